From an optimization exercise on the open Yosys and OpenROAD flow, aimed at small area and a short achievable clock period; shortcuts taken in it are not production practice.
At most, simulation tests tie the RTL to the original design; equivalence was not proved.
Runs are listed by start time; runs that overlapped did not see each other's results, and the first one shown may already differ from the original design.
The series may have gaps, and a smaller design here may also do less where the tests do not look.
No functional check of the RTL was part of runs 2 to 6, 12, 14 to 19, 31, 35 and 40.

==> design.v <==
module conv3x3_pe #(
    parameter int SHIFT = 4,
    parameter int ACC_W = 21
) (
    input  logic         clk,
    input  logic         rst,
    input  logic [7:0]   p00,
    input  logic [7:0]   p01,
    input  logic [7:0]   p02,
    input  logic [7:0]   p10,
    input  logic [7:0]   p11,
    input  logic [7:0]   p12,
    input  logic [7:0]   p20,
    input  logic [7:0]   p21,
    input  logic [7:0]   p22,
    input  logic         window_valid,
    input  logic         w_load,
    input  logic [3:0]   w_idx,
    input  logic [7:0]   w_data,
    output logic [7:0]   out_pixel,
    output logic         out_valid,
    output logic [15:0]  out_count
);
    localparam logic signed [ACC_W-1:0] SAT_MAX = ACC_W'(127);
    localparam logic signed [ACC_W-1:0] SAT_MIN = ACC_W'(-128);
    logic [7:0]               pix [0:8];
    logic signed [7:0]        k_q [0:9];
    logic signed [16:0]       prod_q [0:8];
    logic signed [7:0]        bias1_q;
    logic                     v1_q;
    logic signed [ACC_W-1:0]  acc_d, acc_q;
    logic                     v2_q;
    logic signed [ACC_W-1:0]  shifted;
    logic [7:0]               sat_d;
    logic [7:0]               pix_q;
    logic                     v3_q;
    logic [15:0]              cnt_q;
    assign pix[0] = p00;
    assign pix[1] = p01;
    assign pix[2] = p02;
    assign pix[3] = p10;
    assign pix[4] = p11;
    assign pix[5] = p12;
    assign pix[6] = p20;
    assign pix[7] = p21;
    assign pix[8] = p22;
    always_ff @(posedge clk) begin
        if (rst) begin
            for (int i = 0; i < 10; i++) k_q[i] <= '0;
            k_q[4] <= 8'(1 << SHIFT);
        end else if (w_load && w_idx <= 4'd9) begin
            k_q[w_idx] <= w_data;
        end
    end
    always_ff @(posedge clk) begin
        if (rst) begin
            v1_q <= 1'b0;
        end else begin
            v1_q <= window_valid;
            if (window_valid) begin
                for (int i = 0; i < 9; i++)
                    prod_q[i] <= 17'($signed({1'b0, pix[i]})) * 17'(k_q[i]);
                bias1_q <= k_q[9];
            end
        end
    end
    always_comb begin
        acc_d = {{(ACC_W-8){bias1_q[7]}}, bias1_q};
        for (int i = 0; i < 9; i++)
            acc_d = acc_d + {{(ACC_W-17){prod_q[i][16]}}, prod_q[i]};
    end
    always_ff @(posedge clk) begin
        if (rst) begin
            v2_q <= 1'b0;
        end else begin
            v2_q <= v1_q;
            if (v1_q) acc_q <= acc_d;
        end
    end
    always_comb begin
        shifted = acc_q >>> SHIFT;
        sat_d   = shifted[7:0];
        if (shifted > SAT_MAX)      sat_d = SAT_MAX[7:0];
        else if (shifted < SAT_MIN) sat_d = SAT_MIN[7:0];
    end
    always_ff @(posedge clk) begin
        if (rst) begin
            v3_q  <= 1'b0;
            pix_q <= '0;
            cnt_q <= '0;
        end else begin
            v3_q <= v2_q;
            if (v2_q) begin
                pix_q <= sat_d;
                cnt_q <= cnt_q + 16'd1;
            end
        end
    end
    assign out_pixel = pix_q;
    assign out_valid = v3_q;
    assign out_count = cnt_q;
endmodule
==> run.sh <==
#!/bin/bash
# synth_recipe.tcl (not shown) runs the flow's synth.tcl, then flattens the netlist and writes it again
# the make line also repeats each setting of config.mk as NAME=value (left out here)
make -C /OpenROAD-flow-scripts/flow DESIGN_CONFIG=/design/flow/config.mk WORK_HOME=/design/flow/orfs CLKGATE_MAP_FILE= SYNTH_SCRIPT=/design/flow/synth_recipe.tcl finish
==> config.mk <==
export PLATFORM = sky130hd
export DESIGN_NAME = conv3x3_pe
export DESIGN_NICKNAME = conv3x3_pe
export VERILOG_FILES = /design/flow/design.v
export SDC_FILE = /design/flow/constraint.sdc
export NUM_CORES = 4
export LEC_CHECK = 0
export CAP_MARGIN = 20
export CORE_MARGIN = 2
export CORE_UTILIZATION = 40
export SLEW_MARGIN = 20
==> constraint.sdc <==
create_clock -name core_clock -period 5.5 [get_ports {clk}]
set_input_delay 1.1000 -clock core_clock [delete_from_list [all_inputs] [get_ports {clk}]]
set_output_delay 1.1000 -clock core_clock [all_outputs]
set_load 0.01 [all_outputs]
==> run summary, run 1 <==
* Status: finished clean
* Root Buffer: clkbuf_16
* Area growth from synthesis to layout at 15.4%
* GPL Wtd Cong at 0.843
* Mapped cell area at 0.0331 sq mm
* Vias/cell at 4.81
* Core ar. at 0.0820 sq mm
* Port bufs at ~110
* Crit path DAT at 5.58 ns
* Mapped Cells at 3189
* DRC at 0
* Congestion Overflow GR at 0
* Syn_area_per_cell at a little over 10 sq um
* Share of cells above drive strength 1 at 0.0804
* Vias after detailed routing at 22193
* Initial antenna violation count at 1
* Max Cap Viol at 0
* Yosys cell types at 64
* Synthesized flop and latch total at about 290
* Fin Clk Skew at 0.0159 ns
* DP Wirelength at 63.3 mm
* CTS tree: built
* Final hold slack at approximately 0.42 ns
* Largest net degree at the start of global routing at 77
* Ys Warns at 3
* CP startpoint kind: flop
* IO Pins at 113
* Max Slew Vio Count at 0
* HP Class: reg2reg
* Critical path type: reg2reg
* DIE AREA at 0.0850 sq mm
* Area post-placement at 0.0370 sq mm
* Final Hold Viols at 0
* Async S/R FF share, synth at 0
* Crit. End Element: flop
* Vert. Die Dim at ~300 microns
* Reg-to-reg slack, setup at 0.22 ns
* Max Freq at 189 MHz
* Post-synth top flop: edfxtp_1
* Worst skew pair latency at roughly 0.56 ns
* First-pass GRT wire length at 126 mm
* DR pass1 iterations at 5
* Tcrit/Tclk final at 0.960
* Post-synth EDFFs at 250
* FP Rows at 105
* Antenna Cells at 0
* Yosys top cell by area: fa_1
* Die W at 292 microns
* Hold_buf cts at 0
* Ranking of synthesized cells by area: fa_1 (29%), edfxtp_1 (23%), ha_1 (16%), inv_1 (7.7%), and2_1 (6.0%)
* Max clock buf depth at 3
* Setup violations, final at 0
* H-tree levels at 2
* Top cell type's share of synthesized area at 0.286
* Number of global-route vias before repair at ~23000
* Final WL at ~77 mm
* Design area at 0.0381 sq mm
* Sequential-to-total area share from yosys stat at 0.248
* Post-layout util at 0.465
* Layout Nets at 4489
* TritonCTS buffer count at 35
* CP max FO at 6
* Wire length per cell at 16.6 microns
* Initial Utilization at 0.403
* Total GRT Usage at 0.187
* Reg clk slew, reported paths at 0.06 ns
* RSZ-0062 raised after global routing: false
* Fin crit period at roughly 5.3 ns
* Worst-margin pin slew at 1.19 ns
* Initial drt markers at 1140
* CTS Sinks at 285
* Required time worst endpoint at 5.80 ns
* Routed Antenna Nets at 0
* Headroom to the max-slew limit at 0.205
## layout by cell type, fill, tap and decap left out, types with 11 or more instances in the layout
cell type        count
a21oi_1             91
and2_1             315
and3_1              17
buf_4              192
clkbuf_16           35
clkdlybuf4s50_1    111
dfxtp_1             35
edfxtp_1           250
fa_1               472
ha_1               410
inv_1              676
nand2_1            265
nand2b_1            64
nand3_1             31
nor2_1             187
nor2b_1             25
nor3_1              18
nor4_1              14
o21a_1              23
o21ai_0             35
or3_1               11
xnor2_1             92
xor2_1              24
## cells in the mapped netlist, types with 31 or more instances
master	n
xnor2_1	92
fa_1	472
nor2_1	187
o21ai_0	35
nand2b_1	64
inv_1	677
and2_1	315
dfxtp_1	35
nand3_1	31
edfxtp_1	250
nand2_1	265
ha_1	410
a21oi_1	92
## per-layer routing
layer / GRT usage / part of all wire / up-vias
met5: 0 / 0.00010 / -
met4: 0.0527 / 0.027 / 2
met3: 0.0179 / 0.030 / 88
met2: 0.334 / 0.50 / 330
met1: 0.242 / 0.44 / 11016
li1: - / - / 10757
## cell type report
cell class	instances	area, sq um
Inverter	677	2540
Sequential cell	285	8210
Tap cell	1070	1340
Clock inverter	16	208
Fill cell	7746	43800
Clock buffer	46	947
Timing Repair Buffer	307	2630
Multi-Input combinational cell	2213	22300
## stage by stage
step	worst slack, ns	TNS [ns]	instances
finish	0.219	0	4614
global route	0.00337	0	4614
CTS	0.258	0	4614
detailed placement	-0.254	-4.20	4552
global placement	-0.256	-3.36	4551
floorplan	0.488	0	3189
## sequential cells by signal, summed over array words and instances (netlist names)
signal   count
k_q         80
prod_q     153
v2_q         1
pix_q        8
v3_q         1
v1_q         1
cnt_q       16
bias1_q      8
acc_q       17
## critical path, cell delays in order (launching register included)
cell	delay, ns
edfxtp_1	0.39
clkinvlp_4	0.22
fa_1	0.67
inv_1	0.08
fa_1	0.49
fa_1	0.44
fa_1	0.50
inv_1	0.05
fa_1	0.47
inv_1	0.04
ha_1	0.33
and3_1	0.23
a221oi_1	0.30
o211a_1	0.20
o21ai_0	0.16
a21oi_2	0.20
o21bai_1	0.09
xnor2_1	0.13
## repair_timing
action	4_1_cts	5_1_grt
endpoints found under the setup margin	0	1
gates resized for setup	0	2
hold endpoints to repair	0	0
setup buffers	0	0
## cell families (layout without fill, tap and decap cells)
family / count (synthesis) / after routing / synth area share
xor+xnor: 116 / 116 / 0.0307
simple gates: 965 / 965 / 0.147
fa+ha+maj: 882 / 882 / 0.441
mux: 4 / 4 / 0.00121
compound gates: 246 / 246 / 0.0535
flops: 285 / 285 / 0.248
buf+inv: 691 / 1046 / 0.0784
## path summary, 6_finish.rpt
check / start / cells after the start / endpoint
worst max-delay path: bias1_q[7] / 17 / acc_q[20]
worst min-delay path: k_q[9][5] / 0 / bias1_q[5]
worst max register to register: bias1_q[7] / 17 / acc_q[20]
worst min register to register: k_q[9][5] / 0 / bias1_q[5]
Power of run 1 is not shown: the default activity estimate is doubtful for this run.
## Run 2: large edit since run 1, in outline
design.v: 102 -> 795 lines; modules unchanged: 0
  conv3x3_pe: edited, 102 -> 785 lines, shown in part
  csa_fa: new, 10 lines
==> module conv3x3_pe, changes in run 2, first 38 of 815 lines <==
@@ -22,77 +22,760 @@
     output logic [15:0]  out_count
 );
-    localparam logic signed [ACC_W-1:0] SAT_MAX = ACC_W'(127);
-    localparam logic signed [ACC_W-1:0] SAT_MIN = ACC_W'(-128);
-    logic [7:0]               pix [0:8];
-    logic signed [7:0]        k_q [0:9];
-    logic signed [16:0]       prod_q [0:8];
-    logic signed [7:0]        bias1_q;
-    logic                     v1_q;
-    logic signed [ACC_W-1:0]  acc_d, acc_q;
-    logic                     v2_q;
-    logic signed [ACC_W-1:0]  shifted;
-    logic [7:0]               sat_d;
-    logic [7:0]               pix_q;
-    logic                     v3_q;
-    logic [15:0]              cnt_q;
-    assign pix[0] = p00;
-    assign pix[1] = p01;
-    assign pix[2] = p02;
-    assign pix[3] = p10;
-    assign pix[4] = p11;
-    assign pix[5] = p12;
-    assign pix[6] = p20;
-    assign pix[7] = p21;
-    assign pix[8] = p22;
+    logic [7:0]  px_q [0:8];
+    logic [7:0]  k_q  [0:9];
+    logic        v1_q, v2_q, v3_q;
+    logic        wl_q;
+    logic [3:0]  wi_q;
+    logic [7:0]  wd_q;
+    logic [65:0] r2_q;
+    logic [19:0] acc_a, acc_b;
+    logic [15:0] cnt_q;
+    logic t1, t2, t3, t4, t5, t6, t7, t8, t9, t10, t11, t12, t13, t14, t15, t16;
+    logic t17, t18, t19, t20, t21, t22, t23, t24, t25, t26, t27, t28, t29, t30, t31, t32;
+    logic t33, t34, t35, t36, t37, t38, t39, t40, t41, t42, t43, t44, t45, t46, t47, t48;
==> module csa_fa as of run 2 <==
module csa_fa (
    input  logic a,
    input  logic b,
    input  logic c,
    output logic s,
    output logic co
);
    assign s  = a ^ b ^ c;
    assign co = (a & b) | (a & c) | (b & c);
endmodule
--- a/config.mk
+++ b/config.mk
@@ -9,3 +9,6 @@
 export CORE_MARGIN = 2
 export CORE_UTILIZATION = 40
+export SETUP_SLACK_MARGIN = 0
 export SLEW_MARGIN = 20
+export SYNTH_HIERARCHICAL = 1
+export SYNTH_MINIMUM_KEEP_SIZE = 0
==> run 2 against run 1 <==
Highest routed layer is now met4. Non-clock buffer count shrank 188. Worst hold slack gained 0.016 ns. Global-route usage grew 8.0 points. Synthesized area shrank 33%. Critical path type unchanged. Largest cell class unchanged. Cell count shrank 41%. Via count shrank 32%. Synthesized cell count shrank 40%. Wire length shrank 3.5%. Clock skew grew 0.030 ns. Maximum frequency grew 15%.
==> run summary, run 2 <==
* DRC at 0 (unchanged)
* Initial antenna violation count at 1 (unchanged)
* FF-to-FF path depth at 13 (-4)
* Max FFs per register at 80 (-48%)
* Synthesized flop and latch total at 258 (-9.5%)
* Largest net degree at the start of global routing at 26 (-66%)
* Hold Path Origin: v1_q
* TritonCTS buffer count at 31 (-11%)
* Number of global-route vias before repair at 16573 (-29%)
* CTS tree: built
* Top cell type's share of synthesized area at 0.506 (+0.221)
* Fin Clk Skew at 0.0464 ns (+0.0305 ns)
* Total GRT Usage at 0.268 (+0.0802)
* H-tree levels at 1 (-1)
* Setup Total Neg Slack at 0 ns (unchanged)
* Yosys top cell by area: fa_1
* Layout Nets at 2599 (-42%)
* Max Freq at 217 MHz (+15%)
* Worst skew pair latency at 0.62 ns (+0.06 ns)
* Met3 usage at 0.0467 (+0.0287)
* Initial Utilization at 0.403 (about the same)
* Commonest non-fill, non-tap cell in the layout: fa_1
* IO Pins at 113 (unchanged)
* Dpl ws at 0.977 ns (+1.23 ns)
* Share of cells above drive strength 1 at 0.0378 (-0.0427)
* Final Hold Viols at 0 (unchanged)
* CP max FO at 8 (+2)
* Worst-margin pin slew at 0.802 ns (-0.387 ns)
* Async S/R FF share, synth at 0 (unchanged)
* Post-synth EDFFs at 72 (-71%)
* Core ar. at 0.0550 sq mm (-33%)
* Top-count cell post-synth: fa_1
* Crit path DAT at 5.08 ns (-0.50 ns)
* Critical path type: reg2reg
* GPL Wtd Cong at 0.985 (+17%)
* Mapped cell area at 0.0222 sq mm (-33%)
* Crit. End Element: flop
* Global route hottest layer: met2
* Congestion Overflow GR at 0 (unchanged)
* Simple-gate share of the synthesized area at 0.152 (+0.00517)
* Largest family of logic cells by synthesized area: adder cells
* Port bufs at 112 (unchanged)
* Reg clk slew, reported paths at 0.06 ns (about the same)
* Initial drt markers at 1720 (+51%)
* FF-to-FF End: pix_q[1]
* Ranking of synthesized cells by area: fa_1 (51%), dfxtp_1 (17%), edfxtp_1 (9.7%), nand2_1 (9.3%), clkbuf_1 (2.5%)
* Vias/cell at 5.54 (+15%)
* Reg-to-reg slack, setup at 0.90 ns (+0.68 ns)
* Largest regs: k_q: 80 flops, px_q: 72 flops, r2_q: 66 flops
* Final WL at 73.9 mm (-3.5%)
* Hold Path Sink: v2_q
* FP Rows at 86 (-18%)
* Post-layout util at 0.452 (-0.0134)
* Post-CTS Setup Inserts at 0 (unchanged)
* Adder-cell area share of the yosys netlist at 0.515 (+0.0738)
* WHS Path Cells at 1 (+1)
* Post-synth top flop: dfxtp_1
* Max clock buf depth at 3 (unchanged)
* Setup WS post-layout at 0.897 ns (+0.678 ns)
* Vias after detailed routing at 15014 (-32%)
* DIE AREA at 0.0574 sq mm (-33%)
* Status: finished clean
* First-pass GRT wire length at 109 mm (-13%)
* M2 GR Usage at 0.429 (+0.0951)
* Met1 GRT Util at 0.346 (+0.104)
* RR Startpoint: r2_q[45]
* Syn_area_per_cell at 11.5 sq um (+11%)
* CTS Sinks at 258 (-9.5%)
* Die W at 239 microns (-18%)
* Ys Warns at 9 (+6)
* Post-synthesis mux area share at 0.000451 (-0.000760)
* Setup violations, final at 0 (unchanged)
* Sequential-to-total area share from yosys stat at 0.265 (+0.0171)
* RSZ-0062 raised after global routing: false
* HP Class: reg2reg
* Compound-Gate Fraction of Synth Area at 0.0253 (-0.0282)
* Headroom to the max-slew limit at 0.458 (+0.253)
* Mapped Cells at 1922 (-40%)
* Antenna Cells at 0 (unchanged)
* Vert. Die Dim at 239 microns (-18%)
* Hold_buf cts at 0 (unchanged)
* Fin crit period at 4.60 ns (-0.678 ns)
* Area growth from synthesis to layout at 12.0%
* Max Cap Viol at 0 (unchanged)
* Wire length per cell at 27.3 microns (+64%)
* Root Buffer: clkbuf_16
* DP Wirelength at 61.0 mm (-3.7%)
* Largest Register: k_q
* Post-synthesis xor/xnor area fraction at 0.00790 (-0.0228)
* Routed Antenna Nets at 0 (unchanged)
* CP startpoint kind: flop
* Most frequent cells in the layout: fa_1 (561), nand2_1 (552), dfxtp_1 (186), clkdlybuf4s50_1 (112), nor2_1 (91)
* Tcrit/Tclk final at 0.837 (-0.123)
* Max Slew Vio Count at 0 (unchanged)
* Yosys cell types at 64 (unchanged)
* Post-synth top cells: fa_1 (561), nand2_1 (552), dfxtp_1 (186), clkbuf_1 (145), nor2_1 (91)
* Post-cts sizing count at 0 (unchanged)
* DR pass1 iterations at 7 (+2)
* Required time worst endpoint at 5.98 ns (+0.18 ns)
* Fill cells at 5070 (-35%)
## run 2: cell count changes in the layout (fill, tap and decap cells not counted), moves of 178 or more
cell      before  now
buf_4        192    7
and2_1       315   75
edfxtp_1     250   72
ha_1         410   15
nand2_1      265  552
inv_1        676   48
## run 2: cells by family (layout without fill, tap and decap cells)
kind of cell | Yosys count | in the layout
simple gates | 794 | 794
fa+ha+maj | 576 | 576
flops | 258 | 258
buf+inv | 198 | 226
compound gates | 74 | 74
xor+xnor | 20 | 20
other cells | 1 | 11
mux | 1 | 1
## run 2: area by class of cell
| cell class | count | area [sq um] | share of cell area |
|---|---|---|---|
| multi-input cells | 1476 | 15600 | 0.627 |
| repair buffers | 119 | 1170 | 0.0472 |
| flip-flops and latches | 258 | 5890 | 0.237 |
| clock buffers | 43 | 912 | 0.0367 |
| clock inverters | 15 | 179 | 0.00720 |
| inverters | 49 | 184 | 0.00740 |
| well taps | 748 | 936 | 0.0377 |
## run 2: worst max-delay path by stage
stage / depth (start not counted) / endpoint / start
floorplan: 13 / pix_q[5] / r2_q[45]
finish: 13 / pix_q[1] / r2_q[45]
global route: 13 / pix_q[5] / r2_q[45]
CTS: 13 / pix_q[1] / r2_q[45]
detailed placement: 13 / pix_q[1] / r2_q[45]
global placement: 13 / pix_q[1] / r2_q[45]
## run 2: Yosys stat by module, one instance, submodules excluded
module	cells inside	cell area, sq um	flip-flops and latches
csa_fa	1	20.0	0
conv3x3_pe	1361	11000	258
## run 2: layer usage
layer | vias to the layer above | routed length, microns
li1 | 5916 | -
met1 | 7880 | 28200
met2 | 974 | 34000
met3 | 244 | 6490
met4 | 0 | 5170
met5 | - | 0
## run 2: worst max-delay path, cell delays in order (launching register included)
cell     delay (ns)
dfxtp_1        0.32
fa_1           0.55
fa_1           0.44
fa_1           0.51
inv_1          0.05
ha_1           0.36
a21oi_1        0.28
o21ai_1        0.21
or4_1          0.46
o311a_1        0.16
a22oi_2        0.20
a41oi_2        0.20
or4_1          0.57
o311a_1        0.14
## run 2: stage by stage
| stage | instances | hold slack (ns) | cell area, sq um |
|---|---|---|---|
| 2_1_floorplan | 1932 | 0.414 | 22200 |
| 3_3_place_gp | 2650 | 0.423 | 23800 |
| 3_5_place_dp | 2650 | 0.440 | 23800 |
| 4_1_cts | 2708 | 0.441 | 24900 |
| 5_1_grt | 2708 | 0.461 | 24900 |
| 6_report | 2708 | 0.434 | 24900 |
Power of run 2 is not shown: the default activity estimate is doubtful for this run.
==> run 3, diff against run 2 <==
--- a/config.mk
+++ b/config.mk
@@ -9,5 +9,5 @@
 export CORE_MARGIN = 2
 export CORE_UTILIZATION = 40
-export SETUP_SLACK_MARGIN = 0
+export SETUP_SLACK_MARGIN = 1.5
 export SLEW_MARGIN = 20
 export SYNTH_HIERARCHICAL = 1
==> run 3 against run 2 <==
Still clean on timing, DRC and antenna. Register-to-register slack improved by 0.36 ns. First-iteration DRC count grew 1.0%. Non-clock buffer count up 146. Maximum frequency is 8.6% higher. Flip-flop and latch count unchanged. Wire length up 5.8%. Core utilization grew 3.6 points. Die area unchanged. Synthesized cell count is the same. Clock skew shrank 0.011 ns. Worst hold slack gained 0.0029 ns. Critical path type unchanged. Largest cell class unchanged. Highest routed layer is now met5.
==> run summary, run 3 <==
* GPL Wtd Cong at 1.01 (+2.4%)
* Largest net degree at the start of global routing at 25 (-3.8%)
* Worst-margin pin slew at 0.783 ns (-0.0186 ns)
* CP Capture Point: pix_q[6]
* Top-count cell post-synth: fa_1
* Crit path DAT at 4.66 ns (-0.42 ns)
* Antenna Cells at 0 (unchanged)
* H-tree levels at 2 (+1)
* Max FFs per register at 80 (unchanged)
* Fin crit period at 4.24 ns (-0.365 ns)
* Congestion Overflow GR at 0 (unchanged)
* Reg-to-reg slack, setup at 1.26 ns (+0.36 ns)
* Status: finished clean
* Worst Setup SP: r2_q[45]
* Root Buffer: clkbuf_16
* Largest regs: k_q: 80 flops, px_q: 72 flops, r2_q: 66 flops
* Headroom to the max-slew limit at 0.471 (+0.0126)
* Initial antenna violation count at 2 (+1)
* Initial drt markers at 1738 (+1.0%)
* CTS tree: built
* Largest Register: k_q
* Initial Utilization at 0.403 (unchanged)
* Worst skew pair latency at 0.57 ns (-0.05 ns)
* Synthesized flop and latch total at 258 (unchanged)
* Post-layout util at 0.488 (+0.0360)
* Critical path type: reg2reg
* Simple-gate share of the synthesized area at 0.152 (unchanged)
* Yosys cell types at 64 (unchanged)
* Vias after detailed routing at 15739 (+4.8%)
* Total GRT Usage at 0.285 (+0.0178)
* Max Cap Viol at 0 (unchanged)
* Hold_buf cts at 0 (unchanged)
* Mapped cell area at 0.0222 sq mm (unchanged)
* Reg clk slew, reported paths at 0.05 ns (about the same)
* Top cell type's share of synthesized area at 0.506 (unchanged)
* Max clock buf depth at 3 (unchanged)
* Mapped Cells at 1922 (unchanged)
* Crit. End Element: flop
* Post-synthesis mux area share at 0.000451 (unchanged)
* Setup violations, final at 0 (unchanged)
* FP Rows at 86 (unchanged)
* Vias/cell at 5.51 (-0.67%)
* Highest metal used: met5
* Post-synthesis xor/xnor area fraction at 0.00790 (unchanged)
* Syn_area_per_cell at 11.5 sq um (unchanged)
* Fill cells at 4999 (-1.4%)
* Core ar. at 0.0550 sq mm (unchanged)
* Share of cells above drive strength 1 at 0.194 (+0.157)
* Port bufs at 112 (unchanged)
* DRC at 0 (unchanged)
* Compound-Gate Fraction of Synth Area at 0.0253 (unchanged)
* DR pass1 iterations at 6 (-1)
* Post-synth top cells: fa_1 (561), nand2_1 (552), dfxtp_1 (186), clkbuf_1 (145), nor2_1 (91)
* TritonCTS buffer count at 34 (+9.7%)
* Post-synth top flop: dfxtp_1
* Vert. Die Dim at 239 microns (unchanged)
* Async S/R FF share, synth at 0 (unchanged)
* FF-to-FF path depth at 13 (unchanged)
* RSZ-0062 raised after global routing: true
* Ranking of synthesized cells by area: fa_1 (51%), dfxtp_1 (17%), edfxtp_1 (9.7%), nand2_1 (9.3%), clkbuf_1 (2.5%)
* Commonest non-fill, non-tap cell in the layout: nand2_1
* DIE AREA at 0.0574 sq mm (unchanged)
* Most frequent cells in the layout: nand2_1 (550), fa_1 (480), buf_4 (124), dfxtp_1 (116), clkdlybuf4s50_1 (112)
* Wire length per cell at 27.3 microns (+0.21%)
* CP startpoint kind: flop
* Required time worst endpoint at 5.92 ns (-0.06 ns)
* DP Wirelength at 63.2 mm (+3.6%)
* Wire length on met2 at 35.2 mm (+3.5%)
* Sequential-to-total area share from yosys stat at 0.265 (unchanged)
* RR Startpoint: r2_q[45]
* Adder-cell area share of the yosys netlist at 0.515 (unchanged)
* Final Hold Viols at 0 (unchanged)
* Yosys top cell by area: fa_1
* First-pass GRT wire length at 115 mm (+5.6%)
* Area post-placement at 0.0238 sq mm (+0.31%)
* Final WL at 78.1 mm (+5.8%)
* Post-synth EDFFs at 72 (unchanged)
* Routed Antenna Nets at 0 (unchanged)
* Max Slew Vio Count at 0 (unchanged)
* CP max FO at 6 (-2)
* Layout Nets at 2748 (+5.7%)
* Area growth from synthesis to layout at 21.0%
* Number of global-route vias before repair at 17463 (+5.4%)
* Ys Warns at 9 (unchanged)
* Setup Total Neg Slack at 0 ns (unchanged)
* IO Pins at 113 (unchanged)
* Largest family of logic cells by synthesized area: adder cells
* Fin Clk Skew at 0.0355 ns (-0.0109 ns)
* Met3 routed WL at 7.47 mm (+15%)
* FF-to-FF End: pix_q[6]
* Tcrit/Tclk final at 0.771 (-0.0663)
* Met1 Routed Length at 29.6 mm (+4.9%)
* Max Freq at 236 MHz (+8.6%)
* HP Class: reg2reg
* Design area at 0.0268 sq mm (+8.0%)
* CTS Sinks at 258 (unchanged)
* Die W at 239 microns (unchanged)
run 3: metal layers:
layer / vias to the layer above / GRT usage
met5: - / 0
met4: 2 / 0.174
met3: 249 / 0.0522
met2: 1040 / 0.445
met1: 8216 / 0.372
li1: 6232 / -
run 3: Yosys stat by module (local to each module, per instance):
module / copies in the design / area, sq um / cells
conv3x3_pe: 1 / 11000 / 1361
csa_fa: 561 / 20.0 / 1
run 3: cell type report:
| class | instances | area (sq um) | area share |
|---|---|---|---|
| clock buffers | 44 | 961 | 0.0358 |
| clock inverters | 18 | 159 | 0.00592 |
| inverters | 49 | 184 | 0.00685 |
| multi-input cells | 1476 | 16000 | 0.597 |
| flip-flops and latches | 258 | 5980 | 0.223 |
| well taps | 748 | 936 | 0.0349 |
| repair buffers | 265 | 2600 | 0.0968 |
run 3: cells by family after synthesis:
kind of cell,count (synthesis)
xor gates and xnor gates,20
other,1
AOI/OAI and AO/OA,74
DFF,258
muxes,1
buffers and inverters,198
and+or+nand+nor,794
adders and majority gates,576
run 3: worst max-delay path, cell delays in order (launching register included):
cell and delay [ns]:
dfxtp_2 0.32, fa_2 0.39, fa_2 0.37, fa_2 0.35, fa_2 0.34, fa_2 0.34
fa_2 0.40, inv_2 0.09, ha_4 0.21, or2_2 0.34, o31a_1 0.13, and2_4 0.16
or4_1 0.52, o311a_1 0.14
run 3: timing repair:
action / in CTS / in global routing
gates resized for setup: 94 / 93
pin swaps: 11 / 43
endpoints found under the setup margin: 31 / 24
setup buffers: 121 / 24
hold endpoints to repair: 0 / 0
run 3: stage by stage:
step	setup WS [ns]	hold slack (ns)	cells
after floorplan	1.50	0.414	1932
after global placement	1.19	0.421	2651
after detailed placement	1.14	0.428	2651
after CTS	1.30	0.441	2834
after global routing	1.15	0.465	2858
final	1.26	0.437	2858
run 3: worst min path at each step:
stage          from  endpoint  slack, ns  cells past startpoint
6_report       v1_q      v2_q       0.44                      1
5_1_grt        v1_q      v2_q       0.47                      1
4_1_cts        v1_q      v2_q       0.44                      1
3_5_place_dp   v1_q      v2_q       0.43                      1
3_3_place_gp   v1_q      v2_q       0.42                      1
2_1_floorplan  v1_q      v2_q       0.41                      1
Power of run 3 is not shown: the default activity estimate is doubtful for this run.
==> run 4: too many edits to list; what changed since run 3 <==
design.v: 795 -> 797 lines; modules unchanged: 1
  conv3x3_pe: edited, 785 -> 787 lines, shown in part
==> module conv3x3_pe, changes in run 4, first 25 of 621 lines <==
@@ -28,5 +28,5 @@
     logic [3:0]  wi_q;
     logic [7:0]  wd_q;
-    logic [65:0] r2_q;
+    logic [67:0] r2_q;
     logic [19:0] acc_a, acc_b;
     logic [15:0] cnt_q;
@@ -140,6 +140,6 @@
     csa_fa u_t17 (.a(~(k_q[5][0] & px_q[5][1])), .b(~(k_q[5][1] & px_q[5][0])), .c(~(k_q[6][0] & px_q[6][1])), .s(t17), .co(t18));
     csa_fa u_t19 (.a(~(k_q[6][1] & px_q[6][0])), .b(~(k_q[7][0] & px_q[7][1])), .c(~(k_q[7][1] & px_q[7][0])), .s(t19), .co(t20));
-    csa_fa u_t21 (.a(~(k_q[8][0] & px_q[8][1])), .b(~(k_q[8][1] & px_q[8][0])), .c(t2), .s(t21), .co(t22));
-    csa_fa u_t23 (.a(t9), .b(t4), .c(t6), .s(t23), .co(t24));
+    csa_fa u_t21 (.a(~(k_q[8][0] & px_q[8][1])), .b(~(k_q[8][1] & px_q[8][0])), .c(t9), .s(t21), .co(t22));
+    csa_fa u_t23 (.a(t2), .b(t4), .c(t6), .s(t23), .co(t24));
     csa_fa u_t25 (.a(t11), .b(t13), .c(t15), .s(t25), .co(t26));
     csa_fa u_t27 (.a(t17), .b(t19), .c(t21), .s(t27), .co(t28));
@@ -184,5 +184,5 @@
     csa_fa u_t105 (.a(t85), .b(t87), .c(t89), .s(t105), .co(t106));
     csa_fa u_t107 (.a(t91), .b(t50), .c(t52), .s(t107), .co(t108));
-    csa_fa u_t109 (.a(t54), .b(t93), .c(t56), .s(t109), .co(t110));
+    csa_fa u_t109 (.a(t93), .b(t54), .c(t56), .s(t109), .co(t110));
     csa_fa u_t111 (.a(t58), .b(t95), .c(t97), .s(t111), .co(t112));
     csa_fa u_t113 (.a(t99), .b(t101), .c(t103), .s(t113), .co(t114));
@@ -206,6 +206,6 @@
     csa_fa u_t149 (.a(~(k_q[7][2] & px_q[7][2])), .b(~(k_q[7][3] & px_q[7][1])), .c(~(k_q[7][4] & px_q[7][0])), .s(t149), .co(t150));
--- a/config.mk
+++ b/config.mk
@@ -6,8 +6,8 @@
 export NUM_CORES = 4
 export LEC_CHECK = 0
+export ABC_CLOCK_PERIOD_IN_PS = 2000
 export CAP_MARGIN = 20
 export CORE_MARGIN = 2
 export CORE_UTILIZATION = 40
-export SETUP_SLACK_MARGIN = 1.5
 export SLEW_MARGIN = 20
 export SYNTH_HIERARCHICAL = 1
==> run 4 against run 3 <==
Still clean. Sequential share of layout area rose by 1.8 points. Non-clock buffer count shrank 152. Via count shrank 7.7%. Synthesized area fell by 0.78%. Wire length fell by 8.9%. Core utilization shrank 3.3 points. Die area shrank 0.77%. Worst hold slack improved by 0.075 ns. First-iteration DRC count decreased by 7.7%. Worst setup slack got worse by 0.30 ns. Critical path type unchanged.
==> run summary, run 4 <==
* Async S/R FF share, synth at 0 (unchanged)
* Setup violations, final at 0 (unchanged)
* Post-cts sizing count at 0 (-100%)
* Mapped cell area at 0.0220 sq mm (-0.78%)
* Mapped Cells at 1894 (-1.5%)
* FP Rows at 85 (-1.2%)
* Layout Nets at 2569 (-6.5%)
* Top cell type's share of synthesized area at 0.510 (+0.00400)
* Congestion Overflow GR at 0 (unchanged)
* Setup Total Neg Slack at 0 ns (unchanged)
* DR pass1 iterations at 6 (unchanged)
* Commonest non-fill, non-tap cell in the layout: fa_1
* Hold_buf cts at 0 (unchanged)
* Ranking of synthesized cells by area: fa_1 (51%), dfxtp_1 (17%), edfxtp_1 (9.8%), nand2_1 (9.1%), clkbuf_1 (2.5%)
* Antenna Cells at 0 (unchanged)
* Crit path DAT at 4.95 ns (+0.29 ns)
* Root Buffer: clkbuf_16
* Design area at 0.0246 sq mm (-8.3%)
* CP startpoint kind: flop
* IO Pins at 113 (unchanged)
* Share of cells above drive strength 1 at 0.0342 (-0.160)
* Area growth from synthesis to layout at 11.8%
* Max clock buf depth at 3 (unchanged)
* Max Freq at 221 MHz (-6.5%)
* Fin crit period at 4.53 ns (+0.295 ns)
* Initial antenna violation count at 0 (-2)
* GPL Wtd Cong at 0.981 (-2.7%)
* Post-CTS Setup Inserts at 0 (-100%)
* Initial Utilization at 0.407 (+0.00314)
* Crit. End Element: flop
* Worst skew pair latency at 0.61 ns (+0.04 ns)
* Vias after detailed routing at 14527 (-7.7%)
* H-tree levels at 1 (-1)
* Reg clk slew, reported paths at 0.06 ns (about the same)
* Max FFs per register at 80 (unchanged)
* Ys Warns at 9 (unchanged)
* Max Cap Viol at 0 (unchanged)
* First-pass GRT wire length at 106 mm (-8.5%)
* Wire length per cell at 27.1 microns (-0.80%)
* Top-count cell post-synth: fa_1
* Final WL at 71.2 mm (-8.9%)
* Max Slew Vio Count at 0 (unchanged)
* Die W at 239 microns (-0.39%)
* Core ar. at 0.0541 sq mm (-1.5%)
* TritonCTS buffer count at 31 (-8.8%)
* Synthesized flop and latch total at 260 (+0.78%)
* Routed Antenna Nets at 0 (unchanged)
* Total GRT Usage at 0.260 (-0.0250)
* CTS tree: built
* Largest net degree at the start of global routing at 42 (+68%)
* Post-synth top cells: fa_1 (561), nand2_1 (536), dfxtp_1 (188), clkbuf_1 (144), nor2_1 (112)
* Most frequent cells in the layout: fa_1 (561), nand2_1 (536), dfxtp_1 (188), nor2_1 (112), clkdlybuf4s50_1 (111)
* Headroom to the max-slew limit at 0.489 (+0.0183)
* Required time worst endpoint at 5.92 ns (about the same)
* RSZ-0062 raised after global routing: false
* Fin Clk Skew at 0.0505 ns (+0.0150 ns)
* Vias/cell at 5.53 (+0.45%)
* Vert. Die Dim at 239 microns (-0.39%)
* DIE AREA at 0.0569 sq mm (-0.77%)
* Area post-placement at 0.0235 sq mm (-1.4%)
* Fill cells at 4962 (-0.74%)
* CP max FO at 7 (+1)
* Post-synth top flop: dfxtp_1
* CTS Sinks at 260 (+0.78%)
* Initial drt markers at 1604 (-7.7%)
* Worst-margin pin slew at 0.765 ns (-0.0178 ns)
* Largest Register: k_q
* Port bufs at 112 (unchanged)
* Yosys top cell by area: fa_1
* Number of global-route vias before repair at 16015 (-8.3%)
* HP Class: reg2reg
* Syn_area_per_cell at 11.6 sq um (+0.68%)
* Status: finished clean
* Yosys cell types at 47 (-27%)
* Post-synth EDFFs at 72 (unchanged)
* Tcrit/Tclk final at 0.824 (+0.0537)
* Final Hold Viols at 0 (unchanged)
* Largest regs: k_q: 80 flops, px_q: 72 flops, r2_q: 68 flops
* Critical path type: reg2reg
* Sequential-to-total area share from yosys stat at 0.269 (+0.00392)
* DRC at 0 (unchanged)
* DP Wirelength at 59.3 mm (-6.2%)
[run 4: area by class of cell]
cell class | count | area [sq um] | share of cell area
clock buffers | 38 | 863 | 0.0351
clock inverters | 20 | 250 | 0.0102
inverters | 49 | 184 | 0.00747
multi-input cells | 1450 | 15400 | 0.625
flip-flops and latches | 260 | 5930 | 0.241
well taps | 696 | 871 | 0.0354
repair buffers | 113 | 1120 | 0.0457
[run 4: modules after synthesis (local to each module, per instance)]
| module | cells inside | area [sq um] | copies in the design | flip-flops and latches |
|---|---|---|---|---|
| conv3x3_pe | 1333 | 10800 | 1 | 260 |
| csa_fa | 1 | 20.0 | 561 | 0 |
[run 4: worst paths after layout]
path / start / depth (start not counted) / slack, ns / end
setup / recovery: r2_q[28] / 14 / 0.97 / pix_q[0]
hold / removal: v1_q / 1 / 0.51 / v2_q
setup reg to reg: r2_q[28] / 14 / 0.97 / pix_q[0]
hold reg to reg: v1_q / 1 / 0.51 / v2_q
[run 4: metrics by stage]
stage,utilization,instances,setup slack [ns],hold slack (ns)
global route,0.455,2626,0.730,0.536
floorplan,-,1904,1.39,0.414
finish,0.455,2626,0.966,0.512
CTS,0.455,2626,0.975,0.522
detailed placement,0.434,2568,1.01,0.504
global placement,0.434,2568,1.12,0.498
[run 4: kinds of logic after synthesis]
logic type	synth area share
other	0.000170
buffers and inverters	0.0331
AND/OR/NAND/NOR	0.148
adder cells (fa/ha/maj)	0.519
AO/OA/AOI/OAI	0.0193
multiplexers	0.00136
flip-flops	0.269
XOR/XNOR	0.00995
[run 4: per-layer routing]
metal	vias to the layer above	track usage	part of all wire
li1	5767	-	-
met4	0	0.140	0.066
met2	970	0.421	0.47
met3	192	0.0475	0.095
met5	-	0	0
met1	7598	0.335	0.37
[run 4: critical path: stages (launching register included)]
cell and delay, ns:
dfxtp_1 0.32, fa_1 0.43, fa_1 0.46, fa_1 0.39
fa_1 0.48, inv_1 0.04, ha_1 0.38, nand2_1 0.18
nor3_1 0.20, o21ai_0 0.18, mux2i_1 0.23, nand2_1 0.09
a2111o_1 0.34, o41ai_4 0.50, a221oi_1 0.18
Power of run 4 is not shown: the default activity estimate is doubtful for this run.
==> run 5, diff against run 4 <==
--- a/design.v
+++ b/design.v
@@ -28,5 +28,5 @@
     logic [3:0]  wi_q;
     logic [7:0]  wd_q;
-    logic [67:0] r2_q;
+    logic [69:0] r2_q;
     logic [19:0] acc_a, acc_b;
     logic [15:0] cnt_q;
@@ -543,152 +543,152 @@
     csa_fa u_t823 (.a(t722), .b(t724), .c(t815), .s(t823), .co(t824));
     csa_fa u_t825 (.a(t726), .b(t728), .c(t817), .s(t825), .co(t826));
-    csa_fa u_t827 (.a(t819), .b(t821), .c(t730), .s(t827), .co(t828));
-    csa_fa u_t829 (.a(1'b1), .b(~(k_q[0][4] & px_q[0][7])), .c(~(k_q[0][5] & px_q[0][6])), .s(t829), .co(t830));
-    csa_fa u_t831 (.a(~(k_q[0][6] & px_q[0][5])), .b((k_q[0][7] & px_q[0][4])), .c(~(k_q[1][4] & px_q[1][7])), .s(t831), .co(t832));
-    csa_fa u_t833 (.a(~(k_q[1][5] & px_q[1][6])), .b(~(k_q[1][6] & px_q[1][5])), .c((k_q[1][7] & px_q[1][4])), .s(t833), .co(t834));
-    csa_fa u_t835 (.a(~(k_q[2][4] & px_q[2][7])), .b(~(k_q[2][5] & px_q[2][6])), .c(~(k_q[2][6] & px_q[2][5])), .s(t835), .co(t836));
-    csa_fa u_t837 (.a((k_q[2][7] & px_q[2][4])), .b(~(k_q[3][4] & px_q[3][7])), .c(~(k_q[3][5] & px_q[3][6])), .s(t837), .co(t838));
-    csa_fa u_t839 (.a(~(k_q[3][6] & px_q[3][5])), .b((k_q[3][7] & px_q[3][4])), .c(~(k_q[4][4] & px_q[4][7])), .s(t839), .co(t840));
-    csa_fa u_t841 (.a(~(k_q[4][5] & px_q[4][6])), .b(~(k_q[4][6] & px_q[4][5])), .c((k_q[4][7] & px_q[4][4])), .s(t841), .co(t842));
-    csa_fa u_t843 (.a(~(k_q[5][4] & px_q[5][7])), .b(~(k_q[5][5] & px_q[5][6])), .c(~(k_q[5][6] & px_q[5][5])), .s(t843), .co(t844));
-    csa_fa u_t845 (.a((k_q[5][7] & px_q[5][4])), .b(~(k_q[6][4] & px_q[6][7])), .c(~(k_q[6][5] & px_q[6][6])), .s(t845), .co(t846));
-    csa_fa u_t847 (.a(~(k_q[6][6] & px_q[6][5])), .b((k_q[6][7] & px_q[6][4])), .c(~(k_q[7][4] & px_q[7][7])), .s(t847), .co(t848));
-    csa_fa u_t849 (.a(~(k_q[7][5] & px_q[7][6])), .b(~(k_q[7][6] & px_q[7][5])), .c((k_q[7][7] & px_q[7][4])), .s(t849), .co(t850));
-    csa_fa u_t851 (.a(~(k_q[8][4] & px_q[8][7])), .b(~(k_q[8][5] & px_q[8][6])), .c(~(k_q[8][6] & px_q[8][5])), .s(t851), .co(t852));
-    csa_fa u_t853 (.a((k_q[8][7] & px_q[8][4])), .b(t736), .c(t738), .s(t853), .co(t854));
-    csa_fa u_t855 (.a(t740), .b(t742), .c(t744), .s(t855), .co(t856));
-    csa_fa u_t857 (.a(t746), .b(t748), .c(t750), .s(t857), .co(t858));
-    csa_fa u_t859 (.a(t752), .b(t754), .c(t756), .s(t859), .co(t860));
-    csa_fa u_t861 (.a(t758), .b(t760), .c(t762), .s(t861), .co(t862));
-    csa_fa u_t863 (.a(t764), .b(t829), .c(t831), .s(t863), .co(t864));
-    csa_fa u_t865 (.a(t833), .b(t835), .c(t837), .s(t865), .co(t866));
-    csa_fa u_t867 (.a(t839), .b(t841), .c(t843), .s(t867), .co(t868));
-    csa_fa u_t869 (.a(t845), .b(t847), .c(t849), .s(t869), .co(t870));
-    csa_fa u_t871 (.a(t851), .b(t766), .c(t768), .s(t871), .co(t872));
-    csa_fa u_t873 (.a(t770), .b(t772), .c(t774), .s(t873), .co(t874));
-    csa_fa u_t875 (.a(t776), .b(t778), .c(t853), .s(t875), .co(t876));
-    csa_fa u_t877 (.a(t780), .b(t782), .c(t784), .s(t877), .co(t878));
-    csa_fa u_t879 (.a(t786), .b(t855), .c(t857), .s(t879), .co(t880));
-    csa_fa u_t881 (.a(t859), .b(t861), .c(t863), .s(t881), .co(t882));
-    csa_fa u_t883 (.a(t865), .b(t867), .c(t869), .s(t883), .co(t884));
-    csa_fa u_t885 (.a(t788), .b(t790), .c(t792), .s(t885), .co(t886));
-    csa_fa u_t887 (.a(t871), .b(t873), .c(t875), .s(t887), .co(t888));
-    csa_fa u_t889 (.a(t794), .b(t796), .c(t798), .s(t889), .co(t890));
-    csa_fa u_t891 (.a(t800), .b(t802), .c(t877), .s(t891), .co(t892));
-    csa_fa u_t893 (.a(t879), .b(t881), .c(t883), .s(t893), .co(t894));
-    csa_fa u_t895 (.a(t804), .b(t806), .c(t885), .s(t895), .co(t896));
-    csa_fa u_t897 (.a(t808), .b(t810), .c(t887), .s(t897), .co(t898));
-    csa_fa u_t899 (.a(t812), .b(t889), .c(t814), .s(t899), .co(t900));
-    csa_fa u_t901 (.a(t891), .b(t893), .c(t816), .s(t901), .co(t902));
-    csa_fa u_t903 (.a(t895), .b(t818), .c(t820), .s(t903), .co(t904));
-    csa_fa u_t905 (.a(t897), .b(t822), .c(t899), .s(t905), .co(t906));
-    csa_fa u_t907 (.a(~(k_q[0][5] & px_q[0][7])), .b(~(k_q[0][6] & px_q[0][6])), .c((k_q[0][7] & px_q[0][5])), .s(t907), .co(t908));
-    csa_fa u_t909 (.a(~(k_q[1][5] & px_q[1][7])), .b(~(k_q[1][6] & px_q[1][6])), .c((k_q[1][7] & px_q[1][5])), .s(t909), .co(t910));
-    csa_fa u_t911 (.a(~(k_q[2][5] & px_q[2][7])), .b(~(k_q[2][6] & px_q[2][6])), .c((k_q[2][7] & px_q[2][5])), .s(t911), .co(t912));
-    csa_fa u_t913 (.a(~(k_q[3][5] & px_q[3][7])), .b(~(k_q[3][6] & px_q[3][6])), .c((k_q[3][7] & px_q[3][5])), .s(t913), .co(t914));
-    csa_fa u_t915 (.a(~(k_q[4][5] & px_q[4][7])), .b(~(k_q[4][6] & px_q[4][6])), .c((k_q[4][7] & px_q[4][5])), .s(t915), .co(t916));
-    csa_fa u_t917 (.a(~(k_q[5][5] & px_q[5][7])), .b(~(k_q[5][6] & px_q[5][6])), .c((k_q[5][7] & px_q[5][5])), .s(t917), .co(t918));
-    csa_fa u_t919 (.a(~(k_q[6][5] & px_q[6][7])), .b(~(k_q[6][6] & px_q[6][6])), .c((k_q[6][7] & px_q[6][5])), .s(t919), .co(t920));
-    csa_fa u_t921 (.a(~(k_q[7][5] & px_q[7][7])), .b(~(k_q[7][6] & px_q[7][6])), .c((k_q[7][7] & px_q[7][5])), .s(t921), .co(t922));
-    csa_fa u_t923 (.a(~(k_q[8][5] & px_q[8][7])), .b(~(k_q[8][6] & px_q[8][6])), .c((k_q[8][7] & px_q[8][5])), .s(t923), .co(t924));
-    csa_fa u_t925 (.a(t830), .b(t832), .c(t834), .s(t925), .co(t926));
-    csa_fa u_t927 (.a(t836), .b(t838), .c(t840), .s(t927), .co(t928));
-    csa_fa u_t929 (.a(t842), .b(t844), .c(t846), .s(t929), .co(t930));
-    csa_fa u_t931 (.a(t848), .b(t850), .c(t852), .s(t931), .co(t932));
-    csa_fa u_t933 (.a(t907), .b(t909), .c(t911), .s(t933), .co(t934));
-    csa_fa u_t935 (.a(t913), .b(t915), .c(t917), .s(t935), .co(t936));
-    csa_fa u_t937 (.a(t919), .b(t921), .c(t923), .s(t937), .co(t938));
-    csa_fa u_t939 (.a(t854), .b(t856), .c(t858), .s(t939), .co(t940));
-    csa_fa u_t941 (.a(t860), .b(t862), .c(t864), .s(t941), .co(t942));
-    csa_fa u_t943 (.a(t925), .b(t866), .c(t868), .s(t943), .co(t944));
-    csa_fa u_t945 (.a(t870), .b(t927), .c(t929), .s(t945), .co(t946));
-    csa_fa u_t947 (.a(t931), .b(t933), .c(t935), .s(t947), .co(t948));
-    csa_fa u_t949 (.a(t937), .b(t872), .c(t874), .s(t949), .co(t950));
-    csa_fa u_t951 (.a(t876), .b(t939), .c(t941), .s(t951), .co(t952));
-    csa_fa u_t953 (.a(t878), .b(t880), .c(t882), .s(t953), .co(t954));
-    csa_fa u_t955 (.a(t943), .b(t884), .c(t945), .s(t955), .co(t956));
-    csa_fa u_t957 (.a(t947), .b(t886), .c(t949), .s(t957), .co(t958));
-    csa_fa u_t959 (.a(t888), .b(t890), .c(t951), .s(t959), .co(t960));
-    csa_fa u_t961 (.a(t892), .b(t953), .c(t894), .s(t961), .co(t962));
-    csa_fa u_t963 (.a(t955), .b(t896), .c(t957), .s(t963), .co(t964));
-    csa_fa u_t965 (.a(t898), .b(t959), .c(t900), .s(t965), .co(t966));
-    csa_fa u_t967 (.a(~(k_q[0][6] & px_q[0][7])), .b((k_q[0][7] & px_q[0][6])), .c(~(k_q[1][6] & px_q[1][7])), .s(t967), .co(t968));
-    csa_fa u_t969 (.a((k_q[1][7] & px_q[1][6])), .b(~(k_q[2][6] & px_q[2][7])), .c((k_q[2][7] & px_q[2][6])), .s(t969), .co(t970));
-    csa_fa u_t971 (.a(~(k_q[3][6] & px_q[3][7])), .b((k_q[3][7] & px_q[3][6])), .c(~(k_q[4][6] & px_q[4][7])), .s(t971), .co(t972));
-    csa_fa u_t973 (.a((k_q[4][7] & px_q[4][6])), .b(~(k_q[5][6] & px_q[5][7])), .c((k_q[5][7] & px_q[5][6])), .s(t973), .co(t974));
-    csa_fa u_t975 (.a(~(k_q[6][6] & px_q[6][7])), .b((k_q[6][7] & px_q[6][6])), .c(~(k_q[7][6] & px_q[7][7])), .s(t975), .co(t976));
-    csa_fa u_t977 (.a((k_q[7][7] & px_q[7][6])), .b(~(k_q[8][6] & px_q[8][7])), .c((k_q[8][7] & px_q[8][6])), .s(t977), .co(t978));
-    csa_fa u_t979 (.a(t908), .b(t910), .c(t912), .s(t979), .co(t980));
-    csa_fa u_t981 (.a(t914), .b(t916), .c(t918), .s(t981), .co(t982));
-    csa_fa u_t983 (.a(t920), .b(t922), .c(t924), .s(t983), .co(t984));
-    csa_fa u_t985 (.a(t967), .b(t969), .c(t971), .s(t985), .co(t986));
-    csa_fa u_t987 (.a(t973), .b(t975), .c(t977), .s(t987), .co(t988));
-    csa_fa u_t989 (.a(t926), .b(t928), .c(t930), .s(t989), .co(t990));
-    csa_fa u_t991 (.a(t932), .b(t934), .c(t936), .s(t991), .co(t992));
-    csa_fa u_t993 (.a(t938), .b(t979), .c(t981), .s(t993), .co(t994));
-    csa_fa u_t995 (.a(t983), .b(t985), .c(t987), .s(t995), .co(t996));
-    csa_fa u_t997 (.a(t940), .b(t942), .c(t944), .s(t997), .co(t998));
-    csa_fa u_t999 (.a(t989), .b(t946), .c(t991), .s(t999), .co(t1000));
-    csa_fa u_t1001 (.a(t948), .b(t993), .c(t995), .s(t1001), .co(t1002));
-    csa_fa u_t1003 (.a(t950), .b(t952), .c(t997), .s(t1003), .co(t1004));
-    csa_fa u_t1005 (.a(t954), .b(t956), .c(t999), .s(t1005), .co(t1006));
-    csa_fa u_t1007 (.a(t1001), .b(t958), .c(t960), .s(t1007), .co(t1008));
-    csa_fa u_t1009 (.a(t1003), .b(t962), .c(t1005), .s(t1009), .co(t1010));
-    csa_fa u_t1011 (.a((k_q[0][7] & px_q[0][7])), .b((k_q[1][7] & px_q[1][7])), .c((k_q[2][7] & px_q[2][7])), .s(t1011), .co(t1012));
-    csa_fa u_t1013 (.a((k_q[3][7] & px_q[3][7])), .b((k_q[4][7] & px_q[4][7])), .c((k_q[5][7] & px_q[5][7])), .s(t1013), .co(t1014));
-    csa_fa u_t1015 (.a((k_q[6][7] & px_q[6][7])), .b((k_q[7][7] & px_q[7][7])), .c((k_q[8][7] & px_q[8][7])), .s(t1015), .co(t1016));
-    csa_fa u_t1017 (.a(t968), .b(t970), .c(t972), .s(t1017), .co(t1018));
-    csa_fa u_t1019 (.a(t974), .b(t976), .c(t978), .s(t1019), .co(t1020));
-    csa_fa u_t1021 (.a(t1011), .b(t1013), .c(t1015), .s(t1021), .co(t1022));
-    csa_fa u_t1023 (.a(t980), .b(t982), .c(t984), .s(t1023), .co(t1024));
-    csa_fa u_t1025 (.a(t986), .b(t988), .c(t1017), .s(t1025), .co(t1026));
-    csa_fa u_t1027 (.a(t1019), .b(t1021), .c(t990), .s(t1027), .co(t1028));
-    csa_fa u_t1029 (.a(t992), .b(t1023), .c(t994), .s(t1029), .co(t1030));
-    csa_fa u_t1031 (.a(t996), .b(t1025), .c(t1027), .s(t1031), .co(t1032));
-    csa_fa u_t1033 (.a(t998), .b(t1000), .c(t1002), .s(t1033), .co(t1034));
-    csa_fa u_t1035 (.a(t1029), .b(t1031), .c(t1004), .s(t1035), .co(t1036));
-    csa_fa u_t1037 (.a(1'b1), .b(t1012), .c(t1014), .s(t1037), .co(t1038));
-    csa_fa u_t1039 (.a(t1016), .b(t1018), .c(t1020), .s(t1039), .co(t1040));
-    csa_fa u_t1041 (.a(t1037), .b(t1022), .c(t1024), .s(t1041), .co(t1042));
-    csa_fa u_t1043 (.a(t1039), .b(t1026), .c(t1028), .s(t1043), .co(t1044));
-    csa_fa u_t1045 (.a(t1041), .b(t1030), .c(t1032), .s(t1045), .co(t1046));
-    csa_fa u_t1047 (.a(t1043), .b(t1034), .c(t1045), .s(t1047), .co(t1048));
-    csa_fa u_t1049 (.a(1'b1), .b(t1038), .c(t1040), .s(t1049), .co(t1050));
-    csa_fa u_t1051 (.a(t1042), .b(t1049), .c(t1044), .s(t1051), .co(t1052));
-    csa_fa u_t1053 (.a(1'b1), .b(t1050), .c(t1052), .s(t1053), .co(t1054));
-    csa_fa u_t1055 (.a(r2_q[10]), .b(r2_q[11]), .c(r2_q[12]), .s(t1055), .co(t1056));
-    csa_fa u_t1057 (.a(r2_q[14]), .b(r2_q[15]), .c(r2_q[16]), .s(t1057), .co(t1058));
-    csa_fa u_t1059 (.a(r2_q[17]), .b(r2_q[18]), .c(r2_q[19]), .s(t1059), .co(t1060));
-    csa_fa u_t1061 (.a(r2_q[20]), .b(r2_q[21]), .c(t1058), .s(t1061), .co(t1062));
-    csa_fa u_t1063 (.a(r2_q[22]), .b(r2_q[23]), .c(r2_q[24]), .s(t1063), .co(t1064));
-    csa_fa u_t1065 (.a(r2_q[25]), .b(r2_q[26]), .c(r2_q[27]), .s(t1065), .co(t1066));
-    csa_fa u_t1067 (.a(t1060), .b(t1063), .c(t1065), .s(t1067), .co(t1068));
-    csa_fa u_t1069 (.a(r2_q[28]), .b(r2_q[29]), .c(r2_q[30]), .s(t1069), .co(t1070));
-    csa_fa u_t1071 (.a(r2_q[31]), .b(r2_q[32]), .c(r2_q[33]), .s(t1071), .co(t1072));
-    csa_fa u_t1073 (.a(r2_q[34]), .b(t1064), .c(t1066), .s(t1073), .co(t1074));
-    csa_fa u_t1075 (.a(t1069), .b(t1071), .c(t1073), .s(t1075), .co(t1076));
-    csa_fa u_t1077 (.a(r2_q[35]), .b(r2_q[36]), .c(r2_q[37]), .s(t1077), .co(t1078));
-    csa_fa u_t1079 (.a(r2_q[38]), .b(r2_q[39]), .c(t1070), .s(t1079), .co(t1080));
-    csa_fa u_t1081 (.a(t1072), .b(t1077), .c(t1079), .s(t1081), .co(t1082));
-    csa_fa u_t1083 (.a(t1074), .b(t1081), .c(t1076), .s(t1083), .co(t1084));
-    csa_fa u_t1085 (.a(r2_q[40]), .b(r2_q[41]), .c(r2_q[42]), .s(t1085), .co(t1086));
-    csa_fa u_t1087 (.a(r2_q[43]), .b(r2_q[44]), .c(r2_q[45]), .s(t1087), .co(t1088));
-    csa_fa u_t1089 (.a(t1078), .b(t1085), .c(t1087), .s(t1089), .co(t1090));
-    csa_fa u_t1091 (.a(t1080), .b(t1089), .c(t1082), .s(t1091), .co(t1092));
-    csa_fa u_t1093 (.a(r2_q[46]), .b(r2_q[47]), .c(r2_q[48]), .s(t1093), .co(t1094));
-    csa_fa u_t1095 (.a(r2_q[49]), .b(r2_q[50]), .c(r2_q[51]), .s(t1095), .co(t1096));
-    csa_fa u_t1097 (.a(t1086), .b(t1088), .c(t1093), .s(t1097), .co(t1098));
-    csa_fa u_t1099 (.a(t1095), .b(t1090), .c(t1097), .s(t1099), .co(t1100));
-    csa_fa u_t1101 (.a(r2_q[52]), .b(r2_q[53]), .c(r2_q[54]), .s(t1101), .co(t1102));
-    csa_fa u_t1103 (.a(r2_q[55]), .b(t1094), .c(t1096), .s(t1103), .co(t1104));
-    csa_fa u_t1105 (.a(t1101), .b(t1098), .c(t1103), .s(t1105), .co(t1106));
-    csa_fa u_t1107 (.a(r2_q[56]), .b(r2_q[57]), .c(r2_q[58]), .s(t1107), .co(t1108));
-    csa_fa u_t1109 (.a(r2_q[59]), .b(r2_q[60]), .c(t1102), .s(t1109), .co(t1110));
-    csa_fa u_t1111 (.a(t1107), .b(t1109), .c(t1104), .s(t1111), .co(t1112));
-    csa_fa u_t1113 (.a(r2_q[61]), .b(r2_q[62]), .c(t1108), .s(t1113), .co(t1114));
-    csa_fa u_t1115 (.a(t1110), .b(t1113), .c(t1112), .s(t1115), .co(t1116));
-    csa_fa u_t1117 (.a(r2_q[63]), .b(r2_q[64]), .c(r2_q[65]), .s(t1117), .co(t1118));
+    csa_fa u_t827 (.a(1'b1), .b(~(k_q[0][4] & px_q[0][7])), .c(~(k_q[0][5] & px_q[0][6])), .s(t827), .co(t828));
+    csa_fa u_t829 (.a(~(k_q[0][6] & px_q[0][5])), .b((k_q[0][7] & px_q[0][4])), .c(~(k_q[1][4] & px_q[1][7])), .s(t829), .co(t830));
+    csa_fa u_t831 (.a(~(k_q[1][5] & px_q[1][6])), .b(~(k_q[1][6] & px_q[1][5])), .c((k_q[1][7] & px_q[1][4])), .s(t831), .co(t832));
+    csa_fa u_t833 (.a(~(k_q[2][4] & px_q[2][7])), .b(~(k_q[2][5] & px_q[2][6])), .c(~(k_q[2][6] & px_q[2][5])), .s(t833), .co(t834));
+    csa_fa u_t835 (.a((k_q[2][7] & px_q[2][4])), .b(~(k_q[3][4] & px_q[3][7])), .c(~(k_q[3][5] & px_q[3][6])), .s(t835), .co(t836));
+    csa_fa u_t837 (.a(~(k_q[3][6] & px_q[3][5])), .b((k_q[3][7] & px_q[3][4])), .c(~(k_q[4][4] & px_q[4][7])), .s(t837), .co(t838));
+    csa_fa u_t839 (.a(~(k_q[4][5] & px_q[4][6])), .b(~(k_q[4][6] & px_q[4][5])), .c((k_q[4][7] & px_q[4][4])), .s(t839), .co(t840));
+    csa_fa u_t841 (.a(~(k_q[5][4] & px_q[5][7])), .b(~(k_q[5][5] & px_q[5][6])), .c(~(k_q[5][6] & px_q[5][5])), .s(t841), .co(t842));
+    csa_fa u_t843 (.a((k_q[5][7] & px_q[5][4])), .b(~(k_q[6][4] & px_q[6][7])), .c(~(k_q[6][5] & px_q[6][6])), .s(t843), .co(t844));
+    csa_fa u_t845 (.a(~(k_q[6][6] & px_q[6][5])), .b((k_q[6][7] & px_q[6][4])), .c(~(k_q[7][4] & px_q[7][7])), .s(t845), .co(t846));
+    csa_fa u_t847 (.a(~(k_q[7][5] & px_q[7][6])), .b(~(k_q[7][6] & px_q[7][5])), .c((k_q[7][7] & px_q[7][4])), .s(t847), .co(t848));
+    csa_fa u_t849 (.a(~(k_q[8][4] & px_q[8][7])), .b(~(k_q[8][5] & px_q[8][6])), .c(~(k_q[8][6] & px_q[8][5])), .s(t849), .co(t850));
+    csa_fa u_t851 (.a((k_q[8][7] & px_q[8][4])), .b(t736), .c(t738), .s(t851), .co(t852));
+    csa_fa u_t853 (.a(t740), .b(t742), .c(t744), .s(t853), .co(t854));
+    csa_fa u_t855 (.a(t746), .b(t748), .c(t750), .s(t855), .co(t856));
+    csa_fa u_t857 (.a(t752), .b(t754), .c(t756), .s(t857), .co(t858));
+    csa_fa u_t859 (.a(t758), .b(t760), .c(t762), .s(t859), .co(t860));
+    csa_fa u_t861 (.a(t764), .b(t827), .c(t829), .s(t861), .co(t862));
+    csa_fa u_t863 (.a(t831), .b(t833), .c(t835), .s(t863), .co(t864));
+    csa_fa u_t865 (.a(t837), .b(t839), .c(t841), .s(t865), .co(t866));
+    csa_fa u_t867 (.a(t843), .b(t845), .c(t847), .s(t867), .co(t868));
+    csa_fa u_t869 (.a(t849), .b(t766), .c(t768), .s(t869), .co(t870));
+    csa_fa u_t871 (.a(t770), .b(t772), .c(t774), .s(t871), .co(t872));
+    csa_fa u_t873 (.a(t776), .b(t778), .c(t851), .s(t873), .co(t874));
+    csa_fa u_t875 (.a(t780), .b(t782), .c(t784), .s(t875), .co(t876));
+    csa_fa u_t877 (.a(t786), .b(t853), .c(t855), .s(t877), .co(t878));
+    csa_fa u_t879 (.a(t857), .b(t859), .c(t861), .s(t879), .co(t880));
+    csa_fa u_t881 (.a(t863), .b(t865), .c(t867), .s(t881), .co(t882));
+    csa_fa u_t883 (.a(t788), .b(t790), .c(t792), .s(t883), .co(t884));
+    csa_fa u_t885 (.a(t869), .b(t871), .c(t873), .s(t885), .co(t886));
+    csa_fa u_t887 (.a(t794), .b(t796), .c(t798), .s(t887), .co(t888));
+    csa_fa u_t889 (.a(t800), .b(t802), .c(t875), .s(t889), .co(t890));
+    csa_fa u_t891 (.a(t877), .b(t879), .c(t881), .s(t891), .co(t892));
+    csa_fa u_t893 (.a(t804), .b(t806), .c(t883), .s(t893), .co(t894));
+    csa_fa u_t895 (.a(t808), .b(t810), .c(t885), .s(t895), .co(t896));
+    csa_fa u_t897 (.a(t812), .b(t887), .c(t814), .s(t897), .co(t898));
+    csa_fa u_t899 (.a(t889), .b(t891), .c(t816), .s(t899), .co(t900));
+    csa_fa u_t901 (.a(t893), .b(t818), .c(t820), .s(t901), .co(t902));
+    csa_fa u_t903 (.a(t895), .b(t822), .c(t897), .s(t903), .co(t904));
+    csa_fa u_t905 (.a(~(k_q[0][5] & px_q[0][7])), .b(~(k_q[0][6] & px_q[0][6])), .c((k_q[0][7] & px_q[0][5])), .s(t905), .co(t906));
+    csa_fa u_t907 (.a(~(k_q[1][5] & px_q[1][7])), .b(~(k_q[1][6] & px_q[1][6])), .c((k_q[1][7] & px_q[1][5])), .s(t907), .co(t908));
+    csa_fa u_t909 (.a(~(k_q[2][5] & px_q[2][7])), .b(~(k_q[2][6] & px_q[2][6])), .c((k_q[2][7] & px_q[2][5])), .s(t909), .co(t910));
+    csa_fa u_t911 (.a(~(k_q[3][5] & px_q[3][7])), .b(~(k_q[3][6] & px_q[3][6])), .c((k_q[3][7] & px_q[3][5])), .s(t911), .co(t912));
+    csa_fa u_t913 (.a(~(k_q[4][5] & px_q[4][7])), .b(~(k_q[4][6] & px_q[4][6])), .c((k_q[4][7] & px_q[4][5])), .s(t913), .co(t914));
+    csa_fa u_t915 (.a(~(k_q[5][5] & px_q[5][7])), .b(~(k_q[5][6] & px_q[5][6])), .c((k_q[5][7] & px_q[5][5])), .s(t915), .co(t916));
+    csa_fa u_t917 (.a(~(k_q[6][5] & px_q[6][7])), .b(~(k_q[6][6] & px_q[6][6])), .c((k_q[6][7] & px_q[6][5])), .s(t917), .co(t918));
+    csa_fa u_t919 (.a(~(k_q[7][5] & px_q[7][7])), .b(~(k_q[7][6] & px_q[7][6])), .c((k_q[7][7] & px_q[7][5])), .s(t919), .co(t920));
+    csa_fa u_t921 (.a(~(k_q[8][5] & px_q[8][7])), .b(~(k_q[8][6] & px_q[8][6])), .c((k_q[8][7] & px_q[8][5])), .s(t921), .co(t922));
+    csa_fa u_t923 (.a(t828), .b(t830), .c(t832), .s(t923), .co(t924));
+    csa_fa u_t925 (.a(t834), .b(t836), .c(t838), .s(t925), .co(t926));
+    csa_fa u_t927 (.a(t840), .b(t842), .c(t844), .s(t927), .co(t928));
+    csa_fa u_t929 (.a(t846), .b(t848), .c(t850), .s(t929), .co(t930));
+    csa_fa u_t931 (.a(t905), .b(t907), .c(t909), .s(t931), .co(t932));
+    csa_fa u_t933 (.a(t911), .b(t913), .c(t915), .s(t933), .co(t934));
+    csa_fa u_t935 (.a(t917), .b(t919), .c(t921), .s(t935), .co(t936));
+    csa_fa u_t937 (.a(t852), .b(t854), .c(t856), .s(t937), .co(t938));
+    csa_fa u_t939 (.a(t858), .b(t860), .c(t862), .s(t939), .co(t940));
+    csa_fa u_t941 (.a(t923), .b(t864), .c(t866), .s(t941), .co(t942));
+    csa_fa u_t943 (.a(t868), .b(t925), .c(t927), .s(t943), .co(t944));
+    csa_fa u_t945 (.a(t929), .b(t931), .c(t933), .s(t945), .co(t946));
+    csa_fa u_t947 (.a(t935), .b(t870), .c(t872), .s(t947), .co(t948));
+    csa_fa u_t949 (.a(t874), .b(t937), .c(t939), .s(t949), .co(t950));
+    csa_fa u_t951 (.a(t876), .b(t878), .c(t880), .s(t951), .co(t952));
+    csa_fa u_t953 (.a(t941), .b(t882), .c(t943), .s(t953), .co(t954));
+    csa_fa u_t955 (.a(t945), .b(t884), .c(t947), .s(t955), .co(t956));
+    csa_fa u_t957 (.a(t886), .b(t888), .c(t949), .s(t957), .co(t958));
+    csa_fa u_t959 (.a(t890), .b(t951), .c(t892), .s(t959), .co(t960));
+    csa_fa u_t961 (.a(t953), .b(t894), .c(t955), .s(t961), .co(t962));
+    csa_fa u_t963 (.a(t896), .b(t957), .c(t898), .s(t963), .co(t964));
+    csa_fa u_t965 (.a(~(k_q[0][6] & px_q[0][7])), .b((k_q[0][7] & px_q[0][6])), .c(~(k_q[1][6] & px_q[1][7])), .s(t965), .co(t966));
+    csa_fa u_t967 (.a((k_q[1][7] & px_q[1][6])), .b(~(k_q[2][6] & px_q[2][7])), .c((k_q[2][7] & px_q[2][6])), .s(t967), .co(t968));
+    csa_fa u_t969 (.a(~(k_q[3][6] & px_q[3][7])), .b((k_q[3][7] & px_q[3][6])), .c(~(k_q[4][6] & px_q[4][7])), .s(t969), .co(t970));
+    csa_fa u_t971 (.a((k_q[4][7] & px_q[4][6])), .b(~(k_q[5][6] & px_q[5][7])), .c((k_q[5][7] & px_q[5][6])), .s(t971), .co(t972));
+    csa_fa u_t973 (.a(~(k_q[6][6] & px_q[6][7])), .b((k_q[6][7] & px_q[6][6])), .c(~(k_q[7][6] & px_q[7][7])), .s(t973), .co(t974));
+    csa_fa u_t975 (.a((k_q[7][7] & px_q[7][6])), .b(~(k_q[8][6] & px_q[8][7])), .c((k_q[8][7] & px_q[8][6])), .s(t975), .co(t976));
+    csa_fa u_t977 (.a(t906), .b(t908), .c(t910), .s(t977), .co(t978));
+    csa_fa u_t979 (.a(t912), .b(t914), .c(t916), .s(t979), .co(t980));
+    csa_fa u_t981 (.a(t918), .b(t920), .c(t922), .s(t981), .co(t982));
+    csa_fa u_t983 (.a(t965), .b(t967), .c(t969), .s(t983), .co(t984));
+    csa_fa u_t985 (.a(t971), .b(t973), .c(t975), .s(t985), .co(t986));
+    csa_fa u_t987 (.a(t924), .b(t926), .c(t928), .s(t987), .co(t988));
+    csa_fa u_t989 (.a(t930), .b(t932), .c(t934), .s(t989), .co(t990));
+    csa_fa u_t991 (.a(t936), .b(t977), .c(t979), .s(t991), .co(t992));
+    csa_fa u_t993 (.a(t981), .b(t983), .c(t985), .s(t993), .co(t994));
+    csa_fa u_t995 (.a(t938), .b(t940), .c(t942), .s(t995), .co(t996));
+    csa_fa u_t997 (.a(t987), .b(t944), .c(t989), .s(t997), .co(t998));
+    csa_fa u_t999 (.a(t946), .b(t991), .c(t993), .s(t999), .co(t1000));
+    csa_fa u_t1001 (.a(t948), .b(t950), .c(t995), .s(t1001), .co(t1002));
+    csa_fa u_t1003 (.a(t952), .b(t954), .c(t997), .s(t1003), .co(t1004));
+    csa_fa u_t1005 (.a(t999), .b(t956), .c(t958), .s(t1005), .co(t1006));
+    csa_fa u_t1007 (.a(t1001), .b(t960), .c(t1003), .s(t1007), .co(t1008));
+    csa_fa u_t1009 (.a((k_q[0][7] & px_q[0][7])), .b((k_q[1][7] & px_q[1][7])), .c((k_q[2][7] & px_q[2][7])), .s(t1009), .co(t1010));
+    csa_fa u_t1011 (.a((k_q[3][7] & px_q[3][7])), .b((k_q[4][7] & px_q[4][7])), .c((k_q[5][7] & px_q[5][7])), .s(t1011), .co(t1012));
+    csa_fa u_t1013 (.a((k_q[6][7] & px_q[6][7])), .b((k_q[7][7] & px_q[7][7])), .c((k_q[8][7] & px_q[8][7])), .s(t1013), .co(t1014));
+    csa_fa u_t1015 (.a(t966), .b(t968), .c(t970), .s(t1015), .co(t1016));
+    csa_fa u_t1017 (.a(t972), .b(t974), .c(t976), .s(t1017), .co(t1018));
+    csa_fa u_t1019 (.a(t1009), .b(t1011), .c(t1013), .s(t1019), .co(t1020));
+    csa_fa u_t1021 (.a(t978), .b(t980), .c(t982), .s(t1021), .co(t1022));
+    csa_fa u_t1023 (.a(t984), .b(t986), .c(t1015), .s(t1023), .co(t1024));
+    csa_fa u_t1025 (.a(t1017), .b(t1019), .c(t988), .s(t1025), .co(t1026));
+    csa_fa u_t1027 (.a(t990), .b(t1021), .c(t992), .s(t1027), .co(t1028));
+    csa_fa u_t1029 (.a(t994), .b(t1023), .c(t1025), .s(t1029), .co(t1030));
+    csa_fa u_t1031 (.a(t996), .b(t998), .c(t1000), .s(t1031), .co(t1032));
+    csa_fa u_t1033 (.a(t1027), .b(t1029), .c(t1002), .s(t1033), .co(t1034));
+    csa_fa u_t1035 (.a(1'b1), .b(t1010), .c(t1012), .s(t1035), .co(t1036));
+    csa_fa u_t1037 (.a(t1014), .b(t1016), .c(t1018), .s(t1037), .co(t1038));
+    csa_fa u_t1039 (.a(t1035), .b(t1020), .c(t1022), .s(t1039), .co(t1040));
+    csa_fa u_t1041 (.a(t1037), .b(t1024), .c(t1026), .s(t1041), .co(t1042));
+    csa_fa u_t1043 (.a(t1039), .b(t1028), .c(t1030), .s(t1043), .co(t1044));
+    csa_fa u_t1045 (.a(1'b1), .b(t1036), .c(t1038), .s(t1045), .co(t1046));
+    csa_fa u_t1047 (.a(t1040), .b(t1045), .c(t1042), .s(t1047), .co(t1048));
+    csa_fa u_t1049 (.a(1'b1), .b(t1046), .c(t1048), .s(t1049), .co(t1050));
+    csa_fa u_t1051 (.a(r2_q[10]), .b(r2_q[11]), .c(r2_q[12]), .s(t1051), .co(t1052));
+    csa_fa u_t1053 (.a(r2_q[14]), .b(r2_q[15]), .c(r2_q[16]), .s(t1053), .co(t1054));
+    csa_fa u_t1055 (.a(r2_q[17]), .b(r2_q[18]), .c(r2_q[19]), .s(t1055), .co(t1056));
+    csa_fa u_t1057 (.a(r2_q[20]), .b(r2_q[21]), .c(t1054), .s(t1057), .co(t1058));
+    csa_fa u_t1059 (.a(r2_q[22]), .b(r2_q[23]), .c(r2_q[24]), .s(t1059), .co(t1060));
+    csa_fa u_t1061 (.a(r2_q[25]), .b(r2_q[26]), .c(r2_q[27]), .s(t1061), .co(t1062));
+    csa_fa u_t1063 (.a(t1056), .b(t1059), .c(t1061), .s(t1063), .co(t1064));
+    csa_fa u_t1065 (.a(r2_q[28]), .b(r2_q[29]), .c(r2_q[30]), .s(t1065), .co(t1066));
+    csa_fa u_t1067 (.a(r2_q[31]), .b(r2_q[32]), .c(r2_q[33]), .s(t1067), .co(t1068));
+    csa_fa u_t1069 (.a(r2_q[34]), .b(t1060), .c(t1062), .s(t1069), .co(t1070));
+    csa_fa u_t1071 (.a(t1065), .b(t1067), .c(t1069), .s(t1071), .co(t1072));
+    csa_fa u_t1073 (.a(r2_q[35]), .b(r2_q[36]), .c(r2_q[37]), .s(t1073), .co(t1074));
+    csa_fa u_t1075 (.a(r2_q[38]), .b(r2_q[39]), .c(r2_q[40]), .s(t1075), .co(t1076));
+    csa_fa u_t1077 (.a(r2_q[41]), .b(t1066), .c(t1068), .s(t1077), .co(t1078));
+    csa_fa u_t1079 (.a(t1073), .b(t1075), .c(t1070), .s(t1079), .co(t1080));
+    csa_fa u_t1081 (.a(t1077), .b(t1079), .c(t1072), .s(t1081), .co(t1082));
+    csa_fa u_t1083 (.a(r2_q[42]), .b(r2_q[43]), .c(r2_q[44]), .s(t1083), .co(t1084));
+    csa_fa u_t1085 (.a(r2_q[45]), .b(r2_q[46]), .c(t1074), .s(t1085), .co(t1086));
+    csa_fa u_t1087 (.a(t1076), .b(t1083), .c(t1085), .s(t1087), .co(t1088));
+    csa_fa u_t1089 (.a(t1078), .b(t1080), .c(t1087), .s(t1089), .co(t1090));
+    csa_fa u_t1091 (.a(r2_q[47]), .b(r2_q[48]), .c(r2_q[49]), .s(t1091), .co(t1092));
+    csa_fa u_t1093 (.a(r2_q[50]), .b(r2_q[51]), .c(r2_q[52]), .s(t1093), .co(t1094));
+    csa_fa u_t1095 (.a(t1084), .b(t1091), .c(t1093), .s(t1095), .co(t1096));
+    csa_fa u_t1097 (.a(t1086), .b(t1095), .c(t1088), .s(t1097), .co(t1098));
+    csa_fa u_t1099 (.a(r2_q[53]), .b(r2_q[54]), .c(r2_q[55]), .s(t1099), .co(t1100));
+    csa_fa u_t1101 (.a(r2_q[56]), .b(t1092), .c(t1094), .s(t1101), .co(t1102));
+    csa_fa u_t1103 (.a(t1099), .b(t1101), .c(t1096), .s(t1103), .co(t1104));
+    csa_fa u_t1105 (.a(r2_q[57]), .b(r2_q[58]), .c(r2_q[59]), .s(t1105), .co(t1106));
+    csa_fa u_t1107 (.a(r2_q[60]), .b(r2_q[61]), .c(t1100), .s(t1107), .co(t1108));
+    csa_fa u_t1109 (.a(t1105), .b(t1107), .c(t1102), .s(t1109), .co(t1110));
+    csa_fa u_t1111 (.a(r2_q[62]), .b(r2_q[63]), .c(r2_q[64]), .s(t1111), .co(t1112));
+    csa_fa u_t1113 (.a(r2_q[65]), .b(t1106), .c(t1111), .s(t1113), .co(t1114));
+    csa_fa u_t1115 (.a(t1108), .b(t1113), .c(t1110), .s(t1115), .co(t1116));
+    csa_fa u_t1117 (.a(r2_q[66]), .b(r2_q[67]), .c(t1112), .s(t1117), .co(t1118));
     csa_fa u_t1119 (.a(t1117), .b(t1114), .c(t1116), .s(t1119), .co(t1120));
-    csa_fa u_t1121 (.a(r2_q[66]), .b(t1118), .c(t1120), .s(t1121), .co(t1122));
+    csa_fa u_t1121 (.a(r2_q[68]), .b(t1118), .c(t1120), .s(t1121), .co(t1122));
     always_ff @(posedge clk) begin
         r2_q[0] <= t5;
@@ -727,60 +727,59 @@
         r2_q[33] <= t628;
         r2_q[34] <= t733;
-        r2_q[35] <= t732;
-        r2_q[36] <= t823;
-        r2_q[37] <= t734;
-        r2_q[38] <= t825;
-        r2_q[39] <= t827;
-        r2_q[40] <= t901;
-        r2_q[41] <= t824;
-        r2_q[42] <= t826;
-        r2_q[43] <= t903;
-        r2_q[44] <= t905;
-        r2_q[45] <= t828;
-        r2_q[46] <= t961;
-        r2_q[47] <= t902;
-        r2_q[48] <= t963;
-        r2_q[49] <= t904;
-        r2_q[50] <= t965;
-        r2_q[51] <= t906;
-        r2_q[52] <= t964;
-        r2_q[53] <= t1007;
-        r2_q[54] <= t966;
-        r2_q[55] <= t1009;
-        r2_q[56] <= t1033;
-        r2_q[57] <= t1006;
-        r2_q[58] <= t1035;
-        r2_q[59] <= t1008;
-        r2_q[60] <= t1010;
-        r2_q[61] <= t1036;
-        r2_q[62] <= t1047;
-        r2_q[63] <= t1046;
-        r2_q[64] <= t1051;
-        r2_q[65] <= t1048;
-        r2_q[66] <= t1053;
-        r2_q[67] <= t1054;
+        r2_q[35] <= t819;
+        r2_q[36] <= t821;
+        r2_q[37] <= t730;
+        r2_q[38] <= t732;
+        r2_q[39] <= t823;
+        r2_q[40] <= t734;
+        r2_q[41] <= t825;
+        r2_q[42] <= t899;
+        r2_q[43] <= t824;
+        r2_q[44] <= t826;
+        r2_q[45] <= t901;
+        r2_q[46] <= t903;
+        r2_q[47] <= t959;
+        r2_q[48] <= t900;
+        r2_q[49] <= t961;
+        r2_q[50] <= t902;
+        r2_q[51] <= t963;
+        r2_q[52] <= t904;
+        r2_q[53] <= t962;
+        r2_q[54] <= t1005;
+        r2_q[55] <= t964;
+        r2_q[56] <= t1007;
+        r2_q[57] <= t1031;
+        r2_q[58] <= t1004;
+        r2_q[59] <= t1033;
+        r2_q[60] <= t1006;
+        r2_q[61] <= t1008;
+        r2_q[62] <= t1041;
+        r2_q[63] <= t1032;
+        r2_q[64] <= t1043;
+        r2_q[65] <= t1034;
+        r2_q[66] <= t1044;
+        r2_q[67] <= t1047;
+        r2_q[68] <= t1049;
+        r2_q[69] <= t1050;
     end
-    assign acc_a = {1'b1, r2_q[67], t1121, t1119, t1115, t1106, t1100, t1092, t1084, t1083, t1068, t1062, t1059, t1056, r2_q[13], r2_q[8], r2_q[6], r2_q[4], r2_q[2], r2_q[0]};
-    assign acc_b = {1'b0, t1122, 1'b0, 1'b0, 1'b0, t1111, t1105, t1099, t1091, 1'b0, t1075, t1067, t1061, t1057, t1055, r2_q[9], r2_q[7], r2_q[5], r2_q[3], r2_q[1]};
+    assign acc_a = {1'b1, r2_q[69], t1121, t1119, t1115, t1104, t1098, t1090, t1082, t1081, t1064, t1058, t1055, t1052, r2_q[13], r2_q[8], r2_q[6], r2_q[4], r2_q[2], r2_q[0]};
+    assign acc_b = {1'b0, t1122, 1'b0, 1'b0, 1'b0, t1109, t1103, t1097, t1089, 1'b0, t1071, t1063, t1057, t1053, t1051, r2_q[9], r2_q[7], r2_q[5], r2_q[3], r2_q[1]};
     logic [19:0] acc;
-    logic [15:0] sh;
-    logic [7:0]  sat_d, pix_q;
+    logic [15:0] sh_q;
     assign acc = ~acc_a + ~acc_b;
-    assign sh  = acc[19:4];
-    always_comb begin
-        if (sh[15] && !(&sh[14:7])) sat_d = 8'h80;
-        else if (!sh[15] && (|sh[14:7])) sat_d = 8'h7f;
-        else sat_d = sh[7:0];
-    end
     always_ff @(posedge clk) begin
         if (rst) begin
-            pix_q <= '0;
+            sh_q  <= '0;
             cnt_q <= '0;
         end else if (v2_q) begin
-            pix_q <= sat_d;
+            sh_q  <= acc[19:4];
             cnt_q <= cnt_q + 16'd1;
         end
     end
-    assign out_pixel = pix_q;
+    always_comb begin
+        if (sh_q[15] && !(&sh_q[14:7])) out_pixel = 8'h80;
+        else if (!sh_q[15] && (|sh_q[14:7])) out_pixel = 8'h7f;
+        else out_pixel = sh_q[7:0];
+    end
     assign out_valid = v3_q;
     assign out_count = cnt_q;
--- a/config.mk
+++ b/config.mk
@@ -10,4 +10,6 @@
 export CORE_MARGIN = 2
 export CORE_UTILIZATION = 40
+export CTS_BUF_LIST = sky130_fd_sc_hd__clkbuf_8
+export CTS_CLUSTER_SIZE = 30
 export SLEW_MARGIN = 20
 export SYNTH_HIERARCHICAL = 1
==> run 5 against run 4 <==
Still clean on timing, DRC and antenna. Synthesized cell count grew 2.7%. Worst setup slack gained 0.31 ns. Worst hold slack lost 0.072 ns. Non-clock buffer count grew 3. First-iteration DRC count shrank 5.7%. Largest cell class unchanged.
==> run summary, run 5 <==
* Yosys top cell by area: fa_1
* Largest net degree at the start of global routing at 49 (+17%)
* Final Hold Viols at 0 (unchanged)
* CP max FO at 9 (+2)
* Sequential-to-total area share from yosys stat at 0.273 (+0.00350)
* DP Wirelength at 62.3 mm (+5.0%)
* First-pass GRT wire length at 111 mm (+5.4%)
* Root Buffer: clkbuf_8
* Mapped Cells at 1946 (+2.7%)
* Setup violations, final at 0 (unchanged)
* Post-synth top cells: fa_1 (561), nand2_1 (546), dfxtp_1 (198), clkbuf_1 (142), nor2_1 (112)
* Top cell type's share of synthesized area at 0.500 (-0.0103)
* CTS tree: built
* Worst skew pair latency at 0.67 ns (+0.06 ns)
* DIE AREA at 0.0581 sq mm (+2.0%)
* Headroom to the max-slew limit at 0.389 (-0.100)
* Hold_buf cts at 0 (unchanged)
* CTS Sinks at 270 (+3.8%)
* Ys Warns at 9 (unchanged)
* FF-to-FF End: r2_q[46]
* Total GRT Usage at 0.272 (+0.0114)
* Dpl ws at 1.35 ns (+0.344 ns)
* Yosys cell types at 59 (+26%)
* H-tree levels at 2 (+1)
* DR pass1 iterations at 5 (-1)
* Core ar. at 0.0553 sq mm (+2.2%)
* Syn_area_per_cell at 11.5 sq um (-0.67%)
* Async S/R FF share, synth at 0 (unchanged)
* WHS Path Cells at 1 (unchanged)
* Tcrit/Tclk final at 0.768 (-0.0562)
* Initial drt markers at 1512 (-5.7%)
* Fin crit period at 4.23 ns (-0.309 ns)
* Number of global-route vias before repair at 16744 (+4.6%)
* Post-synth top flop: dfxtp_1
* Post-synth EDFFs at 72 (unchanged)
* Max clock buf depth at 3 (unchanged)
* Final WL at 75.5 mm (+6.1%)
* Vias/cell at 5.46 (-1.2%)
* IO Pins at 113 (unchanged)
* Fin Clk Skew at 0.0626 ns (+0.0121 ns)
* FP Rows at 86 (+1.2%)
* Initial antenna violation count at 0 (unchanged)
* Status: finished clean
* CP startpoint kind: flop
* Port bufs at 112 (unchanged)
* HP Class: reg2reg
* Vert. Die Dim at 241 microns (+1.0%)
* Max Slew Vio Count at 0 (unchanged)
* Crit. End Element: flop
* Most frequent cells in the layout: fa_1 (561), nand2_1 (546), dfxtp_1 (198), nor2_1 (112), clkdlybuf4s50_1 (111)
* Largest Register: k_q
* Top-count cell post-synth: fa_1
* Critical path type: reg2reg
* GPL Wtd Cong at 1.01 (+3.2%)
* Worst-margin pin slew at 0.915 ns (+0.150 ns)
* DRC at 0 (unchanged)
* Setup WS post-layout at 1.27 ns (+0.309 ns)
* Area growth from synthesis to layout at 11.8% (about the same)
* Ranking of synthesized cells by area: fa_1 (50%), dfxtp_1 (18%), edfxtp_1 (9.6%), nand2_1 (9.1%), clkbuf_1 (2.4%)
* Post-cts sizing count at 0 (unchanged)
* Setup Total Neg Slack at 0 ns (unchanged)
* FF-to-FF path depth at 7 (-7)
* Max Freq at 237 MHz (+7.3%)
* RR Startpoint: k_q[4][6]
* Post-CTS Setup Inserts at 0 (unchanged)
* Max FFs per register at 80 (unchanged)
* Congestion Overflow GR at 0 (unchanged)
* Reg clk slew, reported paths at 0.06 ns (about the same)
* RSZ-0062 raised after global routing: false
* Largest regs: k_q: 80 flops, px_q: 72 flops, r2_q: 70 flops
* TritonCTS buffer count at 49 (+58%)
* Required time worst endpoint at 5.99 ns (+0.07 ns)
* Initial Utilization at 0.406 (-0.000469)
* Hold Path Sink: v2_q
* Layout Nets at 2639 (+2.7%)
* Reg-to-reg slack, setup at 1.27 ns (+0.31 ns)
* Routed Antenna Nets at 0 (unchanged)
* Mapped cell area at 0.0225 sq mm (+2.1%)
* Share of cells above drive strength 1 at 0.0477 (+0.0135)
* Crit path DAT at 4.72 ns (-0.23 ns)
* Commonest non-fill, non-tap cell in the layout: fa_1
* Max Cap Viol at 0 (unchanged)
* Vias after detailed routing at 15079 (+3.8%)
* Synthesized flop and latch total at 270 (+3.8%)
* Wire length per cell at 27.4 microns (+0.93%)
* Die W at 241 microns (+1.0%)
* Hold Path Origin: v1_q
* Final hold slack at 0.439 ns (-0.0724 ns)
[run 5: cell families after synthesis]
logic type,share of synthesized area
DFF,0.273
adders and majority gates,0.508
muxes,0.00267
xor gates and xnor gates,0.00780
other,0.000167
and+or+nand+nor,0.152
buffers and inverters,0.0334
AOI/OAI and AO/OA,0.0230
[run 5: Yosys stat by module (local to each module, per instance)]
module      flops+latches  times used
csa_fa                  0         561
conv3x3_pe            270           1
[run 5: routing by layer]
layer / track usage / part of all wire / up-vias
li1: - / - / 5996
met4: 0.109 / 0.040 / 0
met3: 0.0684 / 0.099 / 212
met2: 0.444 / 0.48 / 974
met5: 0 / 0 / -
met1: 0.348 / 0.39 / 7897
[run 5: how the worst max path moves through the flow]
stage / from / to / slack (ns) / cells after the start
after detailed placement: px_q[0][4] / r2_q[16] / 1.35 / 8
final: k_q[4][6] / r2_q[46] / 1.27 / 7
after global routing: k_q[4][6] / r2_q[68] / 1.19 / 8
after CTS: px_q[0][4] / r2_q[16] / 1.34 / 8
after floorplan: k_q[0][0] / r2_q[16] / 1.75 / 9
after global placement: px_q[0][4] / r2_q[16] / 1.33 / 8
[run 5: critical path: stages, from the launching register on]
cell and delay [ns]:
dfxtp_1 0.92, nand2_1 0.18, fa_1 0.58, fa_1 0.59, fa_1 0.46, fa_1 0.42, fa_1 0.52, fa_1 0.40
[run 5: through the flow]
stage | utilization | std cells | cell area [sq um]
floorplan | - | 1956 | 22500
global placement | 0.434 | 2672 | 24000
detailed placement | 0.434 | 2672 | 24000
CTS | 0.454 | 2759 | 25100
global route | 0.454 | 2759 | 25100
finish | 0.454 | 2760 | 25100
[run 5: cell type report]
class | instances | area (sq um)
clock inverters | 35 | 385
flip-flops and latches | 270 | 6130
well taps | 748 | 936
clock buffers | 52 | 716
multi-input cells | 1489 | 15600
diodes | 1 | 2.50
inverters | 49 | 184
fillers | 5142 | 30200
repair buffers | 116 | 1150
Power of run 5 is not shown: the default activity estimate is doubtful for this run.
==> run 6, diff against run 5 <==
--- a/config.mk
+++ b/config.mk
@@ -10,6 +10,4 @@
 export CORE_MARGIN = 2
 export CORE_UTILIZATION = 40
-export CTS_BUF_LIST = sky130_fd_sc_hd__clkbuf_8
-export CTS_CLUSTER_SIZE = 30
 export SLEW_MARGIN = 20
 export SYNTH_HIERARCHICAL = 1
==> run 6 against run 5 <==
Wire length about the same. Worst setup slack got worse by 0.0088 ns. First-iteration DRC count decreased by 7.8%. Global-route usage decreased by 0.16 points. Worst hold slack got worse by 0.0021 ns. Critical path depth increased by 1. Highest routed layer unchanged. Critical endpoint is now r2_q[16]. Core utilization decreased by 0.14 points.
==> run summary, run 6 <==
* DIE AREA at 0.0581 sq mm (unchanged)
* Hold Path Sink: v2_q
* Largest Register: k_q
* Max Cap Viol at 0 (unchanged)
* CTS Sinks at 270 (unchanged)
* Ys Warns at 9 (unchanged)
* Post-synth top cells: fa_1 (561), nand2_1 (546), dfxtp_1 (198), clkbuf_1 (142), nor2_1 (112)
* Ranking of synthesized cells by area: fa_1 (50%), dfxtp_1 (18%), edfxtp_1 (9.6%), nand2_1 (9.1%), clkbuf_1 (2.4%)
* Yosys cell types at 59 (unchanged)
* Layout Nets at 2621 (-0.68%)
* Mapped Cells at 1946 (unchanged)
* Design area at 0.0250 sq mm (-0.31%)
* Port bufs at 112 (unchanged)
* Post-synth top flop: dfxtp_1
* GPL Wtd Cong at 1.01 (unchanged)
* Headroom to the max-slew limit at 0.378 (-0.0109)
* Setup Total Neg Slack at 0 ns (unchanged)
* Post-synthesis xor/xnor area fraction at 0.00780 (unchanged)
* Initial drt markers at 1394 (-7.8%)
* CP startpoint kind: flop
* Largest regs: k_q: 80 flops, px_q: 72 flops, r2_q: 70 flops
* FP Rows at 86 (unchanged)
* Top-count cell post-synth: fa_1
* Adder-cell area share of the yosys netlist at 0.508 (unchanged)
* Routed Antenna Nets at 0 (unchanged)
* Post-synthesis mux area share at 0.00267 (unchanged)
* Max clock buf depth at 3 (unchanged)
* Max FFs per register at 80 (unchanged)
* Top cell type's share of synthesized area at 0.500 (unchanged)
* Largest family of logic cells by synthesized area: adder cells
* Root Buffer: clkbuf_16
* Final hold slack at 0.437 ns (-0.00208 ns)
* Sequential-to-total area share from yosys stat at 0.273 (unchanged)
* Worst-margin pin slew at 0.931 ns (+0.0163 ns)
* Share of cells above drive strength 1 at 0.0348 (-0.0129)
* Initial antenna violation count at 0 (unchanged)
* Async S/R FF share, synth at 0 (unchanged)
* Number of global-route vias before repair at 16468 (-1.6%)
* Max Slew Vio Count at 0 (unchanged)
* Vert. Die Dim at 241 microns (unchanged)
* HP Class: reg2reg
* Wire length per cell at 27.7 microns (+1.1%)
* Reg-to-reg slack, setup at 1.27 ns (about the same)
* IO Pins at 113 (unchanged)
* Largest net degree at the start of global routing at 49 (unchanged)
* Mapped cell area at 0.0225 sq mm (unchanged)
* FF-to-FF End: r2_q[16]
* WHS Path Cells at 1 (unchanged)
* DP Wirelength at 62.3 mm (unchanged)
* Most frequent cells in the layout: fa_1 (561), nand2_1 (546), dfxtp_1 (198), nor2_1 (112), clkdlybuf4s50_1 (111)
* Vias/cell at 5.48 (+0.31%)
* Congestion Overflow GR at 0 (unchanged)
* Final Hold Viols at 0 (unchanged)
* Fin Clk Skew at 0.0290 ns (-0.0336 ns)
* Dpl ws at 1.35 ns (unchanged)
* Yosys top cell by area: fa_1
* TritonCTS buffer count at 31 (-37%)
* Antenna Cells at 0 (-1)
* Hold Path Origin: v1_q
* Core ar. at 0.0553 sq mm (unchanged)
* Setup violations, final at 0 (unchanged)
* Post-CTS Setup Inserts at 0 (unchanged)
* Setup WS post-layout at 1.27 ns (-0.00877 ns)
* Max Freq at 236 MHz (-0.21%)
* FF-to-FF path depth at 8 (+1)
* Fin crit period at 4.23 ns (+0.00877 ns)
* Post-cts sizing count at 0 (unchanged)
* H-tree levels at 1 (-1)
* CP max FO at 8 (-1)
* RSZ-0062 raised after global routing: false
* Post-synth EDFFs at 72 (unchanged)
* Commonest non-fill, non-tap cell in the layout: fa_1
* Reg clk slew, reported paths at 0.06 ns (about the same)
* DR pass1 iterations at 5 (unchanged)
* Crit. End Element: flop
* Hold_buf cts at 0 (unchanged)
* Syn_area_per_cell at 11.5 sq um (unchanged)
* Simple-gate share of the synthesized area at 0.152 (unchanged)
* Die W at 241 microns (unchanged)
* Final WL at 75.5 mm (about the same)
* Vias after detailed routing at 14961 (-0.78%)
* First-pass GRT wire length at 111 mm (-0.33%)
* Tcrit/Tclk final at 0.770 (+0.00159)
* Synthesized flop and latch total at 270 (unchanged)
* Total GRT Usage at 0.270 (-0.00161)
* Critical path type: reg2reg
* Area post-placement at 0.0240 sq mm (unchanged)
* Initial Utilization at 0.406 (unchanged)
* RR Startpoint: px_q[0][4]
* Crit path DAT at 4.72 ns (about the same)
* CTS tree: built
* DRC at 0 (unchanged)
* Status: finished clean
* Compound-Gate Fraction of Synth Area at 0.0230 (unchanged)
* Required time worst endpoint at 5.99 ns (about the same)
* Area growth from synthesis to layout at 11.5%
* Worst skew pair latency at 0.63 ns (-0.04 ns)
==> run 6: cell types whose count changed in the layout (fill, tap and decap cells not counted), sizes merged <==
cell      delta
diode        -1
bufinv       -5
inv          -8
clkinvlp     +1
clkbuf      -12
clkinv       -5
==> run 6: kinds of logic after synthesis <==
logic type | count (synthesis)
mux | 6
compound gates | 71
simple gates | 805
fa+ha+maj | 576
flops | 270
xor+xnor | 20
buf+inv | 197
other cells | 1
==> run 6: worst max-delay path: stages, from the launching register on <==
cell     delay, ns
dfxtp_1       0.59
nand2_1       0.13
fa_1          0.48
fa_1          0.45
fa_1          0.47
fa_1          0.59
fa_1          0.46
fa_1          0.52
fa_1          0.40
==> run 6: worst max path at each step <==
stage | endpoint | from | cells after the start
6_report | r2_q[16] | px_q[0][4] | 8
5_1_grt | r2_q[16] | px_q[0][4] | 8
4_1_cts | r2_q[16] | px_q[0][4] | 8
3_5_place_dp | r2_q[16] | px_q[0][4] | 8
3_3_place_gp | r2_q[16] | px_q[0][4] | 8
2_1_floorplan | r2_q[16] | k_q[0][0] | 9
==> run 6: stage by stage <==
step                 util  cells
detailed placement  0.434   2672
CTS                 0.453   2730
floorplan               -   1956
global placement    0.434   2672
finish              0.453   2730
global route        0.453   2730
==> run 6: Yosys stat by module, one instance, submodules excluded <==
module      cells inside  times used  flip-flops and latches
conv3x3_pe          1385           1                     270
csa_fa                 1         561                       0
==> run 6: cell type report <==
type	count	area (sq um)
clock buffer	40	830
timing repair buffer	116	1150
inverter	49	184
tap	748	936
clock inverter	18	196
fill	5130	30300
multi-input combinational	1489	15600
sequential	270	6130
==> run 6: routing by layer <==
layer  track usage  vias to the layer above  part of all wire
li1              -                     5954                 -
met1         0.350                     7906              0.39
met2         0.442                      920              0.47
met3        0.0661                      181              0.10
met4        0.0993                        0             0.038
met5             0                        -                 0
Power of run 6 is not shown: the default activity estimate is doubtful for this run.
==> run 7: too many edits to list; what changed since run 6 <==
design.v: 796 -> 793 lines; modules unchanged: 1
  conv3x3_pe: edited, 786 -> 783 lines, shown in part
==> module conv3x3_pe, changes in run 7, first 36 of 571 lines <==
@@ -28,5 +28,5 @@
     logic [3:0]  wi_q;
     logic [7:0]  wd_q;
-    logic [69:0] r2_q;
+    logic [65:0] r2_q;
     logic [19:0] acc_a, acc_b;
     logic [15:0] cnt_q;
@@ -126,6 +126,7 @@
             for (int i = 0; i < 10; i++) k_q[i] <= '0;
             k_q[4] <= 8'(1 << SHIFT);
-        end else if (wl_q) begin
-            k_q[wi_q] <= wd_q;
+        end else begin
+            for (int i = 0; i < 10; i++)
+                if (wl_q && wi_q == 4'(i)) k_q[i] <= wd_q;
         end
     end
@@ -265,5 +266,5 @@
     csa_fa u_t267 (.a(t251), .b(t172), .c(t253), .s(t267), .co(t268));
     csa_fa u_t269 (.a(t174), .b(t255), .c(t176), .s(t269), .co(t270));
-    csa_fa u_t271 (.a(t257), .b(t178), .c(t180), .s(t271), .co(t272));
+    csa_fa u_t271 (.a(t178), .b(t257), .c(t180), .s(t271), .co(t272));
     csa_fa u_t273 (.a(t182), .b(t259), .c(t261), .s(t273), .co(t274));
     csa_fa u_t275 (.a(t263), .b(t265), .c(t267), .s(t275), .co(t276));
@@ -315,11 +316,11 @@
     csa_fa u_t367 (.a(t347), .b(t349), .c(t254), .s(t367), .co(t368));
     csa_fa u_t369 (.a(t351), .b(t256), .c(t258), .s(t369), .co(t370));
-    csa_fa u_t371 (.a(t353), .b(t355), .c(t260), .s(t371), .co(t372));
-    csa_fa u_t373 (.a(t262), .b(t264), .c(t357), .s(t373), .co(t374));
+    csa_fa u_t371 (.a(t353), .b(t260), .c(t262), .s(t371), .co(t372));
+    csa_fa u_t373 (.a(t355), .b(t264), .c(t357), .s(t373), .co(t374));
     csa_fa u_t375 (.a(t266), .b(t359), .c(t361), .s(t375), .co(t376));
     csa_fa u_t377 (.a(t363), .b(t365), .c(t367), .s(t377), .co(t378));
     csa_fa u_t379 (.a(t268), .b(t270), .c(t369), .s(t379), .co(t380));
-    csa_fa u_t381 (.a(t272), .b(t371), .c(t274), .s(t381), .co(t382));
-    csa_fa u_t383 (.a(t373), .b(t375), .c(t377), .s(t383), .co(t384));
==> run 7 against run 6 <==
Via count is 1.4% lower. Synthesized cell count is 2.4% higher. Critical path type unchanged. Synthesized area is 0.76% lower. Global-route usage is 0.38 points higher. First-iteration DRC count is 5.8% lower. Cell count is 1.2% higher. Still clean. Critical path depth stayed put. Clock-buffer cell count is 7 higher. Register-to-register slack worse by 0.07 ns.
==> run summary, run 7 <==
* Synthesized flop and latch total at 266 (-1.5%)
* Max FFs per register at 80 (unchanged)
* Root Buffer: clkbuf_16
* Commonest non-fill, non-tap cell in the layout: fa_1
* Setup violations, final at 0 (unchanged)
* Crit path DAT at 4.74 ns (+0.02 ns)
* Most frequent cells in the layout: fa_1 (561), nand2_1 (532), dfxtp_1 (266), clkdlybuf4s50_1 (111), nor2_1 (105)
* Number of global-route vias before repair at 16367 (-0.61%)
* HP Class: reg2reg
* GPL Wtd Cong at 0.942 (-7.0%)
* Initial Utilization at 0.405 (-0.00150)
* FP Rows at 86 (unchanged)
* Hold Path Sink: v2_q
* Max clock buf depth at 3 (unchanged)
* Syn_area_per_cell at 11.2 sq um (-3.1%)
* H-tree levels at 2 (+1)
* Reg-to-reg slack, setup at 1.20 ns (-0.07 ns)
* Fin Clk Skew at 0.0148 ns (-0.0142 ns)
* Largest Register: k_q
* Post-synth EDFFs at 0 (-100%)
* Mapped cell area at 0.0223 sq mm (-0.76%)
* Wire length per cell at 27.1 microns (-2.0%)
* Port bufs at 112 (unchanged)
* Vias/cell at 5.34 (-2.5%)
* Dpl ws at 1.16 ns (-0.187 ns)
* Hold Path Origin: v1_q
* Initial drt markers at 1313 (-5.8%)
* IO Pins at 113 (unchanged)
* Async S/R FF share, synth at 0 (unchanged)
* DIE AREA at 0.0576 sq mm (-0.75%)
* Reg clk slew, reported paths at 0.06 ns (about the same)
* TritonCTS buffer count at 35 (+13%)
* Final WL at 74.9 mm (-0.80%)
* Post-synth top flop: dfxtp_1
* Vert. Die Dim at 240 microns (-0.37%)
* Worst-margin pin slew at 1.06 ns (+0.130 ns)
* DR pass1 iterations at 5 (unchanged)
* Initial antenna violation count at 0 (unchanged)
* Largest regs: k_q: 80 flops, px_q: 72 flops, r2_q: 66 flops
* Congestion Overflow GR at 0 (unchanged)
* Setup Total Neg Slack at 0 ns (unchanged)
* CP startpoint kind: flop
* First-pass GRT wire length at 110 mm (-0.50%)
* Max Cap Viol at 0 (unchanged)
* Top cell type's share of synthesized area at 0.504 (+0.00382)
* Post-CTS Setup Inserts at 0 (unchanged)
* Post-synth top cells: fa_1 (561), nand2_1 (532), dfxtp_1 (266), clkbuf_1 (164), nor2_1 (106)
* CP max FO at 9 (+1)
* Critical path type: reg2reg
* Mapped Cells at 1993 (+2.4%)
* RSZ-0062 raised after global routing: false
* Ranking of synthesized cells by area: fa_1 (50%), dfxtp_1 (24%), nand2_1 (9.0%), mux2i_1 (3.7%), clkbuf_1 (2.8%)
* Total GRT Usage at 0.274 (+0.00377)
* DP Wirelength at 62.6 mm (+0.44%)
* CTS Sinks at 266 (-1.5%)
* Die W at 240 microns (-0.37%)
* Status: finished clean
* Top-count cell post-synth: fa_1
* Post-cts sizing count at 0 (unchanged)
* Yosys top cell by area: fa_1
* Layout Nets at 2653 (+1.2%)
* FF-to-FF path depth at 8 (unchanged)
* WHS Path Cells at 1 (unchanged)
* Vias after detailed routing at 14757 (-1.4%)
* Required time worst endpoint at 5.93 ns (-0.06 ns)
* Tcrit/Tclk final at 0.783 (+0.0128)
* Worst skew pair latency at 0.57 ns (-0.06 ns)
* CTS tree: built
* Area growth from synthesis to layout at 12.1%
* Sequential-to-total area share from yosys stat at 0.239 (-0.0338)
* Yosys cell types at 56 (-5.1%)
* Hold_buf cts at 0 (unchanged)
* Final Hold Viols at 0 (unchanged)
* Fin crit period at 4.30 ns (+0.0701 ns)
* Largest net degree at the start of global routing at 69 (+41%)
* Crit. End Element: flop
* RR Startpoint: k_q[0][4]
* Headroom to the max-slew limit at 0.291 (-0.0869)
* Routed Antenna Nets at 0 (unchanged)
* FF-to-FF End: r2_q[60]
* DRC at 0 (unchanged)
* Core ar. at 0.0551 sq mm (-0.39%)
* Setup WS post-layout at 1.20 ns (-0.0701 ns)
* Share of cells above drive strength 1 at 0.0392 (+0.00441)
* Ys Warns at 11 (+2)
* Max Slew Vio Count at 0 (unchanged)
* Max Freq at 232 MHz (-1.6%)
[run 7: routing by layer]
layer	share of wire	vias up	GRT usage
met5	0	-	0
met4	0.064	0	0.154
met3	0.080	168	0.0664
met2	0.48	754	0.448
met1	0.38	7759	0.333
li1	-	6076	-
[run 7: layout make-up]
class | instances | area, sq um
Antenna cell | 1 | 2.50
Multi-Input combinational cell | 1527 | 16200
Tap cell | 748 | 936
Inverter | 43 | 161
Sequential cell | 266 | 5330
Clock buffer | 47 | 1000
Fill cell | 5133 | 30100
Clock inverter | 15 | 195
Timing Repair Buffer | 116 | 1150
[run 7: per-stage QoR]
step                      cell area (sq um)  hold WS, ns  cells  utilization
after floorplan                       22300        0.414   2003            -
after CTS                             25000        0.441   2762        0.453
after detailed placement              23800        0.428   2700        0.432
after global placement                23800        0.425   2700        0.432
after global routing                  25000        0.450   2762        0.453
final                                 25000        0.436   2763        0.453
[run 7: Yosys stat by module (local to each module, per instance)]
module      cell area [sq um]  cells inside  times used
csa_fa                   20.0             1         561
conv3x3_pe              11100          1432           1
[run 7: how the worst max path moves through the flow]
stage | start | end | slack, ns | cells past startpoint
2_1_floorplan | k_q[2][4] | r2_q[57] | 1.59 | 9
3_3_place_gp | px_q[1][4] | r2_q[60] | 1.22 | 8
3_5_place_dp | px_q[1][7] | r2_q[57] | 1.16 | 8
4_1_cts | px_q[1][7] | r2_q[60] | 1.18 | 8
5_1_grt | k_q[0][4] | r2_q[57] | 1.07 | 8
6_report | k_q[0][4] | r2_q[60] | 1.20 | 8
[run 7: cells by family after synthesis]
kind of cell / after synthesis / synth area share
AO/OA/AOI/OAI: 74 / 0.0252
XOR/XNOR: 19 / 0.00747
adder cells (fa/ha/maj): 576 / 0.512
buffers and inverters: 210 / 0.0355
flip-flops: 266 / 0.239
multiplexers: 83 / 0.0373
other: 1 / 0.000168
AND/OR/NAND/NOR: 764 / 0.143
[run 7: worst max-delay path: stages, from the launching register on]
cell and delay (ns):
dfxtp_1 0.70, nand2_1 0.17, fa_1 0.50, fa_1 0.48, fa_1 0.45, fa_1 0.52
fa_1 0.44, fa_1 0.48, fa_1 0.43
Power of run 7 is not shown: the default activity estimate is doubtful for this run.
==> run 8, diff against run 7 <==
--- a/config.mk
+++ b/config.mk
@@ -10,4 +10,5 @@
 export CORE_MARGIN = 2
 export CORE_UTILIZATION = 40
+export SETUP_SLACK_MARGIN = 1.8
 export SLEW_MARGIN = 20
 export SYNTH_HIERARCHICAL = 1
==> run 8 against run 7 <==
Die area unchanged. Clock-buffer cell count is 2 lower. Worst hold slack got worse by 0.0053 ns. Largest cell class unchanged. Cell count increased by 1.8%. Global-route usage rose by 0.68 points. Register-to-register slack improved by 0.49 ns. Worst setup slack better by 0.49 ns. Flip-flop and latch count is the same. Core utilization increased by 2.8 points. Maximum frequency rose by 13%. Synthesized area unchanged. First-iteration DRC count fell by 3.5%.
==> run summary, run 8 <==
* Status: finished clean
* Final WL at 77.8 mm (+3.8%)
* CP startpoint kind: flop
* Ys Warns at 11 (unchanged)
* DP Wirelength at 63.7 mm (+1.8%)
* GPL Wtd Cong at 0.937 (-0.52%)
* Max Cap Viol at 0 (unchanged)
* Setup violations, final at 0 (unchanged)
* IO Pins at 113 (unchanged)
* Largest regs: k_q: 80 flops, px_q: 72 flops, r2_q: 66 flops
* Crit. End Element: flop
* Max FFs per register at 80 (unchanged)
* Sequential-to-total area share from yosys stat at 0.239 (unchanged)
* H-tree levels at 2 (unchanged)
* Top-count cell post-synth: fa_1
* Fill cells at 5041 (-1.8%)
* CTS Sinks at 266 (unchanged)
* Initial Utilization at 0.405 (unchanged)
* RSZ-0062 raised after global routing: true
* CP max FO at 6 (-3)
* TritonCTS buffer count at 36 (+2.9%)
* Wire length per cell at 27.7 microns (+2.0%)
* Critical path type: reg2reg
* CTS tree: built
* Worst-margin pin slew at 1.13 ns (+0.0707 ns)
* DIE AREA at 0.0576 sq mm (unchanged)
* Vias/cell at 5.39 (+0.86%)
* Layout Nets at 2704 (+1.9%)
* Most frequent cells in the layout: nand2_1 (522), fa_1 (391), fa_2 (170), dfxtp_1 (122), dfxtp_4 (122)
* DRC at 0 (unchanged)
* Required time worst endpoint at 5.94 ns (about the same)
* Headroom to the max-slew limit at 0.242 (-0.0490)
* Setup Total Neg Slack at 0 ns (unchanged)
* Yosys top cell by area: fa_1
* Mapped Cells at 1993 (unchanged)
* Post-synth EDFFs at 0 (unchanged)
* Congestion Overflow GR at 0 (unchanged)
* Vias after detailed routing at 15148 (+2.6%)
* Commonest non-fill, non-tap cell in the layout: nand2_1
* Fin crit period at 3.81 ns (-0.494 ns)
* Final Hold Viols at 0 (unchanged)
* Crit path DAT at 4.25 ns (-0.49 ns)
* Area growth from synthesis to layout at 19.0%
* Initial antenna violation count at 1 (+1)
* Vert. Die Dim at 240 microns (unchanged)
* Ranking of synthesized cells by area: fa_1 (50%), dfxtp_1 (24%), nand2_1 (9.0%), mux2i_1 (3.7%), clkbuf_1 (2.8%)
* Initial drt markers at 1267 (-3.5%)
* Reg clk slew, reported paths at 0.06 ns (about the same)
* Post-synth top cells: fa_1 (561), nand2_1 (532), dfxtp_1 (266), clkbuf_1 (164), nor2_1 (106)
* Max clock buf depth at 3 (unchanged)
* Synthesized flop and latch total at 266 (unchanged)
* Port bufs at 112 (unchanged)
* Largest net degree at the start of global routing at 77 (+12%)
* First-pass GRT wire length at 113 mm (+2.6%)
* DR pass1 iterations at 7 (+2)
* Root Buffer: clkbuf_16
* Mapped cell area at 0.0223 sq mm (unchanged)
* FP Rows at 86 (unchanged)
* Top cell type's share of synthesized area at 0.504 (unchanged)
* Share of cells above drive strength 1 at 0.225 (+0.186)
* Max Slew Vio Count at 0 (unchanged)
* Number of global-route vias before repair at 16551 (+1.1%)
* Die W at 240 microns (unchanged)
* Syn_area_per_cell at 11.2 sq um (unchanged)
* Max Freq at 262 MHz (+13%)
* Worst skew pair latency at 0.58 ns (about the same)
* Yosys cell types at 56 (unchanged)
* Largest Register: k_q
* Routed Antenna Nets at 0 (unchanged)
* Total GRT Usage at 0.281 (+0.00676)
* Tcrit/Tclk final at 0.693 (-0.0898)
* Fin Clk Skew at 0.0297 ns (+0.0149 ns)
* HP Class: reg2reg
* Hold_buf cts at 0 (unchanged)
* Post-synth top flop: dfxtp_1
* Async S/R FF share, synth at 0 (unchanged)
* Core ar. at 0.0551 sq mm (unchanged)
-- run 8: cell count changes in the layout (fill, tap and decap cells not counted), moves of 4 or more --
cell / change
and2_1: -6
and2_4: +6
buf_12: +5
buf_4: +31
buf_6: +12
clkbuf_8: -4
dfxtp_1: -144
dfxtp_2: +22
dfxtp_4: +122
fa_1: -170
fa_2: +170
nand2_1: -10
nand2_2: +9
-- run 8: per-layer routing --
metal | vias to the layer above | global-route usage | part of all wire
met3 | 164 | 0.0434 | 0.071
met4 | 2 | 0.118 | 0.047
met1 | 8095 | 0.358 | 0.39
met2 | 710 | 0.477 | 0.49
li1 | 6177 | - | -
met5 | - | 0 | 0.00017
-- run 8: cell type report --
type,count,area (sq um),area share
diodes,1,2.50,0.0000944
flip-flops and latches,266,5810,0.219
clock buffers,45,975,0.0368
multi-input cells,1527,16800,0.632
inverters,43,161,0.00609
repair buffers,166,1630,0.0614
clock inverters,16,246,0.00929
well taps,748,936,0.0353
-- run 8: what timing repair did --
item,4_1_cts,5_1_grt
setup endpoints to repair,53,36
gates resized for setup,344,130
setup buffers,35,14
pin swaps,49,72
-- run 8: Yosys stat by module, one instance, submodules excluded --
module,times used,cells
conv3x3_pe,1,1432
csa_fa,561,1
-- run 8: path summary, 6_finish.rpt --
kind / slack (ns) / depth (start not counted) / to / startpoint
setup / recovery: 1.69 / 8 / r2_q[16] / k_q[2][4]
hold / removal: 0.43 / 1 / v2_q / v1_q
setup reg to reg: 1.69 / 8 / r2_q[16] / k_q[2][4]
hold reg to reg: 0.43 / 1 / v2_q / v1_q
-- run 8: cell families (layout without fill, tap and decap cells) --
family | Yosys count | in the layout | share of synthesized area
flops | 266 | 266 | 0.239
buf+inv | 210 | 270 | 0.0355
mux | 83 | 83 | 0.0373
compound gates | 74 | 74 | 0.0252
fa+ha+maj | 576 | 576 | 0.512
other cells | 1 | 12 | 0.000168
xor+xnor | 19 | 19 | 0.00747
simple gates | 764 | 764 | 0.143
-- run 8: per-stage QoR --
step / utilization / worst slack, ns / hold WS [ns] / cells / cell area [sq um]
6_report: 0.481 / 1.69 / 0.431 / 2812 / 26500
3_3_place_gp: 0.432 / 1.23 / 0.423 / 2701 / 23800
4_1_cts: 0.473 / 1.71 / 0.434 / 2797 / 26100
5_1_grt: 0.481 / 1.64 / 0.449 / 2811 / 26500
2_1_floorplan: - / 1.74 / 0.414 / 2003 / 22400
3_5_place_dp: 0.432 / 1.21 / 0.422 / 2701 / 23800
-- run 8: critical path: stages, from the launching register on --
cell and delay, ns:
dfxtp_4 0.43, buf_4 0.16, nand2_1 0.06, fa_1 0.54
fa_1 0.47, fa_2 0.60, fa_1 0.45, fa_1 0.54
fa_2 0.43
Power of run 8 is not shown: the default activity estimate is doubtful for this run.
==> run 9, diff against run 8 <==
--- a/config.mk
+++ b/config.mk
@@ -10,5 +10,5 @@
 export CORE_MARGIN = 2
 export CORE_UTILIZATION = 40
-export SETUP_SLACK_MARGIN = 1.8
+export SETUP_SLACK_MARGIN = 1.4
 export SLEW_MARGIN = 20
 export SYNTH_HIERARCHICAL = 1
==> run 9 against run 8 <==
Sequential share of layout area shrank 0.090 points. Wire length shrank 3.3%. Flip-flop and latch count is the same. Synthesized cell count is the same. Core utilization shrank 2.4 points. Synthesized area is the same. Via count shrank 1.5%. Clock-buffer cell count grew 2. Clock skew shrank 0.012 ns. Highest routed layer is now met4.
==> run summary, run 9 <==
* Status: finished clean
* Post-synth top flop: dfxtp_1
* Root Buffer: clkbuf_16
* Crit. End Element: flop
* CTS tree: built
* FP Rows at 86 (unchanged)
* Max clock buf depth at 3 (unchanged)
* HP Class: reg2reg
* Fin crit period at 4.02 ns (+0.211 ns)
* FF/Latch Area at 0.00549 sq mm (-5.4%)
* Most frequent cells in the layout: fa_1 (557), nand2_1 (532), dfxtp_1 (165), clkdlybuf4s50_1 (111), nor2_1 (105)
* Ranking of synthesized cells by area: fa_1 (50%), dfxtp_1 (24%), nand2_1 (9.0%), mux2i_1 (3.7%), clkbuf_1 (2.8%)
* H-tree levels at 2 (unchanged)
* TritonCTS buffer count at 35 (-2.8%)
* Share of cells above drive strength 1 at 0.0924 (-0.133)
* Layout Nets at 2653 (-1.9%)
* Number of global-route vias before repair at 16357 (-1.2%)
* Largest net degree at the start of global routing at 69 (-10%)
* CP cell instances: nand2_1, fa_1, fa_1, fa_1, fa_1, fa_1, fa_1, fa_1
* Crit path max-delay cell type: dfxtp_1
* IO Pins at 113 (unchanged)
* Worst-margin pin slew at 1.10 ns (-0.0363 ns)
* CP bufs+invs at 0 (-1)
* Wire length per cell at 27.2 microns (-1.6%)
* Ys Warns at 11 (unchanged)
* Yosys top cell by area: fa_1
* Largest regs: k_q: 80 flops, px_q: 72 flops, r2_q: 66 flops
* Area growth from synthesis to layout at 13.0%
* Core ar. at 0.0551 sq mm (unchanged)
* Async S/R FF share, synth at 0 (unchanged)
* Max FFs per register at 80 (unchanged)
* Synthesized flop and latch total at 266 (unchanged)
* Total GRT Usage at 0.274 (-0.00642)
* DIE AREA at 0.0576 sq mm (unchanged)
* Setup violations, final at 0 (unchanged)
* Final WL at 75.2 mm (-3.3%)
* Top delay family on crit path: adder cells
* Post-synth top cells: fa_1 (561), nand2_1 (532), dfxtp_1 (266), clkbuf_1 (164), nor2_1 (106)
* Setup Total Neg Slack at 0 ns (unchanged)
* RSZ-0062 raised after global routing: false
* Vert. Die Dim at 240 microns (unchanged)
* Commonest non-fill, non-tap cell in the layout: fa_1
* Reg clk slew, reported paths at 0.06 ns (about the same)
* Port bufs at 112 (unchanged)
* CP max FO at 8 (+2)
* Max Cap Viol at 0 (unchanged)
* Fill cells at 5106 (+1.3%)
* DRC at 0 (unchanged)
* Sequential-to-total area share from yosys stat at 0.239 (unchanged)
* Hold_buf cts at 0 (unchanged)
* CP startpoint kind: flop
* CP peak stage delay at 0.57 ns (-0.03 ns)
* GPL Wtd Cong at 0.942 (+0.52%)
* First-pass GRT wire length at 111 mm (-2.4%)
* Die W at 240 microns (unchanged)
* Tcrit/Tclk final at 0.731 (+0.0384)
* Fin Clk Skew at 0.0175 ns (-0.0122 ns)
* Post-CTS Setup Inserts at 0 (-100%)
* Yosys cell types at 56 (unchanged)
* Crit path DAT at 4.47 ns (+0.22 ns)
* Max Slew Vio Count at 0 (unchanged)
* Headroom to the max-slew limit at 0.268 (+0.0260)
* Most used cell, CP: fa_1
* Initial Utilization at 0.405 (unchanged)
* Final hold slack at 0.436 ns (+0.00534 ns)
* Worst skew pair latency at 0.58 ns (about the same)
* Initial antenna violation count at 0 (-1)
* Top cell type's share of synthesized area at 0.504 (unchanged)
* Antenna Cells at 0 (-1)
* DR pass1 iterations at 5 (-2)
* Syn_area_per_cell at 11.2 sq um (unchanged)
* Vias after detailed routing at 14917 (-1.5%)
* DP Wirelength at 62.6 mm (-1.7%)
* Routed Antenna Nets at 0 (unchanged)
* Largest Register: k_q
* Required time worst endpoint at 5.95 ns (about the same)
* Top-count cell post-synth: fa_1
* CTS Sinks at 266 (unchanged)
* Vias/cell at 5.40 (+0.26%)
* Max Freq at 249 MHz (-5.3%)
* Final Hold Viols at 0 (unchanged)
* Critical path type: reg2reg
* Mapped Cells at 1993 (unchanged)
* Post-synth EDFFs at 0 (unchanged)
* Initial drt markers at 1259 (-0.63%)
* Area of the multi-input gates at 0.0162 sq mm (-3.1%)
* Congestion Overflow GR at 0 (unchanged)
* Mapped cell area at 0.0223 sq mm (unchanged)
==> run 9: cell counts after synthesis <==
Identical to the previous run, type by type.
==> run 9: metrics by stage <==
step / area, sq um / instances / worst slack (ns) / util
CTS: 25100 / 2762 / 1.39 / 0.455
floorplan: 22300 / 2003 / 1.59 / -
detailed placement: 23800 / 2700 / 1.16 / 0.432
finish: 25200 / 2762 / 1.48 / 0.457
global route: 25200 / 2762 / 1.40 / 0.457
global placement: 23800 / 2700 / 1.22 / 0.432
==> run 9: final timing paths <==
| check | startpoint | end | slack (ns) | depth (start not counted) |
|---|---|---|---|---|
| max | px_q[2][0] | r2_q[32] | 1.48 | 8 |
| min | v1_q | v2_q | 0.44 | 1 |
| max reg2reg | px_q[2][0] | r2_q[32] | 1.48 | 8 |
| min reg2reg | v1_q | v2_q | 0.44 | 1 |
==> run 9: layer usage <==
metal  global-route usage  share of wire
met5                    0              0
met4                0.152          0.066
met3               0.0653          0.082
met2                0.448           0.48
met1                0.335           0.37
==> run 9: logic make-up after synthesis <==
family / after synthesis / synth area share
AO/OA/AOI/OAI: 74 / 0.0252
XOR/XNOR: 19 / 0.00747
adder cells (fa/ha/maj): 576 / 0.512
buffers and inverters: 210 / 0.0355
flip-flops: 266 / 0.239
multiplexers: 83 / 0.0373
other: 1 / 0.000168
AND/OR/NAND/NOR: 764 / 0.143
==> run 9: layout make-up <==
class / instances / share of cell area
multi-input cells: 1527 / 0.645
inverters: 43 / 0.00641
flip-flops and latches: 266 / 0.218
well taps: 748 / 0.0372
repair buffers: 116 / 0.0456
clock buffers: 47 / 0.0398
clock inverters: 15 / 0.00775
==> run 9: modules after synthesis (local to each module, per instance) <==
| module | times used | area [sq um] | flip-flops and latches |
|---|---|---|---|
| csa_fa | 561 | 20.0 | 0 |
| conv3x3_pe | 1 | 11100 | 266 |
==> run 9: what timing repair did <==
item | CTS | global route
setup endpoints to repair | 8 | 13
endpoints found under the hold margin | 0 | 0
resized for setup | 47 | 79
pin swaps | 1 | 2
Power of run 9 is not shown: the default activity estimate is doubtful for this run.
==> run 10, diff against run 9 <==
==> flow/run.sh (new file) <==
#!/bin/bash
# Own flow: the standard layout (standard.sh: the standard synthesis and
# ORFS steps, unchanged), except that the port buffers buffer_ports inserts
# during global placement are plain buf_1 cells instead of the default pick.
set -euo pipefail
export BUFFER_PORTS_ARGS="-buffer_cell sky130_fd_sc_hd__buf_1"
bash standard.sh > standard_flow.log 2>&1
==> standard.sh (new file) <==
#!/bin/bash
# synth_recipe.tcl (not shown) runs the flow's synth.tcl, then flattens the netlist and writes it again
# the make line also repeats each setting of config.mk as NAME=value (left out here)
make -C /OpenROAD-flow-scripts/flow DESIGN_CONFIG=/design/flow/config.mk WORK_HOME=/design/flow/orfs CLKGATE_MAP_FILE= SYNTH_SCRIPT=/design/flow/synth_recipe.tcl "${@:-finish}"
--- a/config.mk
+++ b/config.mk
@@ -10,5 +10,5 @@
 export CORE_MARGIN = 2
 export CORE_UTILIZATION = 40
-export SETUP_SLACK_MARGIN = 1.4
+export SETUP_SLACK_MARGIN = 2.2
 export SLEW_MARGIN = 20
 export SYNTH_HIERARCHICAL = 1
removed: run.sh
==> run 10 against run 9 <==
Cell count is 3.9% higher. First-iteration DRC count is 2.6% higher. Highest routed layer unchanged. Still clean on timing, DRC and antenna. Clock-buffer cell count is 3 lower.
==> run summary, run 10 <==
* Syn_area_per_cell at 11.2 sq um (unchanged)
* Vias/cell at 5.33 (-1.2%)
* Top-count cell post-synth: fa_1
* Largest net degree at the start of global routing at 83 (+20%)
* DP Wirelength at 60.0 mm (-4.1%)
* Crit path max-delay cell type: fa_2
* Async S/R FF share, synth at 0 (unchanged)
* DIE AREA at 0.0576 sq mm (unchanged)
* Ys Warns at 11 (unchanged)
* Initial drt markers at 1292 (+2.6%)
* Initial Utilization at 0.405 (unchanged)
* CTS tree: built
* Max Slew Vio Count at 0 (unchanged)
* CP startpoint kind: flop
* Status: finished clean
* H-tree levels at 2 (unchanged)
* Max Cap Viol at 0 (unchanged)
* CP max FO at 4 (-4)
* Headroom to the max-slew limit at 0.274 (+0.00609)
* Yosys top cell by area: fa_1
* Vert. Die Dim at 240 microns (unchanged)
* Post-synth top flop: dfxtp_1
* Hold_buf cts at 0 (unchanged)
* Yosys cell types at 56 (unchanged)
* DR pass1 iterations at 6 (+1)
* Most frequent cells in the layout: nand2_1 (480), fa_2 (402), fa_1 (159), dfxtp_4 (140), dfxtp_1 (120)
* GPL Wtd Cong at 0.936 (-0.62%)
* Final Hold Viols at 0 (unchanged)
* Critical path type: reg2reg
* CP cell instances: fa_2, fa_2, fa_2, fa_2, fa_2, fa_2, nand3_4, buf_6, nor3b_4, a21oi_4, a211o_1, a21oi_1
* Share of cells above drive strength 1 at 0.392 (+0.299)
* Top cell type's share of synthesized area at 0.504 (unchanged)
* Setup WS post-layout at 1.73 ns (+0.249 ns)
* IO Pins at 113 (unchanged)
* FP Rows at 86 (unchanged)
* Initial antenna violation count at 1 (+1)
* Post-synth top cells: fa_1 (561), nand2_1 (532), dfxtp_1 (266), clkbuf_1 (164), nor2_1 (106)
* Total GRT Usage at 0.267 (-0.00718)
* Mapped Cells at 1993 (unchanged)
* Fin Clk Skew at 0.0261 ns (+0.00852 ns)
* Max FFs per register at 80 (unchanged)
* RSZ-0062 raised after global routing: true
* Post-layout util at 0.498 (+0.0412)
* Post-synth EDFFs at 0 (unchanged)
* CP peak stage delay at 0.69 ns (+0.12 ns)
* Tcrit/Tclk final at 0.686 (-0.0453)
* Required time worst endpoint at 5.99 ns (+0.04 ns)
* Reg clk slew, reported paths at 0.06 ns (about the same)
* Max clock buf depth at 3 (unchanged)
* Crit path DAT at 4.26 ns (-0.21 ns)
* CTS Sinks at 266 (unchanged)
* Synthesized flop and latch total at 266 (unchanged)
* Fin crit period at 3.77 ns (-0.249 ns)
* Area growth from synthesis to layout at 23.2%
* Routed Antenna Nets at 0 (unchanged)
* Number of global-route vias before repair at 16856 (+3.1%)
* TritonCTS buffer count at 34 (-2.9%)
* Core ar. at 0.0551 sq mm (unchanged)
* Setup violations, final at 0 (unchanged)
* Crit. End Element: flop
* DRC at 0 (unchanged)
* Worst-margin pin slew at 1.09 ns (-0.00763 ns)
* Vias after detailed routing at 15311 (+2.6%)
* Port bufs at 112 (unchanged)
* Congestion Overflow GR at 0 (unchanged)
* Die W at 240 microns (unchanged)
* Most used cell, CP: fa_2
* Wire length per cell at 25.8 microns (-5.2%)
* HP Class: reg2reg
* Ranking of synthesized cells by area: fa_1 (50%), dfxtp_1 (24%), nand2_1 (9.0%), mux2i_1 (3.7%), clkbuf_1 (2.8%)
* Max Freq at 265 MHz (+6.6%)
* Root Buffer: clkbuf_16
* Dpl ws at 1.44 ns (+0.275 ns)
* Commonest non-fill, non-tap cell in the layout: nand2_1
* Setup Total Neg Slack at 0 ns (unchanged)
* Largest regs: k_q: 80 flops, px_q: 72 flops, r2_q: 66 flops
* Sequential-to-total area share from yosys stat at 0.239 (unchanged)
* Largest Register: k_q
* Worst skew pair latency at 0.57 ns (about the same)
* Final WL at 74.1 mm (-1.5%)
* Layout Nets at 2758 (+4.0%)
* First-pass GRT wire length at 109 mm (-1.5%)
* Mapped cell area at 0.0223 sq mm (unchanged)
run 10: changes by cell type in the layout (fill, tap and decap cells not counted), sizes merged:
cell,previous run,this run
clkdlybuf4s50,111,0
clkbuf,47,45
buf,5,221
inv,46,49
bufinv,3,4
diode,0,2
clkinvlp,3,2
run 10: logic make-up after synthesis:
| group | share of synthesized area |
|---|---|
| AO/OA/AOI/OAI | 0.0252 |
| multiplexers | 0.0373 |
| XOR/XNOR | 0.00747 |
| flip-flops | 0.239 |
| AND/OR/NAND/NOR | 0.143 |
| other | 0.000168 |
| adder cells (fa/ha/maj) | 0.512 |
| buffers and inverters | 0.0355 |
run 10: final timing paths:
path / cells past startpoint / end / startpoint / slack [ns]
worst max-delay path: 12 / sh_q[15] / r2_q[45] / 1.73
worst min-delay path: 1 / v2_q / v1_q / 0.45
worst max register to register: 12 / sh_q[15] / r2_q[45] / 1.73
worst min register to register: 1 / v2_q / v1_q / 0.45
run 10: modules after synthesis (local to each module, per instance):
module / times used / flip-flops and latches
conv3x3_pe: 1 / 266
csa_fa: 561 / 0
run 10: worst max-delay path: cells and delay by family, from the launching register on:
family,cells,cell delay [ns]
buf+inv,1,0.13
fa+ha+maj,6,2.47
simple gates,2,0.31
flops,1,0.32
compound gates,3,0.46
run 10: area by class of cell:
cell class | count | area [sq um]
diodes | 2 | 5.00
clock buffers | 44 | 938
clock inverters | 18 | 235
fillers | 4899 | 27600
inverters | 43 | 161
multi-input cells | 1527 | 17700
flip-flops and latches | 266 | 5860
well taps | 748 | 936
repair buffers | 222 | 1600
run 10: metal layers:
| metal | global-route usage | wire, microns |
|---|---|---|
| met1 | 0.341 | 28800 |
| met2 | 0.426 | 34800 |
| met3 | 0.0561 | 5890 |
| met4 | 0.147 | 4610 |
| met5 | 0 | 0 |
run 10: timing repair:
item	CTS	global route
resized for setup	455	149
setup buffers	58	49
pin swaps	130	136
endpoints found under the setup margin	67	61
endpoints found under the hold margin	0	0
run 10: stage by stage:
stage / instance area, sq um / hold WS, ns / cells
final: 27500 / 0.455 / 2870
after global routing: 27400 / 0.467 / 2868
after CTS: 26500 / 0.459 / 2819
after detailed placement: 23800 / 0.438 / 2699
after global placement: 23800 / 0.423 / 2699
after floorplan: 23800 / 0.414 / 2003
Power of run 10 is not shown: the default activity estimate is doubtful for this run.
==> run 11, diff against run 10 <==
--- a/config.mk
+++ b/config.mk
@@ -10,5 +10,5 @@
 export CORE_MARGIN = 2
 export CORE_UTILIZATION = 40
-export SETUP_SLACK_MARGIN = 2.2
+export SETUP_SLACK_MARGIN = 1.4
 export SLEW_MARGIN = 20
 export SYNTH_HIERARCHICAL = 1
==> run 11 against run 10 <==
Synthesized area did not move. Worst hold slack got worse by 0.016 ns. Core utilization fell by 5.4 points. Maximum frequency fell by 6.7%. Critical path type unchanged. Highest routed layer unchanged.
==> run summary, run 11 <==
* Status: finished clean
* DIE AREA at 0.0576 sq mm (unchanged)
* Met1 GRT Util at 0.337 (-0.00402)
* Fill cells at 5223 (+6.6%)
* Routed Antenna Nets at 0 (unchanged)
* Initial drt markers at 1386 (+7.3%)
* Reg-to-reg slack, setup at 1.46 ns (-0.27 ns)
* Ys Warns at 11 (unchanged)
* Yosys top cell by area: fa_1
* Sequential-to-total area share from yosys stat at 0.239 (unchanged)
* Syn_area_per_cell at 11.2 sq um (unchanged)
* Most used cell, CP: fa_1
* Post-synth top flop: dfxtp_1
* GPL Wtd Cong at 0.937 (about the same)
* Total GRT Usage at 0.271 (+0.00361)
* Layout Nets at 2653 (-3.8%)
* IO Pins at 113 (unchanged)
* HP Class: reg2reg
* Area growth from synthesis to layout at 9.76%
* Hold Path Origin: v1_q
* CTS Sinks at 266 (unchanged)
* Vias after detailed routing at 14779 (-3.5%)
* DP Wirelength at 61.7 mm (+2.8%)
* Share of cells above drive strength 1 at 0.0923 (-0.299)
* WHS Path Cells at 1 (unchanged)
* Global route hottest layer: met2
* Final WL at 74.5 mm (+0.57%)
* First-pass GRT wire length at 110 mm (+1.2%)
* Crit path DAT at 4.48 ns (+0.22 ns)
* Root Buffer: clkbuf_16
* Ranking of synthesized cells by area: fa_1 (50%), dfxtp_1 (24%), nand2_1 (9.0%), mux2i_1 (3.7%), clkbuf_1 (2.8%)
* Hold_buf cts at 0 (unchanged)
* Die W at 240 microns (unchanged)
* Reg clk slew, reported paths at 0.06 ns (about the same)
* Initial antenna violation count at 2 (+1)
* Synthesized flop and latch total at 266 (unchanged)
* Mapped cell area at 0.0223 sq mm (unchanged)
* CP max FO at 8 (+4)
* Top-count cell post-synth: fa_1
* Crit path max-delay cell type: dfxtp_1
* Commonest non-fill, non-tap cell in the layout: fa_1
* Post-synthesis mux area share at 0.0373 (unchanged)
* Largest family of logic cells by synthesized area: adder cells
* Number of global-route vias before repair at 16527 (-2.0%)
* Setup Total Neg Slack at 0 ns (unchanged)
* FF-to-FF End: r2_q[57]
* Hold Path Sink: v2_q
* Compound-Gate Fraction of Synth Area at 0.0252 (unchanged)
* RR Startpoint: px_q[6][6]
* Most frequent cells in the layout: fa_1 (558), nand2_1 (532), dfxtp_1 (165), buf_1 (111), nor2_1 (106)
* Met3 usage at 0.0559 (-0.000230)
* Simple-gate share of the synthesized area at 0.143 (unchanged)
* Post-synthesis xor/xnor area fraction at 0.00747 (unchanged)
* Required time worst endpoint at 5.94 ns (-0.05 ns)
* RSZ-0062 raised after global routing: true
* Mapped Cells at 1993 (unchanged)
* Setup violations, final at 0 (unchanged)
* CP peak stage delay at 0.59 ns (-0.10 ns)
* Max FFs per register at 80 (unchanged)
* Post-synth EDFFs at 0 (unchanged)
* Wire length per cell at 27.0 microns (+4.4%)
* Top cell type's share of synthesized area at 0.504 (unchanged)
* FP Rows at 86 (unchanged)
* Async S/R FF share, synth at 0 (unchanged)
* Post-CTS Setup Inserts at 0 (-100%)
* Congestion Overflow GR at 0 (unchanged)
* Worst skew pair latency at 0.57 ns (about the same)
* Headroom to the max-slew limit at 0.211 (-0.0637)
* Vert. Die Dim at 240 microns (unchanged)
* Post-synth top cells: fa_1 (561), nand2_1 (532), dfxtp_1 (266), clkbuf_1 (164), nor2_1 (106)
* M2 GR Usage at 0.454 (+0.0275)
* Max Slew Vio Count at 0 (unchanged)
* H-tree levels at 2 (unchanged)
* CP cell instances: nand2_1, fa_1, fa_1, fa_1, fa_1, fa_1, fa_1, fa_1
* Core ar. at 0.0551 sq mm (unchanged)
* CTS tree: built
* Final Hold Viols at 0 (unchanged)
* Port bufs at 112 (unchanged)
* Tcrit/Tclk final at 0.735 (+0.0490)
* Fin Clk Skew at 0.0272 ns (+0.00117 ns)
* Max Freq at 247 MHz (-6.7%)
* Critical path type: reg2reg
* Worst-margin pin slew at 1.18 ns (+0.0913 ns)
* Max Cap Viol at 0 (unchanged)
* CP startpoint kind: flop
* TritonCTS buffer count at 36 (+5.9%)
* Max clock buf depth at 3 (unchanged)
* Crit. End Element: flop
* Largest Register: k_q
* DR pass1 iterations at 6 (unchanged)
* Fin crit period at 4.04 ns (+0.270 ns)
* DRC at 0 (unchanged)
* Initial Utilization at 0.405 (unchanged)
* Adder-cell area share of the yosys netlist at 0.512 (unchanged)
* Yosys cell types at 56 (unchanged)
* Area of the multi-input gates at 0.0163 sq mm (-8.3%)
* Vias/cell at 5.35 (+0.23%)
* Post-layout util at 0.444 (-0.0543)
* Largest regs: k_q: 80 flops, px_q: 72 flops, r2_q: 66 flops
* FF-to-FF path depth at 8 (-4)
* FF/Latch Area at 0.00550 sq mm (-6.1%)
* Largest net degree at the start of global routing at 88 (+6.0%)
[run 11: timing repair]
item	CTS	global route
pin swaps	0	3
endpoints found under the hold margin	0	0
resized for setup	43	86
setup endpoints to repair	7	18
cloned	0	0
[run 11: cell families after synthesis]
logic type                 count (synthesis)
and+or+nand+nor                          764
muxes                                     83
AOI/OAI and AO/OA                         74
other                                      1
buffers and inverters                    210
adders and majority gates                576
xor gates and xnor gates                  19
DFF                                      266
[run 11: metal layers]
metal | vias up | wire (microns)
met5 | - | 0
met4 | 0 | 3910
met3 | 167 | 5550
met2 | 724 | 36400
met1 | 7809 | 28600
li1 | 6079 | -
[run 11: worst max-delay path, delay by kind of cell (launching register included)]
family	cells	cell delay, ns
simple gates	1	0.17
fa+ha+maj	7	3.16
flops	1	0.59
[run 11: worst max-delay path by stage]
stage	start	end	slack (ns)	cells past startpoint
floorplan	k_q[2][4]	r2_q[57]	1.59	9
global placement	px_q[1][4]	r2_q[57]	1.28	8
detailed placement	px_q[1][4]	r2_q[57]	1.20	8
CTS	px_q[7][7]	r2_q[57]	1.38	8
global route	r2_q[45]	sh_q[15]	1.36	11
finish	px_q[6][6]	r2_q[57]	1.46	8
[run 11: modules after synthesis, one instance, submodules excluded]
module,copies in the design,cells,flip-flops and latches
csa_fa,561,1,0
conv3x3_pe,1,1432,266
[run 11: through the flow]
stage	hold WS, ns	std cells	cell area [sq um]	worst slack, ns
6_report	0.439	2764	24500	1.46
5_1_grt	0.460	2763	24500	1.36
4_1_cts	0.442	2763	24300	1.38
3_5_place_dp	0.429	2699	23100	1.20
3_3_place_gp	0.430	2699	23100	1.28
2_1_floorplan	0.414	2003	22300	1.59
[run 11: cell type report]
cell class / count / area share
Inverter: 43 / 0.00660
Multi-Input combinational cell: 1527 / 0.664
Antenna cell: 1 / 0.000102
Tap cell: 748 / 0.0383
Clock inverter: 19 / 0.00731
Sequential cell: 266 / 0.225
Clock buffer: 45 / 0.0403
Timing Repair Buffer: 115 / 0.0183
Power of run 11 is not shown: the default activity estimate is doubtful for this run.
--- run 12: outline of the changes from run 11 ---
design.v: 793 -> 817 lines; modules unchanged: 1
  conv3x3_pe: edited, 783 -> 807 lines, shown in part
==> module conv3x3_pe, changes in run 12, first 21 of 536 lines <==
@@ -28,5 +28,5 @@
     logic [3:0]  wi_q;
     logic [7:0]  wd_q;
-    logic [65:0] r2_q;
+    logic [67:0] r2_q;
     logic [19:0] acc_a, acc_b;
     logic [15:0] cnt_q;
@@ -498,198 +498,198 @@
     csa_fa u_t731 (.a(t721), .b(t618), .c(t723), .s(t731), .co(t732));
     csa_fa u_t733 (.a(t620), .b(t622), .c(t725), .s(t733), .co(t734));
-    csa_fa u_t735 (.a(t727), .b(t624), .c(t729), .s(t735), .co(t736));
-    csa_fa u_t737 (.a(1'b1), .b(~(k_q[0][3] & px_q[0][7])), .c(~(k_q[0][4] & px_q[0][6])), .s(t737), .co(t738));
-    csa_fa u_t739 (.a(~(k_q[0][5] & px_q[0][5])), .b(~(k_q[0][6] & px_q[0][4])), .c((k_q[0][7] & px_q[0][3])), .s(t739), .co(t740));
-    csa_fa u_t741 (.a(~(k_q[1][3] & px_q[1][7])), .b(~(k_q[1][4] & px_q[1][6])), .c(~(k_q[1][5] & px_q[1][5])), .s(t741), .co(t742));
-    csa_fa u_t743 (.a(~(k_q[1][6] & px_q[1][4])), .b((k_q[1][7] & px_q[1][3])), .c(~(k_q[2][3] & px_q[2][7])), .s(t743), .co(t744));
-    csa_fa u_t745 (.a(~(k_q[2][4] & px_q[2][6])), .b(~(k_q[2][5] & px_q[2][5])), .c(~(k_q[2][6] & px_q[2][4])), .s(t745), .co(t746));
-    csa_fa u_t747 (.a((k_q[2][7] & px_q[2][3])), .b(~(k_q[3][3] & px_q[3][7])), .c(~(k_q[3][4] & px_q[3][6])), .s(t747), .co(t748));
-    csa_fa u_t749 (.a(~(k_q[3][5] & px_q[3][5])), .b(~(k_q[3][6] & px_q[3][4])), .c((k_q[3][7] & px_q[3][3])), .s(t749), .co(t750));
-    csa_fa u_t751 (.a(~(k_q[4][3] & px_q[4][7])), .b(~(k_q[4][4] & px_q[4][6])), .c(~(k_q[4][5] & px_q[4][5])), .s(t751), .co(t752));
-    csa_fa u_t753 (.a(~(k_q[4][6] & px_q[4][4])), .b((k_q[4][7] & px_q[4][3])), .c(~(k_q[5][3] & px_q[5][7])), .s(t753), .co(t754));
-    csa_fa u_t755 (.a(~(k_q[5][4] & px_q[5][6])), .b(~(k_q[5][5] & px_q[5][5])), .c(~(k_q[5][6] & px_q[5][4])), .s(t755), .co(t756));
==> run 12 against run 11 <==
Still clean on timing, DRC and antenna. Cell count increased by 0.58%. Cell area about the same. Flip-flop and latch count unchanged. Worst setup slack got worse by 0.0042 ns. Die area increased by 0.42%. Global-route usage decreased by 1.9 points. Clock-buffer cell count increased by 2. Synthesized cell count increased by 0.95%. Wire length decreased by 6.3%. Worst hold slack about the same. Synthesized area increased by 0.43%. Core utilization decreased by 0.066 points. Critical endpoint is now r2_q[27].
==> run summary, run 12 <==
* Status: finished clean
* CP max FO at 8 (unchanged)
* Max clock buf depth at 3 (unchanged)
* Yosys top cell by area: fa_1
* Async S/R FF share, synth at 0 (unchanged)
* IO Pins at 113 (unchanged)
* Top delay family on crit path: adder cells
* DIE AREA at 0.0579 sq mm (+0.42%)
* Mapped Cells at 2012 (+0.95%)
* Vert. Die Dim at 241 microns (+0.21%)
* Largest net degree at the start of global routing at 83 (-5.7%)
* Global route hottest layer: met2
* DRC at 0 (unchanged)
* M2 GR Usage at 0.398 (-0.0555)
* GPL Wtd Cong at 0.949 (+1.4%)
* First-pass GRT wire length at 104 mm (-5.9%)
* CTS Sinks at 266 (unchanged)
* Max Cap Viol at 0 (unchanged)
* TritonCTS buffer count at 34 (-5.6%)
* Fin Clk Skew at 0.0249 ns (-0.00237 ns)
* Fin crit period at 4.05 ns (+0.00419 ns)
* Most frequent cells in the layout: fa_1 (553), nand2_1 (538), dfxtp_1 (233), nor2_1 (116), buf_1 (111)
* Vias after detailed routing at 14605 (-1.2%)
* Final WL at 69.8 mm (-6.3%)
* Ys Warns at 11 (unchanged)
* Routed Antenna Nets at 0 (unchanged)
* Crit. End Element: flop
* Root Buffer: clkbuf_16
* Die W at 241 microns (+0.21%)
* Largest regs: k_q: 80 flops, px_q: 72 flops, r2_q: 68 flops
* Worst-margin pin slew at 1.13 ns (-0.0497 ns)
* CP cell instances: nand2_1, fa_1, fa_1, fa_1, fa_1, fa_1, fa_1
* Share of cells above drive strength 1 at 0.0571 (-0.0352)
* Crit path max-delay cell type: dfxtp_1
* Crit path DAT at 4.47 ns (about the same)
* Number of global-route vias before repair at 16089 (-2.7%)
* Fill cells at 5156 (-1.3%)
* Max Slew Vio Count at 0 (unchanged)
* Post-synth top flop: dfxtp_1
* H-tree levels at 2 (unchanged)
* CTS tree: built
* Max FFs per register at 80 (unchanged)
* Reg clk slew, reported paths at 0.06 ns (about the same)
* Headroom to the max-slew limit at 0.243 (+0.0327)
* Largest Register: k_q
* Setup violations, final at 0 (unchanged)
* Synthesized flop and latch total at 266 (unchanged)
* Initial antenna violation count at 0 (-2)
* Tcrit/Tclk final at 0.736 (+0.000762)
* Syn_area_per_cell at 11.1 sq um (-0.52%)
* Initial Utilization at 0.406 (+0.000934)
* Final Hold Viols at 0 (unchanged)
* Commonest non-fill, non-tap cell in the layout: fa_1
* Sequential-to-total area share from yosys stat at 0.238 (-0.00101)
* Mapped cell area at 0.0224 sq mm (+0.43%)
* FP Rows at 86 (unchanged)
* Initial drt markers at 1207 (-13%)
* Port bufs at 112 (unchanged)
* Final hold slack at 0.438 ns (-0.000183 ns)
* Vias/cell at 5.25 (-1.7%)
* Area growth from synthesis to layout at 9.34%
* Wire length per cell at 25.1 microns (-6.9%)
* Congestion Overflow GR at 0 (unchanged)
* DP Wirelength at 58.4 mm (-5.5%)
* HP Class: reg2reg
* Worst skew pair latency at 0.56 ns (about the same)
* Critical path type: reg2reg
* Yosys cell types at 54 (-3.6%)
* Top-count cell post-synth: fa_1
* Met1 GRT Util at 0.327 (-0.00998)
* Met3 usage at 0.0499 (-0.00604)
* CP peak stage delay at 0.67 ns (+0.08 ns)
* Total GRT Usage at 0.252 (-0.0187)
* Layout Nets at 2677 (+0.90%)
* Post-synth top cells: fa_1 (563), nand2_1 (538), dfxtp_1 (266), clkbuf_1 (159), nor2_1 (117)
* DR pass1 iterations at 5 (-1)
* Ranking of synthesized cells by area: fa_1 (50%), dfxtp_1 (24%), nand2_1 (9.0%), mux2i_1 (3.7%), clkbuf_1 (2.7%)
* Required time worst endpoint at 5.92 ns (-0.02 ns)
* RSZ-0062 raised after global routing: true
* CP bufs+invs at 0 (unchanged)
* Most used cell, CP: fa_1
* Post-synth EDFFs at 0 (unchanged)
* Setup Total Neg Slack at 0 ns (unchanged)
* Core ar. at 0.0552 sq mm (+0.20%)
* Top cell type's share of synthesized area at 0.504 (about the same)
* Max Freq at 247 MHz (-0.10%)
* CP startpoint kind: flop
-- run 12: cell types whose count changed in the layout (fill, tap and decap cells not counted), sizes merged, moves of 5 or more --
| cell | delta |
|---|---|
| xor2 | +6 |
| nand2 | +6 |
| clkinvlp | -5 |
| o21ai | -7 |
| nor2 | +15 |
| nand2b | +11 |
| clkinv | -8 |
| a21o | -12 |
-- run 12: repair_timing --
action / in CTS / in global routing
setup buffers: 1 / 3
endpoints found under the setup margin: 3 / 13
hold buffers: 0 / 0
pin swaps: 2 / 12
resized for setup: 8 / 43
-- run 12: cells by family (layout without fill, tap and decap cells) --
| family | count (synthesis) | after routing | share of synthesized area |
|---|---|---|---|
| multiplexers | 84 | 84 | 0.0377 |
| other | 1 | 13 | 0.000168 |
| flip-flops | 266 | 266 | 0.238 |
| AO/OA/AOI/OAI | 48 | 48 | 0.0141 |
| buffers and inverters | 207 | 215 | 0.0353 |
| AND/OR/NAND/NOR | 800 | 800 | 0.152 |
| adder cells (fa/ha/maj) | 580 | 580 | 0.513 |
| XOR/XNOR | 26 | 26 | 0.0102 |
-- run 12: layout make-up --
type                    instances  area (sq um)  area share
multi-input cells            1549         16400       0.669
flip-flops and latches        266          5370       0.219
clock buffers                  47           961      0.0393
well taps                     748           936      0.0382
repair buffers                118           469      0.0192
clock inverters                10           203     0.00828
inverters                      40           150     0.00613
diodes                          2          5.00    0.000204
-- run 12: path summary, 6_finish.rpt --
check / startpoint / end / slack, ns / cells after the start
worst max-delay path: px_q[7][4] / r2_q[27] / 1.45 / 7
worst min-delay path: v1_q / v2_q / 0.44 / 1
worst max register to register: px_q[7][4] / r2_q[27] / 1.45 / 7
worst min register to register: v1_q / v2_q / 0.44 / 1
-- run 12: routing by layer --
metal | share of wire | up-vias
li1 | - | 6099
met1 | 0.39 | 7667
met2 | 0.47 | 681
met3 | 0.074 | 158
met4 | 0.061 | 0
met5 | 0 | -
-- run 12: Yosys stat by module, one instance, submodules excluded --
module,times used,area (sq um)
csa_fa,561,20.0
conv3x3_pe,1,11200
-- run 12: stage by stage --
| stage | instances | cell area, sq um | utilization | setup WS (ns) |
|---|---|---|---|---|
| 2_1_floorplan | 2022 | 22400 | - | 1.43 |
| 3_3_place_gp | 2717 | 23200 | 0.420 | 1.24 |
| 3_5_place_dp | 2717 | 23200 | 0.420 | 1.23 |
| 4_1_cts | 2775 | 24400 | 0.441 | 1.40 |
| 6_report | 2780 | 24500 | 0.443 | 1.45 |
| 5_1_grt | 2778 | 24500 | 0.443 | 1.38 |
-- run 12: worst reg2reg max path: stages (launching register included) --
cell	delay, ns
dfxtp_1	0.67
nand2_1	0.18
fa_1	0.49
fa_1	0.50
fa_1	0.53
fa_1	0.46
fa_1	0.67
fa_1	0.44
Power of run 12 is not shown: the default activity estimate is doubtful for this run.
==> run 13, diff against run 12 <==
==> design.v: back to that of run 7 <==
--- a/config.mk
+++ b/config.mk
@@ -9,5 +9,6 @@
 export CAP_MARGIN = 20
 export CORE_MARGIN = 2
-export CORE_UTILIZATION = 40
+export CORE_UTILIZATION = 60
+export PLACE_DENSITY = 0.75
 export SETUP_SLACK_MARGIN = 1.4
 export SLEW_MARGIN = 20
==> run 13 against run 12 <==
Flip-flop and latch count unchanged. Worst hold slack improved by 0.0062 ns. Register-to-register slack worse by 0.04 ns. Synthesized cell count is 0.94% lower. Die area down 33%. First-iteration DRC count increased by 33%.
==> run summary, run 13 <==
* Total GRT Usage at 0.399 (+0.147)
* Max FFs per register at 80 (unchanged)
* Area post-placement at 0.0227 sq mm (-1.8%)
* DR pass1 iterations at 6 (+1)
* TritonCTS buffer count at 30 (-12%)
* Most frequent cells in the layout: fa_1 (556), nand2_1 (532), dfxtp_1 (184), buf_1 (111), nor2_1 (106)
* Synthesized flop and latch total at 266 (unchanged)
* FP Rows at 70 (-19%)
* Setup WS post-layout at 1.41 ns (-0.0394 ns)
* Die W at 197 microns (-18%)
* Adder-cell area share of the yosys netlist at 0.512 (-0.000730)
* FF-to-FF path depth at 8 (+1)
* Area growth from synthesis to layout at 7.39%
* Post-synthesis mux area share at 0.0373 (-0.000401)
* CP max FO at 8 (unchanged)
* Initial antenna violation count at 0 (unchanged)
* CTS Sinks at 266 (unchanged)
* Worst skew pair latency at 0.60 ns (+0.04 ns)
* CP startpoint kind: flop
* Routed Antenna Nets at 0 (unchanged)
* Max Cap Viol at 0 (unchanged)
* Post-synth EDFFs at 0 (unchanged)
* Post-synth top cells: fa_1 (561), nand2_1 (532), dfxtp_1 (266), clkbuf_1 (164), nor2_1 (106)
* Top-count cell post-synth: fa_1
* Required time worst endpoint at 5.98 ns (+0.06 ns)
* Final Hold Viols at 0 (unchanged)
* Critical path depth at 8 (+1)
* WHS Path Cells at 1 (unchanged)
* Commonest non-fill, non-tap cell in the layout: fa_1
* Compound-Gate Fraction of Synth Area at 0.0252 (+0.0111)
* CP cell instances: and2_1, fa_1, fa_1, fa_1, fa_1, fa_1, fa_1, fa_1
* Number of global-route vias before repair at 16515 (+2.6%)
* RSZ-0062 raised after global routing: true
* DRC at 0 (unchanged)
* Share of cells above drive strength 1 at 0.0801 (+0.0230)
* Layout Nets at 2650 (-1.0%)
* Ys Warns at 11 (unchanged)
* Max clock buf depth at 3 (unchanged)
* Status: finished clean
* Yosys cell types at 56 (+3.7%)
* CP bufs+invs at 0 (unchanged)
* Worst-margin pin slew at 1.13 ns (+0.00283 ns)
* Largest Register: k_q
* Sequential-to-total area share from yosys stat at 0.239 (+0.00101)
* Port bufs at 112 (unchanged)
* IO Pins at 113 (unchanged)
* Headroom to the max-slew limit at 0.244 (+0.000381)
* DP Wirelength at 60.3 mm (+3.3%)
* Design area at 0.0239 sq mm (-2.2%)
* Initial Utilization at 0.609 (+0.203)
* Root Buffer: clkbuf_16
* CP peak stage delay at 0.51 ns (-0.16 ns)
* Top cell type's share of synthesized area at 0.504 (about the same)
* Vias/cell at 6.10 (+16%)
* Initial drt markers at 1602 (+33%)
* Post-synthesis xor/xnor area fraction at 0.00747 (-0.00271)
* Antenna Cells at 0 (-2)
* Final WL at 73.3 mm (+5.0%)
* Fin crit period at 4.09 ns (+0.0394 ns)
* Congestion Overflow GR at 0 (unchanged)
* Post-synth top flop: dfxtp_1
* Ranking of synthesized cells by area: fa_1 (50%), dfxtp_1 (24%), nand2_1 (9.0%), mux2i_1 (3.7%), clkbuf_1 (2.8%)
* Setup violations, final at 0 (unchanged)
* Largest regs: k_q: 80 flops, px_q: 72 flops, r2_q: 66 flops
* H-tree levels at 1 (-1)
* Tcrit/Tclk final at 0.743 (+0.00717)
* CTS tree: built
* Final hold slack at 0.445 ns (+0.00625 ns)
* Wire length per cell at 29.6 microns (+18%)
* GPL Wtd Cong at 1.01 (+6.4%)
* Mapped Cells at 1993 (-0.94%)
* Yosys top cell by area: fa_1
* Simple-gate share of the synthesized area at 0.143 (-0.00845)
* Largest family of logic cells by synthesized area: adder cells
* Dpl ws at 1.15 ns (-0.0720 ns)
* HP Class: reg2reg
* Reg clk slew, reported paths at 0.06 ns (about the same)
* Hold_buf cts at 0 (unchanged)
* Critical path type: reg2reg
* Most used cell, CP: fa_1
* Top delay family on crit path: adder cells
* Vert. Die Dim at 197 microns (-18%)
* First-pass GRT wire length at 108 mm (+4.2%)
* Setup Total Neg Slack at 0 ns (unchanged)
* Crit path max-delay cell type: fa_1
* Crit path DAT at 4.56 ns (+0.09 ns)
* Core ar. at 0.0366 sq mm (-34%)
* Max Freq at 245 MHz (-0.96%)
* Vias after detailed routing at 15104 (+3.4%)
* DIE AREA at 0.0387 sq mm (-33%)
* Largest net degree at the start of global routing at 80 (-3.6%)
* Max Slew Vio Count at 0 (unchanged)
* Async S/R FF share, synth at 0 (unchanged)
* Crit. End Element: flop
* Fin Clk Skew at 0.0354 ns (+0.0105 ns)
* Mapped cell area at 0.0223 sq mm (-0.42%)
* Syn_area_per_cell at 11.2 sq um (+0.52%)
run 13: changes by cell type after synthesis, sizes merged, moves of 4 or more:
cell	previous run	this run
a21o	2	14
a21oi	17	13
a31o	0	4
buf	8	3
clkbuf	159	164
nand2	538	532
nand2b	12	1
nor2	121	106
o21ai	5	12
xor2	18	12
run 13: per-stage QoR:
step	util	std cells
2_1_floorplan	-	2003
3_3_place_gp	0.621	2420
3_5_place_dp	0.621	2421
4_1_cts	0.650	2476
5_1_grt	0.654	2477
6_report	0.654	2477
run 13: worst paths after layout:
kind              start       end  slack (ns)
min reg2reg        v1_q      v2_q        0.44
max          px_q[0][4]  r2_q[57]        1.41
min                v1_q      v2_q        0.44
max reg2reg  px_q[0][4]  r2_q[57]        1.41
run 13: layout make-up:
type	count	area, sq um
Clock buffer	40	828
Clock inverter	15	178
Fill cell	2853	12700
Inverter	43	161
Multi-Input combinational cell	1527	16300
Sequential cell	266	5450
Tap cell	468	586
Timing Repair Buffer	118	469
run 13: per-layer routing:
layer  GRT usage  routed length (microns)  vias up
li1            -                        -     6063
met1       0.523                    26800     7778
met2       0.629                    34000     1036
met3      0.0825                     7200      227
met4       0.219                     5200        0
met5           0                        0        -
run 13: repair_timing:
action | 4_1_cts | 5_1_grt
gates resized for setup | 28 | 74
setup buffers | 0 | 1
endpoints found under the setup margin | 6 | 12
pin swaps | 3 | 3
gates cloned | 0 | 0
run 13: cell families (layout without fill, tap and decap cells):
family          Yosys count  count (layout)
compound gates           74              74
xor+xnor                 19              19
fa+ha+maj               576             576
buf+inv                 210             216
flops                   266             266
mux                      83              83
other cells               1              11
simple gates            764             764
run 13: Yosys stat by module, one instance, submodules excluded:
module / times used / cells / cell area (sq um) / flops+latches
csa_fa: 561 / 1 / 20.0 / 0
conv3x3_pe: 1 / 1432 / 11100 / 266
Power of run 13 is not shown: the default activity estimate is doubtful for this run.
==> run 14: too many edits to list; what changed since run 13 <==
design.v: 793 -> 836 lines; modules unchanged: 1
  conv3x3_pe: edited, 783 -> 826 lines, shown in part
==> module conv3x3_pe as of run 14, first 40 of 826 lines <==
module conv3x3_pe #(
    parameter int SHIFT = 4,
    parameter int ACC_W = 21
) (
    input  logic         clk,
    input  logic         rst,
    input  logic [7:0]   p00,
    input  logic [7:0]   p01,
    input  logic [7:0]   p02,
    input  logic [7:0]   p10,
    input  logic [7:0]   p11,
    input  logic [7:0]   p12,
    input  logic [7:0]   p20,
    input  logic [7:0]   p21,
    input  logic [7:0]   p22,
    input  logic         window_valid,
    input  logic         w_load,
    input  logic [3:0]   w_idx,
    input  logic [7:0]   w_data,
    output logic [7:0]   out_pixel,
    output logic         out_valid,
    output logic [15:0]  out_count
);
    logic [7:0]  px_q [0:8];
    logic [7:0]  k_q  [0:9];
    logic        v1_q, v2_q, v3_q;
    logic        wl_q;
    logic [3:0]  wi_q;
    logic [7:0]  wd_q;
    logic [86:0] r2_q;
    logic [19:0] acc_a, acc_b;
    logic [15:0] cnt_q;
    logic t1, t2, t3, t4, t5, t6, t7, t8, t9, t10, t11, t12, t13, t14, t15, t16;
    logic t17, t18, t19, t20, t21, t22, t23, t24, t25, t26, t27, t28, t29, t30, t31, t32;
    logic t33, t34, t35, t36, t37, t38, t39, t40, t41, t42, t43, t44, t45, t46, t47, t48;
    logic t49, t50, t51, t52, t53, t54, t55, t56, t57, t58, t59, t60, t61, t62, t63, t64;
    logic t65, t66, t67, t68, t69, t70, t71, t72, t73, t74, t75, t76, t77, t78, t79, t80;
    logic t81, t82, t83, t84, t85, t86, t87, t88, t89, t90, t91, t92, t93, t94, t95, t96;
    logic t97, t98, t99, t100, t101, t102, t103, t104, t105, t106, t107, t108, t109, t110, t111, t112;
    logic t113, t114, t115, t116, t117, t118, t119, t120, t121, t122, t123, t124, t125, t126, t127, t128;
--- a/config.mk
+++ b/config.mk
@@ -9,6 +9,5 @@
 export CAP_MARGIN = 20
 export CORE_MARGIN = 2
-export CORE_UTILIZATION = 60
-export PLACE_DENSITY = 0.75
+export CORE_UTILIZATION = 40
 export SETUP_SLACK_MARGIN = 1.4
 export SLEW_MARGIN = 20
==> run 14 against run 13 <==
Core utilization down 21 points. Cell count up 14%. Worst hold slack lost 0.0011 ns. Clock skew down 0.0062 ns. Clock-buffer cell count increased by 7. Sequential share of layout area up 0.21 points. Via count increased by 1.3%. Global-route usage is 14 points lower. First-iteration DRC count fell by 15%. Register-to-register slack lost 0.34 ns. Synthesized area grew 2.3%. Wire length down 0.31%. Highest routed layer unchanged.
==> run summary, run 14 <==
* Die W at 243 microns (+23%)
* FP Rows at 87 (+24%)
* Synthesized flop and latch total at 285 (+7.1%)
* Largest net degree at the start of global routing at 76 (-5.0%)
* DIE AREA at 0.0589 sq mm (+52%)
* Sequential-to-total area share from yosys stat at 0.250 (+0.0114)
* Routed Antenna Nets at 0 (unchanged)
* Post-synth top cells: fa_1 (563), nand2_1 (535), dfxtp_1 (285), clkbuf_1 (161), nor2_1 (114)
* Congestion Overflow GR at 0 (unchanged)
* Fin Clk Skew at 0.0292 ns (-0.00615 ns)
* WHS Path Cells at 1 (unchanged)
* Vias/cell at 5.43 (-11%)
* Syn_area_per_cell at 11.2 sq um (about the same)
* H-tree levels at 2 (+1)
* Max Cap Viol at 0 (unchanged)
* Mapped cell area at 0.0228 sq mm (+2.3%)
* DR pass1 iterations at 5 (-1)
* Crit. End Element: flop
* Post-layout util at 0.440 (-0.213)
* Post-synth top flop: dfxtp_1
* Largest Register: r2_q
* Final non-filler cell total at 2815 (+14%)
* Required time worst endpoint at 5.97 ns (about the same)
* Ys Warns at 11 (unchanged)
* Critical path type: reg2reg
* Wire length per cell at 26.0 microns (-12%)
* Max FFs per register at 87 (+8.8%)
* Worst-margin pin slew at 0.996 ns (-0.137 ns)
* Status: finished clean
* Headroom to the max-slew limit at 0.336 (+0.0926)
* Async S/R FF share, synth at 0 (unchanged)
* Max Freq at 226 MHz (-7.6%)
* Reg clk slew, reported paths at 0.06 ns (about the same)
* Global route hottest layer: met2
* Core ar. at 0.0564 sq mm (+54%)
* TritonCTS buffer count at 34 (+13%)
* Worst skew pair latency at 0.56 ns (-0.04 ns)
* Met3 usage at 0.0606 (-0.0219)
* Layout Nets at 2701 (+1.9%)
* Ranking of synthesized cells by area: fa_1 (49%), dfxtp_1 (25%), nand2_1 (8.8%), mux2i_1 (3.6%), clkbuf_1 (2.7%)
* Post-synth EDFFs at 0 (unchanged)
* Share of cells above drive strength 1 at 0.0461 (-0.0340)
* Fin crit period at 4.42 ns (+0.338 ns)
* Root Buffer: clkbuf_16
* Yosys top cell by area: fa_1
* Yosys cell types at 52 (-7.1%)
* Final hold slack at 0.443 ns (-0.00113 ns)
* Mapped Cells at 2037 (+2.2%)
* CP max FO at 3 (-5)
* Vert. Die Dim at 243 microns (+23%)
* Hold_buf cts at 0 (unchanged)
* Crit path DAT at 4.89 ns (+0.33 ns)
* FF-to-FF path depth at 13 (+5)
* DP Wirelength at 60.1 mm (-0.25%)
* Commonest non-fill, non-tap cell in the layout: fa_1
* Max Slew Vio Count at 0 (unchanged)
* Final WL at 73.1 mm (-0.31%)
* M2 GR Usage at 0.401 (-0.228)
* Port bufs at 112 (unchanged)
* CTS tree: built
* Placed Cells at 2750 (+14%)
* RSZ-0062 raised after global routing: true
* DRC at 0 (unchanged)
* Number of global-route vias before repair at 16620 (+0.64%)
* Initial antenna violation count at 1 (+1)
* CTS Sinks at 285 (+7.1%)
* Total GRT Usage at 0.255 (-0.144)
* Met1 GRT Util at 0.323 (-0.200)
* GPL Wtd Cong at 0.957 (-5.3%)
* Initial drt markers at 1367 (-15%)
* Largest regs: r2_q: 87 flops, k_q: 80 flops, px_q: 72 flops
* Initial Utilization at 0.404 (-0.205)
* Setup violations, final at 0 (unchanged)
* Max clock buf depth at 3 (unchanged)
* Final Hold Viols at 0 (unchanged)
* CP startpoint kind: flop
* HP Class: reg2reg
* First-pass GRT wire length at 109 mm (+0.63%)
* Vias after detailed routing at 15296 (+1.3%)
* Top-count cell post-synth: fa_1
* Area growth from synthesis to layout at 8.97%
* Most frequent cells in the layout: fa_1 (552), nand2_1 (535), dfxtp_1 (284), nor2_1 (113), buf_1 (111)
* Setup Total Neg Slack at 0 ns (unchanged)
* Tcrit/Tclk final at 0.804 (+0.0614)
* IO Pins at 113 (unchanged)
* Antenna Cells at 0 (unchanged)
* Top cell type's share of synthesized area at 0.495 (-0.00934)
[run 14: cell count changes after synthesis, moves of 4 or more]
cell / previous run / this run
dfxtp_1: 266 / 285
a21o_1: 13 / 4
nand2b_1: 1 / 10
nor2_1: 106 / 114
a21oi_1: 13 / 19
inv_1: 43 / 39
nand3_1: 10 / 14
o22ai_1: 5 / 1
xor2_1: 12 / 16
[run 14: final cells by class]
class | count | area, sq um
clock inverters | 15 | 166
inverters | 40 | 150
well taps | 756 | 946
multi-input cells | 1554 | 16400
fillers | 5381 | 31600
repair buffers | 118 | 473
clock buffers | 47 | 981
flip-flops and latches | 285 | 5710
[run 14: metal layers]
layer,wire length [microns],up-vias
met3,7020,228
met1,27900,7960
met5,0,-
li1,-,6187
met4,4820,0
met2,33300,921
[run 14: stage by stage]
stage               cell area [sq um]  setup WS [ns]
finish                          24800           1.08
detailed placement              23600           1.01
global placement                23600           1.06
floorplan                       22900           1.26
global route                    24800          0.893
CTS                             24800           1.05
[run 14: timing repair]
action                                  4_1_cts  5_1_grt
gates cloned                                  0        0
gates resized for setup                       7        9
pin swaps                                     1        2
setup buffers                                 1        1
endpoints found under the setup margin        2        4
[run 14: logic make-up after synthesis]
logic type	Yosys count	synth area share
flops	285	0.250
other cells	1	0.000165
simple gates	797	0.148
xor+xnor	26	0.00999
compound gates	58	0.0172
mux	82	0.0360
fa+ha+maj	580	0.504
buf+inv	208	0.0348
[run 14: worst max-delay path, cell delays in order, from the launching register on]
cell     delay [ns]
dfxtp_2        0.32
fa_2           0.38
fa_1           0.48
fa_2           0.35
fa_2           0.34
fa_2           0.35
fa_2           0.38
fa_2           0.59
nand3_2        0.10
nor2_2         0.14
o21ai_1        0.09
xnor2_1        0.14
or4_1          0.51
a31oi_1        0.18
[run 14: modules after synthesis (local to each module, per instance)]
module / cells / times used / area (sq um)
csa_fa: 1 / 561 / 20.0
conv3x3_pe: 1476 / 1 / 11600
[run 14: final timing paths]
| kind | startpoint | to | slack, ns |
|---|---|---|---|
| min reg2reg | v1_q | v2_q | 0.44 |
| max reg2reg | r2_q[68] | ok0_q | 1.08 |
| max | r2_q[68] | ok0_q | 1.08 |
| min | v1_q | v2_q | 0.44 |
Power of run 14 is not shown: the default activity estimate is doubtful for this run.
==> run 15, diff against run 14 <==
--- a/design.v
+++ b/design.v
@@ -795,4 +795,13 @@
     assign h0 = na[19:11] + nb[19:11];
     assign h1 = {na[19:11], 1'b1} + {nb[19:11], 1'b1};
+    logic [8:0] hx, hy, ht;
+    logic       z0, z1, m0, m1;
+    assign hx = na[19:11];
+    assign hy = nb[19:11];
+    assign ht = hx ^ hy;
+    assign z0 = &(ht[8:1] ~^ (hx[7:0] | hy[7:0])) && !ht[0];
+    assign z1 = &(ht[8:1] ~^ (hx[7:0] | hy[7:0])) &&  ht[0];
+    assign m0 = &(ht[8:1] ^ (hx[7:0] & hy[7:0])) &&  ht[0];
+    assign m1 = &(ht[8:1] ^ (hx[7:0] & hy[7:0])) && !ht[0];
     always_ff @(posedge clk) begin
         if (rst) begin
@@ -809,6 +818,6 @@
             lo_q  <= lo[10:4];
             c11_q <= lo[11];
-            ok0_q <= (h0 == 9'h000) || (h0 == 9'h1ff);
-            ok1_q <= (h1[9:1] == 9'h000) || (h1[9:1] == 9'h1ff);
+            ok0_q <= z0 || m0;
+            ok1_q <= z1 || m1;
             sg0_q <= h0[8];
             sg1_q <= h1[9];
==> run 15 against run 14 <==
Maximum frequency up 4.7%. Die area down 0.21%. Highest routed layer unchanged. Non-clock buffer count unchanged. First-iteration DRC count up 2.0%. Clock-buffer cell count up 3. Register-to-register slack better by 0.20 ns. Still clean on timing, DRC and antenna. Wire length down 4.8%.
==> run summary, run 15 <==
* Status: finished clean
* Setup Total Neg Slack at 0 ns (unchanged)
* CP startpoint kind: flop
* Met1 GRT Util at 0.330 (+0.00674)
* Root Buffer: clkbuf_16
* Critical path type: reg2reg
* IO Pins at 113 (unchanged)
* DIE AREA at 0.0588 sq mm (-0.21%)
* HP Class: reg2reg
* Async S/R FF share, synth at 0 (unchanged)
* Share of cells above drive strength 1 at 0.0425 (-0.00366)
* Final non-filler cell total at 2806 (-0.32%)
* H-tree levels at 2 (unchanged)
* Max Slew Vio Count at 0 (unchanged)
* Headroom to the max-slew limit at 0.468 (+0.132)
* Ys Warns at 11 (unchanged)
* Largest net degree at the start of global routing at 54 (-29%)
* Routed Antenna Nets at 0 (unchanged)
* Initial Utilization at 0.404 (about the same)
* Fin Clk Skew at 0.0318 ns (+0.00255 ns)
* Post-synth top cells: fa_1 (564), nand2_1 (542), dfxtp_1 (285), clkbuf_1 (157), nor2_1 (105)
* Most frequent cells in the layout: fa_1 (557), nand2_1 (542), dfxtp_1 (283), buf_1 (111), nor2_1 (105)
* CTS tree: built
* Initial antenna violation count at 0 (-1)
* Wire length per cell at 24.8 microns (-4.5%)
* Most used cell, CP: fa_2
* Yosys cell types at 53 (+1.9%)
* Post-synth EDFFs at 0 (unchanged)
* Max clock buf depth at 3 (unchanged)
* Final Hold Viols at 0 (unchanged)
* Crit path max-delay cell type: fa_1
* Vias after detailed routing at 14946 (-2.3%)
* Die W at 242 microns (-0.11%)
* Global route hottest layer: met2
* Max Freq at 237 MHz (+4.7%)
* Port bufs at 112 (unchanged)
* Commonest non-fill, non-tap cell in the layout: fa_1
* Core ar. at 0.0563 sq mm (-0.19%)
* CTS Sinks at 285 (unchanged)
* Sequential-to-total area share from yosys stat at 0.251 (+0.000537)
* Max Cap Viol at 0 (unchanged)
* Setup violations, final at 0 (unchanged)
* Largest Register: r2_q
* Worst skew pair latency at 0.57 ns (about the same)
* Hold_buf cts at 0 (unchanged)
* First-pass GRT wire length at 105 mm (-3.8%)
* Initial drt markers at 1394 (+2.0%)
* Top-count cell post-synth: fa_1
* Mapped Cells at 2017 (-0.98%)
* TritonCTS buffer count at 38 (+12%)
* Area post-placement at 0.0236 sq mm (-0.17%)
* Syn_area_per_cell at 11.3 sq um (+0.78%)
* Reg clk slew, reported paths at 0.06 ns (about the same)
* Crit path DAT at 4.70 ns (-0.19 ns)
* Worst-margin pin slew at 0.796 ns (-0.199 ns)
* DRC at 0 (unchanged)
* CP peak stage delay at 0.50 ns (-0.09 ns)
* Total GRT Usage at 0.243 (-0.0121)
* M2 GR Usage at 0.389 (-0.0121)
* Post-synth top flop: dfxtp_1
* Mapped cell area at 0.0227 sq mm (-0.21%)
* Synthesized flop and latch total at 285 (unchanged)
* DP Wirelength at 58.2 mm (-3.2%)
* DR pass1 iterations at 5 (unchanged)
* Fin crit period at 4.23 ns (-0.198 ns)
* Congestion Overflow GR at 0 (unchanged)
* Crit. End Element: flop
* Yosys top cell by area: fa_1
* Met3 usage at 0.0353 (-0.0253)
* Number of global-route vias before repair at 16145 (-2.9%)
* Tcrit/Tclk final at 0.768 (-0.0359)
* CP cell instances: fa_2, fa_1, fa_2, fa_2, fa_2, fa_2, fa_1, inv_1, fa_1, nand4_1, nor4_2, mux2i_1, a21oi_1
* Final WL at 69.5 mm (-4.8%)
* FP Rows at 87 (unchanged)
* Max FFs per register at 87 (unchanged)
* Layout Nets at 2695 (-0.22%)
* Largest regs: r2_q: 87 flops, k_q: 80 flops, px_q: 72 flops
* Vert. Die Dim at 242 microns (-0.11%)
* Vias/cell at 5.33 (-2.0%)
* Top cell type's share of synthesized area at 0.496 (+0.00194)
* Ranking of synthesized cells by area: fa_1 (50%), dfxtp_1 (25%), nand2_1 (8.9%), mux2i_1 (3.6%), clkbuf_1 (2.6%)
* Area growth from synthesis to layout at 9.48%
* Design area at 0.0249 sq mm (+0.25%)
* RSZ-0062 raised after global routing: true
* GPL Wtd Cong at 0.939 (-1.9%)
* Placed Cells at 2734 (-0.58%)
* CP max FO at 2 (-1)
* Required time worst endpoint at 5.97 ns (about the same)
-- run 15: changes by cell type in the layout (fill, tap and decap cells not counted), moves of 4 or more --
| cell | before | now |
|---|---|---|
| clkbuf_16 | 35 | 39 |
| nand2_1 | 535 | 542 |
| fa_1 | 552 | 557 |
| nor2_1 | 113 | 105 |
| ha_1 | 15 | 24 |
| inv_1 | 38 | 43 |
| xor2_1 | 16 | 12 |
| nand3_1 | 13 | 4 |
| fa_2 | 11 | 7 |
-- run 15: through the flow --
stage                     worst slack, ns   util  hold WS (ns)
after floorplan                      1.27      -         0.414
after global placement               1.10  0.419         0.424
after detailed placement             1.10  0.419         0.449
after CTS                            1.26  0.442         0.456
after global routing                 1.08  0.442         0.465
final                                1.27  0.442         0.452
-- run 15: worst max-delay path: cells and delay by family (launching register included) --
| family | cells | cell delay (ns) |
|---|---|---|
| buffers and inverters | 1 | 0.05 |
| multiplexers | 1 | 0.12 |
| adder cells (fa/ha/maj) | 8 | 3.21 |
| AND/OR/NAND/NOR | 2 | 0.28 |
| flip-flops | 1 | 0.33 |
| AO/OA/AOI/OAI | 1 | 0.16 |
-- run 15: modules after synthesis (local to each module, per instance) --
module / copies in the design / cells inside
csa_fa: 561 / 1
conv3x3_pe: 1 / 1456
-- run 15: logic make-up after synthesis --
group / synth area share
AO/OA/AOI/OAI: 0.0143
XOR/XNOR: 0.00770
buffers and inverters: 0.0357
flip-flops: 0.251
AND/OR/NAND/NOR: 0.146
adder cells (fa/ha/maj): 0.510
other: 0.000165
multiplexers: 0.0361
-- run 15: per-layer routing --
layer	part of all wire	vias to the layer above
met5	0	-
met4	0.047	0
met3	0.071	127
met2	0.48	709
met1	0.40	7972
li1	-	6138
-- run 15: path summary, 6_finish.rpt --
kind | from | end | slack, ns | depth (start not counted)
worst max-delay path | r2_q[65] | ok1_q | 1.27 | 13
worst min-delay path | v1_q | v2_q | 0.45 | 1
worst max register to register | r2_q[65] | ok1_q | 1.27 | 13
worst min register to register | v1_q | v2_q | 0.45 | 1
-- run 15: repair_timing --
action,4_1_cts,5_1_grt
setup buffers,1,0
pin swaps,4,2
endpoints found under the setup margin,2,4
resized for setup,2,2
-- run 15: area by class of cell --
class                      count  area, sq um
antenna                        2         5.00
clock buffer                  50         1060
clock inverter                19          260
fill                        5257        31400
inverter                      44          165
multi-input combinational   1532        16300
sequential                   285         5710
tap                          756          946
timing repair buffer         118          469
Power of run 15 is not shown: the default activity estimate is doubtful for this run.
==> run 16, diff against run 15 <==
--- a/design.v
+++ b/design.v
@@ -785,50 +785,34 @@
     logic [19:0] na, nb;
     logic [11:0] lo;
-    logic [8:0]  h0;
-    logic [9:0]  h1;
     logic [6:0]  lo_q;
-    logic        c11_q, ok0_q, ok1_q, sg0_q, sg1_q, b0_q, b1_q;
-    logic        ok, sg, b11;
+    logic        c11_q;
+    logic [8:0]  hx_q, hy_q, ht, hs;
+    logic        zz, mm, ok;
     assign na = ~acc_a;
     assign nb = ~acc_b;
     assign lo = {1'b0, na[10:0]} + {1'b0, nb[10:0]};
-    assign h0 = na[19:11] + nb[19:11];
-    assign h1 = {na[19:11], 1'b1} + {nb[19:11], 1'b1};
-    logic [8:0] hx, hy, ht;
-    logic       z0, z1, m0, m1;
-    assign hx = na[19:11];
-    assign hy = nb[19:11];
-    assign ht = hx ^ hy;
-    assign z0 = &(ht[8:1] ~^ (hx[7:0] | hy[7:0])) && !ht[0];
-    assign z1 = &(ht[8:1] ~^ (hx[7:0] | hy[7:0])) &&  ht[0];
-    assign m0 = &(ht[8:1] ^ (hx[7:0] & hy[7:0])) &&  ht[0];
-    assign m1 = &(ht[8:1] ^ (hx[7:0] & hy[7:0])) && !ht[0];
     always_ff @(posedge clk) begin
         if (rst) begin
             lo_q  <= '0;
             c11_q <= 1'b0;
-            ok0_q <= 1'b1;
-            ok1_q <= 1'b1;
-            sg0_q <= 1'b0;
-            sg1_q <= 1'b0;
-            b0_q  <= 1'b0;
-            b1_q  <= 1'b0;
+            hx_q  <= '0;
+            hy_q  <= '0;
             cnt_q <= '0;
         end else if (v2_q) begin
             lo_q  <= lo[10:4];
             c11_q <= lo[11];
-            ok0_q <= z0 || m0;
-            ok1_q <= z1 || m1;
-            sg0_q <= h0[8];
-            sg1_q <= h1[9];
-            b0_q  <= h0[0];
-            b1_q  <= h1[1];
+            hx_q  <= na[19:11];
+            hy_q  <= nb[19:11];
             cnt_q <= cnt_q + 16'd1;
         end
     end
-    assign ok  = c11_q ? ok1_q : ok0_q;
-    assign sg  = c11_q ? sg1_q : sg0_q;
-    assign b11 = c11_q ? b1_q : b0_q;
-    assign out_pixel = ok ? {b11, lo_q} : (sg ? 8'h80 : 8'h7f);
+    assign ht = hx_q ^ hy_q;
+    assign zz = &(ht ~^ {hx_q[7:0] | hy_q[7:0], c11_q});
+    assign mm = &(ht ^ {hx_q[7:0] & hy_q[7:0], c11_q});
+    assign ok = zz || mm;
+    logic [9:0] hsum;
+    assign hsum = {hx_q, 1'b1} + {hy_q, c11_q};
+    assign hs = hsum[9:1];
+    assign out_pixel = ok ? {hs[0], lo_q} : (hs[8] ? 8'h80 : 8'h7f);
     assign out_valid = v3_q;
     assign out_count = cnt_q;
==> run 16 against run 15 <==
Largest cell class unchanged. First-iteration DRC count fell by 5.4%. Cell count rose by 0.64%. Critical endpoint is now out_pixel[6]. Synthesized cell count rose by 1.0%. Sequential share of layout area rose by 0.35 points. Critical path depth fell by 5. Still clean. Clock skew fell by 0.0084 ns. Global-route usage rose by 0.42 points.
==> run summary, run 16 <==
* Largest regs: r2_q: 87 flops, k_q: 80 flops, px_q: 72 flops
* IO Pins at 113 (unchanged)
* Final Hold Viols at 0 (unchanged)
* CP bufs+invs at 2 (+1)
* Mapped Cells at 2038 (+1.0%)
* Initial drt markers at 1319 (-5.4%)
* Vias/cell at 5.27 (-1.0%)
* Number of global-route vias before repair at 16250 (+0.65%)
* Sequential-to-total area share from yosys stat at 0.255 (+0.00376)
* Top-count cell post-synth: fa_1
* Area post-placement at 0.0239 sq mm (+1.2%)
* DRC at 0 (unchanged)
* Syn_area_per_cell at 11.3 sq um (+0.24%)
* Max Freq at 259 MHz (+9.6%)
* Hold_buf cts at 0 (unchanged)
* Max Cap Viol at 0 (unchanged)
* Worst skew pair latency at 0.57 ns (about the same)
* TritonCTS buffer count at 39 (+2.6%)
* Initial Utilization at 0.406 (+0.00206)
* Setup Total Neg Slack at 0 ns (unchanged)
* Largest Register: r2_q
* Largest net degree at the start of global routing at 47 (-13%)
* Commonest non-fill, non-tap cell in the layout: fa_1
* RSZ-0062 raised after global routing: false
* Port bufs at 112 (unchanged)
* First-pass GRT wire length at 106 mm (+1.4%)
* Total GRT Usage at 0.247 (+0.00417)
* Max Slew Vio Count at 0 (unchanged)
* Required time worst endpoint at 4.40 ns (-1.57 ns)
* CP peak stage delay at 0.46 ns (-0.04 ns)
* Setup violations, final at 0 (unchanged)
* Crit path max-delay cell type: fa_1
* Max FFs per register at 87 (unchanged)
* Ranking of synthesized cells by area: fa_1 (49%), dfxtp_1 (25%), nand2_1 (8.4%), mux2i_1 (3.7%), clkbuf_1 (2.6%)
* Fin crit period at 3.85 ns (-0.371 ns)
* Core ar. at 0.0567 sq mm (+0.77%)
* Setup WS post-layout at 1.65 ns (+0.371 ns)
* Vert. Die Dim at 244 microns (+0.63%)
* Status: finished clean
* Antenna Cells at 0 (-2)
* Worst-margin pin slew at 0.914 ns (+0.117 ns)
* DR pass1 iterations at 5 (unchanged)
* Design area at 0.0252 sq mm (+1.2%)
* Top cell type's share of synthesized area at 0.491 (-0.00544)
* CP startpoint kind: flop
* GPL Wtd Cong at 0.940 (+0.11%)
* Die W at 244 microns (+0.63%)
* Synthesized flop and latch total at 293 (+2.8%)
* CP cell instances: ha_1, inv_1, fa_1, nand4b_1, nor3_1, nor2_4, mux2i_1, buf_1
* Reg-to-reg slack, setup at 1.68 ns (+0.41 ns)
* Mapped cell area at 0.0230 sq mm (+1.3%)
* Post-synth top flop: dfxtp_1
* Area growth from synthesis to layout at 9.43% (about the same)
* Fill cells at 5269 (+0.23%)
* Final WL at 71.7 mm (+3.2%)
* Post-layout util at 0.444 (+0.00205)
* CTS Sinks at 293 (+2.8%)
* Post-CTS Setup Inserts at 0 (-1)
* Critical path type: reg2out
* FP Rows at 87 (unchanged)
* Post-synth top cells: fa_1 (565), nand2_1 (516), dfxtp_1 (293), clkbuf_1 (162), nor2_1 (120)
* Vias after detailed routing at 14887 (-0.39%)
* DP Wirelength at 60.0 mm (+3.1%)
* Crit. End Element: primary output
* H-tree levels at 2 (unchanged)
* Congestion Overflow GR at 0 (unchanged)
* Wire length per cell at 25.4 microns (+2.5%)
* Crit path DAT at 2.75 ns (-1.95 ns)
* Yosys top cell by area: fa_1
* Top delay family on crit path: simple AND/OR/NAND/NOR gates
* Yosys cell types at 47 (-11%)
* Async S/R FF share, synth at 0 (unchanged)
* Max clock buf depth at 3 (unchanged)
* Tcrit/Tclk final at 0.701 (-0.0674)
* Dpl ws at 1.69 ns (+0.596 ns)
* Initial antenna violation count at 0 (unchanged)
* Share of cells above drive strength 1 at 0.0411 (-0.00138)
* Fin Clk Skew at 0.0233 ns (-0.00842 ns)
* HP Class: reg2reg
* Routed Antenna Nets at 0 (unchanged)
* CP max FO at 7 (+5)
* Post-synth EDFFs at 0 (unchanged)
* DIE AREA at 0.0595 sq mm (+1.3%)
* Reg clk slew, reported paths at 0.06 ns (about the same)
* CTS tree: built
* Layout Nets at 2719 (+0.89%)
* Most frequent cells in the layout: fa_1 (565), nand2_1 (516), dfxtp_1 (292), nor2_1 (119), buf_1 (111)
* Headroom to the max-slew limit at 0.389 (-0.0795)
* Ys Warns at 11 (unchanged)
* Root Buffer: clkbuf_16
==> run 16: logic make-up (layout without fill, tap and decap cells) <==
logic type,after synthesis,count (layout),share of synthesized area
multiplexers,84,84,0.0365
AO/OA/AOI/OAI,53,53,0.0167
XOR/XNOR,29,29,0.0110
adder cells (fa/ha/maj),591,591,0.505
other,1,11,0.000163
buffers and inverters,218,238,0.0357
AND/OR/NAND/NOR,769,769,0.140
flip-flops,293,293,0.255
==> run 16: routing by layer <==
layer	vias to the layer above	global-route usage	routed length, microns
li1	6194	-	-
met1	7891	0.324	28400
met2	650	0.391	34100
met3	152	0.0495	5250
met4	0	0.123	3990
met5	-	0	0
==> run 16: path summary, 6_finish.rpt <==
| check | from | end | cells after the start |
|---|---|---|---|
| min | v1_q | v2_q | 1 |
| min reg2reg | v1_q | v2_q | 1 |
| max | hx_q[0] | out_pixel[6] | 8 |
| max reg2reg | px_q[0][4] | r2_q[74] | 7 |
==> run 16: through the flow <==
stage	instances	hold WS, ns
6_report	2824	0.459
5_1_grt	2824	0.477
4_1_cts	2824	0.456
3_5_place_dp	2755	0.450
3_3_place_gp	2755	0.424
2_1_floorplan	2048	0.414
==> run 16: cell type report <==
type / count / area, sq um / area share
flip-flops and latches: 293 / 5870 / 0.233
clock inverters: 22 / 284 / 0.0113
clock buffers: 47 / 1050 / 0.0415
multi-input cells: 1537 / 16400 / 0.651
well taps: 756 / 946 / 0.0375
inverters: 51 / 191 / 0.00759
repair buffers: 118 / 469 / 0.0186
==> run 16: per-module statistics from Yosys, one instance, submodules excluded <==
module      area [sq um]  copies in the design  cells  flops+latches
csa_fa              20.0                   561      1              0
conv3x3_pe         11800                     1   1477            293
==> run 16: what timing repair did <==
action | in CTS | in global routing
endpoints found under the hold margin | 0 | 0
setup endpoints to repair | 7 | 8
resized for setup | 2 | 3
Power of run 16 is not shown: the default activity estimate is doubtful for this run.
==> run 17, diff against run 16 <==
--- a/config.mk
+++ b/config.mk
@@ -10,5 +10,5 @@
 export CORE_MARGIN = 2
 export CORE_UTILIZATION = 40
-export SETUP_SLACK_MARGIN = 1.4
+export SETUP_SLACK_MARGIN = 1.8
 export SLEW_MARGIN = 20
 export SYNTH_HIERARCHICAL = 1
==> run 17 against run 16 <==
Cell count up 0.18%. Core utilization rose by 0.50 points. Worst hold slack lost 0.0018 ns. Critical path depth up 1. Flip-flop and latch count did not move. Clock skew about the same. Maximum frequency rose by 5.1%. Sequential share of layout area up 0.31 points. Highest routed layer unchanged.
==> run summary, run 17 <==
* Status: finished clean
* Number of global-route vias before repair at 16314 (+0.39%)
* Congestion Overflow GR at 0 (unchanged)
* Initial Utilization at 0.406 (unchanged)
* Post-synthesis mux area share at 0.0365 (unchanged)
* RSZ-0062 raised after global routing: true
* Yosys cell types at 47 (unchanged)
* Reg clk slew, reported paths at 0.06 ns (about the same)
* Post-synth top cells: fa_1 (565), nand2_1 (516), dfxtp_1 (293), clkbuf_1 (162), nor2_1 (120)
* Critical path type: reg2out
* DP Wirelength at 60.0 mm (unchanged)
* Crit. End Element: primary output
* Final Hold Viols at 0 (unchanged)
* Async S/R FF share, synth at 0 (unchanged)
* Most frequent cells in the layout: fa_1 (564), nand2_1 (516), dfxtp_1 (192), nor2_1 (119), buf_1 (104)
* FP Rows at 87 (unchanged)
* Max Cap Viol at 0 (unchanged)
* IO Pins at 113 (unchanged)
* Fin Clk Skew at 0.0233 ns (-0.00000980 ns)
* Vias after detailed routing at 14932 (+0.30%)
* Sequential-to-total area share from yosys stat at 0.255 (unchanged)
* Vias/cell at 5.28 (+0.13%)
* Syn_area_per_cell at 11.3 sq um (unchanged)
* Post-synth EDFFs at 0 (unchanged)
* Fin crit period at 3.67 ns (-0.188 ns)
* CP startpoint kind: flop
* GPL Wtd Cong at 0.940 (unchanged)
* Synthesized flop and latch total at 293 (unchanged)
* Fill cells at 5236 (-0.63%)
* Required time worst endpoint at 4.40 ns (about the same)
* Root Buffer: clkbuf_16
* Max Slew Vio Count at 0 (unchanged)
* Routed Antenna Nets at 0 (unchanged)
* Core ar. at 0.0567 sq mm (unchanged)
* Initial antenna violation count at 0 (unchanged)
* Area growth from synthesis to layout at 10.7%
* Post-synth top flop: dfxtp_1
* Ys Warns at 11 (unchanged)
* CTS Sinks at 293 (unchanged)
* Die W at 244 microns (unchanged)
* Ranking of synthesized cells by area: fa_1 (49%), dfxtp_1 (25%), nand2_1 (8.4%), mux2i_1 (3.7%), clkbuf_1 (2.6%)
* Max Freq at 273 MHz (+5.1%)
* DR pass1 iterations at 5 (unchanged)
* Largest family of logic cells by synthesized area: adder cells
* Tcrit/Tclk final at 0.667 (-0.0341)
* H-tree levels at 2 (unchanged)
* Largest regs: r2_q: 87 flops, k_q: 80 flops, px_q: 72 flops
* Largest Register: r2_q
* Max FFs per register at 87 (unchanged)
* Initial drt markers at 1194 (-9.5%)
* DIE AREA at 0.0595 sq mm (unchanged)
* Vert. Die Dim at 244 microns (unchanged)
* Headroom to the max-slew limit at 0.389 (about the same)
* Final WL at 71.9 mm (+0.32%)
* CP max FO at 7 (unchanged)
* Compound-Gate Fraction of Synth Area at 0.0167 (unchanged)
* Setup violations, final at 0 (unchanged)
* Largest net degree at the start of global routing at 47 (unchanged)
* Total GRT Usage at 0.247 (+0.000588)
* Crit path DAT at 2.57 ns (-0.18 ns)
* FF/Latch Area at 0.00601 sq mm (+2.5%)
* Hold_buf cts at 0 (unchanged)
* Layout Nets at 2724 (+0.18%)
* First-pass GRT wire length at 106 mm (+0.30%)
* Antenna Cells at 0 (unchanged)
* Wire length per cell at 25.4 microns (+0.14%)
* Worst skew pair latency at 0.57 ns (about the same)
* TritonCTS buffer count at 39 (unchanged)
* Max clock buf depth at 3 (unchanged)
* Simple-gate share of the synthesized area at 0.140 (unchanged)
* Port bufs at 112 (unchanged)
* Adder-cell area share of the yosys netlist at 0.505 (unchanged)
* Worst-margin pin slew at 0.915 ns (+0.00150 ns)
* Setup Total Neg Slack at 0 ns (unchanged)
* Post-synthesis xor/xnor area fraction at 0.0110 (unchanged)
* Mapped Cells at 2038 (unchanged)
* Commonest non-fill, non-tap cell in the layout: fa_1
* Top-count cell post-synth: fa_1
* Mapped cell area at 0.0230 sq mm (unchanged)
* Top cell type's share of synthesized area at 0.491 (unchanged)
* Yosys top cell by area: fa_1
* CTS tree: built
* DRC at 0 (unchanged)
* Share of cells above drive strength 1 at 0.0984 (+0.0573)
* Area of the multi-input gates at 0.0165 sq mm (+0.46%)
* HP Class: reg2reg
[run 17: changes by cell type in the layout (fill, tap and decap cells not counted), moves of 4 or more]
cell,before,now
dfxtp_1,292,192
dfxtp_2,1,93
dfxtp_4,0,8
buf_1,111,104
buf_2,0,7
buf_4,6,10
[run 17: critical path: stages (launching register included)]
cell and delay (ns):
dfxtp_2 0.34, ha_1 0.19, inv_1 0.06, fa_1 0.43, nand4b_1 0.25, nor3_4 0.21
nor2_4 0.05, buf_12 0.15, mux2i_1 0.16, buf_2 0.15
[run 17: cell families (layout without fill, tap and decap cells)]
logic type                 after synthesis  in the layout
other                                    1             11
DFF                                    293            293
xor gates and xnor gates                29             29
adders and majority gates              591            591
muxes                                   84             84
buffers and inverters                  218            243
AOI/OAI and AO/OA                       53             53
and+or+nand+nor                        769            769
[run 17: final timing paths]
path              startpoint      endpoint  slack (ns)  cells past startpoint
setup reg to reg  px_q[2][1]      r2_q[37]        1.85                      7
hold reg to reg         v1_q          v2_q        0.46                      1
hold / removal          v1_q          v2_q        0.46                      1
setup / recovery     hx_q[0]  out_pixel[3]        1.83                      9
[run 17: routing by layer]
metal | share of wire | GRT usage
met5 | 0 | 0
met4 | 0.055 | 0.123
met3 | 0.072 | 0.0495
met2 | 0.48 | 0.393
met1 | 0.40 | 0.324
[run 17: final cells by class]
| type | count | area share |
|---|---|---|
| Clock inverter | 22 | 0.0111 |
| Clock buffer | 47 | 0.0410 |
| Multi-Input combinational cell | 1537 | 0.646 |
| Inverter | 51 | 0.00766 |
| Timing Repair Buffer | 123 | 0.0207 |
| Sequential cell | 293 | 0.236 |
| Tap cell | 756 | 0.0371 |
[run 17: per-module statistics from Yosys (local to each module, per instance)]
module | copies in the design | cells inside | cell area [sq um]
conv3x3_pe | 1 | 1477 | 11800
csa_fa | 561 | 1 | 20.0
[run 17: per-stage QoR]
| step | instances | hold slack (ns) | cell area [sq um] | setup slack (ns) | util |
|---|---|---|---|---|---|
| after floorplan | 2048 | 0.414 | 23100 | 2.05 | - |
| after global placement | 2755 | 0.424 | 23900 | 1.69 | 0.421 |
| after detailed placement | 2755 | 0.450 | 23900 | 1.69 | 0.421 |
| after CTS | 2828 | 0.456 | 25300 | 1.79 | 0.447 |
| after global routing | 2829 | 0.477 | 25500 | 1.69 | 0.449 |
| final | 2829 | 0.457 | 25500 | 1.83 | 0.449 |
[run 17: what timing repair did]
| item | CTS | global route |
|---|---|---|
| setup buffers | 4 | 1 |
| pin swaps | 4 | 2 |
| endpoints found under the setup margin | 15 | 17 |
| resized for setup | 48 | 83 |
Power of run 17 is not shown: the default activity estimate is doubtful for this run.
==> run 18, diff against run 17 <==
--- a/config.mk
+++ b/config.mk
@@ -10,5 +10,5 @@
 export CORE_MARGIN = 2
 export CORE_UTILIZATION = 40
-export SETUP_SLACK_MARGIN = 1.8
+export SETUP_SLACK_MARGIN = 2.1
 export SLEW_MARGIN = 20
 export SYNTH_HIERARCHICAL = 1
==> run 18 against run 17 <==
Via count grew 0.74%. Cell area is 2.9% higher. Synthesized cell count unchanged. Maximum frequency increased by 1.5%. Clock-buffer cell count down 5. Global-route usage is 0.24 points lower. Clock skew shrank 0.0036 ns. Worst setup slack gained 0.054 ns. First-iteration DRC count rose by 20%. Critical path depth shrank 1. Worst hold slack lost 0.015 ns. Critical path type unchanged. Largest cell class unchanged.
==> run summary, run 18 <==
* Yosys cell types at 47 (unchanged)
* CTS Sinks at 293 (unchanged)
* CP max FO at 7 (unchanged)
* Required time worst endpoint at 4.40 ns (about the same)
* GPL Wtd Cong at 0.954 (+1.5%)
* Vias after detailed routing at 15043 (+0.74%)
* Reg-to-reg slack, setup at 2.14 ns (+0.29 ns)
* Post-synth top flop: dfxtp_1
* Commonest non-fill, non-tap cell in the layout: nand2_1
* Top-count cell post-synth: fa_1
* Final non-filler cell total at 2845 (+0.57%)
* Port bufs at 112 (unchanged)
* WHS Path Cells at 1 (unchanged)
* Largest regs: r2_q: 87 flops, k_q: 80 flops, px_q: 72 flops
* Vert. Die Dim at 244 microns (unchanged)
* FP Rows at 87 (unchanged)
* Fill cells at 5182 (-1.0%)
* Headroom to the max-slew limit at 0.347 (-0.0419)
* Root Buffer: clkbuf_16
* Routed Antenna Nets at 0 (unchanged)
* Setup Total Neg Slack at 0 ns (unchanged)
* Final WL at 72.1 mm (+0.16%)
* Worst-margin pin slew at 0.978 ns (+0.0630 ns)
* Top cell type's share of synthesized area at 0.491 (unchanged)
* H-tree levels at 2 (unchanged)
* DR pass1 iterations at 5 (unchanged)
* Most frequent cells in the layout: nand2_1 (513), fa_1 (483), dfxtp_1 (147), nor2_1 (119), dfxtp_4 (113)
* Setup violations, final at 0 (unchanged)
* Async S/R FF share, synth at 0 (unchanged)
* Crit path DAT at 2.51 ns (-0.06 ns)
* Sequential-to-total area share from yosys stat at 0.255 (unchanged)
* Max Slew Vio Count at 0 (unchanged)
* RR Startpoint: k_q[1][4]
* Fin crit period at 3.61 ns (-0.0544 ns)
* FF-to-FF path depth at 7 (unchanged)
* Post-synth EDFFs at 0 (unchanged)
* CP startpoint kind: flop
* DRC at 0 (unchanged)
* Synthesized flop and latch total at 293 (unchanged)
* Number of global-route vias before repair at 16182 (-0.81%)
* Dpl ws at 1.77 ns (+0.0749 ns)
* Fin Clk Skew at 0.0197 ns (-0.00358 ns)
* Worst skew pair latency at 0.56 ns (about the same)
* Max FFs per register at 87 (unchanged)
* First-pass GRT wire length at 105 mm (-1.3%)
* Syn_area_per_cell at 11.3 sq um (unchanged)
* Post-synth top cells: fa_1 (565), nand2_1 (516), dfxtp_1 (293), clkbuf_1 (162), nor2_1 (120)
* HP Class: reg2reg
* FF-to-FF End: r2_q[22]
* Hold Path Origin: v1_q
* Total GRT Usage at 0.245 (-0.00244)
* Placed Cells at 2753 (-0.073%)
* Antenna Cells at 0 (unchanged)
* Largest Register: r2_q
* Share of cells above drive strength 1 at 0.171 (+0.0725)
* Tcrit/Tclk final at 0.657 (-0.00989)
* Mapped Cells at 2038 (unchanged)
* Crit. End Element: primary output
* Layout Nets at 2741 (+0.62%)
* Ys Warns at 11 (unchanged)
* Initial Utilization at 0.406 (unchanged)
* Final Hold Viols at 0 (unchanged)
* Max Cap Viol at 0 (unchanged)
* Initial antenna violation count at 1 (+1)
* Max clock buf depth at 3 (unchanged)
* Congestion Overflow GR at 0 (unchanged)
* TritonCTS buffer count at 37 (-5.1%)
* Hold_buf cts at 0 (unchanged)
* Reg clk slew, reported paths at 0.06 ns (about the same)
* DIE AREA at 0.0595 sq mm (unchanged)
* Max Freq at 277 MHz (+1.5%)
* Critical path type: reg2out
* IO Pins at 113 (unchanged)
* RSZ-0062 raised after global routing: true
* Initial drt markers at 1427 (+20%)
* Hold Path Sink: v2_q
* Final hold slack at 0.443 ns (-0.0147 ns)
* Die W at 244 microns (unchanged)
* CTS tree: built
* Area growth from synthesis to layout at 13.8%
* Setup WS post-layout at 1.89 ns (+0.0544 ns)
* Status: finished clean
* Ranking of synthesized cells by area: fa_1 (49%), dfxtp_1 (25%), nand2_1 (8.4%), mux2i_1 (3.7%), clkbuf_1 (2.6%)
* Mapped cell area at 0.0230 sq mm (unchanged)
* Largest net degree at the start of global routing at 60 (+28%)
* Yosys top cell by area: fa_1
* Vias/cell at 5.29 (+0.18%)
* Core ar. at 0.0567 sq mm (unchanged)
* DP Wirelength at 59.9 mm (-0.19%)
* Wire length per cell at 25.3 microns (-0.40%)
## run 18: cell counts after synthesis
Identical to the previous run, type by type.
## run 18: metrics by stage
step                 util  area [sq um]
floorplan               -         23100
global placement    0.420         23800
detailed placement  0.420         23800
CTS                 0.453         25700
global route        0.462         26200
finish              0.462         26200
## run 18: layer usage
layer | GRT usage | share of wire
met1 | 0.326 | 0.40
met2 | 0.396 | 0.48
met3 | 0.0316 | 0.067
met4 | 0.123 | 0.056
met5 | 0 | 0
## run 18: worst max path at each step
stage,end,start,slack (ns)
3_5_place_dp,out_pixel[5],hy_q[6],1.77
5_1_grt,out_pixel[2],hx_q[0],1.79
2_1_floorplan,r2_q[74],k_q[0][1],2.11
6_report,out_pixel[6],hx_q[0],1.89
3_3_place_gp,r2_q[82],k_q[0][6],1.77
4_1_cts,out_pixel[5],hy_q[6],1.81
## run 18: logic make-up (layout without fill, tap and decap cells)
family          after synthesis  count (layout)  share of synthesized area
simple gates                769             769                      0.140
fa+ha+maj                   591             591                      0.505
flops                       293             293                      0.255
buf+inv                     218             259                     0.0357
mux                          84              84                     0.0365
compound gates               53              53                     0.0167
xor+xnor                     29              29                     0.0110
other cells                   1              11                   0.000163
## run 18: timing repair
action                                  CTS  global route
endpoints found under the setup margin   64            24
resized for setup                       254           126
setup buffers                             7            19
endpoints found under the hold margin     0             0
pin swaps                                10            19
## run 18: area by class of cell
class | instances | area [sq um] | share of cell area
inverters | 51 | 195 | 0.00744
flip-flops and latches | 293 | 6330 | 0.241
well taps | 756 | 946 | 0.0361
multi-input cells | 1537 | 16700 | 0.637
clock buffers | 42 | 975 | 0.0372
repair buffers | 142 | 757 | 0.0289
clock inverters | 24 | 302 | 0.0115
## run 18: worst max-delay path, cell delays in order (launching register included)
cell	delay (ns)
dfxtp_4	0.37
ha_4	0.13
inv_2	0.03
fa_1	0.49
nand4b_1	0.16
nor3_4	0.07
nor2_4	0.31
mux2i_1	0.24
buf_2	0.15
## run 18: per-module statistics from Yosys, one instance, submodules excluded
module	copies in the design	area [sq um]	flip-flops and latches
conv3x3_pe	1	11800	293
csa_fa	561	20.0	0
Power of run 18 is not shown: the default activity estimate is doubtful for this run.
==> run 19, diff against run 18 <==
--- a/design.v
+++ b/design.v
@@ -787,5 +787,7 @@
     logic [6:0]  lo_q;
     logic        c11_q;
-    logic [8:0]  hx_q, hy_q, ht, hs;
+    logic [8:0]  ht_q;
+    logic [7:0]  hu_q, hw_q;
+    logic [8:0]  cy;
     logic        zz, mm, ok;
     assign na = ~acc_a;
@@ -796,23 +798,25 @@
             lo_q  <= '0;
             c11_q <= 1'b0;
-            hx_q  <= '0;
-            hy_q  <= '0;
+            ht_q  <= '0;
+            hu_q  <= '0;
+            hw_q  <= '0;
             cnt_q <= '0;
         end else if (v2_q) begin
             lo_q  <= lo[10:4];
             c11_q <= lo[11];
-            hx_q  <= na[19:11];
-            hy_q  <= nb[19:11];
+            ht_q  <= na[19:11] ^ nb[19:11];
+            hu_q  <= na[18:11] | nb[18:11];
+            hw_q  <= na[18:11] & nb[18:11];
             cnt_q <= cnt_q + 16'd1;
         end
     end
-    assign ht = hx_q ^ hy_q;
-    assign zz = &(ht ~^ {hx_q[7:0] | hy_q[7:0], c11_q});
-    assign mm = &(ht ^ {hx_q[7:0] & hy_q[7:0], c11_q});
+    assign zz = &(ht_q ~^ {hu_q, c11_q});
+    assign mm = &(ht_q ^ {hw_q, c11_q});
     assign ok = zz || mm;
-    logic [9:0] hsum;
-    assign hsum = {hx_q, 1'b1} + {hy_q, c11_q};
-    assign hs = hsum[9:1];
-    assign out_pixel = ok ? {hs[0], lo_q} : (hs[8] ? 8'h80 : 8'h7f);
+    always_comb begin
+        cy[0] = c11_q;
+        for (int i = 0; i < 8; i++) cy[i+1] = hw_q[i] | (ht_q[i] & cy[i]);
+    end
+    assign out_pixel = ok ? {ht_q[0] ^ c11_q, lo_q} : ((ht_q[8] ^ cy[8]) ? 8'h80 : 8'h7f);
     assign out_valid = v3_q;
     assign out_count = cnt_q;
--- a/config.mk
+++ b/config.mk
@@ -10,5 +10,5 @@
 export CORE_MARGIN = 2
 export CORE_UTILIZATION = 40
-export SETUP_SLACK_MARGIN = 2.1
+export SETUP_SLACK_MARGIN = 1.8
 export SLEW_MARGIN = 20
 export SYNTH_HIERARCHICAL = 1
==> run 19 against run 18 <==
Cell area down 2.8%. Worst hold slack better by 0.0020 ns. Cell count up 0.14%. Core utilization down 1.9 points. Critical path type is now reg2reg. Critical endpoint is now r2_q[77].
==> run summary, run 19 <==
* Status: finished clean
* Max clock buf depth at 3 (unchanged)
* CP bufs+invs at 0 (-2)
* Top cell type's share of synthesized area at 0.485 (-0.00595)
* Top-count cell post-synth: fa_1
* Setup violations, final at 0 (unchanged)
* CP cell instances: nand2_1, fa_1, fa_1, fa_1, fa_1, fa_1, fa_1
* Wire length per cell at 24.6 microns (-3.0%)
* Max Cap Viol at 0 (unchanged)
* Root Buffer: clkbuf_16
* Share of cells above drive strength 1 at 0.0801 (-0.0908)
* DP Wirelength at 58.3 mm (-2.7%)
* RSZ-0062 raised after global routing: true
* Sequential-to-total area share from yosys stat at 0.260 (+0.00562)
* Yosys top cell by area: fa_1
* Final WL at 70.0 mm (-2.9%)
* FP Rows at 88 (+1.1%)
* Post-synth EDFFs at 0 (unchanged)
* Mapped Cells at 2054 (+0.79%)
* Tcrit/Tclk final at 0.669 (+0.0121)
* Final Hold Viols at 0 (unchanged)
* Layout Nets at 2726 (-0.55%)
* H-tree levels at 2 (unchanged)
* Core ar. at 0.0575 sq mm (+1.3%)
* Post-synth top flop: dfxtp_1
* Hold_buf cts at 0 (unchanged)
* Initial Utilization at 0.403 (-0.00334)
* Crit path DAT at 4.11 ns (+1.60 ns)
* Max FFs per register at 87 (unchanged)
* Antenna Cells at 0 (unchanged)
* Post-synth top cells: fa_1 (561), nand2_1 (519), dfxtp_1 (301), clkbuf_1 (160), nor2_1 (131)
* Max Freq at 272 MHz (-1.8%)
* Largest Register: r2_q
* Placed Cells at 2778 (+0.91%)
* Crit. End Element: flop
* First-pass GRT wire length at 105 mm (about the same)
* Commonest non-fill, non-tap cell in the layout: fa_1
* Largest regs: r2_q: 87 flops, k_q: 80 flops, px_q: 72 flops
* Fin crit period at 3.68 ns (+0.0668 ns)
* Most frequent cells in the layout: fa_1 (556), nand2_1 (519), dfxtp_1 (219), nor2_1 (130), buf_1 (111)
* CTS tree: built
* Max Slew Vio Count at 0 (unchanged)
* Most used cell, CP: fa_1
* Crit path max-delay cell type: dfxtp_1
* DRC at 0 (unchanged)
* Number of global-route vias before repair at 16371 (+1.2%)
* Vias/cell at 5.31 (+0.43%)
* Area growth from synthesis to layout at 10.0%
* Fin Clk Skew at 0.0210 ns (+0.00123 ns)
* Port bufs at 112 (unchanged)
* IO Pins at 113 (unchanged)
* Ys Warns at 11 (unchanged)
* Synthesized flop and latch total at 301 (+2.7%)
* DIE AREA at 0.0598 sq mm (+0.50%)
* Ranking of synthesized cells by area: fa_1 (49%), dfxtp_1 (26%), nand2_1 (8.4%), mux2i_1 (3.9%), clkbuf_1 (2.6%)
* Top delay family on crit path: adder cells
* Vias after detailed routing at 15129 (+0.57%)
* CTS Sinks at 301 (+2.7%)
* Syn_area_per_cell at 11.3 sq um (-0.27%)
* Setup Total Neg Slack at 0 ns (unchanged)
* Worst-margin pin slew at 1.05 ns (+0.0706 ns)
* CP max FO at 9 (+2)
* Reg clk slew, reported paths at 0.06 ns (about the same)
* Total GRT Usage at 0.241 (-0.00416)
* Vert. Die Dim at 245 microns (+0.25%)
* TritonCTS buffer count at 39 (+5.4%)
* GPL Wtd Cong at 0.958 (+0.41%)
* Routed Antenna Nets at 0 (unchanged)
* Async S/R FF share, synth at 0 (unchanged)
* DR pass1 iterations at 5 (unchanged)
* Die W at 245 microns (+0.25%)
* Initial antenna violation count at 0 (-1)
* Critical path type: reg2reg
* Required time worst endpoint at 5.93 ns (+1.53 ns)
* Mapped cell area at 0.0232 sq mm (+0.51%)
* Congestion Overflow GR at 0 (unchanged)
* Largest net degree at the start of global routing at 84 (+40%)
* CP peak stage delay at 0.64 ns (+0.15 ns)
* Headroom to the max-slew limit at 0.301 (-0.0464)
* CP startpoint kind: flop
* HP Class: reg2reg
* Final non-filler cell total at 2849 (+0.14%)
* Initial drt markers at 1457 (+2.1%)
* Yosys cell types at 47 (unchanged)
* Worst skew pair latency at 0.57 ns (about the same)
-- run 19: per-layer routing --
layer  part of all wire  up-vias  wire (microns)  global-route usage
met2               0.47      676           32800               0.379
met1               0.41     8033           28500               0.326
met4              0.057        0            3980               0.127
met5                  0        -               0                   0
li1                   -     6277               -                   -
met3              0.067      143            4700              0.0319
-- run 19: per-module statistics from Yosys (local to each module, per instance) --
module	cell area [sq um]	cells inside	copies in the design	flops+latches
conv3x3_pe	11900	1493	1	301
csa_fa	20.0	1	561	0
-- run 19: kinds of logic (layout without fill, tap and decap cells) --
group | count (synthesis) | in the layout | share of synthesized area
flops | 301 | 301 | 0.260
xor+xnor | 27 | 27 | 0.0102
other cells | 1 | 11 | 0.000162
fa+ha+maj | 582 | 582 | 0.496
compound gates | 66 | 66 | 0.0196
simple gates | 775 | 775 | 0.140
mux | 91 | 91 | 0.0393
buf+inv | 211 | 231 | 0.0343
-- run 19: path summary, 6_finish.rpt --
check             from        to  slack (ns)  depth (start not counted)
min               v1_q      v2_q        0.44                          1
max          k_q[5][4]  r2_q[77]        1.82                          7
max reg2reg  k_q[5][4]  r2_q[77]        1.82                          7
min reg2reg       v1_q      v2_q        0.44                          1
-- run 19: timing repair --
item	4_1_cts	5_1_grt
endpoints found under the setup margin	15	10
pin swaps	1	1
resized for setup	16	71
setup buffers	2	0
-- run 19: per-stage QoR --
| step | utilization | area (sq um) | hold WS [ns] | setup WS, ns |
|---|---|---|---|---|
| floorplan | - | 23200 | 0.414 | 1.83 |
| global placement | 0.417 | 24000 | 0.441 | 1.64 |
| detailed placement | 0.418 | 24000 | 0.432 | 1.66 |
| CTS | 0.442 | 25400 | 0.449 | 1.76 |
| global route | 0.443 | 25500 | 0.462 | 1.77 |
| finish | 0.443 | 25500 | 0.445 | 1.82 |
-- run 19: area by class of cell --
class | count | area (sq um)
clock buffers | 51 | 1100
repair buffers | 121 | 504
multi-input cells | 1552 | 16400
fillers | 5403 | 32000
clock inverters | 18 | 228
inverters | 41 | 154
flip-flops and latches | 301 | 6130
well taps | 765 | 957
Power of run 19 is not shown: the default activity estimate is doubtful for this run.
==> run 20, diff against run 19 <==
--- a/design.v
+++ b/design.v
@@ -28,5 +28,5 @@
     logic [3:0]  wi_q;
     logic [7:0]  wd_q;
-    logic [86:0] r2_q;
+    logic [89:0] r2_q;
     logic [19:0] acc_a, acc_b;
     logic [15:0] cnt_q;
@@ -568,127 +568,127 @@
     csa_fa u_t871 (.a(t788), .b(t790), .c(t861), .s(t871), .co(t872));
     csa_fa u_t873 (.a(t863), .b(t792), .c(t794), .s(t873), .co(t874));
-    csa_fa u_t875 (.a(t865), .b(t867), .c(t796), .s(t875), .co(t876));
-    csa_fa u_t877 (.a(~(k_q[0][5] & px_q[0][7])), .b(~(k_q[0][6] & px_q[0][6])), .c((k_q[0][7] & px_q[0][5])), .s(t877), .co(t878));
-    csa_fa u_t879 (.a(~(k_q[1][5] & px_q[1][7])), .b(~(k_q[1][6] & px_q[1][6])), .c((k_q[1][7] & px_q[1][5])), .s(t879), .co(t880));
-    csa_fa u_t881 (.a(~(k_q[2][5] & px_q[2][7])), .b(~(k_q[2][6] & px_q[2][6])), .c((k_q[2][7] & px_q[2][5])), .s(t881), .co(t882));
-    csa_fa u_t883 (.a(~(k_q[3][5] & px_q[3][7])), .b(~(k_q[3][6] & px_q[3][6])), .c((k_q[3][7] & px_q[3][5])), .s(t883), .co(t884));
-    csa_fa u_t885 (.a(~(k_q[4][5] & px_q[4][7])), .b(~(k_q[4][6] & px_q[4][6])), .c((k_q[4][7] & px_q[4][5])), .s(t885), .co(t886));
-    csa_fa u_t887 (.a(~(k_q[5][5] & px_q[5][7])), .b(~(k_q[5][6] & px_q[5][6])), .c((k_q[5][7] & px_q[5][5])), .s(t887), .co(t888));
-    csa_fa u_t889 (.a(~(k_q[6][5] & px_q[6][7])), .b(~(k_q[6][6] & px_q[6][6])), .c((k_q[6][7] & px_q[6][5])), .s(t889), .co(t890));
-    csa_fa u_t891 (.a(~(k_q[7][5] & px_q[7][7])), .b(~(k_q[7][6] & px_q[7][6])), .c((k_q[7][7] & px_q[7][5])), .s(t891), .co(t892));
-    csa_fa u_t893 (.a(~(k_q[8][5] & px_q[8][7])), .b(~(k_q[8][6] & px_q[8][6])), .c((k_q[8][7] & px_q[8][5])), .s(t893), .co(t894));
-    csa_fa u_t895 (.a(t804), .b(t806), .c(t808), .s(t895), .co(t896));
-    csa_fa u_t897 (.a(t810), .b(t812), .c(t814), .s(t897), .co(t898));
-    csa_fa u_t899 (.a(t816), .b(t818), .c(t820), .s(t899), .co(t900));
-    csa_fa u_t901 (.a(t822), .b(t824), .c(t826), .s(t901), .co(t902));
-    csa_fa u_t903 (.a(t877), .b(t879), .c(t881), .s(t903), .co(t904));
-    csa_fa u_t905 (.a(t883), .b(t885), .c(t887), .s(t905), .co(t906));
-    csa_fa u_t907 (.a(t889), .b(t891), .c(t893), .s(t907), .co(t908));
-    csa_fa u_t909 (.a(t828), .b(t830), .c(t832), .s(t909), .co(t910));
-    csa_fa u_t911 (.a(t834), .b(t836), .c(t838), .s(t911), .co(t912));
-    csa_fa u_t913 (.a(t895), .b(t840), .c(t842), .s(t913), .co(t914));
-    csa_fa u_t915 (.a(t844), .b(t897), .c(t899), .s(t915), .co(t916));
-    csa_fa u_t917 (.a(t901), .b(t903), .c(t905), .s(t917), .co(t918));
-    csa_fa u_t919 (.a(t907), .b(t846), .c(t848), .s(t919), .co(t920));
-    csa_fa u_t921 (.a(t850), .b(t909), .c(t852), .s(t921), .co(t922));
-    csa_fa u_t923 (.a(t854), .b(t856), .c(t911), .s(t923), .co(t924));
-    csa_fa u_t925 (.a(t913), .b(t858), .c(t915), .s(t925), .co(t926));
-    csa_fa u_t927 (.a(t917), .b(t860), .c(t919), .s(t927), .co(t928));
-    csa_fa u_t929 (.a(t862), .b(t864), .c(t921), .s(t929), .co(t930));
-    csa_fa u_t931 (.a(t866), .b(t923), .c(t868), .s(t931), .co(t932));
-    csa_fa u_t933 (.a(~(k_q[0][6] & px_q[0][7])), .b((k_q[0][7] & px_q[0][6])), .c(~(k_q[1][6] & px_q[1][7])), .s(t933), .co(t934));
-    csa_fa u_t935 (.a((k_q[1][7] & px_q[1][6])), .b(~(k_q[2][6] & px_q[2][7])), .c((k_q[2][7] & px_q[2][6])), .s(t935), .co(t936));
-    csa_fa u_t937 (.a(~(k_q[3][6] & px_q[3][7])), .b((k_q[3][7] & px_q[3][6])), .c(~(k_q[4][6] & px_q[4][7])), .s(t937), .co(t938));
-    csa_fa u_t939 (.a((k_q[4][7] & px_q[4][6])), .b(~(k_q[5][6] & px_q[5][7])), .c((k_q[5][7] & px_q[5][6])), .s(t939), .co(t940));
-    csa_fa u_t941 (.a(~(k_q[6][6] & px_q[6][7])), .b((k_q[6][7] & px_q[6][6])), .c(~(k_q[7][6] & px_q[7][7])), .s(t941), .co(t942));
-    csa_fa u_t943 (.a((k_q[7][7] & px_q[7][6])), .b(~(k_q[8][6] & px_q[8][7])), .c((k_q[8][7] & px_q[8][6])), .s(t943), .co(t944));
-    csa_fa u_t945 (.a(t878), .b(t880), .c(t882), .s(t945), .co(t946));
-    csa_fa u_t947 (.a(t884), .b(t886), .c(t888), .s(t947), .co(t948));
-    csa_fa u_t949 (.a(t890), .b(t892), .c(t894), .s(t949), .co(t950));
-    csa_fa u_t951 (.a(t933), .b(t935), .c(t937), .s(t951), .co(t952));
-    csa_fa u_t953 (.a(t939), .b(t941), .c(t943), .s(t953), .co(t954));
-    csa_fa u_t955 (.a(t896), .b(t898), .c(t900), .s(t955), .co(t956));
-    csa_fa u_t957 (.a(t902), .b(t904), .c(t906), .s(t957), .co(t958));
-    csa_fa u_t959 (.a(t908), .b(t945), .c(t947), .s(t959), .co(t960));
-    csa_fa u_t961 (.a(t949), .b(t951), .c(t953), .s(t961), .co(t962));
-    csa_fa u_t963 (.a(t910), .b(t912), .c(t914), .s(t963), .co(t964));
-    csa_fa u_t965 (.a(t955), .b(t916), .c(t957), .s(t965), .co(t966));
-    csa_fa u_t967 (.a(t918), .b(t959), .c(t961), .s(t967), .co(t968));
-    csa_fa u_t969 (.a(t920), .b(t922), .c(t963), .s(t969), .co(t970));
-    csa_fa u_t971 (.a(t924), .b(t926), .c(t965), .s(t971), .co(t972));
-    csa_fa u_t973 (.a(t967), .b(t928), .c(t930), .s(t973), .co(t974));
-    csa_fa u_t975 (.a((k_q[0][7] & px_q[0][7])), .b((k_q[1][7] & px_q[1][7])), .c((k_q[2][7] & px_q[2][7])), .s(t975), .co(t976));
-    csa_fa u_t977 (.a((k_q[3][7] & px_q[3][7])), .b((k_q[4][7] & px_q[4][7])), .c((k_q[5][7] & px_q[5][7])), .s(t977), .co(t978));
-    csa_fa u_t979 (.a((k_q[6][7] & px_q[6][7])), .b((k_q[7][7] & px_q[7][7])), .c((k_q[8][7] & px_q[8][7])), .s(t979), .co(t980));
-    csa_fa u_t981 (.a(t934), .b(t936), .c(t938), .s(t981), .co(t982));
-    csa_fa u_t983 (.a(t940), .b(t942), .c(t944), .s(t983), .co(t984));
-    csa_fa u_t985 (.a(t975), .b(t977), .c(t979), .s(t985), .co(t986));
-    csa_fa u_t987 (.a(t946), .b(t948), .c(t950), .s(t987), .co(t988));
-    csa_fa u_t989 (.a(t952), .b(t954), .c(t981), .s(t989), .co(t990));
-    csa_fa u_t991 (.a(t983), .b(t985), .c(t956), .s(t991), .co(t992));
-    csa_fa u_t993 (.a(t958), .b(t960), .c(t987), .s(t993), .co(t994));
-    csa_fa u_t995 (.a(t962), .b(t989), .c(t991), .s(t995), .co(t996));
-    csa_fa u_t997 (.a(t964), .b(t966), .c(t968), .s(t997), .co(t998));
-    csa_fa u_t999 (.a(t993), .b(t995), .c(t970), .s(t999), .co(t1000));
-    csa_fa u_t1001 (.a(1'b1), .b(t976), .c(t978), .s(t1001), .co(t1002));
-    csa_fa u_t1003 (.a(t980), .b(t982), .c(t984), .s(t1003), .co(t1004));
-    csa_fa u_t1005 (.a(t1001), .b(t986), .c(t988), .s(t1005), .co(t1006));
-    csa_fa u_t1007 (.a(t1003), .b(t990), .c(t992), .s(t1007), .co(t1008));
-    csa_fa u_t1009 (.a(t1005), .b(t994), .c(t996), .s(t1009), .co(t1010));
-    csa_fa u_t1011 (.a(1'b1), .b(t1002), .c(t1004), .s(t1011), .co(t1012));
-    csa_fa u_t1013 (.a(t1006), .b(t1011), .c(t1008), .s(t1013), .co(t1014));
-    csa_fa u_t1015 (.a(r2_q[8]), .b(r2_q[9]), .c(r2_q[10]), .s(t1015), .co(t1016));
-    csa_fa u_t1017 (.a(r2_q[12]), .b(r2_q[13]), .c(r2_q[14]), .s(t1017), .co(t1018));
-    csa_fa u_t1019 (.a(r2_q[15]), .b(r2_q[16]), .c(t1016), .s(t1019), .co(t1020));
-    csa_fa u_t1021 (.a(r2_q[17]), .b(r2_q[18]), .c(r2_q[19]), .s(t1021), .co(t1022));
-    csa_fa u_t1023 (.a(r2_q[20]), .b(r2_q[21]), .c(r2_q[22]), .s(t1023), .co(t1024));
-    csa_fa u_t1025 (.a(t1018), .b(t1021), .c(t1023), .s(t1025), .co(t1026));
-    csa_fa u_t1027 (.a(r2_q[23]), .b(r2_q[24]), .c(r2_q[25]), .s(t1027), .co(t1028));
-    csa_fa u_t1029 (.a(r2_q[26]), .b(r2_q[27]), .c(r2_q[28]), .s(t1029), .co(t1030));
-    csa_fa u_t1031 (.a(r2_q[29]), .b(t1022), .c(t1024), .s(t1031), .co(t1032));
-    csa_fa u_t1033 (.a(t1027), .b(t1029), .c(t1031), .s(t1033), .co(t1034));
-    csa_fa u_t1035 (.a(r2_q[30]), .b(r2_q[31]), .c(r2_q[32]), .s(t1035), .co(t1036));
-    csa_fa u_t1037 (.a(r2_q[33]), .b(r2_q[34]), .c(r2_q[35]), .s(t1037), .co(t1038));
-    csa_fa u_t1039 (.a(r2_q[36]), .b(r2_q[37]), .c(t1028), .s(t1039), .co(t1040));
-    csa_fa u_t1041 (.a(t1030), .b(t1035), .c(t1037), .s(t1041), .co(t1042));
-    csa_fa u_t1043 (.a(t1039), .b(t1032), .c(t1041), .s(t1043), .co(t1044));
-    csa_fa u_t1045 (.a(r2_q[38]), .b(r2_q[39]), .c(r2_q[40]), .s(t1045), .co(t1046));
-    csa_fa u_t1047 (.a(r2_q[41]), .b(r2_q[42]), .c(r2_q[43]), .s(t1047), .co(t1048));
-    csa_fa u_t1049 (.a(r2_q[44]), .b(r2_q[45]), .c(r2_q[46]), .s(t1049), .co(t1050));
-    csa_fa u_t1051 (.a(t1036), .b(t1038), .c(t1045), .s(t1051), .co(t1052));
-    csa_fa u_t1053 (.a(t1047), .b(t1049), .c(t1040), .s(t1053), .co(t1054));
-    csa_fa u_t1055 (.a(t1042), .b(t1051), .c(t1053), .s(t1055), .co(t1056));
-    csa_fa u_t1057 (.a(r2_q[47]), .b(r2_q[48]), .c(r2_q[49]), .s(t1057), .co(t1058));
-    csa_fa u_t1059 (.a(r2_q[50]), .b(r2_q[51]), .c(r2_q[52]), .s(t1059), .co(t1060));
-    csa_fa u_t1061 (.a(r2_q[53]), .b(r2_q[54]), .c(r2_q[55]), .s(t1061), .co(t1062));
-    csa_fa u_t1063 (.a(t1046), .b(t1048), .c(t1050), .s(t1063), .co(t1064));
-    csa_fa u_t1065 (.a(t1057), .b(t1059), .c(t1061), .s(t1065), .co(t1066));
-    csa_fa u_t1067 (.a(t1052), .b(t1063), .c(t1065), .s(t1067), .co(t1068));
-    csa_fa u_t1069 (.a(t1054), .b(t1067), .c(t1056), .s(t1069), .co(t1070));
-    csa_fa u_t1071 (.a(r2_q[56]), .b(r2_q[57]), .c(r2_q[58]), .s(t1071), .co(t1072));
-    csa_fa u_t1073 (.a(r2_q[59]), .b(r2_q[60]), .c(r2_q[61]), .s(t1073), .co(t1074));
-    csa_fa u_t1075 (.a(r2_q[62]), .b(t1058), .c(t1060), .s(t1075), .co(t1076));
-    csa_fa u_t1077 (.a(t1062), .b(t1071), .c(t1073), .s(t1077), .co(t1078));
-    csa_fa u_t1079 (.a(t1064), .b(t1075), .c(t1066), .s(t1079), .co(t1080));
-    csa_fa u_t1081 (.a(t1077), .b(t1068), .c(t1079), .s(t1081), .co(t1082));
-    csa_fa u_t1083 (.a(r2_q[63]), .b(r2_q[64]), .c(r2_q[65]), .s(t1083), .co(t1084));
-    csa_fa u_t1085 (.a(r2_q[66]), .b(r2_q[67]), .c(r2_q[68]), .s(t1085), .co(t1086));
-    csa_fa u_t1087 (.a(r2_q[69]), .b(r2_q[70]), .c(t1072), .s(t1087), .co(t1088));
-    csa_fa u_t1089 (.a(t1074), .b(t1083), .c(t1085), .s(t1089), .co(t1090));
-    csa_fa u_t1091 (.a(t1087), .b(t1076), .c(t1078), .s(t1091), .co(t1092));
-    csa_fa u_t1093 (.a(t1089), .b(t1080), .c(t1091), .s(t1093), .co(t1094));
-    csa_fa u_t1095 (.a(r2_q[71]), .b(r2_q[72]), .c(r2_q[73]), .s(t1095), .co(t1096));
-    csa_fa u_t1097 (.a(r2_q[74]), .b(t1084), .c(t1086), .s(t1097), .co(t1098));
+    csa_fa u_t875 (.a(~(k_q[0][5] & px_q[0][7])), .b(~(k_q[0][6] & px_q[0][6])), .c((k_q[0][7] & px_q[0][5])), .s(t875), .co(t876));
+    csa_fa u_t877 (.a(~(k_q[1][5] & px_q[1][7])), .b(~(k_q[1][6] & px_q[1][6])), .c((k_q[1][7] & px_q[1][5])), .s(t877), .co(t878));
+    csa_fa u_t879 (.a(~(k_q[2][5] & px_q[2][7])), .b(~(k_q[2][6] & px_q[2][6])), .c((k_q[2][7] & px_q[2][5])), .s(t879), .co(t880));
+    csa_fa u_t881 (.a(~(k_q[3][5] & px_q[3][7])), .b(~(k_q[3][6] & px_q[3][6])), .c((k_q[3][7] & px_q[3][5])), .s(t881), .co(t882));
+    csa_fa u_t883 (.a(~(k_q[4][5] & px_q[4][7])), .b(~(k_q[4][6] & px_q[4][6])), .c((k_q[4][7] & px_q[4][5])), .s(t883), .co(t884));
+    csa_fa u_t885 (.a(~(k_q[5][5] & px_q[5][7])), .b(~(k_q[5][6] & px_q[5][6])), .c((k_q[5][7] & px_q[5][5])), .s(t885), .co(t886));
+    csa_fa u_t887 (.a(~(k_q[6][5] & px_q[6][7])), .b(~(k_q[6][6] & px_q[6][6])), .c((k_q[6][7] & px_q[6][5])), .s(t887), .co(t888));
+    csa_fa u_t889 (.a(~(k_q[7][5] & px_q[7][7])), .b(~(k_q[7][6] & px_q[7][6])), .c((k_q[7][7] & px_q[7][5])), .s(t889), .co(t890));
+    csa_fa u_t891 (.a(~(k_q[8][5] & px_q[8][7])), .b(~(k_q[8][6] & px_q[8][6])), .c((k_q[8][7] & px_q[8][5])), .s(t891), .co(t892));
+    csa_fa u_t893 (.a(t804), .b(t806), .c(t808), .s(t893), .co(t894));
+    csa_fa u_t895 (.a(t810), .b(t812), .c(t814), .s(t895), .co(t896));
+    csa_fa u_t897 (.a(t816), .b(t818), .c(t820), .s(t897), .co(t898));
+    csa_fa u_t899 (.a(t822), .b(t824), .c(t826), .s(t899), .co(t900));
+    csa_fa u_t901 (.a(t875), .b(t877), .c(t879), .s(t901), .co(t902));
+    csa_fa u_t903 (.a(t881), .b(t883), .c(t885), .s(t903), .co(t904));
+    csa_fa u_t905 (.a(t887), .b(t889), .c(t891), .s(t905), .co(t906));
+    csa_fa u_t907 (.a(t828), .b(t830), .c(t832), .s(t907), .co(t908));
+    csa_fa u_t909 (.a(t834), .b(t836), .c(t838), .s(t909), .co(t910));
+    csa_fa u_t911 (.a(t893), .b(t840), .c(t842), .s(t911), .co(t912));
+    csa_fa u_t913 (.a(t844), .b(t895), .c(t897), .s(t913), .co(t914));
+    csa_fa u_t915 (.a(t899), .b(t901), .c(t903), .s(t915), .co(t916));
+    csa_fa u_t917 (.a(t905), .b(t846), .c(t848), .s(t917), .co(t918));
+    csa_fa u_t919 (.a(t850), .b(t907), .c(t852), .s(t919), .co(t920));
+    csa_fa u_t921 (.a(t854), .b(t856), .c(t909), .s(t921), .co(t922));
+    csa_fa u_t923 (.a(t911), .b(t858), .c(t913), .s(t923), .co(t924));
+    csa_fa u_t925 (.a(t915), .b(t860), .c(t917), .s(t925), .co(t926));
+    csa_fa u_t927 (.a(t862), .b(t864), .c(t919), .s(t927), .co(t928));
+    csa_fa u_t929 (.a(t866), .b(t921), .c(t868), .s(t929), .co(t930));
+    csa_fa u_t931 (.a(~(k_q[0][6] & px_q[0][7])), .b((k_q[0][7] & px_q[0][6])), .c(~(k_q[1][6] & px_q[1][7])), .s(t931), .co(t932));
+    csa_fa u_t933 (.a((k_q[1][7] & px_q[1][6])), .b(~(k_q[2][6] & px_q[2][7])), .c((k_q[2][7] & px_q[2][6])), .s(t933), .co(t934));
+    csa_fa u_t935 (.a(~(k_q[3][6] & px_q[3][7])), .b((k_q[3][7] & px_q[3][6])), .c(~(k_q[4][6] & px_q[4][7])), .s(t935), .co(t936));
+    csa_fa u_t937 (.a((k_q[4][7] & px_q[4][6])), .b(~(k_q[5][6] & px_q[5][7])), .c((k_q[5][7] & px_q[5][6])), .s(t937), .co(t938));
+    csa_fa u_t939 (.a(~(k_q[6][6] & px_q[6][7])), .b((k_q[6][7] & px_q[6][6])), .c(~(k_q[7][6] & px_q[7][7])), .s(t939), .co(t940));
+    csa_fa u_t941 (.a((k_q[7][7] & px_q[7][6])), .b(~(k_q[8][6] & px_q[8][7])), .c((k_q[8][7] & px_q[8][6])), .s(t941), .co(t942));
+    csa_fa u_t943 (.a(t876), .b(t878), .c(t880), .s(t943), .co(t944));
+    csa_fa u_t945 (.a(t882), .b(t884), .c(t886), .s(t945), .co(t946));
+    csa_fa u_t947 (.a(t888), .b(t890), .c(t892), .s(t947), .co(t948));
+    csa_fa u_t949 (.a(t931), .b(t933), .c(t935), .s(t949), .co(t950));
+    csa_fa u_t951 (.a(t937), .b(t939), .c(t941), .s(t951), .co(t952));
+    csa_fa u_t953 (.a(t894), .b(t896), .c(t898), .s(t953), .co(t954));
+    csa_fa u_t955 (.a(t900), .b(t902), .c(t904), .s(t955), .co(t956));
+    csa_fa u_t957 (.a(t906), .b(t943), .c(t945), .s(t957), .co(t958));
+    csa_fa u_t959 (.a(t947), .b(t949), .c(t951), .s(t959), .co(t960));
+    csa_fa u_t961 (.a(t908), .b(t910), .c(t912), .s(t961), .co(t962));
+    csa_fa u_t963 (.a(t953), .b(t914), .c(t955), .s(t963), .co(t964));
+    csa_fa u_t965 (.a(t916), .b(t957), .c(t959), .s(t965), .co(t966));
+    csa_fa u_t967 (.a(t918), .b(t920), .c(t961), .s(t967), .co(t968));
+    csa_fa u_t969 (.a(t922), .b(t924), .c(t963), .s(t969), .co(t970));
+    csa_fa u_t971 (.a((k_q[0][7] & px_q[0][7])), .b((k_q[1][7] & px_q[1][7])), .c((k_q[2][7] & px_q[2][7])), .s(t971), .co(t972));
+    csa_fa u_t973 (.a((k_q[3][7] & px_q[3][7])), .b((k_q[4][7] & px_q[4][7])), .c((k_q[5][7] & px_q[5][7])), .s(t973), .co(t974));
+    csa_fa u_t975 (.a((k_q[6][7] & px_q[6][7])), .b((k_q[7][7] & px_q[7][7])), .c((k_q[8][7] & px_q[8][7])), .s(t975), .co(t976));
+    csa_fa u_t977 (.a(t932), .b(t934), .c(t936), .s(t977), .co(t978));
+    csa_fa u_t979 (.a(t938), .b(t940), .c(t942), .s(t979), .co(t980));
+    csa_fa u_t981 (.a(t971), .b(t973), .c(t975), .s(t981), .co(t982));
+    csa_fa u_t983 (.a(t944), .b(t946), .c(t948), .s(t983), .co(t984));
+    csa_fa u_t985 (.a(t950), .b(t952), .c(t977), .s(t985), .co(t986));
+    csa_fa u_t987 (.a(t979), .b(t981), .c(t954), .s(t987), .co(t988));
+    csa_fa u_t989 (.a(t956), .b(t958), .c(t983), .s(t989), .co(t990));
+    csa_fa u_t991 (.a(t960), .b(t985), .c(t987), .s(t991), .co(t992));
+    csa_fa u_t993 (.a(t962), .b(t964), .c(t966), .s(t993), .co(t994));
+    csa_fa u_t995 (.a(1'b1), .b(t972), .c(t974), .s(t995), .co(t996));
+    csa_fa u_t997 (.a(t976), .b(t978), .c(t980), .s(t997), .co(t998));
+    csa_fa u_t999 (.a(t995), .b(t982), .c(t984), .s(t999), .co(t1000));
+    csa_fa u_t1001 (.a(t997), .b(t986), .c(t988), .s(t1001), .co(t1002));
+    csa_fa u_t1003 (.a(t999), .b(t990), .c(t992), .s(t1003), .co(t1004));
+    csa_fa u_t1005 (.a(1'b1), .b(t996), .c(t998), .s(t1005), .co(t1006));
+    csa_fa u_t1007 (.a(t1000), .b(t1005), .c(t1002), .s(t1007), .co(t1008));
+    csa_fa u_t1009 (.a(r2_q[8]), .b(r2_q[9]), .c(r2_q[10]), .s(t1009), .co(t1010));
+    csa_fa u_t1011 (.a(r2_q[12]), .b(r2_q[13]), .c(r2_q[14]), .s(t1011), .co(t1012));
+    csa_fa u_t1013 (.a(r2_q[15]), .b(r2_q[16]), .c(t1010), .s(t1013), .co(t1014));
+    csa_fa u_t1015 (.a(r2_q[17]), .b(r2_q[18]), .c(r2_q[19]), .s(t1015), .co(t1016));
+    csa_fa u_t1017 (.a(r2_q[20]), .b(r2_q[21]), .c(r2_q[22]), .s(t1017), .co(t1018));
+    csa_fa u_t1019 (.a(t1012), .b(t1015), .c(t1017), .s(t1019), .co(t1020));
+    csa_fa u_t1021 (.a(r2_q[23]), .b(r2_q[24]), .c(r2_q[25]), .s(t1021), .co(t1022));
+    csa_fa u_t1023 (.a(r2_q[26]), .b(r2_q[27]), .c(r2_q[28]), .s(t1023), .co(t1024));
+    csa_fa u_t1025 (.a(r2_q[29]), .b(t1016), .c(t1018), .s(t1025), .co(t1026));
+    csa_fa u_t1027 (.a(t1021), .b(t1023), .c(t1025), .s(t1027), .co(t1028));
+    csa_fa u_t1029 (.a(r2_q[30]), .b(r2_q[31]), .c(r2_q[32]), .s(t1029), .co(t1030));
+    csa_fa u_t1031 (.a(r2_q[33]), .b(r2_q[34]), .c(r2_q[35]), .s(t1031), .co(t1032));
+    csa_fa u_t1033 (.a(r2_q[36]), .b(r2_q[37]), .c(t1022), .s(t1033), .co(t1034));
+    csa_fa u_t1035 (.a(t1024), .b(t1029), .c(t1031), .s(t1035), .co(t1036));
+    csa_fa u_t1037 (.a(t1033), .b(t1026), .c(t1035), .s(t1037), .co(t1038));
+    csa_fa u_t1039 (.a(r2_q[38]), .b(r2_q[39]), .c(r2_q[40]), .s(t1039), .co(t1040));
+    csa_fa u_t1041 (.a(r2_q[41]), .b(r2_q[42]), .c(r2_q[43]), .s(t1041), .co(t1042));
+    csa_fa u_t1043 (.a(r2_q[44]), .b(r2_q[45]), .c(r2_q[46]), .s(t1043), .co(t1044));
+    csa_fa u_t1045 (.a(t1030), .b(t1032), .c(t1039), .s(t1045), .co(t1046));
+    csa_fa u_t1047 (.a(t1041), .b(t1043), .c(t1034), .s(t1047), .co(t1048));
+    csa_fa u_t1049 (.a(t1036), .b(t1045), .c(t1047), .s(t1049), .co(t1050));
+    csa_fa u_t1051 (.a(r2_q[47]), .b(r2_q[48]), .c(r2_q[49]), .s(t1051), .co(t1052));
+    csa_fa u_t1053 (.a(r2_q[50]), .b(r2_q[51]), .c(r2_q[52]), .s(t1053), .co(t1054));
+    csa_fa u_t1055 (.a(r2_q[53]), .b(r2_q[54]), .c(r2_q[55]), .s(t1055), .co(t1056));
+    csa_fa u_t1057 (.a(t1040), .b(t1042), .c(t1044), .s(t1057), .co(t1058));
+    csa_fa u_t1059 (.a(t1051), .b(t1053), .c(t1055), .s(t1059), .co(t1060));
+    csa_fa u_t1061 (.a(t1046), .b(t1057), .c(t1059), .s(t1061), .co(t1062));
+    csa_fa u_t1063 (.a(t1048), .b(t1061), .c(t1050), .s(t1063), .co(t1064));
+    csa_fa u_t1065 (.a(r2_q[56]), .b(r2_q[57]), .c(r2_q[58]), .s(t1065), .co(t1066));
+    csa_fa u_t1067 (.a(r2_q[59]), .b(r2_q[60]), .c(r2_q[61]), .s(t1067), .co(t1068));
+    csa_fa u_t1069 (.a(r2_q[62]), .b(r2_q[63]), .c(r2_q[64]), .s(t1069), .co(t1070));
+    csa_fa u_t1071 (.a(t1052), .b(t1054), .c(t1056), .s(t1071), .co(t1072));
+    csa_fa u_t1073 (.a(t1065), .b(t1067), .c(t1069), .s(t1073), .co(t1074));
+    csa_fa u_t1075 (.a(t1058), .b(t1060), .c(t1071), .s(t1075), .co(t1076));
+    csa_fa u_t1077 (.a(t1073), .b(t1062), .c(t1075), .s(t1077), .co(t1078));
+    csa_fa u_t1079 (.a(r2_q[65]), .b(r2_q[66]), .c(r2_q[67]), .s(t1079), .co(t1080));
+    csa_fa u_t1081 (.a(r2_q[68]), .b(r2_q[69]), .c(r2_q[70]), .s(t1081), .co(t1082));
+    csa_fa u_t1083 (.a(r2_q[71]), .b(t1066), .c(t1068), .s(t1083), .co(t1084));
+    csa_fa u_t1085 (.a(t1070), .b(t1079), .c(t1081), .s(t1085), .co(t1086));
+    csa_fa u_t1087 (.a(t1072), .b(t1083), .c(t1074), .s(t1087), .co(t1088));
+    csa_fa u_t1089 (.a(t1085), .b(t1076), .c(t1087), .s(t1089), .co(t1090));
+    csa_fa u_t1091 (.a(r2_q[72]), .b(r2_q[73]), .c(r2_q[74]), .s(t1091), .co(t1092));
+    csa_fa u_t1093 (.a(r2_q[75]), .b(r2_q[76]), .c(r2_q[77]), .s(t1093), .co(t1094));
+    csa_fa u_t1095 (.a(t1080), .b(t1082), .c(t1091), .s(t1095), .co(t1096));
+    csa_fa u_t1097 (.a(t1093), .b(t1084), .c(t1086), .s(t1097), .co(t1098));
     csa_fa u_t1099 (.a(t1095), .b(t1088), .c(t1097), .s(t1099), .co(t1100));
-    csa_fa u_t1101 (.a(t1090), .b(t1092), .c(t1099), .s(t1101), .co(t1102));
-    csa_fa u_t1103 (.a(r2_q[75]), .b(r2_q[76]), .c(r2_q[77]), .s(t1103), .co(t1104));
-    csa_fa u_t1105 (.a(r2_q[78]), .b(t1096), .c(t1103), .s(t1105), .co(t1106));
-    csa_fa u_t1107 (.a(t1098), .b(t1105), .c(t1100), .s(t1107), .co(t1108));
-    csa_fa u_t1109 (.a(r2_q[79]), .b(r2_q[80]), .c(r2_q[81]), .s(t1109), .co(t1110));
-    csa_fa u_t1111 (.a(r2_q[82]), .b(t1104), .c(t1109), .s(t1111), .co(t1112));
+    csa_fa u_t1101 (.a(r2_q[78]), .b(r2_q[79]), .c(r2_q[80]), .s(t1101), .co(t1102));
+    csa_fa u_t1103 (.a(r2_q[81]), .b(r2_q[82]), .c(t1092), .s(t1103), .co(t1104));
+    csa_fa u_t1105 (.a(t1094), .b(t1101), .c(t1103), .s(t1105), .co(t1106));
+    csa_fa u_t1107 (.a(t1096), .b(t1105), .c(t1098), .s(t1107), .co(t1108));
+    csa_fa u_t1109 (.a(r2_q[83]), .b(r2_q[84]), .c(r2_q[85]), .s(t1109), .co(t1110));
+    csa_fa u_t1111 (.a(t1102), .b(t1109), .c(t1104), .s(t1111), .co(t1112));
     csa_fa u_t1113 (.a(t1106), .b(t1111), .c(t1108), .s(t1113), .co(t1114));
-    csa_fa u_t1115 (.a(r2_q[83]), .b(r2_q[84]), .c(t1110), .s(t1115), .co(t1116));
+    csa_fa u_t1115 (.a(r2_q[86]), .b(r2_q[87]), .c(t1110), .s(t1115), .co(t1116));
     csa_fa u_t1117 (.a(t1115), .b(t1112), .c(t1114), .s(t1117), .co(t1118));
-    csa_fa u_t1119 (.a(1'b1), .b(r2_q[85]), .c(r2_q[86]), .s(t1119), .co(t1120));
+    csa_fa u_t1119 (.a(1'b1), .b(r2_q[88]), .c(r2_q[89]), .s(t1119), .co(t1120));
     csa_fa u_t1121 (.a(t1119), .b(t1116), .c(t1118), .s(t1121), .co(t1122));
     always_ff @(posedge clk) begin
@@ -749,38 +749,41 @@
         r2_q[54] <= t801;
         r2_q[55] <= t714;
-        r2_q[56] <= t869;
-        r2_q[57] <= t798;
-        r2_q[58] <= t800;
-        r2_q[59] <= t871;
-        r2_q[60] <= t802;
-        r2_q[61] <= t873;
-        r2_q[62] <= t875;
-        r2_q[63] <= t925;
-        r2_q[64] <= t870;
-        r2_q[65] <= t927;
-        r2_q[66] <= t872;
-        r2_q[67] <= t929;
-        r2_q[68] <= t874;
-        r2_q[69] <= t931;
-        r2_q[70] <= t876;
-        r2_q[71] <= t969;
-        r2_q[72] <= t932;
-        r2_q[73] <= t971;
-        r2_q[74] <= t973;
-        r2_q[75] <= t997;
-        r2_q[76] <= t972;
-        r2_q[77] <= t999;
-        r2_q[78] <= t974;
-        r2_q[79] <= t1007;
-        r2_q[80] <= t998;
-        r2_q[81] <= t1009;
-        r2_q[82] <= t1000;
-        r2_q[83] <= t1010;
-        r2_q[84] <= t1013;
-        r2_q[85] <= t1012;
-        r2_q[86] <= t1014;
+        r2_q[56] <= t865;
+        r2_q[57] <= t867;
+        r2_q[58] <= t796;
+        r2_q[59] <= t869;
+        r2_q[60] <= t798;
+        r2_q[61] <= t800;
+        r2_q[62] <= t871;
+        r2_q[63] <= t802;
+        r2_q[64] <= t873;
+        r2_q[65] <= t923;
+        r2_q[66] <= t870;
+        r2_q[67] <= t925;
+        r2_q[68] <= t872;
+        r2_q[69] <= t927;
+        r2_q[70] <= t874;
+        r2_q[71] <= t929;
+        r2_q[72] <= t965;
+        r2_q[73] <= t926;
+        r2_q[74] <= t928;
+        r2_q[75] <= t967;
+        r2_q[76] <= t930;
+        r2_q[77] <= t969;
+        r2_q[78] <= t989;
+        r2_q[79] <= t991;
+        r2_q[80] <= t968;
+        r2_q[81] <= t993;
+        r2_q[82] <= t970;
+        r2_q[83] <= t1001;
+        r2_q[84] <= t994;
+        r2_q[85] <= t1003;
+        r2_q[86] <= t1004;
+        r2_q[87] <= t1007;
+        r2_q[88] <= t1006;
+        r2_q[89] <= t1008;
     end
-    assign acc_a = {1'b1, t1120, t1121, t1117, t1113, t1102, t1094, t1082, t1070, t1069, t1044, t1034, t1026, t1020, t1017, r2_q[11], r2_q[6], r2_q[4], r2_q[2], r2_q[0]};
-    assign acc_b = {1'b0, t1122, 1'b0, 1'b0, 1'b0, t1107, t1101, t1093, t1081, 1'b0, t1055, t1043, t1033, t1025, t1019, t1015, r2_q[7], r2_q[5], r2_q[3], r2_q[1]};
+    assign acc_a = {1'b1, t1120, t1121, t1117, t1113, t1100, t1090, t1078, t1064, t1063, t1038, t1028, t1020, t1014, t1011, r2_q[11], r2_q[6], r2_q[4], r2_q[2], r2_q[0]};
+    assign acc_b = {1'b0, t1122, 1'b0, 1'b0, 1'b0, t1107, t1099, t1089, t1077, 1'b0, t1049, t1037, t1027, t1019, t1013, t1009, r2_q[7], r2_q[5], r2_q[3], r2_q[1]};
     logic [19:0] na, nb;
     logic [11:0] lo;
--- a/config.mk
+++ b/config.mk
@@ -10,5 +10,5 @@
 export CORE_MARGIN = 2
 export CORE_UTILIZATION = 40
-export SETUP_SLACK_MARGIN = 1.8
+export SETUP_SLACK_MARGIN = 2.1
 export SLEW_MARGIN = 20
 export SYNTH_HIERARCHICAL = 1
==> run 20 against run 19 <==
Non-clock buffer count did not move. Critical path depth rose by 4. Worst hold slack got worse by 0.0097 ns. Worst setup slack improved by 0.050 ns. Flip-flop and latch count rose by 3. Synthesized area rose by 0.26%. Via count fell by 0.14%. Largest cell class unchanged.
==> run summary, run 20 <==
* Max FFs per register at 90 (+3.4%)
* Post-synth top flop: dfxtp_1
* Largest Register: r2_q
* Post-synth EDFFs at 0 (unchanged)
* Share of cells above drive strength 1 at 0.123 (+0.0426)
* Top cell type's share of synthesized area at 0.484 (-0.00126)
* Port bufs at 112 (unchanged)
* Final Hold Viols at 0 (unchanged)
* Met3 usage at 0.0397 (+0.00775)
* Final WL at 72.5 mm (+3.6%)
* Number of global-route vias before repair at 16414 (+0.26%)
* DIE AREA at 0.0600 sq mm (+0.25%)
* Post-layout util at 0.448 (+0.00474)
* Area growth from synthesis to layout at 11.1%
* Yosys cell types at 47 (unchanged)
* Yosys top cell by area: fa_1
* DR pass1 iterations at 5 (unchanged)
* Largest regs: r2_q: 90 flops, k_q: 80 flops, px_q: 72 flops
* Initial Utilization at 0.403 (about the same)
* Max Cap Viol at 0 (unchanged)
* Max clock buf depth at 3 (unchanged)
* Required time worst endpoint at 5.90 ns (-0.03 ns)
* Routed Antenna Nets at 0 (unchanged)
* Mapped Cells at 2057 (+0.15%)
* DP Wirelength at 59.8 mm (+2.7%)
* Antenna Cells at 0 (unchanged)
* DRC at 0 (unchanged)
* Root Buffer: clkbuf_16
* Worst skew pair latency at 0.57 ns (about the same)
* M2 GR Usage at 0.401 (+0.0217)
* Initial drt markers at 1152 (-21%)
* Final non-filler cell total at 2850 (+0.035%)
* H-tree levels at 2 (unchanged)
* Reg clk slew, reported paths at 0.06 ns (about the same)
* Met1 GRT Util at 0.337 (+0.0113)
* Setup Total Neg Slack at 0 ns (unchanged)
* Status: finished clean
* TritonCTS buffer count at 37 (-5.1%)
* Fin Clk Skew at 0.0280 ns (+0.00702 ns)
* Vias after detailed routing at 15108 (-0.14%)
* Vias/cell at 5.30 (-0.17%)
* Global route hottest layer: met2
* HP Class: reg2reg
* Mapped cell area at 0.0232 sq mm (+0.26%)
* FP Rows at 88 (unchanged)
* Post-synth top cells: fa_1 (561), nand2_1 (519), dfxtp_1 (304), clkbuf_1 (160), nor2_1 (131)
* Ranking of synthesized cells by area: fa_1 (48%), dfxtp_1 (26%), nand2_1 (8.4%), mux2i_1 (3.9%), clkbuf_1 (2.6%)
* Total GRT Usage at 0.250 (+0.00907)
* Largest net degree at the start of global routing at 76 (-9.5%)
* Headroom to the max-slew limit at 0.334 (+0.0335)
* Vert. Die Dim at 245 microns (+0.13%)
* Top-count cell post-synth: fa_1
* IO Pins at 113 (unchanged)
* CTS Sinks at 304 (+1.0%)
* Async S/R FF share, synth at 0 (unchanged)
* Initial antenna violation count at 0 (unchanged)
* Layout Nets at 2727 (+0.037%)
* Die W at 245 microns (+0.13%)
* Sequential-to-total area share from yosys stat at 0.262 (+0.00191)
* CP max FO at 2 (-7)
* Max Slew Vio Count at 0 (unchanged)
* First-pass GRT wire length at 108 mm (+2.8%)
* Core ar. at 0.0576 sq mm (+0.19%)
* Congestion Overflow GR at 0 (unchanged)
* Max Freq at 276 MHz (+1.4%)
* Crit. End Element: flop
* GPL Wtd Cong at 0.945 (-1.3%)
* Worst-margin pin slew at 0.999 ns (-0.0502 ns)
* Fin crit period at 3.63 ns (-0.0500 ns)
* Wire length per cell at 25.4 microns (+3.6%)
* Commonest non-fill, non-tap cell in the layout: fa_1
* Syn_area_per_cell at 11.3 sq um (+0.11%)
* CTS tree: built
* Synthesized flop and latch total at 304 (+1.0%)
* CP startpoint kind: flop
* Crit path DAT at 4.03 ns (-0.08 ns)
* Critical path type: reg2reg
* Tcrit/Tclk final at 0.660 (-0.00909)
* RSZ-0062 raised after global routing: true
* Most frequent cells in the layout: fa_1 (543), nand2_1 (518), dfxtp_1 (155), nor2_1 (129), buf_1 (111)
* Placed Cells at 2778 (unchanged)
* Setup violations, final at 0 (unchanged)
* Ys Warns at 11 (unchanged)
## run 20: changes by cell type in the layout (fill, tap and decap cells not counted), moves of 13 or more
cell and delta:
fa_1 -13, dfxtp_4 +40, fa_2 +13, dfxtp_2 +27, dfxtp_1 -64
## run 20: critical path: stages, from the launching register on
cell and delay, ns:
dfxtp_2 0.32, fa_2 0.38, fa_1 0.51, fa_1 0.44
fa_2 0.35, fa_2 0.34, fa_2 0.34, fa_2 0.35
inv_2 0.07, ha_4 0.19, mux2i_1 0.12, nor2_1 0.05
## run 20: cell type report
class / count / area [sq um]
multi-input cells: 1552 / 16500
well taps: 765 / 957
clock buffers: 54 / 1130
clock inverters: 13 / 154
flip-flops and latches: 304 / 6370
inverters: 41 / 154
fillers: 5301 / 31800
repair buffers: 121 / 504
## run 20: worst paths after layout
check | end | cells after the start | slack (ns) | start
worst max-delay path | ht_q[7] | 11 | 1.87 | r2_q[72]
worst min register to register | v2_q | 1 | 0.43 | v1_q
worst min-delay path | v2_q | 1 | 0.43 | v1_q
worst max register to register | ht_q[7] | 11 | 1.87 | r2_q[72]
## run 20: cells by family (layout without fill, tap and decap cells)
kind of cell	after synthesis	count (layout)	share of synthesized area
buffers and inverters	211	229	0.0342
AND/OR/NAND/NOR	775	775	0.139
multiplexers	91	91	0.0392
other	1	11	0.000162
adder cells (fa/ha/maj)	582	582	0.495
flip-flops	304	304	0.262
XOR/XNOR	27	27	0.0102
AO/OA/AOI/OAI	66	66	0.0196
## run 20: modules after synthesis, one instance, submodules excluded
module	cells	flops+latches	cell area [sq um]
conv3x3_pe	1496	304	12000
csa_fa	1	0	20.0
## run 20: routing by layer
metal,wire (microns),up-vias,part of all wire
li1,-,6276,-
met1,28700,7987,0.40
met2,34900,713,0.48
met3,5450,132,0.075
met4,3440,0,0.047
met5,0,-,0
## run 20: per-stage QoR
stage	hold WS [ns]	setup slack [ns]	instance area [sq um]
final	0.435	1.87	25800
after detailed placement	0.423	1.75	24000
after CTS	0.437	1.84	25600
after global routing	0.448	1.78	25800
after floorplan	0.414	1.93	23300
after global placement	0.422	1.78	24000
## run 20: timing repair
action | CTS | global route
endpoints found under the setup margin | 62 | 54
hold buffers | 0 | 0
setup buffers | 3 | 2
endpoints found under the hold margin | 0 | 0
gates resized for setup | 151 | 68
pin swaps | 3 | 4
Power of run 20 is not shown: the default activity estimate is doubtful for this run.
==> run 21, diff against run 20 <==
--- a/config.mk
+++ b/config.mk
@@ -10,5 +10,5 @@
 export CORE_MARGIN = 2
 export CORE_UTILIZATION = 40
-export SETUP_SLACK_MARGIN = 2.1
+export SETUP_SLACK_MARGIN = 2.4
 export SLEW_MARGIN = 20
 export SYNTH_HIERARCHICAL = 1
==> run 21 against run 20 <==
Still clean on timing, DRC and antenna. Register-to-register slack worse by 0.02 ns. Cell count grew 3.4%. Die area unchanged. Synthesized area unchanged. Cell area increased by 9.4%. Synthesized cell count unchanged. Global-route usage increased by 0.26 points. Critical path depth stayed put. Wire length increased by 2.9%. First-iteration DRC count grew 11%. Non-clock buffer count is 94 higher. Worst hold slack improved by 0.0017 ns. Highest routed layer unchanged.
==> run summary, run 21 <==
* Status: finished clean
* Vias after detailed routing at 15698 (+3.9%)
* Worst-margin pin slew at 1.12 ns (+0.124 ns)
* IO Pins at 113 (unchanged)
* CP max FO at 2 (unchanged)
* Mapped cell area at 0.0232 sq mm (unchanged)
* Max Freq at 274 MHz (-0.45%)
* Yosys cell types at 47 (unchanged)
* Required time worst endpoint at 5.90 ns (about the same)
* Fin crit period at 3.65 ns (+0.0165 ns)
* Max clock buf depth at 3 (unchanged)
* Tcrit/Tclk final at 0.663 (+0.00300)
* H-tree levels at 2 (unchanged)
* Top cell type's share of synthesized area at 0.484 (unchanged)
* Max Slew Vio Count at 0 (unchanged)
* Crit path DAT at 4.04 ns (about the same)
* Vert. Die Dim at 245 microns (unchanged)
* Post-synth top cells: fa_1 (561), nand2_1 (519), dfxtp_1 (304), clkbuf_1 (160), nor2_1 (131)
* First-pass GRT wire length at 109 mm (+1.4%)
* TritonCTS buffer count at 38 (+2.7%)
* Wire length per cell at 25.3 microns (-0.49%)
* DR pass1 iterations at 7 (+2)
* Initial antenna violation count at 0 (unchanged)
* Critical path type: reg2reg
* Sequential-to-total area share from yosys stat at 0.262 (unchanged)
* Initial Utilization at 0.403 (unchanged)
* HP Class: reg2reg
* Port bufs at 112 (unchanged)
* Crit. End Element: flop
* Setup Total Neg Slack at 0 ns (unchanged)
* CTS Sinks at 304 (unchanged)
* Headroom to the max-slew limit at 0.249 (-0.0851)
* Area growth from synthesis to layout at 21.6%
* RSZ-0062 raised after global routing: true
* GPL Wtd Cong at 0.926 (-2.1%)
* Largest regs: r2_q: 90 flops, k_q: 80 flops, px_q: 72 flops
* Reg clk slew, reported paths at 0.06 ns (about the same)
* DRC at 0 (unchanged)
* Final WL at 74.6 mm (+2.9%)
* Core ar. at 0.0576 sq mm (unchanged)
* Syn_area_per_cell at 11.3 sq um (unchanged)
* Post-synth top flop: dfxtp_1
* Yosys top cell by area: fa_1
* Antenna Cells at 0 (unchanged)
* Top-count cell post-synth: fa_1
* Largest net degree at the start of global routing at 77 (+1.3%)
* CP startpoint kind: flop
* Share of cells above drive strength 1 at 0.335 (+0.212)
* Ys Warns at 11 (unchanged)
* Routed Antenna Nets at 0 (unchanged)
* Root Buffer: clkbuf_16
* Vias/cell at 5.33 (+0.49%)
* Most frequent cells in the layout: nand2_1 (454), fa_2 (303), fa_1 (258), dfxtp_1 (152), dfxtp_4 (140)
* Final Hold Viols at 0 (unchanged)
* Die W at 245 microns (unchanged)
* Setup violations, final at 0 (unchanged)
* Layout Nets at 2822 (+3.5%)
* Post-synth EDFFs at 0 (unchanged)
* Max FFs per register at 90 (unchanged)
* FP Rows at 88 (unchanged)
* Fin Clk Skew at 0.0440 ns (+0.0160 ns)
* Largest Register: r2_q
* DIE AREA at 0.0600 sq mm (unchanged)
* Hold_buf cts at 0 (unchanged)
* Total GRT Usage at 0.252 (+0.00259)
* Synthesized flop and latch total at 304 (unchanged)
* Commonest non-fill, non-tap cell in the layout: nand2_1
* Max Cap Viol at 0 (unchanged)
* Congestion Overflow GR at 0 (unchanged)
* Ranking of synthesized cells by area: fa_1 (48%), dfxtp_1 (26%), nand2_1 (8.4%), mux2i_1 (3.9%), clkbuf_1 (2.6%)
* Number of global-route vias before repair at 17037 (+3.8%)
* Mapped Cells at 2057 (unchanged)
* Async S/R FF share, synth at 0 (unchanged)
* CTS tree: built
* Worst skew pair latency at 0.59 ns (+0.02 ns)
* DP Wirelength at 58.8 mm (-1.8%)
* Initial drt markers at 1278 (+11%)
-- run 21: cell counts after synthesis --
Identical to the previous run, type by type.
-- run 21: metrics by stage --
step           hold slack [ns]  area, sq um  worst slack, ns  utilization  std cells
3_5_place_dp             0.429        24100             1.78        0.419       2777
6_report                 0.437        28200             1.85        0.490       2947
2_1_floorplan            0.414        23600             1.93            -       2067
5_1_grt                  0.466        28200             1.78        0.490       2947
3_3_place_gp             0.420        24100             1.77        0.419       2777
4_1_cts                  0.442        27400             1.85        0.476       2915
-- run 21: what timing repair did --
item                       in CTS  in global routing
setup endpoints to repair      97                 82
setup buffers                  67                 32
pin swaps                     161                137
cloned                          1                  0
gates resized for setup       602                166
-- run 21: routing by layer --
metal  vias to the layer above  global-route usage  part of all wire  wire length [microns]
li1                       6492                   -                 -                      -
met1                      8302               0.332              0.39                  29300
met2                       757               0.412              0.48                  35900
met3                       147              0.0465             0.083                   6160
met4                         0               0.104             0.044                   3280
met5                         -                   0                 0                      0
-- run 21: modules after synthesis, one instance, submodules excluded --
module,flip-flops and latches,cells inside
conv3x3_pe,304,1496
csa_fa,0,1
-- run 21: worst paths after layout --
check        slack [ns]       to  cells past startpoint     start
max                1.85  ht_q[7]                     11  r2_q[72]
min                0.44     v2_q                      1      v1_q
max reg2reg        1.85  ht_q[7]                     11  r2_q[72]
min reg2reg        0.44     v2_q                      1      v1_q
-- run 21: logic make-up after synthesis --
logic type / after synthesis / synth area share
buf+inv: 211 / 0.0342
other cells: 1 / 0.000162
xor+xnor: 27 / 0.0102
flops: 304 / 0.262
simple gates: 775 / 0.139
fa+ha+maj: 582 / 0.495
compound gates: 66 / 0.0196
mux: 91 / 0.0392
-- run 21: critical path: stages (launching register included) --
cell and delay (ns):
dfxtp_2 0.32, fa_2 0.38, fa_1 0.51, fa_1 0.43, fa_2 0.35, fa_2 0.35, fa_2 0.35, fa_2 0.36
inv_2 0.08, ha_4 0.19, mux2i_1 0.13, nor2_1 0.06
-- run 21: final cells by class --
class                   count  area, sq um
fillers                  5106        29400
multi-input cells        1552        17600
flip-flops and latches    304         6630
repair buffers            215         1550
clock buffers              53         1080
well taps                 765          957
clock inverters            17          224
inverters                  41          154
Power of run 21 is not shown: the default activity estimate is doubtful for this run.
==> run 22, diff against run 21 <==
--- a/config.mk
+++ b/config.mk
@@ -10,5 +10,5 @@
 export CORE_MARGIN = 2
 export CORE_UTILIZATION = 40
-export SETUP_SLACK_MARGIN = 2.4
+export SETUP_SLACK_MARGIN = 1.8
 export SLEW_MARGIN = 20
 export SYNTH_HIERARCHICAL = 1
==> run 22 against run 21 <==
Still clean on timing, DRC and antenna. Cell count is 3.4% lower. Synthesized cell count unchanged. Critical path depth unchanged. Core utilization decreased by 5.0 points. Via count shrank 4.7%. Die area unchanged. First-iteration DRC count shrank 3.0%. Cell area is 10% lower. Global-route usage down 0.89 points. Maximum frequency down 1.2%. Critical path type unchanged. Highest routed layer unchanged.
==> run summary, run 22 <==
* Wire length per cell at 24.7 microns (-2.5%)
* DP Wirelength at 58.5 mm (-0.37%)
* Critical path type: reg2reg
* Largest regs: r2_q: 90 flops, k_q: 80 flops, px_q: 72 flops
* Setup violations, final at 0 (unchanged)
* Ys Warns at 11 (unchanged)
* Total GRT Usage at 0.243 (-0.00891)
* Post-synth EDFFs at 0 (unchanged)
* Worst skew pair latency at 0.57 ns (-0.02 ns)
* Core ar. at 0.0576 sq mm (unchanged)
* Mapped Cells at 2057 (unchanged)
* GPL Wtd Cong at 0.944 (+2.0%)
* CP startpoint kind: flop
* Congestion Overflow GR at 0 (unchanged)
* Top cell type's share of synthesized area at 0.484 (unchanged)
* Antenna Cells at 0 (unchanged)
* Area growth from synthesis to layout at 9.27%
* Area post-placement at 0.0240 sq mm (-0.32%)
* Number of global-route vias before repair at 16459 (-3.4%)
* IO Pins at 113 (unchanged)
* HP Class: reg2reg
* DRC at 0 (unchanged)
* Headroom to the max-slew limit at 0.279 (+0.0298)
* Async S/R FF share, synth at 0 (unchanged)
* Fin crit period at 3.69 ns (+0.0435 ns)
* Vias after detailed routing at 14960 (-4.7%)
* First-pass GRT wire length at 105 mm (-3.5%)
* Initial drt markers at 1240 (-3.0%)
* Mapped cell area at 0.0232 sq mm (unchanged)
* Tcrit/Tclk final at 0.671 (+0.00792)
* Vert. Die Dim at 245 microns (unchanged)
* Fill cells at 5370 (+5.2%)
* Max Slew Vio Count at 0 (unchanged)
* Design area at 0.0254 sq mm (-10%)
* H-tree levels at 2 (unchanged)
* Vias/cell at 5.25 (-1.4%)
* Ranking of synthesized cells by area: fa_1 (48%), dfxtp_1 (26%), nand2_1 (8.4%), mux2i_1 (3.9%), clkbuf_1 (2.6%)
* TritonCTS buffer count at 37 (-2.6%)
* Largest Register: r2_q
* Fin Clk Skew at 0.0364 ns (-0.00754 ns)
* CP max FO at 2 (unchanged)
* Final hold slack at 0.436 ns (-0.000744 ns)
* Largest net degree at the start of global routing at 82 (+6.5%)
* Max clock buf depth at 3 (unchanged)
* Routed Antenna Nets at 0 (unchanged)
* Yosys cell types at 47 (unchanged)
* Initial antenna violation count at 0 (unchanged)
* Max Freq at 271 MHz (-1.2%)
* Commonest non-fill, non-tap cell in the layout: fa_1
* Layout Nets at 2724 (-3.5%)
* RSZ-0062 raised after global routing: true
* Hold_buf cts at 0 (unchanged)
* Highest metal used: met4
* Setup Total Neg Slack at 0 ns (unchanged)
* Post-synth top flop: dfxtp_1
* Crit. End Element: flop
* Reg clk slew, reported paths at 0.06 ns (about the same)
* CTS Sinks at 304 (unchanged)
* Share of cells above drive strength 1 at 0.0447 (-0.290)
* Top-count cell post-synth: fa_1
* Post-synth top cells: fa_1 (561), nand2_1 (519), dfxtp_1 (304), clkbuf_1 (160), nor2_1 (131)
* Die W at 245 microns (unchanged)
* Final WL at 70.3 mm (-5.9%)
* Initial Utilization at 0.403 (unchanged)
* Syn_area_per_cell at 11.3 sq um (unchanged)
* Wire length on met2 at 32.6 mm (-9.2%)
* Worst-margin pin slew at 1.08 ns (-0.0445 ns)
* Final Hold Viols at 0 (unchanged)
* Required time worst endpoint at 5.91 ns (about the same)
* Max Cap Viol at 0 (unchanged)
* Max FFs per register at 90 (unchanged)
* Synthesized flop and latch total at 304 (unchanged)
* Met3 routed WL at 5.26 mm (-15%)
* Most frequent cells in the layout: fa_1 (557), nand2_1 (519), dfxtp_1 (288), nor2_1 (129), buf_1 (111)
* Port bufs at 112 (unchanged)
* Crit path DAT at 4.10 ns (+0.06 ns)
* CTS tree: built
* Root Buffer: clkbuf_16
* Met1 Routed Length at 27.9 mm (-4.8%)
* DIE AREA at 0.0600 sq mm (unchanged)
* FP Rows at 88 (unchanged)
* Status: finished clean
* DR pass1 iterations at 7 (unchanged)
* Yosys top cell by area: fa_1
* Sequential-to-total area share from yosys stat at 0.262 (unchanged)
-- run 22: worst max-delay path: stages, from the launching register on --
cell and delay [ns]:
dfxtp_1 0.31, fa_1 0.43, fa_1 0.50, fa_1 0.44, fa_2 0.37, fa_2 0.35
fa_2 0.35, fa_2 0.35, inv_1 0.06, ha_1 0.21, mux2i_1 0.13, nor2_1 0.06
-- run 22: kinds of logic (layout without fill, tap and decap cells) --
group / Yosys count / after routing / share of synthesized area
adder cells (fa/ha/maj): 582 / 582 / 0.495
other: 1 / 11 / 0.000162
XOR/XNOR: 27 / 27 / 0.0102
buffers and inverters: 211 / 226 / 0.0342
multiplexers: 91 / 91 / 0.0392
AO/OA/AOI/OAI: 66 / 66 / 0.0196
flip-flops: 304 / 304 / 0.262
AND/OR/NAND/NOR: 775 / 775 / 0.139
-- run 22: final timing paths --
check	start	end	slack, ns	cells after the start
min reg2reg	v1_q	v2_q	0.44	1
min	v1_q	v2_q	0.44	1
max	r2_q[72]	ht_q[7]	1.81	11
max reg2reg	r2_q[72]	ht_q[7]	1.81	11
-- run 22: final cells by class --
type	instances	area [sq um]	area share
Clock buffer	54	1110	0.0439
Clock inverter	13	164	0.00646
Inverter	41	154	0.00607
Multi-Input combinational cell	1552	16400	0.647
Sequential cell	304	6110	0.241
Tap cell	765	957	0.0377
Timing Repair Buffer	118	469	0.0185
-- run 22: stage by stage --
step	util	worst slack [ns]	cells
after detailed placement	0.418	1.71	2778
final	0.440	1.81	2847
after global routing	0.440	1.66	2847
after global placement	0.417	1.66	2778
after floorplan	-	1.82	2067
after CTS	0.440	1.75	2845
-- run 22: timing repair --
| item | CTS | global route |
|---|---|---|
| endpoints found under the setup margin | 10 | 15 |
| setup buffers | 0 | 2 |
| gates resized for setup | 3 | 15 |
| pin swaps | 1 | 1 |
-- run 22: modules after synthesis (local to each module, per instance) --
module / flip-flops and latches / cell area (sq um) / copies in the design / cells
conv3x3_pe: 304 / 12000 / 1 / 1496
csa_fa: 0 / 20.0 / 561 / 1
-- run 22: metal layers --
| metal | GRT usage | up-vias |
|---|---|---|
| met5 | 0 | - |
| met4 | 0.141 | 0 |
| met3 | 0.0477 | 155 |
| met2 | 0.374 | 701 |
| met1 | 0.322 | 7834 |
| li1 | - | 6270 |
Power of run 22 is not shown: the default activity estimate is doubtful for this run.
==> run 23, diff against run 22 <==
--- a/config.mk
+++ b/config.mk
@@ -10,4 +10,6 @@
 export CORE_MARGIN = 2
 export CORE_UTILIZATION = 40
+export CTS_CLUSTER_DIAMETER = 150
+export CTS_CLUSTER_SIZE = 30
 export SETUP_SLACK_MARGIN = 1.8
 export SLEW_MARGIN = 20
==> run 23 against run 22 <==
Cell area shrank 3.3%. Worst hold slack better by 0.0095 ns. Critical path depth unchanged. Critical path type unchanged.
==> run summary, run 23 <==
* Status: finished clean
* Synthesized flop and latch total at 304 (unchanged)
* Area of the multi-input gates at 0.0164 sq mm (about the same)
* Required time worst endpoint at 5.92 ns (about the same)
* Final non-filler cell total at 2800 (-1.7%)
* Max Freq at 273 MHz (+0.88%)
* RSZ-0062 raised after global routing: true
* DRC at 0 (unchanged)
* Hold Path Origin: v1_q
* DIE AREA at 0.0600 sq mm (unchanged)
* Total GRT Usage at 0.240 (-0.00354)
* Vert. Die Dim at 245 microns (unchanged)
* CTS tree: built
* Initial Utilization at 0.403 (unchanged)
* GPL Wtd Cong at 0.944 (unchanged)
* Number of global-route vias before repair at 16189 (-1.6%)
* Post-layout util at 0.426 (-0.0143)
* Max clock buf depth at 3 (unchanged)
* Largest net degree at the start of global routing at 82 (unchanged)
* Root Buffer: clkbuf_16
* Final Hold Viols at 0 (unchanged)
* Yosys top cell by area: fa_1
* Setup Total Neg Slack at 0 ns (unchanged)
* Mapped cell area at 0.0232 sq mm (unchanged)
* Ys Warns at 11 (unchanged)
* Core ar. at 0.0576 sq mm (unchanged)
* Async S/R FF share, synth at 0 (unchanged)
* Post-synth top cells: fa_1 (561), nand2_1 (519), dfxtp_1 (304), clkbuf_1 (160), nor2_1 (131)
* Commonest non-fill, non-tap cell in the layout: fa_1
* Setup violations, final at 0 (unchanged)
* Final hold slack at 0.445 ns (+0.00948 ns)
* Crit. End Element: flop
* Antenna Cells at 0 (unchanged)
* Headroom to the max-slew limit at 0.269 (-0.00971)
* Layout Nets at 2702 (-0.81%)
* CP startpoint kind: flop
* Max Cap Viol at 0 (unchanged)
* Post-synth top flop: dfxtp_1
* First-pass GRT wire length at 105 mm (-0.94%)
* Critical path type: reg2reg
* Max FFs per register at 90 (unchanged)
* Top cell type's share of synthesized area at 0.484 (unchanged)
* Initial antenna violation count at 0 (unchanged)
* RR Startpoint: r2_q[72]
* Tcrit/Tclk final at 0.665 (-0.00582)
* H-tree levels at 1 (-1)
* DR pass1 iterations at 6 (-1)
* Vias/cell at 5.31 (+1.1%)
* Fin crit period at 3.66 ns (-0.0320 ns)
* Max Slew Vio Count at 0 (unchanged)
* Sequential-to-total area share from yosys stat at 0.262 (unchanged)
* Worst skew pair latency at 0.54 ns (-0.03 ns)
* Ranking of synthesized cells by area: fa_1 (48%), dfxtp_1 (26%), nand2_1 (8.4%), mux2i_1 (3.9%), clkbuf_1 (2.6%)
* Worst Setup SP: r2_q[72]
* Most frequent cells in the layout: fa_1 (556), nand2_1 (519), dfxtp_1 (286), nor2_1 (129), buf_1 (111)
* Port bufs at 112 (unchanged)
* Largest regs: r2_q: 90 flops, k_q: 80 flops, px_q: 72 flops
* Placed Cells at 2778 (unchanged)
* Top-count cell post-synth: fa_1
* Die W at 245 microns (unchanged)
* CP max FO at 2 (unchanged)
* Reg clk slew, reported paths at 0.12 ns (+0.06 ns)
* Vias after detailed routing at 14880 (-0.53%)
* DP Wirelength at 58.5 mm (unchanged)
* FP Rows at 88 (unchanged)
* Congestion Overflow GR at 0 (unchanged)
* Share of cells above drive strength 1 at 0.0270 (-0.0176)
* HP Class: reg2reg
* Initial drt markers at 1241 (+0.081%)
* CTS Sinks at 304 (unchanged)
* IO Pins at 113 (unchanged)
* Mapped Cells at 2057 (unchanged)
* Post-synth EDFFs at 0 (unchanged)
* Area growth from synthesis to layout at 5.71%
* FF/Latch Area at 0.00611 sq mm (about the same)
* Wire length per cell at 24.8 microns (+0.63%)
* Syn_area_per_cell at 11.3 sq um (unchanged)
* Worst-margin pin slew at 1.09 ns (+0.0145 ns)
* Routed Antenna Nets at 0 (unchanged)
* Yosys cell types at 47 (unchanged)
* Crit path DAT at 4.08 ns (-0.02 ns)
* Fin Clk Skew at 0.0215 ns (-0.0150 ns)
* Largest Register: r2_q
* Final WL at 69.5 mm (-1.0%)
* Fill cells at 5426 (+1.0%)
* TritonCTS buffer count at 15 (-59%)
-- run 23: cell families (layout without fill, tap and decap cells) --
group	Yosys count	count (layout)	synth area share
buffers and inverters	211	179	0.0342
AND/OR/NAND/NOR	775	775	0.139
XOR/XNOR	27	27	0.0102
flip-flops	304	304	0.262
adder cells (fa/ha/maj)	582	582	0.495
other	1	11	0.000162
AO/OA/AOI/OAI	66	66	0.0196
multiplexers	91	91	0.0392
-- run 23: worst max-delay path, stage by stage (launching register included) --
cell     delay (ns)
dfxtp_2        0.34
fa_2           0.38
fa_1           0.52
fa_1           0.44
fa_2           0.37
fa_2           0.35
fa_2           0.34
fa_2           0.35
inv_1          0.06
ha_1           0.21
mux2i_1        0.13
nor2_1         0.06
-- run 23: stage by stage --
stage	setup slack, ns	cell area, sq um
6_report	1.84	24500
5_1_grt	1.69	24500
4_1_cts	1.80	24500
3_5_place_dp	1.71	24000
3_3_place_gp	1.66	24000
2_1_floorplan	1.82	23300
-- run 23: final timing paths --
path              to  slack (ns)  depth (start not counted)
max reg2reg  ht_q[7]        1.84                         11
min             v2_q        0.45                          1
max          ht_q[7]        1.84                         11
min reg2reg     v2_q        0.45                          1
-- run 23: per-layer routing --
layer,global-route usage,vias to the layer above,part of all wire
li1,-,6198,-
met1,0.324,7842,0.40
met2,0.371,681,0.46
met3,0.0412,159,0.070
met4,0.129,0,0.067
met5,0,-,0
-- run 23: layout make-up --
class,instances,share of cell area
Inverter,41,0.00627
Timing Repair Buffer,118,0.0191
Tap cell,765,0.0390
Clock inverter,4,0.00275
Clock buffer,16,0.0154
Sequential cell,304,0.249
Multi-Input combinational cell,1552,0.668
-- run 23: Yosys stat by module (local to each module, per instance) --
module	flops+latches	cells inside
conv3x3_pe	304	1496
csa_fa	0	1
-- run 23: what timing repair did --
action,CTS,global route
gates cloned,0,0
pin swaps,3,2
hold endpoints to repair,0,0
setup buffers,0,2
endpoints found under the setup margin,10,14
resized for setup,8,13
hold buffers,0,0
Power of run 23 is not shown: the default activity estimate is doubtful for this run.
## Run 24: large edit since run 23, in outline
design.v: 836 -> 646 lines; modules unchanged: 1
  conv3x3_pe: edited, 826 -> 636 lines, shown in part
==> module conv3x3_pe, changes in run 24, first 27 of 1208 lines <==
@@ -23,10 +23,12 @@
 );
     logic [7:0]  px_q [0:8];
-    logic [7:0]  k_q  [0:9];
+    logic [11:0] kb_q [0:8];
+    logic [7:0]  bias_q;
+    logic [11:0] wenc;
     logic        v1_q, v2_q, v3_q;
     logic        wl_q;
     logic [3:0]  wi_q;
     logic [7:0]  wd_q;
-    logic [89:0] r2_q;
+    logic [88:0] r2_q;
     logic [19:0] acc_a, acc_b;
     logic [15:0] cnt_q;
@@ -78,28 +80,5 @@
     logic t721, t722, t723, t724, t725, t726, t727, t728, t729, t730, t731, t732, t733, t734, t735, t736;
     logic t737, t738, t739, t740, t741, t742, t743, t744, t745, t746, t747, t748, t749, t750, t751, t752;
-    logic t753, t754, t755, t756, t757, t758, t759, t760, t761, t762, t763, t764, t765, t766, t767, t768;
-    logic t769, t770, t771, t772, t773, t774, t775, t776, t777, t778, t779, t780, t781, t782, t783, t784;
-    logic t785, t786, t787, t788, t789, t790, t791, t792, t793, t794, t795, t796, t797, t798, t799, t800;
-    logic t801, t802, t803, t804, t805, t806, t807, t808, t809, t810, t811, t812, t813, t814, t815, t816;
-    logic t817, t818, t819, t820, t821, t822, t823, t824, t825, t826, t827, t828, t829, t830, t831, t832;
-    logic t833, t834, t835, t836, t837, t838, t839, t840, t841, t842, t843, t844, t845, t846, t847, t848;
-    logic t849, t850, t851, t852, t853, t854, t855, t856, t857, t858, t859, t860, t861, t862, t863, t864;
-    logic t865, t866, t867, t868, t869, t870, t871, t872, t873, t874, t875, t876, t877, t878, t879, t880;
-    logic t881, t882, t883, t884, t885, t886, t887, t888, t889, t890, t891, t892, t893, t894, t895, t896;
--- a/config.mk
+++ b/config.mk
@@ -10,6 +10,4 @@
 export CORE_MARGIN = 2
 export CORE_UTILIZATION = 40
-export CTS_CLUSTER_DIAMETER = 150
-export CTS_CLUSTER_SIZE = 30
 export SETUP_SLACK_MARGIN = 1.8
 export SLEW_MARGIN = 20
==> run 24 against run 23 <==
Highest routed layer is now met5. Critical path type unchanged. Die area is 1.3% higher. Non-clock buffer count is 7 higher. Still clean. Critical endpoint is now r2_q[85]. Register-to-register slack improved by 0.08 ns. Synthesized area up 1.3%. First-iteration DRC count increased by 22%. Clock-buffer cell count up 34. Flip-flop and latch count up 34. Cell area grew 4.8%.
==> run summary, run 24 <==
* Status: finished clean
* Largest net degree at the start of global routing at 108 (+32%)
* Final WL at 77.9 mm (+12%)
* Total GRT Usage at 0.258 (+0.0181)
* Initial antenna violation count at 3 (+3)
* Tcrit/Tclk final at 0.651 (-0.0137)
* TritonCTS buffer count at 42 (+27)
* Yosys cell types at 35 (-26%)
* FF-to-FF path depth at 7 (-4)
* CP peak stage delay at 0.71 ns (+0.19 ns)
* CTS Sinks at 338 (+11%)
* First-pass GRT wire length at 111 mm (+6.6%)
* Root Buffer: clkbuf_16
* Required time worst endpoint at 5.97 ns (+0.05 ns)
* Core ar. at 0.0579 sq mm (+0.57%)
* Hold Path Sink: v2_q
* Die W at 247 microns (+0.66%)
* H-tree levels at 2 (+1)
* DIE AREA at 0.0608 sq mm (+1.3%)
* Most used cell, CP: fa_1
* Top cell type's share of synthesized area at 0.323 (-0.160)
* Ys Warns at 11 (unchanged)
* Sequential-to-total area share from yosys stat at 0.288 (+0.0255)
* Top-count cell post-synth: fa_1
* Wire length per cell at 26.8 microns (+8.1%)
* Initial drt markers at 1508 (+22%)
* Layout Nets at 2592 (-4.1%)
* Antenna Cells at 0 (unchanged)
* CP max FO at 12 (+10)
* Area growth from synthesis to layout at 9.37%
* FF-to-FF End: r2_q[85]
* Final Hold Viols at 0 (unchanged)
* Reg-to-reg slack, setup at 1.92 ns (+0.08 ns)
* Largest Register: kb_q
* Port bufs at 112 (unchanged)
* Largest regs: kb_q: 108 flops, r2_q: 87 flops, px_q: 72 flops
* Reg clk slew, reported paths at 0.06 ns (-0.06 ns)
* RR Startpoint: kb_q[2][5]
* Post-synth top flop: dfxtp_1
* RSZ-0062 raised after global routing: true
* DR pass1 iterations at 6 (unchanged)
* Vert. Die Dim at 247 microns (+0.66%)
* Headroom to the max-slew limit at 0.214 (-0.0548)
* Most frequent cells in the layout: fa_1 (380), xnor2_1 (338), dfxtp_1 (333), a22oi_1 (252), nand2_1 (173)
* Initial Utilization at 0.406 (+0.00306)
* Crit path max-delay cell type: dfxtp_1
* Mapped Cells at 2160 (+5.0%)
* HP Class: reg2reg
* Congestion Overflow GR at 0 (unchanged)
* Post-synth EDFFs at 0 (unchanged)
* Setup Total Neg Slack at 0 ns (unchanged)
* Max clock buf depth at 3 (unchanged)
* IO Pins at 113 (unchanged)
* Share of cells above drive strength 1 at 0.0492 (+0.0221)
* Final non-filler cell total at 2901 (+3.6%)
* Synthesized flop and latch total at 338 (+11%)
* Fin crit period at 3.58 ns (-0.0753 ns)
* Mapped cell area at 0.0235 sq mm (+1.3%)
* Crit path DAT at 4.05 ns (-0.03 ns)
* Yosys top cell by area: fa_1
* DRC at 0 (unchanged)
* Hold Path Origin: v1_q
* Worst Setup SP: kb_q[2][5]
* Max Freq at 279 MHz (+2.1%)
* Post-synth top cells: fa_1 (380), dfxtp_1 (338), xnor2_1 (338), a22oi_1 (252), clkbuf_1 (176)
* Number of global-route vias before repair at 15845 (-2.1%)
* Async S/R FF share, synth at 0 (unchanged)
* Commonest non-fill, non-tap cell in the layout: fa_1
* CTS tree: built
* Max FFs per register at 108 (+20%)
* Routed Antenna Nets at 0 (unchanged)
* DP Wirelength at 61.8 mm (+5.6%)
* Fin Clk Skew at 0.0281 ns (+0.00663 ns)
* CP cell instances: inv_1, fa_1, fa_1, fa_1, fa_1, fa_1, fa_1
* Crit. End Element: flop
* Worst-margin pin slew at 1.17 ns (+0.0809 ns)
* FP Rows at 88 (unchanged)
* CP bufs+invs at 1 (unchanged)
* Ranking of synthesized cells by area: fa_1 (32%), dfxtp_1 (29%), xnor2_1 (13%), a22oi_1 (8.0%), mux2i_1 (3.1%)
* Vias after detailed routing at 15941 (+7.1%)
* Post-CTS Setup Inserts at 0 (unchanged)
* Vias/cell at 5.50 (+3.4%)
* Max Slew Vio Count at 0 (unchanged)
* WHS Path Cells at 1 (unchanged)
* Setup violations, final at 0 (unchanged)
* Top delay family on crit path: adder cells
* Worst skew pair latency at 0.60 ns (+0.06 ns)
* Max Cap Viol at 0 (unchanged)
* GPL Wtd Cong at 0.979 (+3.7%)
* Critical path type: reg2reg
* Syn_area_per_cell at 10.9 sq um (-3.5%)
* CP startpoint kind: flop
* Placed Cells at 2823 (+1.6%)
## run 24: cell count changes in the layout (fill, tap and decap cells not counted), moves of 10 or more
cell and delta:
a21oi_1 +44, nand2_1 -346, and2_1 -71, o21ai_0 -11
inv_1 +18, dfxtp_1 +47, o31ai_1 -10, mux2i_1 -18
clkbuf_16 +27, a22oi_1 +251, dfxtp_2 -13, fa_1 -176
xnor2_1 +330, a211oi_1 +23
## run 24: layer usage
layer | part of all wire | global-route usage | vias to the layer above
met5 | 0.00032 | 0 | -
met4 | 0.053 | 0.118 | 4
met3 | 0.064 | 0.0430 | 163
met2 | 0.46 | 0.409 | 723
met1 | 0.42 | 0.346 | 8128
li1 | - | - | 6923
## run 24: Yosys stat by module, one instance, submodules excluded
| module | flops+latches | cells | area, sq um |
|---|---|---|---|
| csa_fa | 0 | 1 | 20.0 |
| conv3x3_pe | 338 | 1780 | 15900 |
## run 24: how the worst max path moves through the flow
stage | to | slack (ns) | cells past startpoint
after floorplan | r2_q[85] | 1.94 | 8
after global placement | r2_q[85] | 1.90 | 7
after detailed placement | r2_q[85] | 1.83 | 7
after CTS | r2_q[85] | 1.82 | 7
after global routing | r2_q[85] | 1.79 | 7
final | r2_q[85] | 1.92 | 7
## run 24: timing repair
action,CTS,global route
resized for setup,0,5
hold buffers,0,0
setup endpoints to repair,0,3
## run 24: metrics by stage
| step | setup slack (ns) | hold slack [ns] | cell area (sq um) | util |
|---|---|---|---|---|
| 2_1_floorplan | 1.94 | 0.414 | 23500 | - |
| 6_report | 1.92 | 0.444 | 25700 | 0.444 |
| 3_5_place_dp | 1.83 | 0.438 | 24200 | 0.417 |
| 3_3_place_gp | 1.90 | 0.432 | 24200 | 0.417 |
| 4_1_cts | 1.82 | 0.447 | 25700 | 0.444 |
| 5_1_grt | 1.79 | 0.464 | 25700 | 0.444 |
## run 24: cell type report
class	count	area (sq um)
Clock buffer	50	1130
Clock inverter	28	415
Fill cell	5509	32200
Inverter	59	221
Multi-Input combinational cell	1536	15700
Sequential cell	338	6770
Tap cell	765	957
Timing Repair Buffer	125	534
## run 24: logic make-up after synthesis
kind of cell,share of synthesized area
AOI/OAI and AO/OA,0.106
xor gates and xnor gates,0.131
adders and majority gates,0.335
buffers and inverters,0.0465
DFF,0.288
muxes,0.0311
other,0.000159
and+or+nand+nor,0.0627
Power of run 24 is not shown: the default activity estimate is doubtful for this run.
==> run 25, diff against run 24 <==
==> design.v: back to that of run 20 <==
--- a/config.mk
+++ b/config.mk
@@ -10,4 +10,6 @@
 export CORE_MARGIN = 2
 export CORE_UTILIZATION = 40
+export CTS_CLUSTER_DIAMETER = 100
+export CTS_CLUSTER_SIZE = 25
 export SETUP_SLACK_MARGIN = 1.8
 export SLEW_MARGIN = 20
==> run 25 against run 24 <==
Clock skew is 0.015 ns higher. Non-clock buffer count is 7 lower. Clock-buffer cell count is 27 lower. Via count is 6.5% lower. Core utilization is 1.2 points lower. Still clean on timing, DRC and antenna. Global-route usage is 1.8 points lower. Cell count is 3.0% lower. Worst setup slack worse by 0.12 ns. Largest cell class unchanged. Worst hold slack worse by 0.0013 ns.
==> run summary, run 25 <==
* Status: finished clean
* Wire length on met2 at 32.2 mm (-10%)
* Critical path type: reg2reg
* Worst-margin pin slew at 1.08 ns (-0.0911 ns)
* Crit path max-delay cell type: fa_1
* Max FFs per register at 90 (-17%)
* Highest metal used: met4
* CP cell instances: fa_1, fa_1, fa_1, fa_2, fa_2, fa_2, fa_2, inv_1, ha_1, mux2i_1, nor2_1
* IO Pins at 113 (unchanged)
* CP peak stage delay at 0.50 ns (-0.21 ns)
* Crit path DAT at 4.12 ns (+0.07 ns)
* Vert. Die Dim at 245 microns (-0.65%)
* CP startpoint kind: flop
* DR pass1 iterations at 5 (-1)
* Post-synth top flop: dfxtp_1
* Share of cells above drive strength 1 at 0.0337 (-0.0155)
* First-pass GRT wire length at 105 mm (-6.1%)
* DRC at 0 (unchanged)
* Fin crit period at 3.70 ns (+0.119 ns)
* H-tree levels at 1 (-1)
* Crit. End Element: flop
* Ranking of synthesized cells by area: fa_1 (48%), dfxtp_1 (26%), nand2_1 (8.4%), mux2i_1 (3.9%), clkbuf_1 (2.6%)
* Port bufs at 112 (unchanged)
* HP Class: reg2reg
* Yosys cell types at 47 (+34%)
* Required time worst endpoint at 5.92 ns (-0.05 ns)
* Die W at 245 microns (-0.65%)
* Commonest non-fill, non-tap cell in the layout: fa_1
* Tcrit/Tclk final at 0.673 (+0.0216)
* Ys Warns at 11 (unchanged)
* Max clock buf depth at 3 (unchanged)
* Mapped cell area at 0.0232 sq mm (-1.3%)
* Final Hold Viols at 0 (unchanged)
* Total GRT Usage at 0.240 (-0.0181)
* CTS Sinks at 304 (-10%)
* Largest regs: r2_q: 90 flops, k_q: 80 flops, px_q: 72 flops
* Initial drt markers at 1302 (-14%)
* RSZ-0062 raised after global routing: true
* FP Rows at 88 (unchanged)
* Area growth from synthesis to layout at 7.17%
* Setup violations, final at 0 (unchanged)
* Syn_area_per_cell at 11.3 sq um (+3.6%)
* Worst skew pair latency at 0.58 ns (-0.02 ns)
* Post-synth EDFFs at 0 (unchanged)
* Max Slew Vio Count at 0 (unchanged)
* TritonCTS buffer count at 22 (-48%)
* Vias/cell at 5.30 (-3.6%)
* Synthesized flop and latch total at 304 (-10%)
* Reg clk slew, reported paths at 0.09 ns (+0.03 ns)
* Wire length per cell at 24.8 microns (-7.7%)
* Post-synth top cells: fa_1 (561), nand2_1 (519), dfxtp_1 (304), clkbuf_1 (160), nor2_1 (131)
* Number of global-route vias before repair at 16291 (+2.8%)
* WHS Path Cells at 1 (unchanged)
* Async S/R FF share, synth at 0 (unchanged)
* Yosys top cell by area: fa_1
* Initial Utilization at 0.403 (-0.00306)
* DIE AREA at 0.0600 sq mm (-1.3%)
* Core ar. at 0.0576 sq mm (-0.57%)
* Final WL at 69.7 mm (-10%)
* Top-count cell post-synth: fa_1
* CTS tree: built
* Mapped Cells at 2057 (-4.8%)
* Antenna Cells at 0 (unchanged)
* Largest net degree at the start of global routing at 82 (-24%)
* Met1 Routed Length at 27.8 mm (-16%)
* Max Freq at 270 MHz (-3.2%)
* Routed Antenna Nets at 0 (unchanged)
* Headroom to the max-slew limit at 0.276 (+0.0616)
* Initial antenna violation count at 0 (-3)
* Largest Register: r2_q
* Setup Total Neg Slack at 0 ns (unchanged)
* Most used cell, CP: fa_2
* Root Buffer: clkbuf_16
* Sequential-to-total area share from yosys stat at 0.262 (-0.0255)
* Most frequent cells in the layout: fa_1 (557), nand2_1 (519), dfxtp_1 (286), nor2_1 (129), buf_1 (111)
* Congestion Overflow GR at 0 (unchanged)
* DP Wirelength at 58.5 mm (-5.3%)
* GPL Wtd Cong at 0.944 (-3.6%)
* FF-to-FF path depth at 11 (+4)
* CP max FO at 2 (-10)
* Layout Nets at 2709 (+4.5%)
* Met3 routed WL at 5.14 mm (+2.9%)
* Vias after detailed routing at 14911 (-6.5%)
* Top cell type's share of synthesized area at 0.484 (+0.160)
* Max Cap Viol at 0 (unchanged)
* Fin Clk Skew at 0.0427 ns (+0.0146 ns)
run 25: cell types whose count changed in the layout (fill, tap and decap cells not counted), sizes merged, moves of 23 or more:
| cell | delta |
|---|---|
| dfxtp | -34 |
| fa | +181 |
| clkbuf | -27 |
| a22oi | -251 |
| a211oi | -23 |
| and2 | +71 |
| a21oi | -47 |
| nand2 | +346 |
| xnor2 | -330 |
run 25: final cells by class:
type	instances	area (sq um)
clock buffers	23	576
inverters	41	154
multi-input cells	1552	16400
repair buffers	118	469
clock inverters	11	213
flip-flops and latches	304	6110
well taps	765	957
fillers	5390	32700
run 25: per-module statistics from Yosys (local to each module, per instance):
module,times used,flip-flops and latches,cells inside
conv3x3_pe,1,304,1496
csa_fa,561,0,1
run 25: cells by family (layout without fill, tap and decap cells):
family | after synthesis | after routing | share of synthesized area
AOI/OAI and AO/OA | 66 | 66 | 0.0196
xor gates and xnor gates | 27 | 27 | 0.0102
adders and majority gates | 582 | 582 | 0.495
buffers and inverters | 211 | 193 | 0.0342
DFF | 304 | 304 | 0.262
muxes | 91 | 91 | 0.0392
other | 1 | 11 | 0.000162
and+or+nand+nor | 775 | 775 | 0.139
run 25: through the flow:
step                setup slack (ns)  cells   util  hold slack [ns]  cell area [sq um]
finish                          1.80   2814  0.432            0.443              24900
detailed placement              1.71   2778  0.418            0.427              24000
global placement                1.66   2778  0.417            0.420              24000
CTS                             1.73   2812  0.431            0.447              24800
global route                    1.64   2814  0.432            0.459              24900
floorplan                       1.82   2067      -            0.414              23300
run 25: final timing paths:
check | from | endpoint | slack, ns
setup / recovery | r2_q[72] | ht_q[7] | 1.80
hold / removal | v1_q | v2_q | 0.44
setup reg to reg | r2_q[72] | ht_q[7] | 1.80
hold reg to reg | v1_q | v2_q | 0.44
run 25: repair_timing:
| item | in CTS | in global routing |
|---|---|---|
| endpoints found under the setup margin | 10 | 15 |
| pin swaps | 1 | 1 |
| gates resized for setup | 3 | 17 |
| hold buffers | 0 | 0 |
| setup buffers | 0 | 2 |
run 25: worst max-delay path, delay by kind of cell, from the launching register on:
family / cells / cell delay [ns]
fa+ha+maj: 8 / 3.00
buf+inv: 1 / 0.06
simple gates: 1 / 0.06
flops: 1 / 0.33
mux: 1 / 0.13
run 25: per-layer routing:
layer | vias to the layer above | track usage
met5 | - | 0
li1 | 6225 | -
met4 | 0 | 0.128
met1 | 7836 | 0.322
met3 | 159 | 0.0429
met2 | 691 | 0.373
Power of run 25 is not shown: the default activity estimate is doubtful for this run.
==> run 26, diff against run 25 <==
--- a/config.mk
+++ b/config.mk
@@ -10,6 +10,6 @@
 export CORE_MARGIN = 2
 export CORE_UTILIZATION = 40
-export CTS_CLUSTER_DIAMETER = 100
-export CTS_CLUSTER_SIZE = 25
+export CTS_CLUSTER_DIAMETER = 120
+export CTS_CLUSTER_SIZE = 20
 export SETUP_SLACK_MARGIN = 1.8
 export SLEW_MARGIN = 20
==> run 26 against run 25 <==
Core utilization down 0.33 points. Via count rose by 0.36%. Clock skew shrank 0.0045 ns. Cell area shrank 0.76%. Critical path depth is 4 lower. Largest cell class unchanged.
==> run summary, run 26 <==
* Port bufs at 112 (unchanged)
* Max Cap Viol at 0 (unchanged)
* Hold_buf cts at 0 (unchanged)
* H-tree levels at 1 (unchanged)
* Yosys cell types at 47 (unchanged)
* Initial antenna violation count at 0 (unchanged)
* Synthesized flop and latch total at 304 (unchanged)
* Sequential-to-total area share from yosys stat at 0.262 (unchanged)
* Headroom to the max-slew limit at 0.267 (-0.00859)
* CP startpoint kind: flop
* Total GRT Usage at 0.240 (+0.000559)
* DIE AREA at 0.0600 sq mm (unchanged)
* Routed Antenna Nets at 0 (unchanged)
* Max Freq at 273 MHz (+0.96%)
* Area growth from synthesis to layout at 6.36%
* Ys Warns at 11 (unchanged)
* Critical path type: reg2reg
* Final Hold Viols at 0 (unchanged)
* Max FFs per register at 90 (unchanged)
* Core ar. at 0.0576 sq mm (unchanged)
* Highest metal used: met4
* FP Rows at 88 (unchanged)
* Top-count cell post-synth: fa_1
* Final WL at 70.1 mm (+0.53%)
* DRC at 0 (unchanged)
* Most frequent cells in the layout: fa_1 (556), nand2_1 (519), dfxtp_1 (283), nor2_1 (129), buf_1 (111)
* Final hold slack at 0.442 ns (-0.000770 ns)
* Wire length per cell at 25.0 microns (+0.82%)
* Fill cells at 5410 (+0.37%)
* CP max FO at 9 (+7)
* Met3 routed WL at 4.85 mm (-5.5%)
* Vias after detailed routing at 14964 (+0.36%)
* Vert. Die Dim at 245 microns (unchanged)
* Status: finished clean
* Tcrit/Tclk final at 0.666 (-0.00637)
* Root Buffer: clkbuf_16
* First-pass GRT wire length at 105 mm (+0.44%)
* Largest Register: r2_q
* Max Slew Vio Count at 0 (unchanged)
* Initial drt markers at 1277 (-1.9%)
* Worst skew pair latency at 0.56 ns (-0.02 ns)
* Async S/R FF share, synth at 0 (unchanged)
* Setup Total Neg Slack at 0 ns (unchanged)
* Ranking of synthesized cells by area: fa_1 (48%), dfxtp_1 (26%), nand2_1 (8.4%), mux2i_1 (3.9%), clkbuf_1 (2.6%)
* HP Class: reg2reg
* Number of global-route vias before repair at 16244 (-0.29%)
* TritonCTS buffer count at 20 (-9.1%)
* Initial Utilization at 0.403 (unchanged)
* GPL Wtd Cong at 0.944 (unchanged)
* Post-synth top flop: dfxtp_1
* Reg clk slew, reported paths at 0.09 ns (about the same)
* DP Wirelength at 58.5 mm (unchanged)
* Post-synth top cells: fa_1 (561), nand2_1 (519), dfxtp_1 (304), clkbuf_1 (160), nor2_1 (131)
* Fin Clk Skew at 0.0382 ns (-0.00450 ns)
* Met1 Routed Length at 28.4 mm (+2.2%)
* Vias/cell at 5.33 (+0.64%)
* Crit. End Element: flop
* Syn_area_per_cell at 11.3 sq um (unchanged)
* Layout Nets at 2708 (-0.037%)
* RSZ-0062 raised after global routing: true
* Wire length on met2 at 33.0 mm (+2.5%)
* Congestion Overflow GR at 0 (unchanged)
* Max clock buf depth at 3 (unchanged)
* Worst-margin pin slew at 1.09 ns (+0.0128 ns)
* Crit path DAT at 4.08 ns (-0.04 ns)
* Setup violations, final at 0 (unchanged)
* CTS tree: built
* Yosys top cell by area: fa_1
* Antenna Cells at 0 (unchanged)
* IO Pins at 113 (unchanged)
* DR pass1 iterations at 5 (unchanged)
* Commonest non-fill, non-tap cell in the layout: fa_1
* CTS Sinks at 304 (unchanged)
* Die W at 245 microns (unchanged)
* Post-synth EDFFs at 0 (unchanged)
* Required time worst endpoint at 5.92 ns (about the same)
* Mapped Cells at 2057 (unchanged)
* Share of cells above drive strength 1 at 0.0323 (-0.00134)
* Fin crit period at 3.67 ns (-0.0350 ns)
* Top cell type's share of synthesized area at 0.484 (unchanged)
* Largest net degree at the start of global routing at 82 (unchanged)
* Largest regs: r2_q: 90 flops, k_q: 80 flops, px_q: 72 flops
* Mapped cell area at 0.0232 sq mm (unchanged)
-- run 26: metal layers --
layer / up-vias / GRT usage
met2: 682 / 0.382
met3: 123 / 0.0371
li1: 6217 / -
met4: 0 / 0.109
met1: 7942 / 0.326
met5: - / 0
-- run 26: critical path: stages (launching register included) --
cell and delay [ns]:
dfxtp_1 0.59, nand2_1 0.13, fa_1 0.43, fa_1 0.43, fa_1 0.51, fa_1 0.47, fa_1 0.54, fa_1 0.42
-- run 26: kinds of logic after synthesis --
| kind of cell | after synthesis | share of synthesized area |
|---|---|---|
| AOI/OAI and AO/OA | 66 | 0.0196 |
| xor gates and xnor gates | 27 | 0.0102 |
| adders and majority gates | 582 | 0.495 |
| buffers and inverters | 211 | 0.0342 |
| DFF | 304 | 0.262 |
| muxes | 91 | 0.0392 |
| other | 1 | 0.000162 |
| and+or+nand+nor | 775 | 0.139 |
-- run 26: final cells by class --
type / instances / area, sq um / share of cell area
clock buffer: 22 / 529 / 0.0214
timing repair buffer: 119 / 477 / 0.0193
tap: 765 / 957 / 0.0388
clock inverter: 3 / 48.8 / 0.00198
inverter: 41 / 154 / 0.00623
sequential: 304 / 6110 / 0.248
multi-input combinational: 1552 / 16400 / 0.665
-- run 26: through the flow --
step                      setup slack, ns  instances  instance area [sq um]  utilization
after detailed placement             1.71       2778                  24000        0.418
after global placement               1.66       2778                  24000        0.417
after global routing                 1.71       2806                  24700        0.429
after CTS                            1.78       2803                  24600        0.428
final                                1.83       2806                  24700        0.429
after floorplan                      1.82       2067                  23300            -
-- run 26: per-module statistics from Yosys, one instance, submodules excluded --
module / copies in the design / area (sq um)
csa_fa: 561 / 20.0
conv3x3_pe: 1 / 12000
-- run 26: path summary, 6_finish.rpt --
path,cells after the start,end,slack [ns],start
worst max-delay path,7,r2_q[37],1.83,k_q[1][0]
worst max register to register,7,r2_q[37],1.83,k_q[1][0]
worst min register to register,1,v2_q,0.44,v1_q
worst min-delay path,1,v2_q,0.44,v1_q
-- run 26: what timing repair did --
item                                    CTS  global route
resized for setup                         7            19
endpoints found under the hold margin     0             0
pin swaps                                 1             2
endpoints found under the setup margin   10            14
setup buffers                             0             3
Power of run 26 is not shown: the default activity estimate is doubtful for this run.
==> run 27, diff against run 26 <==
--- a/config.mk
+++ b/config.mk
@@ -12,5 +12,5 @@
 export CTS_CLUSTER_DIAMETER = 120
 export CTS_CLUSTER_SIZE = 20
-export SETUP_SLACK_MARGIN = 1.8
+export SETUP_SLACK_MARGIN = 2.0
 export SLEW_MARGIN = 20
 export SYNTH_HIERARCHICAL = 1
==> run 27 against run 26 <==
Non-clock buffer count fell by 1. Worst hold slack gained 0.0040 ns. Worst setup slack improved by 0.0097 ns. Cell count about the same. Global-route usage fell by 0.11 points. Register-to-register slack barely moved. Synthesized cell count unchanged. Wire length barely moved. Cell area up 0.82%. Via count about the same. Flip-flop and latch count unchanged. Still clean. Maximum frequency is 0.27% higher.
==> run summary, run 27 <==
* Vias after detailed routing at 14957 (-0.047%)
* Tcrit/Tclk final at 0.665 (-0.00177)
* Worst-margin pin slew at 0.990 ns (-0.105 ns)
* Vert. Die Dim at 245 microns (unchanged)
* Worst skew pair latency at 0.56 ns (about the same)
* Max Freq at 274 MHz (+0.27%)
* DIE AREA at 0.0600 sq mm (unchanged)
* Total GRT Usage at 0.239 (-0.00106)
* Largest Register: r2_q
* Area post-placement at 0.0240 sq mm (about the same)
* TritonCTS buffer count at 20 (unchanged)
* Design area at 0.0249 sq mm (+0.82%)
* CP max FO at 2 (-7)
* Post-synth top cells: fa_1 (561), nand2_1 (519), dfxtp_1 (304), clkbuf_1 (160), nor2_1 (131)
* Critical path type: reg2reg
* Mapped cell area at 0.0232 sq mm (unchanged)
* CP peak stage delay at 0.51 ns (-0.08 ns)
* DP Wirelength at 58.6 mm (about the same)
* Final Hold Viols at 0 (unchanged)
* Sequential-to-total area share from yosys stat at 0.262 (unchanged)
* Initial drt markers at 1352 (+5.9%)
* Yosys top cell by area: fa_1
* Ranking of synthesized cells by area: fa_1 (48%), dfxtp_1 (26%), nand2_1 (8.4%), mux2i_1 (3.9%), clkbuf_1 (2.6%)
* Die W at 245 microns (unchanged)
* Setup violations, final at 0 (unchanged)
* Fin Clk Skew at 0.0272 ns (-0.0111 ns)
* Largest net degree at the start of global routing at 81 (-1.2%)
* Max clock buf depth at 3 (unchanged)
* Layout Nets at 2707 (-0.037%)
* Met3 usage at 0.0489 (+0.0118)
* Yosys cell types at 47 (unchanged)
* Root Buffer: clkbuf_16
* Setup Total Neg Slack at 0 ns (unchanged)
* Max Slew Vio Count at 0 (unchanged)
* DR pass1 iterations at 6 (+1)
* Number of global-route vias before repair at 16312 (+0.42%)
* Share of cells above drive strength 1 at 0.0809 (+0.0486)
* Post-synth EDFFs at 0 (unchanged)
* CP bufs+invs at 1 (+1)
* RSZ-0062 raised after global routing: true
* Max Cap Viol at 0 (unchanged)
* Commonest non-fill, non-tap cell in the layout: fa_1
* Syn_area_per_cell at 11.3 sq um (unchanged)
* CTS tree: built
* Final non-filler cell total at 2804 (-0.071%)
* Crit. End Element: flop
* Post-synth top flop: dfxtp_1
* Vias/cell at 5.33 (about the same)
* Area growth from synthesis to layout at 7.23%
* GPL Wtd Cong at 0.960 (+1.6%)
* CTS Sinks at 304 (unchanged)
* Fin crit period at 3.66 ns (-0.00972 ns)
* FP Rows at 88 (unchanged)
* Ys Warns at 11 (unchanged)
* HP Class: reg2reg
* IO Pins at 113 (unchanged)
* Routed Antenna Nets at 0 (unchanged)
* Max FFs per register at 90 (unchanged)
* Port bufs at 112 (unchanged)
* CP cell instances: fa_2, fa_1, fa_1, fa_2, fa_2, fa_2, fa_2, inv_2, ha_4, mux2i_1, nor2_1
* CP startpoint kind: flop
* Headroom to the max-slew limit at 0.338 (+0.0705)
* Initial Utilization at 0.403 (unchanged)
* M2 GR Usage at 0.379 (-0.00333)
* Required time worst endpoint at 5.89 ns (-0.03 ns)
* Core ar. at 0.0576 sq mm (unchanged)
* First-pass GRT wire length at 105 mm (-0.39%)
* Status: finished clean
* Synthesized flop and latch total at 304 (unchanged)
* Crit path max-delay cell type: fa_1
* Initial antenna violation count at 0 (unchanged)
* Async S/R FF share, synth at 0 (unchanged)
* Top cell type's share of synthesized area at 0.484 (unchanged)
* Top-count cell post-synth: fa_1
* Global route hottest layer: met2
* Hold_buf cts at 0 (unchanged)
* Antenna Cells at 0 (unchanged)
* Congestion Overflow GR at 0 (unchanged)
* Met1 GRT Util at 0.315 (-0.0114)
* Crit path DAT at 4.05 ns (-0.03 ns)
* H-tree levels at 1 (unchanged)
* Reg clk slew, reported paths at 0.10 ns (about the same)
* Wire length per cell at 25.0 microns (+0.10%)
* Placed Cells at 2778 (unchanged)
* Mapped Cells at 2057 (unchanged)
* DRC at 0 (unchanged)
* Most used cell, CP: fa_2
* Largest regs: r2_q: 90 flops, k_q: 80 flops, px_q: 72 flops
* Final WL at 70.1 mm (about the same)
* Most frequent cells in the layout: fa_1 (550), nand2_1 (519), dfxtp_1 (195), nor2_1 (129), buf_1 (111)
* Top delay family on crit path: adder cells
run 27: cell counts after synthesis:
No cell type changed its count.
run 27: layout make-up:
type | instances | area (sq um)
timing repair buffer | 118 | 482
fill | 5363 | 32700
tap | 765 | 957
multi-input combinational | 1552 | 16500
inverter | 41 | 154
clock buffer | 21 | 526
clock inverter | 3 | 48.8
sequential | 304 | 6260
run 27: worst paths after layout:
path | start | endpoint | slack, ns | cells after the start
setup / recovery | r2_q[72] | ht_q[7] | 1.84 | 11
hold / removal | v1_q | v2_q | 0.45 | 1
setup reg to reg | r2_q[72] | ht_q[7] | 1.84 | 11
hold reg to reg | v1_q | v2_q | 0.45 | 1
run 27: cells by family after synthesis:
kind of cell               Yosys count  synth area share
buffers and inverters              211            0.0342
xor gates and xnor gates            27            0.0102
adders and majority gates          582             0.495
DFF                                304             0.262
muxes                               91            0.0392
and+or+nand+nor                    775             0.139
other                                1          0.000162
AOI/OAI and AO/OA                   66            0.0196
run 27: stage by stage:
stage | util | hold slack (ns) | setup slack [ns]
2_1_floorplan | - | 0.414 | 1.93
4_1_cts | 0.430 | 0.455 | 1.79
3_3_place_gp | 0.418 | 0.425 | 1.76
3_5_place_dp | 0.418 | 0.431 | 1.79
5_1_grt | 0.432 | 0.467 | 1.74
6_report | 0.432 | 0.446 | 1.84
run 27: layer usage:
metal	wire length, microns	vias to the layer above
met5	0	-
met4	4360	0
met3	5270	162
met2	32800	711
met1	27700	7867
li1	-	6217
run 27: modules after synthesis, one instance, submodules excluded:
module / cells / copies in the design
conv3x3_pe: 1496 / 1
csa_fa: 1 / 561
run 27: worst reg2reg max path, cell delays in order (launching register included):
cell and delay (ns):
dfxtp_2 0.34, fa_2 0.38, fa_1 0.51, fa_1 0.44, fa_2 0.35, fa_2 0.34
fa_2 0.34, fa_2 0.35, inv_2 0.07, ha_4 0.19, mux2i_1 0.13, nor2_1 0.05
run 27: repair_timing:
action	in CTS	in global routing
gates resized for setup	54	85
setup buffers	2	0
pin swaps	4	3
setup endpoints to repair	28	46
Power of run 27 is not shown: the default activity estimate is doubtful for this run.
==> run 28, diff against run 27 <==
==> design.v: back to that of run 24 <==
--- a/config.mk
+++ b/config.mk
@@ -12,5 +12,5 @@
 export CTS_CLUSTER_DIAMETER = 120
 export CTS_CLUSTER_SIZE = 20
-export SETUP_SLACK_MARGIN = 2.0
+export SETUP_SLACK_MARGIN = 1.8
 export SLEW_MARGIN = 20
 export SYNTH_HIERARCHICAL = 1
==> run 28 against run 27 <==
Worst setup slack improved by 0.097 ns. Non-clock buffer count increased by 7. Maximum frequency increased by 2.7%. Via count increased by 4.4%. First-iteration DRC count increased by 8.3%. Worst hold slack improved by 0.0016 ns. Still clean on timing, DRC and antenna. Clock skew decreased by 0.0010 ns.
==> run summary, run 28 <==
* DIE AREA at 0.0608 sq mm (+1.3%)
* DP Wirelength at 61.8 mm (+5.5%)
* RSZ-0062 raised after global routing: false
* Post-synth EDFFs at 0 (unchanged)
* Reg-to-reg slack, setup at 1.94 ns (+0.10 ns)
* Status: finished clean
* HP Class: reg2reg
* Post-synth top cells: fa_1 (380), dfxtp_1 (338), xnor2_1 (338), a22oi_1 (252), clkbuf_1 (176)
* Post-synth top flop: dfxtp_1
* Max Cap Viol at 0 (unchanged)
* Hold Path Origin: v1_q
* H-tree levels at 1 (unchanged)
* Tcrit/Tclk final at 0.647 (-0.0176)
* Root Buffer: clkbuf_16
* IO Pins at 113 (unchanged)
* Final Hold Viols at 0 (unchanged)
* Syn_area_per_cell at 10.9 sq um (-3.5%)
* Crit path DAT at 4.01 ns (-0.04 ns)
* CP startpoint kind: flop
* Max FFs per register at 108 (+20%)
* Yosys top cell by area: fa_1
* Max Slew Vio Count at 0 (unchanged)
* Commonest non-fill, non-tap cell in the layout: fa_1
* Wire length per cell at 27.1 microns (+8.3%)
* RR Startpoint: kb_q[8][5]
* Setup violations, final at 0 (unchanged)
* Layout Nets at 2571 (-5.0%)
* Largest Register: kb_q
* Largest net degree at the start of global routing at 108 (+33%)
* Critical path type: reg2reg
* Largest regs: kb_q: 108 flops, r2_q: 87 flops, px_q: 72 flops
* GPL Wtd Cong at 0.979 (+2.0%)
* Worst Setup SP: kb_q[8][5]
* Sequential-to-total area share from yosys stat at 0.288 (+0.0255)
* Yosys cell types at 35 (-26%)
* Max Freq at 281 MHz (+2.7%)
* Crit. End Element: flop
* Share of cells above drive strength 1 at 0.0264 (-0.0545)
* FP Rows at 88 (unchanged)
* FF-to-FF End: r2_q[85]
* Ys Warns at 11 (unchanged)
* DRC at 0 (unchanged)
* Port bufs at 112 (unchanged)
* Top cell type's share of synthesized area at 0.323 (-0.160)
* Final WL at 77.1 mm (+10%)
* Top-count cell post-synth: fa_1
* Reg clk slew, reported paths at 0.09 ns (about the same)
* Antenna Cells at 0 (unchanged)
* Setup Total Neg Slack at 0 ns (unchanged)
* Initial Utilization at 0.406 (+0.00306)
* Mapped cell area at 0.0235 sq mm (+1.3%)
* FF-to-FF path depth at 7 (-4)
* Total GRT Usage at 0.254 (+0.0146)
* Congestion Overflow GR at 0 (unchanged)
* CTS Sinks at 338 (+11%)
* Async S/R FF share, synth at 0 (unchanged)
* Hold Path Sink: v2_q
* Area growth from synthesis to layout at 5.18%
* Worst skew pair latency at 0.58 ns (+0.02 ns)
* Core ar. at 0.0579 sq mm (+0.57%)
* Number of global-route vias before repair at 15596 (-4.4%)
* First-pass GRT wire length at 110 mm (+5.3%)
* Mapped Cells at 2160 (+5.0%)
* Required time worst endpoint at 5.95 ns (+0.06 ns)
* Worst-margin pin slew at 1.11 ns (+0.122 ns)
* Final hold slack at 0.448 ns (+0.00158 ns)
* Initial drt markers at 1464 (+8.3%)
* Vias after detailed routing at 15616 (+4.4%)
* Most frequent cells in the layout: fa_1 (380), xnor2_1 (338), dfxtp_1 (332), a22oi_1 (252), nand2_1 (173)
* DR pass1 iterations at 6 (unchanged)
* Routed Antenna Nets at 0 (unchanged)
* Fin Clk Skew at 0.0261 ns (-0.00105 ns)
* Fin crit period at 3.56 ns (-0.0968 ns)
* WHS Path Cells at 1 (unchanged)
* Ranking of synthesized cells by area: fa_1 (32%), dfxtp_1 (29%), xnor2_1 (13%), a22oi_1 (8.0%), mux2i_1 (3.1%)
* Vias/cell at 5.48 (+2.8%)
* Synthesized flop and latch total at 338 (+11%)
* Initial antenna violation count at 4 (+4)
* CTS tree: built
* Vert. Die Dim at 247 microns (+0.66%)
* CP max FO at 12 (+10)
* TritonCTS buffer count at 21 (+5.0%)
* Headroom to the max-slew limit at 0.256 (-0.0820)
* Max clock buf depth at 3 (unchanged)
* Die W at 247 microns (+0.66%)
[run 28: per-stage QoR]
stage / worst slack, ns / area [sq um] / instances / util
global route: 1.81 / 24700 / 2848 / 0.427
finish: 1.94 / 24700 / 2848 / 0.427
floorplan: 1.94 / 23500 / 2163 / -
CTS: 1.86 / 24700 / 2848 / 0.427
detailed placement: 1.83 / 24200 / 2823 / 0.417
global placement: 1.90 / 24200 / 2823 / 0.417
[run 28: area by class of cell]
type | count | area, sq um
clock buffers | 21 | 526
clock inverters | 4 | 37.5
fillers | 5591 | 33200
inverters | 59 | 221
multi-input cells | 1536 | 15700
flip-flops and latches | 338 | 6770
well taps | 765 | 957
repair buffers | 125 | 534
[run 28: worst max-delay path by stage]
stage | end | slack (ns) | cells after the start
after floorplan | r2_q[85] | 1.94 | 8
after global placement | r2_q[85] | 1.90 | 7
after CTS | r2_q[85] | 1.86 | 7
after global routing | out_pixel[0] | 1.81 | 6
after detailed placement | r2_q[85] | 1.83 | 7
final | r2_q[85] | 1.94 | 7
[run 28: timing repair]
item / 4_1_cts / 5_1_grt
endpoints found under the setup margin: 1 / 1
hold buffers: 0 / 0
gates resized for setup: 1 / 4
setup buffers: 0 / 0
[run 28: per-module statistics from Yosys, one instance, submodules excluded]
| module | flops+latches | cell area (sq um) |
|---|---|---|
| conv3x3_pe | 338 | 15900 |
| csa_fa | 0 | 20.0 |
[run 28: logic make-up (layout without fill, tap and decap cells)]
group	count (synthesis)	count (layout)	share of synthesized area
multiplexers	73	73	0.0311
AO/OA/AOI/OAI	352	352	0.106
buffers and inverters	289	209	0.0465
XOR/XNOR	352	352	0.131
flip-flops	338	338	0.288
AND/OR/NAND/NOR	353	353	0.0627
other	1	4	0.000159
adder cells (fa/ha/maj)	402	402	0.335
[run 28: worst max-delay path, stage by stage (launching register included)]
cell     delay, ns
dfxtp_1       0.78
inv_1         0.14
fa_1          0.45
fa_1          0.42
fa_1          0.44
fa_1          0.38
fa_1          0.38
fa_1          0.45
[run 28: metal layers]
layer	up-vias	global-route usage	share of wire
li1	6844	-	-
met1	7993	0.341	0.42
met2	643	0.411	0.47
met3	134	0.0393	0.068
met4	2	0.101	0.045
met5	-	0	0.00017
Power of run 28 is not shown: the default activity estimate is doubtful for this run.
==> run 29, diff against run 28 <==
--- a/config.mk
+++ b/config.mk
@@ -12,5 +12,5 @@
 export CTS_CLUSTER_DIAMETER = 120
 export CTS_CLUSTER_SIZE = 20
-export SETUP_SLACK_MARGIN = 1.8
+export SETUP_SLACK_MARGIN = 2.1
 export SLEW_MARGIN = 20
 export SYNTH_HIERARCHICAL = 1
==> run 29 against run 28 <==
Still clean. Worst hold slack lost 0.0038 ns. Core utilization grew 0.29 points. Cell area grew 0.69%. Wire length grew 0.33%. Global-route usage grew 0.33 points. Critical path depth shrank 1. Worst setup slack gained 0.18 ns. First-iteration DRC count grew 15%. Flip-flop and latch count is the same. Cell count is essentially flat. Clock-buffer cell count grew 1.
==> run summary, run 29 <==
* Status: finished clean
* Max FFs per register at 108 (unchanged)
* Post-synth top flop: dfxtp_1
* Core ar. at 0.0579 sq mm (unchanged)
* Hold Path Origin: v1_q
* Mapped Cells at 2160 (unchanged)
* H-tree levels at 1 (unchanged)
* Max Slew Vio Count at 0 (unchanged)
* Final WL at 77.3 mm (+0.33%)
* Crit path max-delay cell type: fa_1
* Max clock buf depth at 3 (unchanged)
* Critical path type: reg2reg
* Syn_area_per_cell at 10.9 sq um (unchanged)
* Total GRT Usage at 0.257 (+0.00333)
* CP max FO at 8 (-4)
* TritonCTS buffer count at 21 (unchanged)
* CTS tree: built
* Initial antenna violation count at 2 (-2)
* CP startpoint kind: flop
* CP peak stage delay at 0.59 ns (-0.19 ns)
* Most frequent cells in the layout: fa_1 (372), xnor2_1 (336), dfxtp_1 (305), a22oi_1 (252), nand2_1 (173)
* Reg clk slew, reported paths at 0.09 ns (about the same)
* Yosys cell types at 35 (unchanged)
* Setup violations, final at 0 (unchanged)
* DP Wirelength at 61.9 mm (about the same)
* Congestion Overflow GR at 0 (unchanged)
* Worst-margin pin slew at 1.09 ns (-0.0169 ns)
* Synthesized flop and latch total at 338 (unchanged)
* Fin Clk Skew at 0.0364 ns (+0.0102 ns)
* Headroom to the max-slew limit at 0.271 (+0.0146)
* Required time worst endpoint at 5.88 ns (-0.07 ns)
* Crit. End Element: flop
* RR Startpoint: px_q[4][0]
* CP cell instances: a22oi_1, xnor2_1, fa_1, fa_1, fa_1, fa_1
* Setup Total Neg Slack at 0 ns (unchanged)
* Top cell type's share of synthesized area at 0.323 (unchanged)
* Post-synth EDFFs at 0 (unchanged)
* Yosys top cell by area: fa_1
* Dpl ws at 1.84 ns (+0.00801 ns)
* DRC at 0 (unchanged)
* Wire length per cell at 27.1 microns (+0.26%)
* Largest Register: kb_q
* Number of global-route vias before repair at 16132 (+3.4%)
* Root Buffer: clkbuf_16
* Hold_buf cts at 0 (unchanged)
* Fin crit period at 3.38 ns (-0.184 ns)
* Port bufs at 112 (unchanged)
* Vias after detailed routing at 15775 (+1.0%)
* Mapped cell area at 0.0235 sq mm (unchanged)
* Top delay family on crit path: adder cells
* Ranking of synthesized cells by area: fa_1 (32%), dfxtp_1 (29%), xnor2_1 (13%), a22oi_1 (8.0%), mux2i_1 (3.1%)
* Layout Nets at 2573 (+0.078%)
* Max Cap Viol at 0 (unchanged)
* Largest regs: kb_q: 108 flops, r2_q: 87 flops, px_q: 72 flops
* Sequential-to-total area share from yosys stat at 0.288 (unchanged)
* Share of cells above drive strength 1 at 0.0480 (+0.0216)
* Tcrit/Tclk final at 0.614 (-0.0334)
* First-pass GRT wire length at 112 mm (+1.6%)
* Post-synth top cells: fa_1 (380), dfxtp_1 (338), xnor2_1 (338), a22oi_1 (252), clkbuf_1 (176)
* IO Pins at 113 (unchanged)
* Antenna Cells at 0 (unchanged)
* Async S/R FF share, synth at 0 (unchanged)
* Max Freq at 296 MHz (+5.4%)
* Routed Antenna Nets at 0 (unchanged)
* Initial drt markers at 1687 (+15%)
* Commonest non-fill, non-tap cell in the layout: fa_1
* Initial Utilization at 0.406 (unchanged)
* CP bufs+invs at 0 (-1)
* Vias/cell at 5.54 (+0.95%)
* DIE AREA at 0.0608 sq mm (unchanged)
* Setup WS post-layout at 2.12 ns (+0.184 ns)
* DR pass1 iterations at 6 (unchanged)
* Largest net degree at the start of global routing at 118 (+9.3%)
* Die W at 247 microns (unchanged)
* Ys Warns at 11 (unchanged)
* RSZ-0062 raised after global routing: false
* Worst skew pair latency at 0.56 ns (-0.02 ns)
* CTS Sinks at 338 (unchanged)
* Most used cell, CP: fa_1
* Area growth from synthesis to layout at 5.90%
* Top-count cell post-synth: fa_1
* HP Class: reg2reg
* Post-layout util at 0.430 (+0.00294)
* Worst Setup SP: px_q[4][0]
* Final Hold Viols at 0 (unchanged)
* Crit path DAT at 3.75 ns (-0.26 ns)
* GPL Wtd Cong at 1.00 (+2.6%)
* FP Rows at 88 (unchanged)
* Vert. Die Dim at 247 microns (unchanged)
## run 29: cell counts after synthesis
No cell type changed its count.
## run 29: kinds of logic after synthesis
kind of cell,Yosys count,synth area share
fa+ha+maj,402,0.335
simple gates,353,0.0627
compound gates,352,0.106
xor+xnor,352,0.131
flops,338,0.288
buf+inv,289,0.0465
mux,73,0.0311
other cells,1,0.000159
## run 29: area by class of cell
class                   count  area, sq um
clock inverters             3         50.0
flip-flops and latches    338         6830
inverters                  59          221
repair buffers            127          551
well taps                 765          957
fillers                  5530        33000
clock buffers              22          529
multi-input cells        1536        15800
## run 29: final timing paths
check	end	slack, ns	depth (start not counted)
min reg2reg	v2_q	0.44	1
max reg2reg	r2_q[8]	2.12	6
min	v2_q	0.44	1
max	r2_q[8]	2.12	6
## run 29: repair_timing
action	CTS	global route
setup buffers	0	1
gates resized for setup	30	26
endpoints found under the setup margin	35	26
pin swaps	0	4
## run 29: Yosys stat by module (local to each module, per instance)
| module | cell area, sq um | cells | flip-flops and latches |
|---|---|---|---|
| conv3x3_pe | 15900 | 1780 | 338 |
| csa_fa | 20.0 | 1 | 0 |
## run 29: metal layers
| metal | up-vias | share of wire | GRT usage |
|---|---|---|---|
| li1 | 6854 | - | - |
| met1 | 8105 | 0.43 | 0.354 |
| met2 | 685 | 0.47 | 0.419 |
| met3 | 131 | 0.062 | 0.0271 |
| met4 | 0 | 0.047 | 0.0955 |
| met5 | - | 0 | 0 |
## run 29: per-stage QoR
stage | cell area (sq um) | hold slack [ns] | std cells
2_1_floorplan | 23500 | 0.414 | 2163
3_3_place_gp | 24200 | 0.433 | 2824
3_5_place_dp | 24200 | 0.430 | 2824
4_1_cts | 24800 | 0.447 | 2849
5_1_grt | 24900 | 0.459 | 2850
6_report | 24900 | 0.444 | 2850
Power of run 29 is not shown: the default activity estimate is doubtful for this run.
==> run 30, diff against run 29 <==
--- a/config.mk
+++ b/config.mk
@@ -12,5 +12,5 @@
 export CTS_CLUSTER_DIAMETER = 120
 export CTS_CLUSTER_SIZE = 20
-export SETUP_SLACK_MARGIN = 2.1
+export SETUP_SLACK_MARGIN = 2.4
 export SLEW_MARGIN = 20
 export SYNTH_HIERARCHICAL = 1
==> run 30 against run 29 <==
First-iteration DRC count is 4.4% lower. Highest routed layer unchanged. Still clean on timing, DRC and antenna. Global-route usage is 0.32 points higher. Cell area rose by 5.9%. Non-clock buffer count up 83. Largest cell class unchanged. Maximum frequency up 5.4%. Critical path type is now reg2out. Clock-buffer cell count is 1 higher.
==> run summary, run 30 <==
* Headroom to the max-slew limit at 0.293 (+0.0225)
* RSZ-0062 raised after global routing: true
* Yosys top cell by area: fa_1
* Ranking of synthesized cells by area: fa_1 (32%), dfxtp_1 (29%), xnor2_1 (13%), a22oi_1 (8.0%), mux2i_1 (3.1%)
* Final non-filler cell total at 2934 (+2.9%)
* Congestion Overflow GR at 0 (unchanged)
* Post-layout util at 0.456 (+0.0254)
* Max Freq at 312 MHz (+5.4%)
* Root Buffer: clkbuf_16
* Sequential-to-total area share from yosys stat at 0.288 (unchanged)
* Core ar. at 0.0579 sq mm (unchanged)
* Mapped cell area at 0.0235 sq mm (unchanged)
* DIE AREA at 0.0608 sq mm (unchanged)
* CTS Sinks at 338 (unchanged)
* CP max FO at 7 (-1)
* Fin crit period at 3.20 ns (-0.174 ns)
* Max Cap Viol at 0 (unchanged)
* Die W at 247 microns (unchanged)
* FP Rows at 88 (unchanged)
* Post-synth top flop: dfxtp_1
* Ys Warns at 11 (unchanged)
* Max clock buf depth at 3 (unchanged)
* Vias/cell at 5.54 (about the same)
* CP cell instances: buf_4, xor2_2, nor4_4, nor2_4, buf_12, mux2i_1, buf_2
* TritonCTS buffer count at 21 (unchanged)
* Antenna Cells at 0 (unchanged)
* CP startpoint kind: flop
* Placed Cells at 2822 (-0.071%)
* Fin Clk Skew at 0.0229 ns (-0.0134 ns)
* DR pass1 iterations at 6 (unchanged)
* Commonest non-fill, non-tap cell in the layout: fa_1
* DP Wirelength at 61.5 mm (-0.56%)
* Number of global-route vias before repair at 16364 (+1.4%)
* CTS tree: built
* Yosys cell types at 35 (unchanged)
* Largest Register: kb_q
* Async S/R FF share, synth at 0 (unchanged)
* CP peak stage delay at 0.37 ns (-0.22 ns)
* Share of cells above drive strength 1 at 0.200 (+0.152)
* Status: finished clean
* Final Hold Viols at 0 (unchanged)
* Top cell type's share of synthesized area at 0.323 (unchanged)
* Crit. End Element: primary output
* Port bufs at 112 (unchanged)
* DRC at 0 (unchanged)
* Total GRT Usage at 0.261 (+0.00318)
* Worst-margin pin slew at 1.06 ns (-0.0338 ns)
* Worst skew pair latency at 0.57 ns (about the same)
* Top-count cell post-synth: fa_1
* Final WL at 78.7 mm (+1.8%)
* Mapped Cells at 2160 (unchanged)
* Setup Total Neg Slack at 0 ns (unchanged)
* IO Pins at 113 (unchanged)
* Critical path type: reg2out
* GPL Wtd Cong at 0.984 (-2.1%)
* First-pass GRT wire length at 114 mm (+1.4%)
* HP Class: reg2reg
* Wire length per cell at 26.8 microns (-1.1%)
* Required time worst endpoint at 4.40 ns (-1.48 ns)
* Post-synth EDFFs at 0 (unchanged)
* Initial Utilization at 0.406 (unchanged)
* Reg clk slew, reported paths at 0.09 ns (about the same)
* Routed Antenna Nets at 0 (unchanged)
* Setup violations, final at 0 (unchanged)
* Initial drt markers at 1613 (-4.4%)
* Largest net degree at the start of global routing at 168 (+42%)
* Max FFs per register at 108 (unchanged)
* H-tree levels at 1 (unchanged)
* Vias after detailed routing at 16241 (+3.0%)
* Max Slew Vio Count at 0 (unchanged)
* Layout Nets at 2656 (+3.2%)
* Largest regs: kb_q: 108 flops, r2_q: 87 flops, px_q: 72 flops
* Area growth from synthesis to layout at 12.2%
* Tcrit/Tclk final at 0.582 (-0.0316)
* Vert. Die Dim at 247 microns (unchanged)
* Syn_area_per_cell at 10.9 sq um (unchanged)
* Post-synth top cells: fa_1 (380), dfxtp_1 (338), xnor2_1 (338), a22oi_1 (252), clkbuf_1 (176)
* Initial antenna violation count at 1 (-1)
* Crit path DAT at 2.10 ns (-1.65 ns)
* Most frequent cells in the layout: fa_1 (327), xnor2_1 (315), a22oi_1 (248), nand2_1 (173), dfxtp_1 (149)
* Synthesized flop and latch total at 338 (unchanged)
* Crit path max-delay cell type: dfxtp_4
-- run 30: cell counts after synthesis --
No cell type changed its count.
-- run 30: worst paths after layout --
check,from,depth (start not counted),to,slack (ns)
hold / removal,v1_q,1,v2_q,0.44
setup / recovery,ht_q[4],7,out_pixel[1],2.30
setup reg to reg,r2_q[33],9,ht_q[0],2.36
hold reg to reg,v1_q,1,v2_q,0.44
-- run 30: per-module statistics from Yosys (local to each module, per instance) --
module	flip-flops and latches	cells	times used
conv3x3_pe	338	1780	1
csa_fa	0	1	380
-- run 30: cell families (layout without fill, tap and decap cells) --
family,Yosys count,after routing,share of synthesized area
buffers and inverters,289,295,0.0465
DFF,338,338,0.288
xor gates and xnor gates,352,352,0.131
muxes,73,73,0.0311
and+or+nand+nor,353,353,0.0627
AOI/OAI and AO/OA,352,352,0.106
other,1,4,0.000159
adders and majority gates,402,402,0.335
-- run 30: layout make-up --
cell class              instances  area (sq um)
fillers                      5429         31500
clock buffers                  23           543
multi-input cells            1536         16200
flip-flops and latches        338          7120
inverters                      59           221
well taps                     765           957
clock inverters                 3          33.8
repair buffers                210          1270
-- run 30: layer usage --
metal | global-route usage | part of all wire | vias to the layer above
met3 | 0.0318 | 0.071 | 136
met5 | 0 | 0 | -
li1 | - | - | 7017
met1 | 0.352 | 0.41 | 8351
met2 | 0.418 | 0.46 | 737
met4 | 0.121 | 0.052 | 0
-- run 30: timing repair --
| action | in CTS | in global routing |
|---|---|---|
| resized for setup | 220 | 125 |
| endpoints found under the setup margin | 85 | 54 |
| hold buffers | 0 | 0 |
| pin swaps | 19 | 31 |
| setup buffers | 25 | 61 |
-- run 30: per-stage QoR --
step / instance area [sq um] / setup slack [ns] / hold slack [ns]
CTS: 25500 / 2.26 / 0.451
detailed placement: 24200 / 1.91 / 0.438
global route: 26400 / 2.17 / 0.466
finish: 26400 / 2.30 / 0.444
global placement: 24200 / 1.92 / 0.436
floorplan: 23700 / 2.39 / 0.414
-- run 30: worst max-delay path, delay by kind of cell (launching register included) --
family / cells / cell delay, ns
XOR/XNOR: 1 / 0.15
flip-flops: 1 / 0.37
multiplexers: 1 / 0.16
AND/OR/NAND/NOR: 2 / 0.42
buffers and inverters: 3 / 0.43
Power of run 30 is not shown: the default activity estimate is doubtful for this run.
--- run 31: outline of the changes from run 30 ---
design.v: 646 -> 647 lines; modules unchanged: 1
  conv3x3_pe: edited, 636 -> 637 lines, shown in part
==> module conv3x3_pe, changes in run 31, first 44 of 617 lines <==
@@ -23,7 +23,8 @@
 );
     logic [7:0]  px_q [0:8];
-    logic [11:0] kb_q [0:8];
+    logic [7:0]  k_q  [0:8];
     logic [7:0]  bias_q;
-    logic [11:0] wenc;
+    logic [3:0]  bone [0:8];
+    logic [3:0]  btwo [0:8];
     logic        v1_q, v2_q, v3_q;
     logic        wl_q;
@@ -101,151 +102,151 @@
         end
     end
-    always_comb begin
-        for (int m = 0; m < 4; m++) begin
-            logic b1, b0, bm;
-            b1 = wd_q[2*m+1];
-            b0 = wd_q[2*m];
-            bm = (m == 0) ? 1'b0 : wd_q[2*m-1];
-            wenc[3*m]   = b0 ^ bm;
-            wenc[3*m+1] = (b1 & ~b0 & ~bm) | (~b1 & b0 & bm);
-            wenc[3*m+2] = b1 & ~(b0 & bm);
-        end
-    end
     always_ff @(posedge clk) begin
         if (rst) begin
-            for (int i = 0; i < 9; i++) kb_q[i] <= '0;
-            kb_q[4] <= 12'h040;
-            bias_q  <= '0;
+            for (int i = 0; i < 9; i++) k_q[i] <= '0;
+            k_q[4] <= 8'(1 << SHIFT);
+            bias_q <= '0;
         end else begin
             for (int i = 0; i < 9; i++)
-                if (wl_q && wi_q == 4'(i)) kb_q[i] <= wenc;
+                if (wl_q && wi_q == 4'(i)) k_q[i] <= wd_q;
             if (wl_q && wi_q == 4'd9) bias_q <= wd_q;
         end
     end
-    csa_fa u_t1 (.a(kb_q[0][2]), .b(kb_q[1][2]), .c(kb_q[2][2]), .s(t1), .co(t2));
-    csa_fa u_t3 (.a(kb_q[3][2]), .b(kb_q[4][2]), .c(kb_q[5][2]), .s(t3), .co(t4));
-    csa_fa u_t5 (.a(kb_q[6][2]), .b(kb_q[7][2]), .c(kb_q[8][2]), .s(t5), .co(t6));
-    csa_fa u_t7 (.a(bias_q[0]), .b((((kb_q[0][0] & px_q[0][0])) ^ kb_q[0][2])), .c((((kb_q[1][0] & px_q[1][0])) ^ kb_q[1][2])), .s(t7), .co(t8));
--- a/config.mk
+++ b/config.mk
@@ -12,5 +12,5 @@
 export CTS_CLUSTER_DIAMETER = 120
 export CTS_CLUSTER_SIZE = 20
-export SETUP_SLACK_MARGIN = 2.4
+export SETUP_SLACK_MARGIN = 2.1
 export SLEW_MARGIN = 20
 export SYNTH_HIERARCHICAL = 1
==> run 31 against run 30 <==
Register-to-register slack worse by 0.25 ns. Cell area rose by 21%. Critical path depth is 2 higher. Via count grew 49%. Clock-buffer cell count stayed put. Synthesized cell count rose by 51%. Sequential share of layout area is 7.1 points lower.
==> run summary, run 31 <==
* Most frequent cells in the layout: a21oi_1 (333), fa_1 (311), nand2_1 (292), o21ai_0 (269), nor2_1 (258)
* Max FFs per register at 87 (-19%)
* Critical path type: reg2reg
* RSZ-0062 raised after global routing: true
* Headroom to the max-slew limit at 0.180 (-0.113)
* CP max FO at 14 (+7)
* Root Buffer: clkbuf_16
* Hold_buf cts at 0 (unchanged)
* Die W at 268 microns (+8.8%)
* Vert. Die Dim at 268 microns (+8.8%)
* Fin Clk Skew at 0.0374 ns (+0.0144 ns)
* Number of global-route vias before repair at 21840 (+33%)
* Post-synth top flop: dfxtp_1
* FP Rows at 96 (+9.1%)
* Final WL at 97.1 mm (+23%)
* FF-to-FF path depth at 9 (unchanged)
* Commonest non-fill, non-tap cell in the layout: a21oi_1
* Yosys top cell by area: fa_1
* DIE AREA at 0.0720 sq mm (+18%)
* First-pass GRT wire length at 142 mm (+25%)
* Congestion Overflow GR at 0 (unchanged)
* Crit path DAT at 3.82 ns (+1.72 ns)
* Ys Warns at 15 (+4)
* Max Freq at 295 MHz (-5.5%)
* Ranking of synthesized cells by area: fa_1 (27%), dfxtp_1 (22%), a21oi_1 (6.4%), o21ai_0 (4.9%), o22ai_1 (4.8%)
* DR pass1 iterations at 6 (unchanged)
* WHS Path Cells at 1 (unchanged)
* HP Class: reg2reg
* Post-synth top cells: fa_1 (380), a21oi_1 (360), dfxtp_1 (302), nand2_1 (299), o21ai_0 (272)
* Fin crit period at 3.39 ns (+0.186 ns)
* CP startpoint kind: flop
* Async S/R FF share, synth at 0 (unchanged)
* IO Pins at 113 (unchanged)
* Post-synth EDFFs at 0 (unchanged)
* DP Wirelength at 68.4 mm (+11%)
* Final Hold Viols at 0 (unchanged)
* Routed Antenna Nets at 0 (unchanged)
* Largest regs: r2_q: 87 flops, k_q: 72 flops, px_q: 72 flops
* Reg clk slew, reported paths at 0.09 ns (about the same)
* Sequential-to-total area share from yosys stat at 0.216 (-0.0712)
* Synthesized flop and latch total at 302 (-11%)
* CTS Sinks at 302 (-11%)
* Top-count cell post-synth: fa_1
* Largest Register: r2_q
* Port bufs at 112 (unchanged)
* Vias after detailed routing at 24252 (+49%)
* Share of cells above drive strength 1 at 0.171 (-0.0291)
* Layout Nets at 3735 (+41%)
* Mapped cell area at 0.0279 sq mm (+19%)
* Max Cap Viol at 0 (unchanged)
* Tcrit/Tclk final at 0.616 (+0.0337)
* Max Slew Vio Count at 0 (unchanged)
* GPL Wtd Cong at 0.961 (-2.4%)
* Max clock buf depth at 3 (unchanged)
* Worst-margin pin slew at 1.23 ns (+0.168 ns)
* Core ar. at 0.0688 sq mm (+19%)
* H-tree levels at 1 (unchanged)
* Required time worst endpoint at 5.94 ns (+1.54 ns)
* Initial Utilization at 0.406 (about the same)
* Status: finished clean
* Setup Total Neg Slack at 0 ns (unchanged)
* TritonCTS buffer count at 20 (-4.8%)
* Yosys cell types at 45 (+29%)
* Largest net degree at the start of global routing at 72 (-57%)
* DRC at 0 (unchanged)
* Worst skew pair latency at 0.58 ns (about the same)
* Setup violations, final at 0 (unchanged)
* Area growth from synthesis to layout at 14.6%
* Total GRT Usage at 0.263 (+0.00232)
* Top cell type's share of synthesized area at 0.272 (-0.0511)
* Vias/cell at 5.79 (+4.7%)
* Crit. End Element: flop
* Mapped Cells at 3268 (+51%)
* Initial antenna violation count at 0 (-1)
* CTS tree: built
* Wire length per cell at 23.2 microns (-14%)
* Syn_area_per_cell at 8.55 sq um (-22%)
* Initial drt markers at 2732 (+69%)
==> run 31: path summary, 6_finish.rpt <==
kind / slack [ns] / startpoint / endpoint
worst min register to register: 0.46 / v1_q / v2_q
worst max-delay path: 2.11 / k_q[7][3] / r2_q[24]
worst max register to register: 2.11 / k_q[7][3] / r2_q[24]
worst min-delay path: 0.46 / v1_q / v2_q
==> run 31: stage by stage <==
step | cells | util | instance area [sq um] | hold WS (ns) | setup slack, ns
floorplan | 3271 | - | 28000 | 0.414 | 2.10
global placement | 4010 | 0.414 | 28500 | 0.443 | 1.49
detailed placement | 4010 | 0.414 | 28500 | 0.437 | 1.49
CTS | 4130 | 0.447 | 30800 | 0.462 | 2.05
global route | 4185 | 0.465 | 32000 | 0.477 | 2.04
finish | 4186 | 0.465 | 32000 | 0.459 | 2.11
==> run 31: cell families (layout without fill, tap and decap cells) <==
kind of cell | after synthesis | after routing | synth area share
DFF | 302 | 302 | 0.216
AOI/OAI and AO/OA | 919 | 919 | 0.183
buffers and inverters | 477 | 460 | 0.0667
muxes | 107 | 107 | 0.0383
xor gates and xnor gates | 153 | 153 | 0.0480
adders and majority gates | 532 | 532 | 0.328
and+or+nand+nor | 777 | 777 | 0.119
other | 1 | 5 | 0.000134
==> run 31: repair_timing <==
action / CTS / global route
setup buffers: 82 / 50
setup endpoints to repair: 84 / 53
gates cloned: 10 / 5
resized for setup: 242 / 218
pin swaps: 16 / 70
==> run 31: layout make-up <==
cell class / instances / area [sq um]
Tap cell: 931 / 1160
Inverter: 134 / 582
Clock buffer: 23 / 543
Multi-Input combinational cell: 2492 / 20800
Clock inverter: 5 / 67.6
Antenna cell: 1 / 2.50
Timing Repair Buffer: 298 / 2480
Fill cell: 6550 / 36800
Sequential cell: 302 / 6350
==> run 31: critical path: stages (launching register included) <==
cell,delay (ns)
dfxtp_4,0.36
buf_12,0.13
buf_12,0.14
maj3_2,0.31
o22ai_2,0.17
a21oi_1,0.07
fa_1,0.49
fa_2,0.65
fa_1,0.46
fa_1,0.47
==> run 31: layer usage <==
layer	GRT usage	vias to the layer above	wire, microns
li1	-	11116	-
met1	0.369	11813	41000
met5	0	-	0
met4	0.0929	0	4160
met2	0.419	1169	44500
met3	0.0294	154	7410
==> run 31: modules after synthesis (local to each module, per instance) <==
module | cells | flip-flops and latches | times used | cell area [sq um]
conv3x3_pe | 2888 | 302 | 1 | 20300
csa_fa | 1 | 0 | 380 | 20.0
Power of run 31 is not shown: the default activity estimate is doubtful for this run.
==> run 32, diff against run 31 <==
==> design.v: back to that of run 24 <==
--- a/config.mk
+++ b/config.mk
@@ -9,7 +9,8 @@
 export CAP_MARGIN = 20
 export CORE_MARGIN = 2
-export CORE_UTILIZATION = 40
+export CORE_UTILIZATION = 55
 export CTS_CLUSTER_DIAMETER = 120
 export CTS_CLUSTER_SIZE = 20
+export PLACE_DENSITY = 0.7
 export SETUP_SLACK_MARGIN = 2.1
 export SLEW_MARGIN = 20
==> run 32 against run 31 <==
Clock-buffer cell count fell by 1. Global-route usage is 7.7 points higher. Synthesized area is 16% lower. Highest routed layer unchanged. Via count shrank 34%. Critical path depth increased by 1. Still clean on timing, DRC and antenna. Critical path type unchanged. Cell count shrank 37%. Register-to-register slack better by 0.05 ns. Sequential share of layout area grew 7.9 points. Critical endpoint is now c11_q.
==> run summary, run 32 <==
* Port bufs at 112 (unchanged)
* Congestion Overflow GR at 0 (unchanged)
* Final WL at 73.8 mm (-24%)
* Design area at 0.0246 sq mm (-23%)
* Final hold slack at 0.446 ns (-0.0127 ns)
* Layout Nets at 2573 (-31%)
* Mapped cell area at 0.0235 sq mm (-16%)
* Fin Clk Skew at 0.0223 ns (-0.0150 ns)
* Vias after detailed routing at 15938 (-34%)
* Largest regs: kb_q: 108 flops, r2_q: 87 flops, px_q: 72 flops
* Setup violations, final at 0 (unchanged)
* Final Hold Viols at 0 (unchanged)
* Largest Register: kb_q
* CP Capture Point: c11_q
* FF-to-FF End: c11_q
* Dpl ws at 1.86 ns (+0.367 ns)
* Area post-placement at 0.0239 sq mm (-16%)
* Commonest non-fill, non-tap cell in the layout: fa_1
* Syn_area_per_cell at 10.9 sq um (+27%)
* Fin crit period at 3.33 ns (-0.0543 ns)
* Setup WS post-layout at 2.17 ns (+0.0543 ns)
* Worst-margin pin slew at 1.12 ns (-0.108 ns)
* CTS Sinks at 338 (+12%)
* Initial Utilization at 0.560 (+0.154)
* RSZ-0062 raised after global routing: true
* Yosys top cell by area: fa_1
* Total GRT Usage at 0.340 (+0.0771)
* DR pass1 iterations at 6 (unchanged)
* Most frequent cells in the layout: fa_1 (372), xnor2_1 (337), dfxtp_1 (304), a22oi_1 (252), nand2_1 (173)
* Die W at 211 microns (-21%)
* Initial drt markers at 1962 (-28%)
* DIE AREA at 0.0444 sq mm (-38%)
* Ranking of synthesized cells by area: fa_1 (32%), dfxtp_1 (29%), xnor2_1 (13%), a22oi_1 (8.0%), mux2i_1 (3.1%)
* Async S/R FF share, synth at 0 (unchanged)
* Max Slew Vio Count at 0 (unchanged)
* Root Buffer: clkbuf_16
* Top cell type's share of synthesized area at 0.323 (+0.0511)
* FF-to-FF path depth at 10 (+1)
* Post-synth top cells: fa_1 (380), dfxtp_1 (338), xnor2_1 (338), a22oi_1 (252), clkbuf_1 (176)
* Max clock buf depth at 3 (unchanged)
* H-tree levels at 1 (unchanged)
* Hold_buf cts at 0 (unchanged)
* GPL Wtd Cong at 0.997 (+3.8%)
* IO Pins at 113 (unchanged)
* DRC at 0 (unchanged)
* Vias/cell at 6.08 (+4.9%)
* CP startpoint kind: flop
* First-pass GRT wire length at 108 mm (-24%)
* Status: finished clean
* Max Freq at 300 MHz (+1.6%)
* Crit path DAT at 3.74 ns (-0.08 ns)
* Crit. End Element: flop
* Vert. Die Dim at 211 microns (-21%)
* Reg clk slew, reported paths at 0.10 ns (about the same)
* CTS tree: built
* Core ar. at 0.0420 sq mm (-39%)
* Wire length per cell at 28.1 microns (+21%)
* Sequential-to-total area share from yosys stat at 0.288 (+0.0712)
* Antenna Cells at 0 (-1)
* Setup Total Neg Slack at 0 ns (unchanged)
* TritonCTS buffer count at 20 (unchanged)
* Tcrit/Tclk final at 0.606 (-0.00988)
* Ys Warns at 11 (-4)
* Largest net degree at the start of global routing at 65 (-9.7%)
* Post-synth EDFFs at 0 (unchanged)
* Max FFs per register at 108 (+24%)
* Required time worst endpoint at 5.91 ns (-0.03 ns)
* Synthesized flop and latch total at 338 (+12%)
* DP Wirelength at 59.6 mm (-13%)
* Number of global-route vias before repair at 15987 (-27%)
* Routed Antenna Nets at 0 (unchanged)
* Worst skew pair latency at 0.56 ns (-0.02 ns)
* Mapped Cells at 2160 (-34%)
* HP Class: reg2reg
* Worst Setup SP: r2_q[5]
* Share of cells above drive strength 1 at 0.0470 (-0.124)
* Headroom to the max-slew limit at 0.250 (+0.0698)
* Top-count cell post-synth: fa_1
* Yosys cell types at 35 (-22%)
* FP Rows at 75 (-22%)
* Max Cap Viol at 0 (unchanged)
* Post-synth top flop: dfxtp_1
* Initial antenna violation count at 0 (unchanged)
* Critical path type: reg2reg
* RR Startpoint: r2_q[5]
* CP max FO at 2 (-12)
* Reg-to-reg slack, setup at 2.17 ns (+0.05 ns)
* Area growth from synthesis to layout at 4.48%
* Fill cells at 3564 (-46%)
==> run 32: worst min-delay path by stage <==
stage	start	to	slack, ns	cells past startpoint
final	v1_q	v2_q	0.45	1
after global routing	v1_q	v2_q	0.46	1
after CTS	v1_q	v2_q	0.45	1
after detailed placement	v1_q	v2_q	0.43	1
after global placement	v1_q	v2_q	0.43	1
after floorplan	v1_q	v2_q	0.41	1
==> run 32: cell type report <==
type,count,area [sq um],share of cell area
clock buffers,22,539,0.0219
inverters,59,221,0.00901
repair buffers,128,552,0.0225
flip-flops and latches,338,6820,0.278
multi-input cells,1536,15800,0.642
well taps,539,674,0.0274
==> run 32: modules after synthesis, one instance, submodules excluded <==
module | cell area (sq um) | copies in the design | flops+latches
conv3x3_pe | 15900 | 1 | 338
csa_fa | 20.0 | 380 | 0
==> run 32: cell families (layout without fill, tap and decap cells) <==
kind of cell / count (synthesis) / in the layout / share of synthesized area
muxes: 73 / 73 / 0.0311
AOI/OAI and AO/OA: 352 / 352 / 0.106
DFF: 338 / 338 / 0.288
and+or+nand+nor: 353 / 353 / 0.0627
adders and majority gates: 402 / 402 / 0.335
other: 1 / 4 / 0.000159
buffers and inverters: 289 / 209 / 0.0465
xor gates and xnor gates: 352 / 352 / 0.131
==> run 32: routing by layer <==
| layer | track usage | share of wire |
|---|---|---|
| met1 | 0.478 | 0.41 |
| met2 | 0.536 | 0.46 |
| met3 | 0.0406 | 0.072 |
| met4 | 0.148 | 0.053 |
| met5 | 0 | 0 |
==> run 32: repair_timing <==
item,CTS,global route
setup buffers,0,1
setup endpoints to repair,22,26
pin swaps,0,6
cloned,0,0
gates resized for setup,29,29
==> run 32: worst max-delay path: stages, from the launching register on <==
cell and delay [ns]:
dfxtp_1 0.33, fa_1 0.46, fa_2 0.51, fa_2 0.38, fa_2 0.35, fa_1 0.38, ha_2 0.21, ha_1 0.21
a21o_1 0.19, nand3_1 0.08, a21oi_1 0.07
==> run 32: metrics by stage <==
step            util  cells
6_report       0.585   2622
5_1_grt        0.585   2622
4_1_cts        0.582   2621
3_5_place_dp   0.568   2599
3_3_place_gp   0.568   2599
2_1_floorplan      -   2163
Power of run 32 is not shown: the default activity estimate is doubtful for this run.
==> run 33, diff against run 32 <==
--- a/config.mk
+++ b/config.mk
@@ -9,8 +9,8 @@
 export CAP_MARGIN = 20
 export CORE_MARGIN = 2
-export CORE_UTILIZATION = 55
+export CORE_UTILIZATION = 65
 export CTS_CLUSTER_DIAMETER = 120
 export CTS_CLUSTER_SIZE = 20
-export PLACE_DENSITY = 0.7
+export PLACE_DENSITY = 0.8
 export SETUP_SLACK_MARGIN = 2.1
 export SLEW_MARGIN = 20
==> run 33 against run 32 <==
Largest cell class unchanged. Wire length shrank 3.1%. Cell area shrank 0.50%. Worst hold slack gained 0.0059 ns. Cell count shrank 3.0%. Clock skew grew 0.0072 ns. Register-to-register slack lost 0.03 ns. Flip-flop and latch count is the same. Synthesized cell count is the same. Still clean on timing, DRC and antenna. Maximum frequency shrank 0.76%. Clock-buffer cell count is the same. Non-clock buffer count is the same.
==> run summary, run 33 <==
* Yosys cell types at 35 (unchanged)
* Crit. End Element: flop
* Reg clk slew, reported paths at 0.10 ns (about the same)
* Post-synth EDFFs at 0 (unchanged)
* IO Pins at 113 (unchanged)
* FF-to-FF End: r2_q[85]
* Syn_area_per_cell at 10.9 sq um (unchanged)
* DRC at 0 (unchanged)
* GPL Wtd Cong at 1.06 (+6.4%)
* Ranking of synthesized cells by area: fa_1 (32%), dfxtp_1 (29%), xnor2_1 (13%), a22oi_1 (8.0%), mux2i_1 (3.1%)
* FF-to-FF path depth at 7 (-3)
* FF/Latch Area at 0.00682 sq mm (about the same)
* Max Cap Viol at 0 (unchanged)
* First-pass GRT wire length at 106 mm (-2.2%)
* Post-synth top cells: fa_1 (380), dfxtp_1 (338), xnor2_1 (338), a22oi_1 (252), clkbuf_1 (176)
* Status: finished clean
* Mapped Cells at 2160 (unchanged)
* Reg-to-reg slack, setup at 2.14 ns (-0.03 ns)
* Hold Path Sink: v2_q
* H-tree levels at 1 (unchanged)
* Setup WS post-layout at 2.14 ns (-0.0254 ns)
* Crit path DAT at 3.80 ns (+0.06 ns)
* Final hold slack at 0.452 ns (+0.00592 ns)
* Worst-margin pin slew at 1.15 ns (+0.0257 ns)
* Met3 routed WL at 7.19 mm (+35%)
* Worst skew pair latency at 0.55 ns (about the same)
* Tcrit/Tclk final at 0.611 (+0.00462)
* Final WL at 71.5 mm (-3.1%)
* Largest net degree at the start of global routing at 62 (-4.6%)
* CP cell instances: inv_1, fa_1, fa_1, fa_1, fa_1, fa_1, fa_1
* Number of global-route vias before repair at 16235 (+1.6%)
* Synthesized flop and latch total at 338 (unchanged)
* Wire length on met2 at 32.0 mm (-5.5%)
* Met1 Routed Length at 27.4 mm (-11%)
* Fin Clk Skew at 0.0295 ns (+0.00722 ns)
* Ys Warns at 11 (unchanged)
* Max FFs per register at 108 (unchanged)
* RSZ-0062 raised after global routing: true
* Port bufs at 112 (unchanged)
* Vias after detailed routing at 16282 (+2.2%)
* Largest regs: kb_q: 108 flops, r2_q: 87 flops, px_q: 72 flops
* Hold Path Origin: v1_q
* DR pass1 iterations at 6 (unchanged)
* Max Slew Vio Count at 0 (unchanged)
* Area growth from synthesis to layout at 3.96%
* Most frequent cells in the layout: fa_1 (375), xnor2_1 (337), dfxtp_1 (305), a22oi_1 (252), nand2_1 (173)
* Crit path max-delay cell type: dfxtp_2
* Fill cells at 2699 (-24%)
* Area of the multi-input gates at 0.0157 sq mm (-0.15%)
* CP max FO at 12 (+10)
* Hold_buf cts at 0 (unchanged)
* DP Wirelength at 56.4 mm (-5.5%)
* Setup Total Neg Slack at 0 ns (unchanged)
* Headroom to the max-slew limit at 0.232 (-0.0172)
* Final Hold Viols at 0 (unchanged)
* HP Class: reg2reg
* Most used cell, CP: fa_1
* Initial Utilization at 0.661 (+0.102)
* Share of cells above drive strength 1 at 0.0446 (-0.00240)
* Critical path type: reg2reg
* Vert. Die Dim at 194 microns (-7.9%)
* Mapped cell area at 0.0235 sq mm (unchanged)
* Max clock buf depth at 3 (unchanged)
* Initial antenna violation count at 2 (+2)
* CP peak stage delay at 0.55 ns (+0.04 ns)
* Top-count cell post-synth: fa_1
* Initial drt markers at 1888 (-3.8%)
* Antenna Cells at 0 (unchanged)
* Sequential-to-total area share from yosys stat at 0.288 (unchanged)
* FP Rows at 69 (-8.0%)
* Max Freq at 298 MHz (-0.76%)
* Core ar. at 0.0356 sq mm (-15%)
* Routed Antenna Nets at 0 (unchanged)
* TritonCTS buffer count at 20 (unchanged)
* Vias/cell at 6.40 (+5.3%)
* Top cell type's share of synthesized area at 0.323 (unchanged)
* Setup violations, final at 0 (unchanged)
* Layout Nets at 2573 (unchanged)
* RR Startpoint: kb_q[2][5]
* Yosys top cell by area: fa_1
* Required time worst endpoint at 5.94 ns (+0.03 ns)
* Total GRT Usage at 0.383 (+0.0434)
* Wire length per cell at 28.1 microns (-0.13%)
* CTS Sinks at 338 (unchanged)
* Fin crit period at 3.36 ns (+0.0254 ns)
* Root Buffer: clkbuf_16
* Highest metal used: met4
* Dpl ws at 1.91 ns (+0.0486 ns)
* Die W at 194 microns (-7.9%)
* Commonest non-fill, non-tap cell in the layout: fa_1
* Congestion Overflow GR at 0 (unchanged)
* CP startpoint kind: flop
* Post-synth top flop: dfxtp_1
* WHS Path Cells at 1 (unchanged)
* DIE AREA at 0.0377 sq mm (-15%)
* Largest Register: kb_q
* Async S/R FF share, synth at 0 (unchanged)
* CTS tree: built
-- run 33: cell types whose count changed in the layout (fill, tap and decap cells not counted) --
cell / change
fa_1: +3
nor4_4: -1
dfxtp_4: -2
nor2_1: +1
nor2_4: -1
nor4_2: +1
dfxtp_2: +1
buf_12: +1
fa_2: -3
dfxtp_1: +1
buf_8: -1
-- run 33: cell type report --
type	count	area share
tap	461	0.0236
clock buffer	22	0.0221
timing repair buffer	128	0.0228
inverter	59	0.00906
sequential	338	0.279
multi-input combinational	1536	0.644
-- run 33: cells by family (layout without fill, tap and decap cells) --
family          count (synthesis)  count (layout)  synth area share
other cells                     1               4          0.000159
fa+ha+maj                     402             402             0.335
simple gates                  353             353            0.0627
compound gates                352             352             0.106
buf+inv                       289             209            0.0465
xor+xnor                      352             352             0.131
flops                         338             338             0.288
mux                            73              73            0.0311
-- run 33: worst max path at each step --
stage                           from           end  slack [ns]  cells after the start
final                     kb_q[2][5]      r2_q[85]        2.14                      7
after global routing         ht_q[8]  out_pixel[5]        2.09                      7
after CTS                 kb_q[6][8]      r2_q[85]        2.05                      6
after detailed placement  kb_q[1][5]      r2_q[85]        1.91                      7
after global placement    kb_q[6][5]      r2_q[85]        1.95                      7
after floorplan           kb_q[8][5]      r2_q[85]        2.11                      8
-- run 33: metrics by stage --
step	area (sq um)	std cells	util
global route	24500	2544	0.688
CTS	24400	2543	0.685
detailed placement	23800	2521	0.669
finish	24500	2544	0.688
floorplan	23500	2163	-
global placement	23800	2521	0.669
-- run 33: per-layer routing --
layer  vias up  track usage
li1       6837            -
met1      8219        0.519
met2      1003        0.591
met3       223       0.0774
met4         0        0.196
met5         -            0
-- run 33: what timing repair did --
item	4_1_cts	5_1_grt
setup endpoints to repair	25	33
pin swaps	2	2
setup buffers	0	1
resized for setup	23	24
endpoints found under the hold margin	0	0
-- run 33: critical path: cells and delay by family, from the launching register on --
kind / cells / cell delay, ns
buf+inv: 1 / 0.10
fa+ha+maj: 6 / 2.59
flops: 1 / 0.55
-- run 33: Yosys stat by module, one instance, submodules excluded --
module	flops+latches	area, sq um	cells
conv3x3_pe	338	15900	1780
csa_fa	0	20.0	1
Power of run 33 is not shown: the default activity estimate is doubtful for this run.
==> run 34, diff against run 33 <==
--- a/config.mk
+++ b/config.mk
@@ -6,11 +6,11 @@
 export NUM_CORES = 4
 export LEC_CHECK = 0
-export ABC_CLOCK_PERIOD_IN_PS = 2000
+export ABC_AREA = 1
 export CAP_MARGIN = 20
 export CORE_MARGIN = 2
-export CORE_UTILIZATION = 65
+export CORE_UTILIZATION = 55
 export CTS_CLUSTER_DIAMETER = 120
 export CTS_CLUSTER_SIZE = 20
-export PLACE_DENSITY = 0.8
+export PLACE_DENSITY = 0.7
 export SETUP_SLACK_MARGIN = 2.1
 export SLEW_MARGIN = 20
==> run 34 against run 33 <==
Register-to-register slack hardly changed. Critical path depth unchanged. Non-clock buffer count decreased by 9. Cell area increased by 0.76%. First-iteration DRC count up 13%. Clock skew about the same. Clock-buffer cell count did not move. Die area grew 16%. Via count is 4.2% higher. Sequential share of layout area fell by 0.16 points. Cell count up 11%. Synthesized cell count increased by 2.6%. Highest routed layer is now met5.
==> run summary, run 34 <==
* Final Hold Viols at 0 (unchanged)
* Fin Clk Skew at 0.0292 ns (-0.000294 ns)
* Max clock buf depth at 3 (unchanged)
* Top delay family on crit path: adder cells
* Vias/cell at 6.00 (-6.3%)
* Worst-margin pin slew at 0.975 ns (-0.172 ns)
* Layout Nets at 2778 (+8.0%)
* Routed Antenna Nets at 0 (unchanged)
* IO Pins at 113 (unchanged)
* Congestion Overflow GR at 0 (unchanged)
* Synthesized flop and latch total at 338 (unchanged)
* Die W at 209 microns (+7.6%)
* Yosys cell types at 39 (+11%)
* Top cell type's share of synthesized area at 0.329 (+0.00583)
* Global route hottest layer: met2
* Setup violations, final at 0 (unchanged)
* CTS Sinks at 338 (unchanged)
* Commonest non-fill, non-tap cell in the layout: fa_1
* Top-count cell post-synth: fa_1
* Post-layout util at 0.591 (-0.0961)
* CTS tree: built
* Post-synth top flop: dfxtp_1
* Crit path max-delay cell type: fa_1
* Initial Utilization at 0.555 (-0.107)
* CP startpoint kind: flop
* Setup Total Neg Slack at 0 ns (unchanged)
* Reg clk slew, reported paths at 0.09 ns (about the same)
* Largest Register: kb_q
* Ys Warns at 11 (unchanged)
* Syn_area_per_cell at 10.4 sq um (-4.3%)
* Max Freq at 298 MHz (about the same)
* Post-synth top cells: fa_1 (380), dfxtp_1 (338), xor2_1 (327), o22ai_1 (254), inv_1 (240)
* CP cell instances: inv_1, o22ai_1, xor2_1, fa_1, fa_1, fa_1, fa_1
* Critical path type: reg2reg
* H-tree levels at 1 (unchanged)
* Area growth from synthesis to layout at 6.64%
* Root Buffer: clkbuf_16
* Wire length per cell at 27.3 microns (-2.7%)
* Setup WS post-layout at 2.14 ns (+0.00178 ns)
* Status: finished clean
* TritonCTS buffer count at 20 (unchanged)
* Number of global-route vias before repair at 16891 (+4.0%)
* Most used cell, CP: fa_1
* DP Wirelength at 64.0 mm (+14%)
* Headroom to the max-slew limit at 0.350 (+0.118)
* Fin crit period at 3.36 ns (-0.00178 ns)
* Total GRT Usage at 0.359 (-0.0242)
* Max FFs per register at 108 (unchanged)
* Share of cells above drive strength 1 at 0.0524 (+0.00780)
* FP Rows at 75 (+8.7%)
* Required time worst endpoint at 5.92 ns (-0.02 ns)
* Met1 GRT Util at 0.500 (-0.0186)
* GPL Wtd Cong at 1.02 (-3.7%)
* Worst skew pair latency at 0.57 ns (+0.02 ns)
* Sequential-to-total area share from yosys stat at 0.293 (+0.00519)
* Tcrit/Tclk final at 0.610 (about the same)
* Met3 usage at 0.0540 (-0.0235)
* Crit path DAT at 3.77 ns (-0.03 ns)
* DIE AREA at 0.0437 sq mm (+16%)
* Hold_buf cts at 0 (unchanged)
* CP peak stage delay at 0.57 ns (+0.02 ns)
* Largest net degree at the start of global routing at 86 (+39%)
* Final WL at 77.3 mm (+8.2%)
* Largest regs: kb_q: 108 flops, r2_q: 87 flops, px_q: 72 flops
* Vert. Die Dim at 209 microns (+7.6%)
* Async S/R FF share, synth at 0 (unchanged)
* Initial drt markers at 2127 (+13%)
* Most frequent cells in the layout: fa_1 (374), xor2_1 (326), dfxtp_1 (303), o22ai_1 (254), inv_1 (240)
* CP max FO at 5 (-7)
* RSZ-0062 raised after global routing: true
* Post-synth EDFFs at 0 (unchanged)
* Port bufs at 112 (unchanged)
* Initial antenna violation count at 1 (-1)
* DR pass1 iterations at 5 (-1)
* Dpl ws at 1.86 ns (-0.0519 ns)
* Final non-filler cell total at 2828 (+11%)
* Max Cap Viol at 0 (unchanged)
* Vias after detailed routing at 16964 (+4.2%)
* Yosys top cell by area: fa_1
* Placed Cells at 2805 (+11%)
* DRC at 0 (unchanged)
* First-pass GRT wire length at 112 mm (+6.3%)
* CP bufs+invs at 1 (unchanged)
* M2 GR Usage at 0.562 (-0.0290)
* Core ar. at 0.0417 sq mm (+17%)
* Crit. End Element: flop
* Max Slew Vio Count at 0 (unchanged)
* Mapped Cells at 2217 (+2.6%)
* Post-CTS Setup Inserts at 0 (unchanged)
* HP Class: reg2reg
* Ranking of synthesized cells by area: fa_1 (33%), dfxtp_1 (29%), xor2_1 (12%), o22ai_1 (6.9%), inv_1 (3.9%)
* Mapped cell area at 0.0231 sq mm (-1.8%)
run 34: what timing repair did:
action,4_1_cts,5_1_grt
setup endpoints to repair,20,27
resized for setup,27,32
pin swaps,0,1
run 34: modules after synthesis, one instance, submodules excluded:
| module | area [sq um] | cells |
|---|---|---|
| csa_fa | 20.0 | 1 |
| conv3x3_pe | 15500 | 1837 |
run 34: layout make-up:
| type | count | area (sq um) |
|---|---|---|
| flip-flops and latches | 338 | 6830 |
| inverters | 259 | 976 |
| clock buffers | 22 | 539 |
| well taps | 539 | 674 |
| repair buffers | 119 | 490 |
| fillers | 3565 | 17000 |
| multi-input cells | 1550 | 15100 |
| diodes | 1 | 2.50 |
run 34: cells by family after synthesis:
logic type | synth area share
AO/OA/AOI/OAI | 0.136
XOR/XNOR | 0.124
adder cells (fa/ha/maj) | 0.341
buffers and inverters | 0.0553
flip-flops | 0.293
other | 0.000162
AND/OR/NAND/NOR | 0.0503
run 34: worst paths after layout:
check / start / end / slack, ns / cells past startpoint
setup / recovery: px_q[5][0] / r2_q[8] / 2.14 / 7
hold / removal: v1_q / v2_q / 0.44 / 2
setup reg to reg: px_q[5][0] / r2_q[8] / 2.14 / 7
hold reg to reg: v1_q / v2_q / 0.44 / 2
run 34: metrics by stage:
stage | hold slack (ns) | cell area [sq um]
3_5_place_dp | 0.419 | 24000
2_1_floorplan | 0.388 | 23100
3_3_place_gp | 0.398 | 24000
5_1_grt | 0.449 | 24600
6_report | 0.435 | 24600
4_1_cts | 0.440 | 24600
run 34: worst register-to-register path, delay by kind of cell, from the launching register on:
kind | cells | cell delay, ns
adders and majority gates | 4 | 1.95
buffers and inverters | 1 | 0.14
xor gates and xnor gates | 1 | 0.51
AOI/OAI and AO/OA | 1 | 0.17
DFF | 1 | 0.44
run 34: per-layer routing:
layer | part of all wire | vias up | wire length, microns
met3 | 0.091 | 156 | 7040
li1 | - | 7391 | -
met5 | 0.00023 | - | 18
met4 | 0.050 | 2 | 3890
met2 | 0.46 | 894 | 35400
met1 | 0.40 | 8521 | 31000
Power of run 34 is not shown: the default activity estimate is doubtful for this run.
==> run 35, diff against run 34 <==
--- a/design.v
+++ b/design.v
@@ -600,7 +600,5 @@
     logic [6:0]  lo_q;
     logic        c11_q;
-    logic [8:0]  ht_q;
-    logic [7:0]  hu_q, hw_q;
-    logic [8:0]  cy;
+    logic [8:0]  hx_q, hy_q, ht, hs;
     logic        zz, mm, ok;
     assign na = acc_a;
@@ -611,25 +609,23 @@
             lo_q  <= '0;
             c11_q <= 1'b0;
-            ht_q  <= '0;
-            hu_q  <= '0;
-            hw_q  <= '0;
+            hx_q  <= '0;
+            hy_q  <= '0;
             cnt_q <= '0;
         end else if (v2_q) begin
             lo_q  <= lo[10:4];
             c11_q <= lo[11];
-            ht_q  <= na[19:11] ^ nb[19:11];
-            hu_q  <= na[18:11] | nb[18:11];
-            hw_q  <= na[18:11] & nb[18:11];
+            hx_q  <= na[19:11];
+            hy_q  <= nb[19:11];
             cnt_q <= cnt_q + 16'd1;
         end
     end
-    assign zz = &(ht_q ~^ {hu_q, c11_q});
-    assign mm = &(ht_q ^ {hw_q, c11_q});
+    assign ht = hx_q ^ hy_q;
+    assign zz = &(ht ~^ {hx_q[7:0] | hy_q[7:0], c11_q});
+    assign mm = &(ht ^ {hx_q[7:0] & hy_q[7:0], c11_q});
     assign ok = zz || mm;
-    always_comb begin
-        cy[0] = c11_q;
-        for (int i = 0; i < 8; i++) cy[i+1] = hw_q[i] | (ht_q[i] & cy[i]);
-    end
-    assign out_pixel = ok ? {ht_q[0] ^ c11_q, lo_q} : ((ht_q[8] ^ cy[8]) ? 8'h80 : 8'h7f);
+    logic [9:0] hsum;
+    assign hsum = {hx_q, 1'b1} + {hy_q, c11_q};
+    assign hs = hsum[9:1];
+    assign out_pixel = ok ? {hs[0], lo_q} : (hs[8] ? 8'h80 : 8'h7f);
     assign out_valid = v3_q;
     assign out_count = cnt_q;
--- a/config.mk
+++ b/config.mk
@@ -6,5 +6,5 @@
 export NUM_CORES = 4
 export LEC_CHECK = 0
-export ABC_AREA = 1
+export ABC_CLOCK_PERIOD_IN_PS = 2000
 export CAP_MARGIN = 20
 export CORE_MARGIN = 2
==> run 35 against run 34 <==
Clock-buffer cell count is 1 lower. Global-route usage is 2.4 points lower. Worst hold slack better by 0.018 ns. Core utilization is 0.38 points lower. Die area is 1.2% higher. Cell area hardly changed. Wire length is 5.8% lower. First-iteration DRC count is 24% lower. Cell count is 7.6% lower. Worst setup slack worse by 0.18 ns. Sequential share of layout area is 0.45 points lower. Largest cell class unchanged.
==> run summary, run 35 <==
* Setup violations, final at 0 (unchanged)
* Largest regs: kb_q: 108 flops, r2_q: 87 flops, px_q: 72 flops
* CP max FO at 7 (+2)
* Fill cells at 3548 (-0.48%)
* CTS Sinks at 331 (-2.1%)
* Hold Path Origin: v1_q
* Wire length on met2 at 33.5 mm (-5.4%)
* DR pass1 iterations at 6 (+1)
* FP Rows at 75 (unchanged)
* Max Cap Viol at 0 (unchanged)
* Largest net degree at the start of global routing at 77 (-10%)
* Core ar. at 0.0419 sq mm (+0.68%)
* Vias/cell at 6.05 (+0.83%)
* Yosys cell types at 45 (+15%)
* Worst skew pair latency at 0.57 ns (about the same)
* Crit path DAT at 2.44 ns (-1.33 ns)
* HP Class: reg2reg
* Max Freq at 283 MHz (-5.1%)
* IO Pins at 113 (unchanged)
* RR Startpoint: kb_q[8][8]
* TritonCTS buffer count at 20 (unchanged)
* Share of cells above drive strength 1 at 0.0699 (+0.0175)
* Ranking of synthesized cells by area: fa_1 (33%), dfxtp_1 (28%), xnor2_1 (13%), a22oi_1 (8.1%), nand2_1 (3.0%)
* Total GRT Usage at 0.335 (-0.0241)
* Hold_buf cts at 0 (unchanged)
* Reg clk slew, reported paths at 0.08 ns (about the same)
* Synthesized flop and latch total at 331 (-2.1%)
* Headroom to the max-slew limit at 0.199 (-0.152)
* Post-synthesis xor/xnor area fraction at 0.132 (+0.00786)
* Tcrit/Tclk final at 0.643 (+0.0331)
* Area growth from synthesis to layout at 5.37%
* Routed Antenna Nets at 0 (unchanged)
* FF-to-FF path depth at 6 (-1)
* WHS Path Cells at 1 (-1)
* Initial antenna violation count at 0 (-1)
* Critical path type: reg2out
* GPL Wtd Cong at 1.05 (+2.2%)
* Sequential-to-total area share from yosys stat at 0.283 (-0.00955)
* Post-synth EDFFs at 0 (unchanged)
* Placed Cells at 2577 (-8.1%)
* Max Slew Vio Count at 0 (unchanged)
* DIE AREA at 0.0442 sq mm (+1.2%)
* Worst-margin pin slew at 1.20 ns (+0.222 ns)
* Hold Path Sink: v2_q
* Mapped cell area at 0.0234 sq mm (+1.2%)
* Congestion Overflow GR at 0 (unchanged)
* Largest family of logic cells by synthesized area: adder cells
* Wire length per cell at 27.9 microns (+2.0%)
* Vias after detailed routing at 15810 (-6.8%)
* RSZ-0062 raised after global routing: true
* Fin Clk Skew at 0.0386 ns (+0.00938 ns)
* Reg-to-reg slack, setup at 2.16 ns (+0.02 ns)
* Post-synthesis mux area share at 0.0274 (+0.0274)
* Initial Utilization at 0.558 (+0.00305)
* Top-count cell post-synth: fa_1
* DP Wirelength at 58.4 mm (-8.7%)
* Required time worst endpoint at 4.40 ns (-1.52 ns)
* Adder-cell area share of the yosys netlist at 0.340 (-0.00157)
* Met3 routed WL at 5.91 mm (-16%)
* Crit. End Element: primary output
* Final non-filler cell total at 2614 (-7.6%)
* Initial drt markers at 1618 (-24%)
* Status: finished clean
* Port bufs at 112 (unchanged)
* Final WL at 72.9 mm (-5.8%)
* First-pass GRT wire length at 107 mm (-4.8%)
* Top cell type's share of synthesized area at 0.328 (-0.00143)
* Simple-gate share of the synthesized area at 0.0654 (+0.0151)
* Commonest non-fill, non-tap cell in the layout: fa_1
* Syn_area_per_cell at 10.9 sq um (+4.8%)
* Most frequent cells in the layout: fa_1 (379), xnor2_1 (338), dfxtp_1 (281), a22oi_1 (252), nand2_1 (187)
* Die W at 210 microns (+0.60%)
* Async S/R FF share, synth at 0 (unchanged)
* Fin crit period at 3.54 ns (+0.182 ns)
* Post-layout util at 0.588 (-0.00385)
* Max clock buf depth at 3 (unchanged)
* DRC at 0 (unchanged)
* Highest metal used: met4
* CTS tree: built
* Final Hold Viols at 0 (unchanged)
* Post-synth top flop: dfxtp_1
* FF-to-FF End: r2_q[88]
* Setup Total Neg Slack at 0 ns (unchanged)
* Ys Warns at 11 (unchanged)
* Met1 Routed Length at 30.1 mm (-2.8%)
* Root Buffer: clkbuf_16
* Mapped Cells at 2142 (-3.4%)
* Post-synth top cells: fa_1 (383), xnor2_1 (339), dfxtp_1 (331), a22oi_1 (252), nand2_1 (187)
* Setup WS post-layout at 1.96 ns (-0.182 ns)
* Number of global-route vias before repair at 15925 (-5.7%)
* Max FFs per register at 108 (unchanged)
* Layout Nets at 2566 (-7.6%)
* CP startpoint kind: flop
* H-tree levels at 1 (unchanged)
* Vert. Die Dim at 210 microns (+0.60%)
* Yosys top cell by area: fa_1
* Compound-Gate Fraction of Synth Area at 0.105 (-0.0316)
* Dpl ws at 1.80 ns (-0.0580 ns)
* Largest Register: kb_q
[run 35: cell types whose count changed after synthesis, sizes merged, moves of 109 or more]
cell	previous run	this run
a22oi	0	252
clkbuf	60	169
inv	257	62
o21ai	158	3
o22ai	254	0
xnor2	0	339
xor2	327	13
[run 35: worst max path at each step]
stage                     from            to  slack [ns]
finish                 hx_q[5]  out_pixel[2]        1.96
global route           hy_q[5]  out_pixel[2]        1.84
CTS                    hy_q[2]  out_pixel[7]        1.91
detailed placement  kb_q[0][5]      r2_q[85]        1.80
global placement    kb_q[7][5]      r2_q[85]        1.87
floorplan           kb_q[8][5]      r2_q[85]        2.11
[run 35: critical path, cell delays in order (launching register included)]
cell	delay (ns)
dfxtp_4	0.38
inv_1	0.04
ha_1	0.32
xor2_1	0.19
nand4_1	0.16
nor4b_4	0.36
nor2_4	0.12
mux2i_1	0.18
buf_2	0.16
[run 35: metrics by stage]
stage	hold slack (ns)	cell area (sq um)
detailed placement	0.437	23700
CTS	0.457	24400
floorplan	0.414	23400
global placement	0.436	23700
finish	0.454	24600
global route	0.474	24600
[run 35: final cells by class]
class | count | area (sq um) | share of cell area
multi-input cells | 1525 | 15900 | 0.644
inverters | 62 | 233 | 0.00944
diodes | 1 | 2.50 | 0.000102
well taps | 539 | 674 | 0.0274
clock buffers | 21 | 526 | 0.0213
clock inverters | 2 | 13.8 | 0.000558
repair buffers | 133 | 602 | 0.0244
flip-flops and latches | 331 | 6720 | 0.273
[run 35: timing repair]
| item | CTS | global route |
|---|---|---|
| resized for setup | 69 | 34 |
| pin swaps | 11 | 13 |
| setup buffers | 1 | 12 |
| setup endpoints to repair | 26 | 23 |
[run 35: routing by layer]
| metal | track usage | vias up |
|---|---|---|
| met1 | 0.472 | 8106 |
| met5 | 0 | - |
| li1 | - | 6782 |
| met3 | 0.0523 | 123 |
| met2 | 0.528 | 799 |
| met4 | 0.124 | 0 |
[run 35: Yosys stat by module (local to each module, per instance)]
module / cells / flops+latches / area, sq um / times used
csa_fa: 1 / 0 / 20.0 / 380
conv3x3_pe: 1762 / 331 / 15800 / 1
[run 35: cell families (layout without fill, tap and decap cells)]
family	Yosys count	count (layout)
xor+xnor	352	352
other cells	1	5
fa+ha+maj	405	405
buf+inv	289	218
mux	64	64
flops	331	331
simple gates	352	352
compound gates	348	348
Power of run 35 is not shown: the default activity estimate is doubtful for this run.
## Run 36: large edit since run 35, in outline
design.v: 642 -> 643 lines; modules unchanged: 1
  conv3x3_pe: edited, 632 -> 633 lines, not shown
==> run 36 against run 35 <==
Critical path depth fell by 1. Synthesized cell count rose by 0.70%. Highest routed layer unchanged. Flip-flop and latch count rose by 4. Worst hold slack got worse by 0.0050 ns. Via count rose by 1.3%. Synthesized area rose by 0.31%. Still clean.
==> run summary, run 36 <==
* Async S/R FF share, synth at 0 (unchanged)
* Mapped cell area at 0.0235 sq mm (+0.31%)
* Fin Clk Skew at 0.0301 ns (-0.00852 ns)
* Ys Warns at 11 (unchanged)
* CP max FO at 9 (+2)
* Largest net degree at the start of global routing at 79 (+2.6%)
* RR Startpoint: kb_q[1][1]
* Initial drt markers at 1797 (+11%)
* TritonCTS buffer count at 20 (unchanged)
* CP cell instances: a22oi_1, xnor2_1, fa_1, fa_1, fa_1, fa_1, fa_1
* Final Hold Viols at 0 (unchanged)
* FF-to-FF End: r2_q[54]
* Required time worst endpoint at 5.93 ns (+1.53 ns)
* Top-count cell post-synth: fa_1
* Met1 GRT Util at 0.466 (-0.00642)
* Post-CTS Setup Inserts at 0 (-1)
* Post-synth EDFFs at 0 (unchanged)
* Crit path max-delay cell type: dfxtp_1
* Setup Total Neg Slack at 0 ns (unchanged)
* Global route hottest layer: met2
* DR pass1 iterations at 6 (unchanged)
* Met3 usage at 0.0650 (+0.0127)
* Mapped Cells at 2157 (+0.70%)
* Port bufs at 112 (unchanged)
* FP Rows at 75 (unchanged)
* CP peak stage delay at 0.55 ns (+0.17 ns)
* Root Buffer: clkbuf_16
* Worst Setup SP: kb_q[1][1]
* Reg-to-reg slack, setup at 2.07 ns (-0.09 ns)
* Commonest non-fill, non-tap cell in the layout: fa_1
* WHS Path Cells at 1 (unchanged)
* DP Wirelength at 59.1 mm (+1.2%)
* Core ar. at 0.0420 sq mm (+0.22%)
* Ranking of synthesized cells by area: fa_1 (32%), dfxtp_1 (29%), xnor2_1 (13%), a22oi_1 (8.1%), mux2i_1 (3.1%)
* Tcrit/Tclk final at 0.624 (-0.0196)
* Top delay family on crit path: adder cells
* Max FFs per register at 108 (unchanged)
* Yosys cell types at 35 (-22%)
* CTS tree: built
* Most frequent cells in the layout: fa_1 (377), xnor2_1 (337), dfxtp_1 (300), a22oi_1 (251), nand2_1 (173)
* Initial antenna violation count at 0 (unchanged)
* Vert. Die Dim at 211 microns (+0.15%)
* Max clock buf depth at 3 (unchanged)
* CP startpoint kind: flop
* Critical path type: reg2reg
* First-pass GRT wire length at 109 mm (+1.9%)
* Headroom to the max-slew limit at 0.212 (+0.0136)
* Crit. End Element: flop
* Setup violations, final at 0 (unchanged)
* Top cell type's share of synthesized area at 0.324 (-0.00357)
* Crit path DAT at 3.86 ns (+1.42 ns)
* Worst-margin pin slew at 1.18 ns (-0.0203 ns)
* CTS Sinks at 335 (+1.2%)
* Share of cells above drive strength 1 at 0.0429 (-0.0270)
* DRC at 0 (unchanged)
* Congestion Overflow GR at 0 (unchanged)
* Fin crit period at 3.43 ns (-0.108 ns)
* Max Slew Vio Count at 0 (unchanged)
* Layout Nets at 2566 (unchanged)
* Synthesized flop and latch total at 335 (+1.2%)
* Max Freq at 291 MHz (+3.1%)
* Largest regs: kb_q: 108 flops, r2_q: 84 flops, px_q: 72 flops
* FF-to-FF path depth at 7 (+1)
* Reg clk slew, reported paths at 0.09 ns (about the same)
* Sequential-to-total area share from yosys stat at 0.286 (+0.00254)
* H-tree levels at 1 (unchanged)
* Fill cells at 3592 (+1.2%)
* Wire length per cell at 28.4 microns (+1.8%)
* Status: finished clean
* Final WL at 74.2 mm (+1.9%)
* RSZ-0062 raised after global routing: true
* Total GRT Usage at 0.343 (+0.00788)
* Vias/cell at 6.12 (+1.3%)
* IO Pins at 113 (unchanged)
* GPL Wtd Cong at 1.01 (-3.5%)
* DIE AREA at 0.0443 sq mm (+0.30%)
* Vias after detailed routing at 16016 (+1.3%)
* Yosys top cell by area: fa_1
* HP Class: reg2reg
* Largest Register: kb_q
* Worst skew pair latency at 0.56 ns (about the same)
* Post-synth top flop: dfxtp_1
* Syn_area_per_cell at 10.9 sq um (-0.39%)
* Routed Antenna Nets at 0 (unchanged)
* Initial Utilization at 0.558 (about the same)
* Post-synth top cells: fa_1 (380), xnor2_1 (338), dfxtp_1 (335), a22oi_1 (252), clkbuf_1 (176)
* Critical path depth at 7 (-1)
* Area growth from synthesis to layout at 4.20%
* Die W at 211 microns (+0.15%)
* CP Capture Point: r2_q[54]
* CP bufs+invs at 0 (-2)
* M2 GR Usage at 0.540 (+0.0124)
* Max Cap Viol at 0 (unchanged)
* Number of global-route vias before repair at 16238 (+2.0%)
* Most used cell, CP: fa_1
* Antenna Cells at 0 (-1)
==> run 36: stage by stage <==
step	std cells	util	cell area, sq um	hold slack [ns]	worst slack, ns
after floorplan	2160	-	23500	0.414	2.11
after global placement	2593	0.567	23800	0.435	2.04
after detailed placement	2593	0.567	23800	0.438	2.01
after CTS	2615	0.581	24400	0.451	2.10
after global routing	2615	0.582	24400	0.464	2.03
final	2615	0.582	24400	0.449	2.07
==> run 36: cell type report <==
type | count | area (sq um) | share of cell area
multi-input combinational | 1536 | 15700 | 0.644
sequential | 335 | 6750 | 0.276
clock buffer | 21 | 526 | 0.0215
tap | 539 | 674 | 0.0276
inverter | 59 | 221 | 0.00906
timing repair buffer | 124 | 527 | 0.0215
clock inverter | 1 | 7.51 | 0.000307
==> run 36: Yosys stat by module (local to each module, per instance) <==
module,copies in the design,flops+latches,cells inside
conv3x3_pe,1,335,1777
csa_fa,380,0,1
==> run 36: cell families (layout without fill, tap and decap cells) <==
kind of cell | Yosys count | after routing | share of synthesized area
and+or+nand+nor | 353 | 353 | 0.0628
muxes | 73 | 73 | 0.0311
xor gates and xnor gates | 352 | 352 | 0.131
DFF | 335 | 335 | 0.286
buffers and inverters | 289 | 205 | 0.0467
other | 1 | 4 | 0.000160
AOI/OAI and AO/OA | 352 | 352 | 0.106
adders and majority gates | 402 | 402 | 0.336
==> run 36: repair_timing <==
action                     4_1_cts  5_1_grt
hold buffers                     0        0
pin swaps                        1        2
setup endpoints to repair       24       32
gates resized for setup         28       16
==> run 36: worst min-delay path by stage <==
stage	startpoint	end	slack, ns
floorplan	v1_q	v2_q	0.41
global placement	v1_q	v2_q	0.43
detailed placement	v1_q	v2_q	0.44
CTS	v1_q	v2_q	0.45
global route	v1_q	v2_q	0.46
finish	v1_q	v2_q	0.45
==> run 36: per-layer routing <==
layer,wire length (microns),vias to the layer above
li1,-,6822
met1,30000,8169
met2,33800,852
met3,6530,173
met4,3940,0
met5,0,-
Power of run 36 is not shown: the default activity estimate is doubtful for this run.
==> run 37, diff against run 36 <==
==> design.v: back to that of run 24 <==
--- a/config.mk
+++ b/config.mk
@@ -13,5 +13,5 @@
 export CTS_CLUSTER_SIZE = 20
 export PLACE_DENSITY = 0.7
-export SETUP_SLACK_MARGIN = 2.1
+export SETUP_SLACK_MARGIN = 2.3
 export SLEW_MARGIN = 20
 export SYNTH_HIERARCHICAL = 1
==> run 37 against run 36 <==
Cell count grew 0.99%. Core utilization grew 1.6 points. Worst hold slack lost 0.0040 ns. Still clean on timing, DRC and antenna.
==> run summary, run 37 <==
* Sequential-to-total area share from yosys stat at 0.288 (+0.00182)
* Layout Nets at 2592 (+1.0%)
* Top delay family on crit path: adder cells
* Hold Path Sink: v2_q
* Fin Clk Skew at 0.0290 ns (-0.00116 ns)
* Fin crit period at 3.21 ns (-0.222 ns)
* First-pass GRT wire length at 107 mm (-2.2%)
* Most frequent cells in the layout: fa_1 (363), xnor2_1 (329), a22oi_1 (252), dfxtp_1 (208), nand2_1 (173)
* Antenna Cells at 0 (unchanged)
* WHS Path Cells at 1 (unchanged)
* Final Hold Viols at 0 (unchanged)
* FF-to-FF End: r2_q[40]
* DRC at 0 (unchanged)
* Ys Warns at 11 (unchanged)
* CP max FO at 8 (-1)
* Headroom to the max-slew limit at 0.233 (+0.0206)
* DIE AREA at 0.0444 sq mm (+0.25%)
* Reg-to-reg slack, setup at 2.29 ns (+0.22 ns)
* Crit path max-delay cell type: dfxtp_1
* Post-synth EDFFs at 0 (unchanged)
* Ranking of synthesized cells by area: fa_1 (32%), dfxtp_1 (29%), xnor2_1 (13%), a22oi_1 (8.0%), mux2i_1 (3.1%)
* Initial Utilization at 0.560 (+0.00143)
* CP cell instances: a22oi_1, xnor2_1, fa_1, fa_1, fa_1, fa_1
* Commonest non-fill, non-tap cell in the layout: fa_1
* Initial drt markers at 1904 (+6.0%)
* Synthesized flop and latch total at 338 (+0.90%)
* Worst-margin pin slew at 1.15 ns (-0.0307 ns)
* DP Wirelength at 57.5 mm (-2.8%)
* CP peak stage delay at 0.57 ns (+0.02 ns)
* Post-synth top flop: dfxtp_1
* Largest regs: kb_q: 108 flops, r2_q: 87 flops, px_q: 72 flops
* Async S/R FF share, synth at 0 (unchanged)
* Area post-placement at 0.0239 sq mm (+0.25%)
* Share of cells above drive strength 1 at 0.116 (+0.0727)
* Routed Antenna Nets at 0 (unchanged)
* Syn_area_per_cell at 10.9 sq um (+0.12%)
* Setup WS post-layout at 2.29 ns (+0.222 ns)
* FF/Latch Area at 0.00701 sq mm (+3.8%)
* Post-synth top cells: fa_1 (380), dfxtp_1 (338), xnor2_1 (338), a22oi_1 (252), clkbuf_1 (176)
* HP Class: reg2reg
* Crit path DAT at 3.64 ns (-0.22 ns)
* Top cell type's share of synthesized area at 0.323 (-0.000828)
* Final WL at 73.3 mm (-1.3%)
* Critical path type: reg2reg
* Core ar. at 0.0420 sq mm (unchanged)
* Hold_buf cts at 0 (unchanged)
* Max Cap Viol at 0 (unchanged)
* DR pass1 iterations at 6 (unchanged)
* Placed Cells at 2596 (+0.12%)
* Root Buffer: clkbuf_16
* Mapped cell area at 0.0235 sq mm (+0.26%)
* Setup violations, final at 0 (unchanged)
* Vert. Die Dim at 211 microns (+0.13%)
* Vias after detailed routing at 16046 (+0.19%)
* Area of the multi-input gates at 0.0159 sq mm (+1.2%)
* Vias/cell at 6.08 (-0.80%)
* Initial antenna violation count at 2 (+2)
* Congestion Overflow GR at 0 (unchanged)
* GPL Wtd Cong at 1.01 (+0.62%)
* Crit. End Element: flop
* Fill cells at 3497 (-2.6%)
* FF-to-FF path depth at 6 (-1)
* Yosys cell types at 35 (unchanged)
* Tcrit/Tclk final at 0.583 (-0.0404)
* Most used cell, CP: fa_1
* CTS Sinks at 338 (+0.90%)
* Mapped Cells at 2160 (+0.14%)
* H-tree levels at 1 (unchanged)
* Yosys top cell by area: fa_1
* IO Pins at 113 (unchanged)
* Required time worst endpoint at 5.93 ns (about the same)
* Max clock buf depth at 3 (unchanged)
* Setup Total Neg Slack at 0 ns (unchanged)
* Die W at 211 microns (+0.13%)
* CP startpoint kind: flop
* Max Freq at 312 MHz (+6.9%)
* TritonCTS buffer count at 20 (unchanged)
* CP bufs+invs at 0 (unchanged)
* Dpl ws at 1.93 ns (-0.0736 ns)
* Area growth from synthesis to layout at 6.73%
* Hold Path Origin: v1_q
* Number of global-route vias before repair at 15954 (-1.7%)
* Total GRT Usage at 0.334 (-0.00912)
* Largest net degree at the start of global routing at 104 (+32%)
* Reg clk slew, reported paths at 0.08 ns (about the same)
* Max Slew Vio Count at 0 (unchanged)
* Final non-filler cell total at 2641 (+0.99%)
* Worst skew pair latency at 0.57 ns (about the same)
* RR Startpoint: px_q[6][6]
* Largest Register: kb_q
* Wire length per cell at 27.8 microns (-2.2%)
* Port bufs at 112 (unchanged)
* FP Rows at 75 (unchanged)
* Design area at 0.0251 sq mm (+2.7%)
* Top-count cell post-synth: fa_1
* CTS tree: built
* Max FFs per register at 108 (unchanged)
* RSZ-0062 raised after global routing: true
* Status: finished clean
## run 37: changes by cell type after synthesis
cell,previous run,this run
dfxtp_1,335,338
## run 37: repair_timing
item                                   in CTS  in global routing
pin swaps                                   6                  8
endpoints found under the hold margin       0                  0
setup endpoints to repair                  69                 42
resized for setup                         101                114
setup buffers                               3                 20
## run 37: how the worst max path moves through the flow
stage               start            to  slack [ns]  depth (start not counted)
3_3_place_gp   kb_q[6][5]      r2_q[85]        1.97                          7
4_1_cts           ht_q[2]  out_pixel[6]        2.26                          7
3_5_place_dp   kb_q[6][5]      r2_q[85]        1.93                          7
5_1_grt           hw_q[7]  out_pixel[4]        2.20                          7
2_1_floorplan  kb_q[2][8]      r2_q[85]        2.28                          7
6_report       px_q[6][6]      r2_q[40]        2.29                          6
## run 37: final cells by class
cell class | instances | area share
clock buffer | 22 | 0.0215
sequential | 338 | 0.279
tap | 539 | 0.0269
timing repair buffer | 147 | 0.0290
multi-input combinational | 1536 | 0.635
inverter | 59 | 0.00882
## run 37: routing by layer
metal | vias up | GRT usage | wire length (microns)
met2 | 769 | 0.530 | 33800
li1 | 6882 | - | -
met5 | - | 0 | 12
met3 | 174 | 0.0482 | 6170
met4 | 2 | 0.154 | 4190
met1 | 8219 | 0.457 | 29200
## run 37: metrics by stage
step | hold WS [ns] | utilization
floorplan | 0.414 | -
global placement | 0.430 | 0.568
detailed placement | 0.429 | 0.568
CTS | 0.448 | 0.588
global route | 0.448 | 0.597
finish | 0.445 | 0.597
## run 37: Yosys stat by module (local to each module, per instance)
module / cells inside / cell area (sq um)
csa_fa: 1 / 20.0
conv3x3_pe: 1780 / 15900
## run 37: kinds of logic (layout without fill, tap and decap cells)
| logic type | after synthesis | after routing | share of synthesized area |
|---|---|---|---|
| AO/OA/AOI/OAI | 352 | 352 | 0.106 |
| XOR/XNOR | 352 | 352 | 0.131 |
| adder cells (fa/ha/maj) | 402 | 402 | 0.335 |
| buffers and inverters | 289 | 228 | 0.0465 |
| flip-flops | 338 | 338 | 0.288 |
| multiplexers | 73 | 73 | 0.0311 |
| other | 1 | 4 | 0.000159 |
| AND/OR/NAND/NOR | 353 | 353 | 0.0627 |
Power of run 37 is not shown: the default activity estimate is doubtful for this run.
==> run 38, diff against run 37 <==
--- a/config.mk
+++ b/config.mk
@@ -10,6 +10,6 @@
 export CORE_MARGIN = 2
 export CORE_UTILIZATION = 55
-export CTS_CLUSTER_DIAMETER = 120
-export CTS_CLUSTER_SIZE = 20
+export CTS_CLUSTER_DIAMETER = 130
+export CTS_CLUSTER_SIZE = 24
 export PLACE_DENSITY = 0.7
 export SETUP_SLACK_MARGIN = 2.3
==> run 38 against run 37 <==
Clock-buffer cell count decreased by 3. Via count is essentially flat. Worst setup slack improved by 0.021 ns. Largest cell class unchanged.
==> run summary, run 38 <==
* Routed Antenna Nets at 0 (unchanged)
* Area growth from synthesis to layout at 6.60%
* Congestion Overflow GR at 0 (unchanged)
* Number of global-route vias before repair at 16015 (+0.38%)
* Wire length per cell at 27.6 microns (-0.69%)
* CP peak stage delay at 0.66 ns (+0.09 ns)
* Sequential-to-total area share from yosys stat at 0.288 (unchanged)
* Total GRT Usage at 0.332 (-0.00234)
* Post-synth top flop: dfxtp_1
* Vias after detailed routing at 16033 (-0.081%)
* Async S/R FF share, synth at 0 (unchanged)
* Initial Utilization at 0.560 (unchanged)
* H-tree levels at 1 (unchanged)
* Top cell type's share of synthesized area at 0.323 (unchanged)
* Max clock buf depth at 3 (unchanged)
* Share of cells above drive strength 1 at 0.115 (-0.000694)
* HP Class: reg2reg
* CP cell instances: a22oi_1, xnor2_1, fa_1, fa_1, fa_1, fa_1
* Synthesized flop and latch total at 338 (unchanged)
* CTS tree: built
* Headroom to the max-slew limit at 0.238 (+0.00489)
* Layout Nets at 2595 (+0.12%)
* Most frequent cells in the layout: fa_1 (363), xnor2_1 (330), a22oi_1 (252), dfxtp_1 (212), nand2_1 (173)
* First-pass GRT wire length at 106 mm (-0.32%)
* Fin Clk Skew at 0.0389 ns (+0.00992 ns)
* Top-count cell post-synth: fa_1
* Critical path type: reg2reg
* Core ar. at 0.0420 sq mm (unchanged)
* Ranking of synthesized cells by area: fa_1 (32%), dfxtp_1 (29%), xnor2_1 (13%), a22oi_1 (8.0%), mux2i_1 (3.1%)
* DIE AREA at 0.0444 sq mm (unchanged)
* Max Freq at 314 MHz (+0.65%)
* Yosys top cell by area: fa_1
* Critical path depth at 6 (unchanged)
* FP Rows at 75 (unchanged)
* Fin crit period at 3.19 ns (-0.0208 ns)
* Worst-margin pin slew at 1.14 ns (-0.00731 ns)
* Mapped cell area at 0.0235 sq mm (unchanged)
* Post-synth EDFFs at 0 (unchanged)
* Vert. Die Dim at 211 microns (unchanged)
* Port bufs at 112 (unchanged)
* Largest regs: kb_q: 108 flops, r2_q: 87 flops, px_q: 72 flops
* Max FFs per register at 108 (unchanged)
* Ys Warns at 11 (unchanged)
* Post-synth top cells: fa_1 (380), dfxtp_1 (338), xnor2_1 (338), a22oi_1 (252), clkbuf_1 (176)
* Max Cap Viol at 0 (unchanged)
* Mapped Cells at 2160 (unchanged)
* Reg clk slew, reported paths at 0.10 ns (+0.02 ns)
* Syn_area_per_cell at 10.9 sq um (unchanged)
* Setup Total Neg Slack at 0 ns (unchanged)
* RSZ-0062 raised after global routing: true
* Max Slew Vio Count at 0 (unchanged)
* Hold_buf cts at 0 (unchanged)
* Status: finished clean
* Required time worst endpoint at 5.93 ns (about the same)
* CP startpoint kind: flop
* Root Buffer: clkbuf_16
* Initial drt markers at 1778 (-6.6%)
* Yosys cell types at 35 (unchanged)
* DP Wirelength at 57.5 mm (unchanged)
* Crit path DAT at 3.62 ns (-0.02 ns)
* CTS Sinks at 338 (unchanged)
* Crit path max-delay cell type: fa_1
* Antenna Cells at 0 (unchanged)
* FF-to-FF path depth at 6 (unchanged)
* Tcrit/Tclk final at 0.580 (-0.00379)
* Commonest non-fill, non-tap cell in the layout: fa_1
* Vias/cell at 6.06 (-0.23%)
* Largest net degree at the start of global routing at 104 (unchanged)
* DRC at 0 (unchanged)
* Worst skew pair latency at 0.56 ns (about the same)
* WHS Path Cells at 1 (unchanged)
* Initial antenna violation count at 0 (-2)
* CP bufs+invs at 0 (unchanged)
* Largest Register: kb_q
* Die W at 211 microns (unchanged)
* IO Pins at 113 (unchanged)
* Final hold slack at 0.440 ns (-0.00512 ns)
* DR pass1 iterations at 5 (-1)
* Top delay family on crit path: adder cells
* TritonCTS buffer count at 18 (-10%)
* Final Hold Viols at 0 (unchanged)
* Setup violations, final at 0 (unchanged)
* GPL Wtd Cong at 1.01 (unchanged)
* Crit. End Element: flop
* CP max FO at 8 (unchanged)
* Most used cell, CP: fa_1
* Final WL at 72.9 mm (-0.54%)
==> run 38: cell counts after synthesis <==
No cell type changed its count.
==> run 38: layout make-up <==
type                       instances  area (sq um)
fill                            3493         17000
multi-input combinational       1536         15900
sequential                       338          7000
timing repair buffer             152           766
tap                              539           674
clock buffer                      19           475
inverter                          59           221
clock inverter                     2          27.5
==> run 38: metal layers <==
layer / track usage / vias up / wire (microns) / part of all wire
li1: - / 6887 / - / -
met1: 0.458 / 8218 / 29500 / 0.41
met2: 0.530 / 771 / 33800 / 0.46
met3: 0.0413 / 157 / 5580 / 0.077
met4: 0.146 / 0 / 3990 / 0.055
met5: 0 / - / 0 / 0
==> run 38: cell families (layout without fill, tap and decap cells) <==
logic type                 Yosys count  count (layout)  synth area share
DFF                                338             338             0.288
buffers and inverters              289             232            0.0465
adders and majority gates          402             402             0.335
and+or+nand+nor                    353             353            0.0627
AOI/OAI and AO/OA                  352             352             0.106
xor gates and xnor gates           352             352             0.131
other                                1               4          0.000159
muxes                               73              73            0.0311
==> run 38: worst paths after layout <==
check	from	slack (ns)	to
worst max register to register	px_q[4][3]	2.31	r2_q[48]
worst min-delay path	v1_q	0.44	v2_q
worst max-delay path	px_q[4][3]	2.31	r2_q[48]
worst min register to register	v1_q	0.44	v2_q
==> run 38: Yosys stat by module, one instance, submodules excluded <==
| module | cells | cell area, sq um | flops+latches |
|---|---|---|---|
| conv3x3_pe | 1780 | 15900 | 338 |
| csa_fa | 1 | 20.0 | 0 |
==> run 38: worst register-to-register path, delay by kind of cell, from the launching register on <==
kind | cells | cell delay [ns]
compound gates | 1 | 0.16
xor+xnor | 1 | 0.32
flops | 1 | 0.51
fa+ha+maj | 4 | 2.09
==> run 38: stage by stage <==
stage	cells	cell area, sq um	util	worst slack [ns]
after CTS	2619	24700	0.586	2.26
final	2645	25100	0.596	2.31
after global routing	2645	25100	0.596	2.22
after global placement	2596	23900	0.568	1.97
after detailed placement	2596	23900	0.568	1.93
after floorplan	2163	23600	-	2.28
==> run 38: repair_timing <==
action	4_1_cts	5_1_grt
pin swaps	6	8
setup buffers	2	26
resized for setup	91	115
setup endpoints to repair	71	45
Power of run 38 is not shown: the default activity estimate is doubtful for this run.
==> run 39, diff against run 38 <==
--- a/config.mk
+++ b/config.mk
@@ -9,8 +9,8 @@
 export CAP_MARGIN = 20
 export CORE_MARGIN = 2
-export CORE_UTILIZATION = 55
+export CORE_UTILIZATION = 65
 export CTS_CLUSTER_DIAMETER = 130
 export CTS_CLUSTER_SIZE = 24
-export PLACE_DENSITY = 0.7
+export PLACE_DENSITY = 0.8
 export SETUP_SLACK_MARGIN = 2.3
 export SLEW_MARGIN = 20
==> run 39 against run 38 <==
Global-route usage up 6.2 points. Synthesized cell count unchanged. Cell area hardly changed. Clock skew down 0.0020 ns. Still clean. Cell count fell by 2.7%. Non-clock buffer count rose by 8. Maximum frequency decreased by 1.0%.
==> run summary, run 39 <==
* DR pass1 iterations at 5 (unchanged)
* Mapped Cells at 2160 (unchanged)
* Async S/R FF share, synth at 0 (unchanged)
* Sequential-to-total area share from yosys stat at 0.288 (unchanged)
* Design area at 0.0251 sq mm (about the same)
* Largest regs: kb_q: 108 flops, r2_q: 87 flops, px_q: 72 flops
* GPL Wtd Cong at 1.02 (+0.29%)
* Max Slew Vio Count at 0 (unchanged)
* Setup WS post-layout at 2.28 ns (-0.0335 ns)
* Yosys top cell by area: fa_1
* Crit. End Element: flop
* Placed Cells at 2522 (-2.9%)
* CP peak stage delay at 0.60 ns (-0.06 ns)
* Syn_area_per_cell at 10.9 sq um (unchanged)
* Setup Total Neg Slack at 0 ns (unchanged)
* Dpl ws at 1.94 ns (+0.00593 ns)
* Share of cells above drive strength 1 at 0.123 (+0.00814)
* Total GRT Usage at 0.394 (+0.0620)
* Yosys cell types at 35 (unchanged)
* Initial Utilization at 0.661 (+0.102)
* Area post-placement at 0.0238 sq mm (-0.35%)
* Routed Antenna Nets at 0 (unchanged)
* Initial drt markers at 1745 (-1.9%)
* Largest Register: kb_q
* Port bufs at 112 (unchanged)
* DIE AREA at 0.0377 sq mm (-15%)
* Most frequent cells in the layout: fa_1 (359), xnor2_1 (332), a22oi_1 (251), dfxtp_1 (203), nand2_1 (173)
* First-pass GRT wire length at 108 mm (+1.4%)
* Max FFs per register at 108 (unchanged)
* Hold_buf cts at 0 (unchanged)
* Headroom to the max-slew limit at 0.178 (-0.0591)
* Required time worst endpoint at 5.96 ns (+0.03 ns)
* Largest net degree at the start of global routing at 83 (-20%)
* Crit path DAT at 3.68 ns (+0.06 ns)
* Area growth from synthesis to layout at 6.61% (about the same)
* TritonCTS buffer count at 18 (unchanged)
* Ys Warns at 11 (unchanged)
* Core ar. at 0.0356 sq mm (-15%)
* Worst Setup SP: r2_q[14]
* Crit path max-delay cell type: fa_2
* Post-synth EDFFs at 0 (unchanged)
* Congestion Overflow GR at 0 (unchanged)
* Antenna Cells at 0 (unchanged)
* Status: finished clean
* Hold Path Origin: v1_q
* CTS Sinks at 338 (unchanged)
* Die W at 194 microns (-7.9%)
* Vias after detailed routing at 16342 (+1.9%)
* Max Freq at 310 MHz (-1.0%)
* DRC at 0 (unchanged)
* CP bufs+invs at 0 (unchanged)
* Top-count cell post-synth: fa_1
* DP Wirelength at 58.3 mm (+1.4%)
* Final non-filler cell total at 2574 (-2.7%)
* Max Cap Viol at 0 (unchanged)
* RSZ-0062 raised after global routing: true
* Wire length per cell at 28.6 microns (+3.9%)
* Final WL at 73.7 mm (+1.1%)
* Initial antenna violation count at 0 (unchanged)
* Ranking of synthesized cells by area: fa_1 (32%), dfxtp_1 (29%), xnor2_1 (13%), a22oi_1 (8.0%), mux2i_1 (3.1%)
* Critical path type: reg2reg
* Worst-margin pin slew at 1.23 ns (+0.0883 ns)
* Top delay family on crit path: adder cells
* IO Pins at 113 (unchanged)
* Layout Nets at 2603 (+0.31%)
* Most used cell, CP: fa_2
* Fin crit period at 3.22 ns (+0.0335 ns)
* Number of global-route vias before repair at 16197 (+1.1%)
* CP max FO at 2 (-6)
* Tcrit/Tclk final at 0.586 (+0.00609)
* HP Class: reg2reg
* FP Rows at 69 (-8.0%)
* H-tree levels at 1 (unchanged)
* Worst skew pair latency at 0.56 ns (about the same)
* Commonest non-fill, non-tap cell in the layout: fa_1
* Mapped cell area at 0.0235 sq mm (unchanged)
* Final Hold Viols at 0 (unchanged)
* Vert. Die Dim at 194 microns (-7.9%)
* CP cell instances: fa_2, fa_2, fa_1, fa_2, fa_2, ha_4, a21o_1, nand3_1, a21oi_1
* Max clock buf depth at 3 (unchanged)
* Synthesized flop and latch total at 338 (unchanged)
* Setup violations, final at 0 (unchanged)
* RR Startpoint: r2_q[14]
* CTS tree: built
* Vias/cell at 6.35 (+4.7%)
* Post-synth top cells: fa_1 (380), dfxtp_1 (338), xnor2_1 (338), a22oi_1 (252), clkbuf_1 (176)
* Post-synth top flop: dfxtp_1
* Fin Clk Skew at 0.0368 ns (-0.00203 ns)
* Root Buffer: clkbuf_16
* Reg clk slew, reported paths at 0.10 ns (about the same)
* CP startpoint kind: flop
* Top cell type's share of synthesized area at 0.323 (unchanged)
run 39: changes by cell type in the layout (fill, tap and decap cells not counted), sizes merged:
cell / delta
clkinv: +1
buf: +8
inv: -1
clkinvlp: -1
run 39: timing repair:
item,in CTS,in global routing
resized for setup,100,129
pin swaps,10,16
setup endpoints to repair,71,50
setup buffers,1,31
run 39: cell type report:
class / instances / area (sq um)
repair buffers: 160 / 815
fillers: 2637 / 10500
clock buffers: 19 / 475
well taps: 461 / 577
clock inverters: 1 / 30.0
inverters: 59 / 221
multi-input cells: 1536 / 15900
flip-flops and latches: 338 / 7020
run 39: metrics by stage:
| step | hold WS [ns] | util |
|---|---|---|
| after floorplan | 0.414 | - |
| after global placement | 0.427 | 0.669 |
| after detailed placement | 0.431 | 0.669 |
| after CTS | 0.447 | 0.691 |
| after global routing | 0.451 | 0.705 |
| final | 0.446 | 0.705 |
run 39: routing by layer:
metal  global-route usage  part of all wire  vias to the layer above
li1                     -                 -                     6916
met1                0.538              0.39                     8282
met2                0.602              0.45                      950
met3               0.0746              0.10                      194
met4                0.207             0.064                        0
met5                    0                 0                        -
run 39: kinds of logic (layout without fill, tap and decap cells):
| family | after synthesis | count (layout) | share of synthesized area |
|---|---|---|---|
| adders and majority gates | 402 | 402 | 0.335 |
| AOI/OAI and AO/OA | 352 | 352 | 0.106 |
| xor gates and xnor gates | 352 | 352 | 0.131 |
| other | 1 | 4 | 0.000159 |
| muxes | 73 | 73 | 0.0311 |
| DFF | 338 | 338 | 0.288 |
| buffers and inverters | 289 | 239 | 0.0465 |
| and+or+nand+nor | 353 | 353 | 0.0627 |
run 39: modules after synthesis, one instance, submodules excluded:
module      flops+latches  copies in the design  cells inside
conv3x3_pe            338                     1          1780
csa_fa                  0                   380             1
run 39: final timing paths:
kind | endpoint | slack (ns) | cells after the start
worst max-delay path | c11_q | 2.28 | 9
worst min-delay path | v2_q | 0.45 | 1
worst max register to register | c11_q | 2.28 | 9
worst min register to register | v2_q | 0.45 | 1
run 39: worst register-to-register path: cells and delay by family, from the launching register on:
kind            cells  cell delay [ns]
compound gates      2             0.32
fa+ha+maj           6             2.41
flops               1             0.34
simple gates        1             0.09
Power of run 39 is not shown: the default activity estimate is doubtful for this run.
==> run 40, diff against run 39 <==
--- a/design.v
+++ b/design.v
@@ -112,14 +112,13 @@
         end
     end
+    logic [11:0] wenc_r, wenc_r4;
+    logic [7:0]  wd_r;
+    assign wenc_r  = rst ? 12'h000 : wenc;
+    assign wenc_r4 = rst ? 12'h040 : wenc;
+    assign wd_r    = rst ? 8'h00 : wd_q;
     always_ff @(posedge clk) begin
-        if (rst) begin
-            for (int i = 0; i < 9; i++) kb_q[i] <= '0;
-            kb_q[4] <= 12'h040;
-            bias_q  <= '0;
-        end else begin
-            for (int i = 0; i < 9; i++)
-                if (wl_q && wi_q == 4'(i)) kb_q[i] <= wenc;
-            if (wl_q && wi_q == 4'd9) bias_q <= wd_q;
-        end
+        for (int i = 0; i < 9; i++)
+            if (rst || (wl_q && wi_q == 4'(i))) kb_q[i] <= (i == 4) ? wenc_r4 : wenc_r;
+        if (rst || (wl_q && wi_q == 4'd9)) bias_q <= wd_r;
     end
     csa_fa u_t1 (.a(kb_q[0][2]), .b(kb_q[1][2]), .c(kb_q[2][2]), .s(t1), .co(t2));
--- a/config.mk
+++ b/config.mk
@@ -9,8 +9,8 @@
 export CAP_MARGIN = 20
 export CORE_MARGIN = 2
-export CORE_UTILIZATION = 65
+export CORE_UTILIZATION = 55
 export CTS_CLUSTER_DIAMETER = 130
 export CTS_CLUSTER_SIZE = 24
-export PLACE_DENSITY = 0.8
+export PLACE_DENSITY = 0.7
 export SETUP_SLACK_MARGIN = 2.3
 export SLEW_MARGIN = 20
==> run 40 against run 39 <==
Still clean. Flip-flop and latch count unchanged. First-iteration DRC count decreased by 8.5%. Global-route usage shrank 6.2 points. Non-clock buffer count rose by 63. Core utilization fell by 8.9 points. Synthesized area is 1.3% lower. Via count down 10%. Clock-buffer cell count rose by 8. Worst hold slack improved by 0.0035 ns.
==> run summary, run 40 <==
* Commonest non-fill, non-tap cell in the layout: xnor2_1
* Fin crit period at 3.27 ns (+0.0480 ns)
* Core ar. at 0.0419 sq mm (+18%)
* Vert. Die Dim at 209 microns (+7.8%)
* CP max FO at 8 (+6)
* TritonCTS buffer count at 18 (unchanged)
* Initial antenna violation count at 1 (+1)
* HP Class: reg2reg
* First-pass GRT wire length at 103 mm (-4.9%)
* Setup WS post-layout at 2.23 ns (-0.0480 ns)
* Reg clk slew, reported paths at 0.11 ns (about the same)
* Mapped Cells at 1869 (-13%)
* Share of cells above drive strength 1 at 0.154 (+0.0314)
* Max Freq at 306 MHz (-1.5%)
* Vias after detailed routing at 14646 (-10%)
* Hold Path Origin: v1_q
* CP cell instances: buf_12, fa_2, fa_2, fa_2, fa_1, fa_1
* Initial drt markers at 1596 (-8.5%)
* Post-synth EDFFs at 116 (+116)
* Syn_area_per_cell at 12.4 sq um (+14%)
* Wire length per cell at 28.9 microns (+0.87%)
* Ranking of synthesized cells by area: fa_1 (33%), dfxtp_1 (19%), edfxtp_1 (15%), xnor2_1 (13%), a22oi_1 (8.1%)
* Most frequent cells in the layout: xnor2_1 (324), fa_1 (315), a22oi_1 (237), dfxtp_1 (190), edfxtp_1 (116)
* Yosys top cell by area: fa_1
* Reg-to-reg slack, setup at 2.23 ns (-0.05 ns)
* Area growth from synthesis to layout at 11.0%
* Worst-margin pin slew at 1.19 ns (-0.0377 ns)
* Most used cell, CP: fa_2
* Setup violations, final at 0 (unchanged)
* GPL Wtd Cong at 0.974 (-4.3%)
* Port bufs at 112 (unchanged)
* Max clock buf depth at 3 (unchanged)
* DP Wirelength at 57.1 mm (-2.1%)
* FF-to-FF End: r2_q[24]
* Die W at 209 microns (+7.8%)
* Crit path DAT at 3.71 ns (+0.03 ns)
* Largest net degree at the start of global routing at 51 (-39%)
* WHS Path Cells at 1 (unchanged)
* Required time worst endpoint at 5.94 ns (-0.02 ns)
* Routed Antenna Nets at 0 (unchanged)
* Largest regs: kb_q: 108 flops, r2_q: 87 flops, px_q: 72 flops
* Synthesized flop and latch total at 338 (unchanged)
* Final Hold Viols at 0 (unchanged)
* Mapped cell area at 0.0232 sq mm (-1.3%)
* Top cell type's share of synthesized area at 0.328 (+0.00422)
* CTS tree: built
* RSZ-0062 raised after global routing: true
* Max Cap Viol at 0 (unchanged)
* Vias/cell at 5.93 (-6.5%)
* Antenna Cells at 0 (unchanged)
* Top delay family on crit path: adder cells
* Post-synth top flop: dfxtp_1
* Ys Warns at 11 (unchanged)
* Status: finished clean
* Largest Register: kb_q
* Sequential-to-total area share from yosys stat at 0.341 (+0.0538)
* DRC at 0 (unchanged)
* Hold Path Sink: v2_q
* Congestion Overflow GR at 0 (unchanged)
* Post-synth top cells: fa_1 (380), xnor2_1 (338), a22oi_1 (252), dfxtp_1 (222), clkbuf_1 (183)
* Headroom to the max-slew limit at 0.204 (+0.0252)
* Top-count cell post-synth: fa_1
* CP startpoint kind: flop
* Async S/R FF share, synth at 0 (unchanged)
* CP bufs+invs at 1 (+1)
* Dpl ws at 1.79 ns (-0.148 ns)
* DR pass1 iterations at 5 (unchanged)
* IO Pins at 113 (unchanged)
* Fin Clk Skew at 0.0247 ns (-0.0121 ns)
* Worst skew pair latency at 0.56 ns (about the same)
* H-tree levels at 1 (unchanged)
* Setup Total Neg Slack at 0 ns (unchanged)
* Total GRT Usage at 0.331 (-0.0622)
* Crit. End Element: flop
* Root Buffer: clkbuf_16
* Yosys cell types at 41 (+17%)
* Final WL at 71.3 mm (-3.3%)
* Final hold slack at 0.450 ns (+0.00346 ns)
* FP Rows at 75 (+8.7%)
* CTS Sinks at 338 (unchanged)
* RR Startpoint: kb_q[2][11]
* Max Slew Vio Count at 0 (unchanged)
* DIE AREA at 0.0439 sq mm (+16%)
* Hold_buf cts at 0 (unchanged)
* Layout Nets at 2409 (-7.5%)
* Initial Utilization at 0.555 (-0.107)
* FF-to-FF path depth at 6 (-3)
* Crit path max-delay cell type: fa_2
* Tcrit/Tclk final at 0.594 (+0.00872)
* Number of global-route vias before repair at 15025 (-7.2%)
* Critical path type: reg2reg
* Max FFs per register at 108 (unchanged)
* CP peak stage delay at 0.63 ns (+0.03 ns)
-- run 40: stage by stage --
stage / cells / utilization / area, sq um
floorplan: 1872 / - / 23300
global placement: 2335 / 0.565 / 23700
detailed placement: 2335 / 0.565 / 23700
CTS: 2441 / 0.601 / 25200
global route: 2468 / 0.616 / 25800
finish: 2468 / 0.616 / 25800
-- run 40: what timing repair did --
item,4_1_cts,5_1_grt
gates cloned,0,1
setup buffers,76,26
resized for setup,65,111
setup endpoints to repair,83,44
pin swaps,20,30
-- run 40: how the worst max path moves through the flow --
stage                      from           end  slack, ns  cells after the start
finish              kb_q[2][11]      r2_q[24]       2.23                      6
global route            ht_q[3]  out_pixel[1]       2.21                      7
CTS                     r2_q[5]         c11_q       2.29                     10
detailed placement   kb_q[0][5]      r2_q[85]       1.79                      7
global placement     kb_q[0][5]      r2_q[85]       1.80                      7
floorplan            kb_q[2][8]      r2_q[85]       2.28                      7
-- run 40: cell families (layout without fill, tap and decap cells) --
logic type	after synthesis	count (layout)	synth area share
DFF	338	338	0.341
muxes	29	29	0.0125
adders and majority gates	402	402	0.339
AOI/OAI and AO/OA	292	292	0.0931
buffers and inverters	255	312	0.0417
and+or+nand+nor	200	200	0.0389
other	1	4	0.000162
xor gates and xnor gates	352	352	0.133
-- run 40: worst reg2reg max path: stages (launching register included) --
cell and delay [ns]:
edfxtp_1 0.43, buf_12 0.17, fa_2 0.63, fa_2 0.49, fa_2 0.55, fa_1 0.42
fa_1 0.47
-- run 40: cell type report --
class                      count  area, sq um
inverter                      59          221
timing repair buffer         223         1490
clock inverter                 3         43.8
tap                          539          674
fill                        3372        16100
multi-input combinational   1279        14900
clock buffer                  27          484
sequential                   338         7980
-- run 40: metal layers --
| layer | up-vias | track usage | routed length (microns) |
|---|---|---|---|
| met5 | - | 0 | 0 |
| met1 | 7626 | 0.459 | 28800 |
| met3 | 117 | 0.0488 | 5990 |
| met4 | 0 | 0.146 | 3710 |
| li1 | 6232 | - | - |
| met2 | 671 | 0.526 | 32800 |
-- run 40: per-module statistics from Yosys (local to each module, per instance) --
module      times used  cell area [sq um]  flip-flops and latches  cells
conv3x3_pe           1              15600                     338   1489
csa_fa             380               20.0                       0      1
Power of run 40 is not shown: the default activity estimate is doubtful for this run.
==> run 41, diff against run 40 <==
--- a/design.v
+++ b/design.v
@@ -112,13 +112,14 @@
         end
     end
-    logic [11:0] wenc_r, wenc_r4;
-    logic [7:0]  wd_r;
-    assign wenc_r  = rst ? 12'h000 : wenc;
-    assign wenc_r4 = rst ? 12'h040 : wenc;
-    assign wd_r    = rst ? 8'h00 : wd_q;
     always_ff @(posedge clk) begin
-        for (int i = 0; i < 9; i++)
-            if (rst || (wl_q && wi_q == 4'(i))) kb_q[i] <= (i == 4) ? wenc_r4 : wenc_r;
-        if (rst || (wl_q && wi_q == 4'd9)) bias_q <= wd_r;
+        if (rst) begin
+            for (int i = 0; i < 9; i++) kb_q[i] <= '0;
+            kb_q[4] <= 12'h040;
+            bias_q  <= '0;
+        end else begin
+            for (int i = 0; i < 9; i++)
+                if (wl_q && wi_q == 4'(i)) kb_q[i] <= wenc;
+            if (wl_q && wi_q == 4'd9) bias_q <= wd_q;
+        end
     end
     csa_fa u_t1 (.a(kb_q[0][2]), .b(kb_q[1][2]), .c(kb_q[2][2]), .s(t1), .co(t2));
--- a/config.mk
+++ b/config.mk
@@ -13,5 +13,5 @@
 export CTS_CLUSTER_SIZE = 24
 export PLACE_DENSITY = 0.7
-export SETUP_SLACK_MARGIN = 2.3
+export SETUP_SLACK_MARGIN = 2.2
 export SLEW_MARGIN = 20
 export SYNTH_HIERARCHICAL = 1
==> run 41 against run 40 <==
First-iteration DRC count is 23% higher. Non-clock buffer count is 94 lower. Worst hold slack worse by 0.0049 ns. Via count is 8.6% higher. Synthesized area is 1.3% higher. Core utilization is 3.0 points lower. Clock-buffer cell count is 9 lower. Synthesized cell count is 16% higher. Worst setup slack worse by 0.039 ns. Sequential share of layout area is 3.1 points lower. Wire length is 1.3% higher. Die area is 1.3% higher.
==> run summary, run 41 <==
* Max Slew Vio Count at 0 (unchanged)
* Die W at 211 microns (+0.64%)
* Ranking of synthesized cells by area: fa_1 (32%), dfxtp_1 (29%), xnor2_1 (13%), a22oi_1 (8.0%), mux2i_1 (3.1%)
* Max Cap Viol at 0 (unchanged)
* Vias after detailed routing at 15901 (+8.6%)
* Reg clk slew, reported paths at 0.11 ns (about the same)
* Post-synth top cells: fa_1 (380), dfxtp_1 (338), xnor2_1 (338), a22oi_1 (252), clkbuf_1 (176)
* Vert. Die Dim at 211 microns (+0.64%)
* Setup violations, final at 0 (unchanged)
* Vias/cell at 6.07 (+2.2%)
* Commonest non-fill, non-tap cell in the layout: fa_1
* RSZ-0062 raised after global routing: true
* Largest Register: kb_q
* Worst skew pair latency at 0.58 ns (+0.02 ns)
* Tcrit/Tclk final at 0.601 (+0.00712)
* Top-count cell post-synth: fa_1
* CTS tree: built
* Sequential-to-total area share from yosys stat at 0.288 (-0.0538)
* Max FFs per register at 108 (unchanged)
* Port bufs at 112 (unchanged)
* CP startpoint kind: flop
* H-tree levels at 1 (unchanged)
* Crit path DAT at 3.72 ns (about the same)
* Layout Nets at 2572 (+6.8%)
* Most frequent cells in the layout: fa_1 (365), xnor2_1 (335), dfxtp_1 (272), a22oi_1 (252), nand2_1 (173)
* Fin Clk Skew at 0.0507 ns (+0.0260 ns)
* Wire length per cell at 27.5 microns (-4.6%)
* Post-synth EDFFs at 0 (-100%)
* GPL Wtd Cong at 1.00 (+2.8%)
* Largest net degree at the start of global routing at 60 (+18%)
* Initial drt markers at 1961 (+23%)
* Required time worst endpoint at 5.91 ns (-0.03 ns)
* Root Buffer: clkbuf_16
* Worst-margin pin slew at 1.07 ns (-0.114 ns)
* Share of cells above drive strength 1 at 0.0668 (-0.0877)
* HP Class: reg2reg
* Initial antenna violation count at 1 (unchanged)
* Area growth from synthesis to layout at 4.78%
* Initial Utilization at 0.560 (+0.00473)
* CTS Sinks at 338 (unchanged)
* Antenna Cells at 0 (unchanged)
* Mapped Cells at 2160 (+16%)
* Synthesized flop and latch total at 338 (unchanged)
* Setup Total Neg Slack at 0 ns (unchanged)
* TritonCTS buffer count at 18 (unchanged)
* Crit. End Element: flop
* Total GRT Usage at 0.331 (about the same)
* Final WL at 72.2 mm (+1.3%)
* Post-layout util at 0.586 (-0.0295)
* Top cell type's share of synthesized area at 0.323 (-0.00422)
* Fill cells at 3569 (+5.8%)
* Final Hold Viols at 0 (unchanged)
* Max clock buf depth at 3 (unchanged)
* DRC at 0 (unchanged)
* Congestion Overflow GR at 0 (unchanged)
* IO Pins at 113 (unchanged)
* FF/Latch Area at 0.00687 sq mm (-14%)
* FP Rows at 75 (unchanged)
* Post-synth top flop: dfxtp_1
* CP max FO at 11 (+3)
* Yosys cell types at 35 (-15%)
* Area of the multi-input gates at 0.0158 sq mm (+6.3%)
* Largest regs: kb_q: 108 flops, r2_q: 87 flops, px_q: 72 flops
* Ys Warns at 11 (unchanged)
* Core ar. at 0.0420 sq mm (+0.45%)
* Fin crit period at 3.31 ns (+0.0391 ns)
* Number of global-route vias before repair at 15937 (+6.1%)
* Status: finished clean
* Critical path type: reg2reg
* Syn_area_per_cell at 10.9 sq um (-12%)
* Yosys top cell by area: fa_1
* DIE AREA at 0.0444 sq mm (+1.3%)
* DR pass1 iterations at 6 (+1)
* First-pass GRT wire length at 106 mm (+3.1%)
* DP Wirelength at 57.9 mm (+1.4%)
* Max Freq at 302 MHz (-1.2%)
* Async S/R FF share, synth at 0 (unchanged)
* Routed Antenna Nets at 0 (unchanged)
* Mapped cell area at 0.0235 sq mm (+1.3%)
* Headroom to the max-slew limit at 0.280 (+0.0766)
## run 41: changes by cell type after synthesis, sizes merged, moves of 3 or more
cell and delta:
nand3b +3, edfxtp -116, mux2i +44, a21oi +46
nor2 +72, a21o -3, clkbuf -13, a31o -3
a211oi +24, nor2b -21, dfxtp +116, and3b +3
nand2 +90, buf +47
## run 41: final timing paths
path | startpoint | to | slack (ns) | cells past startpoint
worst min-delay path | v1_q | v2_q | 0.45 | 1
worst max register to register | kb_q[3][5] | r2_q[13] | 2.19 | 6
worst min register to register | v1_q | v2_q | 0.45 | 1
worst max-delay path | kb_q[3][5] | r2_q[13] | 2.19 | 6
## run 41: metrics by stage
stage / cells / worst slack, ns / area, sq um / hold WS, ns
2_1_floorplan: 2163 / 2.18 / 23600 / 0.414
3_3_place_gp: 2598 / 1.94 / 23900 / 0.419
3_5_place_dp: 2598 / 1.91 / 23900 / 0.431
4_1_cts: 2618 / 2.17 / 24500 / 0.446
5_1_grt: 2621 / 2.15 / 24600 / 0.461
6_report: 2621 / 2.19 / 24600 / 0.445
## run 41: timing repair
| item | 4_1_cts | 5_1_grt |
|---|---|---|
| gates resized for setup | 50 | 53 |
| hold buffers | 0 | 0 |
| pin swaps | 2 | 6 |
| setup endpoints to repair | 50 | 32 |
| setup buffers | 0 | 2 |
| endpoints found under the hold margin | 0 | 0 |
## run 41: logic make-up (layout without fill, tap and decap cells)
group                      Yosys count  in the layout  synth area share
AOI/OAI and AO/OA                  352            352             0.106
xor gates and xnor gates           352            352             0.131
adders and majority gates          402            402             0.335
buffers and inverters              289            208            0.0465
DFF                                338            338             0.288
muxes                               73             73            0.0311
other                                1              4          0.000159
and+or+nand+nor                    353            353            0.0627
## run 41: critical path, stage by stage, from the launching register on
cell and delay (ns):
dfxtp_1 0.35, buf_4 0.21, fa_1 0.67, fa_1 0.49, fa_1 0.42, fa_1 0.44, fa_1 0.56
## run 41: area by class of cell
class | instances | share of cell area
Clock inverter | 2 | 0.00188
Multi-Input combinational cell | 1536 | 0.642
Inverter | 59 | 0.00899
Clock buffer | 18 | 0.0183
Timing Repair Buffer | 129 | 0.0232
Sequential cell | 338 | 0.279
Tap cell | 539 | 0.0274
## run 41: modules after synthesis, one instance, submodules excluded
module / copies in the design / cells inside / area (sq um)
conv3x3_pe: 1 / 1780 / 15900
csa_fa: 380 / 1 / 20.0
## run 41: per-layer routing
layer,vias to the layer above,part of all wire,GRT usage
met4,0,0.052,0.152
li1,6834,-,-
met3,158,0.086,0.0464
met5,-,0,0
met2,826,0.46,0.521
met1,8083,0.40,0.460
Power of run 41 is not shown: the default activity estimate is doubtful for this run.
==> run 42, diff against run 41 <==
--- a/config.mk
+++ b/config.mk
@@ -13,5 +13,5 @@
 export CTS_CLUSTER_SIZE = 24
 export PLACE_DENSITY = 0.7
-export SETUP_SLACK_MARGIN = 2.2
+export SETUP_SLACK_MARGIN = 2.5
 export SLEW_MARGIN = 20
 export SYNTH_HIERARCHICAL = 1
==> run 42 against run 41 <==
Still clean on timing, DRC and antenna. Clock skew increased by 0.0031 ns. Global-route usage increased by 1.1 points. Clock-buffer cell count increased by 1. Largest cell class unchanged.
==> run summary, run 42 <==
* Number of global-route vias before repair at 16370 (+2.7%)
* Mapped Cells at 2160 (unchanged)
* Share of cells above drive strength 1 at 0.249 (+0.182)
* WHS Path Cells at 1 (unchanged)
* Routed Antenna Nets at 0 (unchanged)
* Largest regs: kb_q: 108 flops, r2_q: 87 flops, px_q: 72 flops
* Wire length per cell at 27.8 microns (+1.1%)
* CP cell instances: fa_2, fa_2, fa_2, fa_2, fa_2, ha_4, ha_4, a21o_1, nand3_1, a21oi_1
* Fin crit period at 3.24 ns (-0.0732 ns)
* Crit path DAT at 3.62 ns (-0.10 ns)
* Critical path type: reg2reg
* Synthesized flop and latch total at 338 (unchanged)
* Mapped cell area at 0.0235 sq mm (unchanged)
* GPL Wtd Cong at 1.02 (+2.2%)
* IO Pins at 113 (unchanged)
* DRC at 0 (unchanged)
* Worst skew pair latency at 0.58 ns (about the same)
* Post-synth top cells: fa_1 (380), dfxtp_1 (338), xnor2_1 (338), a22oi_1 (252), clkbuf_1 (176)
* CP startpoint kind: flop
* Crit. End Element: flop
* Core ar. at 0.0420 sq mm (unchanged)
* FF-to-FF path depth at 10 (+4)
* Initial drt markers at 1798 (-8.3%)
* Max FFs per register at 108 (unchanged)
* Die W at 211 microns (unchanged)
* Max Cap Viol at 0 (unchanged)
* Final Hold Viols at 0 (unchanged)
* Max Slew Vio Count at 0 (unchanged)
* CTS Sinks at 338 (unchanged)
* Worst-margin pin slew at 1.19 ns (+0.111 ns)
* Vias/cell at 6.11 (+0.75%)
* Post-synth top flop: dfxtp_1
* Yosys top cell by area: fa_1
* Port bufs at 112 (unchanged)
* Ranking of synthesized cells by area: fa_1 (32%), dfxtp_1 (29%), xnor2_1 (13%), a22oi_1 (8.0%), mux2i_1 (3.1%)
* Most frequent cells in the layout: xnor2_1 (301), fa_1 (274), a22oi_1 (216), nand2_1 (173), dfxtp_1 (141)
* Total GRT Usage at 0.342 (+0.0108)
* CP peak stage delay at 0.45 ns (-0.22 ns)
* Setup Total Neg Slack at 0 ns (unchanged)
* Top-count cell post-synth: fa_1
* HP Class: reg2reg
* Async S/R FF share, synth at 0 (unchanged)
* TritonCTS buffer count at 18 (unchanged)
* Syn_area_per_cell at 10.9 sq um (unchanged)
* Largest Register: kb_q
* DIE AREA at 0.0444 sq mm (unchanged)
* Ys Warns at 11 (unchanged)
* Final WL at 75.7 mm (+4.9%)
* Yosys cell types at 35 (unchanged)
* Fin Clk Skew at 0.0538 ns (+0.00308 ns)
* Area growth from synthesis to layout at 13.5%
* Commonest non-fill, non-tap cell in the layout: xnor2_1
* DR pass1 iterations at 6 (unchanged)
* DP Wirelength at 58.8 mm (+1.6%)
* Root Buffer: clkbuf_16
* Initial antenna violation count at 2 (+1)
* Design area at 0.0267 sq mm (+8.3%)
* Required time worst endpoint at 5.88 ns (-0.03 ns)
* Post-synth EDFFs at 0 (unchanged)
* Most used cell, CP: fa_2
* Status: finished clean
* CP max FO at 2 (-9)
* Area post-placement at 0.0240 sq mm (+0.28%)
* Layout Nets at 2671 (+3.8%)
* Max clock buf depth at 3 (unchanged)
* Top cell type's share of synthesized area at 0.323 (unchanged)
* Sequential-to-total area share from yosys stat at 0.288 (unchanged)
* Tcrit/Tclk final at 0.588 (-0.0133)
* Crit path max-delay cell type: fa_2
* CTS tree: built
* First-pass GRT wire length at 109 mm (+3.0%)
* RSZ-0062 raised after global routing: true
* Reg clk slew, reported paths at 0.10 ns (about the same)
* Initial Utilization at 0.560 (unchanged)
* Vias after detailed routing at 16626 (+4.6%)
* Max Freq at 309 MHz (+2.3%)
* Largest net degree at the start of global routing at 96 (+60%)
* Headroom to the max-slew limit at 0.206 (-0.0741)
* Congestion Overflow GR at 0 (unchanged)
* Antenna Cells at 0 (unchanged)
* H-tree levels at 1 (unchanged)
* Setup violations, final at 0 (unchanged)
* FP Rows at 75 (unchanged)
* Vert. Die Dim at 211 microns (unchanged)
* Fill cells at 3374 (-5.5%)
## run 42: what timing repair did
action,4_1_cts,5_1_grt
hold buffers,0,0
setup buffers,47,57
gates cloned,0,0
pin swaps,29,75
setup endpoints to repair,93,64
resized for setup,301,186
## run 42: kinds of logic after synthesis
logic type / synth area share
adder cells (fa/ha/maj): 0.335
AND/OR/NAND/NOR: 0.0627
AO/OA/AOI/OAI: 0.106
XOR/XNOR: 0.131
flip-flops: 0.288
buffers and inverters: 0.0465
multiplexers: 0.0311
other: 0.000159
## run 42: path summary, 6_finish.rpt
check,slack [ns],end,startpoint
worst max-delay path,2.26,c11_q,r2_q[7]
worst min-delay path,0.46,v2_q,v1_q
worst max register to register,2.26,c11_q,r2_q[7]
worst min register to register,0.46,v2_q,v1_q
## run 42: critical path, delay by kind of cell, from the launching register on
kind            cells  cell delay (ns)
fa+ha+maj           7             2.36
flops               1             0.36
compound gates      2             0.25
simple gates        1             0.08
## run 42: cell type report
class / instances / area (sq um) / share of cell area
well taps: 539 / 674 / 0.0253
flip-flops and latches: 338 / 7270 / 0.272
inverters: 59 / 221 / 0.00830
clock buffers: 19 / 475 / 0.0178
multi-input cells: 1536 / 16500 / 0.620
repair buffers: 228 / 1480 / 0.0553
clock inverters: 1 / 30.0 / 0.00113
## run 42: per-layer routing
| layer | vias to the layer above | track usage | share of wire |
|---|---|---|---|
| met1 | 8546 | 0.466 | 0.40 |
| met4 | 0 | 0.165 | 0.063 |
| li1 | 7058 | - | - |
| met3 | 172 | 0.0522 | 0.077 |
| met2 | 850 | 0.540 | 0.46 |
| met5 | - | 0 | 0 |
## run 42: per-stage QoR
step	std cells	setup slack, ns	util	hold slack, ns
detailed placement	2596	2.06	0.570	0.432
floorplan	2163	2.47	-	0.414
global route	2720	2.20	0.635	0.469
finish	2720	2.26	0.635	0.458
CTS	2663	2.29	0.610	0.456
global placement	2596	2.09	0.570	0.426
## run 42: modules after synthesis (local to each module, per instance)
module	cell area (sq um)	cells inside	flip-flops and latches
conv3x3_pe	15900	1780	338
csa_fa	20.0	1	0
Power of run 42 is not shown: the default activity estimate is doubtful for this run.
==> run 43, diff against run 42 <==
==> design.v: back to that of run 36 <==
--- a/config.mk
+++ b/config.mk
@@ -12,6 +12,7 @@
 export CTS_CLUSTER_DIAMETER = 130
 export CTS_CLUSTER_SIZE = 24
+export GPL_ROUTABILITY_DRIVEN = 0
 export PLACE_DENSITY = 0.7
-export SETUP_SLACK_MARGIN = 2.5
+export SETUP_SLACK_MARGIN = 2.3
 export SLEW_MARGIN = 20
 export SYNTH_HIERARCHICAL = 1
==> run 43 against run 42 <==
Global-route usage decreased by 1.8 points. Synthesized area shrank 0.26%. Register-to-register slack about the same. Worst hold slack worse by 0.0074 ns. Clock-buffer cell count down 1. Critical path type unchanged.
==> run summary, run 43 <==
* Mapped Cells at 2157 (-0.14%)
* Synthesized flop and latch total at 335 (-0.89%)
* Crit path DAT at 3.66 ns (+0.04 ns)
* CTS tree: built
* Post-layout util at 0.592 (-0.0432)
* Initial Utilization at 0.558 (-0.00143)
* Worst skew pair latency at 0.55 ns (-0.03 ns)
* Most used cell, CP: fa_1
* Max FFs per register at 108 (unchanged)
* Wire length per cell at 27.1 microns (-2.7%)
* Crit. End Element: flop
* Max Cap Viol at 0 (unchanged)
* Share of cells above drive strength 1 at 0.121 (-0.127)
* Top-count cell post-synth: fa_1
* Max Slew Vio Count at 0 (unchanged)
* Post-synth EDFFs at 0 (unchanged)
* Headroom to the max-slew limit at 0.261 (+0.0551)
* Required time worst endpoint at 5.93 ns (+0.05 ns)
* Post-synth top flop: dfxtp_1
* Max clock buf depth at 3 (unchanged)
* Top delay family on crit path: adder cells
* Die W at 211 microns (-0.13%)
* Sequential-to-total area share from yosys stat at 0.286 (-0.00182)
* Syn_area_per_cell at 10.9 sq um (-0.12%)
* Critical path type: reg2reg
* Placed Cells at 2593 (-0.12%)
* IO Pins at 113 (unchanged)
* Ys Warns at 11 (unchanged)
* Worst-margin pin slew at 1.10 ns (-0.0822 ns)
* Initial drt markers at 2162 (+20%)
* Ranking of synthesized cells by area: fa_1 (32%), dfxtp_1 (29%), xnor2_1 (13%), a22oi_1 (8.1%), mux2i_1 (3.1%)
* DP Wirelength at 55.8 mm (-5.0%)
* Final non-filler cell total at 2628 (-3.4%)
* CP bufs+invs at 1 (+1)
* Top cell type's share of synthesized area at 0.324 (+0.000828)
* Crit path max-delay cell type: dfxtp_2
* H-tree levels at 1 (unchanged)
* Fin Clk Skew at 0.0291 ns (-0.0247 ns)
* Mapped cell area at 0.0235 sq mm (-0.26%)
* Largest net degree at the start of global routing at 83 (-14%)
* TritonCTS buffer count at 17 (-1)
* Final WL at 71.2 mm (-6.0%)
* CP peak stage delay at 0.59 ns (+0.14 ns)
* DRC at 0 (unchanged)
* Vias after detailed routing at 16359 (-1.6%)
* HP Class: reg2reg
* Setup violations, final at 0 (unchanged)
* Setup Total Neg Slack at 0 ns (unchanged)
* Port bufs at 112 (unchanged)
* CP startpoint kind: flop
* Initial antenna violation count at 0 (-2)
* Fin crit period at 3.22 ns (-0.0109 ns)
* Most frequent cells in the layout: fa_1 (363), xnor2_1 (333), a22oi_1 (244), dfxtp_1 (185), nand2_1 (173)
* CP cell instances: inv_1, fa_1, fa_1, fa_1, fa_1, fa_1
* Largest Register: kb_q
* Routed Antenna Nets at 0 (unchanged)
* Core ar. at 0.0420 sq mm (unchanged)
* Hold_buf cts at 0 (unchanged)
* Layout Nets at 2580 (-3.4%)
* Root Buffer: clkbuf_16
* Largest regs: kb_q: 108 flops, r2_q: 84 flops, px_q: 72 flops
* FP Rows at 75 (unchanged)
* Number of global-route vias before repair at 16393 (+0.14%)
* CP max FO at 12 (+10)
* Commonest non-fill, non-tap cell in the layout: fa_1
* Total GRT Usage at 0.324 (-0.0181)
* Tcrit/Tclk final at 0.586 (-0.00198)
* Yosys top cell by area: fa_1
* Congestion Overflow GR at 0 (unchanged)
* Final Hold Viols at 0 (unchanged)
* DIE AREA at 0.0443 sq mm (-0.25%)
* Post-synth top cells: fa_1 (380), xnor2_1 (338), dfxtp_1 (335), a22oi_1 (252), clkbuf_1 (176)
* Max Freq at 310 MHz (+0.34%)
* FF-to-FF path depth at 6 (-4)
* Reg clk slew, reported paths at 0.11 ns (about the same)
* Critical path depth at 6 (-4)
* CTS Sinks at 335 (-0.89%)
* Vias/cell at 6.22 (+1.8%)
* Area growth from synthesis to layout at 6.02%
* Status: finished clean
* RSZ-0062 raised after global routing: true
* Async S/R FF share, synth at 0 (unchanged)
* Vert. Die Dim at 211 microns (-0.13%)
* Antenna Cells at 0 (unchanged)
* WHS Path Cells at 1 (unchanged)
* First-pass GRT wire length at 104 mm (-4.2%)
* Yosys cell types at 35 (unchanged)
* DR pass1 iterations at 7 (+1)
## run 43: cell count changes after synthesis, sizes merged
cell,before,now
dfxtp,338,335
## run 43: final timing paths
check,startpoint,end,slack [ns]
min,v1_q,v2_q,0.45
min reg2reg,v1_q,v2_q,0.45
max reg2reg,kb_q[6][8],r2_q[80],2.28
max,kb_q[6][8],r2_q[80],2.28
## run 43: what timing repair did
item / 4_1_cts / 5_1_grt
setup endpoints to repair: 63 / 39
setup buffers: 3 / 14
resized for setup: 122 / 111
endpoints found under the hold margin: 0 / 0
pin swaps: 6 / 7
## run 43: cell type report
| class | count | area, sq um |
|---|---|---|
| Multi-Input combinational cell | 1536 | 15900 |
| Timing Repair Buffer | 141 | 683 |
| Inverter | 59 | 221 |
| Tap cell | 539 | 674 |
| Fill cell | 3484 | 17200 |
| Sequential cell | 335 | 6970 |
| Clock buffer | 18 | 429 |
## run 43: metrics by stage
| step | worst slack, ns | area, sq um | hold WS [ns] |
|---|---|---|---|
| floorplan | 2.30 | 23500 | 0.414 |
| global placement | 2.06 | 23800 | 0.426 |
| detailed placement | 1.96 | 23800 | 0.431 |
| CTS | 2.28 | 24500 | 0.449 |
| global route | 2.23 | 24900 | 0.477 |
| finish | 2.28 | 24900 | 0.451 |
## run 43: layer usage
metal,GRT usage,up-vias,wire length [microns]
met5,0,-,0
met4,0.187,0,5210
met3,0.0645,242,7360
met2,0.498,1046,31700
met1,0.430,8211,26900
li1,-,6860,-
## run 43: Yosys stat by module (local to each module, per instance)
module | cell area (sq um) | copies in the design
conv3x3_pe | 15900 | 1
csa_fa | 20.0 | 380
## run 43: cell families after synthesis
kind of cell,count (synthesis),share of synthesized area
buffers and inverters,289,0.0467
other,1,0.000160
AOI/OAI and AO/OA,352,0.106
xor gates and xnor gates,352,0.131
muxes,73,0.0311
adders and majority gates,402,0.336
and+or+nand+nor,353,0.0628
DFF,335,0.286
Power of run 43 is not shown: the default activity estimate is doubtful for this run.
==> run 44, diff against run 43 <==
--- a/config.mk
+++ b/config.mk
@@ -12,5 +12,4 @@
 export CTS_CLUSTER_DIAMETER = 130
 export CTS_CLUSTER_SIZE = 24
-export GPL_ROUTABILITY_DRIVEN = 0
 export PLACE_DENSITY = 0.7
 export SETUP_SLACK_MARGIN = 2.3
==> run 44 against run 43 <==
Register-to-register slack improved by 0.06 ns. Maximum frequency grew 2.0%. Flip-flop and latch count unchanged. Sequential share of layout area up 0.098 points. Clock skew fell by 0.0092 ns. Cell count decreased by 0.23%. Via count down 3.3%. Worst setup slack better by 0.062 ns. Highest routed layer unchanged.
==> run summary, run 44 <==
* Yosys cell types at 35 (unchanged)
* Sequential-to-total area share from yosys stat at 0.286 (unchanged)
* GPL Wtd Cong at 0.997
* Routed Antenna Nets at 0 (unchanged)
* H-tree levels at 1 (unchanged)
* Setup Total Neg Slack at 0 ns (unchanged)
* Post-synth top cells: fa_1 (380), xnor2_1 (338), dfxtp_1 (335), a22oi_1 (252), clkbuf_1 (176)
* CP cell instances: a22oi_2, xnor2_1, fa_1, fa_1, fa_1, fa_1, fa_1
* Required time worst endpoint at 5.93 ns (about the same)
* Max FFs per register at 108 (unchanged)
* Critical path type: reg2reg
* Most frequent cells in the layout: fa_1 (357), xnor2_1 (329), a22oi_1 (240), nand2_1 (173), dfxtp_1 (168)
* Congestion Overflow GR at 0 (unchanged)
* RSZ-0062 raised after global routing: true
* TritonCTS buffer count at 17 (unchanged)
* Mapped cell area at 0.0235 sq mm (unchanged)
* Max clock buf depth at 3 (unchanged)
* Vias after detailed routing at 15817 (-3.3%)
* Reg clk slew, reported paths at 0.11 ns (about the same)
* Async S/R FF share, synth at 0 (unchanged)
* Placed Cells at 2593 (unchanged)
* Top-count cell post-synth: fa_1
* DP Wirelength at 58.9 mm (+5.5%)
* CP peak stage delay at 0.46 ns (-0.13 ns)
* Final WL at 74.6 mm (+4.8%)
* Commonest non-fill, non-tap cell in the layout: fa_1
* Tcrit/Tclk final at 0.575 (-0.0113)
* Core ar. at 0.0420 sq mm (unchanged)
* Max Freq at 316 MHz (+2.0%)
* Crit path DAT at 3.59 ns (-0.07 ns)
* Post-synth top flop: dfxtp_1
* Mapped Cells at 2157 (unchanged)
* Max Cap Viol at 0 (unchanged)
* FF-to-FF path depth at 7 (+1)
* CP startpoint kind: flop
* CP max FO at 9 (-3)
* Crit. End Element: flop
* Port bufs at 112 (unchanged)
* Initial antenna violation count at 0 (unchanged)
* Total GRT Usage at 0.341 (+0.0167)
* Ranking of synthesized cells by area: fa_1 (32%), dfxtp_1 (29%), xnor2_1 (13%), a22oi_1 (8.1%), mux2i_1 (3.1%)
* FP Rows at 75 (unchanged)
* Headroom to the max-slew limit at 0.153 (-0.108)
* IO Pins at 113 (unchanged)
* DIE AREA at 0.0443 sq mm (unchanged)
* Syn_area_per_cell at 10.9 sq um (unchanged)
* Vias/cell at 6.03 (-3.1%)
* Most used cell, CP: fa_1
* Yosys top cell by area: fa_1
* HP Class: reg2reg
* Wire length per cell at 28.4 microns (+5.0%)
* Largest Register: kb_q
* CTS tree: built
* Synthesized flop and latch total at 335 (unchanged)
* Worst skew pair latency at 0.54 ns (about the same)
* Layout Nets at 2573 (-0.27%)
* Share of cells above drive strength 1 at 0.134 (+0.0134)
* Design area at 0.0249 sq mm (+0.24%)
* Root Buffer: clkbuf_16
* DRC at 0 (unchanged)
* Fill cells at 3552 (+2.0%)
* Max Slew Vio Count at 0 (unchanged)
* Number of global-route vias before repair at 16013 (-2.3%)
* Status: finished clean
* Area post-placement at 0.0238 sq mm (about the same)
* Die W at 211 microns (unchanged)
* CTS Sinks at 335 (unchanged)
* Setup violations, final at 0 (unchanged)
* Fin Clk Skew at 0.0199 ns (-0.00924 ns)
* Initial Utilization at 0.558 (unchanged)
* Post-synth EDFFs at 0 (unchanged)
* Largest regs: kb_q: 108 flops, r2_q: 84 flops, px_q: 72 flops
* Worst-margin pin slew at 1.26 ns (+0.161 ns)
* Area growth from synthesis to layout at 6.27%
* Fin crit period at 3.16 ns (-0.0621 ns)
* Top cell type's share of synthesized area at 0.324 (unchanged)
* Hold_buf cts at 0 (unchanged)
* WHS Path Cells at 1 (unchanged)
* Crit path max-delay cell type: fa_1
* First-pass GRT wire length at 107 mm (+2.8%)
* DR pass1 iterations at 7 (unchanged)
* Ys Warns at 11 (unchanged)
* Final non-filler cell total at 2622 (-0.23%)
* Initial drt markers at 1702 (-21%)
* Largest net degree at the start of global routing at 114 (+37%)
* Final Hold Viols at 0 (unchanged)
* Vert. Die Dim at 211 microns (unchanged)
==> run 44: stage by stage <==
step / setup WS [ns] / hold slack (ns) / util
after global routing: 2.24 / 0.464 / 0.593
after CTS: 2.26 / 0.452 / 0.583
final: 2.34 / 0.447 / 0.593
after detailed placement: 1.97 / 0.436 / 0.567
after global placement: 2.02 / 0.435 / 0.567
after floorplan: 2.30 / 0.414 / -
==> run 44: worst max-delay path: cells and delay by family, from the launching register on <==
family	cells	cell delay [ns]
fa+ha+maj	5	2.19
flops	1	0.39
compound gates	1	0.31
xor+xnor	1	0.17
==> run 44: logic make-up (layout without fill, tap and decap cells) <==
logic type	Yosys count	in the layout	synth area share
other cells	1	5	0.000160
buf+inv	289	211	0.0467
xor+xnor	352	352	0.131
compound gates	352	352	0.106
flops	335	335	0.286
fa+ha+maj	402	402	0.336
mux	73	73	0.0311
simple gates	353	353	0.0628
==> run 44: final cells by class <==
cell class	instances	area, sq um	area share
inverters	59	221	0.00888
multi-input cells	1536	16000	0.641
well taps	539	674	0.0270
diodes	1	2.50	0.000100
repair buffers	134	623	0.0250
flip-flops and latches	335	7010	0.281
clock buffers	18	429	0.0172
==> run 44: timing repair <==
action	CTS	global route
gates resized for setup	136	135
pin swaps	5	11
setup buffers	2	8
endpoints found under the setup margin	64	32
==> run 44: path summary, 6_finish.rpt <==
check             startpoint  endpoint  slack (ns)
hold reg to reg         v1_q      v2_q        0.45
hold / removal          v1_q      v2_q        0.45
setup / recovery  kb_q[4][1]  r2_q[17]        2.34
setup reg to reg  kb_q[4][1]  r2_q[17]        2.34
==> run 44: layer usage <==
metal	vias to the layer above	share of wire	global-route usage
met5	-	0	0
met4	0	0.053	0.145
met3	154	0.083	0.0748
met2	735	0.46	0.545
met1	8079	0.40	0.450
li1	6849	-	-
==> run 44: modules after synthesis (local to each module, per instance) <==
module      area [sq um]  copies in the design
conv3x3_pe         15900                     1
csa_fa              20.0                   380
Power of run 44 is not shown: the default activity estimate is doubtful for this run.
==> run 45, diff against run 44 <==
==> design.v: back to that of run 20 <==
==> run 45 against run 44 <==
Clock skew is 0.0037 ns higher. Maximum frequency decreased by 12%. Highest routed layer unchanged. Still clean on timing, DRC and antenna. Register-to-register slack worse by 0.45 ns. Via count is 0.49% lower. Worst setup slack worse by 0.45 ns.
==> run summary, run 45 <==
* Crit path DAT at 3.99 ns (+0.40 ns)
* Port bufs at 112 (unchanged)
* Post-synthesis mux area share at 0.0392 (+0.00810)
* First-pass GRT wire length at 102 mm (-4.6%)
* Yosys top cell by area: fa_1
* Yosys cell types at 47 (+34%)
* Fin Clk Skew at 0.0236 ns (+0.00371 ns)
* Number of global-route vias before repair at 16686 (+4.2%)
* Compound-Gate Fraction of Synth Area at 0.0196 (-0.0864)
* Ranking of synthesized cells by area: fa_1 (48%), dfxtp_1 (26%), nand2_1 (8.4%), mux2i_1 (3.9%), clkbuf_1 (2.6%)
* Largest family of logic cells by synthesized area: adder cells
* Initial Utilization at 0.556 (-0.00223)
* Dpl ws at 1.81 ns (-0.165 ns)
* Hold Path Origin: v1_q
* Initial drt markers at 1577 (-7.3%)
* Layout Nets at 2790 (+8.4%)
* Worst Setup SP: r2_q[72]
* Vert. Die Dim at 209 microns (-0.52%)
* Vias after detailed routing at 15740 (-0.49%)
* Synthesized flop and latch total at 304 (-9.3%)
* Post-synthesis xor/xnor area fraction at 0.0102 (-0.121)
* Status: finished clean
* Setup Total Neg Slack at 0 ns (unchanged)
* DP Wirelength at 55.1 mm (-6.5%)
* Final Hold Viols at 0 (unchanged)
* RR Startpoint: r2_q[72]
* Syn_area_per_cell at 11.3 sq um (+3.7%)
* DIE AREA at 0.0439 sq mm (-1.0%)
* FP Rows at 75 (unchanged)
* Final WL at 69.4 mm (-6.9%)
* Post-synth top cells: fa_1 (561), nand2_1 (519), dfxtp_1 (304), clkbuf_1 (160), nor2_1 (131)
* Ys Warns at 11 (unchanged)
* Total GRT Usage at 0.321 (-0.0192)
* Max Slew Vio Count at 0 (unchanged)
* Root Buffer: clkbuf_16
* Mapped Cells at 2057 (-4.6%)
* Worst skew pair latency at 0.54 ns (about the same)
* Setup violations, final at 0 (unchanged)
* Initial antenna violation count at 0 (unchanged)
* IO Pins at 113 (unchanged)
* Worst-margin pin slew at 1.15 ns (-0.118 ns)
* CTS tree: built
* Fill cells at 3270 (-7.9%)
* RSZ-0062 raised after global routing: true
* Area post-placement at 0.0238 sq mm (-0.20%)
* Max FFs per register at 90 (-17%)
* Largest net degree at the start of global routing at 76 (-33%)
* GPL Wtd Cong at 1.02 (+2.0%)
* H-tree levels at 1 (unchanged)
* TritonCTS buffer count at 16 (-1)
* Max clock buf depth at 3 (unchanged)
* DRC at 0 (unchanged)
* Adder-cell area share of the yosys netlist at 0.495 (+0.159)
* Area of the multi-input gates at 0.0171 sq mm (+7.1%)
* Core ar. at 0.0418 sq mm (-0.67%)
* Mapped cell area at 0.0232 sq mm (-1.1%)
* CP max FO at 2 (-7)
* Tcrit/Tclk final at 0.656 (+0.0813)
* Headroom to the max-slew limit at 0.232 (+0.0788)
* Required time worst endpoint at 5.88 ns (-0.05 ns)
* CTS Sinks at 304 (-9.3%)
* FF/Latch Area at 0.00666 sq mm (-5.0%)
* Fin crit period at 3.61 ns (+0.447 ns)
* Congestion Overflow GR at 0 (unchanged)
* CP startpoint kind: flop
* Largest regs: r2_q: 90 flops, k_q: 80 flops, px_q: 72 flops
* Simple-gate share of the synthesized area at 0.139 (+0.0765)
* Hold_buf cts at 0 (unchanged)
* Routed Antenna Nets at 0 (unchanged)
* Top-count cell post-synth: fa_1
* Die W at 209 microns (-0.52%)
* Share of cells above drive strength 1 at 0.242 (+0.108)
* Wire length per cell at 26.1 microns (-8.3%)
* Design area at 0.0264 sq mm (+5.7%)
* Post-layout util at 0.631 (+0.0380)
* Async S/R FF share, synth at 0 (unchanged)
* DR pass1 iterations at 6 (-1)
* Critical path type: reg2reg
* Post-synth EDFFs at 0 (unchanged)
* Sequential-to-total area share from yosys stat at 0.262 (-0.0237)
* Crit. End Element: flop
* Post-synth top flop: dfxtp_1
* Vias/cell at 5.92 (-1.9%)
* Max Cap Viol at 0 (unchanged)
* Area growth from synthesis to layout at 13.5%
* Top cell type's share of synthesized area at 0.484 (+0.160)
* Reg clk slew, reported paths at 0.09 ns (-0.02 ns)
* Largest Register: r2_q
* Most frequent cells in the layout: nand2_1 (505), fa_1 (384), fa_2 (177), dfxtp_4 (148), dfxtp_1 (142)
* Setup WS post-layout at 1.89 ns (-0.447 ns)
* HP Class: reg2reg
* Max Freq at 277 MHz (-12%)
* Commonest non-fill, non-tap cell in the layout: nand2_1
==> run 45: cell count changes after synthesis, sizes merged, moves of 23 or more <==
cell,before,now
a21oi,57,10
nand2,173,519
and2,1,72
buf,54,10
dfxtp,335,304
xnor2,338,8
a211oi,32,9
fa,380,561
a22oi,252,1
==> run 45: critical path, stage by stage, from the launching register on <==
cell	delay (ns)
dfxtp_2	0.33
fa_2	0.38
fa_1	0.51
fa_1	0.43
fa_2	0.35
fa_2	0.34
fa_2	0.34
fa_2	0.35
inv_2	0.07
ha_4	0.19
mux2i_1	0.13
nor2_1	0.05
==> run 45: kinds of logic (layout without fill, tap and decap cells) <==
| group | Yosys count | after routing |
|---|---|---|
| AOI/OAI and AO/OA | 66 | 66 |
| xor gates and xnor gates | 27 | 27 |
| adders and majority gates | 582 | 582 |
| buffers and inverters | 211 | 265 |
| DFF | 304 | 304 |
| muxes | 91 | 91 |
| other | 1 | 12 |
| and+or+nand+nor | 775 | 775 |
==> run 45: cell type report <==
| class | instances | share of cell area |
|---|---|---|
| diodes | 1 | 0.0000949 |
| clock buffers | 18 | 0.0167 |
| clock inverters | 1 | 0.000332 |
| inverters | 41 | 0.00584 |
| multi-input cells | 1552 | 0.649 |
| flip-flops and latches | 304 | 0.253 |
| well taps | 539 | 0.0256 |
| repair buffers | 205 | 0.0496 |
==> run 45: metrics by stage <==
stage	cells	hold slack, ns
final	2661	0.444
after detailed placement	2551	0.428
after floorplan	2067	0.414
after CTS	2616	0.445
after global placement	2551	0.420
after global routing	2660	0.451
==> run 45: path summary, 6_finish.rpt <==
check	endpoint	slack [ns]	cells past startpoint
worst min-delay path	v2_q	0.44	1
worst max register to register	ht_q[7]	1.89	11
worst min register to register	v2_q	0.44	1
worst max-delay path	ht_q[7]	1.89	11
==> run 45: repair_timing <==
action,4_1_cts,5_1_grt
gates cloned,0,2
pin swaps,62,103
resized for setup,371,217
endpoints found under the setup margin,87,65
setup buffers,46,42
endpoints found under the hold margin,0,0
==> run 45: per-module statistics from Yosys, one instance, submodules excluded <==
module / flip-flops and latches / copies in the design / cells / cell area (sq um)
conv3x3_pe: 304 / 1 / 1496 / 12000
csa_fa: 0 / 561 / 1 / 20.0
==> run 45: layer usage <==
layer | vias up | global-route usage | part of all wire
met1 | 8109 | 0.424 | 0.37
met3 | 222 | 0.0615 | 0.091
met5 | - | 0 | 0
met4 | 0 | 0.207 | 0.077
li1 | 6403 | - | -
met2 | 1006 | 0.494 | 0.46
Power of run 45 is not shown: the default activity estimate is doubtful for this run.

-- what the ideal ports hide --
How much do the figures lean on ideal ports? The routed layouts below were timed once more, with nothing changed but the port constraints.
Step 1: set_driving_cell puts a clkbuf_16 on clk and a buf_2 on each other input, an assumption about the parent block.
Step 2 times the ports against the registers' clock, not the clock port: input delays grow and output delays shrink by t, the midpoint of the rising clock arrivals with the driver on.
Three values: ideal, step 1, step 2; two values: the first two.
run | t (ns) | setup WS [ns] | worst hold slack (ns) | worst setup path at the end | slew at the worst register clock pin (ns)
run 1 | 0.609 | 0.219 / 0.219 / -0.231 | 0.418 / 0.418 / 0.418 | input to register | 0.07 / 0.07
run 2 | 0.663 | 0.897 / 0.897 / 0.897 | 0.434 / 0.434 / 0.434 | register to register | 0.07 / 0.07
run 3 | 0.611 | 1.261 / 1.261 / 1.261 | 0.437 / 0.437 / 0.437 | register to register | 0.06 / 0.06
run 4 | 0.647 | 0.966 / 0.966 / 0.966 | 0.512 / 0.512 / 0.512 | register to register | 0.07 / 0.07
run 5 | 0.698 | 1.275 / 1.275 / 1.275 | 0.439 / 0.439 / 0.439 | register to register | 0.07 / 0.07
run 6 | 0.674 | 1.266 / 1.266 / 1.266 | 0.437 / 0.437 / 0.437 | register to register | 0.07 / 0.07
run 7 | 0.627 | 1.196 / 1.196 / 1.196 | 0.436 / 0.436 / 0.436 | register to register | 0.07 / 0.07
run 8 | 0.615 | 1.690 / 1.690 / 1.690 | 0.431 / 0.431 / 0.431 | register to register | 0.06 / 0.06
run 9 | 0.631 | 1.479 / 1.479 / 1.479 | 0.436 / 0.436 / 0.436 | register to register | 0.07 / 0.07
run 10 | 0.611 | 1.728 / 1.728 / 1.728 | 0.455 / 0.455 / 0.455 | register to register | 0.07 / 0.07
run 11 | 0.613 | 1.459 / 1.459 / 1.459 | 0.439 / 0.439 / 0.439 | register to register | 0.06 / 0.06
run 12 | 0.607 | 1.454 / 1.454 / 1.454 | 0.438 / 0.438 / 0.438 | register to register | 0.06 / 0.06
run 13 | 0.639 | 1.415 / 1.415 / 1.415 | 0.445 / 0.445 / 0.445 | register to register | 0.07 / 0.07
run 14 | 0.605 | 1.077 / 1.077 / 1.077 | 0.443 / 0.443 / 0.443 | register to register | 0.07 / 0.07
run 15 | 0.610 | 1.275 / 1.275 / 1.275 | 0.452 / 0.452 / 0.452 | register to register | 0.06 / 0.06
run 16 | 0.611 | 1.646 / 1.591 / 1.682 | 0.459 / 0.459 / 0.459 | register to register | 0.07 / 0.07
run 17 | 0.613 | 1.833 / 1.778 / 1.846 | 0.457 / 0.457 / 0.457 | register to register | 0.07 / 0.07
run 18 | 0.607 | 1.888 / 1.835 / 2.139 | 0.443 / 0.443 / 0.443 | register to register | 0.07 / 0.07
run 19 | 0.615 | 1.821 / 1.821 / 1.821 | 0.445 / 0.445 / 0.445 | register to register | 0.06 / 0.06
run 20 | 0.612 | 1.871 / 1.871 / 1.871 | 0.435 / 0.435 / 0.435 | register to register | 0.07 / 0.07
run 21 | 0.624 | 1.855 / 1.855 / 1.855 | 0.437 / 0.437 / 0.437 | register to register | 0.07 / 0.07
run 22 | 0.617 | 1.811 / 1.811 / 1.811 | 0.436 / 0.436 / 0.436 | register to register | 0.07 / 0.07
run 23 | 0.591 | 1.843 / 1.843 / 1.843 | 0.445 / 0.445 / 0.445 | register to register | 0.12 / 0.12
run 24 | 0.643 | 1.918 / 1.918 / 1.918 | 0.444 / 0.444 / 0.444 | register to register | 0.07 / 0.07
run 25 | 0.615 | 1.799 / 1.799 / 1.799 | 0.443 / 0.443 / 0.443 | register to register | 0.10 / 0.10
run 26 | 0.604 | 1.834 / 1.834 / 1.834 | 0.442 / 0.442 / 0.442 | register to register | 0.11 / 0.11
run 27 | 0.607 | 1.844 / 1.844 / 1.844 | 0.446 / 0.446 / 0.446 | register to register | 0.10 / 0.10
run 28 | 0.626 | 1.941 / 1.916 / 1.941 | 0.448 / 0.448 / 0.448 | register to register | 0.10 / 0.10
run 29 | 0.607 | 2.125 / 2.125 / 2.125 | 0.444 / 0.444 / 0.444 | register to register | 0.10 / 0.10
run 30 | 0.617 | 2.298 / 2.238 / 2.362 | 0.444 / 0.444 / 0.444 | register to register | 0.10 / 0.10
run 31 | 0.634 | 2.113 / 2.113 / 2.113 | 0.459 / 0.459 / 0.459 | register to register | 0.10 / 0.10
run 32 | 0.610 | 2.167 / 2.167 / 2.167 | 0.446 / 0.446 / 0.446 | register to register | 0.10 / 0.10
run 33 | 0.594 | 2.142 / 2.142 / 2.142 | 0.452 / 0.452 / 0.452 | register to register | 0.10 / 0.10
run 34 | 0.617 | 2.143 / 2.143 / 2.143 | 0.435 / 0.435 / 0.435 | register to register | 0.11 / 0.11
run 35 | 0.607 | 1.961 / 1.902 / 2.163 | 0.454 / 0.454 / 0.454 | register to register | 0.10 / 0.10
run 36 | 0.601 | 2.069 / 2.069 / 2.069 | 0.449 / 0.449 / 0.449 | register to register | 0.09 / 0.09
run 37 | 0.611 | 2.292 / 2.254 / 2.292 | 0.445 / 0.445 / 0.445 | register to register | 0.10 / 0.10
run 38 | 0.593 | 2.312 / 2.264 / 2.312 | 0.440 / 0.440 / 0.440 | register to register | 0.11 / 0.11
run 39 | 0.599 | 2.279 / 2.229 / 2.279 | 0.446 / 0.446 / 0.446 | register to register | 0.11 / 0.11
run 40 | 0.601 | 2.231 / 2.231 / 2.231 | 0.450 / 0.450 / 0.450 | register to register | 0.11 / 0.11
run 41 | 0.613 | 2.192 / 2.192 / 2.192 | 0.445 / 0.445 / 0.445 | register to register | 0.11 / 0.11
run 42 | 0.601 | 2.265 / 2.265 / 2.265 | 0.458 / 0.458 / 0.458 | register to register | 0.11 / 0.11
run 43 | 0.593 | 2.276 / 2.276 / 2.276 | 0.451 / 0.451 / 0.451 | register to register | 0.11 / 0.11
run 44 | 0.589 | 2.338 / 2.296 / 2.338 | 0.447 / 0.447 / 0.447 | register to register | 0.11 / 0.11
run 45 | 0.585 | 1.891 / 1.891 / 1.891 | 0.444 / 0.444 / 0.444 | register to register | 0.11 / 0.11
Met with ideal ports but missed after step 2: setup timing in run 1. For run 1, which loses most, drivers alone change the setup slack by 0.000 ns; drivers and shift together by -0.450 ns.
